What follows belongs to an exercise in optimizing a design on an open flow for small area, a short achievable clock period and few clock cycles per item; a production flow would make more cautious choices. Where RTL was checked, it was by simulation tests only, not by an equivalence proof against the original. Order is by start time. A run may have started before the one above it ended, and the first run may already hold edits. Some runs may be left out. An edit can pass the tests and still lose a function that they never use. Only the layout flow was run in runs 2 and 4 to 6; the RTL was not checked for function there.

==> design.v <==
module conv_window_mac (
    input  logic [3*3*8-1:0] window,  
    input  logic [3*3*8-1:0] kernel,  
    output logic signed [20-1:0]                 sum
);
    localparam int KSIZE = 3 * 3;
    logic signed [20-1:0] prod [KSIZE];
    logic signed [20-1:0] lvl1 [4];
    logic signed [20-1:0] lvl2 [2];
    always_comb begin
        for (int i = 0; i < KSIZE; i++) begin
            prod[i] = $signed({{(20-8){1'b0}}, window[i*8 +: 8]})
                    * $signed({{(20-8){kernel[i*8+8-1]}},
                               kernel[i*8 +: 8]});
        end
    end
    always_comb begin
        for (int i = 0; i < 4; i++) begin
            lvl1[i] = prod[2*i] + prod[2*i+1];
        end
        for (int i = 0; i < 2; i++) begin
            lvl2[i] = lvl1[2*i] + lvl1[2*i+1];
        end
    end
    assign sum = lvl2[0] + lvl2[1] + prod[KSIZE-1];  
endmodule
module conv_frame_loader (
    input  logic                                clk,
    input  logic                                rst_n,
    input  logic                                in_valid,
    output logic                                in_ready,
    input  logic [8:0]                 in_beat,      
    output logic                                frame_valid,
    input  logic                                frame_ready,
    output logic [(8 * 8)*8-1:0]  frame_pix,
    output logic [(3 * 3 * 3)*8-1:0]  frame_wgt     
);
    localparam int PIX_IDX_W = $clog2((8 * 8));
    localparam int WGT_IDX_W = $clog2((3 * 3 * 3));
    logic [(8 * 8)*8-1:0] pix_buf;
    logic [(3 * 3 * 3)*8-1:0] wgt_bank;
    logic [PIX_IDX_W-1:0]               pix_idx;
    logic [WGT_IDX_W-1:0]               wgt_idx;
    logic [8-1:0]              beat_data;
    logic in_fire;
    logic pix_fire;
    logic wgt_fire;
    assign in_ready  = !frame_valid;
    assign in_fire   = in_valid && in_ready;
    assign pix_fire  = in_fire && in_beat[8];
    assign wgt_fire  = in_fire && !in_beat[8];
    assign beat_data = in_beat[8-1:0];
    always_ff @(posedge clk or negedge rst_n) begin
        if (!rst_n) begin
            pix_idx  <= '0;
            wgt_idx  <= '0;
            wgt_bank <= '0;
        end else begin
            if (pix_fire) begin
                pix_idx <= pix_idx + 1'b1;  
            end
            if (wgt_fire) begin
                wgt_bank[wgt_idx*8 +: 8] <= beat_data;
                if (wgt_idx == WGT_IDX_W'((3 * 3 * 3) - 1)) begin
                    wgt_idx <= '0;
                end else begin
                    wgt_idx <= wgt_idx + 1'b1;
                end
            end
        end
    end
    always_ff @(posedge clk) begin
        if (pix_fire) begin
            pix_buf[pix_idx*8 +: 8] <= beat_data;
        end
    end
    always_ff @(posedge clk or negedge rst_n) begin
        if (!rst_n) begin
            frame_valid <= 1'b0;
        end else if (pix_fire && (pix_idx == PIX_IDX_W'((8 * 8) - 1))) begin
            frame_valid <= 1'b1;
        end else if (frame_ready) begin
            frame_valid <= 1'b0;
        end
    end
    assign frame_pix = pix_buf;
    assign frame_wgt = wgt_bank;
endmodule
module conv_engine (
    input  logic                                         clk,
    input  logic                                         rst_n,
    input  logic                                         frame_valid,
    output logic                                         frame_ready,
    input  logic [(8 * 8)*8-1:0]           frame_pix,
    input  logic [(3 * 3 * 3)*8-1:0]           frame_wgt,
    output logic                                         conv_valid,
    input  logic                                         conv_ready,
    output logic [3*20-1:0]          conv_acc,   
    output logic                                         conv_last   
);
    localparam int KSIZE = 3 * 3;
    localparam int POS_W = $clog2((8 - 3 + 1));
    localparam logic ENG_IDLE = 1'b0;
    localparam logic ENG_SCAN = 1'b1;
    logic                                 state;
    logic [(8 * 8)*8-1:0]   pix_q;
    logic [(3 * 3 * 3)*8-1:0]   wgt_q;
    logic [POS_W-1:0]                     row;
    logic [POS_W-1:0]                     col;
    logic [KSIZE*8-1:0]          window;
    logic [3*20-1:0]  sums;
    logic frame_fire;
    logic conv_fire;
    logic issue;
    logic last_pos;
    assign frame_ready = (state == ENG_IDLE);
    assign frame_fire  = frame_valid && frame_ready;
    assign conv_fire   = conv_valid && conv_ready;
    assign last_pos    = (row == POS_W'((8 - 3 + 1) - 1)) && (col == POS_W'((8 - 3 + 1) - 1));
    assign issue = (state == ENG_SCAN) && (!conv_valid || (conv_ready && !conv_last));
    always_ff @(posedge clk) begin
        if (frame_fire) begin
            pix_q <= frame_pix;
            wgt_q <= frame_wgt;
        end
    end
    always_comb begin
        for (int i = 0; i < 3; i++) begin
            for (int j = 0; j < 3; j++) begin
                window[(i*3 + j)*8 +: 8] =
                    pix_q[((row + i) * 8 + col + j)*8 +: 8];
            end
        end
    end
    for (genvar f = 0; f < 3; f++) begin : g_mac
        conv_window_mac i_mac (
            .window (window),
            .kernel (wgt_q[f*KSIZE*8 +: KSIZE*8]),
            .sum    (sums[f*20 +: 20])
        );
    end
    always_ff @(posedge clk or negedge rst_n) begin
        if (!rst_n) begin
            state      <= ENG_IDLE;
            conv_valid <= 1'b0;
            row        <= '0;
            col        <= '0;
        end else begin
            if (frame_fire) begin
                state <= ENG_SCAN;
            end else if (conv_fire && conv_last) begin
                state <= ENG_IDLE;
            end
            if (issue) begin
                conv_valid <= 1'b1;
            end else if (conv_fire) begin
                conv_valid <= 1'b0;
            end
            if (issue) begin
                if (col == POS_W'((8 - 3 + 1) - 1)) begin
                    col <= '0;
                    row <= last_pos ? '0 : row + 1'b1;  
                end else begin
                    col <= col + 1'b1;
                end
            end
        end
    end
    always_ff @(posedge clk) begin
        if (issue) begin
            conv_acc  <= sums;
            conv_last <= last_pos;
        end
    end
endmodule
module conv_result_stage (
    input  logic                                 clk,
    input  logic                                 rst_n,
    input  logic                                 conv_valid,
    output logic                                 conv_ready,
    input  logic [3*20-1:0]  conv_acc,
    input  logic                                 conv_last,
    output logic                                 out_valid,
    input  logic                                 out_ready,
    output logic [3*8:0]    out_beat    
);
    localparam int FEAT_MAX = (1 << 8) - 1;
    logic [3*8:0] next_beat;
    logic                              conv_fire;
    function automatic logic [8-1:0] to_feature(input logic signed [20-1:0] value);
        logic signed [20-1:0] scaled;
        scaled = value >>> 4;
        if (value < 0) begin
            to_feature = '0;
        end else if (scaled > FEAT_MAX) begin
            to_feature = FEAT_MAX[8-1:0];
        end else begin
            to_feature = scaled[8-1:0];
        end
    endfunction
    always_comb begin
        for (int f = 0; f < 3; f++) begin
            next_beat[1 + f*8 +: 8] = to_feature(conv_acc[f*20 +: 20]);
        end
        next_beat[0] = conv_last;
    end
    assign conv_ready = !out_valid || out_ready;  
    assign conv_fire  = conv_valid && conv_ready;
    always_ff @(posedge clk or negedge rst_n) begin
        if (!rst_n) begin
            out_valid <= 1'b0;
        end else if (conv_fire) begin
            out_valid <= 1'b1;
        end else if (out_ready) begin
            out_valid <= 1'b0;
        end
    end
    always_ff @(posedge clk) begin
        if (conv_fire) begin
            out_beat <= next_beat;
        end
    end
endmodule
module cnn_conv_top (
    input  logic        clk,
    input  logic        rst_n,
    input  logic        in_valid,
    output logic        in_ready,
    input  logic [8:0]  in_beat,    
    output logic        out_valid,
    input  logic        out_ready,
    output logic [24:0] out_beat    
);
    logic                                frame_valid;
    logic                                frame_ready;
    logic [(8 * 8)*8-1:0]  frame_pix;
    logic [(3 * 3 * 3)*8-1:0]  frame_wgt;
    logic                                conv_valid;
    logic                                conv_ready;
    logic [3*20-1:0] conv_acc;
    logic                                conv_last;
    conv_frame_loader i_loader (
        .clk         (clk),
        .rst_n       (rst_n),
        .in_valid    (in_valid),
        .in_ready    (in_ready),
        .in_beat     (in_beat),
        .frame_valid (frame_valid),
        .frame_ready (frame_ready),
        .frame_pix   (frame_pix),
        .frame_wgt   (frame_wgt)
    );
    conv_engine i_engine (
        .clk         (clk),
        .rst_n       (rst_n),
        .frame_valid (frame_valid),
        .frame_ready (frame_ready),
        .frame_pix   (frame_pix),
        .frame_wgt   (frame_wgt),
        .conv_valid  (conv_valid),
        .conv_ready  (conv_ready),
        .conv_acc    (conv_acc),
        .conv_last   (conv_last)
    );
    conv_result_stage i_result (
        .clk        (clk),
        .rst_n      (rst_n),
        .conv_valid (conv_valid),
        .conv_ready (conv_ready),
        .conv_acc   (conv_acc),
        .conv_last  (conv_last),
        .out_valid  (out_valid),
        .out_ready  (out_ready),
        .out_beat   (out_beat)
    );
endmodule
==> run.sh <==
#!/bin/bash
# synth_recipe.tcl (not shown) runs the flow's synth.tcl, then flattens the netlist and writes it again
# the make line also repeats each setting of config.mk as NAME=value (left out here)
make -C /OpenROAD-flow-scripts/flow DESIGN_CONFIG=/design/flow/config.mk WORK_HOME=/design/flow/orfs CLKGATE_MAP_FILE= SYNTH_SCRIPT=/design/flow/synth_recipe.tcl finish
==> config.mk <==
export PLATFORM = sky130hd
export DESIGN_NAME = cnn_conv_top
export DESIGN_NICKNAME = cnn_conv_top
export VERILOG_FILES = /design/flow/design.v
export SDC_FILE = /design/flow/constraint.sdc
export NUM_CORES = 4
export LEC_CHECK = 0
export CAP_MARGIN = 20
export CORE_MARGIN = 2
export CORE_UTILIZATION = 40
export SLEW_MARGIN = 20
==> constraint.sdc <==
create_clock -name core_clock -period 12.0 [get_ports {clk}]
set_input_delay 2.4000 -clock core_clock [delete_from_list [all_inputs] [get_ports {clk}]]
set_output_delay 2.4000 -clock core_clock [all_outputs]
set_load 0.01 [all_outputs]
==> flow_summary.yaml, run 1 <==
outcome:
  status: "no timing/DRC/antenna violations"
timing:
  grt_setup_unrepaired: "false"
  finalWorstSetupSlack_ps: 335
  setup_viol: 0
  period_needed_ps: 11660
  max-slew-margin-rel_pct: 15.9
  slew_viol_final: 0
  skew_ps: 89.8
  hold_viol_final: 0
  fmax_mhz: 85.7
  final.period_utilization_pct: 97.2
  tightest_slew_ps: 1260
floorplanning:
  die_h_um: 605
  io-pin-count: 40
  die_w_um: 605
  num_rows: 220
  die_area_sq_mm: 0.365
  initial_core_util_pct: 40.2
  coreArea_sq_mm: 0.359
worst_setup_path:
  reg2reg_from: "i_engine.col[1]"
  cp_max_fo: 81
  cp-startpoint: "i_engine.col[1]"
  crit_required_ps: 12570
  worstPathArrival_ps: 12230
  critPathCaptureType: "flip-flop"
  crit_slowest_cell: "nand2_1"
  critPathLaunchType: "flip-flop"
  crit_type: "flip-flop to flip-flop"
  path_common_cell: "fa_1"
  max_stage_delay_ps: 670
drt:
  routed_wl_mm: 528
  routed.top_layer: "met5"
  dr_total_vias: 97900
  via_per_inst: 5.68
  wl_met1_mm: 213
  wl_met2_mm: 237
  first_iter_violations: 10900
  drt-pass1-iter-count: 6
  wl_per_cell_um: 30.6
  drcViolationCount: 0
  met3_length_mm: 42.9
  postRouteAntennaNets: 0
layout:
  layout_commonest_cell: "inv_1"
  final_cell_mix: "inv_1 (2186), fa_1 (1704), edfxtp_1 (1314)"
  areaGrowthSynthToFinish_pct: 9.94
  drive_above_1_share_pct: 16.4
  fin_nets: 14900
place:
  gp_congestion: 1.03
  dp_hpwl_mm: 417
  place_ws_ps: -64.8
  port_buffers: 39
cts:
  cts_sinks: 1551
  clk_path_buf_depth: 4
  root_buffer: "clkbuf_16"
  clkTransAtPathRegs_ps: 70
  cts_buffers: 174
  htreeDepth: 4
  cts_tree: "done"
  insertion_delay_ps: 940
  cts_hold_buffers: 0
logic_synthesis:
  yosysTopAreaCell: "edfxtp_1"
  syn-cell-area_sq_mm: 0.144
  syn_inst: 12100
  synth_edf_count: 1314
  synthFlopType: "edfxtp_1"
  synthArstFlopShare_pct: 15.3
  synthAdderAreaFrac_pct: 31.3
  synth_compound_gate_area_share_pct: 4.79
  avgSynthCellArea_sq_um: 11.9
  ys_seq_area_share_pct: 31.5
  synth_seq_cells: 1551
  synth-simple-area-share_pct: 9.16
  synthDistinctLibCells: 99
  yosys_warnings: 7
  synth_mux_area_share_pct: 14.6
  synth_comb_area_leader: "adder cells"
  netlist_top_cells_area: "edfxtp_1 (27%), fa_1 (24%), ha_1 (7.7%)"
  synth_top_area_share_pct: 27.4
  synth_xor_area_share_pct: 0.773
global_routing:
  grt_usage_pct: 29.0
  antenna_found_initial: 38
  grt_pass1_vias: 99600
  grt_max_degree: 146
  gr-total-overflow: 0
  grt_pass1_wl_mm: 751
hold_path:
  min_from: "i_loader.wgt_bank[5]"
  min_path_type: "flip-flop to flip-flop"
run:
  cap_violations: 0
-- repair_timing --
action	CTS	global route
setup endpoints to repair	2	14
hold endpoints to repair	0	0
cloned	0	0
setup buffers	0	4
gates resized for setup	1	12
pin swaps	0	4
-- worst paths after layout --
| kind | end | slack, ps | cells after the start |
|---|---|---|---|
| worst max register to register | i_engine.conv_acc[58] | 340 | 32 |
| worst max-delay path | i_engine.conv_acc[58] | 340 | 32 |
| min in group asynchronous | i_loader.wgt_bank[158] | 1560 | 1 |
| max in group asynchronous | i_loader.wgt_bank[4] | 9180 | 2 |
| worst min-delay path | i_engine.wgt_q[5] | 410 | 0 |
| worst min register to register | i_engine.wgt_q[5] | 410 | 0 |
-- area by class of cell --
cell class,count,area [sq um]
Clock buffer,235,4720
Fill cell,33500,200000
Antenna cell,18,45.0
Timing Repair Buffer,564,5170
Tap cell,4773,5970
Inverter,2196,8240
Multi-Input combinational cell,7812,88100
Sequential cell,1551,45400
Clock inverter,81,896
-- cell usage after synthesis, types with 61 or more instances --
| library cell | instances |
|---|---|
| nand2_1 | 865 |
| dfrtp_1 | 237 |
| a22o_1 | 163 |
| nand3_1 | 125 |
| xnor2_1 | 91 |
| a211oi_1 | 61 |
| nand2b_1 | 81 |
| and2_1 | 702 |
| nor3_1 | 117 |
| nor2_1 | 351 |
| nor2b_1 | 159 |
| ha_1 | 887 |
| fa_1 | 1704 |
| clkbuf_1 | 266 |
| mux2_2 | 708 |
| a21oi_1 | 180 |
| and3_1 | 128 |
| buf_2 | 166 |
| inv_1 | 2187 |
| o21ai_0 | 144 |
| mux2i_1 | 395 |
| edfxtp_1 | 1314 |
| mux4_2 | 403 |
-- per-stage QoR --
step                util (%)  TNS (ps)  hold WS, ps  std cells  instance area [sq um]
CTS                     44.1         0          402      17200                 158000
global route            44.2         0          416      17200                 159000
floorplan                  -         0          419      12100                 144000
finish                  44.2         0          407      17200                 159000
global placement        42.5     -46.1          422      16900                 153000
detailed placement      42.6     -64.8          427      16900                 153000
-- flip-flops by register name (all words and copies together), names as in the netlist, 5 cells and up --
signal and cells:
i_engine.conv_acc 48, i_result.out_beat 25, i_loader.wgt_bank 216, i_loader.pix_buf 512
i_engine.wgt_q 216, i_loader.wgt_idx 5, i_engine.pix_q 512, i_loader.pix_idx 6
-- kinds of logic (layout without fill, tap and decap cells) --
logic type,Yosys count,after routing
compound gates,956,956
xor+xnor,123,123
fa+ha+maj,2591,2591
buf+inv,2782,3076
flops,1551,1551
mux,1507,1507
other cells,0,18
simple gates,2635,2635
-- critical path: cells and delay by family (launching register included) --
family                     cells  cell delay [ps]
adders and majority gates     11             5560
AOI/OAI and AO/OA              7             1620
buffers and inverters          7             1240
DFF                            1              500
and+or+nand+nor                7             2270
-- per-layer routing --
metal | global-route usage [%] | vias to the layer above
met3 | 5.32 | 950
met4 | 15.7 | 8
met5 | 0 | -
met2 | 45.0 | 4456
met1 | 38.6 | 51400
li1 | - | 41100
Testbench counts, summed over its fixed seeds: cycles 7,800, items 3,456.
Power of run 1 is not shown: default switching activity piles up to over one toggle a cycle in this logic, so the estimate is an artifact.
==> run 2: changes to the inputs <==
==> design.v (replaced) <==
module conv_window_mac (
    input  logic        clk,
    input  logic [71:0] window,  
    input  logic [107:0] kernel,  
    output logic [7:0]  feat
);
    logic pp1;
    logic pp2;
    logic pp3;
    logic pp4;
    logic pp5;
    logic pp6;
    logic pp7;
    logic pp8;
    logic pp9;
    logic pn10;
    logic pp11;
    logic pp12;
    logic pp13;
    logic pp14;
    logic pp15;
    logic pp16;
    logic pp17;
    logic pp18;
    logic pp19;
    logic pn20;
    logic pp21;
    logic pp22;
    logic pp23;
    logic pp24;
    logic pp25;
    logic pp26;
    logic pp27;
    logic pp28;
    logic pp29;
    logic pn30;
    logic pp31;
    logic pp32;
    logic pp33;
    logic pp34;
    logic pp35;
    logic pp36;
    logic pp37;
    logic pp38;
    logic pp39;
    logic pn40;
    logic pp41;
    logic pp42;
    logic pp43;
    logic pp44;
    logic pp45;
    logic pp46;
    logic pp47;
    logic pp48;
    logic pp49;
    logic pn50;
    logic pp51;
    logic pp52;
    logic pp53;
    logic pp54;
    logic pp55;
    logic pp56;
    logic pp57;
    logic pp58;
    logic pp59;
    logic pn60;
    logic pp61;
    logic pp62;
    logic pp63;
    logic pp64;
    logic pp65;
    logic pp66;
    logic pp67;
    logic pp68;
    logic pp69;
    logic pn70;
    logic pp71;
    logic pp72;
    logic pp73;
    logic pp74;
    logic pp75;
    logic pp76;
    logic pp77;
    logic pp78;
    logic pp79;
    logic pn80;
    logic pp81;
    logic pp82;
    logic pp83;
    logic pp84;
    logic pp85;
    logic pp86;
    logic pp87;
    logic pp88;
    logic pp89;
    logic pn90;
    logic pp91;
    logic pp92;
    logic pp93;
    logic pp94;
    logic pp95;
    logic pp96;
    logic pp97;
    logic pp98;
    logic pp99;
    logic pn100;
    logic pp101;
    logic pp102;
    logic pp103;
    logic pp104;
    logic pp105;
    logic pp106;
    logic pp107;
    logic pp108;
    logic pp109;
    logic pn110;
    logic pp111;
    logic pp112;
    logic pp113;
    logic pp114;
    logic pp115;
    logic pp116;
    logic pp117;
    logic pp118;
    logic pp119;
    logic pn120;
    logic pp121;
    logic pp122;
    logic pp123;
    logic pp124;
    logic pp125;
    logic pp126;
    logic pp127;
    logic pp128;
    logic pp129;
    logic pn130;
    logic pp131;
    logic pp132;
    logic pp133;
    logic pp134;
    logic pp135;
    logic pp136;
    logic pp137;
    logic pp138;
    logic pp139;
    logic pn140;
    logic pp141;
    logic pp142;
    logic pp143;
    logic pp144;
    logic pp145;
    logic pp146;
    logic pp147;
    logic pp148;
    logic pp149;
    logic pn150;
    logic pp151;
    logic pp152;
    logic pp153;
    logic pp154;
    logic pp155;
    logic pp156;
    logic pp157;
    logic pp158;
    logic pp159;
    logic pn160;
    logic pp161;
    logic pp162;
    logic pp163;
    logic pp164;
    logic pp165;
    logic pp166;
    logic pp167;
    logic pp168;
    logic pp169;
    logic pn170;
    logic pp171;
    logic pp172;
    logic pp173;
    logic pp174;
    logic pp175;
    logic pp176;
    logic pp177;
    logic pp178;
    logic pp179;
    logic pn180;
    logic pp181;
    logic pp182;
    logic pp183;
    logic pp184;
    logic pp185;
    logic pp186;
    logic pp187;
    logic pp188;
    logic pp189;
    logic pn190;
    logic pp191;
    logic pp192;
    logic pp193;
    logic pp194;
    logic pp195;
    logic pp196;
    logic pp197;
    logic pp198;
    logic pp199;
    logic pn200;
    logic pp201;
    logic pp202;
    logic pp203;
    logic pp204;
    logic pp205;
    logic pp206;
    logic pp207;
    logic pp208;
    logic pp209;
    logic pn210;
    logic pp211;
    logic pp212;
    logic pp213;
    logic pp214;
    logic pp215;
    logic pp216;
    logic pp217;
    logic pp218;
    logic pp219;
    logic pn220;
    logic pp221;
    logic pp222;
    logic pp223;
    logic pp224;
    logic pp225;
    logic pp226;
    logic pp227;
    logic pp228;
    logic pp229;
    logic pn230;
    logic pp231;
    logic pp232;
    logic pp233;
    logic pp234;
    logic pp235;
    logic pp236;
    logic pp237;
    logic pp238;
    logic pp239;
    logic pn240;
    logic pp241;
    logic pp242;
    logic pp243;
    logic pp244;
    logic pp245;
    logic pp246;
    logic pp247;
    logic pp248;
    logic pp249;
    logic pn250;
    logic pp251;
    logic pp252;
    logic pp253;
    logic pp254;
    logic pp255;
    logic pp256;
    logic pp257;
    logic pp258;
    logic pp259;
    logic pn260;
    logic pp261;
    logic pp262;
    logic pp263;
    logic pp264;
    logic pp265;
    logic pp266;
    logic pp267;
    logic pp268;
    logic pp269;
    logic pn270;
    logic pp271;
    logic pp272;
    logic pp273;
    logic pp274;
    logic pp275;
    logic pp276;
    logic pp277;
    logic pp278;
    logic pp279;
    logic pn280;
    logic pp281;
    logic pp282;
    logic pp283;
    logic pp284;
    logic pp285;
    logic pp286;
    logic pp287;
    logic pp288;
    logic pp289;
    logic pn290;
    logic pp291;
    logic pp292;
    logic pp293;
    logic pp294;
    logic pp295;
    logic pp296;
    logic pp297;
    logic pp298;
    logic pp299;
    logic pn300;
    logic pp301;
    logic pp302;
    logic pp303;
    logic pp304;
    logic pp305;
    logic pp306;
    logic pp307;
    logic pp308;
    logic pp309;
    logic pn310;
    logic pp311;
    logic pp312;
    logic pp313;
    logic pp314;
    logic pp315;
    logic pp316;
    logic pp317;
    logic pp318;
    logic pp319;
    logic pn320;
    logic pp321;
    logic pp322;
    logic pp323;
    logic pp324;
    logic pp325;
    logic pp326;
    logic pp327;
    logic pp328;
    logic pp329;
    logic pn330;
    logic pp331;
    logic pp332;
    logic pp333;
    logic pp334;
    logic pp335;
    logic pp336;
    logic pp337;
    logic pp338;
    logic pp339;
    logic pn340;
    logic pp341;
    logic pp342;
    logic pp343;
    logic pp344;
    logic pp345;
    logic pp346;
    logic pp347;
    logic pp348;
    logic pp349;
    logic pn350;
    logic pp351;
    logic pp352;
    logic pp353;
    logic pp354;
    logic pp355;
    logic pp356;
    logic pp357;
    logic pp358;
    logic pp359;
    logic pn360;
    logic s361;
    logic c362;
    logic s364;
    logic c365;
    logic s367;
    logic c368;
    logic s370;
    logic c371;
    logic s373;
    logic c374;
    logic s376;
    logic c377;
    logic s379;
    logic c380;
    logic s382;
    logic c383;
    logic s385;
    logic c386;
    logic s388;
    logic c389;
    logic s391;
    logic c392;
    logic s394;
    logic c395;
    logic s397;
    logic c398;
    logic s400;
    logic c401;
    logic s403;
    logic c404;
    logic s406;
    logic c407;
    logic s409;
    logic c410;
    logic s412;
    logic c413;
    logic s415;
    logic c416;
    logic s418;
    logic c419;
    logic s421;
    logic c422;
    logic s424;
    logic c425;
    logic s427;
    logic c428;
    logic s430;
    logic c431;
    logic s433;
    logic c434;
    logic s436;
    logic c437;
    logic s439;
    logic c440;
    logic s442;
    logic c443;
    logic s445;
    logic c446;
    logic s448;
    logic c449;
    logic s451;
    logic c452;
    logic s454;
    logic c455;
    logic s457;
    logic c458;
    logic s460;
    logic c461;
    logic s463;
    logic c464;
    logic s466;
    logic c467;
    logic s469;
    logic c470;
    logic s472;
    logic c473;
    logic s475;
    logic c476;
    logic s478;
    logic c479;
    logic s481;
    logic c482;
    logic s484;
    logic c485;
    logic s487;
    logic c488;
    logic s490;
    logic c491;
    logic s493;
    logic c494;
    logic s496;
    logic c497;
    logic s499;
    logic c500;
    logic s502;
    logic c503;
    logic s505;
    logic c506;
    logic s508;
    logic c509;
    logic s511;
    logic c512;
    logic s514;
    logic c515;
    logic s517;
    logic c518;
    logic s520;
    logic c521;
    logic s523;
    logic c524;
    logic s526;
    logic c527;
    logic s529;
    logic c530;
    logic s532;
    logic c533;
    logic s535;
    logic c536;
    logic s538;
    logic c539;
    logic s541;
    logic c542;
    logic s544;
    logic c545;
    logic s547;
    logic c548;
    logic s550;
    logic c551;
    logic s553;
    logic c554;
    logic s556;
    logic c557;
    logic s559;
    logic c560;
    logic s562;
    logic c563;
    logic s565;
    logic c566;
    logic s568;
    logic c569;
    logic s571;
    logic c572;
    logic s574;
    logic c575;
    logic s577;
    logic c578;
    logic s580;
    logic c581;
    logic s583;
    logic c584;
    logic s586;
    logic c587;
    logic s589;
    logic c590;
    logic s592;
    logic c593;
    logic s595;
    logic c596;
    logic s598;
    logic c599;
    logic s601;
    logic c602;
    logic s604;
    logic c605;
    logic s607;
    logic c608;
    logic s610;
    logic c611;
    logic s613;
    logic c614;
    logic s616;
    logic c617;
    logic s619;
    logic c620;
    logic s622;
    logic c623;
    logic s625;
    logic c626;
    logic s628;
    logic c629;
    logic s631;
    logic c632;
    logic s634;
    logic c635;
    logic s637;
    logic c638;
    logic s640;
    logic c641;
    logic s643;
    logic c644;
    logic s646;
    logic c647;
    logic s649;
    logic c650;
    logic s652;
    logic c653;
    logic s655;
    logic c656;
    logic s658;
    logic c659;
    logic s661;
    logic c662;
    logic s664;
    logic c665;
    logic s667;
    logic c668;
    logic s670;
    logic c671;
    logic s673;
    logic c674;
    logic s676;
    logic c677;
    logic s679;
    logic c680;
    logic s682;
    logic c683;
    logic s685;
    logic c686;
    logic s688;
    logic c689;
    logic s691;
    logic c692;
    logic s694;
    logic c695;
    logic s697;
    logic c698;
    logic s700;
    logic c701;
    logic s703;
    logic c704;
    logic s706;
    logic c707;
    logic s709;
    logic c710;
    logic s712;
    logic c713;
    logic s715;
    logic c716;
    logic s718;
    logic c719;
    logic s721;
    logic c722;
    logic s724;
    logic c725;
    logic s727;
    logic c728;
    logic s730;
    logic c731;
    logic s733;
    logic c734;
    logic s736;
    logic c737;
    logic s739;
    logic c740;
    logic s742;
    logic c743;
    logic s745;
    logic c746;
    logic s748;
    logic c749;
    logic s751;
    logic c752;
    logic s754;
    logic c755;
    logic s757;
    logic c758;
    logic s760;
    logic c761;
    logic s763;
    logic c764;
    logic s766;
    logic c767;
    logic s769;
    logic c770;
    logic s772;
    logic c773;
    logic s775;
    logic c776;
    logic s778;
    logic c779;
    logic s781;
    logic c782;
    logic s784;
    logic c785;
    logic s787;
    logic c788;
    logic s790;
    logic c791;
    logic s793;
    logic c794;
    logic s796;
    logic c797;
    logic s799;
    logic c800;
    logic s802;
    logic c803;
    logic s805;
    logic c806;
    logic s808;
    logic c809;
    logic s811;
    logic c812;
    logic s814;
    logic c815;
    logic s817;
    logic c818;
    logic s820;
    logic c821;
    logic s823;
    logic c824;
    logic s826;
    logic c827;
    logic s829;
    logic c830;
    logic s832;
    logic c833;
    logic s835;
    logic c836;
    logic s838;
    logic c839;
    logic s841;
    logic c842;
    logic s844;
    logic c845;
    logic s847;
    logic c848;
    logic s850;
    logic c851;
    logic s853;
    logic c854;
    logic s856;
    logic c857;
    logic s859;
    logic c860;
    logic s862;
    logic c863;
    logic s865;
    logic c866;
    logic s868;
    logic c869;
    logic s871;
    logic c872;
    logic s874;
    logic c875;
    logic s877;
    logic c878;
    logic s880;
    logic c881;
    logic s883;
    logic c884;
    logic s886;
    logic c887;
    logic s889;
    logic c890;
    logic s892;
    logic c893;
    logic s895;
    logic c896;
    logic s898;
    logic c899;
    logic s901;
    logic c902;
    logic s904;
    logic c905;
    logic s907;
    logic c908;
    logic s910;
    logic c911;
    logic s913;
    logic c914;
    logic s916;
    logic c917;
    logic s919;
    logic c920;
    logic s922;
    logic c923;
    logic s925;
    logic c926;
    logic s928;
    logic c929;
    logic s931;
    logic c932;
    logic s934;
    logic c935;
    logic s937;
    logic c938;
    logic s940;
    logic c941;
    logic s943;
    logic c944;
    logic s946;
    logic c947;
    logic s949;
    logic c950;
    logic s952;
    logic c953;
    logic s955;
    logic c956;
    logic s958;
    logic c959;
    logic s961;
    logic c962;
    logic s964;
    logic c965;
    logic s967;
    logic c968;
    logic s970;
    logic c971;
    logic s973;
    logic c974;
    logic s976;
    logic c977;
    logic s979;
    logic c980;
    logic s982;
    logic c983;
    logic s985;
    logic c986;
    logic s988;
    logic c989;
    logic s991;
    logic c992;
    logic s994;
    logic c995;
    logic s997;
    logic c998;
    logic s1000;
    logic c1001;
    logic s1003;
    logic c1004;
    logic s1006;
    logic c1007;
    logic s1009;
    logic c1010;
    logic s1012;
    logic c1013;
    logic s1015;
    logic c1016;
    logic s1018;
    logic c1019;
    logic s1021;
    logic c1022;
    logic s1024;
    logic c1025;
    logic s1027;
    logic c1028;
    logic s1030;
    logic c1031;
    logic s1033;
    logic c1034;
    logic s1036;
    logic c1037;
    logic s1039;
    logic c1040;
    logic s1042;
    logic c1043;
    logic s1045;
    logic c1046;
    logic s1048;
    logic c1049;
    logic s1051;
    logic c1052;
    logic s1054;
    logic c1055;
    logic s1057;
    logic c1058;
    logic s1060;
    logic c1061;
    logic s1063;
    logic c1064;
    logic s1066;
    logic c1067;
    logic s1069;
    logic c1070;
    logic s1072;
    logic c1073;
    logic s1075;
    logic c1076;
    logic s1078;
    logic c1079;
    logic s1081;
    logic c1082;
    logic s1084;
    logic c1085;
    logic s1087;
    logic c1088;
    logic s1090;
    logic c1091;
    logic s1093;
    logic c1094;
    logic s1096;
    logic c1097;
    logic s1099;
    logic c1100;
    logic s1102;
    logic c1103;
    logic s1105;
    logic c1106;
    logic s1108;
    logic c1109;
    logic s1111;
    logic c1112;
    logic s1114;
    logic c1115;
    logic s1117;
    logic c1118;
    logic s1120;
    logic c1121;
    logic s1123;
    logic c1124;
    logic s1126;
    logic c1127;
    logic s1129;
    logic c1130;
    logic s1132;
    logic c1133;
    logic s1135;
    logic c1136;
    logic s1138;
    logic c1139;
    logic s1141;
    logic c1142;
    logic s1144;
    logic c1145;
    logic s1147;
    logic c1148;
    logic s1150;
    logic c1151;
    logic s1153;
    logic c1154;
    logic s1156;
    logic c1157;
    logic s1159;
    logic c1160;
    logic s1162;
    logic c1163;
    logic s1165;
    logic c1166;
    logic s1168;
    logic c1169;
    logic s1171;
    logic c1172;
    logic s1174;
    logic c1175;
    logic s1177;
    logic c1178;
    logic s1180;
    logic c1181;
    logic s1183;
    logic c1184;
    logic s1186;
    logic c1187;
    logic s1189;
    logic c1190;
    logic s1192;
    logic c1193;
    logic s1195;
    logic c1196;
    logic s1198;
    logic c1199;
    logic s1201;
    logic c1202;
    logic s1204;
    logic c1205;
    logic s1207;
    logic c1208;
    logic s1210;
    logic c1211;
    logic s1213;
    logic c1214;
    logic s1216;
    logic c1217;
    logic s1219;
    logic c1220;
    logic s1222;
    logic c1223;
    logic s1225;
    logic c1226;
    logic s1228;
    logic c1229;
    logic s1231;
    logic c1232;
    logic s1234;
    logic c1235;
    logic s1237;
    logic c1238;
    logic s1240;
    logic c1241;
    logic s1243;
    logic c1244;
    logic s1246;
    logic c1247;
    logic s1249;
    logic c1250;
    logic s1252;
    logic c1253;
    logic s1255;
    logic c1256;
    logic s1258;
    logic c1259;
    logic s1261;
    logic c1262;
    logic s1264;
    logic c1265;
    logic s1267;
    logic c1268;
    logic s1270;
    logic c1271;
    logic s1273;
    logic c1274;
    logic s1276;
    logic c1277;
    logic s1279;
    logic c1280;
    logic s1282;
    logic c1283;
    logic s1285;
    logic c1286;
    logic s1288;
    logic c1289;
    logic s1291;
    logic c1292;
    logic s1294;
    logic c1295;
    logic s1297;
    logic c1298;
    logic s1300;
    logic c1301;
    logic s1303;
    logic c1304;
    logic s1306;
    logic c1307;
    logic s1309;
    logic c1310;
    logic s1312;
    logic c1313;
    logic s1315;
    logic c1316;
    logic r1318;
    logic r1319;
    logic r1320;
    logic r1321;
    logic r1322;
    logic r1323;
    logic r1324;
    logic r1325;
    logic r1326;
    logic r1327;
    logic r1328;
    logic r1329;
    logic r1330;
    logic r1331;
    logic r1332;
    logic r1333;
    logic r1334;
    logic r1335;
    logic r1336;
    logic r1337;
    logic r1338;
    logic r1339;
    logic r1340;
    logic r1341;
    logic r1342;
    logic r1343;
    logic r1344;
    logic r1345;
    logic r1346;
    logic r1347;
    logic r1348;
    logic r1349;
    logic r1350;
    logic r1351;
    logic r1352;
    logic r1353;
    logic r1354;
    logic r1355;
    logic r1356;
    logic r1357;
    logic r1358;
    logic r1359;
    logic r1360;
    logic r1361;
    logic r1362;
    logic r1363;
    logic r1364;
    logic r1365;
    logic r1366;
    logic r1367;
    logic r1368;
    logic r1369;
    logic r1370;
    logic r1371;
    logic r1372;
    logic r1373;
    logic r1374;
    logic r1375;
    logic r1376;
    logic r1377;
    logic r1378;
    logic r1379;
    logic r1380;
    logic r1381;
    logic r1382;
    logic r1383;
    logic r1384;
    logic r1385;
    logic r1386;
    logic r1387;
    logic r1388;
    logic r1389;
    logic r1390;
    logic r1391;
    logic r1392;
    logic r1393;
    logic r1394;
    logic r1395;
    logic r1396;
    logic r1397;
    logic s1398;
    logic c1399;
    logic s1400;
    logic c1401;
    logic s1402;
    logic c1403;
    logic s1405;
    logic c1406;
    logic s1408;
    logic c1409;
    logic s1410;
    logic c1411;
    logic s1413;
    logic c1414;
    logic s1415;
    logic c1416;
    logic s1418;
    logic c1419;
    logic s1420;
    logic c1421;
    logic s1423;
    logic c1424;
    logic s1426;
    logic c1427;
    logic s1429;
    logic c1430;
    logic s1432;
    logic c1433;
    logic s1435;
    logic c1436;
    logic s1438;
    logic c1439;
    logic s1441;
    logic c1442;
    logic s1444;
    logic c1445;
    logic s1447;
    logic c1448;
    logic s1450;
    logic c1451;
    logic s1453;
    logic c1454;
    logic s1456;
    logic c1457;
    logic s1459;
    logic c1460;
    logic s1462;
    logic c1463;
    logic s1465;
    logic c1466;
    logic s1467;
    logic c1468;
    logic s1470;
    logic c1471;
    logic s1473;
    logic c1474;
    logic s1476;
    logic c1477;
    logic s1479;
    logic c1480;
    logic s1482;
    logic c1483;
    logic s1485;
    logic c1486;
    logic s1488;
    logic c1489;
    logic s1491;
    logic c1492;
    logic s1494;
    logic c1495;
    logic s1497;
    logic c1498;
    logic s1500;
    logic c1501;
    logic s1502;
    logic c1503;
    logic s1504;
    logic c1505;
    logic s1507;
    logic c1508;
    logic s1510;
    logic c1511;
    logic s1513;
    logic c1514;
    logic s1516;
    logic c1517;
    logic s1519;
    logic c1520;
    logic s1522;
    logic c1523;
    logic s1525;
    logic c1526;
    logic s1528;
    logic c1529;
    logic s1531;
    logic c1532;
    logic s1534;
    logic c1535;
    logic s1537;
    logic c1538;
    logic s1540;
    logic c1541;
    logic s1543;
    logic c1544;
    logic [19:0] rowa, rowb, sum;
    assign pp1 = ((kernel[1] & window[0])) ^ kernel[0];
    assign pp2 = ((kernel[1] & window[1]) | (kernel[2] & window[0])) ^ kernel[0];
    assign pp3 = ((kernel[1] & window[2]) | (kernel[2] & window[1])) ^ kernel[0];
    assign pp4 = ((kernel[1] & window[3]) | (kernel[2] & window[2])) ^ kernel[0];
    assign pp5 = ((kernel[1] & window[4]) | (kernel[2] & window[3])) ^ kernel[0];
    assign pp6 = ((kernel[1] & window[5]) | (kernel[2] & window[4])) ^ kernel[0];
    assign pp7 = ((kernel[1] & window[6]) | (kernel[2] & window[5])) ^ kernel[0];
    assign pp8 = ((kernel[1] & window[7]) | (kernel[2] & window[6])) ^ kernel[0];
    assign pp9 = ((kernel[2] & window[7])) ^ kernel[0];
    assign pn10 = ~kernel[0];
    assign pp11 = ((kernel[4] & window[0])) ^ kernel[3];
    assign pp12 = ((kernel[4] & window[1]) | (kernel[5] & window[0])) ^ kernel[3];
    assign pp13 = ((kernel[4] & window[2]) | (kernel[5] & window[1])) ^ kernel[3];
    assign pp14 = ((kernel[4] & window[3]) | (kernel[5] & window[2])) ^ kernel[3];
    assign pp15 = ((kernel[4] & window[4]) | (kernel[5] & window[3])) ^ kernel[3];
    assign pp16 = ((kernel[4] & window[5]) | (kernel[5] & window[4])) ^ kernel[3];
    assign pp17 = ((kernel[4] & window[6]) | (kernel[5] & window[5])) ^ kernel[3];
    assign pp18 = ((kernel[4] & window[7]) | (kernel[5] & window[6])) ^ kernel[3];
    assign pp19 = ((kernel[5] & window[7])) ^ kernel[3];
    assign pn20 = ~kernel[3];
    assign pp21 = ((kernel[7] & window[0])) ^ kernel[6];
    assign pp22 = ((kernel[7] & window[1]) | (kernel[8] & window[0])) ^ kernel[6];
    assign pp23 = ((kernel[7] & window[2]) | (kernel[8] & window[1])) ^ kernel[6];
    assign pp24 = ((kernel[7] & window[3]) | (kernel[8] & window[2])) ^ kernel[6];
    assign pp25 = ((kernel[7] & window[4]) | (kernel[8] & window[3])) ^ kernel[6];
    assign pp26 = ((kernel[7] & window[5]) | (kernel[8] & window[4])) ^ kernel[6];
    assign pp27 = ((kernel[7] & window[6]) | (kernel[8] & window[5])) ^ kernel[6];
    assign pp28 = ((kernel[7] & window[7]) | (kernel[8] & window[6])) ^ kernel[6];
    assign pp29 = ((kernel[8] & window[7])) ^ kernel[6];
    assign pn30 = ~kernel[6];
    assign pp31 = ((kernel[10] & window[0])) ^ kernel[9];
    assign pp32 = ((kernel[10] & window[1]) | (kernel[11] & window[0])) ^ kernel[9];
    assign pp33 = ((kernel[10] & window[2]) | (kernel[11] & window[1])) ^ kernel[9];
    assign pp34 = ((kernel[10] & window[3]) | (kernel[11] & window[2])) ^ kernel[9];
    assign pp35 = ((kernel[10] & window[4]) | (kernel[11] & window[3])) ^ kernel[9];
    assign pp36 = ((kernel[10] & window[5]) | (kernel[11] & window[4])) ^ kernel[9];
    assign pp37 = ((kernel[10] & window[6]) | (kernel[11] & window[5])) ^ kernel[9];
    assign pp38 = ((kernel[10] & window[7]) | (kernel[11] & window[6])) ^ kernel[9];
    assign pp39 = ((kernel[11] & window[7])) ^ kernel[9];
    assign pn40 = ~kernel[9];
    assign pp41 = ((kernel[13] & window[8])) ^ kernel[12];
    assign pp42 = ((kernel[13] & window[9]) | (kernel[14] & window[8])) ^ kernel[12];
    assign pp43 = ((kernel[13] & window[10]) | (kernel[14] & window[9])) ^ kernel[12];
    assign pp44 = ((kernel[13] & window[11]) | (kernel[14] & window[10])) ^ kernel[12];
    assign pp45 = ((kernel[13] & window[12]) | (kernel[14] & window[11])) ^ kernel[12];
    assign pp46 = ((kernel[13] & window[13]) | (kernel[14] & window[12])) ^ kernel[12];
    assign pp47 = ((kernel[13] & window[14]) | (kernel[14] & window[13])) ^ kernel[12];
    assign pp48 = ((kernel[13] & window[15]) | (kernel[14] & window[14])) ^ kernel[12];
    assign pp49 = ((kernel[14] & window[15])) ^ kernel[12];
    assign pn50 = ~kernel[12];
    assign pp51 = ((kernel[16] & window[8])) ^ kernel[15];
    assign pp52 = ((kernel[16] & window[9]) | (kernel[17] & window[8])) ^ kernel[15];
    assign pp53 = ((kernel[16] & window[10]) | (kernel[17] & window[9])) ^ kernel[15];
    assign pp54 = ((kernel[16] & window[11]) | (kernel[17] & window[10])) ^ kernel[15];
    assign pp55 = ((kernel[16] & window[12]) | (kernel[17] & window[11])) ^ kernel[15];
    assign pp56 = ((kernel[16] & window[13]) | (kernel[17] & window[12])) ^ kernel[15];
    assign pp57 = ((kernel[16] & window[14]) | (kernel[17] & window[13])) ^ kernel[15];
    assign pp58 = ((kernel[16] & window[15]) | (kernel[17] & window[14])) ^ kernel[15];
    assign pp59 = ((kernel[17] & window[15])) ^ kernel[15];
    assign pn60 = ~kernel[15];
    assign pp61 = ((kernel[19] & window[8])) ^ kernel[18];
    assign pp62 = ((kernel[19] & window[9]) | (kernel[20] & window[8])) ^ kernel[18];
    assign pp63 = ((kernel[19] & window[10]) | (kernel[20] & window[9])) ^ kernel[18];
    assign pp64 = ((kernel[19] & window[11]) | (kernel[20] & window[10])) ^ kernel[18];
    assign pp65 = ((kernel[19] & window[12]) | (kernel[20] & window[11])) ^ kernel[18];
    assign pp66 = ((kernel[19] & window[13]) | (kernel[20] & window[12])) ^ kernel[18];
    assign pp67 = ((kernel[19] & window[14]) | (kernel[20] & window[13])) ^ kernel[18];
    assign pp68 = ((kernel[19] & window[15]) | (kernel[20] & window[14])) ^ kernel[18];
    assign pp69 = ((kernel[20] & window[15])) ^ kernel[18];
    assign pn70 = ~kernel[18];
    assign pp71 = ((kernel[22] & window[8])) ^ kernel[21];
    assign pp72 = ((kernel[22] & window[9]) | (kernel[23] & window[8])) ^ kernel[21];
    assign pp73 = ((kernel[22] & window[10]) | (kernel[23] & window[9])) ^ kernel[21];
    assign pp74 = ((kernel[22] & window[11]) | (kernel[23] & window[10])) ^ kernel[21];
    assign pp75 = ((kernel[22] & window[12]) | (kernel[23] & window[11])) ^ kernel[21];
    assign pp76 = ((kernel[22] & window[13]) | (kernel[23] & window[12])) ^ kernel[21];
    assign pp77 = ((kernel[22] & window[14]) | (kernel[23] & window[13])) ^ kernel[21];
    assign pp78 = ((kernel[22] & window[15]) | (kernel[23] & window[14])) ^ kernel[21];
    assign pp79 = ((kernel[23] & window[15])) ^ kernel[21];
    assign pn80 = ~kernel[21];
    assign pp81 = ((kernel[25] & window[16])) ^ kernel[24];
    assign pp82 = ((kernel[25] & window[17]) | (kernel[26] & window[16])) ^ kernel[24];
    assign pp83 = ((kernel[25] & window[18]) | (kernel[26] & window[17])) ^ kernel[24];
    assign pp84 = ((kernel[25] & window[19]) | (kernel[26] & window[18])) ^ kernel[24];
    assign pp85 = ((kernel[25] & window[20]) | (kernel[26] & window[19])) ^ kernel[24];
    assign pp86 = ((kernel[25] & window[21]) | (kernel[26] & window[20])) ^ kernel[24];
    assign pp87 = ((kernel[25] & window[22]) | (kernel[26] & window[21])) ^ kernel[24];
    assign pp88 = ((kernel[25] & window[23]) | (kernel[26] & window[22])) ^ kernel[24];
    assign pp89 = ((kernel[26] & window[23])) ^ kernel[24];
    assign pn90 = ~kernel[24];
    assign pp91 = ((kernel[28] & window[16])) ^ kernel[27];
    assign pp92 = ((kernel[28] & window[17]) | (kernel[29] & window[16])) ^ kernel[27];
    assign pp93 = ((kernel[28] & window[18]) | (kernel[29] & window[17])) ^ kernel[27];
    assign pp94 = ((kernel[28] & window[19]) | (kernel[29] & window[18])) ^ kernel[27];
    assign pp95 = ((kernel[28] & window[20]) | (kernel[29] & window[19])) ^ kernel[27];
    assign pp96 = ((kernel[28] & window[21]) | (kernel[29] & window[20])) ^ kernel[27];
    assign pp97 = ((kernel[28] & window[22]) | (kernel[29] & window[21])) ^ kernel[27];
    assign pp98 = ((kernel[28] & window[23]) | (kernel[29] & window[22])) ^ kernel[27];
    assign pp99 = ((kernel[29] & window[23])) ^ kernel[27];
    assign pn100 = ~kernel[27];
    assign pp101 = ((kernel[31] & window[16])) ^ kernel[30];
    assign pp102 = ((kernel[31] & window[17]) | (kernel[32] & window[16])) ^ kernel[30];
    assign pp103 = ((kernel[31] & window[18]) | (kernel[32] & window[17])) ^ kernel[30];
    assign pp104 = ((kernel[31] & window[19]) | (kernel[32] & window[18])) ^ kernel[30];
    assign pp105 = ((kernel[31] & window[20]) | (kernel[32] & window[19])) ^ kernel[30];
    assign pp106 = ((kernel[31] & window[21]) | (kernel[32] & window[20])) ^ kernel[30];
    assign pp107 = ((kernel[31] & window[22]) | (kernel[32] & window[21])) ^ kernel[30];
    assign pp108 = ((kernel[31] & window[23]) | (kernel[32] & window[22])) ^ kernel[30];
    assign pp109 = ((kernel[32] & window[23])) ^ kernel[30];
    assign pn110 = ~kernel[30];
    assign pp111 = ((kernel[34] & window[16])) ^ kernel[33];
    assign pp112 = ((kernel[34] & window[17]) | (kernel[35] & window[16])) ^ kernel[33];
    assign pp113 = ((kernel[34] & window[18]) | (kernel[35] & window[17])) ^ kernel[33];
    assign pp114 = ((kernel[34] & window[19]) | (kernel[35] & window[18])) ^ kernel[33];
    assign pp115 = ((kernel[34] & window[20]) | (kernel[35] & window[19])) ^ kernel[33];
    assign pp116 = ((kernel[34] & window[21]) | (kernel[35] & window[20])) ^ kernel[33];
    assign pp117 = ((kernel[34] & window[22]) | (kernel[35] & window[21])) ^ kernel[33];
    assign pp118 = ((kernel[34] & window[23]) | (kernel[35] & window[22])) ^ kernel[33];
    assign pp119 = ((kernel[35] & window[23])) ^ kernel[33];
    assign pn120 = ~kernel[33];
    assign pp121 = ((kernel[37] & window[24])) ^ kernel[36];
    assign pp122 = ((kernel[37] & window[25]) | (kernel[38] & window[24])) ^ kernel[36];
    assign pp123 = ((kernel[37] & window[26]) | (kernel[38] & window[25])) ^ kernel[36];
    assign pp124 = ((kernel[37] & window[27]) | (kernel[38] & window[26])) ^ kernel[36];
    assign pp125 = ((kernel[37] & window[28]) | (kernel[38] & window[27])) ^ kernel[36];
    assign pp126 = ((kernel[37] & window[29]) | (kernel[38] & window[28])) ^ kernel[36];
    assign pp127 = ((kernel[37] & window[30]) | (kernel[38] & window[29])) ^ kernel[36];
    assign pp128 = ((kernel[37] & window[31]) | (kernel[38] & window[30])) ^ kernel[36];
    assign pp129 = ((kernel[38] & window[31])) ^ kernel[36];
    assign pn130 = ~kernel[36];
    assign pp131 = ((kernel[40] & window[24])) ^ kernel[39];
    assign pp132 = ((kernel[40] & window[25]) | (kernel[41] & window[24])) ^ kernel[39];
    assign pp133 = ((kernel[40] & window[26]) | (kernel[41] & window[25])) ^ kernel[39];
    assign pp134 = ((kernel[40] & window[27]) | (kernel[41] & window[26])) ^ kernel[39];
    assign pp135 = ((kernel[40] & window[28]) | (kernel[41] & window[27])) ^ kernel[39];
    assign pp136 = ((kernel[40] & window[29]) | (kernel[41] & window[28])) ^ kernel[39];
    assign pp137 = ((kernel[40] & window[30]) | (kernel[41] & window[29])) ^ kernel[39];
    assign pp138 = ((kernel[40] & window[31]) | (kernel[41] & window[30])) ^ kernel[39];
    assign pp139 = ((kernel[41] & window[31])) ^ kernel[39];
    assign pn140 = ~kernel[39];
    assign pp141 = ((kernel[43] & window[24])) ^ kernel[42];
    assign pp142 = ((kernel[43] & window[25]) | (kernel[44] & window[24])) ^ kernel[42];
    assign pp143 = ((kernel[43] & window[26]) | (kernel[44] & window[25])) ^ kernel[42];
    assign pp144 = ((kernel[43] & window[27]) | (kernel[44] & window[26])) ^ kernel[42];
    assign pp145 = ((kernel[43] & window[28]) | (kernel[44] & window[27])) ^ kernel[42];
    assign pp146 = ((kernel[43] & window[29]) | (kernel[44] & window[28])) ^ kernel[42];
    assign pp147 = ((kernel[43] & window[30]) | (kernel[44] & window[29])) ^ kernel[42];
    assign pp148 = ((kernel[43] & window[31]) | (kernel[44] & window[30])) ^ kernel[42];
    assign pp149 = ((kernel[44] & window[31])) ^ kernel[42];
    assign pn150 = ~kernel[42];
    assign pp151 = ((kernel[46] & window[24])) ^ kernel[45];
    assign pp152 = ((kernel[46] & window[25]) | (kernel[47] & window[24])) ^ kernel[45];
    assign pp153 = ((kernel[46] & window[26]) | (kernel[47] & window[25])) ^ kernel[45];
    assign pp154 = ((kernel[46] & window[27]) | (kernel[47] & window[26])) ^ kernel[45];
    assign pp155 = ((kernel[46] & window[28]) | (kernel[47] & window[27])) ^ kernel[45];
    assign pp156 = ((kernel[46] & window[29]) | (kernel[47] & window[28])) ^ kernel[45];
    assign pp157 = ((kernel[46] & window[30]) | (kernel[47] & window[29])) ^ kernel[45];
    assign pp158 = ((kernel[46] & window[31]) | (kernel[47] & window[30])) ^ kernel[45];
    assign pp159 = ((kernel[47] & window[31])) ^ kernel[45];
    assign pn160 = ~kernel[45];
    assign pp161 = ((kernel[49] & window[32])) ^ kernel[48];
    assign pp162 = ((kernel[49] & window[33]) | (kernel[50] & window[32])) ^ kernel[48];
    assign pp163 = ((kernel[49] & window[34]) | (kernel[50] & window[33])) ^ kernel[48];
    assign pp164 = ((kernel[49] & window[35]) | (kernel[50] & window[34])) ^ kernel[48];
    assign pp165 = ((kernel[49] & window[36]) | (kernel[50] & window[35])) ^ kernel[48];
    assign pp166 = ((kernel[49] & window[37]) | (kernel[50] & window[36])) ^ kernel[48];
    assign pp167 = ((kernel[49] & window[38]) | (kernel[50] & window[37])) ^ kernel[48];
    assign pp168 = ((kernel[49] & window[39]) | (kernel[50] & window[38])) ^ kernel[48];
    assign pp169 = ((kernel[50] & window[39])) ^ kernel[48];
    assign pn170 = ~kernel[48];
    assign pp171 = ((kernel[52] & window[32])) ^ kernel[51];
    assign pp172 = ((kernel[52] & window[33]) | (kernel[53] & window[32])) ^ kernel[51];
    assign pp173 = ((kernel[52] & window[34]) | (kernel[53] & window[33])) ^ kernel[51];
    assign pp174 = ((kernel[52] & window[35]) | (kernel[53] & window[34])) ^ kernel[51];
    assign pp175 = ((kernel[52] & window[36]) | (kernel[53] & window[35])) ^ kernel[51];
    assign pp176 = ((kernel[52] & window[37]) | (kernel[53] & window[36])) ^ kernel[51];
    assign pp177 = ((kernel[52] & window[38]) | (kernel[53] & window[37])) ^ kernel[51];
    assign pp178 = ((kernel[52] & window[39]) | (kernel[53] & window[38])) ^ kernel[51];
    assign pp179 = ((kernel[53] & window[39])) ^ kernel[51];
    assign pn180 = ~kernel[51];
    assign pp181 = ((kernel[55] & window[32])) ^ kernel[54];
    assign pp182 = ((kernel[55] & window[33]) | (kernel[56] & window[32])) ^ kernel[54];
    assign pp183 = ((kernel[55] & window[34]) | (kernel[56] & window[33])) ^ kernel[54];
    assign pp184 = ((kernel[55] & window[35]) | (kernel[56] & window[34])) ^ kernel[54];
    assign pp185 = ((kernel[55] & window[36]) | (kernel[56] & window[35])) ^ kernel[54];
    assign pp186 = ((kernel[55] & window[37]) | (kernel[56] & window[36])) ^ kernel[54];
    assign pp187 = ((kernel[55] & window[38]) | (kernel[56] & window[37])) ^ kernel[54];
    assign pp188 = ((kernel[55] & window[39]) | (kernel[56] & window[38])) ^ kernel[54];
    assign pp189 = ((kernel[56] & window[39])) ^ kernel[54];
    assign pn190 = ~kernel[54];
    assign pp191 = ((kernel[58] & window[32])) ^ kernel[57];
    assign pp192 = ((kernel[58] & window[33]) | (kernel[59] & window[32])) ^ kernel[57];
    assign pp193 = ((kernel[58] & window[34]) | (kernel[59] & window[33])) ^ kernel[57];
    assign pp194 = ((kernel[58] & window[35]) | (kernel[59] & window[34])) ^ kernel[57];
    assign pp195 = ((kernel[58] & window[36]) | (kernel[59] & window[35])) ^ kernel[57];
    assign pp196 = ((kernel[58] & window[37]) | (kernel[59] & window[36])) ^ kernel[57];
    assign pp197 = ((kernel[58] & window[38]) | (kernel[59] & window[37])) ^ kernel[57];
    assign pp198 = ((kernel[58] & window[39]) | (kernel[59] & window[38])) ^ kernel[57];
    assign pp199 = ((kernel[59] & window[39])) ^ kernel[57];
    assign pn200 = ~kernel[57];
    assign pp201 = ((kernel[61] & window[40])) ^ kernel[60];
    assign pp202 = ((kernel[61] & window[41]) | (kernel[62] & window[40])) ^ kernel[60];
    assign pp203 = ((kernel[61] & window[42]) | (kernel[62] & window[41])) ^ kernel[60];
    assign pp204 = ((kernel[61] & window[43]) | (kernel[62] & window[42])) ^ kernel[60];
    assign pp205 = ((kernel[61] & window[44]) | (kernel[62] & window[43])) ^ kernel[60];
    assign pp206 = ((kernel[61] & window[45]) | (kernel[62] & window[44])) ^ kernel[60];
    assign pp207 = ((kernel[61] & window[46]) | (kernel[62] & window[45])) ^ kernel[60];
    assign pp208 = ((kernel[61] & window[47]) | (kernel[62] & window[46])) ^ kernel[60];
    assign pp209 = ((kernel[62] & window[47])) ^ kernel[60];
    assign pn210 = ~kernel[60];
    assign pp211 = ((kernel[64] & window[40])) ^ kernel[63];
    assign pp212 = ((kernel[64] & window[41]) | (kernel[65] & window[40])) ^ kernel[63];
    assign pp213 = ((kernel[64] & window[42]) | (kernel[65] & window[41])) ^ kernel[63];
    assign pp214 = ((kernel[64] & window[43]) | (kernel[65] & window[42])) ^ kernel[63];
    assign pp215 = ((kernel[64] & window[44]) | (kernel[65] & window[43])) ^ kernel[63];
    assign pp216 = ((kernel[64] & window[45]) | (kernel[65] & window[44])) ^ kernel[63];
    assign pp217 = ((kernel[64] & window[46]) | (kernel[65] & window[45])) ^ kernel[63];
    assign pp218 = ((kernel[64] & window[47]) | (kernel[65] & window[46])) ^ kernel[63];
    assign pp219 = ((kernel[65] & window[47])) ^ kernel[63];
    assign pn220 = ~kernel[63];
    assign pp221 = ((kernel[67] & window[40])) ^ kernel[66];
    assign pp222 = ((kernel[67] & window[41]) | (kernel[68] & window[40])) ^ kernel[66];
    assign pp223 = ((kernel[67] & window[42]) | (kernel[68] & window[41])) ^ kernel[66];
    assign pp224 = ((kernel[67] & window[43]) | (kernel[68] & window[42])) ^ kernel[66];
    assign pp225 = ((kernel[67] & window[44]) | (kernel[68] & window[43])) ^ kernel[66];
    assign pp226 = ((kernel[67] & window[45]) | (kernel[68] & window[44])) ^ kernel[66];
    assign pp227 = ((kernel[67] & window[46]) | (kernel[68] & window[45])) ^ kernel[66];
    assign pp228 = ((kernel[67] & window[47]) | (kernel[68] & window[46])) ^ kernel[66];
    assign pp229 = ((kernel[68] & window[47])) ^ kernel[66];
    assign pn230 = ~kernel[66];
    assign pp231 = ((kernel[70] & window[40])) ^ kernel[69];
    assign pp232 = ((kernel[70] & window[41]) | (kernel[71] & window[40])) ^ kernel[69];
    assign pp233 = ((kernel[70] & window[42]) | (kernel[71] & window[41])) ^ kernel[69];
    assign pp234 = ((kernel[70] & window[43]) | (kernel[71] & window[42])) ^ kernel[69];
    assign pp235 = ((kernel[70] & window[44]) | (kernel[71] & window[43])) ^ kernel[69];
    assign pp236 = ((kernel[70] & window[45]) | (kernel[71] & window[44])) ^ kernel[69];
    assign pp237 = ((kernel[70] & window[46]) | (kernel[71] & window[45])) ^ kernel[69];
    assign pp238 = ((kernel[70] & window[47]) | (kernel[71] & window[46])) ^ kernel[69];
    assign pp239 = ((kernel[71] & window[47])) ^ kernel[69];
    assign pn240 = ~kernel[69];
    assign pp241 = ((kernel[73] & window[48])) ^ kernel[72];
    assign pp242 = ((kernel[73] & window[49]) | (kernel[74] & window[48])) ^ kernel[72];
    assign pp243 = ((kernel[73] & window[50]) | (kernel[74] & window[49])) ^ kernel[72];
    assign pp244 = ((kernel[73] & window[51]) | (kernel[74] & window[50])) ^ kernel[72];
    assign pp245 = ((kernel[73] & window[52]) | (kernel[74] & window[51])) ^ kernel[72];
    assign pp246 = ((kernel[73] & window[53]) | (kernel[74] & window[52])) ^ kernel[72];
    assign pp247 = ((kernel[73] & window[54]) | (kernel[74] & window[53])) ^ kernel[72];
    assign pp248 = ((kernel[73] & window[55]) | (kernel[74] & window[54])) ^ kernel[72];
    assign pp249 = ((kernel[74] & window[55])) ^ kernel[72];
    assign pn250 = ~kernel[72];
    assign pp251 = ((kernel[76] & window[48])) ^ kernel[75];
    assign pp252 = ((kernel[76] & window[49]) | (kernel[77] & window[48])) ^ kernel[75];
    assign pp253 = ((kernel[76] & window[50]) | (kernel[77] & window[49])) ^ kernel[75];
    assign pp254 = ((kernel[76] & window[51]) | (kernel[77] & window[50])) ^ kernel[75];
    assign pp255 = ((kernel[76] & window[52]) | (kernel[77] & window[51])) ^ kernel[75];
    assign pp256 = ((kernel[76] & window[53]) | (kernel[77] & window[52])) ^ kernel[75];
    assign pp257 = ((kernel[76] & window[54]) | (kernel[77] & window[53])) ^ kernel[75];
    assign pp258 = ((kernel[76] & window[55]) | (kernel[77] & window[54])) ^ kernel[75];
    assign pp259 = ((kernel[77] & window[55])) ^ kernel[75];
    assign pn260 = ~kernel[75];
    assign pp261 = ((kernel[79] & window[48])) ^ kernel[78];
    assign pp262 = ((kernel[79] & window[49]) | (kernel[80] & window[48])) ^ kernel[78];
    assign pp263 = ((kernel[79] & window[50]) | (kernel[80] & window[49])) ^ kernel[78];
    assign pp264 = ((kernel[79] & window[51]) | (kernel[80] & window[50])) ^ kernel[78];
    assign pp265 = ((kernel[79] & window[52]) | (kernel[80] & window[51])) ^ kernel[78];
    assign pp266 = ((kernel[79] & window[53]) | (kernel[80] & window[52])) ^ kernel[78];
    assign pp267 = ((kernel[79] & window[54]) | (kernel[80] & window[53])) ^ kernel[78];
    assign pp268 = ((kernel[79] & window[55]) | (kernel[80] & window[54])) ^ kernel[78];
    assign pp269 = ((kernel[80] & window[55])) ^ kernel[78];
    assign pn270 = ~kernel[78];
    assign pp271 = ((kernel[82] & window[48])) ^ kernel[81];
    assign pp272 = ((kernel[82] & window[49]) | (kernel[83] & window[48])) ^ kernel[81];
    assign pp273 = ((kernel[82] & window[50]) | (kernel[83] & window[49])) ^ kernel[81];
    assign pp274 = ((kernel[82] & window[51]) | (kernel[83] & window[50])) ^ kernel[81];
    assign pp275 = ((kernel[82] & window[52]) | (kernel[83] & window[51])) ^ kernel[81];
    assign pp276 = ((kernel[82] & window[53]) | (kernel[83] & window[52])) ^ kernel[81];
    assign pp277 = ((kernel[82] & window[54]) | (kernel[83] & window[53])) ^ kernel[81];
    assign pp278 = ((kernel[82] & window[55]) | (kernel[83] & window[54])) ^ kernel[81];
    assign pp279 = ((kernel[83] & window[55])) ^ kernel[81];
    assign pn280 = ~kernel[81];
    assign pp281 = ((kernel[85] & window[56])) ^ kernel[84];
    assign pp282 = ((kernel[85] & window[57]) | (kernel[86] & window[56])) ^ kernel[84];
    assign pp283 = ((kernel[85] & window[58]) | (kernel[86] & window[57])) ^ kernel[84];
    assign pp284 = ((kernel[85] & window[59]) | (kernel[86] & window[58])) ^ kernel[84];
    assign pp285 = ((kernel[85] & window[60]) | (kernel[86] & window[59])) ^ kernel[84];
    assign pp286 = ((kernel[85] & window[61]) | (kernel[86] & window[60])) ^ kernel[84];
    assign pp287 = ((kernel[85] & window[62]) | (kernel[86] & window[61])) ^ kernel[84];
    assign pp288 = ((kernel[85] & window[63]) | (kernel[86] & window[62])) ^ kernel[84];
    assign pp289 = ((kernel[86] & window[63])) ^ kernel[84];
    assign pn290 = ~kernel[84];
    assign pp291 = ((kernel[88] & window[56])) ^ kernel[87];
    assign pp292 = ((kernel[88] & window[57]) | (kernel[89] & window[56])) ^ kernel[87];
    assign pp293 = ((kernel[88] & window[58]) | (kernel[89] & window[57])) ^ kernel[87];
    assign pp294 = ((kernel[88] & window[59]) | (kernel[89] & window[58])) ^ kernel[87];
    assign pp295 = ((kernel[88] & window[60]) | (kernel[89] & window[59])) ^ kernel[87];
    assign pp296 = ((kernel[88] & window[61]) | (kernel[89] & window[60])) ^ kernel[87];
    assign pp297 = ((kernel[88] & window[62]) | (kernel[89] & window[61])) ^ kernel[87];
    assign pp298 = ((kernel[88] & window[63]) | (kernel[89] & window[62])) ^ kernel[87];
    assign pp299 = ((kernel[89] & window[63])) ^ kernel[87];
    assign pn300 = ~kernel[87];
    assign pp301 = ((kernel[91] & window[56])) ^ kernel[90];
    assign pp302 = ((kernel[91] & window[57]) | (kernel[92] & window[56])) ^ kernel[90];
    assign pp303 = ((kernel[91] & window[58]) | (kernel[92] & window[57])) ^ kernel[90];
    assign pp304 = ((kernel[91] & window[59]) | (kernel[92] & window[58])) ^ kernel[90];
    assign pp305 = ((kernel[91] & window[60]) | (kernel[92] & window[59])) ^ kernel[90];
    assign pp306 = ((kernel[91] & window[61]) | (kernel[92] & window[60])) ^ kernel[90];
    assign pp307 = ((kernel[91] & window[62]) | (kernel[92] & window[61])) ^ kernel[90];
    assign pp308 = ((kernel[91] & window[63]) | (kernel[92] & window[62])) ^ kernel[90];
    assign pp309 = ((kernel[92] & window[63])) ^ kernel[90];
    assign pn310 = ~kernel[90];
    assign pp311 = ((kernel[94] & window[56])) ^ kernel[93];
    assign pp312 = ((kernel[94] & window[57]) | (kernel[95] & window[56])) ^ kernel[93];
    assign pp313 = ((kernel[94] & window[58]) | (kernel[95] & window[57])) ^ kernel[93];
    assign pp314 = ((kernel[94] & window[59]) | (kernel[95] & window[58])) ^ kernel[93];
    assign pp315 = ((kernel[94] & window[60]) | (kernel[95] & window[59])) ^ kernel[93];
    assign pp316 = ((kernel[94] & window[61]) | (kernel[95] & window[60])) ^ kernel[93];
    assign pp317 = ((kernel[94] & window[62]) | (kernel[95] & window[61])) ^ kernel[93];
    assign pp318 = ((kernel[94] & window[63]) | (kernel[95] & window[62])) ^ kernel[93];
    assign pp319 = ((kernel[95] & window[63])) ^ kernel[93];
    assign pn320 = ~kernel[93];
    assign pp321 = ((kernel[97] & window[64])) ^ kernel[96];
    assign pp322 = ((kernel[97] & window[65]) | (kernel[98] & window[64])) ^ kernel[96];
    assign pp323 = ((kernel[97] & window[66]) | (kernel[98] & window[65])) ^ kernel[96];
    assign pp324 = ((kernel[97] & window[67]) | (kernel[98] & window[66])) ^ kernel[96];
    assign pp325 = ((kernel[97] & window[68]) | (kernel[98] & window[67])) ^ kernel[96];
    assign pp326 = ((kernel[97] & window[69]) | (kernel[98] & window[68])) ^ kernel[96];
    assign pp327 = ((kernel[97] & window[70]) | (kernel[98] & window[69])) ^ kernel[96];
    assign pp328 = ((kernel[97] & window[71]) | (kernel[98] & window[70])) ^ kernel[96];
    assign pp329 = ((kernel[98] & window[71])) ^ kernel[96];
    assign pn330 = ~kernel[96];
    assign pp331 = ((kernel[100] & window[64])) ^ kernel[99];
    assign pp332 = ((kernel[100] & window[65]) | (kernel[101] & window[64])) ^ kernel[99];
    assign pp333 = ((kernel[100] & window[66]) | (kernel[101] & window[65])) ^ kernel[99];
    assign pp334 = ((kernel[100] & window[67]) | (kernel[101] & window[66])) ^ kernel[99];
    assign pp335 = ((kernel[100] & window[68]) | (kernel[101] & window[67])) ^ kernel[99];
    assign pp336 = ((kernel[100] & window[69]) | (kernel[101] & window[68])) ^ kernel[99];
    assign pp337 = ((kernel[100] & window[70]) | (kernel[101] & window[69])) ^ kernel[99];
    assign pp338 = ((kernel[100] & window[71]) | (kernel[101] & window[70])) ^ kernel[99];
    assign pp339 = ((kernel[101] & window[71])) ^ kernel[99];
    assign pn340 = ~kernel[99];
    assign pp341 = ((kernel[103] & window[64])) ^ kernel[102];
    assign pp342 = ((kernel[103] & window[65]) | (kernel[104] & window[64])) ^ kernel[102];
    assign pp343 = ((kernel[103] & window[66]) | (kernel[104] & window[65])) ^ kernel[102];
    assign pp344 = ((kernel[103] & window[67]) | (kernel[104] & window[66])) ^ kernel[102];
    assign pp345 = ((kernel[103] & window[68]) | (kernel[104] & window[67])) ^ kernel[102];
    assign pp346 = ((kernel[103] & window[69]) | (kernel[104] & window[68])) ^ kernel[102];
    assign pp347 = ((kernel[103] & window[70]) | (kernel[104] & window[69])) ^ kernel[102];
    assign pp348 = ((kernel[103] & window[71]) | (kernel[104] & window[70])) ^ kernel[102];
    assign pp349 = ((kernel[104] & window[71])) ^ kernel[102];
    assign pn350 = ~kernel[102];
    assign pp351 = ((kernel[106] & window[64])) ^ kernel[105];
    assign pp352 = ((kernel[106] & window[65]) | (kernel[107] & window[64])) ^ kernel[105];
    assign pp353 = ((kernel[106] & window[66]) | (kernel[107] & window[65])) ^ kernel[105];
    assign pp354 = ((kernel[106] & window[67]) | (kernel[107] & window[66])) ^ kernel[105];
    assign pp355 = ((kernel[106] & window[68]) | (kernel[107] & window[67])) ^ kernel[105];
    assign pp356 = ((kernel[106] & window[69]) | (kernel[107] & window[68])) ^ kernel[105];
    assign pp357 = ((kernel[106] & window[70]) | (kernel[107] & window[69])) ^ kernel[105];
    assign pp358 = ((kernel[106] & window[71]) | (kernel[107] & window[70])) ^ kernel[105];
    assign pp359 = ((kernel[107] & window[71])) ^ kernel[105];
    assign pn360 = ~kernel[105];
    conv_fa u_fa363 (.a(kernel[0]), .b(kernel[12]), .c(kernel[24]), .s(s361), .co(c362));
    conv_fa u_fa366 (.a(kernel[36]), .b(kernel[48]), .c(kernel[60]), .s(s364), .co(c365));
    conv_fa u_fa369 (.a(kernel[72]), .b(kernel[84]), .c(kernel[96]), .s(s367), .co(c368));
    conv_fa u_fa372 (.a(s361), .b(s364), .c(s367), .s(s370), .co(c371));
    conv_fa u_fa375 (.a(pp1), .b(pp41), .c(pp81), .s(s373), .co(c374));
    conv_fa u_fa378 (.a(pp121), .b(pp161), .c(pp201), .s(s376), .co(c377));
    conv_fa u_fa381 (.a(pp241), .b(pp281), .c(pp321), .s(s379), .co(c380));
    conv_fa u_fa384 (.a(s370), .b(s373), .c(s376), .s(s382), .co(c383));
    conv_fa u_fa387 (.a(c362), .b(c365), .c(c368), .s(s385), .co(c386));
    conv_fa u_fa390 (.a(pp2), .b(pp42), .c(pp82), .s(s388), .co(c389));
    conv_fa u_fa393 (.a(pp122), .b(pp162), .c(pp202), .s(s391), .co(c392));
    conv_fa u_fa396 (.a(pp242), .b(pp282), .c(pp322), .s(s394), .co(c395));
    conv_fa u_fa399 (.a(c371), .b(s385), .c(c374), .s(s397), .co(c398));
    conv_fa u_fa402 (.a(c377), .b(c380), .c(s388), .s(s400), .co(c401));
    conv_fa u_fa405 (.a(s391), .b(s394), .c(c383), .s(s403), .co(c404));
    conv_fa u_fa408 (.a(s397), .b(s400), .c(s403), .s(s406), .co(c407));
    conv_fa u_fa411 (.a(kernel[3]), .b(kernel[15]), .c(kernel[27]), .s(s409), .co(c410));
    conv_fa u_fa414 (.a(kernel[39]), .b(kernel[51]), .c(kernel[63]), .s(s412), .co(c413));
    conv_fa u_fa417 (.a(kernel[75]), .b(kernel[87]), .c(kernel[99]), .s(s415), .co(c416));
    conv_fa u_fa420 (.a(s409), .b(s412), .c(s415), .s(s418), .co(c419));
    conv_fa u_fa423 (.a(pp3), .b(pp11), .c(pp43), .s(s421), .co(c422));
    conv_fa u_fa426 (.a(pp51), .b(pp83), .c(pp91), .s(s424), .co(c425));
    conv_fa u_fa429 (.a(pp123), .b(pp131), .c(pp163), .s(s427), .co(c428));
    conv_fa u_fa432 (.a(pp171), .b(pp203), .c(pp211), .s(s430), .co(c431));
    conv_fa u_fa435 (.a(pp243), .b(pp251), .c(pp283), .s(s433), .co(c434));
    conv_fa u_fa438 (.a(pp291), .b(pp323), .c(pp331), .s(s436), .co(c437));
    conv_fa u_fa441 (.a(c386), .b(s418), .c(c389), .s(s439), .co(c440));
    conv_fa u_fa444 (.a(c392), .b(c395), .c(s421), .s(s442), .co(c443));
    conv_fa u_fa447 (.a(s424), .b(s427), .c(s430), .s(s445), .co(c446));
    conv_fa u_fa450 (.a(s433), .b(s436), .c(c398), .s(s448), .co(c449));
    conv_fa u_fa453 (.a(c401), .b(s439), .c(s442), .s(s451), .co(c452));
    conv_fa u_fa456 (.a(s445), .b(c404), .c(s448), .s(s454), .co(c455));
    conv_fa u_fa459 (.a(c410), .b(c413), .c(c416), .s(s457), .co(c458));
    conv_fa u_fa462 (.a(pp4), .b(pp12), .c(pp44), .s(s460), .co(c461));
    conv_fa u_fa465 (.a(pp52), .b(pp84), .c(pp92), .s(s463), .co(c464));
    conv_fa u_fa468 (.a(pp124), .b(pp132), .c(pp164), .s(s466), .co(c467));
    conv_fa u_fa471 (.a(pp172), .b(pp204), .c(pp212), .s(s469), .co(c470));
    conv_fa u_fa474 (.a(pp244), .b(pp252), .c(pp284), .s(s472), .co(c473));
    conv_fa u_fa477 (.a(pp292), .b(pp324), .c(pp332), .s(s475), .co(c476));
    conv_fa u_fa480 (.a(c419), .b(s457), .c(c422), .s(s478), .co(c479));
    conv_fa u_fa483 (.a(c425), .b(c428), .c(c431), .s(s481), .co(c482));
    conv_fa u_fa486 (.a(c434), .b(c437), .c(s460), .s(s484), .co(c485));
    conv_fa u_fa489 (.a(s463), .b(s466), .c(s469), .s(s487), .co(c488));
    conv_fa u_fa492 (.a(s472), .b(s475), .c(c440), .s(s490), .co(c491));
    conv_fa u_fa495 (.a(c443), .b(c446), .c(s478), .s(s493), .co(c494));
    conv_fa u_fa498 (.a(s481), .b(s484), .c(s487), .s(s496), .co(c497));
    conv_fa u_fa501 (.a(c449), .b(s490), .c(c452), .s(s499), .co(c500));
    conv_fa u_fa504 (.a(s493), .b(s496), .c(c455), .s(s502), .co(c503));
    conv_fa u_fa507 (.a(kernel[6]), .b(kernel[18]), .c(kernel[30]), .s(s505), .co(c506));
    conv_fa u_fa510 (.a(kernel[42]), .b(kernel[54]), .c(kernel[66]), .s(s508), .co(c509));
    conv_fa u_fa513 (.a(kernel[78]), .b(kernel[90]), .c(kernel[102]), .s(s511), .co(c512));
    conv_fa u_fa516 (.a(s505), .b(s508), .c(s511), .s(s514), .co(c515));
    conv_fa u_fa519 (.a(pp5), .b(pp13), .c(pp21), .s(s517), .co(c518));
    conv_fa u_fa522 (.a(pp45), .b(pp53), .c(pp61), .s(s520), .co(c521));
    conv_fa u_fa525 (.a(pp85), .b(pp93), .c(pp101), .s(s523), .co(c524));
    conv_fa u_fa528 (.a(pp125), .b(pp133), .c(pp141), .s(s526), .co(c527));
    conv_fa u_fa531 (.a(pp165), .b(pp173), .c(pp181), .s(s529), .co(c530));
    conv_fa u_fa534 (.a(pp205), .b(pp213), .c(pp221), .s(s532), .co(c533));
    conv_fa u_fa537 (.a(pp245), .b(pp253), .c(pp261), .s(s535), .co(c536));
    conv_fa u_fa540 (.a(pp285), .b(pp293), .c(pp301), .s(s538), .co(c539));
    conv_fa u_fa543 (.a(pp325), .b(pp333), .c(pp341), .s(s541), .co(c542));
    conv_fa u_fa546 (.a(c458), .b(s514), .c(c461), .s(s544), .co(c545));
    conv_fa u_fa549 (.a(c464), .b(c467), .c(c470), .s(s547), .co(c548));
    conv_fa u_fa552 (.a(c473), .b(c476), .c(s517), .s(s550), .co(c551));
    conv_fa u_fa555 (.a(s520), .b(s523), .c(s526), .s(s553), .co(c554));
    conv_fa u_fa558 (.a(s529), .b(s532), .c(s535), .s(s556), .co(c557));
    conv_fa u_fa561 (.a(s538), .b(s541), .c(c479), .s(s559), .co(c560));
    conv_fa u_fa564 (.a(c482), .b(c485), .c(c488), .s(s562), .co(c563));
    conv_fa u_fa567 (.a(s544), .b(s547), .c(s550), .s(s565), .co(c566));
    conv_fa u_fa570 (.a(s553), .b(s556), .c(c491), .s(s568), .co(c569));
    conv_fa u_fa573 (.a(c494), .b(s559), .c(c497), .s(s571), .co(c572));
    conv_fa u_fa576 (.a(s562), .b(s565), .c(s568), .s(s574), .co(c575));
    conv_fa u_fa579 (.a(c506), .b(c509), .c(c512), .s(s577), .co(c578));
    conv_fa u_fa582 (.a(pp6), .b(pp14), .c(pp22), .s(s580), .co(c581));
    conv_fa u_fa585 (.a(pp46), .b(pp54), .c(pp62), .s(s583), .co(c584));
    conv_fa u_fa588 (.a(pp86), .b(pp94), .c(pp102), .s(s586), .co(c587));
    conv_fa u_fa591 (.a(pp126), .b(pp134), .c(pp142), .s(s589), .co(c590));
    conv_fa u_fa594 (.a(pp166), .b(pp174), .c(pp182), .s(s592), .co(c593));
    conv_fa u_fa597 (.a(pp206), .b(pp214), .c(pp222), .s(s595), .co(c596));
    conv_fa u_fa600 (.a(pp246), .b(pp254), .c(pp262), .s(s598), .co(c599));
    conv_fa u_fa603 (.a(pp286), .b(pp294), .c(pp302), .s(s601), .co(c602));
    conv_fa u_fa606 (.a(pp326), .b(pp334), .c(pp342), .s(s604), .co(c605));
    conv_fa u_fa609 (.a(c515), .b(s577), .c(c518), .s(s607), .co(c608));
    conv_fa u_fa612 (.a(c521), .b(c524), .c(c527), .s(s610), .co(c611));
    conv_fa u_fa615 (.a(c530), .b(c533), .c(c536), .s(s613), .co(c614));
    conv_fa u_fa618 (.a(c539), .b(c542), .c(s580), .s(s616), .co(c617));
    conv_fa u_fa621 (.a(s583), .b(s586), .c(s589), .s(s619), .co(c620));
    conv_fa u_fa624 (.a(s592), .b(s595), .c(s598), .s(s622), .co(c623));
    conv_fa u_fa627 (.a(s601), .b(s604), .c(c545), .s(s625), .co(c626));
    conv_fa u_fa630 (.a(c548), .b(c551), .c(c554), .s(s628), .co(c629));
    conv_fa u_fa633 (.a(c557), .b(s607), .c(s610), .s(s631), .co(c632));
    conv_fa u_fa636 (.a(s613), .b(s616), .c(s619), .s(s634), .co(c635));
    conv_fa u_fa639 (.a(s622), .b(c560), .c(c563), .s(s637), .co(c638));
    conv_fa u_fa642 (.a(s625), .b(c566), .c(s628), .s(s640), .co(c641));
    conv_fa u_fa645 (.a(s631), .b(s634), .c(c569), .s(s643), .co(c644));
    conv_fa u_fa648 (.a(kernel[9]), .b(kernel[21]), .c(kernel[33]), .s(s646), .co(c647));
    conv_fa u_fa651 (.a(kernel[45]), .b(kernel[57]), .c(kernel[69]), .s(s649), .co(c650));
    conv_fa u_fa654 (.a(kernel[81]), .b(kernel[93]), .c(kernel[105]), .s(s652), .co(c653));
    conv_fa u_fa657 (.a(s646), .b(s649), .c(s652), .s(s655), .co(c656));
    conv_fa u_fa660 (.a(pp7), .b(pp15), .c(pp23), .s(s658), .co(c659));
    conv_fa u_fa663 (.a(pp31), .b(pp47), .c(pp55), .s(s661), .co(c662));
    conv_fa u_fa666 (.a(pp63), .b(pp71), .c(pp87), .s(s664), .co(c665));
    conv_fa u_fa669 (.a(pp95), .b(pp103), .c(pp111), .s(s667), .co(c668));
    conv_fa u_fa672 (.a(pp127), .b(pp135), .c(pp143), .s(s670), .co(c671));
    conv_fa u_fa675 (.a(pp151), .b(pp167), .c(pp175), .s(s673), .co(c674));
    conv_fa u_fa678 (.a(pp183), .b(pp191), .c(pp207), .s(s676), .co(c677));
    conv_fa u_fa681 (.a(pp215), .b(pp223), .c(pp231), .s(s679), .co(c680));
    conv_fa u_fa684 (.a(pp247), .b(pp255), .c(pp263), .s(s682), .co(c683));
    conv_fa u_fa687 (.a(pp271), .b(pp287), .c(pp295), .s(s685), .co(c686));
    conv_fa u_fa690 (.a(pp303), .b(pp311), .c(pp327), .s(s688), .co(c689));
    conv_fa u_fa693 (.a(pp335), .b(pp343), .c(pp351), .s(s691), .co(c692));
    conv_fa u_fa696 (.a(c578), .b(s655), .c(c581), .s(s694), .co(c695));
    conv_fa u_fa699 (.a(c584), .b(c587), .c(c590), .s(s697), .co(c698));
    conv_fa u_fa702 (.a(c593), .b(c596), .c(c599), .s(s700), .co(c701));
    conv_fa u_fa705 (.a(c602), .b(c605), .c(s658), .s(s703), .co(c704));
    conv_fa u_fa708 (.a(s661), .b(s664), .c(s667), .s(s706), .co(c707));
    conv_fa u_fa711 (.a(s670), .b(s673), .c(s676), .s(s709), .co(c710));
    conv_fa u_fa714 (.a(s679), .b(s682), .c(s685), .s(s712), .co(c713));
    conv_fa u_fa717 (.a(s688), .b(s691), .c(c608), .s(s715), .co(c716));
    conv_fa u_fa720 (.a(c611), .b(c614), .c(c617), .s(s718), .co(c719));
    conv_fa u_fa723 (.a(c620), .b(c623), .c(s694), .s(s721), .co(c722));
    conv_fa u_fa726 (.a(s697), .b(s700), .c(s703), .s(s724), .co(c725));
    conv_fa u_fa729 (.a(s706), .b(s709), .c(s712), .s(s727), .co(c728));
    conv_fa u_fa732 (.a(c626), .b(c629), .c(c632), .s(s730), .co(c731));
    conv_fa u_fa735 (.a(s715), .b(c635), .c(s718), .s(s733), .co(c734));
    conv_fa u_fa738 (.a(s721), .b(s724), .c(s727), .s(s736), .co(c737));
    conv_fa u_fa741 (.a(c647), .b(c650), .c(c653), .s(s739), .co(c740));
    conv_fa u_fa744 (.a(pp8), .b(pp16), .c(pp24), .s(s742), .co(c743));
    conv_fa u_fa747 (.a(pp32), .b(pp48), .c(pp56), .s(s745), .co(c746));
    conv_fa u_fa750 (.a(pp64), .b(pp72), .c(pp88), .s(s748), .co(c749));
    conv_fa u_fa753 (.a(pp96), .b(pp104), .c(pp112), .s(s751), .co(c752));
    conv_fa u_fa756 (.a(pp128), .b(pp136), .c(pp144), .s(s754), .co(c755));
    conv_fa u_fa759 (.a(pp152), .b(pp168), .c(pp176), .s(s757), .co(c758));
    conv_fa u_fa762 (.a(pp184), .b(pp192), .c(pp208), .s(s760), .co(c761));
    conv_fa u_fa765 (.a(pp216), .b(pp224), .c(pp232), .s(s763), .co(c764));
    conv_fa u_fa768 (.a(pp248), .b(pp256), .c(pp264), .s(s766), .co(c767));
    conv_fa u_fa771 (.a(pp272), .b(pp288), .c(pp296), .s(s769), .co(c770));
    conv_fa u_fa774 (.a(pp304), .b(pp312), .c(pp328), .s(s772), .co(c773));
    conv_fa u_fa777 (.a(pp336), .b(pp344), .c(pp352), .s(s775), .co(c776));
    conv_fa u_fa780 (.a(c656), .b(s739), .c(c659), .s(s778), .co(c779));
    conv_fa u_fa783 (.a(c662), .b(c665), .c(c668), .s(s781), .co(c782));
    conv_fa u_fa786 (.a(c671), .b(c674), .c(c677), .s(s784), .co(c785));
    conv_fa u_fa789 (.a(c680), .b(c683), .c(c686), .s(s787), .co(c788));
    conv_fa u_fa792 (.a(c689), .b(c692), .c(s742), .s(s790), .co(c791));
    conv_fa u_fa795 (.a(s745), .b(s748), .c(s751), .s(s793), .co(c794));
    conv_fa u_fa798 (.a(s754), .b(s757), .c(s760), .s(s796), .co(c797));
    conv_fa u_fa801 (.a(s763), .b(s766), .c(s769), .s(s799), .co(c800));
    conv_fa u_fa804 (.a(s772), .b(s775), .c(c695), .s(s802), .co(c803));
    conv_fa u_fa807 (.a(c698), .b(c701), .c(c704), .s(s805), .co(c806));
    conv_fa u_fa810 (.a(c707), .b(c710), .c(c713), .s(s808), .co(c809));
    conv_fa u_fa813 (.a(s778), .b(s781), .c(s784), .s(s811), .co(c812));
    conv_fa u_fa816 (.a(s787), .b(s790), .c(s793), .s(s814), .co(c815));
    conv_fa u_fa819 (.a(s796), .b(s799), .c(c716), .s(s817), .co(c818));
    conv_fa u_fa822 (.a(c719), .b(c722), .c(s802), .s(s820), .co(c821));
    conv_fa u_fa825 (.a(c725), .b(c728), .c(s805), .s(s823), .co(c824));
    conv_fa u_fa828 (.a(s808), .b(s811), .c(s814), .s(s826), .co(c827));
    conv_fa u_fa831 (.a(pp9), .b(pp17), .c(pp25), .s(s829), .co(c830));
    conv_fa u_fa834 (.a(pp33), .b(pp49), .c(pp57), .s(s832), .co(c833));
    conv_fa u_fa837 (.a(pp65), .b(pp73), .c(pp89), .s(s835), .co(c836));
    conv_fa u_fa840 (.a(pp97), .b(pp105), .c(pp113), .s(s838), .co(c839));
    conv_fa u_fa843 (.a(pp129), .b(pp137), .c(pp145), .s(s841), .co(c842));
    conv_fa u_fa846 (.a(pp153), .b(pp169), .c(pp177), .s(s844), .co(c845));
    conv_fa u_fa849 (.a(pp185), .b(pp193), .c(pp209), .s(s847), .co(c848));
    conv_fa u_fa852 (.a(pp217), .b(pp225), .c(pp233), .s(s850), .co(c851));
    conv_fa u_fa855 (.a(pp249), .b(pp257), .c(pp265), .s(s853), .co(c854));
    conv_fa u_fa858 (.a(pp273), .b(pp289), .c(pp297), .s(s856), .co(c857));
    conv_fa u_fa861 (.a(pp305), .b(pp313), .c(pp329), .s(s859), .co(c860));
    conv_fa u_fa864 (.a(pp337), .b(pp345), .c(pp353), .s(s862), .co(c863));
    conv_fa u_fa867 (.a(c740), .b(c743), .c(c746), .s(s865), .co(c866));
    conv_fa u_fa870 (.a(c749), .b(c752), .c(c755), .s(s868), .co(c869));
    conv_fa u_fa873 (.a(c758), .b(c761), .c(c764), .s(s871), .co(c872));
    conv_fa u_fa876 (.a(c767), .b(c770), .c(c773), .s(s874), .co(c875));
    conv_fa u_fa879 (.a(c776), .b(s829), .c(s832), .s(s877), .co(c878));
    conv_fa u_fa882 (.a(s835), .b(s838), .c(s841), .s(s880), .co(c881));
    conv_fa u_fa885 (.a(s844), .b(s847), .c(s850), .s(s883), .co(c884));
    conv_fa u_fa888 (.a(s853), .b(s856), .c(s859), .s(s886), .co(c887));
    conv_fa u_fa891 (.a(s862), .b(c779), .c(c782), .s(s889), .co(c890));
    conv_fa u_fa894 (.a(c785), .b(c788), .c(c791), .s(s892), .co(c893));
    conv_fa u_fa897 (.a(c794), .b(c797), .c(c800), .s(s895), .co(c896));
    conv_fa u_fa900 (.a(s865), .b(s868), .c(s871), .s(s898), .co(c899));
    conv_fa u_fa903 (.a(s874), .b(s877), .c(s880), .s(s901), .co(c902));
    conv_fa u_fa906 (.a(s883), .b(s886), .c(c803), .s(s904), .co(c905));
    conv_fa u_fa909 (.a(c806), .b(c809), .c(c812), .s(s907), .co(c908));
    conv_fa u_fa912 (.a(s889), .b(c815), .c(s892), .s(s910), .co(c911));
    conv_fa u_fa915 (.a(s895), .b(s898), .c(s901), .s(s913), .co(c914));
    conv_fa u_fa918 (.a(c818), .b(c821), .c(s904), .s(s916), .co(c917));
    conv_fa u_fa921 (.a(1'b1), .b(pn10), .c(pn50), .s(s919), .co(c920));
    conv_fa u_fa924 (.a(pn90), .b(pn130), .c(pn170), .s(s922), .co(c923));
    conv_fa u_fa927 (.a(pn210), .b(pn250), .c(pn290), .s(s925), .co(c926));
    conv_fa u_fa930 (.a(pn330), .b(s919), .c(s922), .s(s928), .co(c929));
    conv_fa u_fa933 (.a(s925), .b(pp18), .c(pp26), .s(s931), .co(c932));
    conv_fa u_fa936 (.a(pp34), .b(pp58), .c(pp66), .s(s934), .co(c935));
    conv_fa u_fa939 (.a(pp74), .b(pp98), .c(pp106), .s(s937), .co(c938));
    conv_fa u_fa942 (.a(pp114), .b(pp138), .c(pp146), .s(s940), .co(c941));
    conv_fa u_fa945 (.a(pp154), .b(pp178), .c(pp186), .s(s943), .co(c944));
    conv_fa u_fa948 (.a(pp194), .b(pp218), .c(pp226), .s(s946), .co(c947));
    conv_fa u_fa951 (.a(pp234), .b(pp258), .c(pp266), .s(s949), .co(c950));
    conv_fa u_fa954 (.a(pp274), .b(pp298), .c(pp306), .s(s952), .co(c953));
    conv_fa u_fa957 (.a(pp314), .b(pp338), .c(pp346), .s(s955), .co(c956));
    conv_fa u_fa960 (.a(pp354), .b(s928), .c(c830), .s(s958), .co(c959));
    conv_fa u_fa963 (.a(c833), .b(c836), .c(c839), .s(s961), .co(c962));
    conv_fa u_fa966 (.a(c842), .b(c845), .c(c848), .s(s964), .co(c965));
    conv_fa u_fa969 (.a(c851), .b(c854), .c(c857), .s(s967), .co(c968));
    conv_fa u_fa972 (.a(c860), .b(c863), .c(s931), .s(s970), .co(c971));
    conv_fa u_fa975 (.a(s934), .b(s937), .c(s940), .s(s973), .co(c974));
    conv_fa u_fa978 (.a(s943), .b(s946), .c(s949), .s(s976), .co(c977));
    conv_fa u_fa981 (.a(s952), .b(s955), .c(c866), .s(s979), .co(c980));
    conv_fa u_fa984 (.a(c869), .b(c872), .c(c875), .s(s982), .co(c983));
    conv_fa u_fa987 (.a(c878), .b(c881), .c(c884), .s(s985), .co(c986));
    conv_fa u_fa990 (.a(c887), .b(s958), .c(s961), .s(s988), .co(c989));
    conv_fa u_fa993 (.a(s964), .b(s967), .c(s970), .s(s991), .co(c992));
    conv_fa u_fa996 (.a(s973), .b(s976), .c(c890), .s(s994), .co(c995));
    conv_fa u_fa999 (.a(c893), .b(c896), .c(c899), .s(s997), .co(c998));
    conv_fa u_fa1002 (.a(s979), .b(s982), .c(c902), .s(s1000), .co(c1001));
    conv_fa u_fa1005 (.a(s985), .b(s988), .c(s991), .s(s1003), .co(c1004));
    conv_fa u_fa1008 (.a(c905), .b(c908), .c(s994), .s(s1006), .co(c1007));
    conv_fa u_fa1011 (.a(1'b1), .b(c920), .c(c923), .s(s1009), .co(c1010));
    conv_fa u_fa1014 (.a(c926), .b(pp19), .c(pp27), .s(s1012), .co(c1013));
    conv_fa u_fa1017 (.a(pp35), .b(pp59), .c(pp67), .s(s1015), .co(c1016));
    conv_fa u_fa1020 (.a(pp75), .b(pp99), .c(pp107), .s(s1018), .co(c1019));
    conv_fa u_fa1023 (.a(pp115), .b(pp139), .c(pp147), .s(s1021), .co(c1022));
    conv_fa u_fa1026 (.a(pp155), .b(pp179), .c(pp187), .s(s1024), .co(c1025));
    conv_fa u_fa1029 (.a(pp195), .b(pp219), .c(pp227), .s(s1027), .co(c1028));
    conv_fa u_fa1032 (.a(pp235), .b(pp259), .c(pp267), .s(s1030), .co(c1031));
    conv_fa u_fa1035 (.a(pp275), .b(pp299), .c(pp307), .s(s1033), .co(c1034));
    conv_fa u_fa1038 (.a(pp315), .b(pp339), .c(pp347), .s(s1036), .co(c1037));
    conv_fa u_fa1041 (.a(pp355), .b(c929), .c(s1009), .s(s1039), .co(c1040));
    conv_fa u_fa1044 (.a(c932), .b(c935), .c(c938), .s(s1042), .co(c1043));
    conv_fa u_fa1047 (.a(c941), .b(c944), .c(c947), .s(s1045), .co(c1046));
    conv_fa u_fa1050 (.a(c950), .b(c953), .c(c956), .s(s1048), .co(c1049));
    conv_fa u_fa1053 (.a(s1012), .b(s1015), .c(s1018), .s(s1051), .co(c1052));
    conv_fa u_fa1056 (.a(s1021), .b(s1024), .c(s1027), .s(s1054), .co(c1055));
    conv_fa u_fa1059 (.a(s1030), .b(s1033), .c(s1036), .s(s1057), .co(c1058));
    conv_fa u_fa1062 (.a(s1039), .b(c959), .c(c962), .s(s1060), .co(c1061));
    conv_fa u_fa1065 (.a(c965), .b(c968), .c(c971), .s(s1063), .co(c1064));
    conv_fa u_fa1068 (.a(c974), .b(c977), .c(s1042), .s(s1066), .co(c1067));
    conv_fa u_fa1071 (.a(s1045), .b(s1048), .c(s1051), .s(s1069), .co(c1070));
    conv_fa u_fa1074 (.a(s1054), .b(s1057), .c(c980), .s(s1072), .co(c1073));
    conv_fa u_fa1077 (.a(c983), .b(c986), .c(c989), .s(s1075), .co(c1076));
    conv_fa u_fa1080 (.a(s1060), .b(c992), .c(s1063), .s(s1078), .co(c1079));
    conv_fa u_fa1083 (.a(s1066), .b(s1069), .c(c995), .s(s1081), .co(c1082));
    conv_fa u_fa1086 (.a(pn20), .b(pn60), .c(pn100), .s(s1084), .co(c1085));
    conv_fa u_fa1089 (.a(pn140), .b(pn180), .c(pn220), .s(s1087), .co(c1088));
    conv_fa u_fa1092 (.a(pn260), .b(pn300), .c(pn340), .s(s1090), .co(c1091));
    conv_fa u_fa1095 (.a(s1084), .b(s1087), .c(s1090), .s(s1093), .co(c1094));
    conv_fa u_fa1098 (.a(pp28), .b(pp36), .c(pp68), .s(s1096), .co(c1097));
    conv_fa u_fa1101 (.a(pp76), .b(pp108), .c(pp116), .s(s1099), .co(c1100));
    conv_fa u_fa1104 (.a(pp148), .b(pp156), .c(pp188), .s(s1102), .co(c1103));
    conv_fa u_fa1107 (.a(pp196), .b(pp228), .c(pp236), .s(s1105), .co(c1106));
    conv_fa u_fa1110 (.a(pp268), .b(pp276), .c(pp308), .s(s1108), .co(c1109));
    conv_fa u_fa1113 (.a(pp316), .b(pp348), .c(pp356), .s(s1111), .co(c1112));
    conv_fa u_fa1116 (.a(c1010), .b(s1093), .c(c1013), .s(s1114), .co(c1115));
    conv_fa u_fa1119 (.a(c1016), .b(c1019), .c(c1022), .s(s1117), .co(c1118));
    conv_fa u_fa1122 (.a(c1025), .b(c1028), .c(c1031), .s(s1120), .co(c1121));
    conv_fa u_fa1125 (.a(c1034), .b(c1037), .c(s1096), .s(s1123), .co(c1124));
    conv_fa u_fa1128 (.a(s1099), .b(s1102), .c(s1105), .s(s1126), .co(c1127));
    conv_fa u_fa1131 (.a(s1108), .b(s1111), .c(c1040), .s(s1129), .co(c1130));
    conv_fa u_fa1134 (.a(c1043), .b(c1046), .c(c1049), .s(s1132), .co(c1133));
    conv_fa u_fa1137 (.a(c1052), .b(c1055), .c(c1058), .s(s1135), .co(c1136));
    conv_fa u_fa1140 (.a(s1114), .b(s1117), .c(s1120), .s(s1138), .co(c1139));
    conv_fa u_fa1143 (.a(s1123), .b(s1126), .c(s1129), .s(s1141), .co(c1142));
    conv_fa u_fa1146 (.a(c1061), .b(c1064), .c(c1067), .s(s1144), .co(c1145));
    conv_fa u_fa1149 (.a(s1132), .b(c1070), .c(s1135), .s(s1147), .co(c1148));
    conv_fa u_fa1152 (.a(s1138), .b(c1073), .c(s1141), .s(s1150), .co(c1151));
    conv_fa u_fa1155 (.a(c1085), .b(c1088), .c(c1091), .s(s1153), .co(c1154));
    conv_fa u_fa1158 (.a(pp29), .b(pp37), .c(pp69), .s(s1156), .co(c1157));
    conv_fa u_fa1161 (.a(pp77), .b(pp109), .c(pp117), .s(s1159), .co(c1160));
    conv_fa u_fa1164 (.a(pp149), .b(pp157), .c(pp189), .s(s1162), .co(c1163));
    conv_fa u_fa1167 (.a(pp197), .b(pp229), .c(pp237), .s(s1165), .co(c1166));
    conv_fa u_fa1170 (.a(pp269), .b(pp277), .c(pp309), .s(s1168), .co(c1169));
    conv_fa u_fa1173 (.a(pp317), .b(pp349), .c(pp357), .s(s1171), .co(c1172));
    conv_fa u_fa1176 (.a(c1094), .b(s1153), .c(c1097), .s(s1174), .co(c1175));
    conv_fa u_fa1179 (.a(c1100), .b(c1103), .c(c1106), .s(s1177), .co(c1178));
    conv_fa u_fa1182 (.a(c1109), .b(c1112), .c(s1156), .s(s1180), .co(c1181));
    conv_fa u_fa1185 (.a(s1159), .b(s1162), .c(s1165), .s(s1183), .co(c1184));
    conv_fa u_fa1188 (.a(s1168), .b(s1171), .c(c1115), .s(s1186), .co(c1187));
    conv_fa u_fa1191 (.a(c1118), .b(c1121), .c(c1124), .s(s1189), .co(c1190));
    conv_fa u_fa1194 (.a(c1127), .b(s1174), .c(s1177), .s(s1192), .co(c1193));
    conv_fa u_fa1197 (.a(s1180), .b(s1183), .c(c1130), .s(s1195), .co(c1196));
    conv_fa u_fa1200 (.a(c1133), .b(c1136), .c(c1139), .s(s1198), .co(c1199));
    conv_fa u_fa1203 (.a(s1186), .b(s1189), .c(s1192), .s(s1201), .co(c1202));
    conv_fa u_fa1206 (.a(c1142), .b(s1195), .c(c1145), .s(s1204), .co(c1205));
    conv_fa u_fa1209 (.a(pn30), .b(pn70), .c(pn110), .s(s1207), .co(c1208));
    conv_fa u_fa1212 (.a(pn150), .b(pn190), .c(pn230), .s(s1210), .co(c1211));
    conv_fa u_fa1215 (.a(pn270), .b(pn310), .c(pn350), .s(s1213), .co(c1214));
    conv_fa u_fa1218 (.a(s1207), .b(s1210), .c(s1213), .s(s1216), .co(c1217));
    conv_fa u_fa1221 (.a(pp38), .b(pp78), .c(pp118), .s(s1219), .co(c1220));
    conv_fa u_fa1224 (.a(pp158), .b(pp198), .c(pp238), .s(s1222), .co(c1223));
    conv_fa u_fa1227 (.a(pp278), .b(pp318), .c(pp358), .s(s1225), .co(c1226));
    conv_fa u_fa1230 (.a(c1154), .b(s1216), .c(c1157), .s(s1228), .co(c1229));
    conv_fa u_fa1233 (.a(c1160), .b(c1163), .c(c1166), .s(s1231), .co(c1232));
    conv_fa u_fa1236 (.a(c1169), .b(c1172), .c(s1219), .s(s1234), .co(c1235));
    conv_fa u_fa1239 (.a(s1222), .b(s1225), .c(c1175), .s(s1237), .co(c1238));
    conv_fa u_fa1242 (.a(c1178), .b(c1181), .c(c1184), .s(s1240), .co(c1241));
    conv_fa u_fa1245 (.a(s1228), .b(s1231), .c(s1234), .s(s1243), .co(c1244));
    conv_fa u_fa1248 (.a(c1187), .b(c1190), .c(c1193), .s(s1246), .co(c1247));
    conv_fa u_fa1251 (.a(s1237), .b(s1240), .c(c1196), .s(s1249), .co(c1250));
    conv_fa u_fa1254 (.a(c1208), .b(c1211), .c(c1214), .s(s1252), .co(c1253));
    conv_fa u_fa1257 (.a(pp39), .b(pp79), .c(pp119), .s(s1255), .co(c1256));
    conv_fa u_fa1260 (.a(pp159), .b(pp199), .c(pp239), .s(s1258), .co(c1259));
    conv_fa u_fa1263 (.a(pp279), .b(pp319), .c(pp359), .s(s1261), .co(c1262));
    conv_fa u_fa1266 (.a(c1217), .b(s1252), .c(c1220), .s(s1264), .co(c1265));
    conv_fa u_fa1269 (.a(c1223), .b(c1226), .c(s1255), .s(s1267), .co(c1268));
    conv_fa u_fa1272 (.a(s1258), .b(s1261), .c(c1229), .s(s1270), .co(c1271));
    conv_fa u_fa1275 (.a(c1232), .b(c1235), .c(s1264), .s(s1273), .co(c1274));
    conv_fa u_fa1278 (.a(s1267), .b(c1238), .c(c1241), .s(s1276), .co(c1277));
    conv_fa u_fa1281 (.a(s1270), .b(c1244), .c(s1273), .s(s1279), .co(c1280));
    conv_fa u_fa1284 (.a(pn40), .b(pn80), .c(pn120), .s(s1282), .co(c1283));
    conv_fa u_fa1287 (.a(pn160), .b(pn200), .c(pn240), .s(s1285), .co(c1286));
    conv_fa u_fa1290 (.a(pn280), .b(pn320), .c(pn360), .s(s1288), .co(c1289));
    conv_fa u_fa1293 (.a(s1282), .b(s1285), .c(s1288), .s(s1291), .co(c1292));
    conv_fa u_fa1296 (.a(c1253), .b(s1291), .c(c1256), .s(s1294), .co(c1295));
    conv_fa u_fa1299 (.a(c1259), .b(c1262), .c(c1265), .s(s1297), .co(c1298));
    conv_fa u_fa1302 (.a(c1268), .b(s1294), .c(c1271), .s(s1300), .co(c1301));
    conv_fa u_fa1305 (.a(c1274), .b(s1297), .c(c1277), .s(s1303), .co(c1304));
    conv_fa u_fa1308 (.a(c1283), .b(c1286), .c(c1289), .s(s1306), .co(c1307));
    conv_fa u_fa1311 (.a(c1292), .b(s1306), .c(c1295), .s(s1309), .co(c1310));
    conv_fa u_fa1314 (.a(c1298), .b(s1309), .c(c1301), .s(s1312), .co(c1313));
    conv_fa u_fa1317 (.a(1'b1), .b(c1307), .c(c1310), .s(s1315), .co(c1316));
    assign s1398 = r1341 ^ r1342;
    assign c1399 = r1341 & r1342;
    assign s1400 = r1348 ^ r1349;
    assign c1401 = r1348 & r1349;
    conv_fa u_fa1404 (.a(r1354), .b(r1355), .c(r1356), .s(s1402), .co(c1403));
    conv_fa u_fa1407 (.a(r1361), .b(r1362), .c(r1363), .s(s1405), .co(c1406));
    assign s1408 = r1364 ^ r1365;
    assign c1409 = r1364 & r1365;
    conv_fa u_fa1412 (.a(r1369), .b(r1370), .c(r1371), .s(s1410), .co(c1411));
    assign s1413 = r1330 ^ r1331;
    assign c1414 = r1330 & r1331;
    conv_fa u_fa1417 (.a(r1335), .b(r1336), .c(r1337), .s(s1415), .co(c1416));
    assign s1418 = r1338 ^ r1339;
    assign c1419 = r1338 & r1339;
    conv_fa u_fa1422 (.a(r1343), .b(r1344), .c(r1345), .s(s1420), .co(c1421));
    conv_fa u_fa1425 (.a(r1346), .b(r1347), .c(s1398), .s(s1423), .co(c1424));
    conv_fa u_fa1428 (.a(r1350), .b(r1351), .c(r1352), .s(s1426), .co(c1427));
    conv_fa u_fa1431 (.a(r1353), .b(c1399), .c(s1400), .s(s1429), .co(c1430));
    conv_fa u_fa1434 (.a(r1357), .b(r1358), .c(r1359), .s(s1432), .co(c1433));
    conv_fa u_fa1437 (.a(r1360), .b(c1401), .c(s1402), .s(s1435), .co(c1436));
    conv_fa u_fa1440 (.a(r1366), .b(r1367), .c(r1368), .s(s1438), .co(c1439));
    conv_fa u_fa1443 (.a(s1408), .b(c1403), .c(s1405), .s(s1441), .co(c1442));
    conv_fa u_fa1446 (.a(r1372), .b(r1373), .c(r1374), .s(s1444), .co(c1445));
    conv_fa u_fa1449 (.a(c1409), .b(c1406), .c(s1410), .s(s1447), .co(c1448));
    conv_fa u_fa1452 (.a(r1375), .b(r1376), .c(r1377), .s(s1450), .co(c1451));
    conv_fa u_fa1455 (.a(r1378), .b(r1379), .c(c1411), .s(s1453), .co(c1454));
    conv_fa u_fa1458 (.a(r1380), .b(r1381), .c(r1382), .s(s1456), .co(c1457));
    conv_fa u_fa1461 (.a(r1383), .b(r1384), .c(r1385), .s(s1459), .co(c1460));
    conv_fa u_fa1464 (.a(r1386), .b(r1387), .c(r1388), .s(s1462), .co(c1463));
    assign s1465 = r1326 ^ r1327;
    assign c1466 = r1326 & r1327;
    conv_fa u_fa1469 (.a(r1332), .b(r1333), .c(r1334), .s(s1467), .co(c1468));
    conv_fa u_fa1472 (.a(r1340), .b(c1414), .c(s1418), .s(s1470), .co(c1471));
    conv_fa u_fa1475 (.a(c1419), .b(c1416), .c(s1420), .s(s1473), .co(c1474));
    conv_fa u_fa1478 (.a(c1421), .b(s1426), .c(c1424), .s(s1476), .co(c1477));
    conv_fa u_fa1481 (.a(c1427), .b(s1432), .c(c1430), .s(s1479), .co(c1480));
    conv_fa u_fa1484 (.a(c1433), .b(s1438), .c(c1436), .s(s1482), .co(c1483));
    conv_fa u_fa1487 (.a(c1439), .b(s1444), .c(c1442), .s(s1485), .co(c1486));
    conv_fa u_fa1490 (.a(c1445), .b(s1450), .c(c1448), .s(s1488), .co(c1489));
    conv_fa u_fa1493 (.a(c1451), .b(s1456), .c(s1459), .s(s1491), .co(c1492));
    conv_fa u_fa1496 (.a(r1389), .b(c1457), .c(c1460), .s(s1494), .co(c1495));
    conv_fa u_fa1499 (.a(r1390), .b(r1391), .c(r1392), .s(s1497), .co(c1498));
    assign s1500 = r1321 ^ r1322;
    assign c1501 = r1321 & r1322;
    assign s1502 = r1324 ^ r1325;
    assign c1503 = r1324 & r1325;
    conv_fa u_fa1506 (.a(r1328), .b(r1329), .c(s1465), .s(s1504), .co(c1505));
    conv_fa u_fa1509 (.a(c1466), .b(s1413), .c(s1467), .s(s1507), .co(c1508));
    conv_fa u_fa1512 (.a(c1468), .b(s1415), .c(s1470), .s(s1510), .co(c1511));
    conv_fa u_fa1515 (.a(c1471), .b(s1423), .c(s1473), .s(s1513), .co(c1514));
    conv_fa u_fa1518 (.a(s1429), .b(c1474), .c(s1476), .s(s1516), .co(c1517));
    conv_fa u_fa1521 (.a(s1435), .b(c1477), .c(s1479), .s(s1519), .co(c1520));
    conv_fa u_fa1524 (.a(s1441), .b(c1480), .c(s1482), .s(s1522), .co(c1523));
    conv_fa u_fa1527 (.a(s1447), .b(c1483), .c(s1485), .s(s1525), .co(c1526));
    conv_fa u_fa1530 (.a(s1453), .b(c1486), .c(s1488), .s(s1528), .co(c1529));
    conv_fa u_fa1533 (.a(c1454), .b(s1491), .c(c1489), .s(s1531), .co(c1532));
    conv_fa u_fa1536 (.a(s1462), .b(c1492), .c(s1494), .s(s1534), .co(c1535));
    conv_fa u_fa1539 (.a(c1463), .b(s1497), .c(c1495), .s(s1537), .co(c1538));
    conv_fa u_fa1542 (.a(r1393), .b(r1394), .c(c1498), .s(s1540), .co(c1541));
    assign s1543 = r1395 ^ r1396;
    assign c1544 = r1395 & r1396;
    always_ff @(posedge clk) begin
        r1318 <= s379;
        r1319 <= s382;
        r1320 <= s406;
        r1321 <= s451;
        r1322 <= c407;
        r1323 <= s454;
        r1324 <= s499;
        r1325 <= s502;
        r1326 <= c500;
        r1327 <= s571;
        r1328 <= c503;
        r1329 <= s574;
        r1330 <= c572;
        r1331 <= s637;
        r1332 <= s640;
        r1333 <= c575;
        r1334 <= s643;
        r1335 <= c638;
        r1336 <= c641;
        r1337 <= s730;
        r1338 <= s733;
        r1339 <= c644;
        r1340 <= s736;
        r1341 <= c731;
        r1342 <= s817;
        r1343 <= c734;
        r1344 <= s820;
        r1345 <= c737;
        r1346 <= s823;
        r1347 <= s826;
        r1348 <= c824;
        r1349 <= s907;
        r1350 <= c827;
        r1351 <= s910;
        r1352 <= s913;
        r1353 <= s916;
        r1354 <= c911;
        r1355 <= s997;
        r1356 <= c914;
        r1357 <= s1000;
        r1358 <= s1003;
        r1359 <= c917;
        r1360 <= s1006;
        r1361 <= c998;
        r1362 <= s1072;
        r1363 <= c1001;
        r1364 <= s1075;
        r1365 <= c1004;
        r1366 <= s1078;
        r1367 <= c1007;
        r1368 <= s1081;
        r1369 <= c1076;
        r1370 <= c1079;
        r1371 <= s1144;
        r1372 <= s1147;
        r1373 <= c1082;
        r1374 <= s1150;
        r1375 <= c1148;
        r1376 <= s1198;
        r1377 <= s1201;
        r1378 <= c1151;
        r1379 <= s1204;
        r1380 <= s1243;
        r1381 <= c1199;
        r1382 <= c1202;
        r1383 <= s1246;
        r1384 <= c1205;
        r1385 <= s1249;
        r1386 <= c1247;
        r1387 <= s1276;
        r1388 <= c1250;
        r1389 <= s1279;
        r1390 <= s1300;
        r1391 <= c1280;
        r1392 <= s1303;
        r1393 <= c1304;
        r1394 <= s1312;
        r1395 <= c1313;
        r1396 <= s1315;
        r1397 <= c1316;
    end
    assign rowa = {1'b1, c1544, c1541, c1538, c1535, c1532, c1529, c1526, c1523, c1520, c1517, c1514, c1511, c1508, c1505, c1503, c1501, s1500, r1320, r1318};
    assign rowb = {1'b0, r1397, s1543, s1540, s1537, s1534, s1531, s1528, s1525, s1522, s1519, s1516, s1513, s1510, s1507, s1504, s1502, r1323, 1'b0, r1319};
    assign sum  = rowa + rowb;
    logic       neg_q, big_q;
    logic [7:0] mid_q;
    always_ff @(posedge clk) begin
        neg_q <= sum[19];
        big_q <= |sum[18:12];
        mid_q <= sum[11:4];
    end
    assign feat = neg_q ? 8'd0 : big_q ? 8'hff : mid_q;
endmodule
module conv_fa (
    input  logic a,
    input  logic b,
    input  logic c,
    output logic s,
    output logic co
);
    assign s  = a ^ b ^ c;
    assign co = (a & b) | (a & c) | (b & c);
endmodule
module conv_frame_loader (
    input  logic                                clk,
    input  logic                                rst_n,
    input  logic                                in_valid,
    output logic                                in_ready,
    input  logic [8:0]                 in_beat,
    input  logic                                pop,         
    output logic                                win_valid,
    output logic                                win_last,
    output logic [9*8-1:0]             window,      
    output logic [(3 * 3 * 3)*12-1:0]     wgt          
);
    localparam int DEPTH = 3 + 2;
    logic [8-1:0] b_data;
    logic                  b_pix;      
    logic                  b_wgt;      
    logic                  b_owed;     
    logic                  b_last;
    logic                  clr;        
    logic [2:0]            prow, pcol;
    logic [4:0]            widx;
    logic [2:0]            used;
    logic [8-1:0] sr [1:18];
    logic [12-1:0]    wcode;
    logic in_fire, owed_now, take;
    assign in_fire  = in_valid && in_ready;
    assign owed_now = (prow >= 3'd2) && (pcol >= 3'd2);
    assign take     = in_fire && in_beat[8] && owed_now;
    logic [2:0] used_up, used_dn;
    logic       rdy_up, rdy_dn, rdy_eq;
    assign used_up = used + 3'd1;
    assign used_dn = used - 3'd1;
    assign rdy_up  = used_up < 3'(DEPTH);
    assign rdy_dn  = used_dn < 3'(DEPTH);
    assign rdy_eq  = used < 3'(DEPTH);
    always_ff @(posedge clk) begin
        b_data <= in_beat[8-1:0];
        b_last <= (prow == 3'd7) && (pcol == 3'd7);
    end
    always_ff @(posedge clk or negedge rst_n) begin
        if (!rst_n) begin
            b_pix    <= 1'b0;
            b_wgt    <= 1'b0;
            b_owed   <= 1'b0;
            clr      <= 1'b1;
            prow     <= '0;
            pcol     <= '0;
            used     <= '0;
            in_ready <= 1'b0;
        end else begin
            b_pix  <= in_fire && in_beat[8];
            b_wgt  <= in_fire && !in_beat[8];
            b_owed <= take;
            clr    <= 1'b0;
            if (in_fire && in_beat[8]) begin
                {prow, pcol} <= {prow, pcol} + 6'd1;
            end
            case ({take, pop})
                2'b10:   begin used <= used_up;  in_ready <= rdy_up;  end
                2'b01:   begin used <= used_dn;  in_ready <= rdy_dn;  end
                default: begin used <= used;     in_ready <= rdy_eq;  end
            endcase
        end
    end
    always_comb begin
        logic [8:0] w;
        w = {b_data, 1'b0};
        for (int k = 0; k < 4; k++) begin
            wcode[3*k]   = w[2*k+2] && !(w[2*k+1] && w[2*k]);
            wcode[3*k+1] = w[2*k+1] ^ w[2*k];
            wcode[3*k+2] = (w[2*k+2] && !w[2*k+1] && !w[2*k]) || (!w[2*k+2] && w[2*k+1] && w[2*k]);
        end
    end
    always_ff @(posedge clk or negedge rst_n) begin
        if (!rst_n) begin
            widx <= '0;
        end else if (b_wgt) begin
            widx <= (widx == 5'd26) ? 5'd0 : widx + 5'd1;
        end
    end
    always_ff @(posedge clk) begin
        for (int k = 0; k < (3 * 3 * 3); k++) begin
            if (clr || (b_wgt && widx == 5'(k))) begin
                wgt[k*12 +: 12] <= clr ? '0 : wcode;
            end
        end
    end
    always_ff @(posedge clk) begin
        if (b_pix) begin
            sr[1] <= b_data;
            for (int k = 2; k <= 18; k++) sr[k] <= sr[k-1];
        end
    end
    assign window    = {b_data, sr[1], sr[2], sr[8], sr[9], sr[10], sr[16], sr[17], sr[18]};
    assign win_valid = b_owed;
    assign win_last  = b_last;
endmodule
module conv_engine (
    input  logic                                clk,
    input  logic                                rst_n,
    input  logic                                win_valid,
    input  logic                                win_last,
    input  logic [9*8-1:0]             window,
    input  logic [(3 * 3 * 3)*12-1:0]     wgt,
    output logic                                res_valid,
    output logic [24:0]                         res_beat
);
    logic [2-1:0] v_q, l_q;
    logic [23:0]             feat;
    for (genvar f = 0; f < 3; f++) begin : g_mac
        conv_window_mac i_mac (
            .clk    (clk),
            .window (window),
            .kernel (wgt[f*9*12 +: 9*12]),
            .feat   (feat[f*8 +: 8])
        );
    end
    always_ff @(posedge clk or negedge rst_n) begin
        if (!rst_n) v_q <= '0;
        else        v_q <= 2'({v_q, win_valid});
    end
    always_ff @(posedge clk) begin
        l_q <= 2'({l_q, win_last});
    end
    assign res_valid = v_q[2-1];
    assign res_beat  = {feat, l_q[2-1]};
endmodule
module conv_result_stage (
    input  logic        clk,
    input  logic        rst_n,
    input  logic        res_valid,
    input  logic [24:0] res_beat,
    output logic        out_valid,
    input  logic        out_ready,
    output logic [24:0] out_beat,
    output logic        pop
);
    localparam int NBUF = 2 + 2;
    logic [24:0] buf_q [NBUF];
    logic [1:0]  rp, wp;     
    logic [2:0]  cnt;        
    logic        load;       
    logic        bypass;     
    logic [24:0] head;
    assign pop    = out_valid && out_ready;
    assign load   = !out_valid || out_ready;
    assign bypass = (cnt == 0);
    function automatic logic [1:0] inc(input logic [1:0] p);
        inc = (p == 2'(NBUF - 1)) ? 2'd0 : p + 2'd1;
    endfunction
    always_ff @(posedge clk) begin
        if (res_valid) buf_q[wp] <= res_beat;
    end
    assign head = bypass ? res_beat : buf_q[rp];
    always_ff @(posedge clk) begin
        if (load) out_beat <= head;
    end
    always_ff @(posedge clk or negedge rst_n) begin
        if (!rst_n) begin
            out_valid <= 1'b0;
            rp        <= '0;
            wp        <= '0;
            cnt       <= '0;
        end else begin
            if (load) begin
                out_valid <= !bypass || res_valid;
                if (!bypass) begin
                    rp  <= inc(rp);
                    if (res_valid) wp <= inc(wp);
                    cnt <= cnt - 3'd1 + 3'(res_valid);
                end
            end else if (res_valid) begin
                wp  <= inc(wp);
                cnt <= cnt + 3'd1;
            end
        end
    end
endmodule
module cnn_conv_top (
    input  logic        clk,
    input  logic        rst_n,
    input  logic        in_valid,
    output logic        in_ready,
    input  logic [8:0]  in_beat,    
    output logic        out_valid,
    input  logic        out_ready,
    output logic [24:0] out_beat    
);
    logic                                win_valid;    
    logic                                win_last;
    logic [9*8-1:0]             window;
    logic [(3 * 3 * 3)*12-1:0]     wgt;
    logic                                res_valid;
    logic [24:0]                         res_beat;
    logic                                pop;
    conv_frame_loader i_loader (
        .clk       (clk),
        .rst_n     (rst_n),
        .in_valid  (in_valid),
        .in_ready  (in_ready),
        .in_beat   (in_beat),
        .pop       (pop),
        .win_valid (win_valid),
        .win_last  (win_last),
        .window    (window),
        .wgt       (wgt)
    );
    conv_engine i_engine (
        .clk       (clk),
        .rst_n     (rst_n),
        .win_valid (win_valid),
        .win_last  (win_last),
        .window    (window),
        .wgt       (wgt),
        .res_valid (res_valid),
        .res_beat  (res_beat)
    );
    conv_result_stage i_result (
        .clk       (clk),
        .rst_n     (rst_n),
        .res_valid (res_valid),
        .res_beat  (res_beat),
        .out_valid (out_valid),
        .out_ready (out_ready),
        .out_beat  (out_beat),
        .pop       (pop)
    );
endmodule
==> flow/run.sh (new file) <==
#!/bin/bash
# Standard layout, with repair_timing aiming past the 12 ns period so that the
# achieved period shrinks. Everything else is the standard flow's own flow.
set -euo pipefail
bash standard.sh SETUP_SLACK_MARGIN=8.4 finish > standard.log 2>&1
==> standard.sh (new file) <==
#!/bin/bash
# synth_recipe.tcl (not shown) runs the flow's synth.tcl, then flattens the netlist and writes it again
# the make line also repeats each setting of config.mk as NAME=value (left out here)
make -C /OpenROAD-flow-scripts/flow DESIGN_CONFIG=/design/flow/config.mk WORK_HOME=/design/flow/orfs CLKGATE_MAP_FILE= SYNTH_SCRIPT=/design/flow/synth_recipe.tcl "${@:-finish}"
--- a/config.mk
+++ b/config.mk
@@ -9,3 +9,4 @@
 export CORE_MARGIN = 2
 export CORE_UTILIZATION = 40
 export SLEW_MARGIN = 20
+export SYNTH_HIERARCHICAL = 1
removed: run.sh
==> flow_summary.yaml, run 2 <==
worst_setup_path:
  critPathLaunchType: "flip-flop"
  rrSetupSlack_ps: 7930
  crit_required_ps: 12610
  crit_type: "flip-flop to flip-flop"
  worstPathArrival_ps: 4670
  cp_max_fo: 5
  critPathCaptureType: "flip-flop"
cts:
  cts_tree: "done"
  cts_sinks: 903
  root_buffer: "clkbuf_16"
  cts_buffers: 100
  insertion_delay_ps: 780
  htreeDepth: 3
  clk_path_buf_depth: 3
  clkTransAtPathRegs_ps: 70
  cts_hold_buffers: 0
logic_synthesis:
  synthFlopType: "edfxtp_1"
  synthTopCellsByCount: "fa_1 (1086), xnor2_1 (995), a22oi_1 (757)"
  synth-simple-area-share_pct: 3.09
  synthAdderAreaFrac_pct: 33.5
  synth_compound_gate_area_share_pct: 10.3
  synth_comb_area_leader: "adder cells"
  synth_mux_area_share_pct: 0.923
  synth.most_common_cell: "fa_1"
  syn-cell-area_sq_mm: 0.0686
  synth_edf_count: 593
  synthDistinctLibCells: 71
  synth_top_area_share_pct: 31.7
  netlist_top_cells_area: "fa_1 (32%), edfxtp_1 (26%), xnor2_1 (13%)"
  syn_inst: 5246
  avgSynthCellArea_sq_um: 13.1
  yosys_warnings: 11
  synthArstFlopShare_pct: 3.21
  yosysTopAreaCell: "fa_1"
  synth_seq_cells: 903
  ys_seq_area_share_pct: 35.2
  synth_xor_area_share_pct: 12.8
layout:
  areaGrowthSynthToFinish_pct: 13.0
  fin_util_pct: 45.6
  reg_top3: "i_loader.wgt x324, i_loader.sr x144, i_result.buf_q x100"
  largest_reg_flops: 324
  layout_commonest_cell: "fa_1"
  drive_above_1_share_pct: 15.7
  final_cell_mix: "fa_1 (1022), xnor2_1 (990), a22oi_1 (744)"
  fill_cells: 15000
  largest_register: "i_loader.wgt"
  final_cells: 7543
  fin_nets: 6435
drt:
  routed_wl_mm: 227
  dr_total_vias: 43900
  via_per_inst: 5.82
  wl_per_cell_um: 30.1
  first_iter_violations: 5688
  drcViolationCount: 0
  postRouteAntennaNets: 0
  drt-pass1-iter-count: 7
timing:
  skew_ps: 59.4
  slew_viol_final: 0
  hold_viol_final: 0
  fmax_mhz: 246
  period_needed_ps: 4070
  holdWs_ps: 327
  tightest_slew_ps: 1100
  max-slew-margin-rel_pct: 26.7
  tns_ps: 0
  final.period_utilization_pct: 33.9
  setup_viol: 0
  grt_setup_unrepaired: "true"
floorplanning:
  initial_core_util_pct: 40.4
  die_area_sq_mm: 0.175
  die_w_um: 418
  num_rows: 151
  die_h_um: 418
  io-pin-count: 40
  coreArea_sq_mm: 0.170
global_routing:
  grt_pass1_vias: 45700
  grt_pass1_wl_mm: 323
  grt_max_degree: 74
  antenna_found_initial: 7
  grt_usage_pct: 26.1
  gr-total-overflow: 0
hold_path:
  min_path_type: "flip-flop to flip-flop"
outcome:
  status: "no timing/DRC/antenna violations"
place:
  dp_hpwl_mm: 167
  port_buffers: 39
  gp_congestion: 0.957
  dp_cells: 7054
run:
  cap_violations: 0
run 2: cell count changes after synthesis, sizes merged, moves of 695 or more:
| cell | before | now |
|---|---|---|
| edfxtp | 1314 | 593 |
| xnor2 | 96 | 995 |
| ha | 887 | 101 |
| and2 | 705 | 10 |
| inv | 2192 | 129 |
| a22oi | 13 | 757 |
| mux2 | 708 | 10 |
run 2: critical path, stage by stage (launching register included):
cell     delay, ps
dfxtp_2        320
fa_1           470
fa_2           370
fa_1           450
fa_1           530
ha_4           220
a21o_1         170
a21o_1         200
a21oi_2        130
o21ai_2         80
xor2_1         170
or4b_1         500
a311o_1        290
run 2: repair_timing:
action,4_1_cts,5_1_grt
resized for setup,209,133
cloned,1,0
setup endpoints to repair,259,72
pin swaps,34,31
setup buffers,291,5
run 2: area by class of cell:
class,instances,area [sq um],share of cell area (%)
multi-input cells,3647,42500,54.8
flip-flops and latches,903,24200,31.2
repair buffers,453,4060,5.24
clock buffers,133,2800,3.62
well taps,2218,2780,3.58
clock inverters,57,693,0.894
inverters,129,488,0.630
repair inverters,1,7.51,0.00969
diodes,2,5.00,0.00646
run 2: layer usage:
| metal | track usage, % | wire length, um | vias up |
|---|---|---|---|
| li1 | - | - | 17800 |
| met1 | 33.1 | 85100 | 22800 |
| met2 | 40.7 | 103000 | 2721 |
| met3 | 7.63 | 25000 | 589 |
| met4 | 12.8 | 13600 | 6 |
| met5 | 0 | 42 | - |
run 2: final timing paths:
| kind | startpoint | end | cells after the start |
|---|---|---|---|
| worst min register to register | i_loader.b_last | i_engine.l_q[0] | 0 |
| worst max-delay path | i_engine.g_mac[1].i_mac.r1370 | i_engine.g_mac[1].i_mac.big_q | 12 |
| max in group asynchronous | rst_n | i_loader.b_pix | 1 |
| min in group asynchronous | rst_n | i_result.out_valid | 1 |
| worst max register to register | i_engine.g_mac[1].i_mac.r1370 | i_engine.g_mac[1].i_mac.big_q | 12 |
| worst min-delay path | i_loader.b_last | i_engine.l_q[0] | 0 |
run 2: logic make-up after synthesis:
| family | Yosys count |
|---|---|
| AO/OA/AOI/OAI | 915 |
| XOR/XNOR | 1005 |
| adder cells (fa/ha/maj) | 1187 |
| buffers and inverters | 702 |
| flip-flops | 903 |
| multiplexers | 62 |
| other | 4 |
| AND/OR/NAND/NOR | 468 |
run 2: through the flow:
stage / setup slack (ps) / instance area [sq um]
global route: 7810 / 77500
floorplan: 8120 / 68700
CTS: 7980 / 76900
global placement: 7330 / 70500
detailed placement: 7270 / 70500
finish: 7930 / 77500
run 2: per-module statistics from Yosys (local to each module, per instance), excerpt:
module | copies in the design | cells | flip-flops and latches
conv_fa | 1086 | 1 | 0
conv_result_stage | 1 | 294 | 133
conv_frame_loader | 1 | 636 | 496
conv_engine | 1 | 5 | 4
conv_window_mac | 3 | 1075 | 90
Power of run 2 is left out for the same reason.
==> run 3: changes to the inputs <==
--- a/design.v
+++ b/design.v
@@ -1002,45 +1002,32 @@
     logic c1313;
     logic s1315;
     logic c1316;
-    logic r1318;
-    logic r1319;
-    logic r1320;
-    logic r1321;
-    logic r1322;
-    logic r1323;
-    logic r1324;
-    logic r1325;
-    logic r1326;
-    logic r1327;
-    logic r1328;
-    logic r1329;
-    logic r1330;
-    logic r1331;
-    logic r1332;
-    logic r1333;
-    logic r1334;
-    logic r1335;
-    logic r1336;
-    logic r1337;
-    logic r1338;
-    logic r1339;
-    logic r1340;
-    logic r1341;
-    logic r1342;
-    logic r1343;
-    logic r1344;
-    logic r1345;
-    logic r1346;
-    logic r1347;
-    logic r1348;
-    logic r1349;
-    logic r1350;
-    logic r1351;
-    logic r1352;
-    logic r1353;
-    logic r1354;
-    logic r1355;
-    logic r1356;
+    logic s1318;
+    logic c1319;
+    logic s1321;
+    logic c1322;
+    logic s1324;
+    logic c1325;
+    logic s1327;
+    logic c1328;
+    logic s1330;
+    logic c1331;
+    logic s1333;
+    logic c1334;
+    logic s1336;
+    logic c1337;
+    logic s1339;
+    logic c1340;
+    logic s1342;
+    logic c1343;
+    logic s1345;
+    logic c1346;
+    logic s1348;
+    logic c1349;
+    logic s1351;
+    logic c1352;
+    logic s1354;
+    logic c1355;
     logic r1357;
     logic r1358;
     logic r1359;
@@ -1082,40 +1069,48 @@
     logic r1395;
     logic r1396;
     logic r1397;
-    logic s1398;
-    logic c1399;
-    logic s1400;
-    logic c1401;
-    logic s1402;
-    logic c1403;
-    logic s1405;
-    logic c1406;
-    logic s1408;
-    logic c1409;
-    logic s1410;
-    logic c1411;
-    logic s1413;
-    logic c1414;
-    logic s1415;
-    logic c1416;
-    logic s1418;
-    logic c1419;
-    logic s1420;
-    logic c1421;
-    logic s1423;
-    logic c1424;
+    logic r1398;
+    logic r1399;
+    logic r1400;
+    logic r1401;
+    logic r1402;
+    logic r1403;
+    logic r1404;
+    logic r1405;
+    logic r1406;
+    logic r1407;
+    logic r1408;
+    logic r1409;
+    logic r1410;
+    logic r1411;
+    logic r1412;
+    logic r1413;
+    logic r1414;
+    logic r1415;
+    logic r1416;
+    logic r1417;
+    logic r1418;
+    logic r1419;
+    logic r1420;
+    logic r1421;
+    logic r1422;
+    logic r1423;
+    logic s1424;
+    logic c1425;
     logic s1426;
     logic c1427;
-    logic s1429;
-    logic c1430;
-    logic s1432;
-    logic c1433;
-    logic s1435;
-    logic c1436;
-    logic s1438;
-    logic c1439;
-    logic s1441;
-    logic c1442;
+    logic s1428;
+    logic c1429;
+    logic s1431;
+    logic c1432;
+    logic s1433;
+    logic c1434;
+    logic s1436;
+    logic c1437;
+    logic s1439;
+    logic c1440;
+    logic s1442;
+    logic c1443;
     logic s1444;
     logic c1445;
     logic s1447;
@@ -1126,38 +1121,38 @@
     logic c1454;
     logic s1456;
     logic c1457;
-    logic s1459;
-    logic c1460;
-    logic s1462;
-    logic c1463;
-    logic s1465;
-    logic c1466;
-    logic s1467;
-    logic c1468;
-    logic s1470;
-    logic c1471;
-    logic s1473;
-    logic c1474;
-    logic s1476;
-    logic c1477;
-    logic s1479;
-    logic c1480;
-    logic s1482;
-    logic c1483;
-    logic s1485;
-    logic c1486;
-    logic s1488;
-    logic c1489;
-    logic s1491;
-    logic c1492;
-    logic s1494;
-    logic c1495;
-    logic s1497;
-    logic c1498;
-    logic s1500;
-    logic c1501;
-    logic s1502;
-    logic c1503;
+    logic s1458;
+    logic c1459;
+    logic s1460;
+    logic c1461;
+    logic s1463;
+    logic c1464;
+    logic s1466;
+    logic c1467;
+    logic s1469;
+    logic c1470;
+    logic s1472;
+    logic c1473;
+    logic s1475;
+    logic c1476;
+    logic s1478;
+    logic c1479;
+    logic s1481;
+    logic c1482;
+    logic s1484;
+    logic c1485;
+    logic s1487;
+    logic c1488;
+    logic s1490;
+    logic c1491;
+    logic s1492;
+    logic c1493;
+    logic s1495;
+    logic c1496;
+    logic s1498;
+    logic c1499;
+    logic s1501;
+    logic c1502;
     logic s1504;
     logic c1505;
     logic s1507;
@@ -1178,14 +1173,6 @@
     logic c1529;
     logic s1531;
     logic c1532;
-    logic s1534;
-    logic c1535;
-    logic s1537;
-    logic c1538;
-    logic s1540;
-    logic c1541;
-    logic s1543;
-    logic c1544;
     logic [19:0] rowa, rowb, sum;
     assign pp1 = ((kernel[1] & window[0])) ^ kernel[0];
     assign pp2 = ((kernel[1] & window[1]) | (kernel[2] & window[0])) ^ kernel[0];
@@ -1579,438 +1566,424 @@
     conv_fa u_fa450 (.a(s433), .b(s436), .c(c398), .s(s448), .co(c449));
     conv_fa u_fa453 (.a(c401), .b(s439), .c(s442), .s(s451), .co(c452));
     conv_fa u_fa456 (.a(s445), .b(c404), .c(s448), .s(s454), .co(c455));
-    conv_fa u_fa459 (.a(c410), .b(c413), .c(c416), .s(s457), .co(c458));
-    conv_fa u_fa462 (.a(pp4), .b(pp12), .c(pp44), .s(s460), .co(c461));
-    conv_fa u_fa465 (.a(pp52), .b(pp84), .c(pp92), .s(s463), .co(c464));
-    conv_fa u_fa468 (.a(pp124), .b(pp132), .c(pp164), .s(s466), .co(c467));
-    conv_fa u_fa471 (.a(pp172), .b(pp204), .c(pp212), .s(s469), .co(c470));
-    conv_fa u_fa474 (.a(pp244), .b(pp252), .c(pp284), .s(s472), .co(c473));
-    conv_fa u_fa477 (.a(pp292), .b(pp324), .c(pp332), .s(s475), .co(c476));
-    conv_fa u_fa480 (.a(c419), .b(s457), .c(c422), .s(s478), .co(c479));
-    conv_fa u_fa483 (.a(c425), .b(c428), .c(c431), .s(s481), .co(c482));
-    conv_fa u_fa486 (.a(c434), .b(c437), .c(s460), .s(s484), .co(c485));
-    conv_fa u_fa489 (.a(s463), .b(s466), .c(s469), .s(s487), .co(c488));
-    conv_fa u_fa492 (.a(s472), .b(s475), .c(c440), .s(s490), .co(c491));
-    conv_fa u_fa495 (.a(c443), .b(c446), .c(s478), .s(s493), .co(c494));
-    conv_fa u_fa498 (.a(s481), .b(s484), .c(s487), .s(s496), .co(c497));
-    conv_fa u_fa501 (.a(c449), .b(s490), .c(c452), .s(s499), .co(c500));
-    conv_fa u_fa504 (.a(s493), .b(s496), .c(c455), .s(s502), .co(c503));
-    conv_fa u_fa507 (.a(kernel[6]), .b(kernel[18]), .c(kernel[30]), .s(s505), .co(c506));
-    conv_fa u_fa510 (.a(kernel[42]), .b(kernel[54]), .c(kernel[66]), .s(s508), .co(c509));
-    conv_fa u_fa513 (.a(kernel[78]), .b(kernel[90]), .c(kernel[102]), .s(s511), .co(c512));
-    conv_fa u_fa516 (.a(s505), .b(s508), .c(s511), .s(s514), .co(c515));
-    conv_fa u_fa519 (.a(pp5), .b(pp13), .c(pp21), .s(s517), .co(c518));
-    conv_fa u_fa522 (.a(pp45), .b(pp53), .c(pp61), .s(s520), .co(c521));
-    conv_fa u_fa525 (.a(pp85), .b(pp93), .c(pp101), .s(s523), .co(c524));
-    conv_fa u_fa528 (.a(pp125), .b(pp133), .c(pp141), .s(s526), .co(c527));
-    conv_fa u_fa531 (.a(pp165), .b(pp173), .c(pp181), .s(s529), .co(c530));
-    conv_fa u_fa534 (.a(pp205), .b(pp213), .c(pp221), .s(s532), .co(c533));
-    conv_fa u_fa537 (.a(pp245), .b(pp253), .c(pp261), .s(s535), .co(c536));
-    conv_fa u_fa540 (.a(pp285), .b(pp293), .c(pp301), .s(s538), .co(c539));
-    conv_fa u_fa543 (.a(pp325), .b(pp333), .c(pp341), .s(s541), .co(c542));
-    conv_fa u_fa546 (.a(c458), .b(s514), .c(c461), .s(s544), .co(c545));
-    conv_fa u_fa549 (.a(c464), .b(c467), .c(c470), .s(s547), .co(c548));
-    conv_fa u_fa552 (.a(c473), .b(c476), .c(s517), .s(s550), .co(c551));
-    conv_fa u_fa555 (.a(s520), .b(s523), .c(s526), .s(s553), .co(c554));
-    conv_fa u_fa558 (.a(s529), .b(s532), .c(s535), .s(s556), .co(c557));
-    conv_fa u_fa561 (.a(s538), .b(s541), .c(c479), .s(s559), .co(c560));
-    conv_fa u_fa564 (.a(c482), .b(c485), .c(c488), .s(s562), .co(c563));
-    conv_fa u_fa567 (.a(s544), .b(s547), .c(s550), .s(s565), .co(c566));
-    conv_fa u_fa570 (.a(s553), .b(s556), .c(c491), .s(s568), .co(c569));
-    conv_fa u_fa573 (.a(c494), .b(s559), .c(c497), .s(s571), .co(c572));
-    conv_fa u_fa576 (.a(s562), .b(s565), .c(s568), .s(s574), .co(c575));
-    conv_fa u_fa579 (.a(c506), .b(c509), .c(c512), .s(s577), .co(c578));
-    conv_fa u_fa582 (.a(pp6), .b(pp14), .c(pp22), .s(s580), .co(c581));
-    conv_fa u_fa585 (.a(pp46), .b(pp54), .c(pp62), .s(s583), .co(c584));
-    conv_fa u_fa588 (.a(pp86), .b(pp94), .c(pp102), .s(s586), .co(c587));
-    conv_fa u_fa591 (.a(pp126), .b(pp134), .c(pp142), .s(s589), .co(c590));
-    conv_fa u_fa594 (.a(pp166), .b(pp174), .c(pp182), .s(s592), .co(c593));
-    conv_fa u_fa597 (.a(pp206), .b(pp214), .c(pp222), .s(s595), .co(c596));
-    conv_fa u_fa600 (.a(pp246), .b(pp254), .c(pp262), .s(s598), .co(c599));
-    conv_fa u_fa603 (.a(pp286), .b(pp294), .c(pp302), .s(s601), .co(c602));
-    conv_fa u_fa606 (.a(pp326), .b(pp334), .c(pp342), .s(s604), .co(c605));
-    conv_fa u_fa609 (.a(c515), .b(s577), .c(c518), .s(s607), .co(c608));
-    conv_fa u_fa612 (.a(c521), .b(c524), .c(c527), .s(s610), .co(c611));
-    conv_fa u_fa615 (.a(c530), .b(c533), .c(c536), .s(s613), .co(c614));
-    conv_fa u_fa618 (.a(c539), .b(c542), .c(s580), .s(s616), .co(c617));
-    conv_fa u_fa621 (.a(s583), .b(s586), .c(s589), .s(s619), .co(c620));
-    conv_fa u_fa624 (.a(s592), .b(s595), .c(s598), .s(s622), .co(c623));
-    conv_fa u_fa627 (.a(s601), .b(s604), .c(c545), .s(s625), .co(c626));
-    conv_fa u_fa630 (.a(c548), .b(c551), .c(c554), .s(s628), .co(c629));
-    conv_fa u_fa633 (.a(c557), .b(s607), .c(s610), .s(s631), .co(c632));
-    conv_fa u_fa636 (.a(s613), .b(s616), .c(s619), .s(s634), .co(c635));
-    conv_fa u_fa639 (.a(s622), .b(c560), .c(c563), .s(s637), .co(c638));
-    conv_fa u_fa642 (.a(s625), .b(c566), .c(s628), .s(s640), .co(c641));
-    conv_fa u_fa645 (.a(s631), .b(s634), .c(c569), .s(s643), .co(c644));
-    conv_fa u_fa648 (.a(kernel[9]), .b(kernel[21]), .c(kernel[33]), .s(s646), .co(c647));
-    conv_fa u_fa651 (.a(kernel[45]), .b(kernel[57]), .c(kernel[69]), .s(s649), .co(c650));
-    conv_fa u_fa654 (.a(kernel[81]), .b(kernel[93]), .c(kernel[105]), .s(s652), .co(c653));
-    conv_fa u_fa657 (.a(s646), .b(s649), .c(s652), .s(s655), .co(c656));
-    conv_fa u_fa660 (.a(pp7), .b(pp15), .c(pp23), .s(s658), .co(c659));
-    conv_fa u_fa663 (.a(pp31), .b(pp47), .c(pp55), .s(s661), .co(c662));
-    conv_fa u_fa666 (.a(pp63), .b(pp71), .c(pp87), .s(s664), .co(c665));
-    conv_fa u_fa669 (.a(pp95), .b(pp103), .c(pp111), .s(s667), .co(c668));
-    conv_fa u_fa672 (.a(pp127), .b(pp135), .c(pp143), .s(s670), .co(c671));
-    conv_fa u_fa675 (.a(pp151), .b(pp167), .c(pp175), .s(s673), .co(c674));
-    conv_fa u_fa678 (.a(pp183), .b(pp191), .c(pp207), .s(s676), .co(c677));
-    conv_fa u_fa681 (.a(pp215), .b(pp223), .c(pp231), .s(s679), .co(c680));
-    conv_fa u_fa684 (.a(pp247), .b(pp255), .c(pp263), .s(s682), .co(c683));
-    conv_fa u_fa687 (.a(pp271), .b(pp287), .c(pp295), .s(s685), .co(c686));
-    conv_fa u_fa690 (.a(pp303), .b(pp311), .c(pp327), .s(s688), .co(c689));
-    conv_fa u_fa693 (.a(pp335), .b(pp343), .c(pp351), .s(s691), .co(c692));
-    conv_fa u_fa696 (.a(c578), .b(s655), .c(c581), .s(s694), .co(c695));
-    conv_fa u_fa699 (.a(c584), .b(c587), .c(c590), .s(s697), .co(c698));
-    conv_fa u_fa702 (.a(c593), .b(c596), .c(c599), .s(s700), .co(c701));
-    conv_fa u_fa705 (.a(c602), .b(c605), .c(s658), .s(s703), .co(c704));
-    conv_fa u_fa708 (.a(s661), .b(s664), .c(s667), .s(s706), .co(c707));
-    conv_fa u_fa711 (.a(s670), .b(s673), .c(s676), .s(s709), .co(c710));
-    conv_fa u_fa714 (.a(s679), .b(s682), .c(s685), .s(s712), .co(c713));
-    conv_fa u_fa717 (.a(s688), .b(s691), .c(c608), .s(s715), .co(c716));
-    conv_fa u_fa720 (.a(c611), .b(c614), .c(c617), .s(s718), .co(c719));
-    conv_fa u_fa723 (.a(c620), .b(c623), .c(s694), .s(s721), .co(c722));
-    conv_fa u_fa726 (.a(s697), .b(s700), .c(s703), .s(s724), .co(c725));
-    conv_fa u_fa729 (.a(s706), .b(s709), .c(s712), .s(s727), .co(c728));
-    conv_fa u_fa732 (.a(c626), .b(c629), .c(c632), .s(s730), .co(c731));
-    conv_fa u_fa735 (.a(s715), .b(c635), .c(s718), .s(s733), .co(c734));
-    conv_fa u_fa738 (.a(s721), .b(s724), .c(s727), .s(s736), .co(c737));
-    conv_fa u_fa741 (.a(c647), .b(c650), .c(c653), .s(s739), .co(c740));
-    conv_fa u_fa744 (.a(pp8), .b(pp16), .c(pp24), .s(s742), .co(c743));
-    conv_fa u_fa747 (.a(pp32), .b(pp48), .c(pp56), .s(s745), .co(c746));
-    conv_fa u_fa750 (.a(pp64), .b(pp72), .c(pp88), .s(s748), .co(c749));
-    conv_fa u_fa753 (.a(pp96), .b(pp104), .c(pp112), .s(s751), .co(c752));
-    conv_fa u_fa756 (.a(pp128), .b(pp136), .c(pp144), .s(s754), .co(c755));
-    conv_fa u_fa759 (.a(pp152), .b(pp168), .c(pp176), .s(s757), .co(c758));
-    conv_fa u_fa762 (.a(pp184), .b(pp192), .c(pp208), .s(s760), .co(c761));
-    conv_fa u_fa765 (.a(pp216), .b(pp224), .c(pp232), .s(s763), .co(c764));
-    conv_fa u_fa768 (.a(pp248), .b(pp256), .c(pp264), .s(s766), .co(c767));
-    conv_fa u_fa771 (.a(pp272), .b(pp288), .c(pp296), .s(s769), .co(c770));
-    conv_fa u_fa774 (.a(pp304), .b(pp312), .c(pp328), .s(s772), .co(c773));
-    conv_fa u_fa777 (.a(pp336), .b(pp344), .c(pp352), .s(s775), .co(c776));
-    conv_fa u_fa780 (.a(c656), .b(s739), .c(c659), .s(s778), .co(c779));
-    conv_fa u_fa783 (.a(c662), .b(c665), .c(c668), .s(s781), .co(c782));
-    conv_fa u_fa786 (.a(c671), .b(c674), .c(c677), .s(s784), .co(c785));
-    conv_fa u_fa789 (.a(c680), .b(c683), .c(c686), .s(s787), .co(c788));
-    conv_fa u_fa792 (.a(c689), .b(c692), .c(s742), .s(s790), .co(c791));
-    conv_fa u_fa795 (.a(s745), .b(s748), .c(s751), .s(s793), .co(c794));
-    conv_fa u_fa798 (.a(s754), .b(s757), .c(s760), .s(s796), .co(c797));
-    conv_fa u_fa801 (.a(s763), .b(s766), .c(s769), .s(s799), .co(c800));
-    conv_fa u_fa804 (.a(s772), .b(s775), .c(c695), .s(s802), .co(c803));
-    conv_fa u_fa807 (.a(c698), .b(c701), .c(c704), .s(s805), .co(c806));
-    conv_fa u_fa810 (.a(c707), .b(c710), .c(c713), .s(s808), .co(c809));
-    conv_fa u_fa813 (.a(s778), .b(s781), .c(s784), .s(s811), .co(c812));
-    conv_fa u_fa816 (.a(s787), .b(s790), .c(s793), .s(s814), .co(c815));
-    conv_fa u_fa819 (.a(s796), .b(s799), .c(c716), .s(s817), .co(c818));
-    conv_fa u_fa822 (.a(c719), .b(c722), .c(s802), .s(s820), .co(c821));
-    conv_fa u_fa825 (.a(c725), .b(c728), .c(s805), .s(s823), .co(c824));
-    conv_fa u_fa828 (.a(s808), .b(s811), .c(s814), .s(s826), .co(c827));
-    conv_fa u_fa831 (.a(pp9), .b(pp17), .c(pp25), .s(s829), .co(c830));
-    conv_fa u_fa834 (.a(pp33), .b(pp49), .c(pp57), .s(s832), .co(c833));
-    conv_fa u_fa837 (.a(pp65), .b(pp73), .c(pp89), .s(s835), .co(c836));
-    conv_fa u_fa840 (.a(pp97), .b(pp105), .c(pp113), .s(s838), .co(c839));
-    conv_fa u_fa843 (.a(pp129), .b(pp137), .c(pp145), .s(s841), .co(c842));
-    conv_fa u_fa846 (.a(pp153), .b(pp169), .c(pp177), .s(s844), .co(c845));
-    conv_fa u_fa849 (.a(pp185), .b(pp193), .c(pp209), .s(s847), .co(c848));
-    conv_fa u_fa852 (.a(pp217), .b(pp225), .c(pp233), .s(s850), .co(c851));
-    conv_fa u_fa855 (.a(pp249), .b(pp257), .c(pp265), .s(s853), .co(c854));
-    conv_fa u_fa858 (.a(pp273), .b(pp289), .c(pp297), .s(s856), .co(c857));
-    conv_fa u_fa861 (.a(pp305), .b(pp313), .c(pp329), .s(s859), .co(c860));
-    conv_fa u_fa864 (.a(pp337), .b(pp345), .c(pp353), .s(s862), .co(c863));
-    conv_fa u_fa867 (.a(c740), .b(c743), .c(c746), .s(s865), .co(c866));
-    conv_fa u_fa870 (.a(c749), .b(c752), .c(c755), .s(s868), .co(c869));
-    conv_fa u_fa873 (.a(c758), .b(c761), .c(c764), .s(s871), .co(c872));
-    conv_fa u_fa876 (.a(c767), .b(c770), .c(c773), .s(s874), .co(c875));
-    conv_fa u_fa879 (.a(c776), .b(s829), .c(s832), .s(s877), .co(c878));
-    conv_fa u_fa882 (.a(s835), .b(s838), .c(s841), .s(s880), .co(c881));
-    conv_fa u_fa885 (.a(s844), .b(s847), .c(s850), .s(s883), .co(c884));
-    conv_fa u_fa888 (.a(s853), .b(s856), .c(s859), .s(s886), .co(c887));
-    conv_fa u_fa891 (.a(s862), .b(c779), .c(c782), .s(s889), .co(c890));
-    conv_fa u_fa894 (.a(c785), .b(c788), .c(c791), .s(s892), .co(c893));
-    conv_fa u_fa897 (.a(c794), .b(c797), .c(c800), .s(s895), .co(c896));
-    conv_fa u_fa900 (.a(s865), .b(s868), .c(s871), .s(s898), .co(c899));
-    conv_fa u_fa903 (.a(s874), .b(s877), .c(s880), .s(s901), .co(c902));
-    conv_fa u_fa906 (.a(s883), .b(s886), .c(c803), .s(s904), .co(c905));
-    conv_fa u_fa909 (.a(c806), .b(c809), .c(c812), .s(s907), .co(c908));
-    conv_fa u_fa912 (.a(s889), .b(c815), .c(s892), .s(s910), .co(c911));
-    conv_fa u_fa915 (.a(s895), .b(s898), .c(s901), .s(s913), .co(c914));
-    conv_fa u_fa918 (.a(c818), .b(c821), .c(s904), .s(s916), .co(c917));
-    conv_fa u_fa921 (.a(1'b1), .b(pn10), .c(pn50), .s(s919), .co(c920));
-    conv_fa u_fa924 (.a(pn90), .b(pn130), .c(pn170), .s(s922), .co(c923));
-    conv_fa u_fa927 (.a(pn210), .b(pn250), .c(pn290), .s(s925), .co(c926));
-    conv_fa u_fa930 (.a(pn330), .b(s919), .c(s922), .s(s928), .co(c929));
-    conv_fa u_fa933 (.a(s925), .b(pp18), .c(pp26), .s(s931), .co(c932));
-    conv_fa u_fa936 (.a(pp34), .b(pp58), .c(pp66), .s(s934), .co(c935));
-    conv_fa u_fa939 (.a(pp74), .b(pp98), .c(pp106), .s(s937), .co(c938));
-    conv_fa u_fa942 (.a(pp114), .b(pp138), .c(pp146), .s(s940), .co(c941));
-    conv_fa u_fa945 (.a(pp154), .b(pp178), .c(pp186), .s(s943), .co(c944));
-    conv_fa u_fa948 (.a(pp194), .b(pp218), .c(pp226), .s(s946), .co(c947));
-    conv_fa u_fa951 (.a(pp234), .b(pp258), .c(pp266), .s(s949), .co(c950));
-    conv_fa u_fa954 (.a(pp274), .b(pp298), .c(pp306), .s(s952), .co(c953));
-    conv_fa u_fa957 (.a(pp314), .b(pp338), .c(pp346), .s(s955), .co(c956));
-    conv_fa u_fa960 (.a(pp354), .b(s928), .c(c830), .s(s958), .co(c959));
-    conv_fa u_fa963 (.a(c833), .b(c836), .c(c839), .s(s961), .co(c962));
-    conv_fa u_fa966 (.a(c842), .b(c845), .c(c848), .s(s964), .co(c965));
-    conv_fa u_fa969 (.a(c851), .b(c854), .c(c857), .s(s967), .co(c968));
-    conv_fa u_fa972 (.a(c860), .b(c863), .c(s931), .s(s970), .co(c971));
-    conv_fa u_fa975 (.a(s934), .b(s937), .c(s940), .s(s973), .co(c974));
-    conv_fa u_fa978 (.a(s943), .b(s946), .c(s949), .s(s976), .co(c977));
-    conv_fa u_fa981 (.a(s952), .b(s955), .c(c866), .s(s979), .co(c980));
-    conv_fa u_fa984 (.a(c869), .b(c872), .c(c875), .s(s982), .co(c983));
-    conv_fa u_fa987 (.a(c878), .b(c881), .c(c884), .s(s985), .co(c986));
-    conv_fa u_fa990 (.a(c887), .b(s958), .c(s961), .s(s988), .co(c989));
-    conv_fa u_fa993 (.a(s964), .b(s967), .c(s970), .s(s991), .co(c992));
-    conv_fa u_fa996 (.a(s973), .b(s976), .c(c890), .s(s994), .co(c995));
-    conv_fa u_fa999 (.a(c893), .b(c896), .c(c899), .s(s997), .co(c998));
-    conv_fa u_fa1002 (.a(s979), .b(s982), .c(c902), .s(s1000), .co(c1001));
-    conv_fa u_fa1005 (.a(s985), .b(s988), .c(s991), .s(s1003), .co(c1004));
-    conv_fa u_fa1008 (.a(c905), .b(c908), .c(s994), .s(s1006), .co(c1007));
-    conv_fa u_fa1011 (.a(1'b1), .b(c920), .c(c923), .s(s1009), .co(c1010));
-    conv_fa u_fa1014 (.a(c926), .b(pp19), .c(pp27), .s(s1012), .co(c1013));
-    conv_fa u_fa1017 (.a(pp35), .b(pp59), .c(pp67), .s(s1015), .co(c1016));
-    conv_fa u_fa1020 (.a(pp75), .b(pp99), .c(pp107), .s(s1018), .co(c1019));
-    conv_fa u_fa1023 (.a(pp115), .b(pp139), .c(pp147), .s(s1021), .co(c1022));
-    conv_fa u_fa1026 (.a(pp155), .b(pp179), .c(pp187), .s(s1024), .co(c1025));
-    conv_fa u_fa1029 (.a(pp195), .b(pp219), .c(pp227), .s(s1027), .co(c1028));
-    conv_fa u_fa1032 (.a(pp235), .b(pp259), .c(pp267), .s(s1030), .co(c1031));
-    conv_fa u_fa1035 (.a(pp275), .b(pp299), .c(pp307), .s(s1033), .co(c1034));
-    conv_fa u_fa1038 (.a(pp315), .b(pp339), .c(pp347), .s(s1036), .co(c1037));
-    conv_fa u_fa1041 (.a(pp355), .b(c929), .c(s1009), .s(s1039), .co(c1040));
-    conv_fa u_fa1044 (.a(c932), .b(c935), .c(c938), .s(s1042), .co(c1043));
-    conv_fa u_fa1047 (.a(c941), .b(c944), .c(c947), .s(s1045), .co(c1046));
-    conv_fa u_fa1050 (.a(c950), .b(c953), .c(c956), .s(s1048), .co(c1049));
-    conv_fa u_fa1053 (.a(s1012), .b(s1015), .c(s1018), .s(s1051), .co(c1052));
-    conv_fa u_fa1056 (.a(s1021), .b(s1024), .c(s1027), .s(s1054), .co(c1055));
-    conv_fa u_fa1059 (.a(s1030), .b(s1033), .c(s1036), .s(s1057), .co(c1058));
-    conv_fa u_fa1062 (.a(s1039), .b(c959), .c(c962), .s(s1060), .co(c1061));
-    conv_fa u_fa1065 (.a(c965), .b(c968), .c(c971), .s(s1063), .co(c1064));
-    conv_fa u_fa1068 (.a(c974), .b(c977), .c(s1042), .s(s1066), .co(c1067));
-    conv_fa u_fa1071 (.a(s1045), .b(s1048), .c(s1051), .s(s1069), .co(c1070));
-    conv_fa u_fa1074 (.a(s1054), .b(s1057), .c(c980), .s(s1072), .co(c1073));
-    conv_fa u_fa1077 (.a(c983), .b(c986), .c(c989), .s(s1075), .co(c1076));
-    conv_fa u_fa1080 (.a(s1060), .b(c992), .c(s1063), .s(s1078), .co(c1079));
-    conv_fa u_fa1083 (.a(s1066), .b(s1069), .c(c995), .s(s1081), .co(c1082));
-    conv_fa u_fa1086 (.a(pn20), .b(pn60), .c(pn100), .s(s1084), .co(c1085));
-    conv_fa u_fa1089 (.a(pn140), .b(pn180), .c(pn220), .s(s1087), .co(c1088));
-    conv_fa u_fa1092 (.a(pn260), .b(pn300), .c(pn340), .s(s1090), .co(c1091));
-    conv_fa u_fa1095 (.a(s1084), .b(s1087), .c(s1090), .s(s1093), .co(c1094));
-    conv_fa u_fa1098 (.a(pp28), .b(pp36), .c(pp68), .s(s1096), .co(c1097));
-    conv_fa u_fa1101 (.a(pp76), .b(pp108), .c(pp116), .s(s1099), .co(c1100));
-    conv_fa u_fa1104 (.a(pp148), .b(pp156), .c(pp188), .s(s1102), .co(c1103));
-    conv_fa u_fa1107 (.a(pp196), .b(pp228), .c(pp236), .s(s1105), .co(c1106));
-    conv_fa u_fa1110 (.a(pp268), .b(pp276), .c(pp308), .s(s1108), .co(c1109));
-    conv_fa u_fa1113 (.a(pp316), .b(pp348), .c(pp356), .s(s1111), .co(c1112));
-    conv_fa u_fa1116 (.a(c1010), .b(s1093), .c(c1013), .s(s1114), .co(c1115));
-    conv_fa u_fa1119 (.a(c1016), .b(c1019), .c(c1022), .s(s1117), .co(c1118));
-    conv_fa u_fa1122 (.a(c1025), .b(c1028), .c(c1031), .s(s1120), .co(c1121));
-    conv_fa u_fa1125 (.a(c1034), .b(c1037), .c(s1096), .s(s1123), .co(c1124));
-    conv_fa u_fa1128 (.a(s1099), .b(s1102), .c(s1105), .s(s1126), .co(c1127));
-    conv_fa u_fa1131 (.a(s1108), .b(s1111), .c(c1040), .s(s1129), .co(c1130));
-    conv_fa u_fa1134 (.a(c1043), .b(c1046), .c(c1049), .s(s1132), .co(c1133));
-    conv_fa u_fa1137 (.a(c1052), .b(c1055), .c(c1058), .s(s1135), .co(c1136));
-    conv_fa u_fa1140 (.a(s1114), .b(s1117), .c(s1120), .s(s1138), .co(c1139));
-    conv_fa u_fa1143 (.a(s1123), .b(s1126), .c(s1129), .s(s1141), .co(c1142));
-    conv_fa u_fa1146 (.a(c1061), .b(c1064), .c(c1067), .s(s1144), .co(c1145));
-    conv_fa u_fa1149 (.a(s1132), .b(c1070), .c(s1135), .s(s1147), .co(c1148));
-    conv_fa u_fa1152 (.a(s1138), .b(c1073), .c(s1141), .s(s1150), .co(c1151));
-    conv_fa u_fa1155 (.a(c1085), .b(c1088), .c(c1091), .s(s1153), .co(c1154));
-    conv_fa u_fa1158 (.a(pp29), .b(pp37), .c(pp69), .s(s1156), .co(c1157));
-    conv_fa u_fa1161 (.a(pp77), .b(pp109), .c(pp117), .s(s1159), .co(c1160));
-    conv_fa u_fa1164 (.a(pp149), .b(pp157), .c(pp189), .s(s1162), .co(c1163));
-    conv_fa u_fa1167 (.a(pp197), .b(pp229), .c(pp237), .s(s1165), .co(c1166));
-    conv_fa u_fa1170 (.a(pp269), .b(pp277), .c(pp309), .s(s1168), .co(c1169));
-    conv_fa u_fa1173 (.a(pp317), .b(pp349), .c(pp357), .s(s1171), .co(c1172));
-    conv_fa u_fa1176 (.a(c1094), .b(s1153), .c(c1097), .s(s1174), .co(c1175));
-    conv_fa u_fa1179 (.a(c1100), .b(c1103), .c(c1106), .s(s1177), .co(c1178));
-    conv_fa u_fa1182 (.a(c1109), .b(c1112), .c(s1156), .s(s1180), .co(c1181));
-    conv_fa u_fa1185 (.a(s1159), .b(s1162), .c(s1165), .s(s1183), .co(c1184));
-    conv_fa u_fa1188 (.a(s1168), .b(s1171), .c(c1115), .s(s1186), .co(c1187));
-    conv_fa u_fa1191 (.a(c1118), .b(c1121), .c(c1124), .s(s1189), .co(c1190));
-    conv_fa u_fa1194 (.a(c1127), .b(s1174), .c(s1177), .s(s1192), .co(c1193));
-    conv_fa u_fa1197 (.a(s1180), .b(s1183), .c(c1130), .s(s1195), .co(c1196));
-    conv_fa u_fa1200 (.a(c1133), .b(c1136), .c(c1139), .s(s1198), .co(c1199));
-    conv_fa u_fa1203 (.a(s1186), .b(s1189), .c(s1192), .s(s1201), .co(c1202));
-    conv_fa u_fa1206 (.a(c1142), .b(s1195), .c(c1145), .s(s1204), .co(c1205));
-    conv_fa u_fa1209 (.a(pn30), .b(pn70), .c(pn110), .s(s1207), .co(c1208));
-    conv_fa u_fa1212 (.a(pn150), .b(pn190), .c(pn230), .s(s1210), .co(c1211));
-    conv_fa u_fa1215 (.a(pn270), .b(pn310), .c(pn350), .s(s1213), .co(c1214));
-    conv_fa u_fa1218 (.a(s1207), .b(s1210), .c(s1213), .s(s1216), .co(c1217));
-    conv_fa u_fa1221 (.a(pp38), .b(pp78), .c(pp118), .s(s1219), .co(c1220));
-    conv_fa u_fa1224 (.a(pp158), .b(pp198), .c(pp238), .s(s1222), .co(c1223));
-    conv_fa u_fa1227 (.a(pp278), .b(pp318), .c(pp358), .s(s1225), .co(c1226));
-    conv_fa u_fa1230 (.a(c1154), .b(s1216), .c(c1157), .s(s1228), .co(c1229));
-    conv_fa u_fa1233 (.a(c1160), .b(c1163), .c(c1166), .s(s1231), .co(c1232));
-    conv_fa u_fa1236 (.a(c1169), .b(c1172), .c(s1219), .s(s1234), .co(c1235));
-    conv_fa u_fa1239 (.a(s1222), .b(s1225), .c(c1175), .s(s1237), .co(c1238));
-    conv_fa u_fa1242 (.a(c1178), .b(c1181), .c(c1184), .s(s1240), .co(c1241));
-    conv_fa u_fa1245 (.a(s1228), .b(s1231), .c(s1234), .s(s1243), .co(c1244));
-    conv_fa u_fa1248 (.a(c1187), .b(c1190), .c(c1193), .s(s1246), .co(c1247));
-    conv_fa u_fa1251 (.a(s1237), .b(s1240), .c(c1196), .s(s1249), .co(c1250));
-    conv_fa u_fa1254 (.a(c1208), .b(c1211), .c(c1214), .s(s1252), .co(c1253));
-    conv_fa u_fa1257 (.a(pp39), .b(pp79), .c(pp119), .s(s1255), .co(c1256));
-    conv_fa u_fa1260 (.a(pp159), .b(pp199), .c(pp239), .s(s1258), .co(c1259));
-    conv_fa u_fa1263 (.a(pp279), .b(pp319), .c(pp359), .s(s1261), .co(c1262));
-    conv_fa u_fa1266 (.a(c1217), .b(s1252), .c(c1220), .s(s1264), .co(c1265));
-    conv_fa u_fa1269 (.a(c1223), .b(c1226), .c(s1255), .s(s1267), .co(c1268));
-    conv_fa u_fa1272 (.a(s1258), .b(s1261), .c(c1229), .s(s1270), .co(c1271));
-    conv_fa u_fa1275 (.a(c1232), .b(c1235), .c(s1264), .s(s1273), .co(c1274));
-    conv_fa u_fa1278 (.a(s1267), .b(c1238), .c(c1241), .s(s1276), .co(c1277));
-    conv_fa u_fa1281 (.a(s1270), .b(c1244), .c(s1273), .s(s1279), .co(c1280));
-    conv_fa u_fa1284 (.a(pn40), .b(pn80), .c(pn120), .s(s1282), .co(c1283));
-    conv_fa u_fa1287 (.a(pn160), .b(pn200), .c(pn240), .s(s1285), .co(c1286));
-    conv_fa u_fa1290 (.a(pn280), .b(pn320), .c(pn360), .s(s1288), .co(c1289));
-    conv_fa u_fa1293 (.a(s1282), .b(s1285), .c(s1288), .s(s1291), .co(c1292));
-    conv_fa u_fa1296 (.a(c1253), .b(s1291), .c(c1256), .s(s1294), .co(c1295));
-    conv_fa u_fa1299 (.a(c1259), .b(c1262), .c(c1265), .s(s1297), .co(c1298));
-    conv_fa u_fa1302 (.a(c1268), .b(s1294), .c(c1271), .s(s1300), .co(c1301));
-    conv_fa u_fa1305 (.a(c1274), .b(s1297), .c(c1277), .s(s1303), .co(c1304));
-    conv_fa u_fa1308 (.a(c1283), .b(c1286), .c(c1289), .s(s1306), .co(c1307));
-    conv_fa u_fa1311 (.a(c1292), .b(s1306), .c(c1295), .s(s1309), .co(c1310));
-    conv_fa u_fa1314 (.a(c1298), .b(s1309), .c(c1301), .s(s1312), .co(c1313));
-    conv_fa u_fa1317 (.a(1'b1), .b(c1307), .c(c1310), .s(s1315), .co(c1316));
-    assign s1398 = r1341 ^ r1342;
-    assign c1399 = r1341 & r1342;
-    assign s1400 = r1348 ^ r1349;
-    assign c1401 = r1348 & r1349;
-    conv_fa u_fa1404 (.a(r1354), .b(r1355), .c(r1356), .s(s1402), .co(c1403));
-    conv_fa u_fa1407 (.a(r1361), .b(r1362), .c(r1363), .s(s1405), .co(c1406));
-    assign s1408 = r1364 ^ r1365;
-    assign c1409 = r1364 & r1365;
-    conv_fa u_fa1412 (.a(r1369), .b(r1370), .c(r1371), .s(s1410), .co(c1411));
-    assign s1413 = r1330 ^ r1331;
-    assign c1414 = r1330 & r1331;
-    conv_fa u_fa1417 (.a(r1335), .b(r1336), .c(r1337), .s(s1415), .co(c1416));
-    assign s1418 = r1338 ^ r1339;
-    assign c1419 = r1338 & r1339;
-    conv_fa u_fa1422 (.a(r1343), .b(r1344), .c(r1345), .s(s1420), .co(c1421));
-    conv_fa u_fa1425 (.a(r1346), .b(r1347), .c(s1398), .s(s1423), .co(c1424));
-    conv_fa u_fa1428 (.a(r1350), .b(r1351), .c(r1352), .s(s1426), .co(c1427));
-    conv_fa u_fa1431 (.a(r1353), .b(c1399), .c(s1400), .s(s1429), .co(c1430));
-    conv_fa u_fa1434 (.a(r1357), .b(r1358), .c(r1359), .s(s1432), .co(c1433));
-    conv_fa u_fa1437 (.a(r1360), .b(c1401), .c(s1402), .s(s1435), .co(c1436));
-    conv_fa u_fa1440 (.a(r1366), .b(r1367), .c(r1368), .s(s1438), .co(c1439));
-    conv_fa u_fa1443 (.a(s1408), .b(c1403), .c(s1405), .s(s1441), .co(c1442));
-    conv_fa u_fa1446 (.a(r1372), .b(r1373), .c(r1374), .s(s1444), .co(c1445));
-    conv_fa u_fa1449 (.a(c1409), .b(c1406), .c(s1410), .s(s1447), .co(c1448));
-    conv_fa u_fa1452 (.a(r1375), .b(r1376), .c(r1377), .s(s1450), .co(c1451));
-    conv_fa u_fa1455 (.a(r1378), .b(r1379), .c(c1411), .s(s1453), .co(c1454));
-    conv_fa u_fa1458 (.a(r1380), .b(r1381), .c(r1382), .s(s1456), .co(c1457));
-    conv_fa u_fa1461 (.a(r1383), .b(r1384), .c(r1385), .s(s1459), .co(c1460));
-    conv_fa u_fa1464 (.a(r1386), .b(r1387), .c(r1388), .s(s1462), .co(c1463));
-    assign s1465 = r1326 ^ r1327;
-    assign c1466 = r1326 & r1327;
-    conv_fa u_fa1469 (.a(r1332), .b(r1333), .c(r1334), .s(s1467), .co(c1468));
-    conv_fa u_fa1472 (.a(r1340), .b(c1414), .c(s1418), .s(s1470), .co(c1471));
-    conv_fa u_fa1475 (.a(c1419), .b(c1416), .c(s1420), .s(s1473), .co(c1474));
-    conv_fa u_fa1478 (.a(c1421), .b(s1426), .c(c1424), .s(s1476), .co(c1477));
-    conv_fa u_fa1481 (.a(c1427), .b(s1432), .c(c1430), .s(s1479), .co(c1480));
-    conv_fa u_fa1484 (.a(c1433), .b(s1438), .c(c1436), .s(s1482), .co(c1483));
-    conv_fa u_fa1487 (.a(c1439), .b(s1444), .c(c1442), .s(s1485), .co(c1486));
-    conv_fa u_fa1490 (.a(c1445), .b(s1450), .c(c1448), .s(s1488), .co(c1489));
-    conv_fa u_fa1493 (.a(c1451), .b(s1456), .c(s1459), .s(s1491), .co(c1492));
-    conv_fa u_fa1496 (.a(r1389), .b(c1457), .c(c1460), .s(s1494), .co(c1495));
-    conv_fa u_fa1499 (.a(r1390), .b(r1391), .c(r1392), .s(s1497), .co(c1498));
-    assign s1500 = r1321 ^ r1322;
-    assign c1501 = r1321 & r1322;
-    assign s1502 = r1324 ^ r1325;
-    assign c1503 = r1324 & r1325;
-    conv_fa u_fa1506 (.a(r1328), .b(r1329), .c(s1465), .s(s1504), .co(c1505));
-    conv_fa u_fa1509 (.a(c1466), .b(s1413), .c(s1467), .s(s1507), .co(c1508));
-    conv_fa u_fa1512 (.a(c1468), .b(s1415), .c(s1470), .s(s1510), .co(c1511));
-    conv_fa u_fa1515 (.a(c1471), .b(s1423), .c(s1473), .s(s1513), .co(c1514));
-    conv_fa u_fa1518 (.a(s1429), .b(c1474), .c(s1476), .s(s1516), .co(c1517));
-    conv_fa u_fa1521 (.a(s1435), .b(c1477), .c(s1479), .s(s1519), .co(c1520));
-    conv_fa u_fa1524 (.a(s1441), .b(c1480), .c(s1482), .s(s1522), .co(c1523));
-    conv_fa u_fa1527 (.a(s1447), .b(c1483), .c(s1485), .s(s1525), .co(c1526));
-    conv_fa u_fa1530 (.a(s1453), .b(c1486), .c(s1488), .s(s1528), .co(c1529));
-    conv_fa u_fa1533 (.a(c1454), .b(s1491), .c(c1489), .s(s1531), .co(c1532));
-    conv_fa u_fa1536 (.a(s1462), .b(c1492), .c(s1494), .s(s1534), .co(c1535));
-    conv_fa u_fa1539 (.a(c1463), .b(s1497), .c(c1495), .s(s1537), .co(c1538));
-    conv_fa u_fa1542 (.a(r1393), .b(r1394), .c(c1498), .s(s1540), .co(c1541));
-    assign s1543 = r1395 ^ r1396;
-    assign c1544 = r1395 & r1396;
+    conv_fa u_fa459 (.a(s451), .b(c407), .c(s454), .s(s457), .co(c458));
+    conv_fa u_fa462 (.a(c410), .b(c413), .c(c416), .s(s460), .co(c461));
+    conv_fa u_fa465 (.a(pp4), .b(pp12), .c(pp44), .s(s463), .co(c464));
+    conv_fa u_fa468 (.a(pp52), .b(pp84), .c(pp92), .s(s466), .co(c467));
+    conv_fa u_fa471 (.a(pp124), .b(pp132), .c(pp164), .s(s469), .co(c470));
+    conv_fa u_fa474 (.a(pp172), .b(pp204), .c(pp212), .s(s472), .co(c473));
+    conv_fa u_fa477 (.a(pp244), .b(pp252), .c(pp284), .s(s475), .co(c476));
+    conv_fa u_fa480 (.a(pp292), .b(pp324), .c(pp332), .s(s478), .co(c479));
+    conv_fa u_fa483 (.a(c419), .b(s460), .c(c422), .s(s481), .co(c482));
+    conv_fa u_fa486 (.a(c425), .b(c428), .c(c431), .s(s484), .co(c485));
+    conv_fa u_fa489 (.a(c434), .b(c437), .c(s463), .s(s487), .co(c488));
+    conv_fa u_fa492 (.a(s466), .b(s469), .c(s472), .s(s490), .co(c491));
+    conv_fa u_fa495 (.a(s475), .b(s478), .c(c440), .s(s493), .co(c494));
+    conv_fa u_fa498 (.a(c443), .b(c446), .c(s481), .s(s496), .co(c497));
+    conv_fa u_fa501 (.a(s484), .b(s487), .c(s490), .s(s499), .co(c500));
+    conv_fa u_fa504 (.a(c449), .b(s493), .c(c452), .s(s502), .co(c503));
+    conv_fa u_fa507 (.a(s496), .b(s499), .c(c455), .s(s505), .co(c506));
+    conv_fa u_fa510 (.a(kernel[6]), .b(kernel[18]), .c(kernel[30]), .s(s508), .co(c509));
+    conv_fa u_fa513 (.a(kernel[42]), .b(kernel[54]), .c(kernel[66]), .s(s511), .co(c512));
+    conv_fa u_fa516 (.a(kernel[78]), .b(kernel[90]), .c(kernel[102]), .s(s514), .co(c515));
+    conv_fa u_fa519 (.a(s508), .b(s511), .c(s514), .s(s517), .co(c518));
+    conv_fa u_fa522 (.a(pp5), .b(pp13), .c(pp21), .s(s520), .co(c521));
+    conv_fa u_fa525 (.a(pp45), .b(pp53), .c(pp61), .s(s523), .co(c524));
+    conv_fa u_fa528 (.a(pp85), .b(pp93), .c(pp101), .s(s526), .co(c527));
+    conv_fa u_fa531 (.a(pp125), .b(pp133), .c(pp141), .s(s529), .co(c530));
+    conv_fa u_fa534 (.a(pp165), .b(pp173), .c(pp181), .s(s532), .co(c533));
+    conv_fa u_fa537 (.a(pp205), .b(pp213), .c(pp221), .s(s535), .co(c536));
+    conv_fa u_fa540 (.a(pp245), .b(pp253), .c(pp261), .s(s538), .co(c539));
+    conv_fa u_fa543 (.a(pp285), .b(pp293), .c(pp301), .s(s541), .co(c542));
+    conv_fa u_fa546 (.a(pp325), .b(pp333), .c(pp341), .s(s544), .co(c545));
+    conv_fa u_fa549 (.a(c461), .b(s517), .c(c464), .s(s547), .co(c548));
+    conv_fa u_fa552 (.a(c467), .b(c470), .c(c473), .s(s550), .co(c551));
+    conv_fa u_fa555 (.a(c476), .b(c479), .c(s520), .s(s553), .co(c554));
+    conv_fa u_fa558 (.a(s523), .b(s526), .c(s529), .s(s556), .co(c557));
+    conv_fa u_fa561 (.a(s532), .b(s535), .c(s538), .s(s559), .co(c560));
+    conv_fa u_fa564 (.a(s541), .b(s544), .c(c482), .s(s562), .co(c563));
+    conv_fa u_fa567 (.a(c485), .b(c488), .c(c491), .s(s565), .co(c566));
+    conv_fa u_fa570 (.a(s547), .b(s550), .c(s553), .s(s568), .co(c569));
+    conv_fa u_fa573 (.a(s556), .b(s559), .c(c494), .s(s571), .co(c572));
+    conv_fa u_fa576 (.a(c497), .b(s562), .c(c500), .s(s574), .co(c575));
+    conv_fa u_fa579 (.a(s565), .b(s568), .c(s571), .s(s577), .co(c578));
+    conv_fa u_fa582 (.a(c509), .b(c512), .c(c515), .s(s580), .co(c581));
+    conv_fa u_fa585 (.a(pp6), .b(pp14), .c(pp22), .s(s583), .co(c584));
+    conv_fa u_fa588 (.a(pp46), .b(pp54), .c(pp62), .s(s586), .co(c587));
+    conv_fa u_fa591 (.a(pp86), .b(pp94), .c(pp102), .s(s589), .co(c590));
+    conv_fa u_fa594 (.a(pp126), .b(pp134), .c(pp142), .s(s592), .co(c593));
+    conv_fa u_fa597 (.a(pp166), .b(pp174), .c(pp182), .s(s595), .co(c596));
+    conv_fa u_fa600 (.a(pp206), .b(pp214), .c(pp222), .s(s598), .co(c599));
+    conv_fa u_fa603 (.a(pp246), .b(pp254), .c(pp262), .s(s601), .co(c602));
+    conv_fa u_fa606 (.a(pp286), .b(pp294), .c(pp302), .s(s604), .co(c605));
+    conv_fa u_fa609 (.a(pp326), .b(pp334), .c(pp342), .s(s607), .co(c608));
+    conv_fa u_fa612 (.a(c518), .b(s580), .c(c521), .s(s610), .co(c611));
+    conv_fa u_fa615 (.a(c524), .b(c527), .c(c530), .s(s613), .co(c614));
+    conv_fa u_fa618 (.a(c533), .b(c536), .c(c539), .s(s616), .co(c617));
+    conv_fa u_fa621 (.a(c542), .b(c545), .c(s583), .s(s619), .co(c620));
+    conv_fa u_fa624 (.a(s586), .b(s589), .c(s592), .s(s622), .co(c623));
+    conv_fa u_fa627 (.a(s595), .b(s598), .c(s601), .s(s625), .co(c626));
+    conv_fa u_fa630 (.a(s604), .b(s607), .c(c548), .s(s628), .co(c629));
+    conv_fa u_fa633 (.a(c551), .b(c554), .c(c557), .s(s631), .co(c632));
+    conv_fa u_fa636 (.a(c560), .b(s610), .c(s613), .s(s634), .co(c635));
+    conv_fa u_fa639 (.a(s616), .b(s619), .c(s622), .s(s637), .co(c638));
+    conv_fa u_fa642 (.a(s625), .b(c563), .c(c566), .s(s640), .co(c641));
+    conv_fa u_fa645 (.a(s628), .b(c569), .c(s631), .s(s643), .co(c644));
+    conv_fa u_fa648 (.a(s634), .b(s637), .c(c572), .s(s646), .co(c647));
+    conv_fa u_fa651 (.a(c575), .b(s640), .c(s643), .s(s649), .co(c650));
+    conv_fa u_fa654 (.a(kernel[9]), .b(kernel[21]), .c(kernel[33]), .s(s652), .co(c653));
+    conv_fa u_fa657 (.a(kernel[45]), .b(kernel[57]), .c(kernel[69]), .s(s655), .co(c656));
+    conv_fa u_fa660 (.a(kernel[81]), .b(kernel[93]), .c(kernel[105]), .s(s658), .co(c659));
+    conv_fa u_fa663 (.a(s652), .b(s655), .c(s658), .s(s661), .co(c662));
+    conv_fa u_fa666 (.a(pp7), .b(pp15), .c(pp23), .s(s664), .co(c665));
+    conv_fa u_fa669 (.a(pp31), .b(pp47), .c(pp55), .s(s667), .co(c668));
+    conv_fa u_fa672 (.a(pp63), .b(pp71), .c(pp87), .s(s670), .co(c671));
+    conv_fa u_fa675 (.a(pp95), .b(pp103), .c(pp111), .s(s673), .co(c674));
+    conv_fa u_fa678 (.a(pp127), .b(pp135), .c(pp143), .s(s676), .co(c677));
+    conv_fa u_fa681 (.a(pp151), .b(pp167), .c(pp175), .s(s679), .co(c680));
+    conv_fa u_fa684 (.a(pp183), .b(pp191), .c(pp207), .s(s682), .co(c683));
+    conv_fa u_fa687 (.a(pp215), .b(pp223), .c(pp231), .s(s685), .co(c686));
+    conv_fa u_fa690 (.a(pp247), .b(pp255), .c(pp263), .s(s688), .co(c689));
+    conv_fa u_fa693 (.a(pp271), .b(pp287), .c(pp295), .s(s691), .co(c692));
+    conv_fa u_fa696 (.a(pp303), .b(pp311), .c(pp327), .s(s694), .co(c695));
+    conv_fa u_fa699 (.a(pp335), .b(pp343), .c(pp351), .s(s697), .co(c698));
+    conv_fa u_fa702 (.a(c581), .b(s661), .c(c584), .s(s700), .co(c701));
+    conv_fa u_fa705 (.a(c587), .b(c590), .c(c593), .s(s703), .co(c704));
+    conv_fa u_fa708 (.a(c596), .b(c599), .c(c602), .s(s706), .co(c707));
+    conv_fa u_fa711 (.a(c605), .b(c608), .c(s664), .s(s709), .co(c710));
+    conv_fa u_fa714 (.a(s667), .b(s670), .c(s673), .s(s712), .co(c713));
+    conv_fa u_fa717 (.a(s676), .b(s679), .c(s682), .s(s715), .co(c716));
+    conv_fa u_fa720 (.a(s685), .b(s688), .c(s691), .s(s718), .co(c719));
+    conv_fa u_fa723 (.a(s694), .b(s697), .c(c611), .s(s721), .co(c722));
+    conv_fa u_fa726 (.a(c614), .b(c617), .c(c620), .s(s724), .co(c725));
+    conv_fa u_fa729 (.a(c623), .b(c626), .c(s700), .s(s727), .co(c728));
+    conv_fa u_fa732 (.a(s703), .b(s706), .c(s709), .s(s730), .co(c731));
+    conv_fa u_fa735 (.a(s712), .b(s715), .c(s718), .s(s733), .co(c734));
+    conv_fa u_fa738 (.a(c629), .b(c632), .c(c635), .s(s736), .co(c737));
+    conv_fa u_fa741 (.a(s721), .b(c638), .c(s724), .s(s739), .co(c740));
+    conv_fa u_fa744 (.a(s727), .b(s730), .c(s733), .s(s742), .co(c743));
+    conv_fa u_fa747 (.a(c641), .b(c644), .c(s736), .s(s745), .co(c746));
+    conv_fa u_fa750 (.a(c653), .b(c656), .c(c659), .s(s748), .co(c749));
+    conv_fa u_fa753 (.a(pp8), .b(pp16), .c(pp24), .s(s751), .co(c752));
+    conv_fa u_fa756 (.a(pp32), .b(pp48), .c(pp56), .s(s754), .co(c755));
+    conv_fa u_fa759 (.a(pp64), .b(pp72), .c(pp88), .s(s757), .co(c758));
+    conv_fa u_fa762 (.a(pp96), .b(pp104), .c(pp112), .s(s760), .co(c761));
+    conv_fa u_fa765 (.a(pp128), .b(pp136), .c(pp144), .s(s763), .co(c764));
+    conv_fa u_fa768 (.a(pp152), .b(pp168), .c(pp176), .s(s766), .co(c767));
+    conv_fa u_fa771 (.a(pp184), .b(pp192), .c(pp208), .s(s769), .co(c770));
+    conv_fa u_fa774 (.a(pp216), .b(pp224), .c(pp232), .s(s772), .co(c773));
+    conv_fa u_fa777 (.a(pp248), .b(pp256), .c(pp264), .s(s775), .co(c776));
+    conv_fa u_fa780 (.a(pp272), .b(pp288), .c(pp296), .s(s778), .co(c779));
+    conv_fa u_fa783 (.a(pp304), .b(pp312), .c(pp328), .s(s781), .co(c782));
+    conv_fa u_fa786 (.a(pp336), .b(pp344), .c(pp352), .s(s784), .co(c785));
+    conv_fa u_fa789 (.a(c662), .b(s748), .c(c665), .s(s787), .co(c788));
+    conv_fa u_fa792 (.a(c668), .b(c671), .c(c674), .s(s790), .co(c791));
+    conv_fa u_fa795 (.a(c677), .b(c680), .c(c683), .s(s793), .co(c794));
+    conv_fa u_fa798 (.a(c686), .b(c689), .c(c692), .s(s796), .co(c797));
+    conv_fa u_fa801 (.a(c695), .b(c698), .c(s751), .s(s799), .co(c800));
+    conv_fa u_fa804 (.a(s754), .b(s757), .c(s760), .s(s802), .co(c803));
+    conv_fa u_fa807 (.a(s763), .b(s766), .c(s769), .s(s805), .co(c806));
+    conv_fa u_fa810 (.a(s772), .b(s775), .c(s778), .s(s808), .co(c809));
+    conv_fa u_fa813 (.a(s781), .b(s784), .c(c701), .s(s811), .co(c812));
+    conv_fa u_fa816 (.a(c704), .b(c707), .c(c710), .s(s814), .co(c815));
+    conv_fa u_fa819 (.a(c713), .b(c716), .c(c719), .s(s817), .co(c818));
+    conv_fa u_fa822 (.a(s787), .b(s790), .c(s793), .s(s820), .co(c821));
+    conv_fa u_fa825 (.a(s796), .b(s799), .c(s802), .s(s823), .co(c824));
+    conv_fa u_fa828 (.a(s805), .b(s808), .c(c722), .s(s826), .co(c827));
+    conv_fa u_fa831 (.a(c725), .b(c728), .c(s811), .s(s829), .co(c830));
+    conv_fa u_fa834 (.a(c731), .b(c734), .c(s814), .s(s832), .co(c833));
+    conv_fa u_fa837 (.a(s817), .b(s820), .c(s823), .s(s835), .co(c836));
+    conv_fa u_fa840 (.a(c737), .b(s826), .c(c740), .s(s838), .co(c839));
+    conv_fa u_fa843 (.a(s829), .b(c743), .c(s832), .s(s841), .co(c842));
+    conv_fa u_fa846 (.a(pp9), .b(pp17), .c(pp25), .s(s844), .co(c845));
+    conv_fa u_fa849 (.a(pp33), .b(pp49), .c(pp57), .s(s847), .co(c848));
+    conv_fa u_fa852 (.a(pp65), .b(pp73), .c(pp89), .s(s850), .co(c851));
+    conv_fa u_fa855 (.a(pp97), .b(pp105), .c(pp113), .s(s853), .co(c854));
+    conv_fa u_fa858 (.a(pp129), .b(pp137), .c(pp145), .s(s856), .co(c857));
+    conv_fa u_fa861 (.a(pp153), .b(pp169), .c(pp177), .s(s859), .co(c860));
+    conv_fa u_fa864 (.a(pp185), .b(pp193), .c(pp209), .s(s862), .co(c863));
+    conv_fa u_fa867 (.a(pp217), .b(pp225), .c(pp233), .s(s865), .co(c866));
+    conv_fa u_fa870 (.a(pp249), .b(pp257), .c(pp265), .s(s868), .co(c869));
+    conv_fa u_fa873 (.a(pp273), .b(pp289), .c(pp297), .s(s871), .co(c872));
+    conv_fa u_fa876 (.a(pp305), .b(pp313), .c(pp329), .s(s874), .co(c875));
+    conv_fa u_fa879 (.a(pp337), .b(pp345), .c(pp353), .s(s877), .co(c878));
+    conv_fa u_fa882 (.a(c749), .b(c752), .c(c755), .s(s880), .co(c881));
+    conv_fa u_fa885 (.a(c758), .b(c761), .c(c764), .s(s883), .co(c884));
+    conv_fa u_fa888 (.a(c767), .b(c770), .c(c773), .s(s886), .co(c887));
+    conv_fa u_fa891 (.a(c776), .b(c779), .c(c782), .s(s889), .co(c890));
+    conv_fa u_fa894 (.a(c785), .b(s844), .c(s847), .s(s892), .co(c893));
+    conv_fa u_fa897 (.a(s850), .b(s853), .c(s856), .s(s895), .co(c896));
+    conv_fa u_fa900 (.a(s859), .b(s862), .c(s865), .s(s898), .co(c899));
+    conv_fa u_fa903 (.a(s868), .b(s871), .c(s874), .s(s901), .co(c902));
+    conv_fa u_fa906 (.a(s877), .b(c788), .c(c791), .s(s904), .co(c905));
+    conv_fa u_fa909 (.a(c794), .b(c797), .c(c800), .s(s907), .co(c908));
+    conv_fa u_fa912 (.a(c803), .b(c806), .c(c809), .s(s910), .co(c911));
+    conv_fa u_fa915 (.a(s880), .b(s883), .c(s886), .s(s913), .co(c914));
+    conv_fa u_fa918 (.a(s889), .b(s892), .c(s895), .s(s916), .co(c917));
+    conv_fa u_fa921 (.a(s898), .b(s901), .c(c812), .s(s919), .co(c920));
+    conv_fa u_fa924 (.a(c815), .b(c818), .c(c821), .s(s922), .co(c923));
+    conv_fa u_fa927 (.a(s904), .b(c824), .c(s907), .s(s925), .co(c926));
+    conv_fa u_fa930 (.a(s910), .b(s913), .c(s916), .s(s928), .co(c929));
+    conv_fa u_fa933 (.a(c827), .b(c830), .c(s919), .s(s931), .co(c932));
+    conv_fa u_fa936 (.a(c833), .b(s922), .c(c836), .s(s934), .co(c935));
+    conv_fa u_fa939 (.a(1'b1), .b(pn10), .c(pn50), .s(s937), .co(c938));
+    conv_fa u_fa942 (.a(pn90), .b(pn130), .c(pn170), .s(s940), .co(c941));
+    conv_fa u_fa945 (.a(pn210), .b(pn250), .c(pn290), .s(s943), .co(c944));
+    conv_fa u_fa948 (.a(pn330), .b(s937), .c(s940), .s(s946), .co(c947));
+    conv_fa u_fa951 (.a(s943), .b(pp18), .c(pp26), .s(s949), .co(c950));
+    conv_fa u_fa954 (.a(pp34), .b(pp58), .c(pp66), .s(s952), .co(c953));
+    conv_fa u_fa957 (.a(pp74), .b(pp98), .c(pp106), .s(s955), .co(c956));
+    conv_fa u_fa960 (.a(pp114), .b(pp138), .c(pp146), .s(s958), .co(c959));
+    conv_fa u_fa963 (.a(pp154), .b(pp178), .c(pp186), .s(s961), .co(c962));
+    conv_fa u_fa966 (.a(pp194), .b(pp218), .c(pp226), .s(s964), .co(c965));
+    conv_fa u_fa969 (.a(pp234), .b(pp258), .c(pp266), .s(s967), .co(c968));
+    conv_fa u_fa972 (.a(pp274), .b(pp298), .c(pp306), .s(s970), .co(c971));
+    conv_fa u_fa975 (.a(pp314), .b(pp338), .c(pp346), .s(s973), .co(c974));
+    conv_fa u_fa978 (.a(pp354), .b(s946), .c(c845), .s(s976), .co(c977));
+    conv_fa u_fa981 (.a(c848), .b(c851), .c(c854), .s(s979), .co(c980));
+    conv_fa u_fa984 (.a(c857), .b(c860), .c(c863), .s(s982), .co(c983));
+    conv_fa u_fa987 (.a(c866), .b(c869), .c(c872), .s(s985), .co(c986));
+    conv_fa u_fa990 (.a(c875), .b(c878), .c(s949), .s(s988), .co(c989));
+    conv_fa u_fa993 (.a(s952), .b(s955), .c(s958), .s(s991), .co(c992));
+    conv_fa u_fa996 (.a(s961), .b(s964), .c(s967), .s(s994), .co(c995));
+    conv_fa u_fa999 (.a(s970), .b(s973), .c(c881), .s(s997), .co(c998));
+    conv_fa u_fa1002 (.a(c884), .b(c887), .c(c890), .s(s1000), .co(c1001));
+    conv_fa u_fa1005 (.a(c893), .b(c896), .c(c899), .s(s1003), .co(c1004));
+    conv_fa u_fa1008 (.a(c902), .b(s976), .c(s979), .s(s1006), .co(c1007));
+    conv_fa u_fa1011 (.a(s982), .b(s985), .c(s988), .s(s1009), .co(c1010));
+    conv_fa u_fa1014 (.a(s991), .b(s994), .c(c905), .s(s1012), .co(c1013));
+    conv_fa u_fa1017 (.a(c908), .b(c911), .c(c914), .s(s1015), .co(c1016));
+    conv_fa u_fa1020 (.a(s997), .b(s1000), .c(c917), .s(s1018), .co(c1019));
+    conv_fa u_fa1023 (.a(s1003), .b(s1006), .c(s1009), .s(s1021), .co(c1022));
+    conv_fa u_fa1026 (.a(c920), .b(c923), .c(s1012), .s(s1024), .co(c1025));
+    conv_fa u_fa1029 (.a(c926), .b(s1015), .c(c929), .s(s1027), .co(c1028));
+    conv_fa u_fa1032 (.a(1'b1), .b(c938), .c(c941), .s(s1030), .co(c1031));
+    conv_fa u_fa1035 (.a(c944), .b(pp19), .c(pp27), .s(s1033), .co(c1034));
+    conv_fa u_fa1038 (.a(pp35), .b(pp59), .c(pp67), .s(s1036), .co(c1037));
+    conv_fa u_fa1041 (.a(pp75), .b(pp99), .c(pp107), .s(s1039), .co(c1040));
+    conv_fa u_fa1044 (.a(pp115), .b(pp139), .c(pp147), .s(s1042), .co(c1043));
+    conv_fa u_fa1047 (.a(pp155), .b(pp179), .c(pp187), .s(s1045), .co(c1046));
+    conv_fa u_fa1050 (.a(pp195), .b(pp219), .c(pp227), .s(s1048), .co(c1049));
+    conv_fa u_fa1053 (.a(pp235), .b(pp259), .c(pp267), .s(s1051), .co(c1052));
+    conv_fa u_fa1056 (.a(pp275), .b(pp299), .c(pp307), .s(s1054), .co(c1055));
+    conv_fa u_fa1059 (.a(pp315), .b(pp339), .c(pp347), .s(s1057), .co(c1058));
+    conv_fa u_fa1062 (.a(pp355), .b(c947), .c(s1030), .s(s1060), .co(c1061));
+    conv_fa u_fa1065 (.a(c950), .b(c953), .c(c956), .s(s1063), .co(c1064));
+    conv_fa u_fa1068 (.a(c959), .b(c962), .c(c965), .s(s1066), .co(c1067));
+    conv_fa u_fa1071 (.a(c968), .b(c971), .c(c974), .s(s1069), .co(c1070));
+    conv_fa u_fa1074 (.a(s1033), .b(s1036), .c(s1039), .s(s1072), .co(c1073));
+    conv_fa u_fa1077 (.a(s1042), .b(s1045), .c(s1048), .s(s1075), .co(c1076));
+    conv_fa u_fa1080 (.a(s1051), .b(s1054), .c(s1057), .s(s1078), .co(c1079));
+    conv_fa u_fa1083 (.a(s1060), .b(c977), .c(c980), .s(s1081), .co(c1082));
+    conv_fa u_fa1086 (.a(c983), .b(c986), .c(c989), .s(s1084), .co(c1085));
+    conv_fa u_fa1089 (.a(c992), .b(c995), .c(s1063), .s(s1087), .co(c1088));
+    conv_fa u_fa1092 (.a(s1066), .b(s1069), .c(s1072), .s(s1090), .co(c1091));
+    conv_fa u_fa1095 (.a(s1075), .b(s1078), .c(c998), .s(s1093), .co(c1094));
+    conv_fa u_fa1098 (.a(c1001), .b(c1004), .c(c1007), .s(s1096), .co(c1097));
+    conv_fa u_fa1101 (.a(s1081), .b(c1010), .c(s1084), .s(s1099), .co(c1100));
+    conv_fa u_fa1104 (.a(s1087), .b(s1090), .c(c1013), .s(s1102), .co(c1103));
+    conv_fa u_fa1107 (.a(c1016), .b(s1093), .c(c1019), .s(s1105), .co(c1106));
+    conv_fa u_fa1110 (.a(s1096), .b(c1022), .c(s1099), .s(s1108), .co(c1109));
+    conv_fa u_fa1113 (.a(pn20), .b(pn60), .c(pn100), .s(s1111), .co(c1112));
+    conv_fa u_fa1116 (.a(pn140), .b(pn180), .c(pn220), .s(s1114), .co(c1115));
+    conv_fa u_fa1119 (.a(pn260), .b(pn300), .c(pn340), .s(s1117), .co(c1118));
+    conv_fa u_fa1122 (.a(s1111), .b(s1114), .c(s1117), .s(s1120), .co(c1121));
+    conv_fa u_fa1125 (.a(pp28), .b(pp36), .c(pp68), .s(s1123), .co(c1124));
+    conv_fa u_fa1128 (.a(pp76), .b(pp108), .c(pp116), .s(s1126), .co(c1127));
+    conv_fa u_fa1131 (.a(pp148), .b(pp156), .c(pp188), .s(s1129), .co(c1130));
+    conv_fa u_fa1134 (.a(pp196), .b(pp228), .c(pp236), .s(s1132), .co(c1133));
+    conv_fa u_fa1137 (.a(pp268), .b(pp276), .c(pp308), .s(s1135), .co(c1136));
+    conv_fa u_fa1140 (.a(pp316), .b(pp348), .c(pp356), .s(s1138), .co(c1139));
+    conv_fa u_fa1143 (.a(c1031), .b(s1120), .c(c1034), .s(s1141), .co(c1142));
+    conv_fa u_fa1146 (.a(c1037), .b(c1040), .c(c1043), .s(s1144), .co(c1145));
+    conv_fa u_fa1149 (.a(c1046), .b(c1049), .c(c1052), .s(s1147), .co(c1148));
+    conv_fa u_fa1152 (.a(c1055), .b(c1058), .c(s1123), .s(s1150), .co(c1151));
+    conv_fa u_fa1155 (.a(s1126), .b(s1129), .c(s1132), .s(s1153), .co(c1154));
+    conv_fa u_fa1158 (.a(s1135), .b(s1138), .c(c1061), .s(s1156), .co(c1157));
+    conv_fa u_fa1161 (.a(c1064), .b(c1067), .c(c1070), .s(s1159), .co(c1160));
+    conv_fa u_fa1164 (.a(c1073), .b(c1076), .c(c1079), .s(s1162), .co(c1163));
+    conv_fa u_fa1167 (.a(s1141), .b(s1144), .c(s1147), .s(s1165), .co(c1166));
+    conv_fa u_fa1170 (.a(s1150), .b(s1153), .c(s1156), .s(s1168), .co(c1169));
+    conv_fa u_fa1173 (.a(c1082), .b(c1085), .c(c1088), .s(s1171), .co(c1172));
+    conv_fa u_fa1176 (.a(s1159), .b(c1091), .c(s1162), .s(s1174), .co(c1175));
+    conv_fa u_fa1179 (.a(s1165), .b(c1094), .c(s1168), .s(s1177), .co(c1178));
+    conv_fa u_fa1182 (.a(c1097), .b(c1100), .c(s1171), .s(s1180), .co(c1181));
+    conv_fa u_fa1185 (.a(c1112), .b(c1115), .c(c1118), .s(s1183), .co(c1184));
+    conv_fa u_fa1188 (.a(pp29), .b(pp37), .c(pp69), .s(s1186), .co(c1187));
+    conv_fa u_fa1191 (.a(pp77), .b(pp109), .c(pp117), .s(s1189), .co(c1190));
+    conv_fa u_fa1194 (.a(pp149), .b(pp157), .c(pp189), .s(s1192), .co(c1193));
+    conv_fa u_fa1197 (.a(pp197), .b(pp229), .c(pp237), .s(s1195), .co(c1196));
+    conv_fa u_fa1200 (.a(pp269), .b(pp277), .c(pp309), .s(s1198), .co(c1199));
+    conv_fa u_fa1203 (.a(pp317), .b(pp349), .c(pp357), .s(s1201), .co(c1202));
+    conv_fa u_fa1206 (.a(c1121), .b(s1183), .c(c1124), .s(s1204), .co(c1205));
+    conv_fa u_fa1209 (.a(c1127), .b(c1130), .c(c1133), .s(s1207), .co(c1208));
+    conv_fa u_fa1212 (.a(c1136), .b(c1139), .c(s1186), .s(s1210), .co(c1211));
+    conv_fa u_fa1215 (.a(s1189), .b(s1192), .c(s1195), .s(s1213), .co(c1214));
+    conv_fa u_fa1218 (.a(s1198), .b(s1201), .c(c1142), .s(s1216), .co(c1217));
+    conv_fa u_fa1221 (.a(c1145), .b(c1148), .c(c1151), .s(s1219), .co(c1220));
+    conv_fa u_fa1224 (.a(c1154), .b(s1204), .c(s1207), .s(s1222), .co(c1223));
+    conv_fa u_fa1227 (.a(s1210), .b(s1213), .c(c1157), .s(s1225), .co(c1226));
+    conv_fa u_fa1230 (.a(c1160), .b(c1163), .c(c1166), .s(s1228), .co(c1229));
+    conv_fa u_fa1233 (.a(s1216), .b(s1219), .c(s1222), .s(s1231), .co(c1232));
+    conv_fa u_fa1236 (.a(c1169), .b(s1225), .c(c1172), .s(s1234), .co(c1235));
+    conv_fa u_fa1239 (.a(c1175), .b(s1228), .c(s1231), .s(s1237), .co(c1238));
+    conv_fa u_fa1242 (.a(pn30), .b(pn70), .c(pn110), .s(s1240), .co(c1241));
+    conv_fa u_fa1245 (.a(pn150), .b(pn190), .c(pn230), .s(s1243), .co(c1244));
+    conv_fa u_fa1248 (.a(pn270), .b(pn310), .c(pn350), .s(s1246), .co(c1247));
+    conv_fa u_fa1251 (.a(s1240), .b(s1243), .c(s1246), .s(s1249), .co(c1250));
+    conv_fa u_fa1254 (.a(pp38), .b(pp78), .c(pp118), .s(s1252), .co(c1253));
+    conv_fa u_fa1257 (.a(pp158), .b(pp198), .c(pp238), .s(s1255), .co(c1256));
+    conv_fa u_fa1260 (.a(pp278), .b(pp318), .c(pp358), .s(s1258), .co(c1259));
+    conv_fa u_fa1263 (.a(c1184), .b(s1249), .c(c1187), .s(s1261), .co(c1262));
+    conv_fa u_fa1266 (.a(c1190), .b(c1193), .c(c1196), .s(s1264), .co(c1265));
+    conv_fa u_fa1269 (.a(c1199), .b(c1202), .c(s1252), .s(s1267), .co(c1268));
+    conv_fa u_fa1272 (.a(s1255), .b(s1258), .c(c1205), .s(s1270), .co(c1271));
+    conv_fa u_fa1275 (.a(c1208), .b(c1211), .c(c1214), .s(s1273), .co(c1274));
+    conv_fa u_fa1278 (.a(s1261), .b(s1264), .c(s1267), .s(s1276), .co(c1277));
+    conv_fa u_fa1281 (.a(c1217), .b(c1220), .c(c1223), .s(s1279), .co(c1280));
+    conv_fa u_fa1284 (.a(s1270), .b(s1273), .c(c1226), .s(s1282), .co(c1283));
+    conv_fa u_fa1287 (.a(s1276), .b(c1229), .c(c1232), .s(s1285), .co(c1286));
+    conv_fa u_fa1290 (.a(c1241), .b(c1244), .c(c1247), .s(s1288), .co(c1289));
+    conv_fa u_fa1293 (.a(pp39), .b(pp79), .c(pp119), .s(s1291), .co(c1292));
+    conv_fa u_fa1296 (.a(pp159), .b(pp199), .c(pp239), .s(s1294), .co(c1295));
+    conv_fa u_fa1299 (.a(pp279), .b(pp319), .c(pp359), .s(s1297), .co(c1298));
+    conv_fa u_fa1302 (.a(c1250), .b(s1288), .c(c1253), .s(s1300), .co(c1301));
+    conv_fa u_fa1305 (.a(c1256), .b(c1259), .c(s1291), .s(s1303), .co(c1304));
+    conv_fa u_fa1308 (.a(s1294), .b(s1297), .c(c1262), .s(s1306), .co(c1307));
+    conv_fa u_fa1311 (.a(c1265), .b(c1268), .c(s1300), .s(s1309), .co(c1310));
+    conv_fa u_fa1314 (.a(s1303), .b(c1271), .c(c1274), .s(s1312), .co(c1313));
+    conv_fa u_fa1317 (.a(s1306), .b(c1277), .c(s1309), .s(s1315), .co(c1316));
+    conv_fa u_fa1320 (.a(c1280), .b(s1312), .c(c1283), .s(s1318), .co(c1319));
+    conv_fa u_fa1323 (.a(pn40), .b(pn80), .c(pn120), .s(s1321), .co(c1322));
+    conv_fa u_fa1326 (.a(pn160), .b(pn200), .c(pn240), .s(s1324), .co(c1325));
+    conv_fa u_fa1329 (.a(pn280), .b(pn320), .c(pn360), .s(s1327), .co(c1328));
+    conv_fa u_fa1332 (.a(s1321), .b(s1324), .c(s1327), .s(s1330), .co(c1331));
+    conv_fa u_fa1335 (.a(c1289), .b(s1330), .c(c1292), .s(s1333), .co(c1334));
+    conv_fa u_fa1338 (.a(c1295), .b(c1298), .c(c1301), .s(s1336), .co(c1337));
+    conv_fa u_fa1341 (.a(c1304), .b(s1333), .c(c1307), .s(s1339), .co(c1340));
+    conv_fa u_fa1344 (.a(c1310), .b(s1336), .c(c1313), .s(s1342), .co(c1343));
+    conv_fa u_fa1347 (.a(c1322), .b(c1325), .c(c1328), .s(s1345), .co(c1346));
+    conv_fa u_fa1350 (.a(c1331), .b(s1345), .c(c1334), .s(s1348), .co(c1349));
+    conv_fa u_fa1353 (.a(c1337), .b(s1348), .c(c1340), .s(s1351), .co(c1352));
+    conv_fa u_fa1356 (.a(1'b1), .b(c1346), .c(c1349), .s(s1354), .co(c1355));
+    assign s1424 = r1371 ^ r1372;
+    assign c1425 = r1371 & r1372;
+    assign s1426 = r1376 ^ r1377;
+    assign c1427 = r1376 & r1377;
+    conv_fa u_fa1430 (.a(r1380), .b(r1381), .c(r1382), .s(s1428), .co(c1429));
+    assign s1431 = r1383 ^ r1384;
+    assign c1432 = r1383 & r1384;
+    conv_fa u_fa1435 (.a(r1386), .b(r1387), .c(r1388), .s(s1433), .co(c1434));
+    conv_fa u_fa1438 (.a(r1389), .b(r1390), .c(r1391), .s(s1436), .co(c1437));
+    conv_fa u_fa1441 (.a(r1392), .b(r1393), .c(r1394), .s(s1439), .co(c1440));
+    assign s1442 = r1395 ^ r1396;
+    assign c1443 = r1395 & r1396;
+    conv_fa u_fa1446 (.a(r1397), .b(r1398), .c(r1399), .s(s1444), .co(c1445));
+    conv_fa u_fa1449 (.a(r1400), .b(r1401), .c(r1402), .s(s1447), .co(c1448));
+    conv_fa u_fa1452 (.a(r1403), .b(r1404), .c(r1405), .s(s1450), .co(c1451));
+    conv_fa u_fa1455 (.a(r1407), .b(r1408), .c(r1409), .s(s1453), .co(c1454));
+    assign s1456 = r1364 ^ r1365;
+    assign c1457 = r1364 & r1365;
+    assign s1458 = r1368 ^ r1369;
+    assign c1459 = r1368 & r1369;
+    conv_fa u_fa1462 (.a(r1373), .b(r1374), .c(r1375), .s(s1460), .co(c1461));
+    conv_fa u_fa1465 (.a(r1378), .b(r1379), .c(c1425), .s(s1463), .co(c1464));
+    conv_fa u_fa1468 (.a(r1385), .b(c1427), .c(s1431), .s(s1466), .co(c1467));
+    conv_fa u_fa1471 (.a(c1432), .b(c1429), .c(s1433), .s(s1469), .co(c1470));
+    conv_fa u_fa1474 (.a(s1442), .b(c1434), .c(c1437), .s(s1472), .co(c1473));
+    conv_fa u_fa1477 (.a(c1443), .b(c1440), .c(s1444), .s(s1475), .co(c1476));
+    conv_fa u_fa1480 (.a(r1406), .b(c1445), .c(c1448), .s(s1478), .co(c1479));
+    conv_fa u_fa1483 (.a(r1410), .b(r1411), .c(c1451), .s(s1481), .co(c1482));
+    conv_fa u_fa1486 (.a(r1412), .b(r1413), .c(r1414), .s(s1484), .co(c1485));
+    conv_fa u_fa1489 (.a(r1415), .b(r1416), .c(r1417), .s(s1487), .co(c1488));
+    assign s1490 = r1361 ^ r1362;
+    assign c1491 = r1361 & r1362;
+    conv_fa u_fa1494 (.a(r1366), .b(r1367), .c(s1456), .s(s1492), .co(c1493));
+    conv_fa u_fa1497 (.a(r1370), .b(c1457), .c(s1458), .s(s1495), .co(c1496));
+    conv_fa u_fa1500 (.a(c1459), .b(s1424), .c(s1460), .s(s1498), .co(c1499));
+    conv_fa u_fa1503 (.a(s1426), .b(c1461), .c(s1463), .s(s1501), .co(c1502));
+    conv_fa u_fa1506 (.a(s1428), .b(c1464), .c(s1466), .s(s1504), .co(c1505));
+    conv_fa u_fa1509 (.a(s1436), .b(c1467), .c(s1469), .s(s1507), .co(c1508));
+    conv_fa u_fa1512 (.a(s1439), .b(c1470), .c(s1472), .s(s1510), .co(c1511));
+    conv_fa u_fa1515 (.a(s1447), .b(c1473), .c(s1475), .s(s1513), .co(c1514));
+    conv_fa u_fa1518 (.a(s1450), .b(c1476), .c(s1478), .s(s1516), .co(c1517));
+    conv_fa u_fa1521 (.a(s1453), .b(c1479), .c(s1481), .s(s1519), .co(c1520));
+    conv_fa u_fa1524 (.a(c1454), .b(s1484), .c(c1482), .s(s1522), .co(c1523));
+    conv_fa u_fa1527 (.a(r1418), .b(c1485), .c(s1487), .s(s1525), .co(c1526));
+    conv_fa u_fa1530 (.a(r1419), .b(r1420), .c(c1488), .s(s1528), .co(c1529));
+    assign s1531 = r1421 ^ r1422;
+    assign c1532 = r1421 & r1422;
     always_ff @(posedge clk) begin
-        r1318 <= s379;
-        r1319 <= s382;
-        r1320 <= s406;
-        r1321 <= s451;
-        r1322 <= c407;
-        r1323 <= s454;
-        r1324 <= s499;
-        r1325 <= s502;
-        r1326 <= c500;
-        r1327 <= s571;
-        r1328 <= c503;
-        r1329 <= s574;
-        r1330 <= c572;
-        r1331 <= s637;
-        r1332 <= s640;
-        r1333 <= c575;
-        r1334 <= s643;
-        r1335 <= c638;
-        r1336 <= c641;
-        r1337 <= s730;
-        r1338 <= s733;
-        r1339 <= c644;
-        r1340 <= s736;
-        r1341 <= c731;
-        r1342 <= s817;
-        r1343 <= c734;
-        r1344 <= s820;
-        r1345 <= c737;
-        r1346 <= s823;
-        r1347 <= s826;
-        r1348 <= c824;
-        r1349 <= s907;
-        r1350 <= c827;
-        r1351 <= s910;
-        r1352 <= s913;
-        r1353 <= s916;
-        r1354 <= c911;
-        r1355 <= s997;
-        r1356 <= c914;
-        r1357 <= s1000;
-        r1358 <= s1003;
-        r1359 <= c917;
-        r1360 <= s1006;
-        r1361 <= c998;
-        r1362 <= s1072;
-        r1363 <= c1001;
-        r1364 <= s1075;
-        r1365 <= c1004;
-        r1366 <= s1078;
-        r1367 <= c1007;
-        r1368 <= s1081;
-        r1369 <= c1076;
-        r1370 <= c1079;
-        r1371 <= s1144;
-        r1372 <= s1147;
-        r1373 <= c1082;
-        r1374 <= s1150;
-        r1375 <= c1148;
-        r1376 <= s1198;
-        r1377 <= s1201;
-        r1378 <= c1151;
-        r1379 <= s1204;
-        r1380 <= s1243;
-        r1381 <= c1199;
-        r1382 <= c1202;
-        r1383 <= s1246;
-        r1384 <= c1205;
-        r1385 <= s1249;
-        r1386 <= c1247;
-        r1387 <= s1276;
-        r1388 <= c1250;
-        r1389 <= s1279;
-        r1390 <= s1300;
-        r1391 <= c1280;
-        r1392 <= s1303;
-        r1393 <= c1304;
-        r1394 <= s1312;
-        r1395 <= c1313;
-        r1396 <= s1315;
-        r1397 <= c1316;
+        r1357 <= s379;
+        r1358 <= s382;
+        r1359 <= s406;
+        r1360 <= s457;
+        r1361 <= s502;
+        r1362 <= c458;
+        r1363 <= s505;
+        r1364 <= c503;
+        r1365 <= s574;
+        r1366 <= c506;
+        r1367 <= s577;
+        r1368 <= c578;
+        r1369 <= s646;
+        r1370 <= s649;
+        r1371 <= s739;
+        r1372 <= c647;
+        r1373 <= s742;
+        r1374 <= c650;
+        r1375 <= s745;
+        r1376 <= s835;
+        r1377 <= c746;
+        r1378 <= s838;
+        r1379 <= s841;
+        r1380 <= s925;
+        r1381 <= s928;
+        r1382 <= c839;
+        r1383 <= s931;
+        r1384 <= c842;
+        r1385 <= s934;
+        r1386 <= s1018;
+        r1387 <= s1021;
+        r1388 <= c932;
+        r1389 <= s1024;
+        r1390 <= c935;
+        r1391 <= s1027;
+        r1392 <= c1025;
+        r1393 <= s1102;
+        r1394 <= c1028;
+        r1395 <= s1105;
+        r1396 <= s1108;
+        r1397 <= s1174;
+        r1398 <= c1103;
+        r1399 <= s1177;
+        r1400 <= c1106;
+        r1401 <= c1109;
+        r1402 <= s1180;
+        r1403 <= c1178;
+        r1404 <= c1181;
+        r1405 <= s1234;
+        r1406 <= s1237;
+        r1407 <= s1279;
+        r1408 <= s1282;
+        r1409 <= c1235;
+        r1410 <= c1238;
+        r1411 <= s1285;
+        r1412 <= s1315;
+        r1413 <= c1286;
+        r1414 <= s1318;
+        r1415 <= s1339;
+        r1416 <= c1316;
+        r1417 <= c1319;
+        r1418 <= s1342;
+        r1419 <= c1343;
+        r1420 <= s1351;
+        r1421 <= c1352;
+        r1422 <= s1354;
+        r1423 <= c1355;
     end
-    assign rowa = {1'b1, c1544, c1541, c1538, c1535, c1532, c1529, c1526, c1523, c1520, c1517, c1514, c1511, c1508, c1505, c1503, c1501, s1500, r1320, r1318};
-    assign rowb = {1'b0, r1397, s1543, s1540, s1537, s1534, s1531, s1528, s1525, s1522, s1519, s1516, s1513, s1510, s1507, s1504, s1502, r1323, 1'b0, r1319};
+    assign rowa = {1'b1, c1532, c1529, c1526, c1523, c1520, c1517, c1514, c1511, c1508, c1505, c1502, c1499, c1496, c1493, c1491, s1490, r1360, r1359, r1357};
+    assign rowb = {1'b0, r1423, s1531, s1528, s1525, s1522, s1519, s1516, s1513, s1510, s1507, s1504, s1501, s1498, s1495, s1492, r1363, 1'b0, 1'b0, r1358};
     assign sum  = rowa + rowb;
     logic       neg_q, big_q;
     logic [7:0] mid_q;
==> flow/run.sh (replaced) <==
#!/bin/bash
# Standard layout, with repair_timing aiming past the 12 ns period so that the
# achieved period shrinks. Everything else is the standard flow's own flow.
set -euo pipefail
bash standard.sh SETUP_SLACK_MARGIN=8.2 finish > standard.log 2>&1
==> flow_summary.yaml, run 3 <==
global_routing:
  grtUsageMet3_pct: 6.97
  gr-total-overflow: 0
  grt_pass1_wl_mm: 324
  grt.busiest_layer: "met2"
  grt_pass1_vias: 45600
  antenna_found_initial: 12
  grt_use_met2_pct: 40.5
  grt_max_degree: 88
  met1_usage_pct: 34.3
  grt_usage_pct: 26.2
place:
  dp_hpwl_mm: 169
  placed_area_sq_mm: 0.0699
  gp_congestion: 0.967
  port_buffers: 39
layout:
  seq_area_sq_mm: 0.0234
  multi_input_area_sq_mm: 0.0421
  reg_top3: "i_loader.wgt x324, i_loader.sr x144, i_result.buf_q x100"
  drive_above_1_share_pct: 13.1
  fin_nets: 6369
  largest_register: "i_loader.wgt"
  largest_reg_flops: 324
  fill_cells: 15100
  areaGrowthSynthToFinish_pct: 11.8
  layout_commonest_cell: "fa_1"
  final_cell_area_sq_mm: 0.0759
  final_cell_mix: "fa_1 (1055), xnor2_1 (993), a22oi_1 (747)"
drt:
  wl_per_cell_um: 30.4
  dr_total_vias: 44100
  postRouteAntennaNets: 0
  first_iter_violations: 5933
  drcViolationCount: 0
  routed_wl_mm: 227
  drt-pass1-iter-count: 9
  via_per_inst: 5.90
outcome:
  status: "no timing/DRC/antenna violations"
worst_setup_path:
  crit_required_ps: 12620
  cp_max_fo: 5
  worstPathArrival_ps: 4400
  crit_type: "flip-flop to flip-flop"
  critPathCaptureType: "flip-flop"
  critPathLaunchType: "flip-flop"
logic_synthesis:
  syn-cell-area_sq_mm: 0.0679
  synthDistinctLibCells: 71
  ys_seq_area_share_pct: 34.4
  yosys_warnings: 11
  synthTopCellsByCount: "fa_1 (1089), xnor2_1 (995), a22oi_1 (757)"
  yosysTopAreaCell: "fa_1"
  synth_edf_count: 593
  synth.most_common_cell: "fa_1"
  synth_top_area_share_pct: 32.1
  syn_inst: 5240
  synth_seq_cells: 864
  synthArstFlopShare_pct: 3.36
  synthFlopType: "edfxtp_1"
  avgSynthCellArea_sq_um: 13.0
  netlist_top_cells_area: "fa_1 (32%), edfxtp_1 (26%), xnor2_1 (13%)"
floorplanning:
  die_area_sq_mm: 0.173
  die_w_um: 416
  io-pin-count: 40
  initial_core_util_pct: 40.2
  coreArea_sq_mm: 0.169
  die_h_um: 416
  num_rows: 151
timing:
  tns_ps: 0
  skew_ps: 74.2
  hold_viol_final: 0
  max-slew-margin-rel_pct: 27.6
  setup_viol: 0
  slew_viol_final: 0
  tightest_slew_ps: 1090
  fmax_mhz: 264
  final.period_utilization_pct: 31.5
  period_needed_ps: 3790
  grt_setup_unrepaired: "true"
cts:
  cts_buffers: 98
  cts_sinks: 864
  root_buffer: "clkbuf_16"
  cts_hold_buffers: 0
  clk_path_buf_depth: 3
  cts_tree: "done"
  htreeDepth: 3
  clkTransAtPathRegs_ps: 60
  insertion_delay_ps: 760
run:
  cap_violations: 0
hold_path:
  min_path_type: "flip-flop to flip-flop"
==> run 3: cell count changes in the layout (fill, tap and decap cells not counted), moves of 7 or more <==
cell | previous run | this run
a21oi_1 | 15 | 35
buf_12 | 36 | 28
buf_2 | 28 | 7
buf_4 | 322 | 278
buf_6 | 44 | 37
clkdlybuf4s15_1 | 0 | 13
clkdlybuf4s15_2 | 0 | 7
dfxtp_1 | 277 | 240
fa_1 | 1022 | 1055
fa_2 | 64 | 34
ha_4 | 16 | 5
==> run 3: through the flow <==
step / hold WS, ps / setup slack (ps) / std cells / utilization (%)
after detailed placement: 321 / 7360 / 7062 / 41.4
after CTS: 338 / 8150 / 7451 / 44.6
after floorplan: 310 / 8190 / 5246 / -
after global placement: 316 / 7420 / 7057 / 41.3
after global routing: 356 / 8080 / 7475 / 44.9
final: 335 / 8210 / 7479 / 44.9
==> run 3: critical path, cell delays in order (launching register included) <==
cell and delay [ps]:
dfxtp_2 330, fa_1 550, fa_1 430, fa_1 540, ha_4 220, and3_4 160, a221o_1 380, a41oi_4 340
o21ai_4 120, a2111o_1 370, o211ai_1 90, nand4_1 100
==> run 3: kinds of logic (layout without fill, tap and decap cells) <==
| family | after synthesis | count (layout) | synth area share [%] |
|---|---|---|---|
| AOI/OAI and AO/OA | 939 | 939 | 10.6 |
| xor gates and xnor gates | 1005 | 1005 | 13.0 |
| adders and majority gates | 1184 | 1184 | 33.9 |
| buffers and inverters | 705 | 716 | 4.08 |
| DFF | 864 | 864 | 34.4 |
| muxes | 65 | 65 | 0.971 |
| other | 4 | 14 | 0.0221 |
| and+or+nand+nor | 474 | 474 | 3.11 |
==> run 3: metal layers <==
| layer | vias to the layer above | part of all wire [%] |
|---|---|---|
| met5 | - | 0.0079 |
| met4 | 4 | 5.4 |
| met3 | 556 | 12 |
| met2 | 3083 | 45 |
| met1 | 22800 | 37 |
| li1 | 17700 | - |
==> run 3: per-module statistics from Yosys, one instance, submodules excluded, a selection <==
module             cells inside  copies in the design  flip-flops and latches
conv_frame_loader           636                     1                     496
conv_engine                   5                     1                       4
conv_result_stage           294                     1                     133
conv_window_mac            1072                     3                      77
conv_fa                       1                  1089                       0
==> run 3: timing repair <==
action                                  in CTS  in global routing
resized for setup                          109                104
pin swaps                                   25                 23
endpoints found under the setup margin     189                 62
setup buffers                              204                 22
==> run 3: cell type report <==
cell class	count	share of cell area, %
timing repair buffer	402	4.98
tap	2218	3.66
clock buffer	128	3.67
clock inverter	57	0.735
multi-input combinational	3677	55.5
sequential	864	30.8
inverter	129	0.638
antenna	4	0.0132
==> run 3: path summary, 6_finish.rpt <==
path	startpoint	depth (start not counted)	endpoint	slack, ps
setup reg to reg	i_engine.g_mac[2].i_mac.r1387	11	i_engine.g_mac[2].i_mac.big_q	8210
hold / removal	i_engine.l_q[0]	0	i_engine.l_q[1]	330
max in group asynchronous	rst_n	2	i_loader.b_pix	9510
hold reg to reg	i_engine.l_q[0]	0	i_engine.l_q[1]	330
setup / recovery	i_engine.g_mac[2].i_mac.r1387	11	i_engine.g_mac[2].i_mac.big_q	8210
min in group asynchronous	rst_n	2	i_result.out_valid	2100
Testbench counts for the RTL of run 3, summed over its fixed seeds: cycles 6,888, items 3,456.
Power of run 3 is not shown: the default activity estimate is doubtful for this run.
==> run 4: too many edits to list; what changed since run 3 <==
design.v: 2234 -> 2258 lines; modules unchanged: 5
  conv_window_mac: edited, 1996 -> 2020 lines, shown in part
==> module conv_window_mac, changes in run 4, first 99 of 1104 lines <==
@@ -1002,32 +1002,45 @@
     logic c1313;
     logic s1315;
     logic c1316;
-    logic s1318;
-    logic c1319;
-    logic s1321;
-    logic c1322;
-    logic s1324;
-    logic c1325;
-    logic s1327;
-    logic c1328;
-    logic s1330;
-    logic c1331;
-    logic s1333;
-    logic c1334;
-    logic s1336;
-    logic c1337;
-    logic s1339;
-    logic c1340;
-    logic s1342;
-    logic c1343;
-    logic s1345;
-    logic c1346;
-    logic s1348;
-    logic c1349;
-    logic s1351;
-    logic c1352;
-    logic s1354;
-    logic c1355;
+    logic r1318;
+    logic r1319;
+    logic r1320;
+    logic r1321;
+    logic r1322;
+    logic r1323;
+    logic r1324;
+    logic r1325;
+    logic r1326;
+    logic r1327;
+    logic r1328;
+    logic r1329;
+    logic r1330;
+    logic r1331;
+    logic r1332;
+    logic r1333;
+    logic r1334;
+    logic r1335;
+    logic r1336;
+    logic r1337;
+    logic r1338;
+    logic r1339;
+    logic r1340;
+    logic r1341;
+    logic r1342;
+    logic r1343;
+    logic r1344;
+    logic r1345;
+    logic r1346;
+    logic r1347;
+    logic r1348;
+    logic r1349;
+    logic r1350;
+    logic r1351;
+    logic r1352;
+    logic r1353;
+    logic r1354;
+    logic r1355;
+    logic r1356;
     logic r1357;
     logic r1358;
     logic r1359;
@@ -1069,48 +1082,40 @@
     logic r1395;
     logic r1396;
     logic r1397;
-    logic r1398;
-    logic r1399;
-    logic r1400;
-    logic r1401;
-    logic r1402;
-    logic r1403;
-    logic r1404;
-    logic r1405;
-    logic r1406;
-    logic r1407;
-    logic r1408;
-    logic r1409;
-    logic r1410;
-    logic r1411;
-    logic r1412;
-    logic r1413;
-    logic r1414;
-    logic r1415;
-    logic r1416;
-    logic r1417;
-    logic r1418;
-    logic r1419;
-    logic r1420;
==> flow/run.sh (replaced) <==
#!/bin/bash
# Standard layout, with repair_timing aiming past the 12 ns period so that the
# achieved period shrinks. Everything else is the standard flow's own flow.
set -euo pipefail
bash standard.sh SETUP_SLACK_MARGIN=8.4 finish > standard.log 2>&1
==> flow_summary.yaml, run 4 <==
place:
  dp_hpwl_mm: 171
  port_buffers: 39
  place_ws_ps: 7190
  gp_congestion: 0.977
cts:
  root_buffer: "clkbuf_16"
  cts_sinks: 921
  cts_buffers: 100
  insertion_delay_ps: 780
  htreeDepth: 3
  clk_path_buf_depth: 3
  cts_tree: "done"
  clkTransAtPathRegs_ps: 60
drt:
  via_per_inst: 5.90
  postRouteAntennaNets: 0
  first_iter_violations: 6697
  wl_per_cell_um: 30.6
  dr_total_vias: 46000
  routed_wl_mm: 238
  drcViolationCount: 0
  drt-pass1-iter-count: 10
worst_setup_path:
  reg2reg_from: "i_engine.g_mac[2].i_mac.r1363"
  crit_family: "flip-flops"
  cp_cell_sequence: "buf_2"
  cp_max_fo: 1
  critPathCaptureType: "primary output"
  worstPathArrival_ps: 1290
  critPathLaunchType: "flip-flop"
  cp-startpoint: "i_result.out_beat[1]"
  crit_type: "flip-flop to primary output"
  crit_slowest_cell: "edfxtp_1"
  worst-path-buf-inv: 1
  max_stage_delay_ps: 390
  crit_required_ps: 9600
logic_synthesis:
  synth_edf_count: 593
  avgSynthCellArea_sq_um: 13.0
  synthArstFlopShare_pct: 3.15
  yosysTopAreaCell: "fa_1"
  synthFlopType: "edfxtp_1"
  yosys_warnings: 11
  syn_inst: 5360
  synth_seq_cells: 921
  syn-cell-area_sq_mm: 0.0695
  synth.most_common_cell: "fa_1"
  synthDistinctLibCells: 73
  ys_seq_area_share_pct: 35.3
  netlist_top_cells_area: "fa_1 (31%), edfxtp_1 (26%), xnor2_1 (13%)"
  synth_top_area_share_pct: 31.3
  synthTopCellsByCount: "fa_1 (1086), xnor2_1 (998), a22oi_1 (757)"
floorplanning:
  die_h_um: 421
  num_rows: 152
  initial_core_util_pct: 40.4
  die_w_um: 421
  die_area_sq_mm: 0.177
  coreArea_sq_mm: 0.172
  io-pin-count: 40
global_routing:
  grt_pass1_vias: 46800
  gr-total-overflow: 0
  grt_usage_pct: 26.8
  antenna_found_initial: 9
  grt_pass1_wl_mm: 337
  grt_max_degree: 68
layout:
  fill_cells: 15300
  drive_above_1_share_pct: 16.4
  largest_register: "i_loader.wgt"
  layout_commonest_cell: "fa_1"
  reg_top3: "i_loader.wgt x324, i_loader.sr x144, i_result.buf_q x100"
  largest_reg_flops: 324
  fin_nets: 6590
  fin_util_pct: 45.8
  final_cell_mix: "fa_1 (1010), xnor2_1 (993), a22oi_1 (736)"
  areaGrowthSynthToFinish_pct: 13.5
timing:
  fmax_mhz: 271
  max-slew-margin-rel_pct: 25.5
  final.period_utilization_pct: 30.8
  grt_setup_unrepaired: "true"
  slew_viol_final: 0
  period_needed_ps: 3690
  skew_ps: 70.0
  finalWorstSetupSlack_ps: 8310
  setup_viol: 0
  tightest_slew_ps: 1120
  hold_viol_final: 0
  tns_ps: 0
outcome:
  status: "no timing/DRC/antenna violations"
hold_path:
  min_path_type: "flip-flop to flip-flop"
  min_from: "i_loader.b_last"
run:
  cap_violations: 0
-- run 4: cell count changes in the layout (fill, tap and decap cells not counted), moves of 15 or more --
cell / change
dfxtp_1: +55
inv_1: +20
nand2_1: +18
nor2_1: -53
fa_1: -45
buf_2: +20
and3_1: +15
buf_4: +84
fa_2: +42
-- run 4: timing repair --
item	4_1_cts	5_1_grt
gates resized for setup	206	164
setup endpoints to repair	227	89
pin swaps	32	55
hold endpoints to repair	0	0
gates cloned	1	3
hold buffers	0	0
setup buffers	305	46
-- run 4: metal layers --
layer	up-vias	GRT usage [%]	part of all wire, %
li1	18300	-	-
met1	23700	36.0	37
met2	3314	40.3	43
met3	663	7.04	13
met4	4	13.0	6.4
met5	-	0	0.0088
-- run 4: modules after synthesis (local to each module, per instance), a selection --
| module | cell area (sq um) | times used | cells inside | flip-flops and latches |
|---|---|---|---|---|
| conv_frame_loader | 15700 | 1 | 636 | 496 |
| conv_window_mac | 8840 | 3 | 1113 | 96 |
| conv_result_stage | 5350 | 1 | 294 | 133 |
| conv_engine | 97.6 | 1 | 5 | 4 |
| conv_fa | 20.0 | 1086 | 1 | 0 |
-- run 4: layout make-up --
class / count / area [sq um] / share of cell area (%)
flip-flops and latches: 921 / 24500 / 31.1
diodes: 2 / 5.00 / 0.00635
repair buffers: 500 / 4500 / 5.71
clock inverters: 66 / 752 / 0.954
well taps: 2310 / 2890 / 3.67
inverters: 150 / 567 / 0.719
repair inverters: 1 / 7.51 / 0.00952
multi-input cells: 3716 / 42800 / 54.3
clock buffers: 122 / 2740 / 3.48
-- run 4: worst register-to-register path, stage by stage (launching register included) --
cell     delay [ps]
dfxtp_2         320
fa_1            500
fa_2            370
fa_1            480
fa_2            590
ha_4            210
a21o_1          150
a21o_1          160
a21o_1          200
or4_1           400
and4_1          160
-- run 4: logic make-up after synthesis --
kind of cell    count (synthesis)  share of synthesized area, %
flops                         921                          35.3
compound gates                981                          10.7
mux                            59                         0.863
other cells                     4                        0.0216
fa+ha+maj                    1187                          33.1
buf+inv                       729                          4.10
simple gates                  468                          3.12
xor+xnor                     1011                          12.7
-- run 4: path summary, 6_finish.rpt --
path | to | cells after the start | slack, ps
min | i_engine.l_q[0] | 0 | 330
max reg2reg | i_engine.g_mac[2].i_mac.sum_q[14] | 10 | 8340
min reg2reg | i_engine.l_q[0] | 0 | 330
max in group asynchronous | i_loader.b_pix | 1 | 9620
min in group asynchronous | i_result.rp[0] | 1 | 1740
max | out_beat[1] | 1 | 8310
-- run 4: per-stage QoR --
step                      instance area (sq um)  instances  hold WS (ps)
after floorplan                           69600       5366           310
after global placement                    71400       7243           317
after detailed placement                  71400       7243           318
after CTS                                 77800       7737           333
after global routing                      78800       7786           343
final                                     78800       7788           329
Power of run 4 is left out: the tool's default activity adds up to more than one toggle a clock period on the data nets, which glitch-free logic cannot reach.
==> run 5: changes to the inputs <==
==> flow/run.sh (replaced) <==
#!/bin/bash
# Standard layout, with repair_timing aiming past the 12 ns period so that the
# achieved period shrinks. Everything else is the standard flow's own flow.
set -euo pipefail
bash standard.sh SETUP_SLACK_MARGIN=8.3 finish > standard.log 2>&1
==> flow_summary.yaml, run 5 <==
floorplanning:
  coreArea_sq_mm: 0.172
  initial_core_util_pct: 40.4
  die_area_sq_mm: 0.177
  die_h_um: 421
  num_rows: 152
  die_w_um: 421
  io-pin-count: 40
cts:
  insertion_delay_ps: 740
  cts_sinks: 921
  clk_path_buf_depth: 3
  cts_tree: "done"
  root_buffer: "clkbuf_16"
  cts_buffers: 103
  cts_hold_buffers: 0
  clkTransAtPathRegs_ps: 60
  htreeDepth: 3
worst_setup_path:
  crit_required_ps: 9600
  cp_max_fo: 1
  max_stage_delay_ps: 440
  worstRegToRegCells: 10
  worstPathArrival_ps: 1330
  worst-path-buf-inv: 1
  crit_slowest_cell: "edfxtp_1"
  crit_cells: 1
  critPathLaunchType: "flip-flop"
  worstReg2RegEnd: "i_engine.g_mac[0].i_mac.sum_q[14]"
  cp_cell_sequence: "buf_2"
  crit_type: "flip-flop to primary output"
  crit_family: "flip-flops"
  cp-startpoint: "i_result.out_beat[23]"
  critPathCaptureType: "primary output"
  reg2reg_from: "i_engine.g_mac[0].i_mac.r1361"
  rrSetupSlack_ps: 8310
  cp-endpoint: "out_beat[23]"
logic_synthesis:
  synth_compound_gate_area_share_pct: 10.7
  synthDistinctLibCells: 73
  syn_inst: 5360
  syn-cell-area_sq_mm: 0.0695
  synthTopCellsByCount: "fa_1 (1086), xnor2_1 (998), a22oi_1 (757)"
  yosys_warnings: 11
  synth.most_common_cell: "fa_1"
  synthArstFlopShare_pct: 3.15
  synthAdderAreaFrac_pct: 33.1
  synth_seq_cells: 921
  synth_comb_area_leader: "adder cells"
  synth-simple-area-share_pct: 3.12
  synth_mux_area_share_pct: 0.863
  ys_seq_area_share_pct: 35.3
  synthFlopType: "edfxtp_1"
  synth_top_area_share_pct: 31.3
  synth_edf_count: 593
  netlist_top_cells_area: "fa_1 (31%), edfxtp_1 (26%), xnor2_1 (13%)"
  synth_xor_area_share_pct: 12.7
  avgSynthCellArea_sq_um: 13.0
  yosysTopAreaCell: "fa_1"
drt:
  via_per_inst: 5.87
  first_iter_violations: 6723
  wl_per_cell_um: 30.2
  drt-pass1-iter-count: 9
  drcViolationCount: 0
  dr_total_vias: 45400
  routed_wl_mm: 233
  postRouteAntennaNets: 0
timing:
  final.period_utilization_pct: 31.1
  hold_viol_final: 0
  fmax_mhz: 268
  skew_ps: 40.7
  tns_ps: 0
  grt_setup_unrepaired: "true"
  period_needed_ps: 3730
  setup_viol: 0
  tightest_slew_ps: 1040
  max-slew-margin-rel_pct: 30.4
  slew_viol_final: 0
layout:
  multi_input_area_sq_mm: 0.0425
  areaGrowthSynthToFinish_pct: 12.0
  seq_area_sq_mm: 0.0245
  layout_commonest_cell: "fa_1"
  fill_cells: 15300
  drive_above_1_share_pct: 14.0
  largest_reg_flops: 324
  reg_top3: "i_loader.wgt x324, i_loader.sr x144, i_result.buf_q x100"
  final_cell_mix: "fa_1 (1050), xnor2_1 (997), a22oi_1 (752)"
  largest_register: "i_loader.wgt"
  fin_nets: 6529
global_routing:
  grt_pass1_wl_mm: 331
  grt_max_degree: 61
  gr-total-overflow: 0
  antenna_found_initial: 10
  grt_usage_pct: 26.4
  grt_pass1_vias: 46400
outcome:
  status: "no timing/DRC/antenna violations"
hold_path:
  min_path_type: "flip-flop to flip-flop"
place:
  dp_hpwl_mm: 172
  port_buffers: 39
  gp_congestion: 0.999
run:
  cap_violations: 0
==> run 5: Yosys stat by module, one instance, submodules excluded, a selection <==
module / flops+latches / times used / area, sq um
conv_frame_loader: 496 / 1 / 15700
conv_result_stage: 133 / 1 / 5350
conv_engine: 4 / 1 / 97.6
conv_fa: 0 / 1086 / 20.0
conv_window_mac: 96 / 3 / 8840
==> run 5: routing by layer <==
metal  GRT usage, %  vias up  wire, um
met5              0        -        13
met4           14.1        2     15000
met3           6.49      666     26600
met2           40.0     3081    103000
met1           34.9    23400     88300
li1               -    18200         -
==> run 5: per-stage QoR <==
step                utilization [%]  cell area [sq um]  hold slack [ps]  instances  setup WS (ps)
floorplan                         -              69500              310       5366           8300
global placement               41.5              71400              323       7251           7250
detailed placement             41.5              71400              324       7252           7220
CTS                            44.9              77300              348       7699           8140
global route                   45.2              77800              353       7730           8180
finish                         45.2              77800              346       7732           8270
==> run 5: cells by family after synthesis <==
family                   Yosys count
adder cells (fa/ha/maj)         1187
XOR/XNOR                        1011
AO/OA/AOI/OAI                    981
flip-flops                       921
buffers and inverters            729
AND/OR/NAND/NOR                  468
multiplexers                      59
other                              4
==> run 5: worst min-delay path by stage <==
stage / startpoint / endpoint / slack, ps / depth (start not counted)
after floorplan: i_loader.b_last / i_engine.l_q[0] / 310 / 0
after global placement: i_loader.b_last / i_engine.l_q[0] / 320 / 0
after detailed placement: i_loader.b_last / i_engine.l_q[0] / 320 / 0
after CTS: i_loader.b_last / i_engine.l_q[0] / 350 / 0
after global routing: i_loader.b_last / i_engine.l_q[0] / 350 / 0
final: i_loader.b_last / i_engine.l_q[0] / 350 / 0
==> run 5: what timing repair did <==
action,4_1_cts,5_1_grt
endpoints found under the setup margin,205,47
gates cloned,1,1
setup buffers,250,29
pin swaps,14,24
resized for setup,163,80
==> run 5: final cells by class <==
| type | instances | share of cell area (%) |
|---|---|---|
| multi-input cells | 3716 | 54.6 |
| flip-flops and latches | 921 | 31.5 |
| repair buffers | 436 | 4.89 |
| clock buffers | 144 | 3.96 |
| well taps | 2310 | 3.71 |
| inverters | 150 | 0.728 |
| clock inverters | 52 | 0.548 |
| repair inverters | 1 | 0.00965 |
| diodes | 2 | 0.00643 |
Power of run 5 is left out for the same reason.
==> run 6: changes to the inputs <==
==> flow/run.sh (replaced) <==
#!/bin/bash
# Standard layout, with repair_timing aiming past the 12 ns period so that the
# achieved period shrinks. Everything else is the standard flow's own flow.
set -euo pipefail
bash standard.sh SETUP_SLACK_MARGIN=8.22 finish > standard.log 2>&1
==> flow_summary.yaml, run 6 <==
worst_setup_path:
  crit_type: "flip-flop to flip-flop"
  cp_max_fo: 6
  critPathLaunchType: "flip-flop"
  critPathCaptureType: "flip-flop"
  worstPathArrival_ps: 4390
  crit_required_ps: 12630
logic_synthesis:
  yosys_warnings: 11
  synth_top_area_share_pct: 31.3
  synth_seq_cells: 921
  yosysTopAreaCell: "fa_1"
  synthArstFlopShare_pct: 3.15
  synthDistinctLibCells: 73
  synth_edf_count: 593
  avgSynthCellArea_sq_um: 13.0
  synthFlopType: "edfxtp_1"
  synthTopCellsByCount: "fa_1 (1086), xnor2_1 (998), a22oi_1 (757)"
  syn_inst: 5360
  syn-cell-area_sq_mm: 0.0695
  synth.most_common_cell: "fa_1"
  netlist_top_cells_area: "fa_1 (31%), edfxtp_1 (26%), xnor2_1 (13%)"
  ys_seq_area_share_pct: 35.3
drt:
  wl_met1_mm: 89.7
  drcViolationCount: 0
  postRouteAntennaNets: 0
  drt-pass1-iter-count: 8
  met3_length_mm: 27.4
  dr_total_vias: 45300
  via_per_inst: 5.89
  routed.top_layer: "met4"
  first_iter_violations: 6477
  wl_per_cell_um: 30.9
  wl_met2_mm: 106
  routed_wl_mm: 237
timing:
  slew_viol_final: 0
  final.period_utilization_pct: 31.4
  fmax_mhz: 265
  grt_setup_unrepaired: "true"
  period_needed_ps: 3770
  max-slew-margin-rel_pct: 22.2
  tns_ps: 0
  hold_viol_final: 0
  setup_viol: 0
  skew_ps: 42.4
  tightest_slew_ps: 1170
global_routing:
  grt_pass1_vias: 46700
  grt_pass1_wl_mm: 337
  gr-total-overflow: 0
  antenna_found_initial: 5
  grt_usage_pct: 26.9
  grt_max_degree: 94
layout:
  final_cell_mix: "fa_1 (1078), xnor2_1 (996), a22oi_1 (757)"
  reg_top3: "i_loader.wgt x324, i_loader.sr x144, i_result.buf_q x100"
  largest_register: "i_loader.wgt"
  largest_reg_flops: 324
  areaGrowthSynthToFinish_pct: 11.4
  fin_nets: 6493
  drive_above_1_share_pct: 12.7
  layout_commonest_cell: "fa_1"
  fin_util_pct: 44.9
floorplanning:
  coreArea_sq_mm: 0.172
  die_h_um: 421
  die_w_um: 421
  num_rows: 152
  die_area_sq_mm: 0.177
  io-pin-count: 40
  initial_core_util_pct: 40.4
cts:
  clk_path_buf_depth: 3
  root_buffer: "clkbuf_16"
  htreeDepth: 3
  cts_tree: "done"
  cts_sinks: 921
  clkTransAtPathRegs_ps: 60
  insertion_delay_ps: 760
  cts_hold_buffers: 0
  cts_buffers: 104
place:
  port_buffers: 39
  gp_congestion: 0.968
  dp_hpwl_mm: 174
hold_path:
  min_path_type: "flip-flop to flip-flop"
outcome:
  status: "no timing/DRC/antenna violations"
run:
  cap_violations: 0
==> run 6: logic make-up (layout without fill, tap and decap cells) <==
kind of cell | Yosys count | count (layout) | synth area share [%]
xor gates and xnor gates | 1011 | 1011 | 12.7
other | 4 | 12 | 0.0216
muxes | 59 | 59 | 0.863
buffers and inverters | 729 | 746 | 4.10
AOI/OAI and AO/OA | 981 | 981 | 10.7
DFF | 921 | 921 | 35.3
and+or+nand+nor | 468 | 468 | 3.12
adders and majority gates | 1187 | 1187 | 33.1
==> run 6: cell type report <==
| class | count | area, sq um |
|---|---|---|
| inverters | 150 | 563 |
| repair buffers | 400 | 3460 |
| fillers | 15500 | 94800 |
| multi-input cells | 3716 | 42400 |
| clock buffers | 153 | 3080 |
| flip-flops and latches | 921 | 24500 |
| well taps | 2310 | 2890 |
| clock inverters | 43 | 403 |
| diodes | 2 | 5.00 |
==> run 6: timing repair <==
| item | 4_1_cts | 5_1_grt |
|---|---|---|
| endpoints found under the setup margin | 99 | 54 |
| pin swaps | 0 | 11 |
| gates resized for setup | 111 | 73 |
| setup buffers | 203 | 41 |
==> run 6: per-module statistics from Yosys (local to each module, per instance), excerpt <==
module	times used	cells inside	cell area [sq um]	flip-flops and latches
conv_frame_loader	1	636	15700	496
conv_window_mac	3	1113	8840	96
conv_result_stage	1	294	5350	133
conv_engine	1	5	97.6	4
conv_fa	1086	1	20.0	0
==> run 6: path summary, 6_finish.rpt <==
path,startpoint,to,slack [ps],cells past startpoint
setup / recovery,i_engine.g_mac[2].i_mac.r1362,i_engine.g_mac[2].i_mac.sum_q[14],8230,10
hold / removal,i_engine.l_q[0],i_engine.l_q[1],340,0
hold reg to reg,i_engine.l_q[0],i_engine.l_q[1],340,0
setup reg to reg,i_engine.g_mac[2].i_mac.r1362,i_engine.g_mac[2].i_mac.sum_q[14],8230,10
min in group asynchronous,rst_n,i_loader.widx[4],1740,1
max in group asynchronous,rst_n,i_loader.b_pix,9660,1
==> run 6: worst max-delay path, cell delays in order (launching register included) <==
cell and delay (ps):
dfxtp_2 330, fa_1 500, fa_2 380, fa_1 520, fa_2 600, ha_4 230
a21o_1 150, a21o_1 170, a21o_1 190, or4_1 390, and4_1 170
==> run 6: per-layer routing <==
metal  up-vias  track usage, %
li1      18100               -
met3       600            7.28
met5         -               0
met2      3114            41.2
met1     23500            35.3
met4         0            13.2
==> run 6: metrics by stage <==
| step | instances | area (sq um) | hold slack [ps] | setup WS [ps] |
|---|---|---|---|---|
| 5_1_grt | 7693 | 77300 | 346 | 8170 |
| 4_1_cts | 7651 | 76700 | 340 | 8160 |
| 2_1_floorplan | 5366 | 69500 | 310 | 8230 |
| 3_3_place_gp | 7252 | 71400 | 314 | 7430 |
| 3_5_place_dp | 7252 | 71400 | 326 | 7400 |
| 6_report | 7695 | 77300 | 336 | 8230 |
Power of run 6 is left out for the same reason.
==> run 7: too many edits to list; what changed since run 6 <==
design.v: 2258 -> 2289 lines; modules unchanged: 2
  conv_window_mac: edited, 2020 -> 2044 lines, shown in part
  conv_sel3: new, 11 lines
  conv_frame_loader: edited, 97 -> 93 lines
  conv_engine: edited, 30 -> 30 lines
  cnn_conv_top: edited, 50 -> 50 lines
==> module conv_window_mac, changes in run 7, first 91 of 3438 lines <==
@@ -1,9 +1,10 @@
 module conv_window_mac (
-    input  logic        clk,
-    input  logic [71:0] window,  
-    input  logic [107:0] kernel,  
-    output logic [7:0]  feat
+    input  logic         clk,
+    input  logic [71:0]  window,  
+    input  logic [152:0] kernel,  
+    output logic [7:0]   feat
 );
+    logic sa0_0, sb0_0, sc0_0;
     logic pp1;
     logic pp2;
     logic pp3;
@@ -13,7 +14,8 @@
     logic pp7;
     logic pp8;
     logic pp9;
-    logic pn10;
+    logic sg10;
+    logic sa0_1, sb0_1, sc0_1;
     logic pp11;
     logic pp12;
     logic pp13;
@@ -23,7 +25,8 @@
     logic pp17;
     logic pp18;
     logic pp19;
-    logic pn20;
+    logic sg20;
+    logic sa0_2, sb0_2, sc0_2;
     logic pp21;
     logic pp22;
     logic pp23;
@@ -33,7 +36,8 @@
     logic pp27;
     logic pp28;
     logic pp29;
-    logic pn30;
+    logic sg30;
+    logic sa0_3, sb0_3, sc0_3;
     logic pp31;
     logic pp32;
     logic pp33;
@@ -43,7 +47,8 @@
     logic pp37;
     logic pp38;
     logic pp39;
-    logic pn40;
+    logic sg40;
+    logic sa1_0, sb1_0, sc1_0;
     logic pp41;
     logic pp42;
     logic pp43;
@@ -53,7 +58,8 @@
     logic pp47;
     logic pp48;
     logic pp49;
-    logic pn50;
+    logic sg50;
+    logic sa1_1, sb1_1, sc1_1;
     logic pp51;
     logic pp52;
     logic pp53;
@@ -63,7 +69,8 @@
     logic pp57;
     logic pp58;
     logic pp59;
-    logic pn60;
+    logic sg60;
+    logic sa1_2, sb1_2, sc1_2;
     logic pp61;
     logic pp62;
     logic pp63;
@@ -73,7 +80,8 @@
     logic pp67;
     logic pp68;
     logic pp69;
-    logic pn70;
+    logic sg70;
+    logic sa1_3, sb1_3, sc1_3;
     logic pp71;
     logic pp72;
     logic pp73;
@@ -83,7 +91,8 @@
     logic pp77;
     logic pp78;
     logic pp79;
-    logic pn80;
+    logic sg80;
==> module conv_sel3 as of run 7 <==
module conv_sel3 (
    input  logic s1,
    input  logic s2,
    input  logic s3,
    input  logic a,
    input  logic b,
    input  logic c,
    output logic yn
);
    assign yn = ~((s1 & a) | (s2 & b) | (s3 & c));
endmodule
==> module conv_frame_loader, changes in run 7 <==
@@ -8,7 +8,7 @@
     output logic                                win_valid,
     output logic                                win_last,
     output logic [9*8-1:0]             window,      
-    output logic [(3 * 3 * 3)*12-1:0]     wgt          
+    output logic [(3 * 3 * 3)*17-1:0]     wgt          
 );
     localparam int DEPTH = 3 + 2;
     logic [8-1:0] b_data;
@@ -21,7 +21,7 @@
     logic [4:0]            widx;
     logic [2:0]            used;
     logic [8-1:0] sr [1:18];
-    logic [12-1:0]    wcode;
+    logic [17-1:0]    wcode;
     logic in_fire, owed_now, take;
     assign in_fire  = in_valid && in_ready;
     assign owed_now = (prow >= 3'd2) && (pcol >= 3'd2);
@@ -63,13 +63,9 @@
         end
     end
     always_comb begin
-        logic [8:0] w;
-        w = {b_data, 1'b0};
-        for (int k = 0; k < 4; k++) begin
-            wcode[3*k]   = w[2*k+2] && !(w[2*k+1] && w[2*k]);
-            wcode[3*k+1] = w[2*k+1] ^ w[2*k];
-            wcode[3*k+2] = (w[2*k+2] && !w[2*k+1] && !w[2*k]) || (!w[2*k+2] && w[2*k+1] && w[2*k]);
-        end
+        logic [9:0] w3;
+        w3    = {b_data[7], b_data[7], b_data} + {b_data[7], b_data, 1'b0};
+        wcode = {w3[9:1], b_data};
     end
     always_ff @(posedge clk or negedge rst_n) begin
         if (!rst_n) begin
@@ -81,7 +77,7 @@
     always_ff @(posedge clk) begin
         for (int k = 0; k < (3 * 3 * 3); k++) begin
             if (clr || (b_wgt && widx == 5'(k))) begin
-                wgt[k*12 +: 12] <= clr ? '0 : wcode;
+                wgt[k*17 +: 17] <= clr ? '0 : wcode;
             end
         end
     end
==> module conv_engine, changes in run 7 <==
@@ -4,7 +4,7 @@
     input  logic                                win_valid,
     input  logic                                win_last,
     input  logic [9*8-1:0]             window,
-    input  logic [(3 * 3 * 3)*12-1:0]     wgt,
+    input  logic [(3 * 3 * 3)*17-1:0]     wgt,
     output logic                                res_valid,
     output logic [24:0]                         res_beat
 );
@@ -14,7 +14,7 @@
         conv_window_mac i_mac (
             .clk    (clk),
             .window (window),
-            .kernel (wgt[f*9*12 +: 9*12]),
+            .kernel (wgt[f*9*17 +: 9*17]),
             .feat   (feat[f*8 +: 8])
         );
     end
==> module cnn_conv_top, changes in run 7 <==
@@ -11,7 +11,7 @@
     logic                                win_valid;    
     logic                                win_last;
     logic [9*8-1:0]             window;
-    logic [(3 * 3 * 3)*12-1:0]     wgt;
+    logic [(3 * 3 * 3)*17-1:0]     wgt;
     logic                                res_valid;
     logic [24:0]                         res_beat;
     logic                                pop;
==> flow/run.sh (replaced) <==
#!/bin/bash
# Standard layout, with repair_timing aiming past the 12 ns period so that the
# achieved period shrinks. Everything else is the standard flow's own flow.
set -euo pipefail
bash standard.sh SETUP_SLACK_MARGIN=8.3 finish > standard.log 2>&1
--- a/config.mk
+++ b/config.mk
@@ -6,7 +6,9 @@
 export NUM_CORES = 4
 export LEC_CHECK = 0
 export CAP_MARGIN = 20
+export CELL_PAD_IN_SITES_DETAIL_PLACEMENT = 1
+export CELL_PAD_IN_SITES_GLOBAL_PLACEMENT = 1
 export CORE_MARGIN = 2
-export CORE_UTILIZATION = 40
+export CORE_UTILIZATION = 30
 export SLEW_MARGIN = 20
 export SYNTH_HIERARCHICAL = 1
==> flow_summary.yaml, run 7 <==
outcome:
  status: "no timing/DRC/antenna violations"
floorplanning:
  die_h_um: 471
  die_area_sq_mm: 0.222
  num_rows: 171
  coreArea_sq_mm: 0.217
  io-pin-count: 40
  initial_core_util_pct: 30.2
  die_w_um: 471
drt:
  drcViolationCount: 0
  postRouteAntennaNets: 0
  wl_met1_mm: 105
  dr_total_vias: 48100
  drt-pass1-iter-count: 17
  wl_met2_mm: 119
  first_iter_violations: 12300
  routed.top_layer: "met4"
  via_per_inst: 6.26
  met3_length_mm: 27.7
  routed_wl_mm: 267
  wl_per_cell_um: 34.8
cts:
  htreeDepth: 3
  insertion_delay_ps: 830
  cts_hold_buffers: 0
  cts_sinks: 1008
  cts_buffers: 117
  clkTransAtPathRegs_ps: 60
  root_buffer: "clkbuf_16"
  cts_tree: "done"
  clk_path_buf_depth: 3
global_routing:
  grt_max_degree: 79
  antenna_found_initial: 12
  grt_usage_pct: 23.5
  grt_pass1_wl_mm: 374
  gr-total-overflow: 0
  grt_pass1_vias: 49100
logic_synthesis:
  syn_inst: 4227
  syn-cell-area_sq_mm: 0.0655
  avgSynthCellArea_sq_um: 15.5
  yosys_warnings: 11
worst_setup_path:
  max_stage_delay_ps: 600
  worstPathArrival_ps: 4550
  cp_max_fo: 13
  crit_required_ps: 12650
  crit_family: "adder cells"
  path_common_cell: "fa_1"
  cp_cell_sequence: "buf_12, nor2b_2, a222oi_1, fa_1, fa_1, fa_2, fa_2, fa_1"
  crit_slowest_cell: "fa_1"
  critPathCaptureType: "flip-flop"
  crit_type: "flip-flop to flip-flop"
  worst-path-buf-inv: 1
  critPathLaunchType: "flip-flop"
  rrSetupSlack_ps: 8100
layout:
  seq_area_sq_mm: 0.0273
  layout_commonest_cell: "a222oi_1"
  fin_nets: 5813
  largest_reg_flops: 432
  largest_register: "i_loader.wgt"
  drive_above_1_share_pct: 22.1
  reg_top3: "i_loader.wgt x432, i_loader.sr x144, i_result.buf_q x100"
  final_cell_mix: "a222oi_1 (972), fa_1 (809), edfxtp_1 (701)"
  fill_cells: 22100
  areaGrowthSynthToFinish_pct: 20.0
  multi_input_area_sq_mm: 0.0401
place:
  dp_hpwl_mm: 194
  port_buffers: 39
  gp_congestion: 0.980
timing:
  max-slew-margin-rel_pct: 28.6
  setup_viol: 0
  grt_setup_unrepaired: "true"
  slew_viol_final: 0
  tightest_slew_ps: 1060
  final.period_utilization_pct: 32.5
  skew_ps: 59.5
  period_needed_ps: 3900
  hold_viol_final: 0
  tns_ps: 0
  fmax_mhz: 256
run:
  cap_violations: 0
hold_path:
  min_path_type: "flip-flop to flip-flop"
-- run 7: through the flow --
stage | worst slack (ps) | hold WS [ps] | std cells | utilization [%] | cell area [sq um]
floorplan | 8070 | 310 | 4332 | - | 65900
global placement | 7180 | 312 | 7251 | 32.4 | 70300
detailed placement | 7080 | 313 | 7251 | 32.4 | 70300
CTS | 8110 | 327 | 7633 | 35.7 | 77400
global route | 8140 | 346 | 7684 | 36.2 | 78600
finish | 8100 | 327 | 7686 | 36.2 | 78600
-- run 7: worst paths after layout --
path	from	to	depth (start not counted)
worst max-delay path	i_loader.sr[8][4]	i_engine.g_mac[2].i_mac.r1000	8
worst min-delay path	i_engine.l_q[0]	i_engine.l_q[1]	0
worst max register to register	i_loader.sr[8][4]	i_engine.g_mac[2].i_mac.r1000	8
worst min register to register	i_engine.l_q[0]	i_engine.l_q[1]	0
max in group asynchronous	rst_n	i_loader.b_pix	1
min in group asynchronous	rst_n	i_loader.widx[3]	1
-- run 7: timing repair --
item / CTS / global route
gates cloned: 1 / 10
pin swaps: 282 / 301
setup endpoints to repair: 260 / 135
gates resized for setup: 634 / 221
setup buffers: 158 / 38
hold endpoints to repair: 0 / 0
-- run 7: final cells by class --
cell class	count	share of cell area, %
multi-input cells	3193	51.0
flip-flops and latches	1008	34.8
well taps	2854	4.54
clock buffers	147	4.02
repair buffers	296	3.72
clock inverters	76	1.35
inverters	107	0.516
diodes	4	0.0127
repair inverters	1	0.00955
-- run 7: worst register-to-register path, cell delays in order (launching register included) --
cell	delay (ps)
edfxtp_1	410
buf_12	180
nor2b_2	240
a222oi_1	580
fa_1	600
fa_1	540
fa_2	400
fa_2	360
fa_1	470
-- run 7: layer usage --
layer  vias to the layer above  global-route usage, %
met2                      3304                   35.9
met3                       566                   4.37
li1                      19000                      -
met5                         -                      0
met4                         0                   12.1
met1                     25200                   31.8
Testbench counts for the RTL of run 7, summed over its fixed seeds: cycles 6,888, items 3,456.
Power of run 7 is not shown: the default activity estimate is doubtful for this run.
==> run 8: changes to the inputs <==
--- a/config.mk
+++ b/config.mk
@@ -7,8 +7,9 @@
 export LEC_CHECK = 0
 export CAP_MARGIN = 20
 export CELL_PAD_IN_SITES_DETAIL_PLACEMENT = 1
-export CELL_PAD_IN_SITES_GLOBAL_PLACEMENT = 1
+export CELL_PAD_IN_SITES_GLOBAL_PLACEMENT = 2
 export CORE_MARGIN = 2
-export CORE_UTILIZATION = 30
+export CORE_UTILIZATION = 35
+export PLACE_DENSITY = 0.45
 export SLEW_MARGIN = 20
 export SYNTH_HIERARCHICAL = 1
==> flow_summary.yaml, run 8 <==
outcome:
  status: "no timing/DRC/antenna violations"
floorplanning:
  num_rows: 158
  die_h_um: 437
  coreArea_sq_mm: 0.186
  initial_core_util_pct: 35.3
  die_w_um: 437
  io-pin-count: 40
  die_area_sq_mm: 0.191
timing:
  grt_setup_unrepaired: "true"
  period_needed_ps: 3870
  finalWorstSetupSlack_ps: 8130
  tightest_slew_ps: 1190
  setup_viol: 0
  slew_viol_final: 0
  final.period_utilization_pct: 32.2
  max-slew-margin-rel_pct: 20.7
  hold_viol_final: 0
  fmax_mhz: 259
  tns_ps: 0
  skew_ps: 54.4
layout:
  multi_input_area_sq_mm: 0.0405
  final_cell_mix: "a222oi_1 (972), fa_1 (752), edfxtp_1 (701)"
  largest_register: "i_loader.wgt"
  drive_above_1_share_pct: 24.2
  fin_nets: 5865
  fin_util_pct: 42.4
  areaGrowthSynthToFinish_pct: 20.3
  largest_reg_flops: 432
  seq_area_sq_mm: 0.0274
  layout_commonest_cell: "a222oi_1"
  fill_cells: 18300
  reg_top3: "i_loader.wgt x432, i_loader.sr x144, i_result.buf_q x100"
logic_synthesis:
  syn_inst: 4227
  yosys_warnings: 11
  avgSynthCellArea_sq_um: 15.5
  syn-cell-area_sq_mm: 0.0655
worst_setup_path:
  worstRegToRegCells: 8
  cp_cell_sequence: "buf_6, and2_4, a222oi_1, fa_1, fa_2, fa_2, fa_2, fa_2"
  critPathCaptureType: "flip-flop"
  worstReg2RegEnd: "i_engine.g_mac[1].i_mac.r975"
  cp_max_fo: 9
  rrSetupSlack_ps: 8130
  worstPathArrival_ps: 4610
  crit_required_ps: 12740
  reg2reg_from: "i_loader.sr[1][1]"
  critPathLaunchType: "flip-flop"
  max_stage_delay_ps: 670
  crit_type: "flip-flop to flip-flop"
  path_common_cell: "fa_2"
  crit_slowest_cell: "a222oi_1"
global_routing:
  grt_pass1_wl_mm: 409
  gr-total-overflow: 0
  antenna_found_initial: 27
  met1_usage_pct: 45.2
  grt.busiest_layer: "met2"
  grt_max_degree: 79
  grtUsageMet3_pct: 6.17
  grt_usage_pct: 30.8
  grt_use_met2_pct: 46.0
  grt_pass1_vias: 48800
cts:
  clkTransAtPathRegs_ps: 60
  cts_buffers: 119
  clk_path_buf_depth: 3
  cts_tree: "done"
  insertion_delay_ps: 820
  cts_sinks: 1008
  htreeDepth: 3
  cts_hold_buffers: 0
  root_buffer: "clkbuf_16"
place:
  dp_hpwl_mm: 223
  place_ws_ps: 7070
  port_buffers: 39
  gp_congestion: 0.962
drt:
  drt-pass1-iter-count: 15
  routed_wl_mm: 300
  postRouteAntennaNets: 0
  first_iter_violations: 12300
  drcViolationCount: 0
  via_per_inst: 6.59
  wl_per_cell_um: 40.7
  dr_total_vias: 48600
hold_path:
  min_from: "i_engine.l_q[0]"
  min_path_type: "flip-flop to flip-flop"
  whs_endpoint: "i_engine.l_q[1]"
  holdPathStages: 0
run:
  cap_violations: 0
-- run 8: cell types whose count changed in the layout (fill, tap and decap cells not counted), moves of 10 or more --
cell and delta:
nor2b_4 +26, fa_1 -57, diode_2 +10, buf_4 +27
buf_6 +21, nor2b_2 -25, bufinv_16 -11, fa_2 +57
-- run 8: worst max-delay path: cells and delay by family (launching register included) --
kind                       cells  cell delay, ps
buffers and inverters          1             200
AOI/OAI and AO/OA              1             670
DFF                            1             420
adders and majority gates      5            2310
and+or+nand+nor                1             220
-- run 8: worst max path at each step --
| stage | start | to | slack, ps |
|---|---|---|---|
| 3_3_place_gp | out_ready | i_result.cnt[0] | 7090 |
| 4_1_cts | i_result.out_beat[8] | out_beat[8] | 8110 |
| 3_5_place_dp | out_ready | i_result.cnt[1] | 7070 |
| 5_1_grt | i_loader.sr[18][4] | i_engine.g_mac[0].i_mac.r987 | 8120 |
| 2_1_floorplan | in_beat[8] | i_loader.in_ready | 8070 |
| 6_report | i_loader.sr[1][1] | i_engine.g_mac[1].i_mac.r975 | 8130 |
-- run 8: final cells by class --
class	count	area share, %
diodes	14	0.0445
repair inverters	1	0.00953
repair buffers	341	4.17
clock buffers	164	4.23
multi-input cells	3198	51.4
inverters	107	0.515
well taps	2480	3.94
clock inverters	64	0.947
flip-flops and latches	1008	34.7
-- run 8: stage by stage --
stage | hold slack [ps] | instances | area, sq um
2_1_floorplan | 310 | 4332 | 65900
3_3_place_gp | 314 | 6895 | 69900
3_5_place_dp | 316 | 6895 | 69900
4_1_cts | 330 | 7302 | 77700
5_1_grt | 333 | 7369 | 78700
6_report | 329 | 7377 | 78800
-- run 8: timing repair --
action | in CTS | in global routing
gates resized for setup | 839 | 156
pin swaps | 358 | 232
gates cloned | 6 | 12
endpoints found under the setup margin | 274 | 151
setup buffers | 173 | 49
-- run 8: metal layers --
layer	up-vias	part of all wire, %
li1	19100	-
met1	26000	42
met2	3141	44
met3	393	10
met4	2	3.2
met5	-	0.0060
Power of run 8 is not shown: the default activity estimate is doubtful for this run.
==> run 9: changes to the inputs <==
--- a/design.v
+++ b/design.v
@@ -952,24 +952,24 @@
     logic c910;
     logic s911;
     logic c912;
-    logic s913;
-    logic c914;
-    logic s915;
-    logic c916;
-    logic s917;
-    logic c918;
-    logic s919;
-    logic c920;
-    logic s921;
-    logic c922;
-    logic s923;
-    logic c924;
-    logic s925;
-    logic c926;
-    logic s927;
-    logic c928;
-    logic s929;
-    logic c930;
+    logic r913;
+    logic r914;
+    logic r915;
+    logic r916;
+    logic r917;
+    logic r918;
+    logic r919;
+    logic r920;
+    logic r921;
+    logic r922;
+    logic r923;
+    logic r924;
+    logic r925;
+    logic r926;
+    logic r927;
+    logic r928;
+    logic r929;
+    logic r930;
     logic r931;
     logic r932;
     logic r933;
@@ -1036,113 +1036,122 @@
     logic r994;
     logic r995;
     logic r996;
-    logic r997;
-    logic r998;
-    logic r999;
-    logic r1000;
-    logic r1001;
-    logic r1002;
-    logic r1003;
-    logic r1004;
-    logic r1005;
-    logic s1006;
-    logic c1007;
-    logic s1008;
-    logic c1009;
-    logic s1010;
-    logic c1011;
-    logic s1012;
-    logic c1013;
-    logic s1014;
-    logic c1015;
-    logic s1016;
-    logic c1017;
-    logic s1018;
-    logic c1019;
-    logic s1020;
-    logic c1021;
-    logic s1022;
-    logic c1023;
-    logic s1024;
-    logic c1025;
-    logic s1026;
-    logic c1027;
-    logic s1028;
-    logic c1029;
-    logic s1030;
-    logic c1031;
-    logic s1032;
-    logic c1033;
-    logic s1034;
-    logic c1035;
-    logic s1036;
-    logic c1037;
-    logic s1038;
-    logic c1039;
-    logic s1040;
-    logic c1041;
-    logic s1042;
-    logic c1043;
-    logic s1044;
-    logic c1045;
-    logic s1046;
-    logic c1047;
-    logic s1048;
-    logic c1049;
-    logic s1050;
-    logic c1051;
-    logic s1052;
-    logic c1053;
-    logic s1054;
-    logic c1055;
-    logic s1056;
-    logic c1057;
-    logic s1058;
-    logic c1059;
-    logic s1060;
-    logic c1061;
-    logic s1062;
-    logic c1063;
-    logic s1064;
-    logic c1065;
-    logic s1066;
-    logic c1067;
-    logic s1068;
-    logic c1069;
-    logic s1070;
-    logic c1071;
-    logic s1072;
-    logic c1073;
-    logic s1074;
-    logic c1075;
-    logic s1076;
-    logic c1077;
-    logic s1078;
-    logic c1079;
-    logic s1080;
-    logic c1081;
-    logic s1082;
-    logic c1083;
-    logic s1084;
-    logic c1085;
-    logic s1086;
-    logic c1087;
-    logic s1088;
-    logic c1089;
-    logic s1090;
-    logic c1091;
-    logic s1092;
-    logic c1093;
-    logic s1094;
-    logic c1095;
-    logic s1096;
-    logic c1097;
-    logic s1098;
-    logic c1099;
-    logic s1100;
-    logic c1101;
-    logic s1102;
-    logic c1103;
+    logic s997;
+    logic c998;
+    logic s999;
+    logic c1000;
+    logic s1001;
+    logic c1002;
+    logic s1003;
+    logic c1004;
+    logic s1005;
+    logic c1006;
+    logic s1007;
+    logic c1008;
+    logic s1009;
+    logic c1010;
+    logic s1011;
+    logic c1012;
+    logic s1013;
+    logic c1014;
+    logic s1015;
+    logic c1016;
+    logic s1017;
+    logic c1018;
+    logic s1019;
+    logic c1020;
+    logic s1021;
+    logic c1022;
+    logic s1023;
+    logic c1024;
+    logic s1025;
+    logic c1026;
+    logic s1027;
+    logic c1028;
+    logic s1029;
+    logic c1030;
+    logic s1031;
+    logic c1032;
+    logic s1033;
+    logic c1034;
+    logic s1035;
+    logic c1036;
+    logic s1037;
+    logic c1038;
+    logic s1039;
+    logic c1040;
+    logic s1041;
+    logic c1042;
+    logic s1043;
+    logic c1044;
+    logic s1045;
+    logic c1046;
+    logic s1047;
+    logic c1048;
+    logic s1049;
+    logic c1050;
+    logic s1051;
+    logic c1052;
+    logic s1053;
+    logic c1054;
+    logic s1055;
+    logic c1056;
+    logic s1057;
+    logic c1058;
+    logic s1059;
+    logic c1060;
+    logic s1061;
+    logic c1062;
+    logic s1063;
+    logic c1064;
+    logic s1065;
+    logic c1066;
+    logic s1067;
+    logic c1068;
+    logic s1069;
+    logic c1070;
+    logic s1071;
+    logic c1072;
+    logic s1073;
+    logic c1074;
+    logic s1075;
+    logic c1076;
+    logic s1077;
+    logic c1078;
+    logic s1079;
+    logic c1080;
+    logic s1081;
+    logic c1082;
+    logic s1083;
+    logic c1084;
+    logic s1085;
+    logic c1086;
+    logic s1087;
+    logic c1088;
+    logic s1089;
+    logic c1090;
+    logic s1091;
+    logic c1092;
+    logic s1093;
+    logic c1094;
+    logic s1095;
+    logic c1096;
+    logic s1097;
+    logic c1098;
+    logic s1099;
+    logic c1100;
+    logic s1101;
+    logic c1102;
+    logic s1103;
+    logic c1104;
+    logic s1105;
+    logic c1106;
+    logic s1107;
+    logic c1108;
+    logic s1109;
+    logic c1110;
+    logic s1111;
+    logic c1112;
     logic [19:0] rowa, rowb;
     logic [20:0]   sumx;
     logic [19:4] nsum_q;
@@ -1711,331 +1720,340 @@
     conv_fa u_fa550 (.a(s535), .b(s537), .c(s539), .s(s549), .co(c550));
     conv_fa u_fa552 (.a(s541), .b(c496), .c(c498), .s(s551), .co(c552));
     conv_fa u_fa554 (.a(s543), .b(c500), .c(s545), .s(s553), .co(c554));
-    conv_fa u_fa556 (.a(s547), .b(s549), .c(c502), .s(s555), .co(c556));
-    conv_fa u_fa558 (.a(pp8), .b(pp16), .c(pp24), .s(s557), .co(c558));
-    conv_fa u_fa560 (.a(pp32), .b(pp48), .c(pp56), .s(s559), .co(c560));
-    conv_fa u_fa562 (.a(pp64), .b(pp72), .c(pp88), .s(s561), .co(c562));
-    conv_fa u_fa564 (.a(pp96), .b(pp104), .c(pp112), .s(s563), .co(c564));
-    conv_fa u_fa566 (.a(pp128), .b(pp136), .c(pp144), .s(s565), .co(c566));
-    conv_fa u_fa568 (.a(pp152), .b(pp168), .c(pp176), .s(s567), .co(c568));
-    conv_fa u_fa570 (.a(pp184), .b(pp192), .c(pp208), .s(s569), .co(c570));
-    conv_fa u_fa572 (.a(pp216), .b(pp224), .c(pp232), .s(s571), .co(c572));
-    conv_fa u_fa574 (.a(pp248), .b(pp256), .c(pp264), .s(s573), .co(c574));
-    conv_fa u_fa576 (.a(pp272), .b(pp288), .c(pp296), .s(s575), .co(c576));
-    conv_fa u_fa578 (.a(pp304), .b(pp312), .c(pp328), .s(s577), .co(c578));
-    conv_fa u_fa580 (.a(pp336), .b(pp344), .c(pp352), .s(s579), .co(c580));
-    conv_fa u_fa582 (.a(c506), .b(c508), .c(c510), .s(s581), .co(c582));
-    conv_fa u_fa584 (.a(c512), .b(c514), .c(c516), .s(s583), .co(c584));
-    conv_fa u_fa586 (.a(c518), .b(c520), .c(c522), .s(s585), .co(c586));
-    conv_fa u_fa588 (.a(c524), .b(c526), .c(c528), .s(s587), .co(c588));
-    conv_fa u_fa590 (.a(s557), .b(s559), .c(s561), .s(s589), .co(c590));
-    conv_fa u_fa592 (.a(s563), .b(s565), .c(s567), .s(s591), .co(c592));
-    conv_fa u_fa594 (.a(s569), .b(s571), .c(s573), .s(s593), .co(c594));
-    conv_fa u_fa596 (.a(s575), .b(s577), .c(s579), .s(s595), .co(c596));
-    conv_fa u_fa598 (.a(c530), .b(c532), .c(c534), .s(s597), .co(c598));
-    conv_fa u_fa600 (.a(c536), .b(c538), .c(c540), .s(s599), .co(c600));
-    conv_fa u_fa602 (.a(c542), .b(s581), .c(s583), .s(s601), .co(c602));
-    conv_fa u_fa604 (.a(s585), .b(s587), .c(s589), .s(s603), .co(c604));
-    conv_fa u_fa606 (.a(s591), .b(s593), .c(s595), .s(s605), .co(c606));
-    conv_fa u_fa608 (.a(c544), .b(c546), .c(c548), .s(s607), .co(c608));
-    conv_fa u_fa610 (.a(s597), .b(c550), .c(s599), .s(s609), .co(c610));
-    conv_fa u_fa612 (.a(s601), .b(s603), .c(s605), .s(s611), .co(c612));
-    conv_fa u_fa614 (.a(pp9), .b(pp17), .c(pp25), .s(s613), .co(c614));
-    conv_fa u_fa616 (.a(pp33), .b(pp49), .c(pp57), .s(s615), .co(c616));
-    conv_fa u_fa618 (.a(pp65), .b(pp73), .c(pp89), .s(s617), .co(c618));
-    conv_fa u_fa620 (.a(pp97), .b(pp105), .c(pp113), .s(s619), .co(c620));
-    conv_fa u_fa622 (.a(pp129), .b(pp137), .c(pp145), .s(s621), .co(c622));
-    conv_fa u_fa624 (.a(pp153), .b(pp169), .c(pp177), .s(s623), .co(c624));
-    conv_fa u_fa626 (.a(pp185), .b(pp193), .c(pp209), .s(s625), .co(c626));
-    conv_fa u_fa628 (.a(pp217), .b(pp225), .c(pp233), .s(s627), .co(c628));
-    conv_fa u_fa630 (.a(pp249), .b(pp257), .c(pp265), .s(s629), .co(c630));
-    conv_fa u_fa632 (.a(pp273), .b(pp289), .c(pp297), .s(s631), .co(c632));
-    conv_fa u_fa634 (.a(pp305), .b(pp313), .c(pp329), .s(s633), .co(c634));
-    conv_fa u_fa636 (.a(pp337), .b(pp345), .c(pp353), .s(s635), .co(c636));
-    conv_fa u_fa638 (.a(c558), .b(c560), .c(c562), .s(s637), .co(c638));
-    conv_fa u_fa640 (.a(c564), .b(c566), .c(c568), .s(s639), .co(c640));
-    conv_fa u_fa642 (.a(c570), .b(c572), .c(c574), .s(s641), .co(c642));
-    conv_fa u_fa644 (.a(c576), .b(c578), .c(c580), .s(s643), .co(c644));
-    conv_fa u_fa646 (.a(s613), .b(s615), .c(s617), .s(s645), .co(c646));
-    conv_fa u_fa648 (.a(s619), .b(s621), .c(s623), .s(s647), .co(c648));
-    conv_fa u_fa650 (.a(s625), .b(s627), .c(s629), .s(s649), .co(c650));
-    conv_fa u_fa652 (.a(s631), .b(s633), .c(s635), .s(s651), .co(c652));
-    conv_fa u_fa654 (.a(c582), .b(c584), .c(c586), .s(s653), .co(c654));
-    conv_fa u_fa656 (.a(c588), .b(c590), .c(c592), .s(s655), .co(c656));
-    conv_fa u_fa658 (.a(c594), .b(c596), .c(s637), .s(s657), .co(c658));
-    conv_fa u_fa660 (.a(s639), .b(s641), .c(s643), .s(s659), .co(c660));
-    conv_fa u_fa662 (.a(s645), .b(s647), .c(s649), .s(s661), .co(c662));
-    conv_fa u_fa664 (.a(s651), .b(c598), .c(c600), .s(s663), .co(c664));
-    conv_fa u_fa666 (.a(c602), .b(s653), .c(c604), .s(s665), .co(c666));
-    conv_fa u_fa668 (.a(c606), .b(s655), .c(s657), .s(s667), .co(c668));
-    conv_fa u_fa670 (.a(s659), .b(s661), .c(c608), .s(s669), .co(c670));
-    conv_fa u_fa672 (.a(sg10), .b(pp18), .c(pp26), .s(s671), .co(c672));
-    conv_fa u_fa674 (.a(pp34), .b(sg50), .c(pp58), .s(s673), .co(c674));
-    conv_fa u_fa676 (.a(pp66), .b(pp74), .c(sg90), .s(s675), .co(c676));
-    conv_fa u_fa678 (.a(pp98), .b(pp106), .c(pp114), .s(s677), .co(c678));
-    conv_fa u_fa680 (.a(sg130), .b(pp138), .c(pp146), .s(s679), .co(c680));
-    conv_fa u_fa682 (.a(pp154), .b(sg170), .c(pp178), .s(s681), .co(c682));
-    conv_fa u_fa684 (.a(pp186), .b(pp194), .c(sg210), .s(s683), .co(c684));
-    conv_fa u_fa686 (.a(pp218), .b(pp226), .c(pp234), .s(s685), .co(c686));
-    conv_fa u_fa688 (.a(sg250), .b(pp258), .c(pp266), .s(s687), .co(c688));
-    conv_fa u_fa690 (.a(pp274), .b(sg290), .c(pp298), .s(s689), .co(c690));
-    conv_fa u_fa692 (.a(pp306), .b(pp314), .c(sg330), .s(s691), .co(c692));
-    conv_fa u_fa694 (.a(pp338), .b(pp346), .c(pp354), .s(s693), .co(c694));
-    conv_fa u_fa696 (.a(c614), .b(c616), .c(c618), .s(s695), .co(c696));
-    conv_fa u_fa698 (.a(c620), .b(c622), .c(c624), .s(s697), .co(c698));
-    conv_fa u_fa700 (.a(c626), .b(c628), .c(c630), .s(s699), .co(c700));
-    conv_fa u_fa702 (.a(c632), .b(c634), .c(c636), .s(s701), .co(c702));
-    conv_fa u_fa704 (.a(s671), .b(s673), .c(s675), .s(s703), .co(c704));
-    conv_fa u_fa706 (.a(s677), .b(s679), .c(s681), .s(s705), .co(c706));
-    conv_fa u_fa708 (.a(s683), .b(s685), .c(s687), .s(s707), .co(c708));
-    conv_fa u_fa710 (.a(s689), .b(s691), .c(s693), .s(s709), .co(c710));
-    conv_fa u_fa712 (.a(c638), .b(c640), .c(c642), .s(s711), .co(c712));
-    conv_fa u_fa714 (.a(c644), .b(c646), .c(c648), .s(s713), .co(c714));
-    conv_fa u_fa716 (.a(c650), .b(c652), .c(s695), .s(s715), .co(c716));
-    conv_fa u_fa718 (.a(s697), .b(s699), .c(s701), .s(s717), .co(c718));
-    conv_fa u_fa720 (.a(s703), .b(s705), .c(s707), .s(s719), .co(c720));
-    conv_fa u_fa722 (.a(s709), .b(c654), .c(c656), .s(s721), .co(c722));
-    conv_fa u_fa724 (.a(c658), .b(c660), .c(s711), .s(s723), .co(c724));
-    conv_fa u_fa726 (.a(c662), .b(s713), .c(s715), .s(s725), .co(c726));
-    conv_fa u_fa728 (.a(s717), .b(s719), .c(c664), .s(s727), .co(c728));
-    conv_fa u_fa730 (.a(pp19), .b(pp27), .c(pp35), .s(s729), .co(c730));
-    conv_fa u_fa732 (.a(pp59), .b(pp67), .c(pp75), .s(s731), .co(c732));
-    conv_fa u_fa734 (.a(pp99), .b(pp107), .c(pp115), .s(s733), .co(c734));
-    conv_fa u_fa736 (.a(pp139), .b(pp147), .c(pp155), .s(s735), .co(c736));
-    conv_fa u_fa738 (.a(pp179), .b(pp187), .c(pp195), .s(s737), .co(c738));
-    conv_fa u_fa740 (.a(pp219), .b(pp227), .c(pp235), .s(s739), .co(c740));
-    conv_fa u_fa742 (.a(pp259), .b(pp267), .c(pp275), .s(s741), .co(c742));
-    conv_fa u_fa744 (.a(pp299), .b(pp307), .c(pp315), .s(s743), .co(c744));
-    conv_fa u_fa746 (.a(pp339), .b(pp347), .c(pp355), .s(s745), .co(c746));
-    conv_fa u_fa748 (.a(c672), .b(c674), .c(c676), .s(s747), .co(c748));
-    conv_fa u_fa750 (.a(c678), .b(c680), .c(c682), .s(s749), .co(c750));
-    conv_fa u_fa752 (.a(c684), .b(c686), .c(c688), .s(s751), .co(c752));
+    conv_fa u_fa556 (.a(pp8), .b(pp16), .c(pp24), .s(s555), .co(c556));
+    conv_fa u_fa558 (.a(pp32), .b(pp48), .c(pp56), .s(s557), .co(c558));
+    conv_fa u_fa560 (.a(pp64), .b(pp72), .c(pp88), .s(s559), .co(c560));
+    conv_fa u_fa562 (.a(pp96), .b(pp104), .c(pp112), .s(s561), .co(c562));
+    conv_fa u_fa564 (.a(pp128), .b(pp136), .c(pp144), .s(s563), .co(c564));
+    conv_fa u_fa566 (.a(pp152), .b(pp168), .c(pp176), .s(s565), .co(c566));
+    conv_fa u_fa568 (.a(pp184), .b(pp192), .c(pp208), .s(s567), .co(c568));
+    conv_fa u_fa570 (.a(pp216), .b(pp224), .c(pp232), .s(s569), .co(c570));
+    conv_fa u_fa572 (.a(pp248), .b(pp256), .c(pp264), .s(s571), .co(c572));
+    conv_fa u_fa574 (.a(pp272), .b(pp288), .c(pp296), .s(s573), .co(c574));
+    conv_fa u_fa576 (.a(pp304), .b(pp312), .c(pp328), .s(s575), .co(c576));
+    conv_fa u_fa578 (.a(pp336), .b(pp344), .c(pp352), .s(s577), .co(c578));
+    conv_fa u_fa580 (.a(c506), .b(c508), .c(c510), .s(s579), .co(c580));
+    conv_fa u_fa582 (.a(c512), .b(c514), .c(c516), .s(s581), .co(c582));
+    conv_fa u_fa584 (.a(c518), .b(c520), .c(c522), .s(s583), .co(c584));
+    conv_fa u_fa586 (.a(c524), .b(c526), .c(c528), .s(s585), .co(c586));
+    conv_fa u_fa588 (.a(s555), .b(s557), .c(s559), .s(s587), .co(c588));
+    conv_fa u_fa590 (.a(s561), .b(s563), .c(s565), .s(s589), .co(c590));
+    conv_fa u_fa592 (.a(s567), .b(s569), .c(s571), .s(s591), .co(c592));
+    conv_fa u_fa594 (.a(s573), .b(s575), .c(s577), .s(s593), .co(c594));
+    conv_fa u_fa596 (.a(c530), .b(c532), .c(c534), .s(s595), .co(c596));
+    conv_fa u_fa598 (.a(c536), .b(c538), .c(c540), .s(s597), .co(c598));
+    conv_fa u_fa600 (.a(c542), .b(s579), .c(s581), .s(s599), .co(c600));
+    conv_fa u_fa602 (.a(s583), .b(s585), .c(s587), .s(s601), .co(c602));
+    conv_fa u_fa604 (.a(s589), .b(s591), .c(s593), .s(s603), .co(c604));
+    conv_fa u_fa606 (.a(c544), .b(c546), .c(c548), .s(s605), .co(c606));
+    conv_fa u_fa608 (.a(s595), .b(c550), .c(s597), .s(s607), .co(c608));
+    conv_fa u_fa610 (.a(pp9), .b(pp17), .c(pp25), .s(s609), .co(c610));
+    conv_fa u_fa612 (.a(pp33), .b(pp49), .c(pp57), .s(s611), .co(c612));
+    conv_fa u_fa614 (.a(pp65), .b(pp73), .c(pp89), .s(s613), .co(c614));
+    conv_fa u_fa616 (.a(pp97), .b(pp105), .c(pp113), .s(s615), .co(c616));
+    conv_fa u_fa618 (.a(pp129), .b(pp137), .c(pp145), .s(s617), .co(c618));
+    conv_fa u_fa620 (.a(pp153), .b(pp169), .c(pp177), .s(s619), .co(c620));
+    conv_fa u_fa622 (.a(pp185), .b(pp193), .c(pp209), .s(s621), .co(c622));
+    conv_fa u_fa624 (.a(pp217), .b(pp225), .c(pp233), .s(s623), .co(c624));
+    conv_fa u_fa626 (.a(pp249), .b(pp257), .c(pp265), .s(s625), .co(c626));
+    conv_fa u_fa628 (.a(pp273), .b(pp289), .c(pp297), .s(s627), .co(c628));
+    conv_fa u_fa630 (.a(pp305), .b(pp313), .c(pp329), .s(s629), .co(c630));
+    conv_fa u_fa632 (.a(pp337), .b(pp345), .c(pp353), .s(s631), .co(c632));
+    conv_fa u_fa634 (.a(c556), .b(c558), .c(c560), .s(s633), .co(c634));
+    conv_fa u_fa636 (.a(c562), .b(c564), .c(c566), .s(s635), .co(c636));
+    conv_fa u_fa638 (.a(c568), .b(c570), .c(c572), .s(s637), .co(c638));
+    conv_fa u_fa640 (.a(c574), .b(c576), .c(c578), .s(s639), .co(c640));
+    conv_fa u_fa642 (.a(s609), .b(s611), .c(s613), .s(s641), .co(c642));
+    conv_fa u_fa644 (.a(s615), .b(s617), .c(s619), .s(s643), .co(c644));
+    conv_fa u_fa646 (.a(s621), .b(s623), .c(s625), .s(s645), .co(c646));
+    conv_fa u_fa648 (.a(s627), .b(s629), .c(s631), .s(s647), .co(c648));
+    conv_fa u_fa650 (.a(c580), .b(c582), .c(c584), .s(s649), .co(c650));
+    conv_fa u_fa652 (.a(c586), .b(c588), .c(c590), .s(s651), .co(c652));
+    conv_fa u_fa654 (.a(c592), .b(c594), .c(s633), .s(s653), .co(c654));
+    conv_fa u_fa656 (.a(s635), .b(s637), .c(s639), .s(s655), .co(c656));
+    conv_fa u_fa658 (.a(s641), .b(s643), .c(s645), .s(s657), .co(c658));
+    conv_fa u_fa660 (.a(s647), .b(c596), .c(c598), .s(s659), .co(c660));
+    conv_fa u_fa662 (.a(c600), .b(s649), .c(c602), .s(s661), .co(c662));
+    conv_fa u_fa664 (.a(c604), .b(s651), .c(s653), .s(s663), .co(c664));
+    conv_fa u_fa666 (.a(sg10), .b(pp18), .c(pp26), .s(s665), .co(c666));
+    conv_fa u_fa668 (.a(pp34), .b(sg50), .c(pp58), .s(s667), .co(c668));
+    conv_fa u_fa670 (.a(pp66), .b(pp74), .c(sg90), .s(s669), .co(c670));
+    conv_fa u_fa672 (.a(pp98), .b(pp106), .c(pp114), .s(s671), .co(c672));
+    conv_fa u_fa674 (.a(sg130), .b(pp138), .c(pp146), .s(s673), .co(c674));
+    conv_fa u_fa676 (.a(pp154), .b(sg170), .c(pp178), .s(s675), .co(c676));
+    conv_fa u_fa678 (.a(pp186), .b(pp194), .c(sg210), .s(s677), .co(c678));
+    conv_fa u_fa680 (.a(pp218), .b(pp226), .c(pp234), .s(s679), .co(c680));
+    conv_fa u_fa682 (.a(sg250), .b(pp258), .c(pp266), .s(s681), .co(c682));
+    conv_fa u_fa684 (.a(pp274), .b(sg290), .c(pp298), .s(s683), .co(c684));
+    conv_fa u_fa686 (.a(pp306), .b(pp314), .c(sg330), .s(s685), .co(c686));
+    conv_fa u_fa688 (.a(pp338), .b(pp346), .c(pp354), .s(s687), .co(c688));
+    conv_fa u_fa690 (.a(c610), .b(c612), .c(c614), .s(s689), .co(c690));
+    conv_fa u_fa692 (.a(c616), .b(c618), .c(c620), .s(s691), .co(c692));
+    conv_fa u_fa694 (.a(c622), .b(c624), .c(c626), .s(s693), .co(c694));
+    conv_fa u_fa696 (.a(c628), .b(c630), .c(c632), .s(s695), .co(c696));
+    conv_fa u_fa698 (.a(s665), .b(s667), .c(s669), .s(s697), .co(c698));
+    conv_fa u_fa700 (.a(s671), .b(s673), .c(s675), .s(s699), .co(c700));
+    conv_fa u_fa702 (.a(s677), .b(s679), .c(s681), .s(s701), .co(c702));
+    conv_fa u_fa704 (.a(s683), .b(s685), .c(s687), .s(s703), .co(c704));
+    conv_fa u_fa706 (.a(c634), .b(c636), .c(c638), .s(s705), .co(c706));
+    conv_fa u_fa708 (.a(c640), .b(c642), .c(c644), .s(s707), .co(c708));
+    conv_fa u_fa710 (.a(c646), .b(c648), .c(s689), .s(s709), .co(c710));
+    conv_fa u_fa712 (.a(s691), .b(s693), .c(s695), .s(s711), .co(c712));
+    conv_fa u_fa714 (.a(s697), .b(s699), .c(s701), .s(s713), .co(c714));
+    conv_fa u_fa716 (.a(s703), .b(c650), .c(c652), .s(s715), .co(c716));
+    conv_fa u_fa718 (.a(c654), .b(c656), .c(s705), .s(s717), .co(c718));
+    conv_fa u_fa720 (.a(c658), .b(s707), .c(s709), .s(s719), .co(c720));
+    conv_fa u_fa722 (.a(pp19), .b(pp27), .c(pp35), .s(s721), .co(c722));
+    conv_fa u_fa724 (.a(pp59), .b(pp67), .c(pp75), .s(s723), .co(c724));
+    conv_fa u_fa726 (.a(pp99), .b(pp107), .c(pp115), .s(s725), .co(c726));
+    conv_fa u_fa728 (.a(pp139), .b(pp147), .c(pp155), .s(s727), .co(c728));
+    conv_fa u_fa730 (.a(pp179), .b(pp187), .c(pp195), .s(s729), .co(c730));
+    conv_fa u_fa732 (.a(pp219), .b(pp227), .c(pp235), .s(s731), .co(c732));
+    conv_fa u_fa734 (.a(pp259), .b(pp267), .c(pp275), .s(s733), .co(c734));
+    conv_fa u_fa736 (.a(pp299), .b(pp307), .c(pp315), .s(s735), .co(c736));
+    conv_fa u_fa738 (.a(pp339), .b(pp347), .c(pp355), .s(s737), .co(c738));
+    conv_fa u_fa740 (.a(c666), .b(c668), .c(c670), .s(s739), .co(c740));
+    conv_fa u_fa742 (.a(c672), .b(c674), .c(c676), .s(s741), .co(c742));
+    conv_fa u_fa744 (.a(c678), .b(c680), .c(c682), .s(s743), .co(c744));
+    conv_fa u_fa746 (.a(c684), .b(c686), .c(c688), .s(s745), .co(c746));
+    conv_fa u_fa748 (.a(s721), .b(s723), .c(s725), .s(s747), .co(c748));
+    conv_fa u_fa750 (.a(s727), .b(s729), .c(s731), .s(s749), .co(c750));
+    conv_fa u_fa752 (.a(s733), .b(s735), .c(s737), .s(s751), .co(c752));
     conv_fa u_fa754 (.a(c690), .b(c692), .c(c694), .s(s753), .co(c754));
-    conv_fa u_fa756 (.a(s729), .b(s731), .c(s733), .s(s755), .co(c756));
-    conv_fa u_fa758 (.a(s735), .b(s737), .c(s739), .s(s757), .co(c758));
+    conv_fa u_fa756 (.a(c696), .b(c698), .c(c700), .s(s755), .co(c756));
+    conv_fa u_fa758 (.a(c702), .b(c704), .c(s739), .s(s757), .co(c758));
     conv_fa u_fa760 (.a(s741), .b(s743), .c(s745), .s(s759), .co(c760));
-    conv_fa u_fa762 (.a(c696), .b(c698), .c(c700), .s(s761), .co(c762));
-    conv_fa u_fa764 (.a(c702), .b(c704), .c(c706), .s(s763), .co(c764));
-    conv_fa u_fa766 (.a(c708), .b(c710), .c(s747), .s(s765), .co(c766));
-    conv_fa u_fa768 (.a(s749), .b(s751), .c(s753), .s(s767), .co(c768));
-    conv_fa u_fa770 (.a(s755), .b(s757), .c(s759), .s(s769), .co(c770));
-    conv_fa u_fa772 (.a(c712), .b(c714), .c(c716), .s(s771), .co(c772));
-    conv_fa u_fa774 (.a(c718), .b(s761), .c(c720), .s(s773), .co(c774));
-    conv_fa u_fa776 (.a(s763), .b(s765), .c(s767), .s(s775), .co(c776));
-    conv_fa u_fa778 (.a(s769), .b(c722), .c(c724), .s(s777), .co(c778));
-    conv_fa u_fa780 (.a(sg20), .b(pp28), .c(pp36), .s(s779), .co(c780));
-    conv_fa u_fa782 (.a(sg60), .b(pp68), .c(pp76), .s(s781), .co(c782));
-    conv_fa u_fa784 (.a(sg100), .b(pp108), .c(pp116), .s(s783), .co(c784));
-    conv_fa u_fa786 (.a(sg140), .b(pp148), .c(pp156), .s(s785), .co(c786));
-    conv_fa u_fa788 (.a(sg180), .b(pp188), .c(pp196), .s(s787), .co(c788));
-    conv_fa u_fa790 (.a(sg220), .b(pp228), .c(pp236), .s(s789), .co(c790));
-    conv_fa u_fa792 (.a(sg260), .b(pp268), .c(pp276), .s(s791), .co(c792));
-    conv_fa u_fa794 (.a(sg300), .b(pp308), .c(pp316), .s(s793), .co(c794));
-    conv_fa u_fa796 (.a(sg340), .b(pp348), .c(pp356), .s(s795), .co(c796));
-    conv_fa u_fa798 (.a(c730), .b(c732), .c(c734), .s(s797), .co(c798));
-    conv_fa u_fa800 (.a(c736), .b(c738), .c(c740), .s(s799), .co(c800));
-    conv_fa u_fa802 (.a(c742), .b(c744), .c(c746), .s(s801), .co(c802));
-    conv_fa u_fa804 (.a(s779), .b(s781), .c(s783), .s(s803), .co(c804));
-    conv_fa u_fa806 (.a(s785), .b(s787), .c(s789), .s(s805), .co(c806));
-    conv_fa u_fa808 (.a(s791), .b(s793), .c(s795), .s(s807), .co(c808));
-    conv_fa u_fa810 (.a(c748), .b(c750), .c(c752), .s(s809), .co(c810));
-    conv_fa u_fa812 (.a(c754), .b(c756), .c(c758), .s(s811), .co(c812));
-    conv_fa u_fa814 (.a(c760), .b(s797), .c(s799), .s(s813), .co(c814));
-    conv_fa u_fa816 (.a(s801), .b(s803), .c(s805), .s(s815), .co(c816));
-    conv_fa u_fa818 (.a(s807), .b(c762), .c(c764), .s(s817), .co(c818));
-    conv_fa u_fa820 (.a(c766), .b(c768), .c(s809), .s(s819), .co(c820));
-    conv_fa u_fa822 (.a(c770), .b(s811), .c(s813), .s(s821), .co(c822));
-    conv_fa u_fa824 (.a(pp29), .b(pp37), .c(pp69), .s(s823), .co(c824));
-    conv_fa u_fa826 (.a(pp77), .b(pp109), .c(pp117), .s(s825), .co(c826));
-    conv_fa u_fa828 (.a(pp149), .b(pp157), .c(pp189), .s(s827), .co(c828));
-    conv_fa u_fa830 (.a(pp197), .b(pp229), .c(pp237), .s(s829), .co(c830));
-    conv_fa u_fa832 (.a(pp269), .b(pp277), .c(pp309), .s(s831), .co(c832));
-    conv_fa u_fa834 (.a(pp317), .b(pp349), .c(pp357), .s(s833), .co(c834));
-    conv_fa u_fa836 (.a(c780), .b(c782), .c(c784), .s(s835), .co(c836));
-    conv_fa u_fa838 (.a(c786), .b(c788), .c(c790), .s(s837), .co(c838));
-    conv_fa u_fa840 (.a(c792), .b(c794), .c(c796), .s(s839), .co(c840));
-    conv_fa u_fa842 (.a(s823), .b(s825), .c(s827), .s(s841), .co(c842));
-    conv_fa u_fa844 (.a(s829), .b(s831), .c(s833), .s(s843), .co(c844));
-    conv_fa u_fa846 (.a(c798), .b(c800), .c(c802), .s(s845), .co(c846));
-    conv_fa u_fa848 (.a(c804), .b(c806), .c(c808), .s(s847), .co(c848));
-    conv_fa u_fa850 (.a(s835), .b(s837), .c(s839), .s(s849), .co(c850));
-    conv_fa u_fa852 (.a(s841), .b(s843), .c(c810), .s(s851), .co(c852));
-    conv_fa u_fa854 (.a(c812), .b(c814), .c(s845), .s(s853), .co(c854));
-    conv_fa u_fa856 (.a(c816), .b(s847), .c(s849), .s(s855), .co(c856));
-    conv_fa u_fa858 (.a(c818), .b(c820), .c(s851), .s(s857), .co(c858));
-    conv_fa u_fa860 (.a(sg30), .b(pp38), .c(sg70), .s(s859), .co(c860));
-    conv_fa u_fa862 (.a(pp78), .b(sg110), .c(pp118), .s(s861), .co(c862));
-    conv_fa u_fa864 (.a(sg150), .b(pp158), .c(sg190), .s(s863), .co(c864));
-    conv_fa u_fa866 (.a(pp198), .b(sg230), .c(pp238), .s(s865), .co(c866));
-    conv_fa u_fa868 (.a(sg270), .b(pp278), .c(sg310), .s(s867), .co(c868));
-    conv_fa u_fa870 (.a(pp318), .b(sg350), .c(pp358), .s(s869), .co(c870));
-    conv_fa u_fa872 (.a(c824), .b(c826), .c(c828), .s(s871), .co(c872));
-    conv_fa u_fa874 (.a(c830), .b(c832), .c(c834), .s(s873), .co(c874));
-    conv_fa u_fa876 (.a(s859), .b(s861), .c(s863), .s(s875), .co(c876));
-    conv_fa u_fa878 (.a(s865), .b(s867), .c(s869), .s(s877), .co(c878));
-    conv_fa u_fa880 (.a(c836), .b(c838), .c(c840), .s(s879), .co(c880));
-    conv_fa u_fa882 (.a(c842), .b(c844), .c(s871), .s(s881), .co(c882));
-    conv_fa u_fa884 (.a(s873), .b(s875), .c(s877), .s(s883), .co(c884));
-    conv_fa u_fa886 (.a(c846), .b(c848), .c(c850), .s(s885), .co(c886));
-    conv_fa u_fa888 (.a(s879), .b(s881), .c(s883), .s(s887), .co(c888));
-    conv_fa u_fa890 (.a(pp39), .b(pp79), .c(pp119), .s(s889), .co(c890));
-    conv_fa u_fa892 (.a(pp159), .b(pp199), .c(pp239), .s(s891), .co(c892));
-    conv_fa u_fa894 (.a(pp279), .b(pp319), .c(pp359), .s(s893), .co(c894));
-    conv_fa u_fa896 (.a(c860), .b(c862), .c(c864), .s(s895), .co(c896));
-    conv_fa u_fa898 (.a(c866), .b(c868), .c(c870), .s(s897), .co(c898));
-    conv_fa u_fa900 (.a(s889), .b(s891), .c(s893), .s(s899), .co(c900));
-    conv_fa u_fa902 (.a(c872), .b(c874), .c(c876), .s(s901), .co(c902));
-    conv_fa u_fa904 (.a(c878), .b(s895), .c(s897), .s(s903), .co(c904));
-    conv_fa u_fa906 (.a(s899), .b(c880), .c(c882), .s(s905), .co(c906));
-    conv_fa u_fa908 (.a(c884), .b(s901), .c(s903), .s(s907), .co(c908));
-    conv_fa u_fa910 (.a(sg40), .b(sg80), .c(sg120), .s(s909), .co(c910));
-    conv_fa u_fa912 (.a(sg160), .b(sg200), .c(sg240), .s(s911), .co(c912));
-    conv_fa u_fa914 (.a(sg280), .b(sg320), .c(sg360), .s(s913), .co(c914));
-    conv_fa u_fa916 (.a(c890), .b(c892), .c(c894), .s(s915), .co(c916));
-    conv_fa u_fa918 (.a(s909), .b(s911), .c(s913), .s(s917), .co(c918));
-    conv_fa u_fa920 (.a(c896), .b(c898), .c(c900), .s(s919), .co(c920));
-    conv_fa u_fa922 (.a(s915), .b(s917), .c(c902), .s(s921), .co(c922));
-    conv_fa u_fa924 (.a(c904), .b(s919), .c(c906), .s(s923), .co(c924));
-    conv_fa u_fa926 (.a(c910), .b(c912), .c(c914), .s(s925), .co(c926));
-    conv_fa u_fa928 (.a(c916), .b(c918), .c(s925), .s(s927), .co(c928));
-    conv_fa u_fa930 (.a(c920), .b(s927), .c(c922), .s(s929), .co(c930));
-    assign s1006 = 1'b0 ^ r963 ^ r964;
-    assign c1007 = (1'b0 & r963) | (1'b0 & r964) | (r963 & r964);
-    assign s1008 = 1'b0 ^ r970 ^ r971;
-    assign c1009 = (1'b0 & r970) | (1'b0 & r971) | (r970 & r971);
-    conv_fa u_fa1011 (.a(r976), .b(r977), .c(r978), .s(s1010), .co(c1011));
-    assign s1012 = ~(r979 ^ r980);
-    assign c1013 = r979 | r980;
-    assign s1014 = ~(r942 ^ r943);
-    assign c1015 = r942 | r943;
-    assign s1016 = ~(r947 ^ r948);
-    assign c1017 = r947 | r948;
-    conv_fa u_fa1019 (.a(r951), .b(r952), .c(r953), .s(s1018), .co(c1019));
-    assign s1020 = ~(r954 ^ r955);
-    assign c1021 = r954 | r955;
-    conv_fa u_fa1023 (.a(r957), .b(r958), .c(r959), .s(s1022), .co(c1023));
-    conv_fa u_fa1025 (.a(r960), .b(r961), .c(r962), .s(s1024), .co(c1025));
-    conv_fa u_fa1027 (.a(r965), .b(r966), .c(r967), .s(s1026), .co(c1027));
-    conv_fa u_fa1029 (.a(r968), .b(r969), .c(s1006), .s(s1028), .co(c1029));
-    conv_fa u_fa1031 (.a(r972), .b(r973), .c(r974), .s(s1030), .co(c1031));
-    conv_fa u_fa1033 (.a(r975), .b(c1007), .c(s1008), .s(s1032), .co(c1033));
-    conv_fa u_fa1035 (.a(r981), .b(r982), .c(r983), .s(s1034), .co(c1035));
-    conv_fa u_fa1037 (.a(s1012), .b(c1009), .c(s1010), .s(s1036), .co(c1037));
-    conv_fa u_fa1039 (.a(r984), .b(r985), .c(r986), .s(s1038), .co(c1039));
-    conv_fa u_fa1041 (.a(r987), .b(c1013), .c(c1011), .s(s1040), .co(c1041));
-    conv_fa u_fa1043 (.a(r988), .b(r989), .c(r990), .s(s1042), .co(c1043));
-    conv_fa u_fa1045 (.a(r991), .b(r992), .c(r993), .s(s1044), .co(c1045));
-    conv_fa u_fa1047 (.a(r994), .b(r995), .c(r996), .s(s1046), .co(c1047));
-    assign s1048 = ~(r938 ^ r939);
-    assign c1049 = r938 | r939;
-    conv_fa u_fa1051 (.a(r944), .b(r945), .c(r946), .s(s1050), .co(c1051));
-    conv_fa u_fa1053 (.a(r949), .b(r950), .c(c1015), .s(s1052), .co(c1053));
-    conv_fa u_fa1055 (.a(r956), .b(c1017), .c(s1020), .s(s1054), .co(c1055));
-    conv_fa u_fa1057 (.a(c1021), .b(c1019), .c(s1022), .s(s1056), .co(c1057));
-    conv_fa u_fa1059 (.a(c1023), .b(c1025), .c(s1026), .s(s1058), .co(c1059));
-    conv_fa u_fa1061 (.a(c1027), .b(s1030), .c(c1029), .s(s1060), .co(c1061));
-    conv_fa u_fa1063 (.a(c1031), .b(s1034), .c(c1033), .s(s1062), .co(c1063));
-    conv_fa u_fa1065 (.a(c1035), .b(s1038), .c(c1037), .s(s1064), .co(c1065));
-    conv_fa u_fa1067 (.a(c1039), .b(s1042), .c(s1044), .s(s1066), .co(c1067));
-    conv_fa u_fa1069 (.a(r997), .b(c1043), .c(c1045), .s(s1068), .co(c1069));
-    conv_fa u_fa1071 (.a(r998), .b(r999), .c(r1000), .s(s1070), .co(c1071));
-    assign s1072 = ~(1'b0 ^ r1003);
-    assign c1073 = 1'b0 | r1003;
-    assign s1074 = ~(r935 ^ r936);
-    assign c1075 = r935 | r936;
-    conv_fa u_fa1077 (.a(r940), .b(r941), .c(s1048), .s(s1076), .co(c1077));
-    conv_fa u_fa1079 (.a(c1049), .b(s1014), .c(s1050), .s(s1078), .co(c1079));
-    conv_fa u_fa1081 (.a(s1016), .b(c1051), .c(s1052), .s(s1080), .co(c1081));
-    conv_fa u_fa1083 (.a(s1018), .b(c1053), .c(s1054), .s(s1082), .co(c1083));
-    conv_fa u_fa1085 (.a(s1024), .b(c1055), .c(s1056), .s(s1084), .co(c1085));
-    conv_fa u_fa1087 (.a(c1057), .b(s1058), .c(s1028), .s(s1086), .co(c1087));
-    conv_fa u_fa1089 (.a(c1059), .b(s1032), .c(s1060), .s(s1088), .co(c1089));
-    conv_fa u_fa1091 (.a(s1036), .b(c1061), .c(s1062), .s(s1090), .co(c1091));
-    conv_fa u_fa1093 (.a(s1040), .b(c1063), .c(s1064), .s(s1092), .co(c1093));
-    conv_fa u_fa1095 (.a(c1041), .b(s1066), .c(c1065), .s(s1094), .co(c1095));
-    conv_fa u_fa1097 (.a(s1046), .b(c1067), .c(s1068), .s(s1096), .co(c1097));
-    conv_fa u_fa1099 (.a(c1047), .b(s1070), .c(c1069), .s(s1098), .co(c1099));
-    conv_fa u_fa1101 (.a(r1001), .b(r1002), .c(c1071), .s(s1100), .co(c1101));
-    conv_fa u_fa1103 (.a(r1004), .b(r1005), .c(s1072), .s(s1102), .co(c1103));
+    conv_fa u_fa762 (.a(s747), .b(s749), .c(s751), .s(s761), .co(c762));
+    conv_fa u_fa764 (.a(c706), .b(c708), .c(c710), .s(s763), .co(c764));
+    conv_fa u_fa766 (.a(c712), .b(s753), .c(c714), .s(s765), .co(c766));
+    conv_fa u_fa768 (.a(s755), .b(s757), .c(s759), .s(s767), .co(c768));
+    conv_fa u_fa770 (.a(sg20), .b(pp28), .c(pp36), .s(s769), .co(c770));
+    conv_fa u_fa772 (.a(sg60), .b(pp68), .c(pp76), .s(s771), .co(c772));
+    conv_fa u_fa774 (.a(sg100), .b(pp108), .c(pp116), .s(s773), .co(c774));
+    conv_fa u_fa776 (.a(sg140), .b(pp148), .c(pp156), .s(s775), .co(c776));
+    conv_fa u_fa778 (.a(sg180), .b(pp188), .c(pp196), .s(s777), .co(c778));
+    conv_fa u_fa780 (.a(sg220), .b(pp228), .c(pp236), .s(s779), .co(c780));
+    conv_fa u_fa782 (.a(sg260), .b(pp268), .c(pp276), .s(s781), .co(c782));
+    conv_fa u_fa784 (.a(sg300), .b(pp308), .c(pp316), .s(s783), .co(c784));
+    conv_fa u_fa786 (.a(sg340), .b(pp348), .c(pp356), .s(s785), .co(c786));
+    conv_fa u_fa788 (.a(c722), .b(c724), .c(c726), .s(s787), .co(c788));
+    conv_fa u_fa790 (.a(c728), .b(c730), .c(c732), .s(s789), .co(c790));
+    conv_fa u_fa792 (.a(c734), .b(c736), .c(c738), .s(s791), .co(c792));
+    conv_fa u_fa794 (.a(s769), .b(s771), .c(s773), .s(s793), .co(c794));
+    conv_fa u_fa796 (.a(s775), .b(s777), .c(s779), .s(s795), .co(c796));
+    conv_fa u_fa798 (.a(s781), .b(s783), .c(s785), .s(s797), .co(c798));
+    conv_fa u_fa800 (.a(c740), .b(c742), .c(c744), .s(s799), .co(c800));
+    conv_fa u_fa802 (.a(c746), .b(c748), .c(c750), .s(s801), .co(c802));
+    conv_fa u_fa804 (.a(c752), .b(s787), .c(s789), .s(s803), .co(c804));
+    conv_fa u_fa806 (.a(s791), .b(s793), .c(s795), .s(s805), .co(c806));
+    conv_fa u_fa808 (.a(s797), .b(c754), .c(c756), .s(s807), .co(c808));
+    conv_fa u_fa810 (.a(c758), .b(c760), .c(s799), .s(s809), .co(c810));
+    conv_fa u_fa812 (.a(c762), .b(s801), .c(s803), .s(s811), .co(c812));
+    conv_fa u_fa814 (.a(pp29), .b(pp37), .c(pp69), .s(s813), .co(c814));
+    conv_fa u_fa816 (.a(pp77), .b(pp109), .c(pp117), .s(s815), .co(c816));
+    conv_fa u_fa818 (.a(pp149), .b(pp157), .c(pp189), .s(s817), .co(c818));
+    conv_fa u_fa820 (.a(pp197), .b(pp229), .c(pp237), .s(s819), .co(c820));
+    conv_fa u_fa822 (.a(pp269), .b(pp277), .c(pp309), .s(s821), .co(c822));
+    conv_fa u_fa824 (.a(pp317), .b(pp349), .c(pp357), .s(s823), .co(c824));
+    conv_fa u_fa826 (.a(c770), .b(c772), .c(c774), .s(s825), .co(c826));
+    conv_fa u_fa828 (.a(c776), .b(c778), .c(c780), .s(s827), .co(c828));
+    conv_fa u_fa830 (.a(c782), .b(c784), .c(c786), .s(s829), .co(c830));
+    conv_fa u_fa832 (.a(s813), .b(s815), .c(s817), .s(s831), .co(c832));
+    conv_fa u_fa834 (.a(s819), .b(s821), .c(s823), .s(s833), .co(c834));
+    conv_fa u_fa836 (.a(c788), .b(c790), .c(c792), .s(s835), .co(c836));
+    conv_fa u_fa838 (.a(c794), .b(c796), .c(c798), .s(s837), .co(c838));
+    conv_fa u_fa840 (.a(s825), .b(s827), .c(s829), .s(s839), .co(c840));
+    conv_fa u_fa842 (.a(s831), .b(s833), .c(c800), .s(s841), .co(c842));
+    conv_fa u_fa844 (.a(c802), .b(c804), .c(s835), .s(s843), .co(c844));
+    conv_fa u_fa846 (.a(c806), .b(s837), .c(s839), .s(s845), .co(c846));
+    conv_fa u_fa848 (.a(sg30), .b(pp38), .c(sg70), .s(s847), .co(c848));
+    conv_fa u_fa850 (.a(pp78), .b(sg110), .c(pp118), .s(s849), .co(c850));
+    conv_fa u_fa852 (.a(sg150), .b(pp158), .c(sg190), .s(s851), .co(c852));
+    conv_fa u_fa854 (.a(pp198), .b(sg230), .c(pp238), .s(s853), .co(c854));
+    conv_fa u_fa856 (.a(sg270), .b(pp278), .c(sg310), .s(s855), .co(c856));
+    conv_fa u_fa858 (.a(pp318), .b(sg350), .c(pp358), .s(s857), .co(c858));
+    conv_fa u_fa860 (.a(c814), .b(c816), .c(c818), .s(s859), .co(c860));
+    conv_fa u_fa862 (.a(c820), .b(c822), .c(c824), .s(s861), .co(c862));
+    conv_fa u_fa864 (.a(s847), .b(s849), .c(s851), .s(s863), .co(c864));
+    conv_fa u_fa866 (.a(s853), .b(s855), .c(s857), .s(s865), .co(c866));
+    conv_fa u_fa868 (.a(c826), .b(c828), .c(c830), .s(s867), .co(c868));
+    conv_fa u_fa870 (.a(c832), .b(c834), .c(s859), .s(s869), .co(c870));
+    conv_fa u_fa872 (.a(s861), .b(s863), .c(s865), .s(s871), .co(c872));
+    conv_fa u_fa874 (.a(c836), .b(c838), .c(c840), .s(s873), .co(c874));
+    conv_fa u_fa876 (.a(pp39), .b(pp79), .c(pp119), .s(s875), .co(c876));
+    conv_fa u_fa878 (.a(pp159), .b(pp199), .c(pp239), .s(s877), .co(c878));
+    conv_fa u_fa880 (.a(pp279), .b(pp319), .c(pp359), .s(s879), .co(c880));
+    conv_fa u_fa882 (.a(c848), .b(c850), .c(c852), .s(s881), .co(c882));
+    conv_fa u_fa884 (.a(c854), .b(c856), .c(c858), .s(s883), .co(c884));
+    conv_fa u_fa886 (.a(s875), .b(s877), .c(s879), .s(s885), .co(c886));
+    conv_fa u_fa888 (.a(c860), .b(c862), .c(c864), .s(s887), .co(c888));
+    conv_fa u_fa890 (.a(c866), .b(s881), .c(s883), .s(s889), .co(c890));
+    conv_fa u_fa892 (.a(s885), .b(c868), .c(c870), .s(s891), .co(c892));
+    conv_fa u_fa894 (.a(c872), .b(s887), .c(s889), .s(s893), .co(c894));
+    conv_fa u_fa896 (.a(sg40), .b(sg80), .c(sg120), .s(s895), .co(c896));
+    conv_fa u_fa898 (.a(sg160), .b(sg200), .c(sg240), .s(s897), .co(c898));
+    conv_fa u_fa900 (.a(sg280), .b(sg320), .c(sg360), .s(s899), .co(c900));
+    conv_fa u_fa902 (.a(c876), .b(c878), .c(c880), .s(s901), .co(c902));
+    conv_fa u_fa904 (.a(s895), .b(s897), .c(s899), .s(s903), .co(c904));
+    conv_fa u_fa906 (.a(c882), .b(c884), .c(c886), .s(s905), .co(c906));
+    conv_fa u_fa908 (.a(s901), .b(s903), .c(c888), .s(s907), .co(c908));
+    conv_fa u_fa910 (.a(c896), .b(c898), .c(c900), .s(s909), .co(c910));
+    conv_fa u_fa912 (.a(c902), .b(c904), .c(s909), .s(s911), .co(c912));
+    assign s997 = ~(r935 ^ r936);
+    assign c998 = r935 | r936;
+    conv_fa u_fa1000 (.a(r942), .b(r943), .c(r944), .s(s999), .co(c1000));
+    assign s1001 = 1'b0 ^ r949 ^ r950;
+    assign c1002 = (1'b0 & r949) | (1'b0 & r950) | (r949 & r950);
+    conv_fa u_fa1004 (.a(r951), .b(r952), .c(r953), .s(s1003), .co(c1004));
+    assign s1005 = 1'b0 ^ r957 ^ r958;
+    assign c1006 = (1'b0 & r957) | (1'b0 & r958) | (r957 & r958);
+    conv_fa u_fa1008 (.a(r959), .b(r960), .c(r961), .s(s1007), .co(c1008));
+    conv_fa u_fa1010 (.a(r964), .b(r965), .c(r966), .s(s1009), .co(c1010));
+    assign s1011 = ~(r967 ^ r968);
+    assign c1012 = r967 | r968;
+    conv_fa u_fa1014 (.a(r971), .b(r972), .c(r973), .s(s1013), .co(c1014));
+    conv_fa u_fa1016 (.a(r977), .b(r978), .c(r979), .s(s1015), .co(c1016));
+    assign s1017 = ~(r924 ^ r925);
+    assign c1018 = r924 | r925;
+    conv_fa u_fa1020 (.a(r929), .b(r930), .c(r931), .s(s1019), .co(c1020));
+    assign s1021 = ~(r932 ^ r933);
+    assign c1022 = r932 | r933;
+    conv_fa u_fa1024 (.a(r937), .b(r938), .c(r939), .s(s1023), .co(c1024));
+    conv_fa u_fa1026 (.a(r940), .b(r941), .c(s997), .s(s1025), .co(c1026));
+    conv_fa u_fa1028 (.a(r945), .b(r946), .c(r947), .s(s1027), .co(c1028));
+    conv_fa u_fa1030 (.a(r948), .b(c998), .c(s999), .s(s1029), .co(c1030));
+    conv_fa u_fa1032 (.a(r954), .b(r955), .c(r956), .s(s1031), .co(c1032));
+    conv_fa u_fa1034 (.a(c1000), .b(s1001), .c(s1003), .s(s1033), .co(c1034));
+    conv_fa u_fa1036 (.a(r962), .b(r963), .c(c1002), .s(s1035), .co(c1036));
+    conv_fa u_fa1038 (.a(c1004), .b(s1005), .c(s1007), .s(s1037), .co(c1038));
+    conv_fa u_fa1040 (.a(r969), .b(r970), .c(s1011), .s(s1039), .co(c1040));
+    conv_fa u_fa1042 (.a(c1006), .b(c1008), .c(s1009), .s(s1041), .co(c1042));
+    conv_fa u_fa1044 (.a(r974), .b(r975), .c(r976), .s(s1043), .co(c1044));
+    conv_fa u_fa1046 (.a(c1012), .b(c1010), .c(s1013), .s(s1045), .co(c1046));
+    conv_fa u_fa1048 (.a(r980), .b(r981), .c(r982), .s(s1047), .co(c1048));
+    conv_fa u_fa1050 (.a(r983), .b(c1014), .c(s1015), .s(s1049), .co(c1050));
+    conv_fa u_fa1052 (.a(r984), .b(r985), .c(r986), .s(s1051), .co(c1052));
+    conv_fa u_fa1054 (.a(r987), .b(r988), .c(r989), .s(s1053), .co(c1054));
+    assign s1055 = ~(r920 ^ r921);
+    assign c1056 = r920 | r921;
+    conv_fa u_fa1058 (.a(r926), .b(r927), .c(r928), .s(s1057), .co(c1058));
+    conv_fa u_fa1060 (.a(r934), .b(c1018), .c(s1021), .s(s1059), .co(c1060));
+    conv_fa u_fa1062 (.a(c1022), .b(c1020), .c(s1023), .s(s1061), .co(c1062));
+    conv_fa u_fa1064 (.a(c1024), .b(s1027), .c(c1026), .s(s1063), .co(c1064));
+    conv_fa u_fa1066 (.a(c1028), .b(s1031), .c(c1030), .s(s1065), .co(c1066));
+    conv_fa u_fa1068 (.a(c1032), .b(c1034), .c(s1035), .s(s1067), .co(c1068));
+    conv_fa u_fa1070 (.a(c1036), .b(s1039), .c(c1038), .s(s1069), .co(c1070));
+    conv_fa u_fa1072 (.a(s1043), .b(c1040), .c(c1042), .s(s1071), .co(c1072));
+    conv_fa u_fa1074 (.a(c1044), .b(s1047), .c(c1046), .s(s1073), .co(c1074));
+    conv_fa u_fa1076 (.a(c1048), .b(c1016), .c(s1051), .s(s1075), .co(c1076));
+    conv_fa u_fa1078 (.a(r990), .b(r991), .c(c1052), .s(s1077), .co(c1078));
+    conv_fa u_fa1080 (.a(r992), .b(r993), .c(r994), .s(s1079), .co(c1080));
+    assign s1081 = ~(1'b0 ^ r995);
+    assign c1082 = 1'b0 | r995;
+    assign s1083 = ~(r917 ^ r918);
+    assign c1084 = r917 | r918;
+    conv_fa u_fa1086 (.a(r922), .b(r923), .c(s1055), .s(s1085), .co(c1086));
+    conv_fa u_fa1088 (.a(c1056), .b(s1017), .c(s1057), .s(s1087), .co(c1088));
+    conv_fa u_fa1090 (.a(c1058), .b(s1019), .c(s1059), .s(s1089), .co(c1090));
+    conv_fa u_fa1092 (.a(c1060), .b(s1025), .c(s1061), .s(s1091), .co(c1092));
+    conv_fa u_fa1094 (.a(c1062), .b(s1029), .c(s1063), .s(s1093), .co(c1094));
+    conv_fa u_fa1096 (.a(s1033), .b(c1064), .c(s1065), .s(s1095), .co(c1096));
+    conv_fa u_fa1098 (.a(s1037), .b(c1066), .c(s1067), .s(s1097), .co(c1098));
+    conv_fa u_fa1100 (.a(s1041), .b(c1068), .c(s1069), .s(s1099), .co(c1100));
+    conv_fa u_fa1102 (.a(s1045), .b(c1070), .c(s1071), .s(s1101), .co(c1102));
+    conv_fa u_fa1104 (.a(s1049), .b(c1072), .c(s1073), .s(s1103), .co(c1104));
+    conv_fa u_fa1106 (.a(c1050), .b(s1075), .c(c1074), .s(s1105), .co(c1106));
+    conv_fa u_fa1108 (.a(s1053), .b(c1076), .c(s1077), .s(s1107), .co(c1108));
+    conv_fa u_fa1110 (.a(c1054), .b(s1079), .c(c1078), .s(s1109), .co(c1110));
+    conv_fa u_fa1112 (.a(r996), .b(s1081), .c(c1080), .s(s1111), .co(c1112));
     always_ff @(posedge clk) begin
-        r931 <= s367;
-        r932 <= s379;
-        r933 <= s399;
-        r934 <= s401;
-        r935 <= s425;
-        r936 <= c402;
-        r937 <= s427;
-        r938 <= s459;
-        r939 <= s461;
-        r940 <= c428;
-        r941 <= s463;
-        r942 <= s497;
-        r943 <= s499;
-        r944 <= c464;
-        r945 <= s501;
-        r946 <= s503;
-        r947 <= c504;
-        r948 <= s551;
-        r949 <= s553;
-        r950 <= s555;
-        r951 <= c552;
-        r952 <= c554;
-        r953 <= s607;
-        r954 <= s609;
-        r955 <= c556;
-        r956 <= s611;
-        r957 <= c610;
-        r958 <= s663;
-        r959 <= c612;
-        r960 <= s665;
-        r961 <= s667;
-        r962 <= s669;
-        r963 <= c666;
-        r964 <= c668;
-        r965 <= s721;
-        r966 <= s723;
-        r967 <= s725;
-        r968 <= c670;
-        r969 <= s727;
-        r970 <= c726;
-        r971 <= s771;
-        r972 <= s773;
-        r973 <= s775;
-        r974 <= c728;
-        r975 <= s777;
-        r976 <= s815;
-        r977 <= c772;
-        r978 <= c774;
-        r979 <= c776;
-        r980 <= s817;
-        r981 <= s819;
-        r982 <= c778;
-        r983 <= s821;
-        r984 <= c822;
-        r985 <= s853;
-        r986 <= s855;
-        r987 <= s857;
-        r988 <= c852;
-        r989 <= c854;
-        r990 <= c856;
-        r991 <= s885;
-        r992 <= c858;
-        r993 <= s887;
-        r994 <= c886;
-        r995 <= s905;
-        r996 <= c888;
-        r997 <= s907;
-        r998 <= c908;
-        r999 <= s921;
-        r1000 <= s923;
-        r1001 <= c924;
-        r1002 <= s929;
-        r1003 <= c926;
-        r1004 <= c928;
-        r1005 <= c930;
+        r913 <= s367;
+        r914 <= s379;
+        r915 <= s399;
+        r916 <= s401;
+        r917 <= s425;
+        r918 <= c402;
+        r919 <= s427;
+        r920 <= s459;
+        r921 <= s461;
+        r922 <= c428;
+        r923 <= s463;
+        r924 <= s497;
+        r925 <= s499;
+        r926 <= c464;
+        r927 <= s501;
+        r928 <= s503;
+        r929 <= s547;
+        r930 <= s549;
+        r931 <= c502;
+        r932 <= c504;
+        r933 <= s551;
+        r934 <= s553;
+        r935 <= s599;
+        r936 <= s601;
+        r937 <= s603;
+        r938 <= c552;
+        r939 <= c554;
+        r940 <= s605;
+        r941 <= s607;
+        r942 <= s655;
+        r943 <= s657;
+        r944 <= c606;
+        r945 <= c608;
+        r946 <= s659;
+        r947 <= s661;
+        r948 <= s663;
+        r949 <= s711;
+        r950 <= s713;
+        r951 <= c660;
+        r952 <= c662;
+        r953 <= c664;
+        r954 <= s715;
+        r955 <= s717;
+        r956 <= s719;
+        r957 <= s761;
+        r958 <= c716;
+        r959 <= c718;
+        r960 <= c720;
+        r961 <= s763;
+        r962 <= s765;
+        r963 <= s767;
+        r964 <= s805;
+        r965 <= c764;
+        r966 <= c766;
+        r967 <= c768;
+        r968 <= s807;
+        r969 <= s809;
+        r970 <= s811;
+        r971 <= c808;
+        r972 <= c810;
+        r973 <= s841;
+        r974 <= c812;
+        r975 <= s843;
+        r976 <= s845;
+        r977 <= s867;
+        r978 <= s869;
+        r979 <= s871;
+        r980 <= c842;
+        r981 <= c844;
+        r982 <= c846;
+        r983 <= s873;
+        r984 <= c874;
+        r985 <= s891;
+        r986 <= s893;
+        r987 <= c890;
+        r988 <= s905;
+        r989 <= c892;
+        r990 <= c894;
+        r991 <= s907;
+        r992 <= c906;
+        r993 <= c908;
+        r994 <= s911;
+        r995 <= c910;
+        r996 <= c912;
     end
-    assign rowa = {1'b0, c1103, c1101, c1099, c1097, c1095, c1093, c1091, c1089, c1087, c1085, c1083, c1081, c1079, c1077, c1075, s1074, r933, r932, r931};
-    assign rowb = {1'b1, c1073, s1102, s1100, s1098, s1096, s1094, s1092, s1090, s1088, s1086, s1084, s1082, s1080, s1078, s1076, r937, r934, 1'b1, 1'b1};
+    assign rowa = {1'b0, c1112, c1110, c1108, c1106, c1104, c1102, c1100, c1098, c1096, c1094, c1092, c1090, c1088, c1086, c1084, s1083, r915, r914, r913};
+    assign rowb = {1'b1, c1082, s1111, s1109, s1107, s1105, s1103, s1101, s1099, s1097, s1095, s1093, s1091, s1089, s1087, s1085, r919, r916, 1'b1, 1'b1};
     assign sumx = {rowa, 1'b1} + {rowb, 1'b1};
     always_ff @(posedge clk) begin
         nsum_q <= sumx[20:5];
--- a/config.mk
+++ b/config.mk
@@ -7,9 +7,8 @@
 export LEC_CHECK = 0
 export CAP_MARGIN = 20
 export CELL_PAD_IN_SITES_DETAIL_PLACEMENT = 1
-export CELL_PAD_IN_SITES_GLOBAL_PLACEMENT = 2
+export CELL_PAD_IN_SITES_GLOBAL_PLACEMENT = 1
 export CORE_MARGIN = 2
-export CORE_UTILIZATION = 35
-export PLACE_DENSITY = 0.45
+export CORE_UTILIZATION = 30
 export SLEW_MARGIN = 20
 export SYNTH_HIERARCHICAL = 1
==> flow_summary.yaml, run 9 <==
outcome:
  status: "no timing/DRC/antenna violations"
layout:
  fin_nets: 5847
  reg_top3: "i_loader.wgt x432, i_loader.sr x144, i_result.buf_q x100"
  layout_commonest_cell: "a222oi_1"
  areaGrowthSynthToFinish_pct: 18.8
  final_cell_mix: "a222oi_1 (972), fa_1 (882), edfxtp_1 (701)"
  largest_reg_flops: 432
  drive_above_1_share_pct: 20.0
  final_cell_area_sq_mm: 0.0784
  largest_register: "i_loader.wgt"
floorplanning:
  die_h_um: 473
  io-pin-count: 40
  die_w_um: 473
  die_area_sq_mm: 0.224
  num_rows: 172
  initial_core_util_pct: 30.1
  coreArea_sq_mm: 0.219
worst_setup_path:
  critPathLaunchType: "flip-flop"
  crit_type: "flip-flop to primary output"
  cp_max_fo: 1
  crit_family: "flip-flops"
  crit_slowest_cell: "edfxtp_1"
  worst-path-buf-inv: 1
  critPathCaptureType: "primary output"
  crit_required_ps: 9600
  worstPathArrival_ps: 1450
  max_stage_delay_ps: 460
  cp_cell_sequence: "buf_6"
place:
  place_ws_ps: 7040
  port_buffers: 39
  placed_area_sq_mm: 0.0709
  gp_congestion: 0.945
  dp_hpwl_mm: 197
drt:
  dr_total_vias: 48100
  postRouteAntennaNets: 0
  drcViolationCount: 0
  routed_wl_mm: 268
  wl_met2_mm: 119
  met3_length_mm: 28.9
  wl_met1_mm: 104
  routed.top_layer: "met5"
  via_per_inst: 6.22
  drt-pass1-iter-count: 17
  wl_per_cell_um: 34.6
  first_iter_violations: 11900
cts:
  cts_buffers: 130
  insertion_delay_ps: 830
  htreeDepth: 4
  cts_sinks: 1035
  cts_tree: "done"
  cts_hold_buffers: 0
  clk_path_buf_depth: 3
  root_buffer: "clkbuf_16"
  clkTransAtPathRegs_ps: 60
logic_synthesis:
  syn_inst: 4254
  syn-cell-area_sq_mm: 0.0660
  yosys_warnings: 11
  avgSynthCellArea_sq_um: 15.5
timing:
  grt_setup_unrepaired: "true"
  skew_ps: 38.0
  finalWorstSetupSlack_ps: 8150
  final.period_utilization_pct: 32.1
  fmax_mhz: 260
  max-slew-margin-rel_pct: 30.8
  tightest_slew_ps: 1040
  slew_viol_final: 0
  period_needed_ps: 3850
  setup_viol: 0
  tns_ps: 0
  hold_viol_final: 0
global_routing:
  grt_max_degree: 76
  grt_usage_pct: 23.5
  grt_pass1_vias: 49200
  gr-total-overflow: 0
  antenna_found_initial: 22
  grt_pass1_wl_mm: 374
run:
  cap_violations: 0
hold_path:
  min_path_type: "flip-flop to flip-flop"
==> run 9: cell type report <==
| type | count | area [sq um] |
|---|---|---|
| timing repair buffer | 297 | 2670 |
| clock buffer | 166 | 3530 |
| inverter | 107 | 405 |
| timing repair inverter | 1 | 7.51 |
| clock inverter | 71 | 948 |
| fill | 22400 | 141000 |
| multi-input combinational | 3186 | 39400 |
| tap | 2871 | 3590 |
| antenna | 3 | 7.51 |
| sequential | 1035 | 27900 |
==> run 9: routing by layer <==
layer  GRT usage (%)  up-vias
met5               0        -
met4            10.6        2
met3            5.49      552
met2            36.0     3355
met1            31.5    25100
li1                -    19100
==> run 9: timing repair <==
action,in CTS,in global routing
resized for setup,294,282
gates cloned,1,3
setup endpoints to repair,269,187
pin swaps,71,297
hold endpoints to repair,0,0
setup buffers,155,43
==> run 9: final timing paths <==
kind / startpoint / endpoint / slack (ps) / depth (start not counted)
min: i_engine.l_q[0] / i_engine.l_q[1] / 330 / 0
max: i_result.out_beat[6] / out_beat[6] / 8150 / 1
min reg2reg: i_engine.l_q[0] / i_engine.l_q[1] / 330 / 0
max in group asynchronous: rst_n / i_loader.b_pix / 9680 / 1
min in group asynchronous: rst_n / i_loader.b_wgt / 1690 / 1
max reg2reg: i_loader.sr[8][1] / i_engine.g_mac[2].i_mac.r916 / 8240 / 8
==> run 9: stage by stage <==
stage               hold slack, ps  std cells  utilization (%)
floorplan                      310       4359                -
global placement               312       7294             32.3
detailed placement             317       7294             32.3
CTS                            332       7687             35.2
global route                   337       7735             35.8
finish                         330       7737             35.8
Testbench counts for the RTL of run 9, summed over its fixed seeds: cycles 6,888, items 3,456.
Power of run 9 is left out: the tool's default activity adds up to more than one toggle a clock period on the data nets, which glitch-free logic cannot reach.

-- re-timing with driven ports --
Ports are ideal in the flow. The routed layouts listed here were re-timed in OpenROAD.
Step 1 sets driving cells, clkbuf_16 on the clock port and buf_2 on the other inputs (assumed; they add their load-dependent delay and slew).
Step 2 moves the port delays by t, midway between the first and last clock arrival at a register: inputs arrive t later, outputs are due t later. That takes back most of the time a late clock gives input paths.
Three values: no drivers, after step 1, after step 2; two values: the first two.
run | shift t [ns] | setup WS [ns] | hold slack, ns | worst register clock-pin slew, ns
run 1 | 0.991 | 0.335 / 0.335 / 0.335 | 0.407 / 0.407 / 0.407 | 0.09 / 0.09
run 2 | 0.829 | 7.932 / 7.932 / 7.768 | 0.327 / 0.327 / 0.327 | 0.07 / 0.07
run 3 | 0.811 | 8.215 / 8.169 / 7.544 | 0.335 / 0.335 / 0.335 | 0.08 / 0.08
run 4 | 0.823 | 8.307 / 8.224 / 7.686 | 0.329 / 0.329 / 0.329 | 0.07 / 0.07
run 5 | 0.805 | 8.270 / 8.189 / 7.657 | 0.346 / 0.346 / 0.346 | 0.07 / 0.07
run 6 | 0.829 | 8.233 / 8.168 / 7.612 | 0.336 / 0.336 / 0.336 | 0.07 / 0.07
run 7 | 0.896 | 8.097 / 8.097 / 7.579 | 0.327 / 0.327 / 0.327 | 0.07 / 0.07
run 8 | 0.875 | 8.134 / 8.125 / 7.538 | 0.329 / 0.329 / 0.329 | 0.07 / 0.07
run 9 | 0.910 | 8.151 / 8.052 / 7.618 | 0.330 / 0.330 / 0.330 | 0.07 / 0.07
After both steps every run listed still meets setup and hold. The setup slack of run 3, which loses most, moves by -0.046 ns with the drivers and by -0.671 ns with both steps.
